From an optimization exercise on the open Yosys and OpenROAD flow, aimed at small area, a short achievable clock period and few clock cycles per item; shortcuts taken in it are not production practice.
At most, simulation tests tie the RTL to the original design; equivalence was not proved.
The runs stand in the order in which they began. Some may have run side by side, so a run need not build on the results above it, and the first need not be the original design.
The series may have gaps, and a smaller design here may also do less where the tests do not look.
Function not checked in runs 5 to 9, 11, 12, 15, 17 to 22, 26 to 31, 38, 39, 42 to 44, 52 to 55, 60, 61, 65, 67, 69, 70, 81 and 82: the RTL went through the layout flow alone.
Power figures rest on the tool's default switching activity, not on a simulated workload.

## flow/run.sh

```bash
#!/bin/bash
# synth_recipe.tcl (not shown) runs the flow's synth.tcl, then flattens the netlist and writes it again
# the make line also repeats each setting of config.mk as NAME=value (left out here)
make -C /OpenROAD-flow-scripts/flow DESIGN_CONFIG=/design/flow/config.mk WORK_HOME=/design/flow/orfs CLKGATE_MAP_FILE= SYNTH_SCRIPT=/design/flow/synth_recipe.tcl finish
```

## flow/config.mk

```make
export PLATFORM = sky130hd
export DESIGN_NAME = fetch_top
export DESIGN_NICKNAME = fetch_top
export VERILOG_FILES = /design/flow/design.v
export SDC_FILE = /design/flow/constraint.sdc
export NUM_CORES = 4
export LEC_CHECK = 0
export CAP_MARGIN = 20
export CORE_MARGIN = 8
export CORE_UTILIZATION = 40
export SLEW_MARGIN = 20
```

## flow/constraint.sdc

```tcl
create_clock -name core_clock -period 6.0 [get_ports {clk_in}]
set_input_delay 1.2000 -clock core_clock [delete_from_list [all_inputs] [get_ports {clk_in}]]
set_output_delay 1.2000 -clock core_clock [all_outputs]
set_load 0.01 [all_outputs]
```

## flow/design.v

```verilog
`timescale 1ns/100ps
`default_nettype none
module ifetch (
    input  logic         clk_in,
    input  logic         br_reset,
    input  logic         stall,
    input  logic         redirect_valid,
    input  logic [31:0]  redirect_pc,
    output logic         fm_req,
    output logic [31:0]  fm_addr,
    input  logic         fm_ack,
    input  logic [31:0]  fm_data,
    output logic [31:0]  query_pc,
    output logic [31:0]  query_ins,
    input  logic [31:0]  pred_pc,
    output logic         out_valid,
    output logic [31:0]  out_ins,
    output logic [31:0]  out_pc,
    output logic [31:0]  out_pred_pc
);
    localparam logic [6:0] OP_JAL = 7'b1101111;
    localparam logic [1:0] IDLE     = 2'd0;
    localparam logic [1:0] WAIT_ACK = 2'd1;
    localparam logic [1:0] DROP_ACK = 2'd2;    
    function automatic logic [31:0] imm_j(input logic [31:0] ins);
        imm_j = {{12{ins[31]}}, ins[19:12], ins[20], ins[30:21], 1'b0};
    endfunction
    logic [1:0] state;
    logic [31:0]  pc;
    logic [31:0]  next_pc;
    logic [6:0] opcode;
    logic         launch;    
    logic         deliver;   
    assign query_pc  = pc;
    assign query_ins = fm_data;
    assign opcode    = fm_data[6:0];
    assign next_pc = (opcode == OP_JAL) ? pc + imm_j(fm_data) : pred_pc;
    assign launch  = (state == IDLE) && !stall && !redirect_valid;
    assign deliver = (state == WAIT_ACK) && fm_ack && !stall && !redirect_valid;
    always_ff @(posedge clk_in) begin
        if (br_reset) begin
            state     <= IDLE;
            pc        <= '0;
            fm_req    <= 1'b0;
            out_valid <= 1'b0;
        end else begin
            out_valid <= 1'b0;   
            if (redirect_valid) begin
                pc <= redirect_pc;
                if (state != IDLE) begin
                    state <= DROP_ACK;
                end
                if (fm_req && fm_ack) begin
                    fm_req <= 1'b0;
                end
            end else begin
                case (state)
                    IDLE: begin
                        if (launch) begin
                            fm_req <= 1'b1;
                            state  <= WAIT_ACK;
                        end
                    end
                    WAIT_ACK: begin
                        if (deliver) begin
                            fm_req    <= 1'b0;
                            pc        <= next_pc;
                            out_valid <= 1'b1;
                            state     <= DROP_ACK;    
                        end
                    end
                    DROP_ACK: begin
                        if (fm_req && fm_ack) begin
                            fm_req <= 1'b0;
                        end else if (!fm_req && !fm_ack) begin
                            state <= IDLE;
                        end
                    end
                    default: state <= IDLE;
                endcase
            end
        end
    end
    always_ff @(posedge clk_in) begin
        if (launch) begin
            fm_addr <= pc;
        end
        if (deliver) begin
            out_ins     <= fm_data;
            out_pc      <= pc;
            out_pred_pc <= next_pc;
        end
    end
endmodule
`default_nettype wire
`timescale 1ns/100ps
`default_nettype none
module icache #(
    parameter int CACHE_INDEX_BITS = 4
) (
    input  logic       clk_in,
    input  logic       br_reset,
    input  logic       fm_req,
    input  logic [31:0] fm_addr,
    output logic       fm_ack,
    output logic [31:0] fm_data,
    output logic       mem_req,
    output logic [31:0] mem_addr,
    input  logic       mem_ack,
    input  logic [31:0] mem_data
);
    localparam logic [1:0] READY    = 2'd0;
    localparam logic [1:0] MEM_REQ  = 2'd1;
    localparam logic [1:0] MEM_DONE = 2'd2;
    localparam int LINES    = 1 << CACHE_INDEX_BITS;
    localparam int TAG_BITS = 30 - CACHE_INDEX_BITS;    
    typedef logic [CACHE_INDEX_BITS-1:0] index_t;
    typedef logic [TAG_BITS-1:0]         tag_t;
    logic [1:0]   state;
    logic [31:0]      data_mem [LINES];
    tag_t             tag_mem  [LINES];
    logic [LINES-1:0] valid_q;
    index_t req_idx;
    tag_t   req_tag;
    index_t fill_idx;
    tag_t   fill_tag;
    logic   hit;
    logic   new_req;
    logic   start_miss;
    logic   fill;
    assign req_idx  = fm_addr[CACHE_INDEX_BITS+1:2];
    assign req_tag  = fm_addr[31:CACHE_INDEX_BITS+2];
    assign fill_idx = mem_addr[CACHE_INDEX_BITS+1:2];
    assign fill_tag = mem_addr[31:CACHE_INDEX_BITS+2];
    assign hit        = valid_q[req_idx] && (tag_mem[req_idx] == req_tag);
    assign new_req    = (state == READY) && fm_req && !fm_ack;   
    assign start_miss = new_req && !hit;
    assign fill       = (state == MEM_REQ) && mem_ack;
    always_ff @(posedge clk_in) begin
        if (br_reset) begin
            state   <= READY;
            valid_q <= '0;
            fm_ack  <= 1'b0;
            mem_req <= 1'b0;
        end else begin
            case (state)
                READY: begin
                    if (new_req) begin
                        if (hit) begin
                            fm_ack <= 1'b1;
                        end else begin
                            mem_req <= 1'b1;
                            state   <= MEM_REQ;
                        end
                    end else if (!fm_req && fm_ack) begin
                        fm_ack <= 1'b0;      
                    end
                end
                MEM_REQ: begin
                    if (fill) begin
                        mem_req           <= 1'b0;
                        valid_q[fill_idx] <= 1'b1;
                        state             <= MEM_DONE;
                    end
                end
                MEM_DONE: begin
                    if (!mem_ack) begin
                        fm_ack <= 1'b1;
                        state  <= READY;
                    end
                end
                default: state <= READY;
            endcase
        end
    end
    always_ff @(posedge clk_in) begin
        if (new_req && hit) begin
            fm_data <= data_mem[req_idx];
        end
        if (start_miss) begin
            mem_addr <= fm_addr;
        end
        if (fill) begin
            data_mem[fill_idx] <= mem_data;
            tag_mem[fill_idx]  <= fill_tag;
            fm_data            <= mem_data;
        end
    end
endmodule
`default_nettype wire
`timescale 1ns/100ps
`default_nettype none
module branch_predictor #(
    parameter int BP_INDEX_BITS = 4
) (
    input  logic  clk_in,
    input  logic  br_reset,
    input  logic [31:0] query_pc,
    input  logic [31:0] query_ins,
    output logic [31:0] pred_pc,
    input  logic  upd_valid,
    input  logic [31:0] upd_pc,
    input  logic  upd_taken
);
    localparam logic [6:0] OP_BRANCH = 7'b1100011;
    function automatic logic [31:0] imm_b(input logic [31:0] ins);
        imm_b = {{20{ins[31]}}, ins[7], ins[30:25], ins[11:8], 1'b0};
    endfunction
    localparam int ENTRIES = 1 << BP_INDEX_BITS;
    typedef logic [1:0]               counter_t;
    typedef logic [BP_INDEX_BITS-1:0] bp_index_t;
    counter_t  ctr_q [ENTRIES];
    bp_index_t q_idx;
    bp_index_t u_idx;
    logic [6:0] opcode;
    logic      taken;
    assign q_idx  = query_pc[BP_INDEX_BITS+1:2];
    assign u_idx  = upd_pc[BP_INDEX_BITS+1:2];
    assign opcode = query_ins[6:0];
    assign taken = (opcode == OP_BRANCH) && ctr_q[q_idx][1];
    assign pred_pc = taken ? query_pc + imm_b(query_ins) : query_pc + 32'd4;
    always_ff @(posedge clk_in) begin
        if (br_reset) begin
            for (int i = 0; i < ENTRIES; i++) begin
                ctr_q[i] <= 2'b01;   
            end
        end else if (upd_valid) begin
            if (upd_taken) begin
                if (ctr_q[u_idx] != 2'b11) begin
                    ctr_q[u_idx] <= ctr_q[u_idx] + 2'b01;
                end
            end else begin
                if (ctr_q[u_idx] != 2'b00) begin
                    ctr_q[u_idx] <= ctr_q[u_idx] - 2'b01;
                end
            end
        end
    end
endmodule
`default_nettype wire
`timescale 1ns/100ps
`default_nettype none
module fetch_top #(
    parameter int CACHE_INDEX_BITS = 4,
    parameter int BP_INDEX_BITS    = 4
) (
    input  logic  clk_in,
    input  logic  br_reset,
    input  logic  stall,
    input  logic  redirect_valid,
    input  logic [31:0] redirect_pc,
    output logic  out_valid,
    output logic [31:0] out_ins,
    output logic [31:0] out_pc,
    output logic [31:0] out_pred_pc,
    input  logic  upd_valid,
    input  logic [31:0] upd_pc,
    input  logic  upd_taken,
    output logic  mem_req,
    output logic [31:0] mem_addr,
    input  logic  mem_ack,
    input  logic [31:0] mem_data
);
    logic [31:0] query_pc;
    logic [31:0] query_ins;
    logic [31:0] pred_pc;
    logic  fm_req;
    logic [31:0] fm_addr;
    logic  fm_ack;
    logic [31:0] fm_data;
    ifetch ifetch_i (
        .clk_in         (clk_in),
        .br_reset       (br_reset),
        .stall          (stall),
        .redirect_valid (redirect_valid),
        .redirect_pc    (redirect_pc),
        .fm_req         (fm_req),
        .fm_addr        (fm_addr),
        .fm_ack         (fm_ack),
        .fm_data        (fm_data),
        .query_pc       (query_pc),
        .query_ins      (query_ins),
        .pred_pc        (pred_pc),
        .out_valid      (out_valid),
        .out_ins        (out_ins),
        .out_pc         (out_pc),
        .out_pred_pc    (out_pred_pc)
    );
    icache #(
        .CACHE_INDEX_BITS (CACHE_INDEX_BITS)
    ) icache_i (
        .clk_in   (clk_in),
        .br_reset (br_reset),
        .fm_req   (fm_req),
        .fm_addr  (fm_addr),
        .fm_ack   (fm_ack),
        .fm_data  (fm_data),
        .mem_req  (mem_req),
        .mem_addr (mem_addr),
        .mem_ack  (mem_ack),
        .mem_data (mem_data)
    );
    branch_predictor #(
        .BP_INDEX_BITS (BP_INDEX_BITS)
    ) branch_predictor_i (
        .clk_in    (clk_in),
        .br_reset  (br_reset),
        .query_pc  (query_pc),
        .query_ins (query_ins),
        .pred_pc   (pred_pc),
        .upd_valid (upd_valid),
        .upd_pc    (upd_pc),
        .upd_taken (upd_taken)
    );
endmodule
`default_nettype wire
```

==> results of run 1 <==
-- power by group through the flow --
stage | registers, mW | clock network (mW) | logic (mW)
floorplan | 9.61 | 0 | 0.820
detailed placement | 9.71 | 0 | 1.19
finish | 9.54 | 8.01 | 1.20
global placement | 9.71 | 0 | 1.18
CTS | 9.54 | 8.18 | 1.20
global route | 9.55 | 8.48 | 1.28
-- worst max-delay path, stage by stage (launching register included) --
cell       delay [ns]
dfxtp_4          0.77
buf_4            0.40
mux4_2           0.55
mux4_2           0.47
xnor2_1          0.28
o2111ai_1        0.19
a2111oi_2        0.86
nand2_1          0.21
o21ai_4          0.16
buf_4            0.52
-- cells by family after synthesis --
logic type      Yosys count  share of synthesized area (%)
compound gates          326                           4.42
flops                  1215                           71.8
mux                     344                           14.3
buf+inv                 169                           1.53
simple gates            535                           5.09
xor+xnor                 90                           1.58
fa+ha+maj                51                           1.31
-- sequential cells by signal, indices dropped and copies added, names as in the netlist, 31 cells and up, named ones only --
signal and flops:
branch_predictor_i.ctr_q 32, icache_i.data_mem 512, icache_i.fm_data 32, icache_i.mem_addr 32, icache_i.tag_mem 416, ifetch_i.fm_addr 32, ifetch_i.out_ins 32, ifetch_i.out_pc 31
ifetch_i.out_pred_pc 32, ifetch_i.pc 32
-- worst min path at each step --
| stage | from | end | slack, ns | depth (start not counted) |
|---|---|---|---|---|
| 2_1_floorplan | ifetch_i.fm_addr[0]$_DFFE_PP_ | icache_i.mem_addr[0]$_DFFE_PP_ | 0.40 | 0 |
| 3_3_place_gp | ifetch_i.fm_addr[0]$_DFFE_PP_ | icache_i.mem_addr[0]$_DFFE_PP_ | 0.41 | 0 |
| 3_5_place_dp | ifetch_i.fm_addr[0]$_DFFE_PP_ | icache_i.mem_addr[0]$_DFFE_PP_ | 0.42 | 0 |
| 4_1_cts | ifetch_i.fm_addr[0]$_DFFE_PP_ | icache_i.mem_addr[0]$_DFFE_PP_ | 0.43 | 0 |
| 5_1_grt | ifetch_i.fm_addr[0]$_DFFE_PP_ | icache_i.mem_addr[0]$_DFFE_PP_ | 0.45 | 0 |
| 6_report | ifetch_i.fm_addr[0]$_DFFE_PP_ | icache_i.mem_addr[0]$_DFFE_PP_ | 0.43 | 0 |
-- per-layer routing --
| layer | vias up | global-route usage, % | part of all wire, % |
|---|---|---|---|
| met5 | - | 0 | 0.058 |
| met3 | 198 | 5.15 | 9.0 |
| met4 | 12 | 4.88 | 1.9 |
| met2 | 1216 | 31.9 | 48 |
| li1 | 11700 | - | - |
| met1 | 14500 | 27.4 | 41 |
-- placed cells by master, fill, tap and decap left out, drive strengths merged, types with 13 or more instances in the layout --
master            n
clkdlybuf4s50   202
inv              43
a211oi           14
nor3             46
clkinv           49
nand4            20
a21oi            88
buf              76
a221o            13
ha               49
dfxtp            64
clkbuf          163
nand2b           18
a21o             26
nand2           200
nand3            32
o22ai            14
o21ai            65
mux4            292
or3              16
edfxtp         1151
nor4             15
nor2            128
mux2i            44
xor2             39
xnor2            51
-- final cells by class --
cell class / count / area share (%)
antenna: 3 / 0.0128
clock buffer: 163 / 5.93
clock inverter: 72 / 1.39
inverter: 35 / 0.225
multi-input combinational: 1346 / 23.1
sequential: 1215 / 61.3
tap: 1637 / 3.50
timing repair buffer: 278 / 4.59
-- metrics by stage --
stage               util (%)  instances
global route            47.2       4747
CTS                     47.2       4745
detailed placement      43.8       4510
global placement        43.8       4510
finish                  47.2       4749
floorplan                  -       2730
==> results_dict.tcl, run 1 <==
set metrics [dict create \
    max_freq_mhz 206 \
    syn2layout_area_growth_pct 17.2 \
    power.internal_mw 14.5 \
    pwr-share-comb_pct 6.4 \
    path_max_fanout 32 \
    drv_cap 0 \
    slew-limit-headroom_pct 25.0 \
    clockBufferDepth 3 \
    setup_violations 0 \
    reg2reg_depth 9 \
    cts_hold_buf 0 \
    ys_types 86 \
    slew_violations 0 \
    clkTransAtPathRegs_ns 0.07 \
    grt_first_pass_wirelength_mm 199 \
    ys_seq_elements 1215 \
    synth-edff-count 1151 \
    die_y_um 369 \
    via_per_inst 5.81 \
    hp-class "flip-flop to flip-flop" \
    power_switching_mw 4.20 \
    row_count 129 \
    design_area_mm2 0.0585 \
    ys_seq_area_share_pct 71.8 \
    htreeDepth 4 \
    fin_setup_tns_ns 0 \
    fill_cells 10200 \
    critical_path_class "flip-flop to flip-flop" \
    grt_pass1_vias 27900 \
    drive_above_1_share_pct 20.0 \
    seqCellArea_mm2 0.0359 \
    hold_viol 0 \
    ir_worst_vdd_v 0.000260 \
    yosys_most_used_dff "edfxtp_1" \
    period_share_pct 80.9 \
    grt_max_degree 125 \
    worstSkewPairLatency_ns 0.77 \
    switching_share_pct 22.4 \
    power.leakage_nw 18.9 \
    p_clk_share_pct 42.7 \
    power.density_mw_per_mm2 320 \
    synth_top_cell_area_share_pct 69.2 \
    syn_area_mm2 0.0499 \
    p_seq_share_pct 50.9 \
    cts_setup_buffers 0 \
    cts.sinks 1215 \
    r2r-end "icache_i.fm_data[23]$_DFFE_PP_" \
    drtAntennaViolNets 0 \
    portBuffers 204 \
    cts_tree "done" \
    rsz0062_at_grt "false" \
    numCtsBuffers 130 \
    hold_slack_ns 0.427 \
    pin_count 233 \
    core_area_mm2 0.124 \
    arrival_ns 5.23 \
    root_buffer "clkbuf_16" \
    dieArea_mm2 0.136 \
    start_util_pct 40.3 \
    cts_resized 0 \
    first_pass_iters 6 \
    required_ns 6.38 \
    multiInputGateArea_mm2 0.0135 \
    drc 0 \
    worst_slack_ns 1.15 \
    grt_usage_pct 19.9 \
    wirelength_mm 138 \
    postSynthCellCount 2730 \
    antenna_found_initial 16 \
    hpwl_mm 83.3 \
    vias 27600 \
    postSynthAreaPerCell_um2 18.3 \
    gp_congestion 0.873 \
    synth_top_area_cell "edfxtp_1" \
    drt_iter0_drc 3093 \
    dp_slack_ns 0.850 \
    power_mw 18.7 \
    die_x_um 369 \
    cp-start-kind "flip-flop" \
    status "timing/DRC/antenna clean" \
    min_period_ns 4.85 \
    worst_slew_pin_slew_ns 1.12 \
    wl_per_cell_um 29.1 \
    dpl_cell_area_mm2 0.0542 \
    overflow 0 \
    synth_most_common_cell "edfxtp_1" \
    r2r_slack_ns 1.15 \
    netlist_top_cells_count "edfxtp_1 (1,151), mux4_2 (289), nand2_1 (198), nor2_1 (126), a21oi_1 (88)" \
    final_nets 3160 \
    cp-endpoint "icache_i.fm_data[23]$_DFFE_PP_" \
    fin_skew_ns 0.0295 \
    synth-async-reset-ratio_pct 0 \
    synth-warning-count 3 \
    netlist_top_cells_area "edfxtp_1 (69%), mux4_2 (13%), dfxtp_1 (2.6%)" \
    end_kind "flip-flop" \
]
Testbench counts, summed over its fixed seeds: cycles 107,074, items 14,446.
==> run 2, diff against run 1 <==
==> flow/design.v (replaced) <==
`timescale 1ns/100ps
`default_nettype none
module fetch_top (
    input  logic  clk_in,
    input  logic  br_reset,
    input  logic  stall,
    input  logic  redirect_valid,
    input  logic [31:0] redirect_pc,
    output logic  out_valid,
    output logic [31:0] out_ins,
    output logic [31:0] out_pc,
    output logic [31:0] out_pred_pc,
    input  logic  upd_valid,
    input  logic [31:0] upd_pc,
    input  logic  upd_taken,
    output logic  mem_req,
    output logic [31:0] mem_addr,
    input  logic  mem_ack,
    input  logic [31:0] mem_data
);
    localparam logic [6:0] OP_JAL    = 7'b1101111;
    localparam logic [6:0] OP_BRANCH = 7'b1100011;
    logic [1:0]  ctr_q [16];
    logic [31:2] addr_q;      
    logic [31:2] np_q;        
    logic        stale_q;     
    logic        discard;
    logic        deliver;
    logic        taken;
    logic [31:2] imm;
    logic [31:2] next_pc;
    assign mem_addr    = {addr_q, 2'b00};
    assign out_pc      = {addr_q, 2'b00};
    assign out_pred_pc = {np_q, 2'b00};
    assign discard = mem_req && mem_ack && (stale_q || redirect_valid);
    assign deliver = mem_req && mem_ack && !stale_q && !redirect_valid && !stall;
    always_comb begin
        taken = 1'b0;
        imm   = 30'd1;
        if (mem_data[6:0] == OP_JAL) begin
            taken = 1'b1;
            imm   = {{12{mem_data[31]}}, mem_data[19:12], mem_data[20], mem_data[30:22]};
        end else if (mem_data[6:0] == OP_BRANCH && ctr_q[addr_q[5:2]][1]) begin
            taken = 1'b1;
            imm   = {{20{mem_data[31]}}, mem_data[7], mem_data[30:25], mem_data[11:9]};
        end
    end
    assign next_pc = addr_q + imm;
    always_ff @(posedge clk_in) begin
        if (br_reset) begin
            mem_req   <= 1'b0;
            out_valid <= 1'b0;
            stale_q   <= 1'b0;
            addr_q    <= '0;
            np_q      <= '0;
        end else begin
            out_valid <= deliver;
            if (!mem_req) begin
                mem_req <= 1'b1;
                stale_q <= 1'b0;
                addr_q  <= redirect_valid ? redirect_pc[31:2] : np_q;
            end else begin
                if (redirect_valid) begin
                    np_q    <= redirect_pc[31:2];
                    stale_q <= 1'b1;
                end
                if (discard) begin
                    mem_req <= 1'b0;
                end
                if (deliver) begin
                    mem_req <= 1'b0;
                    np_q    <= next_pc;
                end
            end
        end
    end
    always_ff @(posedge clk_in) begin
        if (deliver) begin
            out_ins <= mem_data;
        end
    end
    always_ff @(posedge clk_in) begin
        if (br_reset) begin
            for (int i = 0; i < 16; i++) begin
                ctr_q[i] <= 2'b01;
            end
        end else if (upd_valid) begin
            if (upd_taken) begin
                if (ctr_q[upd_pc[5:2]] != 2'b11) begin
                    ctr_q[upd_pc[5:2]] <= ctr_q[upd_pc[5:2]] + 2'b01;
                end
            end else begin
                if (ctr_q[upd_pc[5:2]] != 2'b00) begin
                    ctr_q[upd_pc[5:2]] <= ctr_q[upd_pc[5:2]] - 2'b01;
                end
            end
        end
    end
endmodule
`default_nettype wire
==> results_dict.tcl, run 2 <==
set metrics [dict create \
    status "timing/DRC/antenna clean" \
    buf_share_pct 20.3 \
    syn2layout_area_growth_pct 33.1 \
    power.density_mw_per_mm2 239 \
    overflow 0 \
    grt_max_degree 68 \
    worst_slack_ns 1.28 \
    power.leakage_nw 3.78 \
    path_max_fanout 9 \
    dominant_cells "multi-input gates" \
    dpl.cell_count 1123 \
    slew_violations 0 \
    cts_tree "done" \
    design_area_mm2 0.00996 \
    first_pass_iters 5 \
    cts.sinks 131 \
    final_nets 1041 \
    rsz0062_at_grt "false" \
    fin_util_pct 53.8 \
    die_y_um 153 \
    well_tap_count 234 \
    netlist_top_cells_area "edfxtp_1 (26%), dfxtp_1 (18%), nor2_1 (5.2%)" \
    period_share_pct 78.7 \
    buffers 205 \
    p_seq_share_pct 42.1 \
    grt_pass1_vias 6412 \
    fin_skew_ns 0.0187 \
    hold_slack_ns 0.493 \
    layoutNonFillerInstCount 1155 \
    layout_common_cells "clkdlybuf4s50_1 (194), nor2_1 (103), dfxtp_1 (66)" \
    nNonClkInverters 12 \
    pin_count 233 \
    synth_top_area_cell "edfxtp_1" \
    maxPowerGroup "clock" \
    core_area_mm2 0.0185 \
    yosys_most_used_dff "dfxtp_1" \
    cp-start-kind "input pin" \
    cts_setup_buffers 0 \
    synth_most_common_cell "nor2_1" \
    vias 6460 \
    max_freq_mhz 212 \
    drive_above_1_share_pct 7.27 \
    gp_congestion 0.887 \
    grt_usage_pct 19.4 \
    pwr-share-comb_pct 14.5 \
    clockBufferDepth 2 \
    synth_top_cell_area_share_pct 25.7 \
    fill_cells 1661 \
    synth-warning-count 1 \
    hpwl_mm 16.9 \
    numCtsBuffers 17 \
    slew-limit-headroom_pct 36.9 \
    setup_violations 0 \
    postSynthAreaPerCell_um2 9.84 \
    powerComb_mw 0.346 \
    syn_area_mm2 0.00748 \
    htreeDepth 4 \
    power_switching_mw 0.621 \
    arrival_ns 5.01 \
    start_util_pct 40.4 \
    power.internal_mw 1.76 \
    drt_iter0_drc 365 \
    p_clk_share_pct 43.4 \
    drc 0 \
    power_mw 2.38 \
    crit_buf_inv 1 \
    clkTransAtPathRegs_ns 0.06 \
    drtAntennaViolNets 0 \
    hold_viol 0 \
    pg_seq_mw 1.00 \
    cts_resized 0 \
]
==> run 2: path summary, 6_finish.rpt <==
kind	slack, ns	cells past startpoint	startpoint	to
setup reg to reg	1.73	14	flip-flop	np_q[23]$_SDFFE_PP0P_
setup / recovery	1.28	14	mem_data[3]	np_q[23]$_SDFFE_PP0P_
hold / removal	0.49	2	np_q[2]$_SDFFE_PP0P_	np_q[2]$_SDFFE_PP0P_
hold reg to reg	0.49	2	np_q[2]$_SDFFE_PP0P_	np_q[2]$_SDFFE_PP0P_
==> run 2: per-layer routing <==
layer,share of wire [%],track usage (%),vias to the layer above
met5,0,0,-
met4,1.2,5.70,0
met3,5.5,4.54,17
met2,49,32.7,250
met1,44,24.2,3120
li1,-,-,3073
==> run 2: kinds of logic (layout without fill, tap and decap cells) <==
group / after synthesis / after routing / share of synthesized area (%)
and+or+nand+nor: 228 / 228 / 14.4
AOI/OAI and AO/OA: 207 / 207 / 18.9
DFF: 131 / 131 / 43.6
buffers and inverters: 93 / 249 / 6.59
muxes: 48 / 48 / 8.68
adders and majority gates: 30 / 30 / 5.12
xor gates and xnor gates: 22 / 22 / 2.58
other: 1 / 6 / 0.0501
Testbench counts for the RTL of run 2, summed over its fixed seeds: cycles 50,559, items 14,446.
==> run 3, diff against run 2 <==
--- a/flow/config.mk
+++ b/flow/config.mk
@@ -5,7 +5,9 @@
 export SDC_FILE = /design/flow/constraint.sdc
 export NUM_CORES = 4
 export LEC_CHECK = 0
+export ABC_CLOCK_PERIOD_IN_PS = 3000
 export CAP_MARGIN = 20
 export CORE_MARGIN = 8
 export CORE_UTILIZATION = 40
+export SETUP_SLACK_MARGIN = 3.0
 export SLEW_MARGIN = 20
==> results_dict.tcl, run 3 <==
set metrics [dict create \
    status "timing/DRC/antenna clean" \
    gp_congestion 0.883 \
    synth_top_cell_area_share_pct 25.7 \
    yosys_most_used_dff "dfxtp_1" \
    synthMuxAreaShare_pct 8.68 \
    power_switching_mw 0.612 \
    worstSkewPairLatency_ns 0.42 \
    setup_violations 0 \
    syn2layout_area_growth_pct 50.8 \
    cp-start-kind "input pin" \
    cp-endpoint "np_q[10]$_SDFFE_PP0P_" \
    fin_util_pct 60.9 \
    root_buffer "clkbuf_16" \
    synth-xor-area-share_pct 2.58 \
    dpl_cell_area_mm2 0.00949 \
    power_mw 2.45 \
    fin_skew_ns 0.00765 \
    period_share_pct 63.4 \
    p_clk_share_pct 42.3 \
    cts_resized 141 \
    dieArea_mm2 0.0233 \
    ys_seq_area_share_pct 43.6 \
    ys_types 63 \
    first_pass_iters 5 \
    ys_seq_elements 131 \
    highest_layer "met4" \
    clk-power_mw 1.04 \
    ir_worst_vdd_v 0.000209 \
    grt_usage_pct 20.6 \
    r2r_start "ctr_q[11][1]$_SDFFCE_PN0P_" \
    power.density_mw_per_mm2 217 \
    cpPeakStageDelay_ns 0.34 \
    power.leakage_nw 4.21 \
    required_ns 6.32 \
    cts_tree "done" \
    hold_path_end "mem_req$_SDFF_PP0_" \
    worst_slew_pin_slew_ns 0.953 \
    yosys.area_share.simple_pct 14.4 \
    numCtsBuffers 17 \
    drv_cap 0 \
    max_freq_mhz 263 \
    overflow 0 \
    core_area_mm2 0.0185 \
    final_common_cell "clkdlybuf4s50_1" \
    row_count 50 \
    top_regs "ctr_q (32), out_ins (32)" \
    antenna_cells 0 \
    layoutNonFillerInstCount 1211 \
    postSynthCellCount 760 \
]
==> run 3: cell counts after synthesis <==
Identical to the previous run, type by type.
==> run 3: area by class of cell <==
cell class / instances / area (um^2)
flip-flops and latches: 131 / 3270
well taps: 234 / 293
clock inverters: 11 / 136
fillers: 1477 / 7240
multi-input cells: 542 / 4500
inverters: 12 / 47.5
repair buffers: 260 / 2580
clock buffers: 21 / 450
==> run 3: worst reg2reg max path, stage by stage (launching register included) <==
cell	delay [ns]
edfxtp_1	0.40
mux4_2	0.48
mux2_4	0.30
nand3_4	0.09
and2_4	0.21
o21ai_4	0.08
buf_12	0.14
o21a_1	0.13
ha_4	0.32
nand4_1	0.20
nor2_2	0.27
nand2_1	0.09
o211ai_1	0.18
buf_4	0.16
o211ai_1	0.14
buf_4	0.17
a311o_1	0.29
==> run 3: logic make-up (layout without fill, tap and decap cells) <==
kind of cell,count (synthesis),in the layout
compound gates,207,207
xor+xnor,22,22
fa+ha+maj,30,30
buf+inv,93,304
flops,131,131
mux,48,48
other cells,1,6
simple gates,228,229
==> run 4, diff against run 3 <==
==> flow/config.mk (replaced) <==
export PLATFORM = sky130hd
export DESIGN_NAME = fetch_top
export DESIGN_NICKNAME = fetch_top
export VERILOG_FILES = /design/flow/design.v
export SDC_FILE = /design/flow/constraint.sdc
export NUM_CORES = 4
export LEC_CHECK = 0
export ABC_CLOCK_PERIOD_IN_PS = 2500
export CAP_MARGIN = 20
export CORE_MARGIN = 8
export CORE_UTILIZATION = 40
export SETUP_SLACK_MARGIN = 3.5
export SLEW_MARGIN = 20
==> results_dict.tcl, run 4 <==
set metrics [dict create \
    synth-edff-count 64 \
    final_common_cell "dlygate4sd2_1" \
    crit_family "compound AO/OA/AOI/OAI gates" \
    required_ns 6.31 \
    drive_above_1_share_pct 27.8 \
    pin_count 233 \
    yosys_most_used_dff "dfxtp_1" \
    met2_length_mm 13.4 \
    arrival_ns 4.18 \
    multiInputGateArea_mm2 0.00450 \
    dieArea_mm2 0.0233 \
    dpl.cell_count 1120 \
    gp_congestion 0.874 \
    overflow 0 \
    power.leakage_nw 5.00 \
    top_regs "ctr_q (32), out_ins (32)" \
    r2r_start "ctr_q[11][1]$_SDFFCE_PN0P_" \
    core_area_mm2 0.0185 \
    netlist_top_cells_area "edfxtp_1 (26%), dfxtp_1 (18%), nor2_1 (5.2%)" \
    row_count 50 \
    use_met1_pct 25.1 \
    crit_buf_inv 3 \
    reg2reg_depth 17 \
    antenna_found_initial 1 \
    cpMaxStageDelayCell "or3_4" \
    syn2layout_area_growth_pct 54.4 \
    first_pass_iters 5 \
    drt_iter0_drc 512 \
    critical_path_class "input pin to flip-flop" \
    fin_skew_ns 0.0106 \
    ys_types 63 \
    synth-warning-count 1 \
    drv_cap 0 \
    synth-async-reset-ratio_pct 0 \
    cpPeakStageDelay_ns 0.44 \
    start_util_pct 40.4 \
    dpl_cell_area_mm2 0.00948 \
    max_freq_mhz 259 \
    slew_violations 0 \
    layoutNonFillerInstCount 1230 \
    root_buffer "clkbuf_16" \
    path_max_fanout 4 \
    power.density_mw_per_mm2 223 \
    status "timing/DRC/antenna clean" \
    ir_worst_vdd_v 0.000196 \
    hpwl_mm 16.5 \
    cp.depth 14 \
    grt.busiest_layer "met2" \
    clkTransAtPathRegs_ns 0.06 \
]
==> run 4: report_power, final <==
group | switching, mW | leakage, nW | internal (mW) | total (mW)
combinational | 0.206 | 3.56 | 0.200 | 0.406
sequential | 0.0319 | 1.12 | 0.973 | 1.00
clock | 0.412 | 0.314 | 0.749 | 1.16
==> run 4: cell families (layout without fill, tap and decap cells) <==
kind of cell | count (synthesis) | in the layout | synth area share, %
AND/OR/NAND/NOR | 228 | 228 | 14.4
AO/OA/AOI/OAI | 207 | 207 | 18.9
flip-flops | 131 | 131 | 43.6
buffers and inverters | 93 | 323 | 6.59
multiplexers | 48 | 48 | 8.68
adder cells (fa/ha/maj) | 30 | 30 | 5.12
XOR/XNOR | 22 | 22 | 2.58
other | 1 | 7 | 0.0501
==> run 4: area by class of cell <==
type / instances / area share, %
well taps: 234 / 2.53
clock inverters: 13 / 1.79
clock buffers: 19 / 3.83
repair buffers: 279 / 24.0
diodes: 1 / 0.0217
flip-flops and latches: 131 / 28.5
multi-input cells: 541 / 39.0
inverters: 12 / 0.390
==> run 4: timing repair <==
action / CTS / global route
pin swaps: 60 / 70
resized for setup: 285 / 87
setup buffers: 49 / 24
setup endpoints to repair: 231 / 122
gates cloned: 3 / 1
==> run 5, diff against run 4 <==
--- a/flow/design.v
+++ b/flow/design.v
@@ -26,26 +26,42 @@
     logic        stale_q;     
     logic        discard;
     logic        deliver;
-    logic        taken;
-    logic [31:2] imm;
     logic [31:2] next_pc;
     assign mem_addr    = {addr_q, 2'b00};
     assign out_pc      = {addr_q, 2'b00};
     assign out_pred_pc = {np_q, 2'b00};
     assign discard = mem_req && mem_ack && (stale_q || redirect_valid);
     assign deliver = mem_req && mem_ack && !stale_q && !redirect_valid && !stall;
+    logic        is_jal, is_br;
+    logic [18:0] j_imm;       
+    logic [10:0] b_imm;       
+    logic [18:0] j_lo;
+    logic        j_c;
+    logic [10:0] b_lo;
+    logic        b_c;
+    logic [10:0] j_hi;
+    logic [18:0] b_hi;
+    logic [29:0] seq_pc;
+    assign is_jal = (mem_data[6:0] == OP_JAL);
+    assign is_br  = (mem_data[6:0] == OP_BRANCH) && ctr_q[addr_q[5:2]][1];
+    assign j_imm  = {mem_data[31], mem_data[19:12], mem_data[20], mem_data[30:22]};
+    assign b_imm  = {mem_data[31], mem_data[7], mem_data[30:25], mem_data[11:9]};
+    pfx_add #(.N(19)) j_add (.a(addr_q[20:2]), .b(j_imm), .s(j_lo), .co(j_c));
+    pfx_add #(.N(11)) b_add (.a(addr_q[12:2]), .b(b_imm), .s(b_lo), .co(b_c));
     always_comb begin
-        taken = 1'b0;
-        imm   = 30'd1;
-        if (mem_data[6:0] == OP_JAL) begin
-            taken = 1'b1;
-            imm   = {{12{mem_data[31]}}, mem_data[19:12], mem_data[20], mem_data[30:22]};
-        end else if (mem_data[6:0] == OP_BRANCH && ctr_q[addr_q[5:2]][1]) begin
-            taken = 1'b1;
-            imm   = {{20{mem_data[31]}}, mem_data[7], mem_data[30:25], mem_data[11:9]};
-        end
+        case ({j_imm[18], j_c})
+            2'b01:   j_hi = addr_q[31:21] + 11'd1;
+            2'b10:   j_hi = addr_q[31:21] - 11'd1;
+            default: j_hi = addr_q[31:21];
+        endcase
+        case ({b_imm[10], b_c})
+            2'b01:   b_hi = addr_q[31:13] + 19'd1;
+            2'b10:   b_hi = addr_q[31:13] - 19'd1;
+            default: b_hi = addr_q[31:13];
+        endcase
     end
-    assign next_pc = addr_q + imm;
+    assign seq_pc = addr_q + 30'd1;
+    assign next_pc = is_jal ? {j_hi, j_lo} : is_br ? {b_hi, b_lo} : seq_pc;
     always_ff @(posedge clk_in) begin
         if (br_reset) begin
             mem_req   <= 1'b0;
@@ -97,4 +113,34 @@
         end
     end
 endmodule
+module pfx_add #(
+    parameter int N = 8
+) (
+    input  logic [N-1:0] a,
+    input  logic [N-1:0] b,
+    output logic [N-1:0] s,
+    output logic         co
+);
+    localparam int L = $clog2(N);
+    logic [N-1:0] g [L+1];
+    logic [N-1:0] p [L+1];
+    logic [N-1:0] x;
+    assign x    = a ^ b;
+    assign g[0] = a & b;
+    assign p[0] = x;
+    for (genvar l = 0; l < L; l++) begin : lvl
+        for (genvar i = 0; i < N; i++) begin : bit_
+            if ((i >> l) & 1) begin : comb
+                localparam int J = ((i >> l) << l) - 1;
+                assign g[l+1][i] = g[l][i] | (p[l][i] & g[l][J]);
+                assign p[l+1][i] = p[l][i] & p[l][J];
+            end else begin : pass
+                assign g[l+1][i] = g[l][i];
+                assign p[l+1][i] = p[l][i];
+            end
+        end
+    end
+    assign s  = x ^ {g[L][N-2:0], 1'b0};
+    assign co = g[L][N-1];
+endmodule
 `default_nettype wire
==> flow/config.mk (replaced) <==
export PLATFORM = sky130hd
export DESIGN_NAME = fetch_top
export DESIGN_NICKNAME = fetch_top
export VERILOG_FILES = /design/flow/design.v
export SDC_FILE = /design/flow/constraint.sdc
export NUM_CORES = 4
export LEC_CHECK = 0
export ABC_CLOCK_PERIOD_IN_PS = 3000
export CAP_MARGIN = 20
export CORE_MARGIN = 8
export CORE_UTILIZATION = 40
export SETUP_SLACK_MARGIN = 3.0
export SLEW_MARGIN = 20
==> results_dict.tcl, run 5 <==
set metrics [dict create \
    cpPeakStageDelay_ns 0.39 \
    cp.depth 23 \
    top_regs "ctr_q (32), out_ins (32)" \
    cp-start-kind "input pin" \
    arrival_ns 5.10 \
    clockBufferDepth 2 \
    overflow 0 \
    fin_skew_ns 0.0144 \
    multi_input_area_share_pct 47.5 \
    dominant_cells "multi-input gates" \
    grt_usage_pct 22.6 \
    fill_cells 1999 \
    ir_worst_vdd_v 0.000162 \
    drt_iter0_drc 625 \
    cts_tree "done" \
    antenna_found_initial 1 \
    synth_most_common_cell "nor2_1" \
    status "timing/DRC/antenna clean" \
    seqCellArea_mm2 0.00327 \
    drv_cap 0 \
    sh_seq_area_pct 23.5 \
    crit_path_start "mem_data[22]" \
    drc 0 \
    hp-start "np_q[7]$_SDFFE_PP0P_" \
    grt_max_degree 74 \
    pin_count 233 \
    nNonClkInverters 16 \
    synthMuxAreaShare_pct 7.07 \
    hold_path_end "np_q[7]$_SDFFE_PP0P_" \
    critical_path_class "input pin to flip-flop" \
    final_nets 1431 \
    die_x_um 169 \
    root_buffer "clkbuf_16" \
    crit_path_frequent_cell "ha_4" \
    max_freq_mhz 209 \
    grt_pass1_vias 8850 \
    r2r-end "np_q[31]$_SDFFE_PP0P_" \
    hpwl_mm 22.1 \
    die_y_um 169 \
    synthAdderAreaFrac_pct 9.23 \
    ys_seq_elements 131 \
    clkTransAtPathRegs_ns 0.06 \
    first_pass_iters 5 \
    multiInputGateArea_mm2 0.00661 \
    design_area_mm2 0.0139 \
    htreeDepth 4 \
    well_tap_count 290 \
    synth-async-reset-ratio_pct 0 \
    r2r_slack_ns 1.53 \
    end_kind "flip-flop" \
    drtAntennaViolNets 0 \
    synth_top_cell_area_share_pct 20.7 \
    power.density_mw_per_mm2 208 \
    start_util_pct 40.2 \
    slew-limit-headroom_pct 32.3 \
    dieArea_mm2 0.0284 \
    synth-warning-count 7 \
    synth-edff-count 64 \
    worstSkewPairLatency_ns 0.44 \
    hold_viol 0 \
    final-clk-cell-share_pct 4.12 \
    multi_input_cells 795 \
    cts.sinks 131 \
    postSynthAreaPerCell_um2 9.03 \
    synth-xor-area-share_pct 4.14 \
    period_share_pct 79.7 \
    yosys_most_used_dff "dfxtp_1" \
    vias 9013 \
    slew_violations 0 \
    antenna_cells 0 \
    drive_above_1_share_pct 28.0 \
]
==> run 5: through the flow <==
step	setup slack [ns]	hold slack, ns	utilization [%]	std cells
after CTS	1.20	0.513	57.1	1527
final	1.22	0.512	60.2	1569
after floorplan	1.18	0.519	-	1035
after global routing	1.08	0.552	60.2	1569
after detailed placement	0.116	0.504	50.4	1447
after global placement	0.171	0.487	50.4	1447
==> run 5: what timing repair did <==
item,4_1_cts,5_1_grt
gates cloned,2,1
pin swaps,72,88
resized for setup,169,112
setup buffers,46,41
hold endpoints to repair,0,0
endpoints found under the setup margin,113,101
==> run 5: per-layer routing <==
| metal | track usage (%) | vias to the layer above | wire (um) |
|---|---|---|---|
| met3 | 4.17 | 33 | 1980 |
| met5 | 0 | - | 15 |
| met4 | 5.05 | 2 | 394 |
| li1 | - | 4277 | - |
| met1 | 29.7 | 4390 | 14800 |
| met2 | 38.1 | 311 | 16100 |
==> run 5: power breakdown <==
group / switching (mW) / total (mW) / internal [mW]
Sequential: 0.0643 / 1.04 / 0.976
Clock: 0.461 / 1.04 / 0.583
Combinational: 0.391 / 0.810 / 0.419
==> run 6, diff against run 5 <==
==> flow/config.mk (replaced) <==
export PLATFORM = sky130hd
export DESIGN_NAME = fetch_top
export DESIGN_NICKNAME = fetch_top
export VERILOG_FILES = /design/flow/design.v
export SDC_FILE = /design/flow/constraint.sdc
export NUM_CORES = 4
export LEC_CHECK = 0
export ABC_CLOCK_PERIOD_IN_PS = 2400
export CAP_MARGIN = 20
export CORE_MARGIN = 8
export CORE_UTILIZATION = 40
export SETUP_SLACK_MARGIN = 3.6
export SLEW_MARGIN = 20
==> results_dict.tcl, run 6 <==
set metrics [dict create \
    netlist_top_cells_area "edfxtp_1 (21%), dfxtp_1 (14%), ha_1 (6.9%)" \
    synth-warning-count 7 \
    path_max_fanout 4 \
    critical_path_class "input pin to flip-flop" \
    worst_slack_ns 1.23 \
    min_period_ns 4.77 \
    cts.sinks 131 \
    nNonClkInverters 16 \
    crit_family "compound AO/OA/AOI/OAI gates" \
    final-clk-cell-share_pct 3.96 \
    multi_input_area_share_pct 46.8 \
    status "timing/DRC/antenna clean" \
    p_seq_share_pct 34.7 \
    crit_path_start "mem_data[26]" \
    clkTransAtPathRegs_ns 0.07 \
    hp-start "np_q[18]$_SDFFE_PP0P_" \
    fin_setup_tns_ns 0 \
    die_x_um 169 \
    use_met2_pct 39.0 \
    cpPeakStageDelay_ns 0.41 \
    sh_seq_area_pct 23.1 \
    reg2reg_depth 21 \
    maxPowerGroup "clock" \
    period_share_pct 79.6 \
    netlist_top_cells_count "nor2_1 (114), nand2_1 (85), a21oi_1 (84), dfxtp_1 (67), edfxtp_1 (64)" \
    ir_worst_vdd_v 0.000158 \
    dieArea_mm2 0.0284 \
    seq_cells 131 \
    dpl_cell_area_mm2 0.0117 \
    max_freq_mhz 209 \
    well_tap_count 290 \
    htreeDepth 4 \
    overflow 0 \
    numCtsBuffers 17 \
    power_mw 2.96 \
    hold_path_end "np_q[18]$_SDFFE_PP0P_" \
    met2_length_mm 17.0 \
    cp-start-kind "input pin" \
    final_nets 1487 \
    multi_input_cells 795 \
    wl_per_cell_um 21.5 \
    hold_viol 0 \
    grt_usage_pct 23.3 \
    fin_skew_ns 0.0112 \
    portBuffers 196 \
    power.internal_mw 2.03 \
    fin_util_pct 63.4 \
    grt_use_met3_pct 5.05 \
    hp-class "flip-flop to flip-flop" \
]
==> run 6: cell types whose count changed in the layout (fill, tap and decap cells not counted), moves of 17 or more <==
cell / before / now
buf_4: 70 / 108
buf_6: 29 / 46
clkdlybuf4s50_1: 171 / 45
dfxtp_1: 60 / 35
dfxtp_4: 0 / 30
dlygate4sd2_1: 7 / 106
==> run 6: kinds of logic (layout without fill, tap and decap cells) <==
group | after synthesis | count (layout) | share of synthesized area (%)
multiplexers | 49 | 49 | 7.07
flip-flops | 131 | 131 | 35.1
buffers and inverters | 110 | 409 | 6.13
AO/OA/AOI/OAI | 301 | 302 | 21.6
AND/OR/NAND/NOR | 332 | 332 | 16.7
other | 1 | 7 | 0.0403
adder cells (fa/ha/maj) | 62 | 62 | 9.23
XOR/XNOR | 44 | 44 | 4.14
==> run 6: repair_timing <==
item	CTS	global route
setup buffers	63	74
gates resized for setup	404	164
endpoints found under the setup margin	250	125
hold buffers	0	0
pin swaps	102	97
gates cloned	3	3
==> run 7, diff against run 6 <==
--- a/flow/design.v
+++ b/flow/design.v
@@ -48,19 +48,23 @@
     assign b_imm  = {mem_data[31], mem_data[7], mem_data[30:25], mem_data[11:9]};
     pfx_add #(.N(19)) j_add (.a(addr_q[20:2]), .b(j_imm), .s(j_lo), .co(j_c));
     pfx_add #(.N(11)) b_add (.a(addr_q[12:2]), .b(b_imm), .s(b_lo), .co(b_c));
+    logic [10:0] j_inc, j_dec;
+    logic [18:0] b_inc, b_dec;
+    incdec #(.N(11)) j_id (.x(addr_q[31:21]), .inc(j_inc), .dec(j_dec));
+    incdec #(.N(19)) b_id (.x(addr_q[31:13]), .inc(b_inc), .dec(b_dec));
+    incdec #(.N(30)) s_id (.x(addr_q[31:2]),  .inc(seq_pc), .dec());
     always_comb begin
         case ({j_imm[18], j_c})
-            2'b01:   j_hi = addr_q[31:21] + 11'd1;
-            2'b10:   j_hi = addr_q[31:21] - 11'd1;
+            2'b01:   j_hi = j_inc;
+            2'b10:   j_hi = j_dec;
             default: j_hi = addr_q[31:21];
         endcase
         case ({b_imm[10], b_c})
-            2'b01:   b_hi = addr_q[31:13] + 19'd1;
-            2'b10:   b_hi = addr_q[31:13] - 19'd1;
+            2'b01:   b_hi = b_inc;
+            2'b10:   b_hi = b_dec;
             default: b_hi = addr_q[31:13];
         endcase
     end
-    assign seq_pc = addr_q + 30'd1;
     assign next_pc = is_jal ? {j_hi, j_lo} : is_br ? {b_hi, b_lo} : seq_pc;
     always_ff @(posedge clk_in) begin
         if (br_reset) begin
@@ -143,4 +147,22 @@
     assign s  = x ^ {g[L][N-2:0], 1'b0};
     assign co = g[L][N-1];
 endmodule
+module incdec #(
+    parameter int N = 8
+) (
+    input  logic [N-1:0] x,
+    output logic [N-1:0] inc,
+    output logic [N-1:0] dec
+);
+    logic [N-1:0] ones;      
+    logic [N-1:0] zeros;     
+    assign ones[0]  = 1'b1;
+    assign zeros[0] = 1'b1;
+    for (genvar i = 1; i < N; i++) begin : bit_
+        assign ones[i]  = &x[i-1:0];
+        assign zeros[i] = ~|x[i-1:0];
+    end
+    assign inc = x ^ ones;
+    assign dec = x ^ zeros;
+endmodule
 `default_nettype wire
==> results_dict.tcl, run 7 <==
set metrics [dict create \
    postSynthAreaPerCell_um2 9.21 \
    wirelength_mm 32.7 \
    synth-async-reset-ratio_pct 0 \
    power_mw 2.84 \
    die_x_um 162 \
    power.internal_mw 2.05 \
    ys_seq_elements 131 \
    drtAntennaViolNets 0 \
    synth-warning-count 7 \
    syn2layout_area_growth_pct 55.2 \
    yosys_most_used_dff "dfxtp_1" \
    use_met1_pct 30.5 \
    buf_share_pct 24.5 \
    dpl.cell_count 1325 \
    first_pass_iters 5 \
    cts_hold_buf 0 \
    root_buffer "clkbuf_16" \
    drv_cap 0 \
    met1Wirelength_mm 13.9 \
    status "timing/DRC/antenna clean" \
    drive_above_1_share_pct 31.1 \
    end_kind "flip-flop" \
    crit_buf_inv 1 \
    dieArea_mm2 0.0264 \
    core_area_mm2 0.0210 \
    setup_violations 0 \
    grt_usage_pct 22.9 \
    numCtsBuffers 17 \
    power_switching_mw 0.794 \
    antenna_cells 0 \
    maxPowerGroup "clock" \
    final_nets 1341 \
    clkTransAtPathRegs_ns 0.06 \
    row_count 53 \
    required_ns 6.36 \
    p_seq_share_pct 36.2 \
    cts_tree "done" \
    well_tap_count 275 \
    clk-power_mw 1.17 \
    pwr-share-comb_pct 22.6 \
    seqCellArea_mm2 0.00336 \
    multi_input_cells 696 \
    hpwl_mm 19.8 \
    sh_seq_area_pct 25.3 \
    synth_most_common_cell "nor2_1" \
    synth_top_cell_area_share_pct 22.4 \
    layout_common_cells "dlygate4sd2_1 (123), nor2_1 (98), buf_4 (76)" \
    cpMaxStageDelayCell "or4_4" \
    buffers 340 \
]
[run 7: cell count changes in the layout (fill, tap and decap cells not counted), moves of 15 or more]
cell           previous run  this run
a21o_1                   28        10
a21oi_1                  62        40
buf_4                   108        76
buf_6                    46        66
dlygate4sd2_1           106       123
nand2_2                  17         2
[run 7: worst paths after layout]
check / to / start / cells after the start
worst max-delay path: np_q[29]$_SDFFE_PP0P_ / mem_data[26] / 15
worst min-delay path: np_q[2]$_SDFFE_PP0P_ / np_q[2]$_SDFFE_PP0P_ / 2
worst max register to register: np_q[29]$_SDFFE_PP0P_ / addr_q[2]$_SDFFE_PP0N_ / 16
worst min register to register: np_q[2]$_SDFFE_PP0P_ / np_q[2]$_SDFFE_PP0P_ / 2
[run 7: timing repair]
item                                    in CTS  in global routing
gates resized for setup                    390                105
pin swaps                                   68                 61
gates cloned                                 6                  0
setup buffers                               81                 44
endpoints found under the setup margin     251                117
[run 7: kinds of logic after synthesis]
kind of cell / count (synthesis) / synth area share, %
xor+xnor: 19 / 1.94
flops: 131 / 38.1
buf+inv: 110 / 6.50
other cells: 1 / 0.0438
simple gates: 346 / 20.7
fa+ha+maj: 38 / 6.34
mux: 56 / 8.00
compound gates: 229 / 18.4
==> run 8, diff against run 7 <==
==> flow/config.mk (replaced) <==
export PLATFORM = sky130hd
export DESIGN_NAME = fetch_top
export DESIGN_NICKNAME = fetch_top
export VERILOG_FILES = /design/flow/design.v
export SDC_FILE = /design/flow/constraint.sdc
export NUM_CORES = 4
export LEC_CHECK = 0
export ABC_CLOCK_PERIOD_IN_PS = 3000
export CAP_MARGIN = 20
export CORE_MARGIN = 8
export CORE_UTILIZATION = 40
export SETUP_SLACK_MARGIN = 3.0
export SLEW_MARGIN = 20
==> results_dict.tcl, run 8 <==
set metrics [dict create \
    clkTransAtPathRegs_ns 0.07 \
    cp-start-kind "input pin" \
    crit_path_start "mem_data[9]" \
    start_util_pct 40.8 \
    whs_path_depth 2 \
    path_max_fanout 3 \
    grt_usage_pct 22.6 \
    slew_violations 0 \
    wirelength_mm 30.9 \
    p_clk_share_pct 38.0 \
    crit_family "compound AO/OA/AOI/OAI gates" \
    hp-class "flip-flop to flip-flop" \
    cts_hold_buf 0 \
    grt_pass1_vias 8078 \
    antenna_found_initial 3 \
    setup_violations 0 \
    numCtsBuffers 17 \
    maxPowerGroup "registers" \
    hold_slack_ns 0.549 \
    postSynthAreaPerCell_um2 9.21 \
    cts_resized 168 \
    cts_setup_buffers 64 \
    dieArea_mm2 0.0264 \
    synth-async-reset-ratio_pct 0 \
    die_x_um 162 \
    met2_length_mm 14.0 \
    fin_skew_ns 0.0126 \
    fill_cells 1772 \
    power_switching_mw 0.806 \
    worst_slew_pin_slew_ns 0.773 \
    pin_count 233 \
    drt_iter0_drc 688 \
    highest_layer "met5" \
    synth_most_common_cell "nor2_1" \
    rsz0062_at_grt "true" \
    worstPathCellList "buf_6 -> ha_4 -> fa_2 -> a21oi_4 -> o21bai_4 -> a21oi_4 -> nor2_4 -> a31o_4 -> a21oi_4 -> ha_4 -> or3b_4 -> nor4_4 -> buf_4 -> nand4_1 -> a21oi_2 -> buf_4 -> buf_4 -> buf_6 -> nand2b_4 -> a31o_4 -> and3_4" \
    met1Wirelength_mm 13.5 \
    grt_use_met3_pct 7.03 \
    yosys_most_used_dff "dfxtp_1" \
    portBuffers 196 \
    status "timing/DRC/antenna clean" \
    row_count 53 \
    clockBufferDepth 2 \
    synth-edff-count 64 \
    wl_per_cell_um 21.3 \
    min_period_ns 4.39 \
    final_nets 1301 \
    r2r_start "addr_q[2]$_SDFFE_PP0N_" \
    grt.busiest_layer "met2" \
]
-- run 8: kinds of logic (layout without fill, tap and decap cells) --
logic type,after synthesis,count (layout),share of synthesized area [%]
AO/OA/AOI/OAI,229,229,18.4
XOR/XNOR,19,19,1.94
adder cells (fa/ha/maj),38,38,6.34
buffers and inverters,110,347,6.50
flip-flops,131,131,38.1
multiplexers,56,56,8.00
other,1,9,0.0438
AND/OR/NAND/NOR,346,347,20.7
-- run 8: cell type report --
| type | count | area share, % |
|---|---|---|
| inverters | 14 | 0.529 |
| flip-flops and latches | 131 | 25.6 |
| well taps | 275 | 2.69 |
| clock inverters | 14 | 0.940 |
| clock buffers | 18 | 3.44 |
| repair buffers | 301 | 23.5 |
| multi-input cells | 695 | 43.3 |
| diodes | 3 | 0.0587 |
-- run 8: stage by stage --
step | std cells | util, % | worst slack (ns) | cell area (um^2)
5_1_grt | 1450 | 60.8 | 1.50 | 12800
2_1_floorplan | 935 | - | 1.58 | 8730
6_report | 1451 | 60.8 | 1.61 | 12800
3_3_place_gp | 1326 | 50.5 | 0.432 | 10600
3_5_place_dp | 1326 | 50.5 | 0.442 | 10600
4_1_cts | 1429 | 59.0 | 1.55 | 12400
==> run 9, diff against run 8 <==
==> flow/config.mk (replaced) <==
export PLATFORM = sky130hd
export DESIGN_NAME = fetch_top
export DESIGN_NICKNAME = fetch_top
export VERILOG_FILES = /design/flow/design.v
export SDC_FILE = /design/flow/constraint.sdc
export NUM_CORES = 4
export LEC_CHECK = 0
export ABC_CLOCK_PERIOD_IN_PS = 1500
export CAP_MARGIN = 20
export CORE_MARGIN = 8
export CORE_UTILIZATION = 40
export SETUP_SLACK_MARGIN = 3.3
export SLEW_MARGIN = 20
==> results_dict.tcl, run 9 <==
set metrics [dict create \
    status "timing/DRC/antenna clean" \
    cts_hold_buf 0 \
    postSynthCellCount 930 \
    use_met2_pct 36.2 \
    cp-start-kind "input pin" \
    setup_violations 0 \
    hpwl_mm 19.9 \
    antenna_cells 0 \
    clockBufferDepth 2 \
    ys_seq_area_share_pct 38.1 \
    via_per_inst 5.89 \
    hp-class "flip-flop to flip-flop" \
    min_period_ns 4.38 \
    cp-endpoint "np_q[22]$_SDFFE_PP0P_" \
    yosys_most_used_dff "dfxtp_1" \
    root_buffer "clkbuf_16" \
    cpMaxStageDelayCell "or3b_4" \
    reg2reg_depth 16 \
    dieArea_mm2 0.0264 \
    end_kind "flip-flop" \
    arrival_ns 4.69 \
    clk-power_mw 1.01 \
    layoutNonFillerInstCount 1454 \
    design_area_mm2 0.0130 \
    drc 0 \
    r2r_start "addr_q[2]$_SDFFE_PP0N_" \
    numCtsBuffers 17 \
    synth-async-reset-ratio_pct 0 \
    switching_share_pct 30.9 \
    ys_seq_elements 131 \
    dpl.cell_count 1321 \
    fin_skew_ns 0.0102 \
    cts_resized 212 \
    cpPeakStageDelay_ns 0.41 \
    dp_slack_ns 0.429 \
    vias 8569 \
    synth_most_common_cell "nor2_1" \
    max_freq_mhz 228 \
    postSynthAreaPerCell_um2 9.21 \
    grt_usage_pct 23.1 \
    hold_path_end "np_q[2]$_SDFFE_PP0P_" \
    power.internal_mw 1.85 \
    dpl_cell_area_mm2 0.0106 \
    period_share_pct 73.0 \
    highest_layer "met4" \
    netlist_top_cells_area "edfxtp_1 (22%), dfxtp_1 (16%), mux2i_1 (5.4%)" \
    use_met1_pct 31.4 \
    power_switching_mw 0.826 \
    first_pass_iters 7 \
]
[run 9: cell counts after synthesis]
No cell type changed its count.
[run 9: final cells by class]
cell class / instances / area share, %
sequential: 131 / 25.8
multi-input combinational: 696 / 43.7
timing repair buffer: 306 / 23.1
tap: 275 / 2.65
inverter: 14 / 0.501
clock inverter: 14 / 0.925
clock buffer: 18 / 3.38
[run 9: kinds of logic after synthesis]
family                   Yosys count  share of synthesized area, %
AO/OA/AOI/OAI                    229                          18.4
other                              1                        0.0438
AND/OR/NAND/NOR                  346                          20.7
adder cells (fa/ha/maj)           38                          6.34
flip-flops                       131                          38.1
buffers and inverters            110                          6.50
multiplexers                      56                          8.00
XOR/XNOR                          19                          1.94
[run 9: critical path: cells and delay by family]
| kind | cells | cell delay, ns |
|---|---|---|
| AND/OR/NAND/NOR | 7 | 1.60 |
| adder cells (fa/ha/maj) | 3 | 0.66 |
| buffers and inverters | 1 | 0.10 |
| AO/OA/AOI/OAI | 6 | 1.10 |
[run 9: metrics by stage]
stage	hold WS (ns)	power (mW)
after global placement	0.516	1.53
after detailed placement	0.518	1.53
after global routing	0.591	2.77
after CTS	0.549	2.63
after floorplan	0.516	1.34
final	0.542	2.68
==> run 10, diff against run 9 <==
==> flow/design.v: back to that of run 2 <==
==> results_dict.tcl, run 10 <==
set metrics [dict create \
    status "timing/DRC/antenna clean" \
    crit_buf_inv 4 \
    grt_first_pass_wirelength_mm 38.5 \
    use_met2_pct 35.1 \
    dominant_cells "multi-input gates" \
    r2r-end "np_q[31]$_SDFFE_PP0P_" \
    crit_family "compound AO/OA/AOI/OAI gates" \
    path_max_fanout 4 \
    synth-async-reset-ratio_pct 0 \
    grt.busiest_layer "met2" \
    synth-xor-area-share_pct 2.58 \
    root_buffer "clkbuf_16" \
    postSynthCellCount 760 \
    synth_comb_area_leader "compound AO/OA/AOI/OAI gates" \
    required_ns 6.32 \
    ys_seq_elements 131 \
    postSynthAreaPerCell_um2 9.84 \
    setup_violations 0 \
    fin_setup_tns_ns 0 \
    htreeDepth 4 \
    hold_slack_ns 0.518 \
    syn_area_mm2 0.00748 \
    cpMaxStageDelayCell "o32a_1" \
    r2r_slack_ns 2.25 \
    power.density_mw_per_mm2 223 \
    pg_seq_mw 1.01 \
    ys_types 63 \
    wl_met3_mm 1.52 \
    die_x_um 153 \
    synth_most_common_cell "nor2_1" \
    ir_worst_vdd_v 0.000193 \
    seqCellArea_mm2 0.00327 \
    fin_util_pct 61.0 \
    synthAdderAreaFrac_pct 5.12 \
    pin_count 233 \
    worstSkewPairLatency_ns 0.42 \
    power.leakage_nw 4.24 \
    drtAntennaViolNets 0 \
    buffers 263 \
    yosys.area_share.simple_pct 14.4 \
    crit_path_frequent_cell "o21a_1" \
    cp-start-kind "input pin" \
    powerComb_mw 0.414 \
    power_mw 2.52 \
    reg2reg_depth 15 \
    synthMuxAreaShare_pct 8.68 \
    fin_skew_ns 0.00844 \
    grt_pass1_vias 6811 \
    synth_top_area_cell "edfxtp_1" \
]
-- run 10: cell types whose count changed in the layout (fill, tap and decap cells not counted), moves of 15 or more --
cell,change
dfxtp_1,+27
dfxtp_4,-16
buf_4,-24
nor3_1,-15
a21o_1,+18
nand2_1,-22
or3_1,-17
clkdlybuf4s50_1,+15
-- run 10: timing repair --
item,CTS,global route
setup buffers,30,28
setup endpoints to repair,96,96
pin swaps,39,53
cloned,4,0
gates resized for setup,129,72
hold buffers,0,0
-- run 10: how the worst max path moves through the flow --
| stage | to | cells past startpoint | start |
|---|---|---|---|
| finish | np_q[10]$_SDFFE_PP0P_ | 17 | mem_data[2] |
| global route | np_q[29]$_SDFFE_PP0P_ | 17 | ctr_q[11][1]$_SDFFCE_PN0P_ |
| CTS | np_q[28]$_SDFFE_PP0P_ | 16 | mem_data[2] |
| detailed placement | np_q[23]$_SDFFE_PP0P_ | 14 | mem_data[3] |
| global placement | np_q[23]$_SDFFE_PP0P_ | 14 | mem_data[3] |
| floorplan | np_q[31]$_SDFFE_PP0P_ | 12 | mem_data[1] |
-- run 10: tightest hold or removal path: stages (launching register included) --
cell      delay, ns
dfxtp_1        0.33
inv_1          0.06
a221oi_1       0.07
Testbench counts for the RTL of run 10, summed over its fixed seeds: cycles 50,559, items 14,446.
==> run 11, diff against run 10 <==
==> flow/design.v: back to that of run 7 <==
==> flow/config.mk (replaced) <==
export PLATFORM = sky130hd
export DESIGN_NAME = fetch_top
export DESIGN_NICKNAME = fetch_top
export VERILOG_FILES = /design/flow/design.v
export SDC_FILE = /design/flow/constraint.sdc
export NUM_CORES = 4
export LEC_CHECK = 0
export ABC_CLOCK_PERIOD_IN_PS = 2000
export CAP_MARGIN = 20
export CORE_MARGIN = 8
export CORE_UTILIZATION = 40
export SETUP_SLACK_MARGIN = 3.5
export SLEW_MARGIN = 20
export SYNTH_HIERARCHICAL = 1
export SYNTH_MINIMUM_KEEP_SIZE = 0
==> results_dict.tcl, run 11 <==
set metrics [dict create \
    status "timing/DRC/antenna clean" \
    ir_worst_vdd_v 0.000171 \
    dieArea_mm2 0.0311 \
    critical_path_class "input pin to flip-flop" \
    highest_layer "met4" \
    drive_above_1_share_pct 28.0 \
    layout_common_cells "nor2_1 (170), dlygate4sd2_1 (116), a21oi_1 (98)" \
    gp_congestion 0.875 \
    seqCellArea_mm2 0.00335 \
    clockBufferDepth 2 \
    multi_input_area_share_pct 48.3 \
    path_max_fanout 3 \
    pin_count 233 \
    power.internal_mw 1.99 \
    use_met1_pct 28.6 \
    r2r-end "np_q[18]$_SDFFE_PP0P_" \
    sh_seq_area_pct 22.7 \
    p_clk_share_pct 35.5 \
    max_freq_mhz 280 \
    die_x_um 176 \
    pwr-share-comb_pct 30.1 \
    reg2reg_depth 13 \
    cp-endpoint "np_q[18]$_SDFFE_PP0P_" \
    top_regs "ctr_q (32), out_ins (32)" \
    power.density_mw_per_mm2 203 \
    hp-start "np_q[30]$_SDFFE_PP0P_" \
    wirelength_mm 37.7 \
    maxPowerGroup "clock" \
    cts.sinks 131 \
    grt_use_met3_pct 4.21 \
    required_ns 6.31 \
    r2r_start "addr_q[2]$_SDFFE_PP0N_" \
    period_share_pct 59.5 \
    slew_violations 0 \
    rsz0062_at_grt "true" \
    fin_setup_tns_ns 0 \
    antenna_cells 4 \
    final_common_cell "nor2_1" \
    arrival_ns 3.89 \
    vias 9864 \
    postSynthAreaPerCell_um2 8.79 \
    worst_slew_pin_slew_ns 1.05 \
    first_pass_iters 5 \
    whs_path_depth 2 \
    cts_tree "done" \
    die_y_um 176 \
    met1Wirelength_mm 15.7 \
    use_met2_pct 39.2 \
    postSynthCellCount 1169 \
    setup_violations 0 \
    worstSkewPairLatency_ns 0.44 \
    via_per_inst 5.64 \
    final-clk-cell-share_pct 3.94 \
    drt_iter0_drc 701 \
    powerComb_mw 0.906 \
    cts_resized 348 \
    multiInputGateArea_mm2 0.00714 \
    grt.busiest_layer "met2" \
    start_util_pct 40.8 \
    buf_share_pct 21.0 \
    clkTransAtPathRegs_ns 0.06 \
    syn_area_mm2 0.0103 \
    switching_share_pct 33.7 \
    cts_hold_buf 0 \
    overflow 0 \
    hpwl_mm 23.3 \
    well_tap_count 330 \
    power_switching_mw 1.01 \
    power.leakage_nw 6.28 \
    final_nets 1571 \
    wl_met3_mm 2.43 \
]
-- run 11: changes by cell type in the layout (fill, tap and decap cells not counted), sizes merged, moves of 31 or more --
| cell | change |
|---|---|
| clkdlybuf4s50 | -142 |
| dlygate4sd2 | +114 |
| nor2 | +79 |
| a21oi | +54 |
| buf | +54 |
| nand2 | +48 |
| inv | +38 |
| xnor2 | +31 |
-- run 11: stage by stage --
step | cell area, um^2 | instances | worst slack, ns | power [mW] | util (%)
2_1_floorplan | 10600 | 1174 | 2.33 | 1.55 | -
3_3_place_gp | 12300 | 1603 | 1.18 | 1.78 | 48.8
3_5_place_dp | 12300 | 1603 | 1.10 | 1.79 | 48.8
4_1_cts | 14000 | 1703 | 2.46 | 2.95 | 55.8
5_1_grt | 14800 | 1750 | 2.33 | 3.14 | 58.7
6_report | 14800 | 1750 | 2.43 | 3.01 | 58.7
-- run 11: worst max-delay path, stage by stage --
cell,delay (ns)
buf_8,0.08
ha_4,0.12
fa_2,0.23
a21oi_4,0.08
o211a_4,0.26
or3_4,0.37
buf_6,0.14
a2111oi_4,0.37
nor3_2,0.10
fa_1,0.53
inv_1,0.05
a21o_1,0.16
a22oi_2,0.12
o21ai_1,0.08
==> run 12, diff against run 11 <==
--- a/flow/design.v
+++ b/flow/design.v
@@ -21,17 +21,14 @@
     localparam logic [6:0] OP_JAL    = 7'b1101111;
     localparam logic [6:0] OP_BRANCH = 7'b1100011;
     logic [1:0]  ctr_q [16];
-    logic [31:2] addr_q;      
-    logic [31:2] np_q;        
+    logic [31:2] ma_q;        
+    logic [31:2] pc_q;        
+    logic        have_q;      
     logic        stale_q;     
-    logic        discard;
-    logic        deliver;
     logic [31:2] next_pc;
-    assign mem_addr    = {addr_q, 2'b00};
-    assign out_pc      = {addr_q, 2'b00};
-    assign out_pred_pc = {np_q, 2'b00};
-    assign discard = mem_req && mem_ack && (stale_q || redirect_valid);
-    assign deliver = mem_req && mem_ack && !stale_q && !redirect_valid && !stall;
+    assign mem_addr    = {ma_q, 2'b00};
+    assign out_pred_pc = {ma_q, 2'b00};
+    assign out_pc      = {pc_q, 2'b00};
     logic        is_jal, is_br;
     logic [18:0] j_imm;       
     logic [10:0] b_imm;       
@@ -42,27 +39,27 @@
     logic [10:0] j_hi;
     logic [18:0] b_hi;
     logic [29:0] seq_pc;
-    assign is_jal = (mem_data[6:0] == OP_JAL);
-    assign is_br  = (mem_data[6:0] == OP_BRANCH) && ctr_q[addr_q[5:2]][1];
-    assign j_imm  = {mem_data[31], mem_data[19:12], mem_data[20], mem_data[30:22]};
-    assign b_imm  = {mem_data[31], mem_data[7], mem_data[30:25], mem_data[11:9]};
-    pfx_add #(.N(19)) j_add (.a(addr_q[20:2]), .b(j_imm), .s(j_lo), .co(j_c));
-    pfx_add #(.N(11)) b_add (.a(addr_q[12:2]), .b(b_imm), .s(b_lo), .co(b_c));
+    assign is_jal = (out_ins[6:0] == OP_JAL);
+    assign is_br  = (out_ins[6:0] == OP_BRANCH) && ctr_q[ma_q[5:2]][1];
+    assign j_imm  = {out_ins[31], out_ins[19:12], out_ins[20], out_ins[30:22]};
+    assign b_imm  = {out_ins[31], out_ins[7], out_ins[30:25], out_ins[11:9]};
+    pfx_add #(.N(19)) j_add (.a(ma_q[20:2]), .b(j_imm), .s(j_lo), .co(j_c));
+    pfx_add #(.N(11)) b_add (.a(ma_q[12:2]), .b(b_imm), .s(b_lo), .co(b_c));
     logic [10:0] j_inc, j_dec;
     logic [18:0] b_inc, b_dec;
-    incdec #(.N(11)) j_id (.x(addr_q[31:21]), .inc(j_inc), .dec(j_dec));
-    incdec #(.N(19)) b_id (.x(addr_q[31:13]), .inc(b_inc), .dec(b_dec));
-    incdec #(.N(30)) s_id (.x(addr_q[31:2]),  .inc(seq_pc), .dec());
+    incdec #(.N(11)) j_id (.x(ma_q[31:21]), .inc(j_inc), .dec(j_dec));
+    incdec #(.N(19)) b_id (.x(ma_q[31:13]), .inc(b_inc), .dec(b_dec));
+    incdec #(.N(30)) s_id (.x(ma_q[31:2]),  .inc(seq_pc), .dec());
     always_comb begin
         case ({j_imm[18], j_c})
             2'b01:   j_hi = j_inc;
             2'b10:   j_hi = j_dec;
-            default: j_hi = addr_q[31:21];
+            default: j_hi = ma_q[31:21];
         endcase
         case ({b_imm[10], b_c})
             2'b01:   b_hi = b_inc;
             2'b10:   b_hi = b_dec;
-            default: b_hi = addr_q[31:13];
+            default: b_hi = ma_q[31:13];
         endcase
     end
     assign next_pc = is_jal ? {j_hi, j_lo} : is_br ? {b_hi, b_lo} : seq_pc;
@@ -70,32 +67,44 @@
         if (br_reset) begin
             mem_req   <= 1'b0;
             out_valid <= 1'b0;
+            have_q    <= 1'b0;
             stale_q   <= 1'b0;
-            addr_q    <= '0;
-            np_q      <= '0;
+            ma_q      <= '0;
         end else begin
-            out_valid <= deliver;
-            if (!mem_req) begin
-                mem_req <= 1'b1;
-                stale_q <= 1'b0;
-                addr_q  <= redirect_valid ? redirect_pc[31:2] : np_q;
-            end else begin
+            out_valid <= 1'b0;
+            if (mem_req) begin
                 if (redirect_valid) begin
-                    np_q    <= redirect_pc[31:2];
+                    pc_q    <= redirect_pc[31:2];
                     stale_q <= 1'b1;
                 end
-                if (discard) begin
+                if (mem_ack) begin
                     mem_req <= 1'b0;
+                    have_q  <= !stale_q && !redirect_valid;
                 end
-                if (deliver) begin
-                    mem_req <= 1'b0;
-                    np_q    <= next_pc;
+            end else if (redirect_valid) begin
+                mem_req <= 1'b1;
+                ma_q    <= redirect_pc[31:2];
+                have_q  <= 1'b0;
+                stale_q <= 1'b0;
+            end else if (stale_q) begin
+                mem_req <= 1'b1;
+                ma_q    <= pc_q;
+                stale_q <= 1'b0;
+            end else if (have_q) begin
+                if (!stall) begin
+                    out_valid <= 1'b1;
+                    pc_q      <= ma_q;
+                    ma_q      <= next_pc;
+                    mem_req   <= 1'b1;
+                    have_q    <= 1'b0;
                 end
+            end else begin
+                mem_req <= 1'b1;
             end
         end
     end
     always_ff @(posedge clk_in) begin
-        if (deliver) begin
+        if (mem_req) begin
             out_ins <= mem_data;
         end
     end
==> results_dict.tcl, run 12 <==
set metrics [dict create \
    syn_area_mm2 0.0104 \
    cp-start-kind "flip-flop" \
    cts_tree "done" \
    cpPeakStageDelay_ns 0.40 \
    synth-warning-count 13 \
    cts_resized 273 \
    layoutNonFillerInstCount 1599 \
    cp-endpoint "ma_q[22]$_SDFFE_PP0P_" \
    wirelength_mm 33.5 \
    drc 0 \
    drtAntennaViolNets 0 \
    hold_path_end "have_q$_SDFFE_PP0P_" \
    reg2reg_depth 14 \
    grt_max_degree 55 \
    worst_slack_ns 2.71 \
    syn2layout_area_growth_pct 37.6 \
    postSynthAreaPerCell_um2 9.89 \
    status "timing/DRC/antenna clean" \
    final_common_cell "dlygate4sd2_1" \
    rsz0062_at_grt "true" \
    htreeDepth 4 \
    worstSkewPairLatency_ns 0.43 \
    slew_violations 0 \
    cp.depth 14 \
    postSynthCellCount 1053 \
    fin_skew_ns 0.0123 \
    grt_first_pass_wirelength_mm 50.5 \
    slew-limit-headroom_pct 29.8 \
    drive_above_1_share_pct 26.6 \
    dieArea_mm2 0.0315 \
    top_regs "ctr_q (32), out_ins (32)" \
    final_nets 1416 \
    crit_path_start "out_ins[22]$_DFFE_PP_" \
    via_per_inst 5.56 \
    hp-start "have_q$_SDFFE_PP0P_" \
    grt_usage_pct 20.4 \
    antenna_found_initial 1 \
    gp_congestion 0.840 \
    power.leakage_nw 5.61 \
    die_y_um 177 \
    cts_setup_buffers 56 \
    ir_worst_vdd_v 0.000145 \
    first_pass_iters 5 \
    max_freq_mhz 304 \
    setup_violations 0 \
    clockBufferDepth 2 \
    crit_family "compound AO/OA/AOI/OAI gates" \
    critical_path_class "flip-flop to flip-flop" \
    r2r_start "out_ins[22]$_DFFE_PP_" \
]
[run 12: cell count changes in the layout (fill, tap and decap cells not counted), moves of 19 or more]
cell / previous run / this run
mux2i_1: 27 / 65
mux2_2: 14 / 33
dlymetal6s2s_1: 19 / 0
edfxtp_1: 64 / 94
clkdlybuf4s50_1: 39 / 74
a21oi_1: 98 / 30
buf_4: 71 / 52
a22oi_2: 21 / 0
a311oi_1: 0 / 29
dfxtp_1: 39 / 5
nor2_1: 170 / 67
[run 12: report_power, final]
| part | switching (mW) | internal, mW | leakage (nW) |
|---|---|---|---|
| clock | 0.446 | 0.588 | 0.272 |
| sequential | 0.0791 | 1.04 | 1.20 |
| combinational | 0.461 | 0.453 | 4.14 |
| total | 0.986 | 2.08 | 5.61 |
[run 12: layer usage]
layer	global-route usage, %	routed length [um]	vias to the layer above
li1	-	-	4257
met1	26.8	15300	4329
met2	33.0	15700	266
met3	5.23	2050	36
met4	5.28	468	2
met5	0	13	-
[run 12: final cells by class]
class                      count  area (um^2)
fill                        2343        11500
sequential                   132         3690
inverter                      45          169
clock inverter                13          123
tap                          335          419
timing repair buffer         276         2700
multi-input combinational    779         6780
clock buffer                  19          443
==> run 13, diff against run 12 <==
==> flow/design.v: back to that of run 2 <==
==> flow/config.mk (replaced) <==
export PLATFORM = sky130hd
export DESIGN_NAME = fetch_top
export DESIGN_NICKNAME = fetch_top
export VERILOG_FILES = /design/flow/design.v
export SDC_FILE = /design/flow/constraint.sdc
export NUM_CORES = 4
export LEC_CHECK = 0
export ABC_CLOCK_PERIOD_IN_PS = 3000
export CAP_MARGIN = 20
export CORE_MARGIN = 8
export CORE_UTILIZATION = 40
export CTS_BUF_LIST = sky130_fd_sc_hd__clkbuf_4 sky130_fd_sc_hd__clkbuf_8
export CTS_CLUSTER_SIZE = 30
export SETUP_SLACK_MARGIN = 3.0
export SLEW_MARGIN = 20
==> results_dict.tcl, run 13 <==
set metrics [dict create \
    worst_slew_pin_slew_ns 0.944 \
    clockBufferDepth 2 \
    synth_top_area_cell "edfxtp_1" \
    syn_area_mm2 0.00748 \
    hold_path_end "mem_req$_SDFF_PP0_" \
    cts.sinks 131 \
    hp-class "flip-flop to flip-flop" \
    hpwl_mm 16.4 \
    postSynthCellCount 760 \
    die_y_um 153 \
    slew-limit-headroom_pct 37.1 \
    dpl_cell_area_mm2 0.00949 \
    synth-edff-count 64 \
    setup_violations 0 \
    worst_slack_ns 2.26 \
    r2r-end "np_q[28]$_SDFFE_PP0P_" \
    ir_worst_vdd_v 0.000143 \
    yosys_most_used_dff "dfxtp_1" \
    synthMuxAreaShare_pct 8.68 \
    critical_path_class "input pin to flip-flop" \
    netlist_top_cells_area "edfxtp_1 (26%), dfxtp_1 (18%), nor2_1 (5.2%)" \
    overflow 0 \
    max_freq_mhz 267 \
    portBuffers 196 \
    hold_viol 0 \
    cts_hold_buf 0 \
    dpl.cell_count 1121 \
    required_ns 6.34 \
    highest_layer "met4" \
    met2_length_mm 12.2 \
    fin_skew_ns 0.0129 \
    ys_seq_area_share_pct 43.6 \
    htreeDepth 4 \
    antenna_cells 0 \
    layoutNonFillerInstCount 1215 \
    synth_top_cell_area_share_pct 25.7 \
    synthAdderAreaFrac_pct 5.12 \
    cts_resized 137 \
    layout_common_cells "clkdlybuf4s50_1 (183), nor2_1 (85), dfxtp_1 (65)" \
    cp-start-kind "input pin" \
    crit_family "compound AO/OA/AOI/OAI gates" \
    worstSkewPairLatency_ns 0.45 \
    hp-start "mem_req$_SDFF_PP0_" \
    synth_comb_area_leader "compound AO/OA/AOI/OAI gates" \
    min_period_ns 3.74 \
    cp.depth 16 \
    final_nets 1101 \
    crit_buf_inv 3 \
    wirelength_mm 24.4 \
    gp_congestion 0.883 \
    slew_violations 0 \
    grt_pass1_vias 7014 \
    antenna_found_initial 0 \
    reg2reg_depth 15 \
    wl_per_cell_um 20.1 \
    start_util_pct 40.4 \
    ys_seq_elements 131 \
    syn2layout_area_growth_pct 47.3 \
    end_kind "flip-flop" \
    r2r_slack_ns 2.27 \
    synth_compound_area_share_pct 18.9 \
    cts_setup_buffers 41 \
    status "timing/DRC/antenna clean" \
    grt_max_degree 65 \
    wl_met3_mm 1.40 \
    row_count 50 \
    fin_setup_tns_ns 0 \
    path_max_fanout 4 \
    met1Wirelength_mm 10.1 \
    rsz0062_at_grt "true" \
    clkTransAtPathRegs_ns 0.08 \
]
-- run 13: cell count changes in the layout (fill, tap and decap cells not counted), moves of 33 or more --
cell	previous run	this run
dfxtp_1	5	65
dlygate4sd2_1	109	1
inv_1	45	10
xnor2_1	40	7
clkdlybuf4s50_1	74	183
-- run 13: layer usage --
layer  vias up  GRT usage (%)
met1      3305           23.7
met5         -              0
li1       3189              -
met3        52           4.48
met2       276           34.9
met4         0           9.85
-- run 13: where the power goes --
part / switching [mW] / total (mW) / internal [mW]
registers: 0.0328 / 1.00 / 0.971
logic: 0.197 / 0.405 / 0.208
clock network: 0.349 / 0.780 / 0.431
total: 0.579 / 2.19 / 1.61
-- run 13: layout make-up --
| cell class | count | area, um^2 |
|---|---|---|
| Fill cell | 1523 | 7500 |
| Multi-Input combinational cell | 542 | 4430 |
| Sequential cell | 131 | 3270 |
| Timing Repair Buffer | 264 | 2570 |
| Tap cell | 234 | 293 |
| Clock buffer | 21 | 270 |
| Clock inverter | 11 | 136 |
| Inverter | 12 | 47.5 |
Testbench counts for the RTL of run 13, summed over its fixed seeds: cycles 50,559, items 14,446.
==> run 14, diff against run 13 <==
==> flow/flow/run.sh (new file) <==
#!/bin/bash
# The standard layout, with the ports buffered by the smallest buffer
# instead of the flow's default pick; repair still resizes them as needed.
set -euo pipefail
export BUFFER_PORTS_ARGS="-buffer_cell sky130_fd_sc_hd__buf_1"
bash standard.sh > standard.log 2>&1
==> flow/standard.sh (new file) <==
#!/bin/bash
# synth_recipe.tcl (not shown) runs the flow's synth.tcl, then flattens the netlist and writes it again
# the make line also repeats each setting of config.mk as NAME=value (left out here)
make -C /OpenROAD-flow-scripts/flow DESIGN_CONFIG=/design/flow/config.mk WORK_HOME=/design/flow/orfs CLKGATE_MAP_FILE= SYNTH_SCRIPT=/design/flow/synth_recipe.tcl "${@:-finish}"
--- a/flow/config.mk
+++ b/flow/config.mk
@@ -9,7 +9,5 @@
 export CAP_MARGIN = 20
 export CORE_MARGIN = 8
 export CORE_UTILIZATION = 40
-export CTS_BUF_LIST = sky130_fd_sc_hd__clkbuf_4 sky130_fd_sc_hd__clkbuf_8
-export CTS_CLUSTER_SIZE = 30
 export SETUP_SLACK_MARGIN = 3.0
 export SLEW_MARGIN = 20
removed: flow/run.sh
==> results_dict.tcl, run 14 <==
set metrics [dict create \
    drc 0 \
    fin_setup_tns_ns 0 \
    final_common_cell "buf_1" \
    met2_length_mm 12.0 \
    wl_per_cell_um 19.4 \
    row_count 50 \
    hpwl_mm 15.9 \
    pin_count 233 \
    numCtsBuffers 17 \
    gp_congestion 0.845 \
    drt_iter0_drc 470 \
    portBuffers 196 \
    synth-warning-count 1 \
    top_regs "ctr_q (32), out_ins (32)" \
    start_util_pct 40.4 \
    wl_met3_mm 1.21 \
    cp.depth 18 \
    maxPowerGroup "registers" \
    power.internal_mw 1.70 \
    use_met1_pct 24.0 \
    worstPathCellList "mux4_2 -> mux2_4 -> nand3_2 -> and2_4 -> buf_12 -> nor2_4 -> a22o_1 -> ha_2 -> nand3_1 -> nor2_2 -> a21oi_4 -> buf_6 -> buf_6 -> buf_6 -> a211oi_4 -> o21ai_2 -> a211o_1 -> o211ai_1" \
    min_period_ns 3.85 \
    first_pass_iters 5 \
    overflow 0 \
    layout_common_cells "buf_1 (184), nor2_1 (85), dfxtp_1 (65)" \
    antenna_found_initial 0 \
    yosys_most_used_dff "dfxtp_1" \
    core_area_mm2 0.0185 \
    worst_slack_ns 2.15 \
    cts_hold_buf 0 \
    status "timing/DRC/antenna clean" \
    cts_tree "done" \
    powerComb_mw 0.339 \
    worstSkewPairLatency_ns 0.43 \
    hold_path_end "np_q[2]$_SDFFE_PP0P_" \
    synthMuxAreaShare_pct 8.68 \
    clockBufferDepth 2 \
    cts.sinks 131 \
    synth_top_area_cell "edfxtp_1" \
    synth-async-reset-ratio_pct 0 \
    r2r-end "np_q[26]$_SDFFE_PP0P_" \
    layoutNonFillerInstCount 1229 \
    htreeDepth 4 \
    grt_pass1_vias 6760 \
    power.density_mw_per_mm2 227 \
    critical_path_class "flip-flop to flip-flop" \
    crit_family "compound AO/OA/AOI/OAI gates" \
    cpMaxStageDelayCell "mux4_2" \
    fin_util_pct 55.0 \
]
-- run 14: cell count changes in the layout (fill, tap and decap cells not counted), sizes merged --
| cell | change |
|---|---|
| clkinvlp | -1 |
| clkbuf | +5 |
| dlygate4sd2 | -1 |
| buf | +196 |
| clkdlybuf4s50 | -183 |
| bufinv | -2 |
-- run 14: cell type report --
type	instances	area [um^2]
fillers	1654	8340
repair buffers	278	1590
well taps	234	293
multi-input cells	542	4450
flip-flops and latches	131	3270
clock inverters	8	63.8
clock buffers	24	472
inverters	12	47.5
-- run 14: what timing repair did --
action                                 in CTS  in global routing
endpoints found under the hold margin       0                  0
cloned                                      2                  0
setup buffers                              56                 18
pin swaps                                  57                 53
gates resized for setup                   109                 72
setup endpoints to repair                  93                 93
-- run 14: tightest hold or removal path: cells and delay by family, from the launching register on --
family	cells	cell delay [ns]
flops	1	0.32
compound gates	1	0.06
buf+inv	1	0.05
-- run 14: cell families after synthesis --
kind of cell / Yosys count
compound gates: 207
xor+xnor: 22
fa+ha+maj: 30
buf+inv: 93
flops: 131
mux: 48
other cells: 1
simple gates: 228
==> run 15, diff against run 14 <==
==> flow/design.v: back to that of run 12 <==
==> flow/config.mk (replaced) <==
export PLATFORM = sky130hd
export DESIGN_NAME = fetch_top
export DESIGN_NICKNAME = fetch_top
export VERILOG_FILES = /design/flow/design.v
export SDC_FILE = /design/flow/constraint.sdc
export NUM_CORES = 4
export LEC_CHECK = 0
export ABC_CLOCK_PERIOD_IN_PS = 2500
export CAP_MARGIN = 20
export CORE_MARGIN = 8
export CORE_UTILIZATION = 40
export CTS_BUF_LIST = sky130_fd_sc_hd__clkbuf_4 sky130_fd_sc_hd__clkbuf_8
export CTS_CLUSTER_SIZE = 30
export SETUP_SLACK_MARGIN = 3.5
export SLEW_MARGIN = 20
==> results_dict.tcl, run 15 <==
set metrics [dict create \
    rsz0062_at_grt "true" \
    core_area_mm2 0.0216 \
    cts_setup_buffers 37 \
    yosys_most_used_dff "edfxtp_1" \
    grt.busiest_layer "met2" \
    synth-edff-count 94 \
    crit_buf_inv 2 \
    first_pass_iters 7 \
    switching_share_pct 31.9 \
    r2r-end "ma_q[23]$_SDFFE_PP0P_" \
    gp_congestion 0.874 \
    synth_most_common_cell "edfxtp_1" \
    ys_types 73 \
    synth_top_cell_area_share_pct 32.4 \
    grt_first_pass_wirelength_mm 43.2 \
    portBuffers 196 \
    hold_path_end "have_q$_SDFFE_PP0P_" \
    crit_path_frequent_cell "a21oi_2" \
    cp-endpoint "ma_q[23]$_SDFFE_PP0P_" \
    final_nets 1281 \
    cp-start-kind "flip-flop" \
    r2r_slack_ns 1.98 \
    fin_skew_ns 0.00871 \
    wl_met3_mm 2.41 \
    syn2layout_area_growth_pct 35.3 \
    worstSkewPairLatency_ns 0.46 \
    end_kind "flip-flop" \
    pg_seq_mw 1.11 \
    power_switching_mw 0.830 \
    ys_seq_area_share_pct 41.2 \
    reg2reg_depth 17 \
    status "timing/DRC/antenna clean" \
    maxPowerGroup "registers" \
    wirelength_mm 29.7 \
    setup_violations 0 \
    hold_slack_ns 0.532 \
    power.leakage_nw 4.21 \
    power.internal_mw 1.77 \
    postSynthAreaPerCell_um2 9.63 \
    power.density_mw_per_mm2 221 \
    synth_top_area_cell "edfxtp_1" \
    fin_util_pct 54.5 \
    highest_layer "met5" \
    met2_length_mm 13.9 \
    drive_above_1_share_pct 29.5 \
    critical_path_class "flip-flop to flip-flop" \
    via_per_inst 5.73 \
    die_x_um 164 \
    cts.sinks 132 \
]
run 15: changes by cell type after synthesis, moves of 11 or more:
cell,change
nand2b_1,+14
nor2_1,-34
a21o_1,-18
xnor2_1,+11
o21ai_0,+24
edfxtp_1,+30
dfxtp_1,-29
mux2_2,+26
o21a_1,-13
nand3_1,+16
mux2i_1,-19
nor3_1,+28
or2_1,-15
nand2_1,+52
run 15: final cells by class:
| class | count | area (um^2) | share of cell area, % |
|---|---|---|---|
| clock buffers | 19 | 255 | 2.17 |
| clock inverters | 13 | 154 | 1.31 |
| inverters | 16 | 60.1 | 0.510 |
| multi-input cells | 669 | 5490 | 46.6 |
| flip-flops and latches | 132 | 3610 | 30.6 |
| well taps | 280 | 350 | 2.97 |
| repair buffers | 305 | 1860 | 15.8 |
run 15: cell families (layout without fill, tap and decap cells):
kind of cell,after synthesis,after routing,synth area share [%]
flops,132,132,41.2
fa+ha+maj,37,37,6.09
compound gates,223,223,17.3
mux,52,52,7.82
xor+xnor,29,29,2.92
buf+inv,108,353,6.44
other cells,1,6,0.0431
simple gates,322,322,18.2
==> run 16, diff against run 15 <==
==> flow/design.v: back to that of run 2 <==
==> flow/config.mk (replaced) <==
export PLATFORM = sky130hd
export DESIGN_NAME = fetch_top
export DESIGN_NICKNAME = fetch_top
export VERILOG_FILES = /design/flow/design.v
export SDC_FILE = /design/flow/constraint.sdc
export NUM_CORES = 4
export LEC_CHECK = 0
export ABC_CLOCK_PERIOD_IN_PS = 3000
export CAP_MARGIN = 20
export CORE_MARGIN = 8
export CORE_UTILIZATION = 40
export CTS_BUF_LIST = sky130_fd_sc_hd__clkbuf_4 sky130_fd_sc_hd__clkbuf_8
export CTS_CLUSTER_SIZE = 30
export SETUP_SLACK_MARGIN = 3.0
export SLEW_MARGIN = 20
==> results_dict.tcl, run 16 <==
set metrics [dict create \
    status "timing/DRC/antenna clean" \
    drtAntennaViolNets 0 \
    arrival_ns 4.10 \
    sh_seq_area_pct 33.8 \
    grt_use_met3_pct 4.45 \
    synth-async-reset-ratio_pct 0 \
    met2_length_mm 11.1 \
    r2r-end "np_q[31]$_SDFFE_PP0P_" \
    power_mw 2.04 \
    root_buffer "clkbuf_8" \
    vias 6575 \
    final_nets 1093 \
    synth_top_area_cell "edfxtp_1" \
    syn2layout_area_growth_pct 29.5 \
    multiInputGateArea_mm2 0.00436 \
    wl_met3_mm 1.16 \
    worst_slack_ns 2.26 \
    pin_count 233 \
    fin_util_pct 52.3 \
    multi_input_area_share_pct 45.0 \
    drive_above_1_share_pct 21.5 \
    crit_path_start "mem_data[2]" \
    buffers 257 \
    wl_per_cell_um 18.8 \
    drt_iter0_drc 367 \
    synth-edff-count 64 \
    ir_worst_vdd_v 0.000130 \
    clock_buffers 24 \
    hp-start "np_q[2]$_SDFFE_PP0P_" \
    ys_seq_area_share_pct 43.6 \
    clockBufferDepth 2 \
    clkTransAtPathRegs_ns 0.08 \
    cts_hold_buf 0 \
    min_period_ns 3.74 \
    fin_skew_ns 0.0127 \
    setup_violations 0 \
    wirelength_mm 22.7 \
    portBuffers 196 \
    hold_viol 0 \
    required_ns 6.36 \
    critical_path_class "input pin to flip-flop" \
    end_kind "flip-flop" \
    worst_slew_pin_slew_ns 0.956 \
    period_share_pct 62.4 \
    r2r_start "ctr_q[15][1]$_SDFFCE_PN0P_" \
    row_count 50 \
    slew-limit-headroom_pct 36.3 \
    slew_violations 0 \
    hpwl_mm 15.9 \
]
[run 16: cell types whose count changed after synthesis, sizes merged, moves of 19 or more]
cell    before  now
dfxtp       38   67
nand2       84   32
edfxtp      94   64
o21ai       41   16
mux2        28    2
nor3        35    7
nor2        71  104
mux2i       14   33
[run 16: cells by family (layout without fill, tap and decap cells)]
logic type,count (synthesis),after routing,synth area share [%]
buffers and inverters,93,301,6.59
DFF,131,131,43.6
other,1,6,0.0501
adders and majority gates,30,30,5.12
and+or+nand+nor,228,228,14.4
xor gates and xnor gates,22,22,2.58
muxes,48,48,8.68
AOI/OAI and AO/OA,207,207,18.9
[run 16: critical path, cell delays in order]
cell and delay (ns):
buf_8 0.10, nor3_2 0.13, nand4b_1 0.13, and2_4 0.19, o32a_1 0.37, ha_4 0.18
inv_2 0.05, fa_2 0.21, nor2b_2 0.05, o31a_1 0.28, a21oi_4 0.20, o211ai_1 0.12
buf_4 0.16, o211ai_1 0.28, a2111oi_2 0.12, a311o_1 0.31
[run 16: power by group]
| part | internal [mW] | switching [mW] | total [mW] |
|---|---|---|---|
| combinational | 0.135 | 0.186 | 0.320 |
| clock | 0.366 | 0.348 | 0.714 |
| sequential | 0.971 | 0.0352 | 1.01 |
Testbench counts for the RTL of run 16, summed over its fixed seeds: cycles 50,559, items 14,446.
==> run 17, diff against run 16 <==
--- a/flow/design.v
+++ b/flow/design.v
@@ -51,7 +51,6 @@
             mem_req   <= 1'b0;
             out_valid <= 1'b0;
             stale_q   <= 1'b0;
-            addr_q    <= '0;
             np_q      <= '0;
         end else begin
             out_valid <= deliver;
@@ -75,9 +74,7 @@
         end
     end
     always_ff @(posedge clk_in) begin
-        if (deliver) begin
-            out_ins <= mem_data;
-        end
+        out_ins <= mem_data;
     end
     always_ff @(posedge clk_in) begin
         if (br_reset) begin
==> results_dict.tcl, run 17 <==
set metrics [dict create \
    status "timing/DRC/antenna clean" \
    setup_violations 0 \
    worst_slew_pin_slew_ns 0.808 \
    grt_pass1_vias 6092 \
    synth-async-reset-ratio_pct 0 \
    hp-class "flip-flop to flip-flop" \
    synth-edff-count 62 \
    syn2layout_area_growth_pct 35.8 \
    syn_area_mm2 0.00719 \
    min_period_ns 4.01 \
    start_util_pct 40.5 \
    synth_top_area_cell "edfxtp_1" \
    multi_input_area_share_pct 45.6 \
    htreeDepth 4 \
    drt_iter0_drc 366 \
    hpwl_mm 15.0 \
    layout_common_cells "buf_1 (193), dfxtp_1 (68), edfxtp_1 (62)" \
    dominant_cells "multi-input gates" \
    cts_resized 78 \
    ir_worst_vdd_v 0.000133 \
    drive_above_1_share_pct 31.6 \
    reg2reg_depth 18 \
    power.internal_mw 1.62 \
    power_mw 2.22 \
    met2_length_mm 10.7 \
    hold_viol 0 \
    worstSkewPairLatency_ns 0.45 \
    root_buffer "clkbuf_8" \
    grt.busiest_layer "met2" \
    top_regs "ctr_q (32), out_ins (32)" \
    final-clk-cell-share_pct 4.46 \
    power.density_mw_per_mm2 227 \
    use_met1_pct 22.9 \
    cp-start-kind "input pin" \
    yosys_most_used_dff "dfxtp_1" \
    grt_first_pass_wirelength_mm 32.4 \
    end_kind "flip-flop" \
    dpl_cell_area_mm2 0.00813 \
    ys_types 75 \
    gp_congestion 0.820 \
    seqCellArea_mm2 0.00325 \
    grt_use_met3_pct 3.82 \
    p_seq_share_pct 46.3 \
    synth_most_common_cell "dfxtp_1" \
    required_ns 6.33 \
    die_x_um 150 \
    netlist_top_cells_area "edfxtp_1 (26%), dfxtp_1 (19%), ha_1 (5.0%)" \
    postSynthCellCount 686 \
    path_max_fanout 8 \
]
-- run 17: final timing paths --
check / from / endpoint / slack [ns]
max: mem_data[4] / np_q[27]$_SDFFE_PP0P_ / 1.99
min: np_q[5]$_SDFFE_PP0P_ / np_q[5]$_SDFFE_PP0P_ / 0.49
max reg2reg: flip-flop / np_q[30]$_SDFFE_PP0P_ / 2.06
min reg2reg: np_q[5]$_SDFFE_PP0P_ / np_q[5]$_SDFFE_PP0P_ / 0.49
-- run 17: power by group through the flow --
stage | logic, mW | registers, mW | clock network (mW)
6_report | 0.363 | 1.03 | 0.829
2_1_floorplan | 0.207 | 1.05 | 0
3_5_place_dp | 0.307 | 1.05 | 0
4_1_cts | 0.333 | 1.03 | 0.841
3_3_place_gp | 0.306 | 1.04 | 0
5_1_grt | 0.394 | 1.03 | 0.881
-- run 17: logic make-up (layout without fill, tap and decap cells) --
kind of cell,count (synthesis),count (layout)
xor gates and xnor gates,17,17
and+or+nand+nor,206,206
AOI/OAI and AO/OA,169,169
other,1,6
buffers and inverters,80,303
muxes,52,52
DFF,131,131
adders and majority gates,30,30
==> run 18, diff against run 17 <==
--- a/flow/design.v
+++ b/flow/design.v
@@ -26,26 +26,25 @@
     logic        stale_q;     
     logic        discard;
     logic        deliver;
-    logic        taken;
-    logic [31:2] imm;
     logic [31:2] next_pc;
     assign mem_addr    = {addr_q, 2'b00};
     assign out_pc      = {addr_q, 2'b00};
     assign out_pred_pc = {np_q, 2'b00};
     assign discard = mem_req && mem_ack && (stale_q || redirect_valid);
     assign deliver = mem_req && mem_ack && !stale_q && !redirect_valid && !stall;
-    always_comb begin
-        taken = 1'b0;
-        imm   = 30'd1;
-        if (mem_data[6:0] == OP_JAL) begin
-            taken = 1'b1;
-            imm   = {{12{mem_data[31]}}, mem_data[19:12], mem_data[20], mem_data[30:22]};
-        end else if (mem_data[6:0] == OP_BRANCH && ctr_q[addr_q[5:2]][1]) begin
-            taken = 1'b1;
-            imm   = {{20{mem_data[31]}}, mem_data[7], mem_data[30:25], mem_data[11:9]};
-        end
-    end
-    assign next_pc = addr_q + imm;
+    logic        is_jal, is_br, taken;
+    logic [29:0] off;
+    logic [29:0] tgt_pc;
+    logic [29:0] seq_pc;
+    assign is_jal = (mem_data[6:0] == OP_JAL);
+    assign is_br  = (mem_data[6:0] == OP_BRANCH);
+    assign taken  = is_jal || (is_br && ctr_q[addr_q[5:2]][1]);
+    assign off    = mem_data[2]
+                  ? {{12{mem_data[31]}}, mem_data[19:12], mem_data[20], mem_data[30:22]}
+                  : {{20{mem_data[31]}}, mem_data[7], mem_data[30:25], mem_data[11:9]};
+    assign tgt_pc = addr_q + off;
+    assign seq_pc = addr_q + 30'd1;
+    assign next_pc = ({30{taken}} & tgt_pc) | ({30{!taken}} & seq_pc);
     always_ff @(posedge clk_in) begin
         if (br_reset) begin
             mem_req   <= 1'b0;
==> results_dict.tcl, run 18 <==
set metrics [dict create \
    fin_setup_tns_ns 0 \
    drt_iter0_drc 389 \
    clkTransAtPathRegs_ns 0.08 \
    drive_above_1_share_pct 24.3 \
    r2r-end "np_q[26]$_SDFFE_PP0P_" \
    final_common_cell "buf_1" \
    hp-class "flip-flop to flip-flop" \
    power.internal_mw 1.69 \
    dpl_cell_area_mm2 0.00875 \
    syn_area_mm2 0.00772 \
    status "timing/DRC/antenna clean" \
    die_y_um 155 \
    wirelength_mm 23.6 \
    vias 6787 \
    ys_types 62 \
    dpl.cell_count 1208 \
    die_x_um 155 \
    ir_worst_vdd_v 0.000135 \
    cp-start-kind "input pin" \
    cpPeakStageDelay_ns 0.37 \
    first_pass_iters 5 \
    start_util_pct 40.2 \
    htreeDepth 4 \
    grt_max_degree 55 \
    fin_skew_ns 0.0165 \
    overflow 0 \
    crit_buf_inv 3 \
    p_clk_share_pct 32.5 \
    root_buffer "clkbuf_8" \
    synth-edff-count 62 \
    final_nets 1140 \
    postSynthCellCount 801 \
    yosys_most_used_dff "dfxtp_1" \
    synth_comb_area_leader "simple AND/OR/NAND/NOR gates" \
    core_area_mm2 0.0192 \
    cts_setup_buffers 34 \
    grt_usage_pct 19.5 \
    cts_resized 105 \
    netlist_top_cells_count "nand2_1 (88), nor2_1 (72), dfxtp_1 (69), edfxtp_1 (62), a21oi_1 (47)" \
    reg2reg_depth 11 \
    period_share_pct 58.7 \
    max_freq_mhz 284 \
    antenna_cells 0 \
    pin_count 233 \
    min_period_ns 3.52 \
    slew-limit-headroom_pct 52.0 \
    design_area_mm2 0.0102 \
    end_kind "flip-flop" \
    rsz0062_at_grt "true" \
]
run 18: final cells by class:
class,instances,area (um^2)
fillers,1750,9040
clock inverters,11,135
clock buffers,21,270
repair buffers,252,1320
inverters,12,45.0
well taps,265,332
multi-input cells,592,4820
flip-flops and latches,131,3240
run 18: power by group through the flow:
stage / registers (mW) / clock network (mW) / logic [mW]
2_1_floorplan: 1.06 / 0 / 0.350
3_3_place_gp: 1.06 / 0 / 0.482
3_5_place_dp: 1.06 / 0 / 0.484
4_1_cts: 1.04 / 0.809 / 0.571
5_1_grt: 1.05 / 0.849 / 0.651
6_report: 1.04 / 0.789 / 0.597
run 18: metrics by stage:
stage | utilization, % | hold slack [ns] | worst slack (ns)
floorplan | - | 0.485 | 2.35
global placement | 45.6 | 0.488 | 1.43
detailed placement | 45.6 | 0.492 | 1.43
CTS | 51.8 | 0.504 | 2.45
global route | 52.9 | 0.533 | 2.42
finish | 52.9 | 0.495 | 2.48
run 18: routing by layer:
layer / track usage, % / wire length, um
met3: 4.74 / 1460
met1: 24.3 / 10200
met4: 6.21 / 358
met5: 0 / 0
met2: 32.7 / 11500
==> run 19, diff against run 18 <==
--- a/flow/design.v
+++ b/flow/design.v
@@ -26,25 +26,26 @@
     logic        stale_q;     
     logic        discard;
     logic        deliver;
+    logic        taken;
+    logic [31:2] imm;
     logic [31:2] next_pc;
     assign mem_addr    = {addr_q, 2'b00};
     assign out_pc      = {addr_q, 2'b00};
     assign out_pred_pc = {np_q, 2'b00};
     assign discard = mem_req && mem_ack && (stale_q || redirect_valid);
     assign deliver = mem_req && mem_ack && !stale_q && !redirect_valid && !stall;
-    logic        is_jal, is_br, taken;
-    logic [29:0] off;
-    logic [29:0] tgt_pc;
-    logic [29:0] seq_pc;
-    assign is_jal = (mem_data[6:0] == OP_JAL);
-    assign is_br  = (mem_data[6:0] == OP_BRANCH);
-    assign taken  = is_jal || (is_br && ctr_q[addr_q[5:2]][1]);
-    assign off    = mem_data[2]
-                  ? {{12{mem_data[31]}}, mem_data[19:12], mem_data[20], mem_data[30:22]}
-                  : {{20{mem_data[31]}}, mem_data[7], mem_data[30:25], mem_data[11:9]};
-    assign tgt_pc = addr_q + off;
-    assign seq_pc = addr_q + 30'd1;
-    assign next_pc = ({30{taken}} & tgt_pc) | ({30{!taken}} & seq_pc);
+    always_comb begin
+        taken = 1'b0;
+        imm   = 30'd1;
+        if (mem_data[6:0] == OP_JAL) begin
+            taken = 1'b1;
+            imm   = {{12{mem_data[31]}}, mem_data[19:12], mem_data[20], mem_data[30:22]};
+        end else if (mem_data[6:0] == OP_BRANCH && ctr_q[addr_q[5:2]][1]) begin
+            taken = 1'b1;
+            imm   = {{20{mem_data[31]}}, mem_data[7], mem_data[30:25], mem_data[11:9]};
+        end
+    end
+    assign next_pc = addr_q + imm;
     always_ff @(posedge clk_in) begin
         if (br_reset) begin
             mem_req   <= 1'b0;
@@ -75,20 +76,17 @@
     always_ff @(posedge clk_in) begin
         out_ins <= mem_data;
     end
-    always_ff @(posedge clk_in) begin
-        if (br_reset) begin
-            for (int i = 0; i < 16; i++) begin
+    for (genvar i = 0; i < 16; i++) begin : ctr_
+        logic [1:0] c;
+        logic [1:0] c_next;
+        assign c = ctr_q[i];
+        assign c_next = upd_taken ? {c[1] | c[0], c[1] | !c[0]}
+                                  : {c[1] & c[0], c[1] & !c[0]};
+        always_ff @(posedge clk_in) begin
+            if (br_reset) begin
                 ctr_q[i] <= 2'b01;
-            end
-        end else if (upd_valid) begin
-            if (upd_taken) begin
-                if (ctr_q[upd_pc[5:2]] != 2'b11) begin
-                    ctr_q[upd_pc[5:2]] <= ctr_q[upd_pc[5:2]] + 2'b01;
-                end
-            end else begin
-                if (ctr_q[upd_pc[5:2]] != 2'b00) begin
-                    ctr_q[upd_pc[5:2]] <= ctr_q[upd_pc[5:2]] - 2'b01;
-                end
+            end else if (upd_valid && upd_pc[5:2] == i) begin
+                ctr_q[i] <= c_next;
             end
         end
     end
==> results_dict.tcl, run 19 <==
set metrics [dict create \
    required_ns 6.38 \
    fin_util_pct 51.9 \
    max_freq_mhz 235 \
    antenna_found_initial 1 \
    cts_hold_buf 0 \
    cp.depth 19 \
    power.internal_mw 1.50 \
    synth-warning-count 2 \
    pg_seq_mw 0.994 \
    drive_above_1_share_pct 21.7 \
    worst_slew_pin_slew_ns 1.01 \
    drt_iter0_drc 360 \
    synth_top_cell_area_share_pct 27.6 \
    start_util_pct 40.8 \
    dieArea_mm2 0.0221 \
    use_met2_pct 28.4 \
    postSynthCellCount 749 \
    clk-power_mw 0.778 \
    wirelength_mm 20.2 \
    layoutNonFillerInstCount 1178 \
    synth_most_common_cell "dfxtp_1" \
    ys_types 75 \
    netlist_top_cells_count "dfxtp_1 (97), nand2_1 (63), nor2_1 (62), a21oi_1 (55), o21ai_0 (37)" \
    grt_first_pass_wirelength_mm 31.6 \
    period_share_pct 71.0 \
    die_y_um 149 \
    root_buffer "clkbuf_8" \
    ir_worst_vdd_v 0.000141 \
    slew-limit-headroom_pct 33.0 \
    synth_comb_area_leader "compound AO/OA/AOI/OAI gates" \
    cts_setup_buffers 26 \
    status "timing/DRC/antenna clean" \
    switching_share_pct 29.0 \
    synth_compound_area_share_pct 22.7 \
    whs_path_depth 2 \
    netlist_top_cells_area "dfxtp_1 (28%), edfxtp_1 (13%), ha_1 (5.2%)" \
    hp-class "flip-flop to flip-flop" \
    syn_area_mm2 0.00703 \
    dpl.cell_count 1111 \
    final_nets 1073 \
    numCtsBuffers 17 \
    rsz0062_at_grt "true" \
    yosys_most_used_dff "dfxtp_1" \
    fin_setup_tns_ns 0 \
    cpMaxStageDelayCell "o41ai_4" \
    grt_usage_pct 17.8 \
    path_max_fanout 5 \
    vias 6238 \
    drtAntennaViolNets 0 \
]
[run 19: changes by cell type in the layout (fill, tap and decap cells not counted), moves of 13 or more]
cell      before  now
edfxtp_1      62   30
dfxtp_1       68   96
buf_6         21    1
nand2_1       74   58
o21ai_4       16    0
xnor2_1       22    7
a21o_1        15   28
[run 19: layout make-up]
cell class / count / area [um^2] / share of cell area [%]
sequential: 127 / 2840 / 31.8
timing repair buffer: 236 / 1080 / 12.1
clock buffer: 18 / 241 / 2.70
inverter: 15 / 56.3 / 0.629
clock inverter: 14 / 164 / 1.83
tap: 225 / 282 / 3.14
multi-input combinational: 543 / 4280 / 47.8
[run 19: worst paths after layout]
check / from / end / slack, ns
worst max-delay path: addr_q[2]$_DFFE_PP_ / np_q[28]$_SDFFE_PP0P_ / 1.74
worst min-delay path: ctr_q[5][0]$_SDFFE_PP1P_ / ctr_q[5][1]$_SDFFE_PP0P_ / 0.48
worst max register to register: addr_q[2]$_DFFE_PP_ / np_q[28]$_SDFFE_PP0P_ / 1.74
worst min register to register: ctr_q[5][0]$_SDFFE_PP1P_ / ctr_q[5][1]$_SDFFE_PP0P_ / 0.48
==> run 20, diff against run 19 <==
--- a/flow/design.v
+++ b/flow/design.v
@@ -26,26 +26,31 @@
     logic        stale_q;     
     logic        discard;
     logic        deliver;
-    logic        taken;
-    logic [31:2] imm;
     logic [31:2] next_pc;
     assign mem_addr    = {addr_q, 2'b00};
     assign out_pc      = {addr_q, 2'b00};
     assign out_pred_pc = {np_q, 2'b00};
     assign discard = mem_req && mem_ack && (stale_q || redirect_valid);
     assign deliver = mem_req && mem_ack && !stale_q && !redirect_valid && !stall;
-    always_comb begin
-        taken = 1'b0;
-        imm   = 30'd1;
-        if (mem_data[6:0] == OP_JAL) begin
-            taken = 1'b1;
-            imm   = {{12{mem_data[31]}}, mem_data[19:12], mem_data[20], mem_data[30:22]};
-        end else if (mem_data[6:0] == OP_BRANCH && ctr_q[addr_q[5:2]][1]) begin
-            taken = 1'b1;
-            imm   = {{20{mem_data[31]}}, mem_data[7], mem_data[30:25], mem_data[11:9]};
-        end
-    end
-    assign next_pc = addr_q + imm;
+    logic        is_jal, is_br, taken;
+    logic [18:0] t_lo;
+    logic        t_c;
+    logic [10:0] hi_inc, hi_dec, t_hi;
+    logic [29:0] seq_pc;
+    logic [29:0] tgt_pc;
+    logic        up, down;
+    assign is_jal = (mem_data[6:0] == OP_JAL);
+    assign is_br  = (mem_data[6:0] == OP_BRANCH);
+    assign taken  = is_jal || (is_br && ctr_q[addr_q[5:2]][1]);
+    tgt_add tgt_add_i (.a(addr_q[20:2]), .ins(mem_data), .s(t_lo), .co(t_c));
+    incdec #(.N(11)) hi_id (.x(addr_q[31:21]), .inc(hi_inc), .dec(hi_dec));
+    inc #(.N(30)) seq_i (.x(addr_q[31:2]), .y(seq_pc));
+    assign up   = t_c && !mem_data[31];
+    assign down = !t_c && mem_data[31];
+    assign t_hi = ({11{up}} & hi_inc) | ({11{down}} & hi_dec)
+                | ({11{!up && !down}} & addr_q[31:21]);
+    assign tgt_pc  = {t_hi, t_lo};
+    assign next_pc = ({30{taken}} & tgt_pc) | ({30{!taken}} & seq_pc);
     always_ff @(posedge clk_in) begin
         if (br_reset) begin
             mem_req   <= 1'b0;
@@ -91,4 +96,62 @@
         end
     end
 endmodule
+module tgt_add (
+    input  logic [18:0] a,
+    input  logic [31:0] ins,
+    output logic [18:0] s,
+    output logic        co
+);
+    logic [18:0] b;
+    assign b = ins[2] ? {ins[31], ins[19:12], ins[20], ins[30:22]}
+                      : {{9{ins[31]}}, ins[7], ins[30:25], ins[11:9]};
+    ks_add #(.N(19)) add_i (.a(a), .b(b), .s(s), .co(co));
+endmodule
+module ks_add #(
+    parameter int N = 8
+) (
+    input  logic [N-1:0] a,
+    input  logic [N-1:0] b,
+    output logic [N-1:0] s,
+    output logic         co
+);
+    localparam int L = $clog2(N);
+    logic [N-1:0] g [L+1];
+    logic [N-1:0] p [L+1];
+    logic [N-1:0] x;
+    assign x    = a ^ b;
+    assign g[0] = a & b;
+    assign p[0] = x;
+    for (genvar l = 0; l < L; l++) begin : lvl
+        for (genvar i = 0; i < N; i++) begin : bit_
+            if (i >= (1 << l)) begin : comb
+                assign g[l+1][i] = g[l][i] | (p[l][i] & g[l][i-(1<<l)]);
+                assign p[l+1][i] = p[l][i] & p[l][i-(1<<l)];
+            end else begin : pass
+                assign g[l+1][i] = g[l][i];
+                assign p[l+1][i] = p[l][i];
+            end
+        end
+    end
+    assign s  = x ^ {g[L][N-2:0], 1'b0};
+    assign co = g[L][N-1];
+endmodule
+module incdec #(
+    parameter int N = 8
+) (
+    input  logic [N-1:0] x,
+    output logic [N-1:0] inc,
+    output logic [N-1:0] dec
+);
+    assign inc = x + 1'b1;
+    assign dec = x - 1'b1;
+endmodule
+module inc #(
+    parameter int N = 8
+) (
+    input  logic [N-1:0] x,
+    output logic [N-1:0] y
+);
+    assign y = x + 1'b1;
+endmodule
 `default_nettype wire
--- a/flow/config.mk
+++ b/flow/config.mk
@@ -13,3 +13,5 @@
 export CTS_CLUSTER_SIZE = 30
 export SETUP_SLACK_MARGIN = 3.0
 export SLEW_MARGIN = 20
+export SYNTH_HIERARCHICAL = 1
+export SYNTH_MINIMUM_KEEP_SIZE = 0
==> results_dict.tcl, run 20 <==
set metrics [dict create \
    worst_slack_ns 2.51 \
    drv_cap 0 \
    power_switching_mw 0.731 \
    rsz0062_at_grt "true" \
    numCtsBuffers 17 \
    worst_slew_pin_slew_ns 0.960 \
    met1Wirelength_mm 11.3 \
    vias 7390 \
    cpMaxStageDelayCell "a222oi_1" \
    design_area_mm2 0.00942 \
    r2r-end "np_q[30]$_SDFFE_PP0P_" \
    fin_util_pct 47.1 \
    status "timing/DRC/antenna clean" \
    seqCellArea_mm2 0.00284 \
    critical_path_class "input pin to flip-flop" \
    switching_share_pct 31.4 \
    synthAdderAreaFrac_pct 3.98 \
    synth_comb_area_leader "compound AO/OA/AOI/OAI gates" \
    ir_worst_vdd_v 0.000134 \
    period_share_pct 58.2 \
    slew-limit-headroom_pct 36.0 \
    cp-endpoint "np_q[30]$_SDFFE_PP0P_" \
    synth-async-reset-ratio_pct 0 \
    worstSkewPairLatency_ns 0.45 \
    clkTransAtPathRegs_ns 0.08 \
    wirelength_mm 24.9 \
    synth-warning-count 11 \
    core_area_mm2 0.0200 \
    power.internal_mw 1.60 \
    synthMuxAreaShare_pct 7.28 \
    drtAntennaViolNets 0 \
    grt_pass1_vias 7467 \
    wl_met3_mm 1.58 \
    syn2layout_area_growth_pct 17.0 \
    clockBufferDepth 2 \
    grt.busiest_layer "met2" \
    fill_cells 1950 \
    overflow 0 \
    cts_hold_buf 0 \
    postSynthAreaPerCell_um2 9.51 \
    path_max_fanout 11 \
    drive_above_1_share_pct 17.4 \
    powerComb_mw 0.513 \
    crit_buf_inv 2 \
    synth_top_area_cell "dfxtp_1" \
    first_pass_iters 7 \
    cts_tree "done" \
    hpwl_mm 16.6 \
    pg_seq_mw 1.01 \
    top_regs "ctr_q (32), out_ins (32)" \
    grt_first_pass_wirelength_mm 39.5 \
    dp_slack_ns 1.15 \
    cts.sinks 127 \
    dpl_cell_area_mm2 0.00876 \
    p_seq_share_pct 43.4 \
    fin_skew_ns 0.0104 \
    end_kind "flip-flop" \
    wl_per_cell_um 19.4 \
    required_ns 6.32 \
    root_buffer "clkbuf_8" \
    p_clk_share_pct 34.5 \
    final_common_cell "buf_1" \
    cp.depth 12 \
    reg2reg_depth 10 \
    htreeDepth 4 \
    netlist_top_cells_area "dfxtp_1 (24%), edfxtp_1 (11%), mux2_2 (4.9%)" \
    arrival_ns 3.81 \
    die_x_um 158 \
    layoutNonFillerInstCount 1288 \
    cp-start-kind "input pin" \
    pwr-share-comb_pct 22.0 \
]
run 20: cell types whose count changed after synthesis, moves of 11 or more:
cell / before / now
a222oi_1: 1 / 37
a22oi_1: 11 / 0
a21o_1: 28 / 16
o211ai_1: 4 / 16
nand4_1: 6 / 47
nor2_1: 62 / 48
xnor2_1: 11 / 40
a21oi_1: 55 / 43
run 20: per-module statistics from Yosys (local to each module, per instance), excerpt:
| module | flip-flops and latches | copies in the design | cell area (um^2) | cells inside |
|---|---|---|---|---|
| fetch_top | 127 | 1 | 5950 | 569 |
| tgt_add | 0 | 1 | 184 | 13 |
run 20: final cells by class:
type / instances / share of cell area, %
sequential: 127 / 30.2
inverter: 16 / 0.638
clock buffer: 21 / 2.94
timing repair buffer: 222 / 10.2
clock inverter: 10 / 1.46
multi-input combinational: 622 / 51.0
tap: 270 / 3.59
run 20: metrics by stage:
step | power [mW] | hold WS, ns
detailed placement | 1.51 | 0.467
global placement | 1.51 | 0.462
CTS | 2.33 | 0.478
finish | 2.33 | 0.473
floorplan | 1.38 | 0.446
global route | 2.44 | 0.506
==> run 21, diff against run 20 <==
--- a/flow/design.v
+++ b/flow/design.v
@@ -26,7 +26,6 @@
     logic        stale_q;     
     logic        discard;
     logic        deliver;
-    logic [31:2] next_pc;
     assign mem_addr    = {addr_q, 2'b00};
     assign out_pc      = {addr_q, 2'b00};
     assign out_pred_pc = {np_q, 2'b00};
@@ -35,28 +34,42 @@
     logic        is_jal, is_br, taken;
     logic [18:0] t_lo;
     logic        t_c;
-    logic [10:0] hi_inc, hi_dec, t_hi;
+    logic [10:0] hi_inc, hi_dec;
     logic [29:0] seq_pc;
-    logic [29:0] tgt_pc;
-    logic        up, down;
     assign is_jal = (mem_data[6:0] == OP_JAL);
     assign is_br  = (mem_data[6:0] == OP_BRANCH);
     assign taken  = is_jal || (is_br && ctr_q[addr_q[5:2]][1]);
     tgt_add tgt_add_i (.a(addr_q[20:2]), .ins(mem_data), .s(t_lo), .co(t_c));
     incdec #(.N(11)) hi_id (.x(addr_q[31:21]), .inc(hi_inc), .dec(hi_dec));
     inc #(.N(30)) seq_i (.x(addr_q[31:2]), .y(seq_pc));
-    assign up   = t_c && !mem_data[31];
-    assign down = !t_c && mem_data[31];
-    assign t_hi = ({11{up}} & hi_inc) | ({11{down}} & hi_dec)
-                | ({11{!up && !down}} & addr_q[31:21]);
-    assign tgt_pc  = {t_hi, t_lo};
-    assign next_pc = ({30{taken}} & tgt_pc) | ({30{!taken}} & seq_pc);
+    logic [29:0] np_hold;     
+    logic        take;        
+    logic [10:0] hi_c1, hi_c0;
+    logic [10:0] np_hi_c1, np_hi_c0;
+    logic [29:0] np_d;
+    always_comb begin
+        if (br_reset) begin
+            np_hold = '0;
+        end else if (mem_req && redirect_valid) begin
+            np_hold = redirect_pc[31:2];
+        end else if (deliver) begin
+            np_hold = seq_pc;
+        end else begin
+            np_hold = np_q;
+        end
+    end
+    assign take  = deliver && taken && !br_reset;
+    assign hi_c1 = mem_data[31] ? addr_q[31:21] : hi_inc;
+    assign hi_c0 = mem_data[31] ? hi_dec : addr_q[31:21];
+    assign np_hi_c1 = take ? hi_c1 : np_hold[29:19];
+    assign np_hi_c0 = take ? hi_c0 : np_hold[29:19];
+    sel2 #(.N(19)) lo_sel (.s(take), .a(t_lo), .b(np_hold[18:0]), .y(np_d[18:0]));
+    sel2 #(.N(11)) hi_sel (.s(t_c), .a(np_hi_c1), .b(np_hi_c0), .y(np_d[29:19]));
     always_ff @(posedge clk_in) begin
         if (br_reset) begin
             mem_req   <= 1'b0;
             out_valid <= 1'b0;
             stale_q   <= 1'b0;
-            np_q      <= '0;
         end else begin
             out_valid <= deliver;
             if (!mem_req) begin
@@ -65,7 +78,6 @@
                 addr_q  <= redirect_valid ? redirect_pc[31:2] : np_q;
             end else begin
                 if (redirect_valid) begin
-                    np_q    <= redirect_pc[31:2];
                     stale_q <= 1'b1;
                 end
                 if (discard) begin
@@ -73,10 +85,12 @@
                 end
                 if (deliver) begin
                     mem_req <= 1'b0;
-                    np_q    <= next_pc;
                 end
             end
         end
+    end
+    always_ff @(posedge clk_in) begin
+        np_q <= np_d;
     end
     always_ff @(posedge clk_in) begin
         out_ins <= mem_data;
@@ -154,4 +168,14 @@
 );
     assign y = x + 1'b1;
 endmodule
+module sel2 #(
+    parameter int N = 8
+) (
+    input  logic         s,
+    input  logic [N-1:0] a,
+    input  logic [N-1:0] b,
+    output logic [N-1:0] y
+);
+    assign y = s ? a : b;
+endmodule
 `default_nettype wire
==> results_dict.tcl, run 21 <==
set metrics [dict create \
    netlist_top_cells_count "dfxtp_1 (97), nor2_1 (86), nand2_1 (74), o21ai_0 (68), a21oi_1 (47)" \
    cts_resized 42 \
    netlist_top_cells_area "dfxtp_1 (23%), edfxtp_1 (11%), mux2_2 (5.7%)" \
    arrival_ns 3.39 \
    synth_top_cell_area_share_pct 23.0 \
    required_ns 6.34 \
    synth_compound_area_share_pct 17.1 \
    highest_layer "met4" \
    dpl_cell_area_mm2 0.00918 \
    dp_slack_ns 1.25 \
    fin_skew_ns 0.0134 \
    path_max_fanout 7 \
    core_area_mm2 0.0209 \
    power_switching_mw 0.852 \
    status "timing/DRC/antenna clean" \
    cts_hold_buf 0 \
    slew_violations 0 \
    use_met2_pct 30.4 \
    wl_per_cell_um 18.4 \
    worst_slack_ns 2.95 \
    slew-limit-headroom_pct 31.7 \
    ys_seq_elements 127 \
    wl_met3_mm 2.12 \
    grt_pass1_vias 7413 \
    drc 0 \
    via_per_inst 5.50 \
    syn_area_mm2 0.00846 \
    period_share_pct 50.8 \
    crit_buf_inv 2 \
    reg2reg_depth 7 \
    r2r_slack_ns 3.19 \
    maxPowerGroup "registers" \
    fin_setup_tns_ns 0 \
    hpwl_mm 17.1 \
    cp-start-kind "input pin" \
    grt.busiest_layer "met2" \
    final_nets 1234 \
    r2r-end "np_q[29]$_DFF_P_" \
    grt_usage_pct 19.1 \
    power_mw 2.59 \
    critical_path_class "input pin to flip-flop" \
    synth-warning-count 11 \
    max_freq_mhz 328 \
    ys_seq_area_share_pct 33.6 \
    vias 7677 \
    r2r_start "addr_q[2]$_DFFE_PP_" \
    postSynthCellCount 932 \
    yosys_most_used_dff "dfxtp_1" \
    power.density_mw_per_mm2 254 \
]
==> run 21: cell types whose count changed after synthesis, sizes merged, moves of 9 or more <==
cell and change:
a222oi -37, a311oi +19, a31oi +13, clkbuf +10
mux2 +27, mux2i +20, nand2b -13, nand3 +12
nand4 -30, nor2 +37, o211ai -26, o21ai +58
o311ai -9
==> run 21: area by class of cell <==
type | count | area [um^2]
fill | 1987 | 10700
multi-input combinational | 705 | 5340
sequential | 127 | 2840
timing repair buffer | 243 | 1180
tap | 275 | 344
clock buffer | 17 | 234
clock inverter | 15 | 208
inverter | 14 | 61.3
==> run 21: logic make-up (layout without fill, tap and decap cells) <==
group                      count (synthesis)  count (layout)
DFF                                      127             127
AOI/OAI and AO/OA                        230             232
muxes                                     99              99
other                                      1               6
buffers and inverters                    107             289
adders and majority gates                 23              23
and+or+nand+nor                          284             284
xor gates and xnor gates                  61              61
==> run 21: modules after synthesis (local to each module, per instance), a selection <==
| module | times used | cell area (um^2) | cells |
|---|---|---|---|
| fetch_top | 1 | 5930 | 624 |
| tgt_add | 1 | 184 | 13 |
==> run 22, diff against run 21 <==
--- a/flow/config.mk
+++ b/flow/config.mk
@@ -11,7 +11,7 @@
 export CORE_UTILIZATION = 40
 export CTS_BUF_LIST = sky130_fd_sc_hd__clkbuf_4 sky130_fd_sc_hd__clkbuf_8
 export CTS_CLUSTER_SIZE = 30
-export SETUP_SLACK_MARGIN = 3.0
+export SETUP_SLACK_MARGIN = 2.7
 export SLEW_MARGIN = 20
 export SYNTH_HIERARCHICAL = 1
 export SYNTH_MINIMUM_KEEP_SIZE = 0
==> results_dict.tcl, run 22 <==
set metrics [dict create \
    grt_usage_pct 18.9 \
    drc 0 \
    postSynthAreaPerCell_um2 9.08 \
    ys_seq_area_share_pct 33.6 \
    clk-power_mw 0.826 \
    clkTransAtPathRegs_ns 0.08 \
    end_kind "flip-flop" \
    synth-xor-area-share_pct 6.32 \
    synth-warning-count 11 \
    root_buffer "clkbuf_8" \
    drtAntennaViolNets 0 \
    top_regs "ctr_q (32), out_ins (32)" \
    switching_share_pct 32.2 \
    p_seq_share_pct 42.0 \
    cts_resized 15 \
    crit_buf_inv 3 \
    layoutNonFillerInstCount 1369 \
    power_mw 2.53 \
    first_pass_iters 6 \
    hold_slack_ns 0.500 \
    numCtsBuffers 17 \
    synth_comb_area_leader "compound AO/OA/AOI/OAI gates" \
    wl_met3_mm 1.62 \
    core_area_mm2 0.0209 \
    synth-edff-count 30 \
    fin_util_pct 47.1 \
    fin_setup_tns_ns 0 \
    grt.busiest_layer "met2" \
    die_y_um 161 \
    via_per_inst 5.48 \
    cts_hold_buf 0 \
    path_max_fanout 4 \
    crit_path_frequent_cell "buf_4" \
    use_met2_pct 31.3 \
    synth_compound_area_share_pct 17.1 \
    synth_most_common_cell "dfxtp_1" \
    slew_violations 0 \
    wl_per_cell_um 18.8 \
    status "timing/DRC/antenna clean" \
    synthMuxAreaShare_pct 14.6 \
    grt_pass1_vias 7362 \
    portBuffers 196 \
    setup_violations 0 \
    synthAdderAreaFrac_pct 3.49 \
    met2_length_mm 11.9 \
    dieArea_mm2 0.0261 \
    start_util_pct 40.5 \
    final_nets 1207 \
    layout_common_cells "buf_1 (191), dfxtp_1 (97), nor2_1 (83)" \
]
## run 22: cell count changes in the layout (fill, tap and decap cells not counted), moves of 3 or more
cell / before / now
clkinv_2: 1 / 4
clkinvlp_4: 3 / 0
clkbuf_8: 18 / 21
buf_4: 43 / 21
inv_6: 6 / 0
## run 22: final timing paths
kind,start,endpoint,slack (ns),cells after the start
setup / recovery,mem_data[2],np_q[20]$_DFF_P_,2.75,13
hold / removal,ctr_q[15][0]$_SDFFE_PP1P_,ctr_q[15][1]$_SDFFE_PP0P_,0.50,2
setup reg to reg,addr_q[4]$_DFFE_PP_,np_q[21]$_DFF_P_,3.02,9
hold reg to reg,ctr_q[15][0]$_SDFFE_PP1P_,ctr_q[15][1]$_SDFFE_PP0P_,0.50,2
## run 22: cell type report
cell class	instances	area (um^2)
Clock buffer	22	297
Clock inverter	10	131
Fill cell	2094	11000
Inverter	14	60.1
Multi-Input combinational cell	705	5270
Sequential cell	127	2840
Tap cell	275	344
Timing Repair Buffer	216	901
## run 22: Yosys stat by module, one instance, submodules excluded, excerpt
module / cell area (um^2) / times used / cells inside / flops+latches
tgt_add: 184 / 1 / 13 / 0
fetch_top: 5930 / 1 / 624 / 127
==> run 23, diff against run 22 <==
--- a/flow/design.v
+++ b/flow/design.v
@@ -129,7 +129,7 @@
     output logic [N-1:0] s,
     output logic         co
 );
-    localparam int L = $clog2(N);
+    localparam int L = (N > 16) ? 5 : (N > 8) ? 4 : (N > 4) ? 3 : (N > 2) ? 2 : 1;
     logic [N-1:0] g [L+1];
     logic [N-1:0] p [L+1];
     logic [N-1:0] x;
--- a/flow/config.mk
+++ b/flow/config.mk
@@ -11,7 +11,7 @@
 export CORE_UTILIZATION = 40
 export CTS_BUF_LIST = sky130_fd_sc_hd__clkbuf_4 sky130_fd_sc_hd__clkbuf_8
 export CTS_CLUSTER_SIZE = 30
-export SETUP_SLACK_MARGIN = 2.7
+export SETUP_SLACK_MARGIN = 3.0
 export SLEW_MARGIN = 20
 export SYNTH_HIERARCHICAL = 1
 export SYNTH_MINIMUM_KEEP_SIZE = 0
==> results_dict.tcl, run 23 <==
set metrics [dict create \
    fin_util_pct 48.9 \
    cts_setup_buffers 20 \
    top_regs "ctr_q (32), out_ins (32)" \
    nNonClkInverters 14 \
    synth_compound_area_share_pct 17.1 \
    die_y_um 161 \
    final_common_cell "buf_1" \
    htreeDepth 4 \
    grt_use_met3_pct 5.37 \
    power.leakage_nw 3.79 \
    worst_slack_ns 2.95 \
    clock_buffers 17 \
    clockBufferDepth 2 \
    portBuffers 196 \
    synthAdderAreaFrac_pct 3.49 \
    synth_comb_area_leader "compound AO/OA/AOI/OAI gates" \
    grt_max_degree 65 \
    seqCellArea_mm2 0.00284 \
    dieArea_mm2 0.0261 \
    cts_tree "done" \
    drt_iter0_drc 472 \
    crit_buf_inv 2 \
    fill_cells 1987 \
    design_area_mm2 0.0102 \
    synth-xor-area-share_pct 6.32 \
    max_freq_mhz 328 \
    critical_path_class "input pin to flip-flop" \
    netlist_top_cells_area "dfxtp_1 (23%), edfxtp_1 (11%), mux2_2 (5.7%)" \
    status "timing/DRC/antenna clean" \
    synth-async-reset-ratio_pct 0 \
    root_buffer "clkbuf_8" \
    synth_most_common_cell "dfxtp_1" \
    wirelength_mm 25.6 \
    layoutNonFillerInstCount 1396 \
    p_seq_share_pct 41.0 \
    seq_cells 127 \
    ir_worst_vdd_v 0.000137 \
    fin_skew_ns 0.0134 \
    pin_count 233 \
    dpl.cell_count 1325 \
    drtAntennaViolNets 0 \
    worstSkewPairLatency_ns 0.46 \
    required_ns 6.34 \
    cpMaxStageDelayCell "a41o_4" \
    cts.sinks 127 \
    multi_input_cells 705 \
    die_x_um 161 \
    drive_above_1_share_pct 19.5 \
    well_tap_count 275 \
    power.density_mw_per_mm2 254 \
    syn2layout_area_growth_pct 20.7 \
    slew-limit-headroom_pct 31.7 \
    cts_resized 42 \
    grt_usage_pct 19.1 \
    dpl_cell_area_mm2 0.00918 \
    grt_first_pass_wirelength_mm 40.3 \
    pwr-share-comb_pct 26.0 \
    first_pass_iters 7 \
    synthMuxAreaShare_pct 14.6 \
    overflow 0 \
    cts_hold_buf 0 \
    drc 0 \
    core_area_mm2 0.0209 \
    path_max_fanout 7 \
    slew_violations 0 \
    power_mw 2.59 \
    yosys_most_used_dff "dfxtp_1" \
    gp_congestion 0.827 \
    row_count 53 \
    synth-warning-count 11 \
    crit_family "compound AO/OA/AOI/OAI gates" \
]
-- run 23: path summary, 6_finish.rpt --
check / start / end / slack, ns / cells past startpoint
worst max-delay path: mem_data[2] / np_q[30]$_DFF_P_ / 2.95 / 10
worst min-delay path: ctr_q[11][1]$_SDFFE_PP0P_ / ctr_q[11][1]$_SDFFE_PP0P_ / 0.51 / 2
worst max register to register: addr_q[2]$_DFFE_PP_ / np_q[29]$_DFF_P_ / 3.19 / 7
worst min register to register: ctr_q[11][1]$_SDFFE_PP0P_ / ctr_q[11][1]$_SDFFE_PP0P_ / 0.51 / 2
-- run 23: power groups by stage --
stage,clock network (mW),registers [mW],logic [mW]
5_1_grt,0.912,1.08,0.738
2_1_floorplan,0,1.08,0.451
3_3_place_gp,0,1.08,0.594
3_5_place_dp,0,1.09,0.602
6_report,0.856,1.06,0.673
4_1_cts,0.875,1.06,0.653
-- run 23: cell families after synthesis --
group,Yosys count
AND/OR/NAND/NOR,284
AO/OA/AOI/OAI,230
other,1
buffers and inverters,107
adder cells (fa/ha/maj),23
multiplexers,99
flip-flops,127
XOR/XNOR,61
Testbench counts for the RTL of run 23, summed over its fixed seeds: cycles 50,559, items 14,446.
==> run 24, diff against run 23 <==
--- a/flow/config.mk
+++ b/flow/config.mk
@@ -8,7 +8,7 @@
 export ABC_CLOCK_PERIOD_IN_PS = 3000
 export CAP_MARGIN = 20
 export CORE_MARGIN = 8
-export CORE_UTILIZATION = 40
+export CORE_UTILIZATION = 65
 export CTS_BUF_LIST = sky130_fd_sc_hd__clkbuf_4 sky130_fd_sc_hd__clkbuf_8
 export CTS_CLUSTER_SIZE = 30
 export SETUP_SLACK_MARGIN = 3.0
==> results_dict.tcl, run 24 <==
set metrics [dict create \
    status "timing/DRC/antenna clean" \
    worstSkewPairLatency_ns 0.45 \
    ir_worst_vdd_v 0.000339 \
    use_met1_pct 35.1 \
    hpwl_mm 15.7 \
    met1Wirelength_mm 10.2 \
    min_period_ns 3.16 \
    fin_skew_ns 0.00994 \
    cts_tree "done" \
    grt_max_degree 65 \
    ys_seq_elements 127 \
    drc 0 \
    crit_path_frequent_cell "mux2_4" \
    netlist_top_cells_area "dfxtp_1 (23%), edfxtp_1 (11%), mux2_2 (5.7%)" \
    grt_use_met3_pct 7.02 \
    max_freq_mhz 316 \
    critical_path_class "input pin to flip-flop" \
    cts.sinks 127 \
    grt_first_pass_wirelength_mm 38.5 \
    power_mw 2.64 \
    power.density_mw_per_mm2 262 \
    maxPowerGroup "registers" \
    reg2reg_depth 11 \
    vias 7855 \
    clkTransAtPathRegs_ns 0.08 \
    cpPeakStageDelay_ns 0.36 \
    p_clk_share_pct 33.6 \
    wl_per_cell_um 19.6 \
    setup_violations 0 \
    arrival_ns 3.50 \
    drt_iter0_drc 844 \
    die_x_um 130 \
    dpl.cell_count 1222 \
    highest_layer "met4" \
    syn_area_mm2 0.00846 \
    wl_met3_mm 2.10 \
    hold_slack_ns 0.503 \
    layout_common_cells "buf_1 (191), dfxtp_1 (97), nor2_1 (82)" \
    syn2layout_area_growth_pct 19.1 \
    design_area_mm2 0.0101 \
    antenna_cells 0 \
    synth-warning-count 11 \
    end_kind "flip-flop" \
    numCtsBuffers 17 \
    pwr-share-comb_pct 26.1 \
    first_pass_iters 6 \
    dpl_cell_area_mm2 0.00905 \
    switching_share_pct 31.4 \
    wirelength_mm 25.2 \
]
-- run 24: worst paths after layout --
check	from	endpoint	slack [ns]
max reg2reg	addr_q[2]$_DFFE_PP_	np_q[28]$_DFF_P_	3.03
max	mem_data[2]	np_q[31]$_DFF_P_	2.84
min	ctr_q[10][0]$_SDFFE_PP1P_	ctr_q[10][1]$_SDFFE_PP0P_	0.50
min reg2reg	ctr_q[10][0]$_SDFFE_PP1P_	ctr_q[10][1]$_SDFFE_PP0P_	0.50
-- run 24: logic make-up after synthesis --
group                      Yosys count  share of synthesized area [%]
AOI/OAI and AO/OA                  230                           17.1
DFF                                127                           33.6
adders and majority gates           23                           3.49
and+or+nand+nor                    284                           17.1
buffers and inverters              107                           7.76
other                                1                         0.0443
xor gates and xnor gates            61                           6.32
muxes                               99                           14.6
-- run 24: layout make-up --
class	count	area, um^2
multi-input cells	705	5390
flip-flops and latches	127	2840
fillers	912	2600
repair buffers	231	1090
clock buffers	20	275
well taps	172	215
clock inverters	12	204
inverters	14	61.3
-- run 24: what timing repair did --
item	in CTS	in global routing
pin swaps	23	16
setup buffers	19	5
resized for setup	42	17
gates cloned	3	0
setup endpoints to repair	30	28
==> run 25, diff against run 24 <==
--- a/flow/flow/run.sh
+++ b/flow/flow/run.sh
@@ -3,4 +3,5 @@
 # instead of the flow's default pick; repair still resizes them as needed.
 set -euo pipefail
 export BUFFER_PORTS_ARGS="-buffer_cell sky130_fd_sc_hd__buf_1"
+export RECOVER_POWER=100
 bash standard.sh > standard.log 2>&1
--- a/flow/config.mk
+++ b/flow/config.mk
@@ -8,7 +8,7 @@
 export ABC_CLOCK_PERIOD_IN_PS = 3000
 export CAP_MARGIN = 20
 export CORE_MARGIN = 8
-export CORE_UTILIZATION = 65
+export CORE_UTILIZATION = 40
 export CTS_BUF_LIST = sky130_fd_sc_hd__clkbuf_4 sky130_fd_sc_hd__clkbuf_8
 export CTS_CLUSTER_SIZE = 30
 export SETUP_SLACK_MARGIN = 3.0
==> results_dict.tcl, run 25 <==
set metrics [dict create \
    status "complete, but fails checks" \
    so_faults "max-capacitance violations, max-slew violations" \
    synth-xor-area-share_pct 6.32 \
    slew_violations 163 \
    drv_cap 4 \
    pin_count 233 \
    r2r-end "np_q[30]$_DFF_P_" \
    wirelength_mm 25.6 \
    grt_max_degree 65 \
    portBuffers 196 \
    drive_above_1_share_pct 17.3 \
    cp-endpoint "np_q[27]$_DFF_P_" \
    min_period_ns 4.33 \
    yosys.area_share.simple_pct 17.1 \
    fin_setup_tns_ns 0 \
    synth_top_area_cell "dfxtp_1" \
    final_common_cell "buf_1" \
    grt.busiest_layer "met2" \
    arrival_ns 4.68 \
    top_regs "ctr_q (32), out_ins (32)" \
    ys_types 74 \
    power.density_mw_per_mm2 256 \
    hp-start "ctr_q[8][1]$_SDFFE_PP0P_" \
    grt_first_pass_wirelength_mm 40.3 \
    rsz0062_at_grt "true" \
    via_per_inst 5.48 \
    cp-start-kind "input pin" \
    clockBufferDepth 2 \
    gp_congestion 0.827 \
    synth_compound_area_share_pct 17.1 \
    root_buffer "clkbuf_8" \
    layout_common_cells "buf_1 (191), dfxtp_1 (97), nor2_1 (84)" \
    fin_util_pct 48.3 \
    drc 0 \
    grt_usage_pct 19.1 \
    critical_path_class "input pin to flip-flop" \
    setup_violations 0 \
    hold_viol 0 \
    power.leakage_nw 3.71 \
    r2r_start "addr_q[2]$_DFFE_PP_" \
    cts_tree "done" \
    numCtsBuffers 17 \
    synth_top_cell_area_share_pct 23.0 \
    wl_met3_mm 1.99 \
    met2_length_mm 11.9 \
    antenna_cells 0 \
    vias 7652 \
    synth_most_common_cell "dfxtp_1" \
    required_ns 6.35 \
    r2r_slack_ns 2.89 \
    overflow 0 \
    cts.sinks 127 \
    crit_path_start "redirect_valid" \
    htreeDepth 4 \
    slew-limit-headroom_pct -97.3 \
    ys_seq_elements 127 \
    ys_seq_area_share_pct 33.6 \
    synth-edff-count 30 \
    die_x_um 161 \
    yosys_most_used_dff "dfxtp_1" \
    first_pass_iters 5 \
    start_util_pct 40.5 \
    synth-warning-count 11 \
    synth-async-reset-ratio_pct 0 \
    syn_area_mm2 0.00846 \
    postSynthAreaPerCell_um2 9.08 \
    end_kind "flip-flop" \
    syn2layout_area_growth_pct 19.3 \
    row_count 53 \
    worst_slew_pin_slew_ns 2.95 \
    hpwl_mm 17.1 \
]
## run 25: cell type report
type / instances / area [um^2]
fillers: 2009 / 10800
multi-input cells: 705 / 5280
flip-flops and latches: 127 / 2840
repair buffers: 243 / 1110
well taps: 275 / 344
clock buffers: 17 / 234
clock inverters: 15 / 208
inverters: 14 / 61.3
## run 25: worst max-delay path, stage by stage
cell and delay (ns):
clkbuf_1 0.19, clkbuf_1 1.54, nand2_2 0.46, buf_4 0.47
nor2_1 0.20, a31oi_1 0.08, o21ai_0 0.15, o21ai_1 0.10
mux2_4 0.27
## run 25: stage by stage
step | area, um^2 | instances | power, mW | hold WS (ns) | setup slack (ns)
after floorplan | 8630 | 937 | 1.53 | 0.461 | 2.69
after global placement | 9180 | 1325 | 1.68 | 0.484 | 1.27
after detailed placement | 9180 | 1325 | 1.69 | 0.492 | 1.25
after CTS | 10000 | 1380 | 2.59 | 0.505 | 2.96
after global routing | 10100 | 1396 | 2.71 | 0.529 | 1.46
final | 10100 | 1396 | 2.58 | 0.507 | 1.67
## run 25: where the power goes
part	internal [mW]	switching (mW)
clock	0.460	0.399
combinational	0.306	0.355
sequential	0.964	0.0988
total	1.73	0.853
==> run 26, diff against run 25 <==
==> flow/design.v (replaced) <==
`timescale 1ns/100ps
`default_nettype none
module fetch_top (
    input  logic  clk_in,
    input  logic  br_reset,
    input  logic  stall,
    input  logic  redirect_valid,
    input  logic [31:0] redirect_pc,
    output logic  out_valid,
    output logic [31:0] out_ins,
    output logic [31:0] out_pc,
    output logic [31:0] out_pred_pc,
    input  logic  upd_valid,
    input  logic [31:0] upd_pc,
    input  logic  upd_taken,
    output logic  mem_req,
    output logic [31:0] mem_addr,
    input  logic  mem_ack,
    input  logic [31:0] mem_data
);
    localparam logic [6:0] OP_JAL    = 7'b1101111;
    localparam logic [6:0] OP_BRANCH = 7'b1100011;
    logic [1:0]  ctr_q [16];
    logic [31:2] ma_q;        
    logic [31:2] pc_q;        
    logic        have_q;      
    logic        stale_q;     
    logic [11:0] offm_q;      
    assign mem_addr    = {ma_q, 2'b00};
    assign out_pred_pc = {ma_q, 2'b00};
    assign out_pc      = {pc_q, 2'b00};
    logic launch_rd;          
    logic launch_st;          
    logic dsel;               
    assign launch_rd = !mem_req && redirect_valid;
    assign launch_st = !mem_req && !redirect_valid && stale_q;
    assign dsel      = !br_reset && !mem_req && !redirect_valid && !stale_q
                    && have_q && !stall;
    always_ff @(posedge clk_in) begin
        if (br_reset) begin
            mem_req   <= 1'b0;
            out_valid <= 1'b0;
            have_q    <= 1'b0;
            stale_q   <= 1'b0;
        end else begin
            out_valid <= dsel;
            if (mem_req) begin
                if (redirect_valid) begin
                    stale_q <= 1'b1;
                end
                if (mem_ack) begin
                    mem_req <= 1'b0;
                    have_q  <= !stale_q && !redirect_valid;
                end
            end else if (redirect_valid) begin
                mem_req <= 1'b1;
                have_q  <= 1'b0;
                stale_q <= 1'b0;
            end else if (stale_q) begin
                mem_req <= 1'b1;
                stale_q <= 1'b0;
            end else if (have_q) begin
                if (!stall) begin
                    mem_req <= 1'b1;
                    have_q  <= 1'b0;
                end
            end else begin
                mem_req <= 1'b1;
            end
        end
    end
    always_ff @(posedge clk_in) begin
        if (mem_req && redirect_valid) begin
            pc_q <= redirect_pc[31:2];
        end else if (dsel) begin
            pc_q <= ma_q;
        end
    end
    always_ff @(posedge clk_in) begin
        if (mem_req) begin
            out_ins <= mem_data;
            offm_q  <= mem_data[2]
                     ? {mem_data[19:12], mem_data[20], mem_data[24:22]}
                     : {{8{mem_data[31]}}, mem_data[7], mem_data[11:9]};
        end
    end
    logic        is_jal, is_br, taken;
    logic [18:0] off;
    logic [18:0] t_lo;
    logic        t_c;
    logic [10:0] hi_inc, hi_dec;
    logic [29:0] seq_pc;
    assign is_jal = (out_ins[6:0] == OP_JAL);
    assign is_br  = (out_ins[6:0] == OP_BRANCH);
    assign taken  = is_jal || (is_br && ctr_q[ma_q[5:2]][1]);
    assign off    = {out_ins[31], offm_q[11:3], out_ins[30:25], offm_q[2:0]};
    ks_add #(.N(19)) tgt_add_i (.a(ma_q[20:2]), .b(off), .s(t_lo), .co(t_c));
    incdec #(.N(11)) hi_id (.x(ma_q[31:21]), .inc(hi_inc), .dec(hi_dec));
    inc #(.N(30)) seq_i (.x(ma_q[31:2]), .y(seq_pc));
    logic [29:0] ma_hold;     
    logic        take;        
    logic [10:0] hi_c1, hi_c0;
    logic [10:0] ma_hi_c1, ma_hi_c0;
    logic [29:0] ma_d;
    always_comb begin
        if (br_reset) begin
            ma_hold = '0;
        end else if (launch_rd) begin
            ma_hold = redirect_pc[31:2];
        end else if (launch_st) begin
            ma_hold = pc_q;
        end else if (dsel) begin
            ma_hold = seq_pc;
        end else begin
            ma_hold = ma_q;
        end
    end
    assign take  = dsel && taken;
    assign hi_c1 = out_ins[31] ? ma_q[31:21] : hi_inc;
    assign hi_c0 = out_ins[31] ? hi_dec : ma_q[31:21];
    assign ma_hi_c1 = take ? hi_c1 : ma_hold[29:19];
    assign ma_hi_c0 = take ? hi_c0 : ma_hold[29:19];
    sel2 #(.N(19)) lo_sel (.s(take), .a(t_lo), .b(ma_hold[18:0]), .y(ma_d[18:0]));
    sel2 #(.N(11)) hi_sel (.s(t_c), .a(ma_hi_c1), .b(ma_hi_c0), .y(ma_d[29:19]));
    always_ff @(posedge clk_in) begin
        ma_q <= ma_d;
    end
    for (genvar i = 0; i < 16; i++) begin : ctr_
        logic [1:0] c;
        logic [1:0] c_next;
        assign c = ctr_q[i];
        assign c_next = upd_taken ? {c[1] | c[0], c[1] | !c[0]}
                                  : {c[1] & c[0], c[1] & !c[0]};
        always_ff @(posedge clk_in) begin
            if (br_reset) begin
                ctr_q[i] <= 2'b01;
            end else if (upd_valid && upd_pc[5:2] == i) begin
                ctr_q[i] <= c_next;
            end
        end
    end
endmodule
module ks_add #(
    parameter int N = 8
) (
    input  logic [N-1:0] a,
    input  logic [N-1:0] b,
    output logic [N-1:0] s,
    output logic         co
);
    localparam int L = (N > 16) ? 5 : (N > 8) ? 4 : (N > 4) ? 3 : (N > 2) ? 2 : 1;
    logic [N-1:0] g [L+1];
    logic [N-1:0] p [L+1];
    logic [N-1:0] x;
    assign x    = a ^ b;
    assign g[0] = a & b;
    assign p[0] = x;
    for (genvar l = 0; l < L; l++) begin : lvl
        for (genvar i = 0; i < N; i++) begin : bit_
            if (i >= (1 << l)) begin : comb
                assign g[l+1][i] = g[l][i] | (p[l][i] & g[l][i-(1<<l)]);
                assign p[l+1][i] = p[l][i] & p[l][i-(1<<l)];
            end else begin : pass
                assign g[l+1][i] = g[l][i];
                assign p[l+1][i] = p[l][i];
            end
        end
    end
    assign s  = x ^ {g[L][N-2:0], 1'b0};
    assign co = g[L][N-1];
endmodule
module incdec #(
    parameter int N = 8
) (
    input  logic [N-1:0] x,
    output logic [N-1:0] inc,
    output logic [N-1:0] dec
);
    assign inc = x + 1'b1;
    assign dec = x - 1'b1;
endmodule
module inc #(
    parameter int N = 8
) (
    input  logic [N-1:0] x,
    output logic [N-1:0] y
);
    assign y = x + 1'b1;
endmodule
module sel2 #(
    parameter int N = 8
) (
    input  logic         s,
    input  logic [N-1:0] a,
    input  logic [N-1:0] b,
    output logic [N-1:0] y
);
    assign y = s ? a : b;
endmodule
`default_nettype wire
==> flow/flow/run.sh (replaced) <==
#!/bin/bash
# The standard layout, with the ports buffered by the smallest buffer
# instead of the flow's default pick; repair still resizes them as needed.
set -euo pipefail
export BUFFER_PORTS_ARGS="-buffer_cell sky130_fd_sc_hd__buf_1"
bash standard.sh > standard.log 2>&1
==> results_dict.tcl, run 26 <==
set metrics [dict create \
    end_kind "flip-flop" \
    ys_types 69 \
    cts_resized 14 \
    synth-xor-area-share_pct 5.57 \
    highest_layer "met5" \
    syn2layout_area_growth_pct 12.3 \
    yosys_most_used_dff "edfxtp_1" \
    drtAntennaViolNets 0 \
    synth_comb_area_leader "simple AND/OR/NAND/NOR gates" \
    gp_congestion 0.866 \
    slew_violations 0 \
    postSynthAreaPerCell_um2 9.34 \
    drc 0 \
    path_max_fanout 30 \
    power.leakage_nw 3.86 \
    synth_most_common_cell "nor2_1" \
    min_period_ns 2.97 \
    use_met1_pct 23.8 \
    grt.busiest_layer "met2" \
    power_mw 2.63 \
    portBuffers 196 \
    wl_per_cell_um 18.4 \
    cts_setup_buffers 7 \
    top_regs "ctr_q (32), out_ins (32)" \
    ys_seq_area_share_pct 36.9 \
    synthAdderAreaFrac_pct 3.08 \
    synth_top_area_cell "edfxtp_1" \
    final_common_cell "buf_1" \
    hp-class "flip-flop to flip-flop" \
    dieArea_mm2 0.0292 \
    critical_path_class "input pin to flip-flop" \
    design_area_mm2 0.0108 \
    cp-start-kind "input pin" \
    core_area_mm2 0.0235 \
    hold_viol 0 \
    drt_iter0_drc 631 \
    vias 8183 \
    period_share_pct 49.5 \
    grt_max_degree 69 \
    worstSkewPairLatency_ns 0.45 \
    crit_path_start "redirect_valid" \
    antenna_cells 0 \
    syn_area_mm2 0.00960 \
    dp_slack_ns 1.43 \
    first_pass_iters 5 \
    status "timing/DRC/antenna clean" \
    layoutNonFillerInstCount 1486 \
    hold_slack_ns 0.473 \
    numCtsBuffers 17 \
    final_nets 1280 \
    grt_use_met3_pct 4.75 \
    layout_common_cells "buf_1 (194), nor2_1 (87), edfxtp_1 (74)" \
    worst_slack_ns 3.03 \
    die_x_um 171 \
    netlist_top_cells_area "edfxtp_1 (23%), dfxtp_1 (14%), mux2_2 (5.2%)" \
    met2_length_mm 12.7 \
    r2r_slack_ns 3.20 \
    ir_worst_vdd_v 0.000121 \
    arrival_ns 3.30 \
    power.density_mw_per_mm2 244 \
    dpl.cell_count 1440 \
    drv_cap 0 \
    via_per_inst 5.51 \
    row_count 56 \
    wirelength_mm 27.3 \
    dpl_cell_area_mm2 0.0101 \
    use_met2_pct 29.3 \
    r2r-end "ma_q[23]$_DFF_P_" \
    postSynthCellCount 1028 \
    synth-edff-count 74 \
    cts.sinks 140 \
]
==> run 26: how the worst max path moves through the flow <==
stage                             to  slack [ns]  depth (start not counted)
floorplan           ma_q[10]$_DFF_P_        2.84                          9
global placement     ma_q[8]$_DFF_P_        1.48                          8
detailed placement  ma_q[20]$_DFF_P_        1.43                          8
CTS                 ma_q[24]$_DFF_P_        3.01                          9
global route         ma_q[4]$_DFF_P_        2.98                          9
finish               ma_q[4]$_DFF_P_        3.03                          9
==> run 26: power by group <==
part	internal, mW	switching [mW]
Sequential	1.08	0.126
Clock	0.508	0.390
Combinational	0.235	0.289
==> run 26: worst max-delay path: stages <==
cell and delay, ns:
buf_1 0.10, buf_6 0.18, or4b_4 0.58, nor4_4 0.17, o211ai_1 0.16, buf_4 0.17
o21a_4 0.25, inv_12 0.14, mux2_2 0.34
==> run 26: layout make-up <==
| class | instances | area, um^2 |
|---|---|---|
| fill | 2320 | 12800 |
| sequential | 140 | 3560 |
| clock inverter | 13 | 215 |
| multi-input combinational | 767 | 5410 |
| timing repair buffer | 215 | 885 |
| clock buffer | 19 | 249 |
| tap | 319 | 399 |
| inverter | 13 | 61.3 |
==> run 27, diff against run 26 <==
==> flow/design.v (replaced) <==
`timescale 1ns/100ps
`default_nettype none
module fetch_top (
    input  logic  clk_in,
    input  logic  br_reset,
    input  logic  stall,
    input  logic  redirect_valid,
    input  logic [31:0] redirect_pc,
    output logic  out_valid,
    output logic [31:0] out_ins,
    output logic [31:0] out_pc,
    output logic [31:0] out_pred_pc,
    input  logic  upd_valid,
    input  logic [31:0] upd_pc,
    input  logic  upd_taken,
    output logic  mem_req,
    output logic [31:0] mem_addr,
    input  logic  mem_ack,
    input  logic [31:0] mem_data
);
    localparam logic [6:0] OP_JAL    = 7'b1101111;
    localparam logic [6:0] OP_BRANCH = 7'b1100011;
    logic [1:0]  ctr_q [16];
    logic [31:2] addr_q;      
    logic [31:2] np_q;        
    logic        stale_q;     
    logic        discard;
    logic        deliver;
    assign mem_addr    = {addr_q, 2'b00};
    assign out_pc      = {addr_q, 2'b00};
    assign out_pred_pc = {np_q, 2'b00};
    assign discard = mem_req && mem_ack && (stale_q || redirect_valid);
    assign deliver = mem_req && mem_ack && !stale_q && !redirect_valid && !stall;
    logic        is_jal, is_br, taken;
    logic [18:0] t_lo;
    logic        t_c;
    logic [10:0] hi_inc, hi_dec;
    logic [29:0] seq_pc;
    assign is_jal = (mem_data[6:0] == OP_JAL);
    assign is_br  = (mem_data[6:0] == OP_BRANCH);
    assign taken  = is_jal || (is_br && ctr_q[addr_q[5:2]][1]);
    tgt_add tgt_add_i (.a(addr_q[20:2]), .ins(mem_data), .s(t_lo), .co(t_c));
    incdec #(.N(11)) hi_id (.x(addr_q[31:21]), .inc(hi_inc), .dec(hi_dec));
    inc #(.N(30)) seq_i (.x(addr_q[31:2]), .y(seq_pc));
    logic [29:0] np_hold;     
    logic        take;        
    logic [10:0] hi_c1, hi_c0;
    logic [10:0] np_hi_c1, np_hi_c0;
    logic [29:0] np_d;
    always_comb begin
        if (br_reset) begin
            np_hold = '0;
        end else if (mem_req && redirect_valid) begin
            np_hold = redirect_pc[31:2];
        end else if (deliver) begin
            np_hold = seq_pc;
        end else begin
            np_hold = np_q;
        end
    end
    assign take  = deliver && taken && !br_reset;
    assign hi_c1 = mem_data[31] ? addr_q[31:21] : hi_inc;
    assign hi_c0 = mem_data[31] ? hi_dec : addr_q[31:21];
    assign np_hi_c1 = take ? hi_c1 : np_hold[29:19];
    assign np_hi_c0 = take ? hi_c0 : np_hold[29:19];
    sel2 #(.N(19)) lo_sel (.s(take), .a(t_lo), .b(np_hold[18:0]), .y(np_d[18:0]));
    sel2 #(.N(11)) hi_sel (.s(t_c), .a(np_hi_c1), .b(np_hi_c0), .y(np_d[29:19]));
    always_ff @(posedge clk_in) begin
        if (br_reset) begin
            mem_req   <= 1'b0;
            out_valid <= 1'b0;
            stale_q   <= 1'b0;
        end else begin
            out_valid <= deliver;
            if (!mem_req) begin
                mem_req <= 1'b1;
                stale_q <= 1'b0;
            end else begin
                if (redirect_valid) begin
                    stale_q <= 1'b1;
                end
                if (discard) begin
                    mem_req <= 1'b0;
                end
                if (deliver) begin
                    mem_req <= 1'b0;
                end
            end
        end
    end
    always_ff @(posedge clk_in) begin
        np_q <= np_d;
    end
    logic [29:0] launch_pc;
    logic [29:0] addr_d;
    assign launch_pc = redirect_valid ? redirect_pc[31:2] : np_q;
    sel2 #(.N(30)) addr_sel (.s(mem_req), .a(addr_q), .b(launch_pc), .y(addr_d));
    always_ff @(posedge clk_in) begin
        addr_q <= addr_d;
    end
    always_ff @(posedge clk_in) begin
        out_ins <= mem_data;
    end
    for (genvar i = 0; i < 16; i++) begin : ctr_
        logic [1:0] c;
        logic [1:0] c_next;
        assign c = ctr_q[i];
        assign c_next = upd_taken ? {c[1] | c[0], c[1] | !c[0]}
                                  : {c[1] & c[0], c[1] & !c[0]};
        always_ff @(posedge clk_in) begin
            if (br_reset) begin
                ctr_q[i] <= 2'b01;
            end else if (upd_valid && upd_pc[5:2] == i) begin
                ctr_q[i] <= c_next;
            end
        end
    end
endmodule
module tgt_add (
    input  logic [18:0] a,
    input  logic [31:0] ins,
    output logic [18:0] s,
    output logic        co
);
    logic [18:0] b;
    assign b[18]    = ins[31];
    assign b[17:13] = ins[2] ? ins[19:15] : {5{ins[31]}};
    assign b[12:10] = ins[3] ? ins[14:12] : {3{ins[31]}};
    assign b[9]     = ins[3] ? ins[20] : ins[7];
    assign b[8:3]   = ins[30:25];
    assign b[2:0]   = ins[2] ? ins[24:22] : ins[11:9];
    ks_add #(.N(19)) add_i (.a(a), .b(b), .s(s), .co(co));
endmodule
module ks_add #(
    parameter int N = 8
) (
    input  logic [N-1:0] a,
    input  logic [N-1:0] b,
    output logic [N-1:0] s,
    output logic         co
);
    localparam int L = (N > 16) ? 5 : (N > 8) ? 4 : (N > 4) ? 3 : (N > 2) ? 2 : 1;
    logic [N-1:0] g [L+1];
    logic [N-1:0] p [L+1];
    logic [N-1:0] x;
    assign x    = a ^ b;
    assign g[0] = a & b;
    assign p[0] = x;
    for (genvar l = 0; l < L; l++) begin : lvl
        for (genvar i = 0; i < N; i++) begin : bit_
            if (i >= (1 << l)) begin : comb
                assign g[l+1][i] = g[l][i] | (p[l][i] & g[l][i-(1<<l)]);
                assign p[l+1][i] = p[l][i] & p[l][i-(1<<l)];
            end else begin : pass
                assign g[l+1][i] = g[l][i];
                assign p[l+1][i] = p[l][i];
            end
        end
    end
    assign s  = x ^ {g[L][N-2:0], 1'b0};
    assign co = g[L][N-1];
endmodule
module incdec #(
    parameter int N = 8
) (
    input  logic [N-1:0] x,
    output logic [N-1:0] inc,
    output logic [N-1:0] dec
);
    assign inc = x + 1'b1;
    assign dec = x - 1'b1;
endmodule
module inc #(
    parameter int N = 8
) (
    input  logic [N-1:0] x,
    output logic [N-1:0] y
);
    assign y = x + 1'b1;
endmodule
module sel2 #(
    parameter int N = 8
) (
    input  logic         s,
    input  logic [N-1:0] a,
    input  logic [N-1:0] b,
    output logic [N-1:0] y
);
    assign y = s ? a : b;
endmodule
`default_nettype wire
==> results_dict.tcl, run 27 <==
set metrics [dict create \
    status "timing/DRC/antenna clean" \
    synth_comb_area_leader "multiplexers" \
    grt_max_degree 65 \
    start_util_pct 40.7 \
    drc 0 \
    slew-limit-headroom_pct 30.5 \
    cp.depth 10 \
    powerComb_mw 0.993 \
    crit_family "compound AO/OA/AOI/OAI gates" \
    synth-async-reset-ratio_pct 0 \
    path_max_fanout 7 \
    critical_path_class "input pin to flip-flop" \
    pwr-share-comb_pct 33.0 \
    syn_area_mm2 0.00859 \
    power.density_mw_per_mm2 300 \
    cts_setup_buffers 14 \
    ys_types 62 \
    drive_above_1_share_pct 22.1 \
    whs_path_depth 2 \
    wirelength_mm 24.5 \
    ys_seq_area_share_pct 29.6 \
    grt_pass1_vias 7210 \
    fin_setup_tns_ns 0 \
    hp-start "ctr_q[4][1]$_SDFFE_PP0P_" \
    cpPeakStageDelay_ns 0.38 \
    buffers 224 \
    wl_per_cell_um 18.1 \
    htreeDepth 4 \
    hold_viol 0 \
    via_per_inst 5.37 \
    slew_violations 0 \
    final_nets 1191 \
    syn2layout_area_growth_pct 16.8 \
    top_regs "ctr_q (32), out_ins (32)" \
    yosys.area_share.simple_pct 14.7 \
    synth_compound_area_share_pct 13.7 \
    cpMaxStageDelayCell "mux2_2" \
    multiInputGateArea_mm2 0.00565 \
    max_freq_mhz 323 \
    power_switching_mw 1.08 \
    numCtsBuffers 17 \
    wl_met3_mm 1.32 \
    synth-warning-count 11 \
    die_x_um 163 \
    cts.sinks 127 \
    ir_worst_vdd_v 0.000119 \
    power.leakage_nw 3.92 \
    dp_slack_ns 1.45 \
    synth_top_cell_area_share_pct 29.6 \
]
-- run 27: cell types whose count changed in the layout (fill, tap and decap cells not counted), sizes merged, moves of 29 or more --
cell	before	now
edfxtp	74	0
mux2i	23	53
dfxtp	66	127
mux2	64	114
o21ai	77	26
a311oi	29	0
nand3	50	19
-- run 27: how the worst max path moves through the flow --
| stage | from | end | slack (ns) |
|---|---|---|---|
| after floorplan | mem_data[2] | np_q[21]$_DFF_P_ | 2.70 |
| after CTS | mem_data[2] | np_q[26]$_DFF_P_ | 2.87 |
| final | mem_data[3] | np_q[18]$_DFF_P_ | 2.91 |
| after global placement | mem_data[31] | np_q[29]$_DFF_P_ | 1.44 |
| after detailed placement | mem_data[31] | np_q[29]$_DFF_P_ | 1.45 |
| after global routing | mem_data[2] | np_q[31]$_DFF_P_ | 2.79 |
-- run 27: metrics by stage --
step           total power, mW  util, %  hold WS [ns]  std cells  area, um^2
2_1_floorplan             1.88        -         0.462        912        8690
3_3_place_gp              2.06     43.6         0.487       1301        9200
3_5_place_dp              2.08     43.6         0.487       1301        9200
4_1_cts                   3.00     47.0         0.499       1347        9920
5_1_grt                   3.18     47.6         0.521       1353       10000
6_report                  3.01     47.6         0.500       1353       10000
==> run 28, diff against run 27 <==
--- a/flow/config.mk
+++ b/flow/config.mk
@@ -11,7 +11,8 @@
 export CORE_UTILIZATION = 40
 export CTS_BUF_LIST = sky130_fd_sc_hd__clkbuf_4 sky130_fd_sc_hd__clkbuf_8
 export CTS_CLUSTER_SIZE = 30
-export SETUP_SLACK_MARGIN = 3.0
+export SETUP_SLACK_MARGIN = 3.4
 export SLEW_MARGIN = 20
 export SYNTH_HIERARCHICAL = 1
 export SYNTH_MINIMUM_KEEP_SIZE = 0
+export TNS_END_PERCENT = 10
==> results_dict.tcl, run 28 <==
set metrics [dict create \
    via_per_inst 5.34 \
    drive_above_1_share_pct 20.6 \
    critical_path_class "input pin to flip-flop" \
    hp-class "flip-flop to flip-flop" \
    status "timing/DRC/antenna clean" \
    path_max_fanout 31 \
    die_y_um 163 \
    layoutNonFillerInstCount 1344 \
    required_ns 6.40 \
    synth_most_common_cell "dfxtp_1" \
    wirelength_mm 24.4 \
    antenna_found_initial 0 \
    arrival_ns 3.57 \
    crit_path_frequent_cell "mux2_2" \
    rsz0062_at_grt "true" \
    p_clk_share_pct 26.7 \
    ys_seq_area_share_pct 29.6 \
    ys_types 62 \
    whs_path_depth 2 \
    cp.depth 10 \
    syn_area_mm2 0.00859 \
    final_nets 1183 \
    hold_slack_ns 0.502 \
    setup_violations 0 \
    fin_util_pct 46.6 \
    clkTransAtPathRegs_ns 0.08 \
    power.density_mw_per_mm2 293 \
    cts.sinks 127 \
    slew-limit-headroom_pct 37.9 \
    max_freq_mhz 316 \
    grt_use_met3_pct 3.97 \
    crit_buf_inv 2 \
    synth-edff-count 0 \
    netlist_top_cells_area "dfxtp_1 (30%), mux2_4 (10%), mux2_2 (7.1%)" \
    start_util_pct 40.7 \
    power.internal_mw 1.82 \
    use_met1_pct 23.3 \
    layout_common_cells "buf_1 (191), dfxtp_1 (123), nor2_1 (73)" \
    drc 0 \
    portBuffers 196 \
    pg_seq_mw 1.15 \
    pin_count 233 \
    slew_violations 0 \
    postSynthAreaPerCell_um2 9.47 \
    wl_per_cell_um 18.1 \
    ys_seq_elements 127 \
    power.leakage_nw 3.84 \
    row_count 53 \
    dpl.cell_count 1303 \
]
[run 28: cell counts after synthesis]
Identical to the previous run, type by type.
[run 28: what timing repair did]
| item | 4_1_cts | 5_1_grt |
|---|---|---|
| setup buffers | 6 | 3 |
| hold buffers | 0 | 0 |
| gates resized for setup | 31 | 7 |
| cloned | 1 | 0 |
| setup endpoints to repair | 49 | 44 |
| pin swaps | 6 | 6 |
[run 28: layout make-up]
cell class / count / area [um^2]
sequential: 127 / 2550
fill: 2084 / 11300
tap: 275 / 344
timing repair buffer: 215 / 895
inverter: 14 / 52.6
clock inverter: 11 / 116
multi-input combinational: 682 / 5610
clock buffer: 20 / 269
[run 28: per-layer routing]
| metal | wire (um) | vias to the layer above |
|---|---|---|
| met4 | 335 | 0 |
| met3 | 1400 | 25 |
| li1 | - | 3565 |
| met2 | 11200 | 195 |
| met5 | 0 | - |
| met1 | 11400 | 3398 |
[run 28: per-module statistics from Yosys, one instance, submodules excluded, excerpt]
module | cell area [um^2] | flops+latches | cells inside | times used
fetch_top | 5590 | 127 | 566 | 1
tgt_add | 176 | 0 | 13 | 1
==> run 29, diff against run 28 <==
--- a/flow/config.mk
+++ b/flow/config.mk
@@ -15,4 +15,3 @@
 export SLEW_MARGIN = 20
 export SYNTH_HIERARCHICAL = 1
 export SYNTH_MINIMUM_KEEP_SIZE = 0
-export TNS_END_PERCENT = 10
==> results_dict.tcl, run 29 <==
set metrics [dict create \
    grt_pass1_vias 7163 \
    synth-edff-count 0 \
    period_share_pct 51.7 \
    ir_worst_vdd_v 0.000143 \
    drc 0 \
    max_freq_mhz 322 \
    synth-xor-area-share_pct 6.22 \
    first_pass_iters 5 \
    drv_cap 0 \
    power.density_mw_per_mm2 295 \
    antenna_cells 0 \
    seqCellArea_mm2 0.00256 \
    power.leakage_nw 4.01 \
    dpl_cell_area_mm2 0.00922 \
    ys_seq_elements 127 \
    hold_path_end "ctr_q[7][1]$_SDFFE_PP0P_" \
    drtAntennaViolNets 0 \
    slew_violations 0 \
    grt_first_pass_wirelength_mm 38.8 \
    grt_max_degree 65 \
    synth_top_area_cell "dfxtp_1" \
    start_util_pct 40.7 \
    wl_per_cell_um 18.5 \
    syn_area_mm2 0.00859 \
    slew-limit-headroom_pct 34.7 \
    layout_common_cells "buf_1 (190), dfxtp_1 (116), nor2_1 (72)" \
    clkTransAtPathRegs_ns 0.08 \
    row_count 53 \
    fin_util_pct 48.5 \
    die_x_um 163 \
    critical_path_class "input pin to flip-flop" \
    cp-start-kind "input pin" \
    portBuffers 196 \
    dpl.cell_count 1303 \
    core_area_mm2 0.0211 \
    numCtsBuffers 17 \
    vias 7414 \
    cpPeakStageDelay_ns 0.43 \
    cp.depth 9 \
    crit_family "compound AO/OA/AOI/OAI gates" \
    worstPathCellList "buf_8 -> buf_8 -> buf_4 -> mux2_4 -> ha_2 -> nand4_1 -> o221ai_4 -> a41o_4 -> mux2_4" \
    antenna_found_initial 1 \
    hold_slack_ns 0.500 \
    end_kind "flip-flop" \
    hpwl_mm 16.2 \
    status "timing/DRC/antenna clean" \
    arrival_ns 3.44 \
    top_regs "ctr_q (32), out_ins (32)" \
    final_common_cell "buf_1" \
]
run 29: cell counts after synthesis:
Identical to the previous run, type by type.
run 29: layout make-up:
| class | instances | share of cell area, % |
|---|---|---|
| multi-input cells | 683 | 56.1 |
| flip-flops and latches | 127 | 25.1 |
| repair buffers | 229 | 10.7 |
| well taps | 275 | 3.37 |
| clock buffers | 21 | 2.58 |
| clock inverters | 11 | 1.60 |
| inverters | 14 | 0.514 |
run 29: timing repair:
| item | in CTS | in global routing |
|---|---|---|
| setup buffers | 16 | 5 |
| endpoints found under the setup margin | 47 | 34 |
| pin swaps | 20 | 11 |
| gates cloned | 3 | 1 |
| hold endpoints to repair | 0 | 0 |
| resized for setup | 62 | 23 |
run 29: Yosys stat by module, one instance, submodules excluded, a selection:
module     cells inside  copies in the design
tgt_add              13                     1
fetch_top           566                     1
run 29: routing by layer:
metal  track usage, %  part of all wire [%]  vias up
li1                 -                     -     3620
met1             23.5                    46     3534
met2             30.6                    46      237
met3             3.44                   6.4       23
met4             5.63                   1.4        0
met5                0                     0        -
run 29: power breakdown:
group	leakage, nW	internal [mW]	switching [mW]
sequential	1.06	0.951	0.200
clock	0.218	0.469	0.373
combinational	2.74	0.518	0.504
==> run 30, diff against run 29 <==
==> flow/design.v: back to that of run 26 <==
--- a/flow/config.mk
+++ b/flow/config.mk
@@ -11,7 +11,7 @@
 export CORE_UTILIZATION = 40
 export CTS_BUF_LIST = sky130_fd_sc_hd__clkbuf_4 sky130_fd_sc_hd__clkbuf_8
 export CTS_CLUSTER_SIZE = 30
-export SETUP_SLACK_MARGIN = 3.4
+export SETUP_SLACK_MARGIN = 3.5
 export SLEW_MARGIN = 20
 export SYNTH_HIERARCHICAL = 1
 export SYNTH_MINIMUM_KEEP_SIZE = 0
==> results_dict.tcl, run 30 <==
set metrics [dict create \
    pin_count 233 \
    worst_slew_pin_slew_ns 1.08 \
    r2r_slack_ns 3.30 \
    buffers 239 \
    seq_cells 140 \
    grt_usage_pct 19.1 \
    use_met2_pct 31.1 \
    synth-edff-count 74 \
    met2_length_mm 13.6 \
    synth-async-reset-ratio_pct 0 \
    status "timing/DRC/antenna clean" \
    worstSkewPairLatency_ns 0.47 \
    gp_congestion 0.845 \
    power.internal_mw 1.74 \
    synth_compound_area_share_pct 17.2 \
    antenna_cells 0 \
    drive_above_1_share_pct 18.6 \
    well_tap_count 319 \
    seqCellArea_mm2 0.00359 \
    end_kind "flip-flop" \
    final_nets 1309 \
    synth-warning-count 11 \
    grt_max_degree 67 \
    postSynthCellCount 1028 \
    drt_iter0_drc 579 \
    cts_hold_buf 0 \
    synthMuxAreaShare_pct 11.4 \
    sh_seq_area_pct 32.1 \
    postSynthAreaPerCell_um2 9.34 \
    dominant_cells "multi-input gates" \
    via_per_inst 5.61 \
    clock_buffers 19 \
    netlist_top_cells_area "edfxtp_1 (23%), dfxtp_1 (14%), mux2_2 (5.2%)" \
    hp-class "flip-flop to flip-flop" \
    layout_common_cells "buf_1 (193), nor2_1 (87), edfxtp_1 (74)" \
    final_common_cell "buf_1" \
    fill_cells 2327 \
    buf_share_pct 10.6 \
    root_buffer "clkbuf_8" \
    nNonClkInverters 16 \
    pwr-share-comb_pct 22.3 \
    slew-limit-headroom_pct 28.0 \
    period_share_pct 47.8 \
    clk-power_mw 0.802 \
    required_ns 6.36 \
    die_y_um 171 \
    synth_comb_area_leader "simple AND/OR/NAND/NOR gates" \
    crit_buf_inv 3 \
    min_period_ns 2.87 \
]
## run 30: timing repair
item	in CTS	in global routing
setup endpoints to repair	115	63
cloned	6	4
pin swaps	8	8
setup buffers	21	12
resized for setup	61	22
## run 30: worst max path at each step
stage / from / slack [ns] / cells past startpoint / end
after floorplan: redirect_valid / 2.84 / 9 / ma_q[10]$_DFF_P_
after global placement: redirect_valid / 1.48 / 8 / ma_q[8]$_DFF_P_
after detailed placement: redirect_valid / 1.45 / 8 / ma_q[4]$_DFF_P_
after CTS: redirect_valid / 3.09 / 9 / ma_q[24]$_DFF_P_
after global routing: redirect_valid / 3.05 / 9 / ma_q[24]$_DFF_P_
final: redirect_valid / 3.13 / 9 / ma_q[24]$_DFF_P_
## run 30: through the flow
stage | total power [mW] | instance area (um^2) | std cells | worst slack (ns) | util, %
finish | 2.58 | 11200 | 1515 | 3.13 | 47.5
global route | 2.71 | 11200 | 1515 | 3.05 | 47.5
CTS | 2.57 | 11000 | 1499 | 3.09 | 46.6
detailed placement | 1.75 | 10100 | 1440 | 1.45 | 43.1
global placement | 1.74 | 10100 | 1440 | 1.48 | 43.1
floorplan | 1.62 | 9650 | 1033 | 2.84 | -
==> run 31, diff against run 30 <==
--- a/flow/config.mk
+++ b/flow/config.mk
@@ -15,3 +15,4 @@
 export SLEW_MARGIN = 20
 export SYNTH_HIERARCHICAL = 1
 export SYNTH_MINIMUM_KEEP_SIZE = 0
+export TNS_END_PERCENT = 10
==> results_dict.tcl, run 31 <==
set metrics [dict create \
    worstSkewPairLatency_ns 0.46 \
    pg_seq_mw 1.21 \
    synth-async-reset-ratio_pct 0 \
    drive_above_1_share_pct 15.8 \
    hpwl_mm 19.0 \
    grt_first_pass_wirelength_mm 42.5 \
    crit_buf_inv 3 \
    hold_slack_ns 0.474 \
    ys_seq_area_share_pct 36.9 \
    rsz0062_at_grt "true" \
    well_tap_count 319 \
    hold_viol 0 \
    postSynthAreaPerCell_um2 9.34 \
    power.internal_mw 1.84 \
    multiInputGateArea_mm2 0.00545 \
    met1Wirelength_mm 12.3 \
    cp-start-kind "input pin" \
    synth_most_common_cell "nor2_1" \
    power_switching_mw 0.814 \
    pin_count 233 \
    netlist_top_cells_count "nor2_1 (88), edfxtp_1 (74), a21oi_1 (72), nand2_1 (69), dfxtp_1 (66)" \
    drc 0 \
    clock_buffers 19 \
    vias 8289 \
    slew-limit-headroom_pct 36.5 \
    power_mw 2.65 \
    wl_per_cell_um 18.5 \
    status "timing/DRC/antenna clean" \
    required_ns 6.34 \
    syn_area_mm2 0.00960 \
    p_clk_share_pct 34.0 \
    portBuffers 196 \
    max_freq_mhz 349 \
    p_seq_share_pct 45.6 \
    use_met1_pct 24.6 \
    drv_cap 0 \
    start_util_pct 40.8 \
    highest_layer "met5" \
    use_met2_pct 29.9 \
    hp-class "flip-flop to flip-flop" \
    met2_length_mm 12.9 \
    synth-warning-count 11 \
    seqCellArea_mm2 0.00356 \
    period_share_pct 47.8 \
    power.density_mw_per_mm2 241 \
    dpl_cell_area_mm2 0.0101 \
    fill_cells 2296 \
    multi_input_area_share_pct 49.5 \
    syn2layout_area_growth_pct 14.7 \
]
[run 31: metrics by stage]
step / util [%] / cells
global placement: 43.0 / 1440
global route: 46.7 / 1502
floorplan: - / 1033
finish: 46.7 / 1502
CTS: 46.3 / 1494
detailed placement: 43.0 / 1440
[run 31: cells by family (layout without fill, tap and decap cells)]
group / Yosys count / after routing / synth area share (%)
multiplexers: 90 / 90 / 11.4
flip-flops: 140 / 140 / 36.9
other: 1 / 6 / 0.0391
buffers and inverters: 128 / 276 / 7.81
AND/OR/NAND/NOR: 327 / 328 / 18.0
XOR/XNOR: 61 / 61 / 5.57
adder cells (fa/ha/maj): 23 / 23 / 3.08
AO/OA/AOI/OAI: 258 / 259 / 17.2
[run 31: path summary, 6_finish.rpt]
path / startpoint / endpoint / cells past startpoint
setup / recovery: redirect_valid / ma_q[11]$_DFF_P_ / 8
setup reg to reg: out_ins[25]$_DFFE_PP_ / ma_q[23]$_DFF_P_ / 8
hold / removal: ctr_q[3][0]$_SDFFE_PP1P_ / ctr_q[3][1]$_SDFFE_PP0P_ / 2
hold reg to reg: ctr_q[3][0]$_SDFFE_PP1P_ / ctr_q[3][1]$_SDFFE_PP0P_ / 2
==> run 32, diff against run 31 <==
==> flow/design.v (replaced) <==
`timescale 1ns/100ps
`default_nettype none
module fetch_top (
    input  logic  clk_in,
    input  logic  br_reset,
    input  logic  stall,
    input  logic  redirect_valid,
    input  logic [31:0] redirect_pc,
    output logic  out_valid,
    output logic [31:0] out_ins,
    output logic [31:0] out_pc,
    output logic [31:0] out_pred_pc,
    input  logic  upd_valid,
    input  logic [31:0] upd_pc,
    input  logic  upd_taken,
    output logic  mem_req,
    output logic [31:0] mem_addr,
    input  logic  mem_ack,
    input  logic [31:0] mem_data
);
    localparam logic [6:0] OP_JAL    = 7'b1101111;
    localparam logic [6:0] OP_BRANCH = 7'b1100011;
    logic [1:0]  ctr_q [16];
    logic [31:2] addr_q;      
    logic [31:2] np_q;        
    logic        stale_q;     
    logic        discard;
    logic        deliver;
    assign mem_addr    = {addr_q, 2'b00};
    assign out_pc      = {addr_q, 2'b00};
    assign out_pred_pc = {np_q, 2'b00};
    assign discard = mem_req && mem_ack && (stale_q || redirect_valid);
    assign deliver = mem_req && mem_ack && !stale_q && !redirect_valid && !stall;
    logic        is_jal, is_br, taken;
    logic [18:0] t_lo;
    logic        t_c;
    logic [10:0] hi_inc, hi_dec;
    logic [29:0] seq_pc;
    assign is_jal = (mem_data[6:0] == OP_JAL);
    assign is_br  = (mem_data[6:0] == OP_BRANCH);
    assign taken  = is_jal || (is_br && ctr_q[addr_q[5:2]][1]);
    tgt_add tgt_add_i (.a(addr_q[20:2]), .ins(mem_data), .s(t_lo), .co(t_c));
    incdec #(.N(11)) hi_id (.x(addr_q[31:21]), .inc(hi_inc), .dec(hi_dec));
    logic [18:0] seq_lo;
    logic        seq_c;
    inc #(.N(19)) seq_i (.x(addr_q[20:2]), .y(seq_lo), .co(seq_c));
    assign seq_pc = {seq_c ? hi_inc : addr_q[31:21], seq_lo};
    logic [29:0] np_hold;     
    logic        take;        
    logic [10:0] hi_c1, hi_c0;
    logic [10:0] np_hi_c1, np_hi_c0;
    logic [29:0] np_d;
    always_comb begin
        if (br_reset) begin
            np_hold = '0;
        end else if (redirect_valid) begin
            np_hold = redirect_pc[31:2];
        end else if (deliver) begin
            np_hold = seq_pc;
        end else begin
            np_hold = np_q;
        end
    end
    assign take  = deliver && taken && !br_reset;
    assign hi_c1 = mem_data[31] ? addr_q[31:21] : hi_inc;
    assign hi_c0 = mem_data[31] ? hi_dec : addr_q[31:21];
    assign np_hi_c1 = take ? hi_c1 : np_hold[29:19];
    assign np_hi_c0 = take ? hi_c0 : np_hold[29:19];
    sel2 #(.N(19)) lo_sel (.s(take), .a(t_lo), .b(np_hold[18:0]), .y(np_d[18:0]));
    sel2 #(.N(11)) hi_sel (.s(t_c), .a(np_hi_c1), .b(np_hi_c0), .y(np_d[29:19]));
    always_ff @(posedge clk_in) begin
        if (br_reset) begin
            mem_req   <= 1'b0;
            out_valid <= 1'b0;
            stale_q   <= 1'b0;
        end else begin
            out_valid <= deliver;
            if (!mem_req) begin
                if (!redirect_valid) begin
                    mem_req <= 1'b1;
                    stale_q <= 1'b0;
                end
            end else begin
                if (redirect_valid) begin
                    stale_q <= 1'b1;
                end
                if (discard) begin
                    mem_req <= 1'b0;
                end
                if (deliver) begin
                    mem_req <= 1'b0;
                end
            end
        end
    end
    always_ff @(posedge clk_in) begin
        np_q <= np_d;
    end
    logic [29:0] addr_d;
    sel2 #(.N(30)) addr_sel (.s(mem_req || redirect_valid), .a(addr_q), .b(np_q), .y(addr_d));
    always_ff @(posedge clk_in) begin
        addr_q <= addr_d;
    end
    always_ff @(posedge clk_in) begin
        out_ins <= mem_data;
    end
    for (genvar i = 0; i < 16; i++) begin : ctr_
        logic [1:0] c;
        logic [1:0] c_next;
        assign c = ctr_q[i];
        assign c_next = upd_taken ? {c[1] | c[0], c[1] | !c[0]}
                                  : {c[1] & c[0], c[1] & !c[0]};
        always_ff @(posedge clk_in) begin
            if (br_reset) begin
                ctr_q[i] <= 2'b01;
            end else if (upd_valid && upd_pc[5:2] == i) begin
                ctr_q[i] <= c_next;
            end
        end
    end
endmodule
module tgt_add (
    input  logic [18:0] a,
    input  logic [31:0] ins,
    output logic [18:0] s,
    output logic        co
);
    logic [18:0] b;
    assign b[18]    = ins[31];
    assign b[17:13] = ins[2] ? ins[19:15] : {5{ins[31]}};
    assign b[12:10] = ins[3] ? ins[14:12] : {3{ins[31]}};
    assign b[9]     = ins[3] ? ins[20] : ins[7];
    assign b[8:3]   = ins[30:25];
    assign b[2:0]   = ins[2] ? ins[24:22] : ins[11:9];
    ks_add #(.N(19)) add_i (.a(a), .b(b), .s(s), .co(co));
endmodule
module ks_add #(
    parameter int N = 8
) (
    input  logic [N-1:0] a,
    input  logic [N-1:0] b,
    output logic [N-1:0] s,
    output logic         co
);
    localparam int L = (N > 16) ? 5 : (N > 8) ? 4 : (N > 4) ? 3 : (N > 2) ? 2 : 1;
    logic [N-1:0] g [L+1];
    logic [N-1:0] p [L+1];
    logic [N-1:0] x;
    assign x    = a ^ b;
    assign g[0] = a & b;
    assign p[0] = x;
    for (genvar l = 0; l < L; l++) begin : lvl
        for (genvar i = 0; i < N; i++) begin : bit_
            if (i >= (1 << l)) begin : comb
                assign g[l+1][i] = g[l][i] | (p[l][i] & g[l][i-(1<<l)]);
                assign p[l+1][i] = p[l][i] & p[l][i-(1<<l)];
            end else begin : pass
                assign g[l+1][i] = g[l][i];
                assign p[l+1][i] = p[l][i];
            end
        end
    end
    assign s  = x ^ {g[L][N-2:0], 1'b0};
    assign co = g[L][N-1];
endmodule
module incdec #(
    parameter int N = 8
) (
    input  logic [N-1:0] x,
    output logic [N-1:0] inc,
    output logic [N-1:0] dec
);
    assign inc = x + 1'b1;
    assign dec = x - 1'b1;
endmodule
module inc #(
    parameter int N = 8
) (
    input  logic [N-1:0] x,
    output logic [N-1:0] y,
    output logic         co
);
    assign {co, y} = {1'b0, x} + 1'b1;
endmodule
module sel2 #(
    parameter int N = 8
) (
    input  logic         s,
    input  logic [N-1:0] a,
    input  logic [N-1:0] b,
    output logic [N-1:0] y
);
    assign y = s ? a : b;
endmodule
`default_nettype wire
--- a/flow/config.mk
+++ b/flow/config.mk
@@ -11,8 +11,7 @@
 export CORE_UTILIZATION = 40
 export CTS_BUF_LIST = sky130_fd_sc_hd__clkbuf_4 sky130_fd_sc_hd__clkbuf_8
 export CTS_CLUSTER_SIZE = 30
-export SETUP_SLACK_MARGIN = 3.5
+export SETUP_SLACK_MARGIN = 3.0
 export SLEW_MARGIN = 20
 export SYNTH_HIERARCHICAL = 1
 export SYNTH_MINIMUM_KEEP_SIZE = 0
-export TNS_END_PERCENT = 10
==> results_dict.tcl, run 32 <==
set metrics [dict create \
    worst_slack_ns 2.85 \
    worstPathCellList "buf_1 -> buf_6 -> mux2_4 -> ha_4 -> a21oi_2 -> o211ai_1 -> a21oi_2 -> o221ai_4 -> a41o_4 -> mux2_4" \
    cts_setup_buffers 9 \
    grt_max_degree 65 \
    r2r_start "addr_q[11]$_DFF_P_" \
    antenna_found_initial 0 \
    dpl.cell_count 1259 \
    fin_skew_ns 0.0191 \
    synth_comb_area_leader "multiplexers" \
    final_common_cell "buf_1" \
    cts_tree "done" \
    gp_congestion 0.780 \
    worstSkewPairLatency_ns 0.46 \
    status "timing/DRC/antenna clean" \
    portBuffers 196 \
    clockBufferDepth 2 \
    synth_top_area_cell "dfxtp_1" \
    hp-class "flip-flop to flip-flop" \
    syn2layout_area_growth_pct 17.9 \
    power.internal_mw 1.82 \
    required_ns 6.34 \
    arrival_ns 3.49 \
    crit_path_start "mem_data[2]" \
    ys_seq_area_share_pct 30.6 \
    start_util_pct 40.9 \
    drc 0 \
    whs_path_depth 2 \
    pwr-share-comb_pct 29.9 \
    nNonClkInverters 17 \
    final_nets 1153 \
    grt_usage_pct 17.5 \
    well_tap_count 270 \
    r2r_slack_ns 3.11 \
    period_share_pct 52.5 \
    final-clk-cell-share_pct 4.66 \
    rsz0062_at_grt "true" \
    drive_above_1_share_pct 18.9 \
    dp_slack_ns 1.60 \
    switching_share_pct 34.5 \
    yosys.area_share.simple_pct 14.5 \
    cp.depth 10 \
    yosys_most_used_dff "dfxtp_1" \
    wl_met3_mm 1.32 \
    cpPeakStageDelay_ns 0.37 \
    hold_viol 0 \
    slew-limit-headroom_pct 29.0 \
    synth-xor-area-share_pct 5.27 \
    top_regs "ctr_q (32), out_ins (32)" \
    hpwl_mm 15.8 \
]
[run 32: cell count changes in the layout (fill, tap and decap cells not counted), sizes merged, moves of 13 or more]
cell and delta:
edfxtp -74, a311oi -29, nor2 -18, nand2 -32
o21ai -52, a211oi +21, mux2i +53, a31oi +13
nand3 -33, dfxtp +61
[run 32: metrics by stage]
| step | hold slack (ns) | area [um^2] |
|---|---|---|
| after floorplan | 0.462 | 8400 |
| after global placement | 0.483 | 8890 |
| after detailed placement | 0.492 | 8890 |
| after CTS | 0.504 | 9660 |
| after global routing | 0.532 | 9800 |
| final | 0.504 | 9800 |
[run 32: power groups by stage]
stage | sequential [mW] | clock [mW] | combinational, mW
2_1_floorplan | 1.08 | 0 | 0.616
3_3_place_gp | 1.10 | 0 | 0.747
6_report | 1.08 | 0.869 | 0.833
4_1_cts | 1.08 | 0.895 | 0.811
3_5_place_dp | 1.10 | 0 | 0.754
5_1_grt | 1.10 | 0.933 | 0.913
[run 32: routing by layer]
| metal | vias to the layer above | GRT usage, % |
|---|---|---|
| met3 | 17 | 4.99 |
| met5 | - | 0 |
| met1 | 3362 | 21.5 |
| met4 | 0 | 3.99 |
| li1 | 3439 | - |
| met2 | 183 | 29.6 |
Testbench counts for the RTL of run 32, summed over its fixed seeds: cycles 51,127, items 14,446.
==> run 33, diff against run 32 <==
--- a/flow/config.mk
+++ b/flow/config.mk
@@ -9,8 +9,9 @@
 export CAP_MARGIN = 20
 export CORE_MARGIN = 8
 export CORE_UTILIZATION = 40
-export CTS_BUF_LIST = sky130_fd_sc_hd__clkbuf_4 sky130_fd_sc_hd__clkbuf_8
-export CTS_CLUSTER_SIZE = 30
+export CTS_BUF_LIST = sky130_fd_sc_hd__clkbuf_8
+export CTS_CLUSTER_DIAMETER = 100
+export CTS_CLUSTER_SIZE = 40
 export SETUP_SLACK_MARGIN = 3.0
 export SLEW_MARGIN = 20
 export SYNTH_HIERARCHICAL = 1
==> results_dict.tcl, run 33 <==
set metrics [dict create \
    pin_count 233 \
    pwr-share-comb_pct 29.9 \
    numCtsBuffers 17 \
    setup_violations 0 \
    max_freq_mhz 318 \
    grt_pass1_vias 7095 \
    syn2layout_area_growth_pct 17.9 \
    wirelength_mm 23.1 \
    crit_path_start "mem_data[2]" \
    antenna_found_initial 0 \
    status "timing/DRC/antenna clean" \
    design_area_mm2 0.00980 \
    cp-endpoint "np_q[22]$_DFF_P_" \
    switching_share_pct 34.5 \
    power_switching_mw 0.960 \
    fin_util_pct 48.3 \
    path_max_fanout 6 \
    r2r-end "np_q[23]$_DFF_P_" \
    syn_area_mm2 0.00831 \
    via_per_inst 5.35 \
    ys_seq_elements 127 \
    htreeDepth 4 \
    dpl.cell_count 1259 \
    crit_buf_inv 2 \
    ys_seq_area_share_pct 30.6 \
    netlist_top_cells_area "dfxtp_1 (31%), mux2_4 (10%), mux2i_1 (9.2%)" \
    gp_congestion 0.780 \
    postSynthAreaPerCell_um2 9.56 \
    fin_setup_tns_ns 0 \
    p_clk_share_pct 31.2 \
    hp-class "flip-flop to flip-flop" \
    dp_slack_ns 1.60 \
    period_share_pct 52.5 \
    power_mw 2.78 \
    cpMaxStageDelayCell "a41o_4" \
    end_kind "flip-flop" \
    rsz0062_at_grt "true" \
    yosys_most_used_dff "dfxtp_1" \
    synth_top_cell_area_share_pct 30.6 \
    drc 0 \
    clockBufferDepth 2 \
    top_regs "ctr_q (32), out_ins (32)" \
    arrival_ns 3.49 \
    hold_viol 0 \
    grt_first_pass_wirelength_mm 37.0 \
    power.internal_mw 1.82 \
    whs_path_depth 2 \
    die_y_um 160 \
    drv_cap 0 \
]
-- run 33: cell counts in the layout (fill, tap and decap cells not counted) --
No cell type changed its count.
-- run 33: repair_timing --
item,4_1_cts,5_1_grt
setup buffers,9,7
pin swaps,10,9
gates resized for setup,44,13
gates cloned,1,1
setup endpoints to repair,30,29
-- run 33: cell type report --
class,count,area (um^2)
fill,2018,10500
tap,270,338
clock inverter,12,181
timing repair buffer,221,985
multi-input combinational,642,5410
clock buffer,20,275
inverter,17,63.8
sequential,127,2550
-- run 33: logic make-up (layout without fill, tap and decap cells) --
| group | Yosys count | in the layout | share of synthesized area, % |
|---|---|---|---|
| buf+inv | 106 | 270 | 8.45 |
| compound gates | 192 | 193 | 15.1 |
| other cells | 1 | 6 | 0.0452 |
| fa+ha+maj | 24 | 24 | 3.71 |
| mux | 151 | 151 | 22.4 |
| xor+xnor | 50 | 50 | 5.27 |
| flops | 127 | 127 | 30.6 |
| simple gates | 218 | 218 | 14.5 |
-- run 33: per-layer routing --
layer,track usage [%],wire [um],up-vias
li1,-,-,3439
met1,21.5,10700,3362
met5,0,0,-
met3,4.99,1320,17
met2,29.6,10900,183
met4,3.99,211,0
==> run 34, diff against run 33 <==
--- a/flow/design.v
+++ b/flow/design.v
@@ -96,10 +96,10 @@
     always_ff @(posedge clk_in) begin
         np_q <= np_d;
     end
-    logic [29:0] addr_d;
-    sel2 #(.N(30)) addr_sel (.s(mem_req || redirect_valid), .a(addr_q), .b(np_q), .y(addr_d));
     always_ff @(posedge clk_in) begin
-        addr_q <= addr_d;
+        if (!mem_req && !redirect_valid) begin
+            addr_q <= np_q;
+        end
     end
     always_ff @(posedge clk_in) begin
         out_ins <= mem_data;
--- a/flow/config.mk
+++ b/flow/config.mk
@@ -9,9 +9,8 @@
 export CAP_MARGIN = 20
 export CORE_MARGIN = 8
 export CORE_UTILIZATION = 40
-export CTS_BUF_LIST = sky130_fd_sc_hd__clkbuf_8
-export CTS_CLUSTER_DIAMETER = 100
-export CTS_CLUSTER_SIZE = 40
+export CTS_BUF_LIST = sky130_fd_sc_hd__clkbuf_4 sky130_fd_sc_hd__clkbuf_8
+export CTS_CLUSTER_SIZE = 30
 export SETUP_SLACK_MARGIN = 3.0
 export SLEW_MARGIN = 20
 export SYNTH_HIERARCHICAL = 1
==> results_dict.tcl, run 34 <==
set metrics [dict create \
    status "timing/DRC/antenna clean" \
    hp-class "flip-flop to flip-flop" \
    drive_above_1_share_pct 16.8 \
    die_y_um 158 \
    nNonClkInverters 16 \
    vias 6804 \
    dp_slack_ns 1.58 \
    cp.depth 11 \
    grt_max_degree 65 \
    met2_length_mm 11.1 \
    synth_top_cell_area_share_pct 23.9 \
    drv_cap 0 \
    critical_path_class "input pin to flip-flop" \
    grt_use_met3_pct 3.96 \
    fin_setup_tns_ns 0 \
    drc 0 \
    crit_buf_inv 3 \
    cts_resized 39 \
    root_buffer "clkbuf_8" \
    hpwl_mm 15.6 \
    layout_common_cells "buf_1 (191), dfxtp_1 (97), mux2i_1 (76)" \
    ys_seq_elements 127 \
    multi_input_area_share_pct 50.4 \
    pin_count 233 \
    period_share_pct 51.9 \
    htreeDepth 4 \
    worst_slack_ns 2.88 \
    arrival_ns 3.45 \
    hold_viol 0 \
    required_ns 6.33 \
    postSynthAreaPerCell_um2 9.73 \
    synth_top_area_cell "dfxtp_1" \
    worst_slew_pin_slew_ns 1.04 \
    buffers 235 \
    fin_util_pct 48.3 \
    cp-start-kind "input pin" \
    first_pass_iters 7 \
    power.density_mw_per_mm2 246 \
    seq_cells 127 \
    buf_share_pct 12.1 \
    gp_congestion 0.845 \
    cts_tree "done" \
    netlist_top_cells_count "dfxtp_1 (97), mux2i_1 (76), nor2_1 (70), a21oi_1 (60), buf_4 (39)" \
    slew-limit-headroom_pct 30.1 \
    path_max_fanout 6 \
    cpMaxStageDelayCell "mux2_4" \
    wirelength_mm 23.3 \
    dpl.cell_count 1231 \
    end_kind "flip-flop" \
]
run 34: cells by family (layout without fill, tap and decap cells):
group	Yosys count	after routing	share of synthesized area (%)
compound gates	192	192	15.4
simple gates	218	218	14.8
xor+xnor	50	50	5.39
fa+ha+maj	24	24	3.79
other cells	1	6	0.0462
flops	127	127	35.0
buf+inv	102	283	8.18
mux	121	121	17.4
run 34: path summary, 6_finish.rpt:
kind	start	to	slack (ns)
worst max-delay path	mem_data[2]	np_q[21]$_DFF_P_	2.88
worst min-delay path	np_q[26]$_DFF_P_	addr_q[26]$_DFFE_PP_	0.46
worst max register to register	addr_q[10]$_DFFE_PP_	np_q[25]$_DFF_P_	3.20
worst min register to register	np_q[26]$_DFF_P_	addr_q[26]$_DFFE_PP_	0.46
run 34: worst register-to-register path, delay by kind of cell, from the launching register on:
kind / cells / cell delay, ns
AO/OA/AOI/OAI: 2 / 0.33
multiplexers: 3 / 0.64
AND/OR/NAND/NOR: 3 / 1.14
flip-flops: 1 / 0.58
run 34: power breakdown:
part | leakage, nW | internal, mW | switching (mW)
clock | 0.190 | 0.391 | 0.377
sequential | 1.10 | 0.949 | 0.0813
combinational | 2.42 | 0.273 | 0.320
Testbench counts for the RTL of run 34, summed over its fixed seeds: cycles 51,127, items 14,446.
==> run 35, diff against run 34 <==
--- a/flow/config.mk
+++ b/flow/config.mk
@@ -5,7 +5,7 @@
 export SDC_FILE = /design/flow/constraint.sdc
 export NUM_CORES = 4
 export LEC_CHECK = 0
-export ABC_CLOCK_PERIOD_IN_PS = 3000
+export ABC_CLOCK_PERIOD_IN_PS = 800
 export CAP_MARGIN = 20
 export CORE_MARGIN = 8
 export CORE_UTILIZATION = 40
==> results_dict.tcl, run 35 <==
set metrics [dict create \
    power_switching_mw 0.779 \
    synth_compound_area_share_pct 15.4 \
    hp-class "flip-flop to flip-flop" \
    cts_hold_buf 0 \
    pwr-share-comb_pct 24.8 \
    reg2reg_depth 8 \
    netlist_top_cells_count "dfxtp_1 (97), mux2i_1 (76), nor2_1 (70), a21oi_1 (60), buf_4 (39)" \
    die_y_um 158 \
    r2r-end "np_q[25]$_DFF_P_" \
    sh_seq_area_pct 29.3 \
    layout_common_cells "buf_1 (191), dfxtp_1 (97), mux2i_1 (76)" \
    buffers 235 \
    fin_skew_ns 0.0166 \
    dominant_cells "multi-input gates" \
    htreeDepth 4 \
    switching_share_pct 32.6 \
    end_kind "flip-flop" \
    grt_max_degree 65 \
    min_period_ns 3.12 \
    worstPathCellList "buf_8 -> buf_8 -> mux2_4 -> ha_4 -> nand3_2 -> o211ai_1 -> a21oi_2 -> o221ai_2 -> a41o_4 -> buf_12 -> mux2_4" \
    row_count 52 \
    clock_buffers 19 \
    wl_per_cell_um 18.1 \
    syn_area_mm2 0.00812 \
    syn2layout_area_growth_pct 19.6 \
    cp-endpoint "np_q[21]$_DFF_P_" \
    ys_seq_elements 127 \
    ir_worst_vdd_v 0.000115 \
    ys_seq_area_share_pct 35.0 \
    cts_tree "done" \
    nNonClkInverters 16 \
    synthAdderAreaFrac_pct 3.79 \
    cp-start-kind "input pin" \
    netlist_top_cells_area "dfxtp_1 (24%), edfxtp_1 (11%), mux2i_1 (9.4%)" \
    cpPeakStageDelay_ns 0.31 \
    final-clk-cell-share_pct 4.12 \
    final_common_cell "buf_1" \
    dp_slack_ns 1.58 \
    worstSkewPairLatency_ns 0.45 \
    cts_setup_buffers 18 \
    path_max_fanout 6 \
    status "timing/DRC/antenna clean" \
    numCtsBuffers 17 \
    met1Wirelength_mm 10.4 \
    grt_first_pass_wirelength_mm 34.9 \
    power.density_mw_per_mm2 246 \
    postSynthCellCount 835 \
    hold_path_end "addr_q[26]$_DFFE_PP_" \
    cts.sinks 127 \
]
[run 35: cell counts after synthesis]
Identical to the previous run, type by type.
[run 35: critical path, delay by kind of cell]
| family | cells | cell delay, ns |
|---|---|---|
| AOI/OAI and AO/OA | 4 | 0.90 |
| buffers and inverters | 3 | 0.37 |
| muxes | 2 | 0.60 |
| and+or+nand+nor | 1 | 0.08 |
| adders and majority gates | 1 | 0.28 |
[run 35: power groups by stage]
stage | Combinational [mW] | Clock, mW | Sequential (mW)
after CTS | 0.574 | 0.784 | 1.03
final | 0.593 | 0.768 | 1.03
after floorplan | 0.393 | 0 | 1.05
after global routing | 0.646 | 0.824 | 1.04
after global placement | 0.512 | 0 | 1.05
after detailed placement | 0.516 | 0 | 1.06
[run 35: stage by stage]
step                cells  utilization, %  cell area, um^2  power, mW
detailed placement   1231            43.6             8760       1.57
CTS                  1283            47.6             9570       2.39
finish               1291            48.3             9710       2.39
floorplan             840               -             8220       1.45
global placement     1231            43.6             8760       1.57
global route         1291            48.3             9710       2.51
[run 35: metal layers]
metal	GRT usage, %	up-vias
met2	30.2	195
met4	5.57	0
met5	0	-
met3	3.96	25
met1	22.5	3210
li1	-	3374
==> run 36, diff against run 35 <==
==> flow/config.mk (replaced) <==
export PLATFORM = sky130hd
export DESIGN_NAME = fetch_top
export DESIGN_NICKNAME = fetch_top
export VERILOG_FILES = /design/flow/design.v
export SDC_FILE = /design/flow/constraint.sdc
export NUM_CORES = 4
export LEC_CHECK = 0
export ABC_CLOCK_PERIOD_IN_PS = 3000
export CAP_MARGIN = 20
export CORE_MARGIN = 8
export CORE_UTILIZATION = 40
export CTS_BUF_LIST = sky130_fd_sc_hd__clkbuf_4 sky130_fd_sc_hd__clkbuf_8
export CTS_CLUSTER_SIZE = 30
export SETUP_SLACK_MARGIN = 3.2
export SLEW_MARGIN = 20
export SYNTH_HIERARCHICAL = 1
export SYNTH_MINIMUM_KEEP_SIZE = 0
==> results_dict.tcl, run 36 <==
set metrics [dict create \
    power_switching_mw 0.767 \
    cp-start-kind "input pin" \
    start_util_pct 40.4 \
    grt_first_pass_wirelength_mm 36.0 \
    htreeDepth 4 \
    met1Wirelength_mm 10.6 \
    p_seq_share_pct 41.3 \
    final_nets 1138 \
    grt.busiest_layer "met2" \
    power.leakage_nw 3.77 \
    crit_family "compound AO/OA/AOI/OAI gates" \
    wirelength_mm 23.5 \
    crit_path_start "mem_data[2]" \
    ys_types 69 \
    cts.sinks 127 \
    antenna_found_initial 0 \
    synthMuxAreaShare_pct 17.4 \
    crit_buf_inv 2 \
    cp-endpoint "np_q[25]$_DFF_P_" \
    fill_cells 1926 \
    grt_pass1_vias 6740 \
    power_mw 2.51 \
    syn2layout_area_growth_pct 20.8 \
    whs_path_depth 0 \
    via_per_inst 5.33 \
    met2_length_mm 11.1 \
    drv_cap 0 \
    grt_usage_pct 18.4 \
    yosys.area_share.simple_pct 14.8 \
    status "timing/DRC/antenna clean" \
    pwr-share-comb_pct 24.3 \
    synth_most_common_cell "dfxtp_1" \
    use_met1_pct 23.5 \
    synth_comb_area_leader "multiplexers" \
    clkTransAtPathRegs_ns 0.08 \
    power.internal_mw 1.74 \
    yosys_most_used_dff "dfxtp_1" \
    cts_hold_buf 0 \
    root_buffer "clkbuf_8" \
    cpPeakStageDelay_ns 0.36 \
    r2r-end "np_q[29]$_DFF_P_" \
    cp.depth 10 \
    layout_common_cells "buf_1 (192), dfxtp_1 (97), mux2i_1 (76)" \
    arrival_ns 3.47 \
    grt_max_degree 65 \
    hold_viol 0 \
    syn_area_mm2 0.00812 \
    die_y_um 158 \
    postSynthAreaPerCell_um2 9.73 \
]
==> run 36: through the flow <==
stage / setup WS [ns] / hold slack, ns / area, um^2 / instances
6_report: 2.86 / 0.456 / 9810 / 1293
5_1_grt: 2.81 / 0.474 / 9810 / 1293
4_1_cts: 2.87 / 0.458 / 9700 / 1285
3_5_place_dp: 1.60 / 0.439 / 8760 / 1229
3_3_place_gp: 1.60 / 0.440 / 8760 / 1229
2_1_floorplan: 2.70 / 0.461 / 8230 / 840
==> run 36: cells by family (layout without fill, tap and decap cells) <==
group / Yosys count / after routing
other cells: 1 / 6
simple gates: 218 / 218
compound gates: 192 / 193
xor+xnor: 50 / 50
flops: 127 / 127
buf+inv: 102 / 284
fa+ha+maj: 24 / 24
mux: 121 / 121
==> run 36: cell type report <==
| class | count | area (um^2) | area share, % |
|---|---|---|---|
| clock inverters | 6 | 134 | 1.36 |
| clock buffers | 25 | 313 | 3.19 |
| multi-input cells | 612 | 5000 | 50.9 |
| repair buffers | 237 | 1130 | 11.5 |
| inverters | 16 | 60.1 | 0.612 |
| well taps | 270 | 338 | 3.44 |
| flip-flops and latches | 127 | 2840 | 29.0 |
==> run 37, diff against run 36 <==
--- a/flow/config.mk
+++ b/flow/config.mk
@@ -11,7 +11,7 @@
 export CORE_UTILIZATION = 40
 export CTS_BUF_LIST = sky130_fd_sc_hd__clkbuf_4 sky130_fd_sc_hd__clkbuf_8
 export CTS_CLUSTER_SIZE = 30
-export SETUP_SLACK_MARGIN = 3.2
+export SETUP_SLACK_MARGIN = 2.8
 export SLEW_MARGIN = 20
 export SYNTH_HIERARCHICAL = 1
 export SYNTH_MINIMUM_KEEP_SIZE = 0
==> results_dict.tcl, run 37 <==
set metrics [dict create \
    worst_slew_pin_slew_ns 1.08 \
    grt_first_pass_wirelength_mm 34.1 \
    arrival_ns 3.50 \
    powerComb_mw 0.563 \
    die_y_um 158 \
    grt_use_met3_pct 4.21 \
    fin_setup_tns_ns 0 \
    end_kind "flip-flop" \
    power.leakage_nw 3.60 \
    hold_slack_ns 0.464 \
    crit_buf_inv 5 \
    power_switching_mw 0.750 \
    first_pass_iters 5 \
    wl_per_cell_um 17.6 \
    required_ns 6.32 \
    cts.sinks 127 \
    ir_worst_vdd_v 0.000121 \
    met2_length_mm 10.6 \
    min_period_ns 3.18 \
    pin_count 233 \
    synth-edff-count 30 \
    cts_hold_buf 0 \
    p_clk_share_pct 30.9 \
    synth_top_cell_area_share_pct 23.9 \
    hold_path_end "addr_q[24]$_DFFE_PP_" \
    dieArea_mm2 0.0251 \
    r2r-end "np_q[30]$_DFF_P_" \
    top_regs "ctr_q (32), out_ins (32)" \
    core_area_mm2 0.0201 \
    slew-limit-headroom_pct 28.0 \
    overflow 0 \
    grt.busiest_layer "met2" \
    rsz0062_at_grt "false" \
    numCtsBuffers 17 \
    gp_congestion 0.843 \
    postSynthCellCount 835 \
    root_buffer "clkbuf_8" \
    period_share_pct 53.0 \
    use_met1_pct 21.6 \
    layout_common_cells "buf_1 (192), dfxtp_1 (97), mux2i_1 (76)" \
    syn_area_mm2 0.00812 \
    use_met2_pct 29.2 \
    yosys_most_used_dff "dfxtp_1" \
    r2r_slack_ns 3.09 \
    status "timing/DRC/antenna clean" \
    critical_path_class "input pin to flip-flop" \
    fin_skew_ns 0.0162 \
    whs_path_depth 0 \
    reg2reg_depth 8 \
]
## run 37: cell counts after synthesis
No cell type changed its count.
## run 37: through the flow
step	power [mW]	util (%)	cells	area (um^2)	setup slack, ns
2_1_floorplan	1.44	-	840	8200	2.70
3_3_place_gp	1.56	43.4	1229	8730	1.58
3_5_place_dp	1.57	43.4	1229	8730	1.59
4_1_cts	2.31	45.9	1265	9230	2.80
5_1_grt	2.43	46.8	1278	9410	2.80
6_report	2.31	46.8	1278	9410	2.82
## run 37: cell families (layout without fill, tap and decap cells)
kind of cell,Yosys count,after routing,synth area share [%]
flip-flops,127,127,35.0
adder cells (fa/ha/maj),24,24,3.79
XOR/XNOR,50,50,5.39
AND/OR/NAND/NOR,218,218,14.8
other,1,6,0.0462
buffers and inverters,102,270,8.18
AO/OA/AOI/OAI,192,192,15.4
multiplexers,121,121,17.4
## run 37: final cells by class
type                    instances  area, um^2  share of cell area [%]
clock buffers                  21         270                    2.87
clock inverters                11        91.3                   0.970
inverters                      16        60.1                   0.638
multi-input cells             611        4820                    51.2
flip-flops and latches        127        2840                    30.2
well taps                     270         338                    3.59
repair buffers                222         987                    10.5
==> run 38, diff against run 37 <==
--- a/flow/design.v
+++ b/flow/design.v
@@ -104,17 +104,16 @@
     always_ff @(posedge clk_in) begin
         out_ins <= mem_data;
     end
+    logic [1:0]  upd_cur;
+    logic [1:0]  ctr_d;
+    assign upd_cur = ctr_q[upd_pc[5:2]];
+    assign ctr_d   = br_reset ? 2'b01
+                   : upd_taken ? {upd_cur[1] | upd_cur[0], upd_cur[1] | !upd_cur[0]}
+                               : {upd_cur[1] & upd_cur[0], upd_cur[1] & !upd_cur[0]};
     for (genvar i = 0; i < 16; i++) begin : ctr_
-        logic [1:0] c;
-        logic [1:0] c_next;
-        assign c = ctr_q[i];
-        assign c_next = upd_taken ? {c[1] | c[0], c[1] | !c[0]}
-                                  : {c[1] & c[0], c[1] & !c[0]};
         always_ff @(posedge clk_in) begin
-            if (br_reset) begin
-                ctr_q[i] <= 2'b01;
-            end else if (upd_valid && upd_pc[5:2] == i) begin
-                ctr_q[i] <= c_next;
+            if (br_reset || (upd_valid && upd_pc[5:2] == i)) begin
+                ctr_q[i] <= ctr_d;
             end
         end
     end
--- a/flow/config.mk
+++ b/flow/config.mk
@@ -11,7 +11,7 @@
 export CORE_UTILIZATION = 40
 export CTS_BUF_LIST = sky130_fd_sc_hd__clkbuf_4 sky130_fd_sc_hd__clkbuf_8
 export CTS_CLUSTER_SIZE = 30
-export SETUP_SLACK_MARGIN = 2.8
+export SETUP_SLACK_MARGIN = 3.0
 export SLEW_MARGIN = 20
 export SYNTH_HIERARCHICAL = 1
 export SYNTH_MINIMUM_KEEP_SIZE = 0
==> results_dict.tcl, run 38 <==
set metrics [dict create \
    status "timing/DRC/antenna clean" \
    die_x_um 157 \
    drive_above_1_share_pct 19.7 \
    max_freq_mhz 316 \
    die_y_um 157 \
    buffers 234 \
    worstPathCellList "buf_6 -> buf_12 -> buf_6 -> mux2_4 -> ha_4 -> nand4_1 -> or3_4 -> o21a_1 -> o211a_1 -> a211oi_2 -> mux2_4" \
    grt_max_degree 62 \
    clockBufferDepth 2 \
    crit_path_start "mem_data[2]" \
    wl_per_cell_um 19.4 \
    buf_share_pct 11.6 \
    cts_tree "done" \
    sh_seq_area_pct 32.8 \
    p_clk_share_pct 35.8 \
    syn_area_mm2 0.00792 \
    layout_common_cells "buf_1 (188), nand2_1 (79), a21oi_1 (78)" \
    pwr-share-comb_pct 22.7 \
    gp_congestion 0.829 \
    fin_skew_ns 0.0139 \
    slew-limit-headroom_pct 50.8 \
    layoutNonFillerInstCount 1251 \
    multi_input_cells 574 \
    power.internal_mw 1.79 \
    dieArea_mm2 0.0246 \
    seq_cells 127 \
    synth_comb_area_leader "simple AND/OR/NAND/NOR gates" \
    whs_path_depth 0 \
    drv_cap 0 \
    first_pass_iters 5 \
    final_common_cell "buf_1" \
    vias 6564 \
    synthMuxAreaShare_pct 13.5 \
    synth-edff-count 62 \
    slew_violations 0 \
    synth_top_area_cell "edfxtp_1" \
    switching_share_pct 30.1 \
    row_count 51 \
    ys_seq_area_share_pct 39.9 \
    antenna_cells 0 \
    cts.sinks 127 \
    cpPeakStageDelay_ns 0.42 \
    synth-async-reset-ratio_pct 0 \
    hp-class "flip-flop to flip-flop" \
    fill_cells 1844 \
    r2r_start "addr_q[11]$_DFFE_PP_" \
    p_seq_share_pct 41.5 \
    multi_input_area_share_pct 46.5 \
    numCtsBuffers 17 \
]
## run 38: cell count changes in the layout (fill, tap and decap cells not counted), moves of 23 or more
cell / delta
a211oi_1: -23
o21ai_0: +24
edfxtp_1: +32
nand2_1: +43
dfxtp_1: -32
a21oi_1: +24
nor2_1: -26
mux2i_1: -38
## run 38: metal layers
layer	vias up	routed length (um)
met3	27	1510
li1	3207	-
met4	2	323
met1	3116	10700
met2	212	11700
met5	-	13
## run 38: worst max-delay path: cells and delay by family
family                   cells  cell delay, ns
AND/OR/NAND/NOR              2            0.55
multiplexers                 2            0.49
AO/OA/AOI/OAI                3            0.66
adder cells (fa/ha/maj)      1            0.31
buffers and inverters        3            0.33
## run 38: Yosys stat by module (local to each module, per instance), a selection
| module | times used | flip-flops and latches | cells | cell area (um^2) |
|---|---|---|---|---|
| tgt_add | 1 | 0 | 13 | 176 |
| fetch_top | 1 | 127 | 520 | 5550 |
## run 38: through the flow
stage / total power, mW / utilization, % / hold slack, ns
global placement: 1.57 / 44.1 / 0.433
CTS: 2.54 / 48.3 / 0.463
finish: 2.56 / 49.6 / 0.460
floorplan: 1.45 / - / 0.494
global route: 2.67 / 49.6 / 0.463
detailed placement: 1.57 / 44.1 / 0.442
==> run 39, diff against run 38 <==
--- a/flow/flow/run.sh
+++ b/flow/flow/run.sh
@@ -3,4 +3,5 @@
 # instead of the flow's default pick; repair still resizes them as needed.
 set -euo pipefail
 export BUFFER_PORTS_ARGS="-buffer_cell sky130_fd_sc_hd__buf_1"
+export REMOVE_ABC_BUFFERS=1
 bash standard.sh > standard.log 2>&1
==> results_dict.tcl, run 39 <==
set metrics [dict create \
    hold_path_end "addr_q[7]$_DFFE_PP_" \
    dpl.cell_count 1189 \
    synth-warning-count 11 \
    pwr-share-comb_pct 23.4 \
    cts_tree "done" \
    ir_worst_vdd_v 0.000127 \
    synth-async-reset-ratio_pct 0 \
    max_freq_mhz 316 \
    wirelength_mm 23.2 \
    postSynthAreaPerCell_um2 9.94 \
    worstPathCellList "buf_1 -> buf_6 -> mux2_4 -> ha_4 -> a21o_1 -> a21oi_2 -> o211ai_1 -> a21oi_2 -> o221ai_4 -> a41o_4 -> mux2_4" \
    core_area_mm2 0.0195 \
    ys_types 75 \
    power_switching_mw 0.762 \
    rsz0062_at_grt "true" \
    root_buffer "clkbuf_8" \
    hold_slack_ns 0.455 \
    ys_seq_area_share_pct 39.9 \
    layoutNonFillerInstCount 1250 \
    power_mw 2.42 \
    worst_slack_ns 2.83 \
    die_x_um 157 \
    hp-class "flip-flop to flip-flop" \
    slew_violations 0 \
    synth-edff-count 62 \
    top_regs "ctr_q (32), out_ins (32)" \
    cts_setup_buffers 18 \
    vias 6609 \
    final_nets 1099 \
    cp-start-kind "input pin" \
    use_met1_pct 23.3 \
    fill_cells 1864 \
    via_per_inst 5.29 \
    fin_util_pct 48.8 \
    path_max_fanout 8 \
    worstSkewPairLatency_ns 0.45 \
    cp.depth 11 \
    cpMaxStageDelayCell "a41o_4" \
    grt_max_degree 62 \
    overflow 0 \
    grt_pass1_vias 6587 \
    antenna_found_initial 0 \
    cts_resized 64 \
    netlist_top_cells_area "edfxtp_1 (24%), dfxtp_1 (16%), a21oi_1 (5.3%)" \
    yosys_most_used_dff "dfxtp_1" \
    grt.busiest_layer "met2" \
    drt_iter0_drc 418 \
    met1Wirelength_mm 9.97 \
    power.leakage_nw 3.47 \
    hold_viol 0 \
    drive_above_1_share_pct 19.8 \
    status "timing/DRC/antenna clean" \
    cp-endpoint "np_q[25]$_DFF_P_" \
    syn_area_mm2 0.00792 \
    reg2reg_depth 10 \
    clockBufferDepth 2 \
    crit_path_start "mem_data[2]" \
    end_kind "flip-flop" \
    hp-start "np_q[7]$_DFF_P_" \
    grt_use_met3_pct 4.16 \
    cts.sinks 127 \
    power.density_mw_per_mm2 255 \
    final_common_cell "buf_1" \
    maxPowerGroup "registers" \
    hpwl_mm 15.7 \
    setup_violations 0 \
    required_ns 6.33 \
    pg_seq_mw 1.06 \
    arrival_ns 3.50 \
    highest_layer "met4" \
    portBuffers 196 \
]
-- run 39: cell counts after synthesis --
Identical to the previous run, type by type.
-- run 39: modules after synthesis, one instance, submodules excluded, a selection --
module,cells,copies in the design,flip-flops and latches
fetch_top,520,1,127
tgt_add,13,1,0
-- run 39: cell families after synthesis --
| logic type | share of synthesized area (%) |
|---|---|
| buffers and inverters | 8.39 |
| AOI/OAI and AO/OA | 13.8 |
| DFF | 39.9 |
| muxes | 13.5 |
| other | 0.0473 |
| and+or+nand+nor | 14.8 |
| xor gates and xnor gates | 5.53 |
| adders and majority gates | 3.89 |
-- run 39: layout make-up --
| class | count | area (um^2) | share of cell area (%) |
|---|---|---|---|
| Clock buffer | 18 | 241 | 2.54 |
| Multi-Input combinational cell | 573 | 4440 | 46.8 |
| Timing Repair Buffer | 234 | 1080 | 11.4 |
| Sequential cell | 127 | 3160 | 33.3 |
| Clock inverter | 14 | 168 | 1.77 |
| Tap cell | 265 | 332 | 3.49 |
| Inverter | 19 | 72.6 | 0.764 |
==> run 40, diff against run 39 <==
--- a/flow/design.v
+++ b/flow/design.v
@@ -104,16 +104,17 @@
     always_ff @(posedge clk_in) begin
         out_ins <= mem_data;
     end
-    logic [1:0]  upd_cur;
-    logic [1:0]  ctr_d;
-    assign upd_cur = ctr_q[upd_pc[5:2]];
-    assign ctr_d   = br_reset ? 2'b01
-                   : upd_taken ? {upd_cur[1] | upd_cur[0], upd_cur[1] | !upd_cur[0]}
-                               : {upd_cur[1] & upd_cur[0], upd_cur[1] & !upd_cur[0]};
     for (genvar i = 0; i < 16; i++) begin : ctr_
+        logic [1:0] c;
+        logic [1:0] c_next;
+        assign c = ctr_q[i];
+        assign c_next = upd_taken ? {c[1] | c[0], c[1] | !c[0]}
+                                  : {c[1] & c[0], c[1] & !c[0]};
         always_ff @(posedge clk_in) begin
-            if (br_reset || (upd_valid && upd_pc[5:2] == i)) begin
-                ctr_q[i] <= ctr_d;
+            if (br_reset) begin
+                ctr_q[i] <= 2'b01;
+            end else if (upd_valid && upd_pc[5:2] == i) begin
+                ctr_q[i] <= c_next;
             end
         end
     end
==> flow/flow/run.sh (replaced) <==
#!/bin/bash
# The standard layout, with the ports buffered by the smallest buffer
# instead of the flow's default pick; repair still resizes them as needed.
set -euo pipefail
export BUFFER_PORTS_ARGS="-buffer_cell sky130_fd_sc_hd__buf_1"
bash standard.sh > standard.log 2>&1
--- a/flow/config.mk
+++ b/flow/config.mk
@@ -11,7 +11,7 @@
 export CORE_UTILIZATION = 40
 export CTS_BUF_LIST = sky130_fd_sc_hd__clkbuf_4 sky130_fd_sc_hd__clkbuf_8
 export CTS_CLUSTER_SIZE = 30
-export SETUP_SLACK_MARGIN = 3.0
+export SETUP_SLACK_MARGIN = 2.5
 export SLEW_MARGIN = 20
 export SYNTH_HIERARCHICAL = 1
 export SYNTH_MINIMUM_KEEP_SIZE = 0
==> results_dict.tcl, run 40 <==
set metrics [dict create \
    drive_above_1_share_pct 11.5 \
    crit_family "compound AO/OA/AOI/OAI gates" \
    clockBufferDepth 2 \
    ys_seq_elements 127 \
    portBuffers 196 \
    ys_types 69 \
    hold_slack_ns 0.459 \
    dieArea_mm2 0.0251 \
    p_clk_share_pct 33.7 \
    r2r_slack_ns 2.70 \
    powerComb_mw 0.515 \
    overflow 0 \
    r2r_start "addr_q[5]$_DFFE_PP_" \
    critical_path_class "input pin to flip-flop" \
    setup_violations 0 \
    clk-power_mw 0.789 \
    grt_usage_pct 17.2 \
    hold_viol 0 \
    cpMaxStageDelayCell "ha_1" \
    vias 6640 \
    synth-async-reset-ratio_pct 0 \
    cts_hold_buf 0 \
    power.leakage_nw 3.53 \
    max_freq_mhz 296 \
    power_mw 2.34 \
    hp-class "flip-flop to flip-flop" \
    antenna_found_initial 1 \
    status "timing/DRC/antenna clean" \
    hpwl_mm 15.3 \
    top_regs "ctr_q (32), out_ins (32)" \
    cts_setup_buffers 0 \
    first_pass_iters 7 \
    pwr-share-comb_pct 22.0 \
    required_ns 6.32 \
    reg2reg_depth 8 \
    postSynthCellCount 835 \
    drt_iter0_drc 272 \
    htreeDepth 4 \
    arrival_ns 3.70 \
    ys_seq_area_share_pct 35.0 \
    slew-limit-headroom_pct 27.3 \
    final_common_cell "buf_1" \
    drc 0 \
    grt_max_degree 65 \
    core_area_mm2 0.0201 \
    ir_worst_vdd_v 0.000109 \
    dpl_cell_area_mm2 0.00867 \
    syn_area_mm2 0.00812 \
    power_switching_mw 0.718 \
]
-- run 40: Yosys stat by module (local to each module, per instance), a selection --
module | times used | cells inside | flip-flops and latches
tgt_add | 1 | 13 | 0
fetch_top | 1 | 556 | 127
-- run 40: final cells by class --
type / count / area [um^2]
Timing Repair Buffer: 207 / 848
Tap cell: 270 / 338
Multi-Input combinational cell: 611 / 4660
Fill cell: 1991 / 10900
Inverter: 16 / 60.1
Clock buffer: 26 / 333
Sequential cell: 127 / 2840
Clock inverter: 6 / 81.3
-- run 40: layer usage --
layer / routed length [um] / up-vias / GRT usage (%)
li1: - / 3315 / -
met1: 9930 / 3109 / 21.5
met2: 10000 / 188 / 28.5
met3: 1450 / 26 / 4.56
met4: 368 / 2 / 5.52
met5: 16 / - / 0
-- run 40: logic make-up after synthesis --
logic type | after synthesis | synth area share [%]
mux | 121 | 17.4
xor+xnor | 50 | 5.39
simple gates | 218 | 14.8
buf+inv | 102 | 8.18
compound gates | 192 | 15.4
flops | 127 | 35.0
other cells | 1 | 0.0462
fa+ha+maj | 24 | 3.79
Testbench counts for the RTL of run 40, summed over its fixed seeds: cycles 51,127, items 14,446.
==> run 41, diff against run 40 <==
--- a/flow/config.mk
+++ b/flow/config.mk
@@ -11,7 +11,7 @@
 export CORE_UTILIZATION = 40
 export CTS_BUF_LIST = sky130_fd_sc_hd__clkbuf_4 sky130_fd_sc_hd__clkbuf_8
 export CTS_CLUSTER_SIZE = 30
-export SETUP_SLACK_MARGIN = 2.5
+export SETUP_SLACK_MARGIN = 2.0
 export SLEW_MARGIN = 20
 export SYNTH_HIERARCHICAL = 1
 export SYNTH_MINIMUM_KEEP_SIZE = 0
==> results_dict.tcl, run 41 <==
set metrics [dict create \
    status "timing/DRC/antenna clean" \
    cp-start-kind "input pin" \
    buffers 204 \
    layoutNonFillerInstCount 1260 \
    max_freq_mhz 269 \
    clockBufferDepth 2 \
    nNonClkInverters 16 \
    setup_violations 0 \
    arrival_ns 4.05 \
    cp-endpoint "np_q[29]$_DFF_P_" \
    synth_comb_area_leader "multiplexers" \
    multi_input_area_share_pct 51.0 \
    core_area_mm2 0.0201 \
    overflow 0 \
    synth-async-reset-ratio_pct 0 \
    sh_seq_area_pct 31.3 \
    row_count 52 \
    hold_path_end "addr_q[3]$_DFFE_PP_" \
    worstPathCellList "buf_1 -> mux2_2 -> ha_1 -> nand2_1 -> a211oi_1 -> a21oi_1 -> o221ai_1 -> a41o_2 -> mux2_2" \
    r2r_slack_ns 2.51 \
    drtAntennaViolNets 0 \
    fin_setup_tns_ns 0 \
    period_share_pct 61.9 \
    multiInputGateArea_mm2 0.00463 \
    synth_most_common_cell "dfxtp_1" \
    worst_slack_ns 2.28 \
    postSynthCellCount 835 \
    hp-class "flip-flop to flip-flop" \
    cpPeakStageDelay_ns 0.54 \
    cts_hold_buf 0 \
    antenna_found_initial 1 \
    synth-warning-count 11 \
    crit_path_frequent_cell "mux2_2" \
    dp_slack_ns 1.57 \
    drive_above_1_share_pct 10.7 \
    required_ns 6.33 \
    clkTransAtPathRegs_ns 0.07 \
    whs_path_depth 0 \
    netlist_top_cells_area "dfxtp_1 (24%), edfxtp_1 (11%), mux2i_1 (9.4%)" \
    wirelength_mm 21.6 \
    synth_compound_area_share_pct 15.4 \
    via_per_inst 5.23 \
    path_max_fanout 11 \
    slew_violations 0 \
    dieArea_mm2 0.0251 \
    cpMaxStageDelayCell "a41o_2" \
    power_mw 2.33 \
    synth_top_cell_area_share_pct 23.9 \
    ys_types 69 \
]
==> run 41: cell counts after synthesis <==
No cell type changed its count.
==> run 41: metal layers <==
layer / track usage [%] / routed length (um) / share of wire (%) / up-vias
met2: 28.7 / 10000 / 46 / 182
met5: 0 / 13 / 0.060 / -
met3: 4.61 / 1480 / 6.9 / 18
met1: 21.5 / 9920 / 46 / 3078
met4: 4.27 / 212 / 0.98 / 2
li1: - / - / - / 3305
==> run 41: per-module statistics from Yosys, one instance, submodules excluded, excerpt <==
module,cells,flip-flops and latches,area (um^2),copies in the design
fetch_top,556,127,5780,1
tgt_add,13,0,176,1
==> run 41: worst max-delay path, delay by kind of cell <==
family	cells	cell delay, ns
muxes	2	0.78
adders and majority gates	1	0.39
buffers and inverters	1	0.34
and+or+nand+nor	1	0.10
AOI/OAI and AO/OA	4	1.21
==> run 41: through the flow <==
step | cell area (um^2) | util [%]
6_report | 9090 | 45.2
5_1_grt | 9090 | 45.2
4_1_cts | 9090 | 45.2
3_5_place_dp | 8670 | 43.1
3_3_place_gp | 8670 | 43.1
2_1_floorplan | 8140 | -
==> run 41: power by group <==
group	switching (mW)	internal, mW
clock network	0.347	0.442
registers	0.0896	0.950
logic	0.277	0.223
==> run 42, diff against run 41 <==
--- a/flow/design.v
+++ b/flow/design.v
@@ -104,17 +104,16 @@
     always_ff @(posedge clk_in) begin
         out_ins <= mem_data;
     end
+    logic [1:0]  upd_cur;
+    logic [1:0]  ctr_d;
+    assign upd_cur = ctr_q[upd_pc[5:2]];
+    assign ctr_d   = br_reset ? 2'b01
+                   : upd_taken ? {upd_cur[1] | upd_cur[0], upd_cur[1] | !upd_cur[0]}
+                               : {upd_cur[1] & upd_cur[0], upd_cur[1] & !upd_cur[0]};
     for (genvar i = 0; i < 16; i++) begin : ctr_
-        logic [1:0] c;
-        logic [1:0] c_next;
-        assign c = ctr_q[i];
-        assign c_next = upd_taken ? {c[1] | c[0], c[1] | !c[0]}
-                                  : {c[1] & c[0], c[1] & !c[0]};
         always_ff @(posedge clk_in) begin
-            if (br_reset) begin
-                ctr_q[i] <= 2'b01;
-            end else if (upd_valid && upd_pc[5:2] == i) begin
-                ctr_q[i] <= c_next;
+            if (br_reset || (upd_valid && upd_pc[5:2] == i)) begin
+                ctr_q[i] <= ctr_d;
             end
         end
     end
--- a/flow/flow/run.sh
+++ b/flow/flow/run.sh
@@ -3,4 +3,5 @@
 # instead of the flow's default pick; repair still resizes them as needed.
 set -euo pipefail
 export BUFFER_PORTS_ARGS="-buffer_cell sky130_fd_sc_hd__buf_1"
+export REMOVE_ABC_BUFFERS=1
 bash standard.sh > standard.log 2>&1
--- a/flow/config.mk
+++ b/flow/config.mk
@@ -11,7 +11,7 @@
 export CORE_UTILIZATION = 40
 export CTS_BUF_LIST = sky130_fd_sc_hd__clkbuf_4 sky130_fd_sc_hd__clkbuf_8
 export CTS_CLUSTER_SIZE = 30
-export SETUP_SLACK_MARGIN = 2.0
+export SETUP_SLACK_MARGIN = 2.8
 export SLEW_MARGIN = 20
 export SYNTH_HIERARCHICAL = 1
 export SYNTH_MINIMUM_KEEP_SIZE = 0
==> results_dict.tcl, run 42 <==
set metrics [dict create \
    grt_first_pass_wirelength_mm 34.9 \
    use_met1_pct 22.9 \
    postSynthCellCount 797 \
    fin_setup_tns_ns 0 \
    wl_met3_mm 1.27 \
    worstSkewPairLatency_ns 0.45 \
    crit_buf_inv 2 \
    worst_slack_ns 2.76 \
    period_share_pct 54.0 \
    ys_seq_area_share_pct 39.9 \
    seq_cells 127 \
    hp-class "flip-flop to flip-flop" \
    power_switching_mw 0.749 \
    antenna_cells 0 \
    critical_path_class "input pin to flip-flop" \
    rsz0062_at_grt "false" \
    hold_viol 0 \
    clkTransAtPathRegs_ns 0.08 \
    vias 6474 \
    gp_congestion 0.806 \
    start_util_pct 40.7 \
    dpl.cell_count 1189 \
    overflow 0 \
    r2r-end "np_q[24]$_DFF_P_" \
    postSynthAreaPerCell_um2 9.94 \
    synth-xor-area-share_pct 5.53 \
    antenna_found_initial 0 \
    drtAntennaViolNets 0 \
    row_count 51 \
    layoutNonFillerInstCount 1231 \
    hpwl_mm 15.7 \
    cts_setup_buffers 3 \
    portBuffers 196 \
    clk-power_mw 0.793 \
    syn_area_mm2 0.00792 \
    well_tap_count 265 \
    maxPowerGroup "registers" \
    path_max_fanout 8 \
    grt_usage_pct 18.1 \
    pwr-share-comb_pct 22.1 \
    multiInputGateArea_mm2 0.00435 \
    die_y_um 157 \
    pin_count 233 \
    die_x_um 157 \
    crit_path_start "mem_data[2]" \
    dp_slack_ns 1.58 \
    buffers 215 \
    power.internal_mw 1.63 \
    drv_cap 0 \
    buf_share_pct 9.80 \
    whs_path_depth 0 \
    multi_input_area_share_pct 47.1 \
    required_ns 6.33 \
    crit_family "compound AO/OA/AOI/OAI gates" \
    drive_above_1_share_pct 17.2 \
    worstPathCellList "buf_1 -> buf_6 -> mux2_4 -> ha_4 -> a21o_1 -> a21oi_2 -> o211ai_1 -> a21oi_2 -> o221ai_4 -> a41o_4 -> mux2_4" \
    numCtsBuffers 17 \
    synth-warning-count 11 \
    status "timing/DRC/antenna clean" \
    final-clk-cell-share_pct 4.43 \
    hold_slack_ns 0.454 \
    r2r_slack_ns 3.06 \
    cp-start-kind "input pin" \
    max_freq_mhz 309 \
    arrival_ns 3.57 \
    cts_resized 28 \
    via_per_inst 5.26 \
    min_period_ns 3.24 \
    highest_layer "met4" \
    sh_seq_area_pct 34.3 \
    final_nets 1080 \
]
==> run 42: cell count changes in the layout (fill, tap and decap cells not counted), moves of 11 or more <==
| cell | change |
|---|---|
| nand2_1 | +41 |
| mux2i_1 | -38 |
| dfxtp_1 | -32 |
| edfxtp_1 | +32 |
| nor2_1 | -27 |
| a211oi_1 | -24 |
| o21ai_0 | +23 |
| a21oi_1 | +18 |
| a21oi_2 | +14 |
| o221ai_1 | -14 |
| nand2b_1 | -13 |
| nand3_1 | +12 |
| a31oi_1 | -11 |
==> run 42: metrics by stage <==
step	cell area, um^2	total power, mW
global placement	8490	1.55
detailed placement	8490	1.56
global route	9230	2.50
finish	9230	2.38
CTS	9040	2.37
floorplan	7350	1.37
==> run 42: how the worst max path moves through the flow <==
stage,endpoint,slack (ns),cells after the start
after floorplan,np_q[18]$_DFF_P_,0.79,5
after global placement,np_q[29]$_DFF_P_,1.60,9
after detailed placement,np_q[29]$_DFF_P_,1.58,9
after CTS,ctr_q[8][1]$_DFFE_PP_,2.75,7
after global routing,np_q[25]$_DFF_P_,2.77,11
final,np_q[25]$_DFF_P_,2.76,11
==> run 43, diff against run 42 <==
==> flow/design.v (replaced) <==
`timescale 1ns/100ps
`default_nettype none
module fetch_top (
    input  logic  clk_in,
    input  logic  br_reset,
    input  logic  stall,
    input  logic  redirect_valid,
    input  logic [31:0] redirect_pc,
    output logic  out_valid,
    output logic [31:0] out_ins,
    output logic [31:0] out_pc,
    output logic [31:0] out_pred_pc,
    input  logic  upd_valid,
    input  logic [31:0] upd_pc,
    input  logic  upd_taken,
    output logic  mem_req,
    output logic [31:0] mem_addr,
    input  logic  mem_ack,
    input  logic [31:0] mem_data
);
    localparam logic [6:0] OP_JAL    = 7'b1101111;
    localparam logic [6:0] OP_BRANCH = 7'b1100011;
    logic [1:0]  ctr_q [16];
    logic [31:2] ma_q;        
    logic [31:2] pc_q;        
    logic        have_q;      
    logic        stale_q;     
    logic [11:0] offm_q;      
    assign mem_addr    = {ma_q, 2'b00};
    assign out_pred_pc = {ma_q, 2'b00};
    assign out_pc      = {pc_q, 2'b00};
    logic launch_rd;          
    logic launch_st;          
    logic have_go;            
    logic dsel;               
    assign launch_rd = !mem_req && redirect_valid;
    assign launch_st = !mem_req && stale_q;
    assign have_go   = !mem_req && !stale_q && have_q && !stall;
    assign dsel      = have_go && !redirect_valid && !br_reset;
    always_ff @(posedge clk_in) begin
        if (br_reset) begin
            mem_req   <= 1'b0;
            out_valid <= 1'b0;
            have_q    <= 1'b0;
            stale_q   <= 1'b1;
        end else begin
            out_valid <= dsel;
            if (mem_req) begin
                if (redirect_valid) begin
                    stale_q <= 1'b1;
                end
                if (mem_ack) begin
                    mem_req <= 1'b0;
                    have_q  <= !stale_q && !redirect_valid;
                end
            end else if (redirect_valid) begin
                mem_req <= 1'b1;
                have_q  <= 1'b0;
                stale_q <= 1'b0;
            end else if (stale_q) begin
                mem_req <= 1'b1;
                stale_q <= 1'b0;
            end else if (have_q) begin
                if (!stall) begin
                    mem_req <= 1'b1;
                    have_q  <= 1'b0;
                end
            end else begin
                mem_req <= 1'b1;
            end
        end
    end
    always_ff @(posedge clk_in) begin
        if (br_reset) begin
            pc_q <= '0;
        end else if (mem_req && redirect_valid) begin
            pc_q <= redirect_pc[31:2];
        end else if (dsel) begin
            pc_q <= ma_q;
        end
    end
    always_ff @(posedge clk_in) begin
        if (mem_req) begin
            out_ins <= mem_data;
            offm_q  <= mem_data[2]
                     ? {mem_data[19:12], mem_data[20], mem_data[24:22]}
                     : {{8{mem_data[31]}}, mem_data[7], mem_data[11:9]};
        end
    end
    logic        is_jal, is_br, taken;
    logic [18:0] off;
    logic [18:0] t_lo;
    logic        t_c;
    logic [10:0] hi_inc, hi_dec;
    logic [29:0] seq_pc;
    logic [18:0] seq_lo;
    logic        seq_c;
    assign is_jal = (out_ins[6:0] == OP_JAL);
    assign is_br  = (out_ins[6:0] == OP_BRANCH);
    assign taken  = is_jal || (is_br && ctr_q[ma_q[5:2]][1]);
    assign off    = {out_ins[31], offm_q[11:3], out_ins[30:25], offm_q[2:0]};
    ks_add #(.N(19)) tgt_add_i (.a(ma_q[20:2]), .b(off), .s(t_lo), .co(t_c));
    incdec #(.N(11)) hi_id (.x(ma_q[31:21]), .inc(hi_inc), .dec(hi_dec));
    inc #(.N(19)) seq_i (.x(ma_q[20:2]), .y(seq_lo), .co(seq_c));
    assign seq_pc = {seq_c ? hi_inc : ma_q[31:21], seq_lo};
    logic [29:0] ma_keep;     
    logic [29:0] ma_other;    
    logic        take;        
    logic [10:0] hi_c1, hi_c0;
    logic [10:0] ma_hi_c1, ma_hi_c0;
    logic [29:0] ma_d;
    always_comb begin
        if (launch_st) begin
            ma_keep = pc_q;
        end else if (have_go) begin
            ma_keep = seq_pc;
        end else begin
            ma_keep = ma_q;
        end
    end
    assign ma_other = launch_rd ? redirect_pc[31:2] : ma_keep;
    assign take     = have_go && !redirect_valid && taken;
    assign hi_c1    = out_ins[31] ? ma_q[31:21] : hi_inc;
    assign hi_c0    = out_ins[31] ? hi_dec : ma_q[31:21];
    assign ma_hi_c1 = take ? hi_c1 : ma_other[29:19];
    assign ma_hi_c0 = take ? hi_c0 : ma_other[29:19];
    sel2 #(.N(19)) lo_sel (.s(take), .a(t_lo), .b(ma_other[18:0]), .y(ma_d[18:0]));
    sel2 #(.N(11)) hi_sel (.s(t_c), .a(ma_hi_c1), .b(ma_hi_c0), .y(ma_d[29:19]));
    always_ff @(posedge clk_in) begin
        ma_q <= ma_d;
    end
    logic [1:0]  upd_cur;
    logic [1:0]  ctr_d;
    assign upd_cur = ctr_q[upd_pc[5:2]];
    assign ctr_d   = br_reset ? 2'b01
                   : upd_taken ? {upd_cur[1] | upd_cur[0], upd_cur[1] | !upd_cur[0]}
                               : {upd_cur[1] & upd_cur[0], upd_cur[1] & !upd_cur[0]};
    for (genvar i = 0; i < 16; i++) begin : ctr_
        always_ff @(posedge clk_in) begin
            if (br_reset || (upd_valid && upd_pc[5:2] == i)) begin
                ctr_q[i] <= ctr_d;
            end
        end
    end
endmodule
module ks_add #(
    parameter int N = 8
) (
    input  logic [N-1:0] a,
    input  logic [N-1:0] b,
    output logic [N-1:0] s,
    output logic         co
);
    localparam int L = (N > 16) ? 5 : (N > 8) ? 4 : (N > 4) ? 3 : (N > 2) ? 2 : 1;
    logic [N-1:0] g [L+1];
    logic [N-1:0] p [L+1];
    logic [N-1:0] x;
    assign x    = a ^ b;
    assign g[0] = a & b;
    assign p[0] = x;
    for (genvar l = 0; l < L; l++) begin : lvl
        for (genvar i = 0; i < N; i++) begin : bit_
            if (i >= (1 << l)) begin : comb
                assign g[l+1][i] = g[l][i] | (p[l][i] & g[l][i-(1<<l)]);
                assign p[l+1][i] = p[l][i] & p[l][i-(1<<l)];
            end else begin : pass
                assign g[l+1][i] = g[l][i];
                assign p[l+1][i] = p[l][i];
            end
        end
    end
    assign s  = x ^ {g[L][N-2:0], 1'b0};
    assign co = g[L][N-1];
endmodule
module incdec #(
    parameter int N = 8
) (
    input  logic [N-1:0] x,
    output logic [N-1:0] inc,
    output logic [N-1:0] dec
);
    assign inc = x + 1'b1;
    assign dec = x - 1'b1;
endmodule
module inc #(
    parameter int N = 8
) (
    input  logic [N-1:0] x,
    output logic [N-1:0] y,
    output logic         co
);
    assign {co, y} = {1'b0, x} + 1'b1;
endmodule
module sel2 #(
    parameter int N = 8
) (
    input  logic         s,
    input  logic [N-1:0] a,
    input  logic [N-1:0] b,
    output logic [N-1:0] y
);
    assign y = s ? a : b;
endmodule
`default_nettype wire
--- a/flow/config.mk
+++ b/flow/config.mk
@@ -11,7 +11,7 @@
 export CORE_UTILIZATION = 40
 export CTS_BUF_LIST = sky130_fd_sc_hd__clkbuf_4 sky130_fd_sc_hd__clkbuf_8
 export CTS_CLUSTER_SIZE = 30
-export SETUP_SLACK_MARGIN = 2.8
+export SETUP_SLACK_MARGIN = 3.3
 export SLEW_MARGIN = 20
 export SYNTH_HIERARCHICAL = 1
 export SYNTH_MINIMUM_KEEP_SIZE = 0
==> results_dict.tcl, run 43 <==
set metrics [dict create \
    grt_use_met3_pct 4.54 \
    reg2reg_depth 11 \
    ys_types 75 \
    status "timing/DRC/antenna clean" \
    gp_congestion 0.856 \
    final_common_cell "buf_1" \
    row_count 55 \
    postSynthAreaPerCell_um2 9.95 \
    root_buffer "clkbuf_8" \
    switching_share_pct 35.3 \
    numCtsBuffers 17 \
    r2r_start "ma_q[2]$_DFF_P_" \
    powerComb_mw 0.893 \
    dp_slack_ns 1.87 \
    drive_above_1_share_pct 18.5 \
    grt_first_pass_wirelength_mm 40.1 \
    hpwl_mm 17.2 \
    die_y_um 166 \
    synth-xor-area-share_pct 4.84 \
    netlist_top_cells_area "edfxtp_1 (25%), dfxtp_1 (14%), mux2i_1 (9.3%)" \
    met2_length_mm 12.5 \
    synth-edff-count 76 \
    power.internal_mw 1.97 \
    grt_usage_pct 18.0 \
    hold_path_end "pc_q[10]$_SDFFE_PP0P_" \
    postSynthCellCount 910 \
    design_area_mm2 0.0108 \
    worst_slack_ns 3.20 \
    synth_top_area_cell "edfxtp_1" \
    slew-limit-headroom_pct 51.2 \
    worst_slew_pin_slew_ns 0.732 \
    portBuffers 196 \
    arrival_ns 2.98 \
    hold_viol 0 \
    cp-endpoint "ctr_q[11][1]$_DFFE_PP_" \
    synthMuxAreaShare_pct 16.1 \
    yosys_most_used_dff "edfxtp_1" \
    r2r_slack_ns 3.28 \
    drt_iter0_drc 379 \
    worstSkewPairLatency_ns 0.46 \
    cts.sinks 140 \
    syn_area_mm2 0.00905 \
    grt_pass1_vias 7482 \
    clockBufferDepth 2 \
    end_kind "flip-flop" \
    power.density_mw_per_mm2 282 \
    clk-power_mw 0.854 \
    fill_cells 2144 \
    wirelength_mm 25.6 \
]
## run 43: cell types whose count changed after synthesis, moves of 9 or more
cell / previous run / this run
nor2_1: 44 / 82
edfxtp_1: 62 / 76
a21oi_1: 84 / 75
mux2i_1: 38 / 84
nand2_1: 79 / 69
o21bai_1: 0 / 10
o22ai_1: 1 / 12
o21ai_0: 48 / 31
a211oi_1: 4 / 34
clkbuf_1: 24 / 38
nand3_1: 29 / 19
## run 43: worst max-delay path: stages
cell and delay (ns):
buf_6 0.07, buf_6 0.10, buf_6 0.10, mux4_2 0.50, and3_4 0.20, o32a_4 0.41, nand3b_1 0.26, nand2_4 0.14
## run 43: final cells by class
class / count / share of cell area, %
diodes: 1 / 0.0232
clock buffers: 17 / 2.16
clock inverters: 15 / 1.83
inverters: 19 / 0.660
multi-input cells: 652 / 46.7
flip-flops and latches: 140 / 33.2
well taps: 285 / 3.30
repair buffers: 241 / 12.1
## run 43: repair_timing
action	in CTS	in global routing
pin swaps	13	9
cloned	5	0
gates resized for setup	68	44
endpoints found under the setup margin	91	63
setup buffers	20	12
hold buffers	0	0
==> run 44, diff against run 43 <==
--- a/flow/config.mk
+++ b/flow/config.mk
@@ -11,7 +11,7 @@
 export CORE_UTILIZATION = 40
 export CTS_BUF_LIST = sky130_fd_sc_hd__clkbuf_4 sky130_fd_sc_hd__clkbuf_8
 export CTS_CLUSTER_SIZE = 30
-export SETUP_SLACK_MARGIN = 3.3
+export SETUP_SLACK_MARGIN = 3.6
 export SLEW_MARGIN = 20
 export SYNTH_HIERARCHICAL = 1
 export SYNTH_MINIMUM_KEEP_SIZE = 0
==> results_dict.tcl, run 44 <==
set metrics [dict create \
    power.density_mw_per_mm2 279 \
    overflow 0 \
    netlist_top_cells_area "edfxtp_1 (25%), dfxtp_1 (14%), mux2i_1 (9.3%)" \
    use_met2_pct 31.6 \
    power.leakage_nw 4.11 \
    arrival_ns 2.98 \
    root_buffer "clkbuf_8" \
    hpwl_mm 17.2 \
    ys_seq_elements 140 \
    status "timing/DRC/antenna clean" \
    grt_max_degree 61 \
    pin_count 233 \
    maxPowerGroup "registers" \
    top_regs "ctr_q (32), out_ins (32)" \
    cpPeakStageDelay_ns 0.50 \
    postSynthAreaPerCell_um2 9.95 \
    final_nets 1208 \
    core_area_mm2 0.0224 \
    syn2layout_area_growth_pct 22.7 \
    fin_skew_ns 0.0318 \
    ir_worst_vdd_v 0.000141 \
    pwr-share-comb_pct 29.9 \
    drt_iter0_drc 408 \
    fin_setup_tns_ns 0 \
    cpMaxStageDelayCell "mux4_2" \
    required_ns 6.17 \
    cp-start-kind "input pin" \
    min_period_ns 2.81 \
    max_freq_mhz 356 \
    dp_slack_ns 1.87 \
    grt_pass1_vias 7633 \
    die_x_um 166 \
    numCtsBuffers 17 \
    synth_most_common_cell "mux2i_1" \
    power_mw 3.10 \
    crit_family "simple AND/OR/NAND/NOR gates" \
    met1Wirelength_mm 12.1 \
    crit_path_frequent_cell "buf_6" \
    worst_slack_ns 3.19 \
    drtAntennaViolNets 0 \
    worstSkewPairLatency_ns 0.47 \
    use_met1_pct 23.1 \
    hold_slack_ns 0.574 \
    hp-class "flip-flop to flip-flop" \
    dpl_cell_area_mm2 0.00958 \
    rsz0062_at_grt "true" \
    highest_layer "met4" \
    worstPathCellList "buf_6 -> buf_6 -> buf_6 -> mux4_2 -> and3_4 -> o32a_4 -> nand3b_1 -> nand2_4" \
    hold_viol 0 \
]
==> run 44: worst paths after layout <==
path                          from                     to  slack, ns  cells after the start
min reg2reg  pc_q[10]$_SDFFE_PP0P_  pc_q[10]$_SDFFE_PP0P_       0.57                      2
min          pc_q[10]$_SDFFE_PP0P_  pc_q[10]$_SDFFE_PP0P_       0.57                      2
max                      upd_pc[2]  ctr_q[6][1]$_DFFE_PP_       3.19                      8
max reg2reg        ma_q[2]$_DFF_P_       ma_q[31]$_DFF_P_       3.26                      8
==> run 44: layout make-up <==
type	instances	area, um^2
diodes	1	2.50
inverters	19	71.3
clock buffers	17	234
multi-input cells	653	5090
repair buffers	251	1520
well taps	285	357
clock inverters	15	198
flip-flops and latches	140	3630
fillers	2113	11300
==> run 44: cells by family (layout without fill, tap and decap cells) <==
kind of cell / count (synthesis) / after routing / share of synthesized area (%)
xor gates and xnor gates: 50 / 50 / 4.84
DFF: 140 / 140 / 39.4
muxes: 125 / 125 / 16.1
buffers and inverters: 125 / 302 / 8.39
and+or+nand+nor: 247 / 248 / 14.3
other: 1 / 7 / 0.0414
AOI/OAI and AO/OA: 199 / 201 / 13.8
adders and majority gates: 23 / 23 / 3.26
==> run 45, diff against run 44 <==
==> flow/design.v: back to that of run 34 <==
--- a/flow/config.mk
+++ b/flow/config.mk
@@ -11,7 +11,7 @@
 export CORE_UTILIZATION = 40
 export CTS_BUF_LIST = sky130_fd_sc_hd__clkbuf_4 sky130_fd_sc_hd__clkbuf_8
 export CTS_CLUSTER_SIZE = 30
-export SETUP_SLACK_MARGIN = 3.6
+export SETUP_SLACK_MARGIN = 2.8
 export SLEW_MARGIN = 20
 export SYNTH_HIERARCHICAL = 1
 export SYNTH_MINIMUM_KEEP_SIZE = 0
==> results_dict.tcl, run 45 <==
set metrics [dict create \
    postSynthCellCount 835 \
    layoutNonFillerInstCount 1270 \
    synth-xor-area-share_pct 5.39 \
    critical_path_class "input pin to flip-flop" \
    yosys_most_used_dff "dfxtp_1" \
    min_period_ns 3.14 \
    status "timing/DRC/antenna clean" \
    required_ns 6.34 \
    slew-limit-headroom_pct 35.0 \
    ys_seq_elements 127 \
    crit_path_start "mem_data[2]" \
    antenna_found_initial 0 \
    dieArea_mm2 0.0251 \
    worst_slew_pin_slew_ns 0.972 \
    hp-class "flip-flop to flip-flop" \
    htreeDepth 4 \
    worstSkewPairLatency_ns 0.45 \
    dpl_cell_area_mm2 0.00868 \
    r2r_start "addr_q[5]$_DFFE_PP_" \
    hpwl_mm 15.9 \
    power.internal_mw 1.63 \
    grt_use_met3_pct 3.47 \
    grt_pass1_vias 6300 \
    numCtsBuffers 17 \
    die_y_um 158 \
    drt_iter0_drc 369 \
    reg2reg_depth 8 \
    syn2layout_area_growth_pct 14.9 \
    synth_comb_area_leader "multiplexers" \
    ys_types 69 \
    r2r_slack_ns 3.07 \
    final_common_cell "buf_1" \
    drive_above_1_share_pct 13.4 \
    cts_setup_buffers 2 \
    cp-endpoint "np_q[23]$_DFF_P_" \
    p_clk_share_pct 33.1 \
    pwr-share-comb_pct 23.0 \
    hold_path_end "addr_q[4]$_DFFE_PP_" \
    grt_max_degree 65 \
    period_share_pct 52.4 \
    clk-power_mw 0.785 \
    clockBufferDepth 2 \
    postSynthAreaPerCell_um2 9.73 \
    worstPathCellList "buf_6 -> mux2_4 -> ha_1 -> nand3_1 -> o211ai_1 -> a21oi_2 -> o221ai_2 -> a41o_4 -> buf_12 -> mux2_4" \
    r2r-end "np_q[21]$_DFF_P_" \
    synth_most_common_cell "dfxtp_1" \
    cts_hold_buf 0 \
    dp_slack_ns 1.44 \
    power.leakage_nw 3.57 \
]
[run 45: cell types whose count changed after synthesis, sizes merged, moves of 10 or more]
cell    change
a22oi      +11
o21bai     -10
o22ai      -10
o221ai     +13
nand3b     +11
nor2       -19
a31oi      +12
nand2      -32
edfxtp     -46
a21oi      -15
dfxtp      +33
buf        -11
[run 45: metal layers]
layer	routed length [um]	up-vias	part of all wire, %
met4	323	0	1.4
li1	-	3332	-
met2	10500	203	47
met1	10100	3157	45
met3	1560	18	7.0
met5	0	-	0
[run 45: final cells by class]
| class | instances | area, um^2 | area share, % |
|---|---|---|---|
| clock inverters | 11 | 140 | 1.50 |
| inverters | 16 | 60.1 | 0.644 |
| well taps | 270 | 338 | 3.62 |
| multi-input cells | 611 | 4770 | 51.1 |
| repair buffers | 214 | 922 | 9.88 |
| clock buffers | 21 | 264 | 2.83 |
| flip-flops and latches | 127 | 2840 | 30.5 |
[run 45: per-module statistics from Yosys, one instance, submodules excluded, a selection]
module | cells inside | flops+latches | cell area (um^2) | times used
tgt_add | 13 | 0 | 176 | 1
fetch_top | 556 | 127 | 5780 | 1
Testbench counts for the RTL of run 45, summed over its fixed seeds: cycles 51,127, items 14,446.
==> run 46, diff against run 45 <==
--- a/flow/config.mk
+++ b/flow/config.mk
@@ -11,6 +11,7 @@
 export CORE_UTILIZATION = 40
 export CTS_BUF_LIST = sky130_fd_sc_hd__clkbuf_4 sky130_fd_sc_hd__clkbuf_8
 export CTS_CLUSTER_SIZE = 30
+export GPL_TIMING_DRIVEN = 0
 export SETUP_SLACK_MARGIN = 2.8
 export SLEW_MARGIN = 20
 export SYNTH_HIERARCHICAL = 1
==> results_dict.tcl, run 46 <==
set metrics [dict create \
    status "timing/DRC/antenna clean" \
    top_regs "ctr_q (32), out_ins (32)" \
    antenna_cells 0 \
    crit_family "compound AO/OA/AOI/OAI gates" \
    dieArea_mm2 0.0251 \
    cts_setup_buffers 3 \
    ys_types 69 \
    ir_worst_vdd_v 0.000125 \
    vias 6761 \
    synth-edff-count 30 \
    hold_slack_ns 0.461 \
    crit_path_start "mem_data[2]" \
    hold_path_end "addr_q[6]$_DFFE_PP_" \
    worst_slew_pin_slew_ns 1.03 \
    pin_count 233 \
    core_area_mm2 0.0201 \
    die_y_um 158 \
    drv_cap 0 \
    drive_above_1_share_pct 14.0 \
    grt_pass1_vias 6307 \
    r2r_start "mem_req$_SDFF_PP0_" \
    postSynthAreaPerCell_um2 9.73 \
    netlist_top_cells_count "dfxtp_1 (97), mux2i_1 (76), nor2_1 (70), a21oi_1 (60), buf_4 (39)" \
    power.density_mw_per_mm2 252 \
    wirelength_mm 22.7 \
    clkTransAtPathRegs_ns 0.08 \
    via_per_inst 5.29 \
    synth-warning-count 11 \
    synthMuxAreaShare_pct 17.4 \
    cts_hold_buf 0 \
    cts_resized 21 \
    path_max_fanout 11 \
    slew_violations 0 \
    min_period_ns 3.14 \
    yosys.area_share.simple_pct 14.8 \
    hold_viol 0 \
    whs_path_depth 0 \
    overflow 0 \
    layout_common_cells "buf_1 (191), dfxtp_1 (97), mux2i_1 (76)" \
    numCtsBuffers 17 \
    grt_first_pass_wirelength_mm 33.8 \
    drtAntennaViolNets 0 \
    crit_buf_inv 2 \
    hpwl_mm 16.0 \
    start_util_pct 40.4 \
    final_common_cell "buf_1" \
    synth_top_cell_area_share_pct 23.9 \
    grt_usage_pct 17.1 \
    arrival_ns 3.47 \
]
[run 46: through the flow]
step | instance area [um^2] | std cells | worst slack, ns | power [mW]
after global routing | 9450 | 1277 | 2.79 | 2.51
after CTS | 9260 | 1260 | 2.83 | 2.38
after detailed placement | 8720 | 1225 | 1.31 | 1.57
after global placement | 8610 | 1220 | 0.114 | 1.56
after floorplan | 7540 | 754 | 1.47 | 1.38
final | 9450 | 1277 | 2.86 | 2.38
[run 46: power breakdown]
group / switching (mW) / internal, mW
combinational: 0.300 / 0.252
sequential: 0.0859 / 0.949
clock: 0.352 / 0.440
total: 0.738 / 1.64
[run 46: cell type report]
cell class | count | area [um^2]
clock inverters | 11 | 138
inverters | 16 | 60.1
well taps | 270 | 338
fillers | 1901 | 10700
clock buffers | 21 | 277
multi-input cells | 612 | 4770
flip-flops and latches | 127 | 2840
repair buffers | 220 | 1020
[run 46: routing by layer]
layer | vias to the layer above | share of wire (%) | GRT usage (%)
met3 | 17 | 6.2 | 3.53
met1 | 3196 | 46 | 22.4
met5 | - | 0 | 0
met4 | 0 | 1.3 | 4.98
met2 | 198 | 47 | 28.0
li1 | 3350 | - | -
==> run 47, diff against run 46 <==
--- a/flow/config.mk
+++ b/flow/config.mk
@@ -6,13 +6,12 @@
 export NUM_CORES = 4
 export LEC_CHECK = 0
 export ABC_CLOCK_PERIOD_IN_PS = 3000
-export CAP_MARGIN = 20
+export CAP_MARGIN = 5
 export CORE_MARGIN = 8
 export CORE_UTILIZATION = 40
 export CTS_BUF_LIST = sky130_fd_sc_hd__clkbuf_4 sky130_fd_sc_hd__clkbuf_8
 export CTS_CLUSTER_SIZE = 30
-export GPL_TIMING_DRIVEN = 0
 export SETUP_SLACK_MARGIN = 2.8
-export SLEW_MARGIN = 20
+export SLEW_MARGIN = 5
 export SYNTH_HIERARCHICAL = 1
 export SYNTH_MINIMUM_KEEP_SIZE = 0
==> results_dict.tcl, run 47 <==
set metrics [dict create \
    grt.busiest_layer "met2" \
    final_nets 1114 \
    power_mw 2.37 \
    syn_area_mm2 0.00812 \
    synth-warning-count 11 \
    period_share_pct 52.4 \
    htreeDepth 4 \
    portBuffers 196 \
    fill_cells 1971 \
    highest_layer "met4" \
    grt_max_degree 65 \
    synth_comb_area_leader "multiplexers" \
    hold_path_end "addr_q[4]$_DFFE_PP_" \
    grt_use_met3_pct 3.47 \
    crit_path_start "mem_data[2]" \
    syn2layout_area_growth_pct 14.9 \
    layout_common_cells "buf_1 (191), dfxtp_1 (97), mux2i_1 (76)" \
    synth-edff-count 30 \
    sh_seq_area_pct 30.5 \
    dp_slack_ns 1.44 \
    power.density_mw_per_mm2 254 \
    clock_buffers 21 \
    cp-endpoint "np_q[23]$_DFF_P_" \
    multi_input_cells 611 \
    end_kind "flip-flop" \
    cts.sinks 127 \
    yosys.area_share.simple_pct 14.8 \
    whs_path_depth 0 \
    r2r-end "np_q[21]$_DFF_P_" \
    synth-xor-area-share_pct 5.39 \
    reg2reg_depth 8 \
    numCtsBuffers 17 \
    crit_buf_inv 2 \
    grt_pass1_vias 6300 \
    buf_share_pct 9.88 \
    grt_usage_pct 17.3 \
    worst_slack_ns 2.86 \
    drc 0 \
    path_max_fanout 11 \
    synth_top_area_cell "dfxtp_1" \
    drt_iter0_drc 369 \
    gp_congestion 0.855 \
    postSynthAreaPerCell_um2 9.73 \
    fin_skew_ns 0.0135 \
    first_pass_iters 5 \
    seq_cells 127 \
    crit_family "compound AO/OA/AOI/OAI gates" \
    ys_types 69 \
    worst_slew_pin_slew_ns 0.972 \
    final_common_cell "buf_1" \
    core_area_mm2 0.0201 \
    clkTransAtPathRegs_ns 0.08 \
    p_clk_share_pct 33.1 \
    antenna_found_initial 0 \
    synthMuxAreaShare_pct 17.4 \
    cpMaxStageDelayCell "ha_1" \
    drive_above_1_share_pct 13.4 \
    power_switching_mw 0.742 \
    max_freq_mhz 318 \
    cp.depth 10 \
    switching_share_pct 31.4 \
    status "timing/DRC/antenna clean" \
    wl_met3_mm 1.56 \
    buffers 214 \
    min_period_ns 3.14 \
    use_met1_pct 22.5 \
    wirelength_mm 22.5 \
    setup_violations 0 \
    yosys_most_used_dff "dfxtp_1" \
    drv_cap 0 \
    die_y_um 158 \
]
==> run 47: cell counts after synthesis <==
Identical to the previous run, type by type.
==> run 47: through the flow <==
step           area, um^2  std cells
3_3_place_gp         8680       1228
2_1_floorplan        7540        754
4_1_cts              9160       1262
3_5_place_dp         8680       1228
5_1_grt              9330       1270
6_report             9330       1270
==> run 47: what timing repair did <==
action	4_1_cts	5_1_grt
setup buffers	2	8
gates resized for setup	14	20
pin swaps	1	4
hold endpoints to repair	0	0
setup endpoints to repair	30	22
==> run 47: per-module statistics from Yosys (local to each module, per instance), excerpt <==
| module | cells inside | cell area, um^2 | times used | flops+latches |
|---|---|---|---|---|
| fetch_top | 556 | 5780 | 1 | 127 |
| tgt_add | 13 | 176 | 1 | 0 |
==> run 47: power groups by stage <==
stage,clock network [mW],registers (mW),logic (mW)
3_5_place_dp,0,1.06,0.506
5_1_grt,0.842,1.05,0.600
2_1_floorplan,0,1.07,0.311
3_3_place_gp,0,1.06,0.502
4_1_cts,0.805,1.04,0.522
6_report,0.785,1.04,0.545
==> run 48, diff against run 47 <==
--- a/flow/config.mk
+++ b/flow/config.mk
@@ -6,12 +6,13 @@
 export NUM_CORES = 4
 export LEC_CHECK = 0
 export ABC_CLOCK_PERIOD_IN_PS = 3000
-export CAP_MARGIN = 5
+export CAP_MARGIN = 20
 export CORE_MARGIN = 8
 export CORE_UTILIZATION = 40
 export CTS_BUF_LIST = sky130_fd_sc_hd__clkbuf_4 sky130_fd_sc_hd__clkbuf_8
 export CTS_CLUSTER_SIZE = 30
 export SETUP_SLACK_MARGIN = 2.8
-export SLEW_MARGIN = 5
+export SLEW_MARGIN = 20
 export SYNTH_HIERARCHICAL = 1
 export SYNTH_MINIMUM_KEEP_SIZE = 0
+export TNS_END_PERCENT = 50
==> results_dict.tcl, run 48 <==
set metrics [dict create \
    dieArea_mm2 0.0251 \
    antenna_cells 0 \
    critical_path_class "input pin to flip-flop" \
    hp-start "np_q[4]$_DFF_P_" \
    fin_skew_ns 0.0135 \
    fin_util_pct 46.4 \
    root_buffer "clkbuf_8" \
    drt_iter0_drc 370 \
    synth-edff-count 30 \
    setup_violations 0 \
    r2r_slack_ns 3.07 \
    cts_tree "done" \
    hold_viol 0 \
    portBuffers 196 \
    pg_seq_mw 1.04 \
    min_period_ns 3.15 \
    status "timing/DRC/antenna clean" \
    drc 0 \
    max_freq_mhz 318 \
    use_met2_pct 27.9 \
    antenna_found_initial 0 \
    grt_max_degree 65 \
    gp_congestion 0.855 \
    ys_seq_elements 127 \
    crit_family "compound AO/OA/AOI/OAI gates" \
    hold_path_end "addr_q[4]$_DFFE_PP_" \
    synth_most_common_cell "dfxtp_1" \
    hpwl_mm 15.9 \
    wirelength_mm 22.5 \
    p_seq_share_pct 43.9 \
    drive_above_1_share_pct 13.3 \
    cts_hold_buf 0 \
    whs_path_depth 0 \
    synth-async-reset-ratio_pct 0 \
    power.density_mw_per_mm2 254 \
    end_kind "flip-flop" \
    fill_cells 1972 \
    path_max_fanout 11 \
    use_met1_pct 22.5 \
    met2_length_mm 10.5 \
    p_clk_share_pct 33.2 \
    arrival_ns 3.54 \
    hold_slack_ns 0.463 \
    slew-limit-headroom_pct 34.8 \
    highest_layer "met4" \
    synth_top_area_cell "dfxtp_1" \
    cp-start-kind "input pin" \
    seqCellArea_mm2 0.00284 \
    layout_common_cells "buf_1 (191), dfxtp_1 (97), mux2i_1 (76)" \
]
run 48: how the worst max path moves through the flow:
stage | from | end | cells after the start
detailed placement | mem_data[2] | np_q[29]$_DFF_P_ | 9
global placement | mem_data[2] | np_q[29]$_DFF_P_ | 9
finish | mem_data[2] | np_q[20]$_DFF_P_ | 12
CTS | mem_data[3] | np_q[25]$_DFF_P_ | 10
floorplan | stall | np_q[21]$_DFF_P_ | 6
global route | mem_data[2] | np_q[21]$_DFF_P_ | 10
run 48: per-stage QoR:
| step | instances | area (um^2) |
|---|---|---|
| after floorplan | 754 | 7540 |
| after global placement | 1228 | 8680 |
| after detailed placement | 1228 | 8680 |
| after CTS | 1262 | 9160 |
| after global routing | 1270 | 9330 |
| final | 1270 | 9330 |
run 48: what timing repair did:
item                                    in CTS  in global routing
setup buffers                                2                  8
endpoints found under the setup margin      30                 22
resized for setup                           14                 19
pin swaps                                    1                  4
hold endpoints to repair                     0                  0
run 48: cell type report:
cell class | instances | share of cell area, %
well taps | 270 | 3.62
clock buffers | 21 | 2.83
flip-flops and latches | 127 | 30.5
repair buffers | 214 | 9.89
multi-input cells | 611 | 51.0
clock inverters | 11 | 1.50
inverters | 16 | 0.644
==> run 49, diff against run 48 <==
--- a/flow/config.mk
+++ b/flow/config.mk
@@ -11,8 +11,8 @@
 export CORE_UTILIZATION = 40
 export CTS_BUF_LIST = sky130_fd_sc_hd__clkbuf_4 sky130_fd_sc_hd__clkbuf_8
 export CTS_CLUSTER_SIZE = 30
+export PLACE_DENSITY = 0.75
 export SETUP_SLACK_MARGIN = 2.8
 export SLEW_MARGIN = 20
 export SYNTH_HIERARCHICAL = 1
 export SYNTH_MINIMUM_KEEP_SIZE = 0
-export TNS_END_PERCENT = 50
==> results_dict.tcl, run 49 <==
set metrics [dict create \
    status "timing/DRC/antenna clean" \
    synth_comb_area_leader "multiplexers" \
    synth_compound_area_share_pct 15.4 \
    rsz0062_at_grt "true" \
    final_nets 1112 \
    arrival_ns 3.50 \
    clockBufferDepth 2 \
    root_buffer "clkbuf_8" \
    start_util_pct 40.4 \
    hpwl_mm 16.0 \
    period_share_pct 52.8 \
    power_mw 2.36 \
    slew_violations 0 \
    synth-edff-count 30 \
    power.leakage_nw 3.58 \
    syn2layout_area_growth_pct 15.5 \
    ys_seq_elements 127 \
    p_seq_share_pct 44.1 \
    row_count 52 \
    dpl.cell_count 1229 \
    highest_layer "met5" \
    fin_setup_tns_ns 0 \
    dpl_cell_area_mm2 0.00868 \
    drt_iter0_drc 399 \
    met2_length_mm 10.7 \
    drtAntennaViolNets 0 \
    postSynthCellCount 835 \
    min_period_ns 3.17 \
    synthAdderAreaFrac_pct 3.79 \
    powerComb_mw 0.551 \
    worst_slew_pin_slew_ns 0.950 \
    design_area_mm2 0.00938 \
    overflow 0 \
    drc 0 \
    synthMuxAreaShare_pct 17.4 \
    gp_congestion 0.853 \
    synth_top_cell_area_share_pct 23.9 \
    p_clk_share_pct 32.6 \
    pwr-share-comb_pct 23.4 \
    netlist_top_cells_area "dfxtp_1 (24%), edfxtp_1 (11%), mux2i_1 (9.4%)" \
    fin_util_pct 46.6 \
    yosys_most_used_dff "dfxtp_1" \
    grt_use_met3_pct 4.13 \
    dp_slack_ns 1.52 \
    cts.sinks 127 \
    yosys.area_share.simple_pct 14.8 \
    die_x_um 158 \
    netlist_top_cells_count "dfxtp_1 (97), mux2i_1 (76), nor2_1 (70), a21oi_1 (60), buf_4 (39)" \
    grt_usage_pct 17.4 \
]
-- run 49: worst paths after layout --
path	to	cells past startpoint	slack [ns]	startpoint
worst max-delay path	np_q[14]$_DFF_P_	13	2.83	mem_data[2]
worst min-delay path	addr_q[11]$_DFFE_PP_	0	0.46	np_q[11]$_DFF_P_
worst max register to register	np_q[28]$_DFF_P_	8	2.97	addr_q[5]$_DFFE_PP_
worst min register to register	addr_q[11]$_DFFE_PP_	0	0.46	np_q[11]$_DFF_P_
-- run 49: layout make-up --
type / instances / area (um^2)
Fill cell: 1868 / 10700
Clock buffer: 25 / 313
Timing Repair Buffer: 212 / 935
Antenna cell: 1 / 2.50
Multi-Input combinational cell: 611 / 4800
Clock inverter: 7 / 87.6
Sequential cell: 127 / 2840
Tap cell: 270 / 338
Inverter: 16 / 60.1
-- run 49: timing repair --
item	in CTS	in global routing
resized for setup	18	26
pin swaps	1	7
setup endpoints to repair	30	17
gates cloned	0	0
setup buffers	2	4
-- run 49: critical path, delay by kind of cell --
kind / cells / cell delay [ns]
compound gates: 1 / 0.18
mux: 2 / 0.44
fa+ha+maj: 2 / 0.54
xor+xnor: 1 / 0.14
simple gates: 4 / 0.66
buf+inv: 3 / 0.33
==> run 50, diff against run 49 <==
--- a/flow/config.mk
+++ b/flow/config.mk
@@ -11,8 +11,7 @@
 export CORE_UTILIZATION = 40
 export CTS_BUF_LIST = sky130_fd_sc_hd__clkbuf_4 sky130_fd_sc_hd__clkbuf_8
 export CTS_CLUSTER_SIZE = 30
-export PLACE_DENSITY = 0.75
-export SETUP_SLACK_MARGIN = 2.8
+export SETUP_SLACK_MARGIN = 3.2
 export SLEW_MARGIN = 20
 export SYNTH_HIERARCHICAL = 1
 export SYNTH_MINIMUM_KEEP_SIZE = 0
==> results_dict.tcl, run 50 <==
set metrics [dict create \
    buf_share_pct 13.6 \
    ys_types 69 \
    sh_seq_area_pct 28.6 \
    arrival_ns 3.37 \
    die_y_um 158 \
    overflow 0 \
    power.density_mw_per_mm2 246 \
    postSynthAreaPerCell_um2 9.73 \
    dpl_cell_area_mm2 0.00868 \
    critical_path_class "input pin to flip-flop" \
    dieArea_mm2 0.0251 \
    worstPathCellList "clkbuf_16 -> buf_12 -> mux2_4 -> ha_4 -> buf_6 -> buf_6 -> nand4_1 -> o221ai_2 -> a41o_4 -> buf_12 -> mux2_4" \
    crit_family "buffers and inverters" \
    top_regs "ctr_q (32), out_ins (32)" \
    die_x_um 158 \
    hold_viol 0 \
    max_freq_mhz 331 \
    syn2layout_area_growth_pct 22.4 \
    grt_first_pass_wirelength_mm 36.2 \
    end_kind "flip-flop" \
    cpPeakStageDelay_ns 0.32 \
    path_max_fanout 5 \
    drc 0 \
    rsz0062_at_grt "true" \
    fin_util_pct 49.5 \
    p_seq_share_pct 42.4 \
    clock_buffers 21 \
    period_share_pct 50.4 \
    worst_slew_pin_slew_ns 0.975 \
    dpl.cell_count 1228 \
    clockBufferDepth 2 \
    pg_seq_mw 1.04 \
    synth-xor-area-share_pct 5.39 \
    switching_share_pct 31.6 \
    dominant_cells "multi-input gates" \
    fin_setup_tns_ns 0 \
    root_buffer "clkbuf_8" \
    setup_violations 0 \
    synth_top_area_cell "dfxtp_1" \
    buffers 249 \
    powerComb_mw 0.622 \
    synth-async-reset-ratio_pct 0 \
    multiInputGateArea_mm2 0.00494 \
    p_clk_share_pct 32.2 \
    min_period_ns 3.02 \
    drt_iter0_drc 450 \
    nNonClkInverters 16 \
    hold_slack_ns 0.463 \
    status "timing/DRC/antenna clean" \
]
[run 50: metal layers]
metal  vias to the layer above  track usage, %  share of wire [%]  wire length, um
li1                       3393               -                  -                -
met2                       230            30.2                 47            11500
met5                         -               0                  0                0
met4                         0            5.43                1.1              264
met1                      3338            24.1                 45            10900
met3                        18            3.72                6.6             1590
[run 50: worst paths after layout]
check,start,end,slack (ns),cells after the start
hold / removal,np_q[7]$_DFF_P_,addr_q[7]$_DFFE_PP_,0.46,0
hold reg to reg,np_q[7]$_DFF_P_,addr_q[7]$_DFFE_PP_,0.46,0
setup / recovery,mem_data[31],np_q[23]$_DFF_P_,2.98,11
setup reg to reg,addr_q[5]$_DFFE_PP_,np_q[21]$_DFF_P_,3.26,8
[run 50: per-module statistics from Yosys (local to each module, per instance), excerpt]
module     area, um^2  flops+latches  times used  cells
tgt_add           176              0           1     13
fetch_top        5780            127           1    556
[run 50: timing repair]
item / CTS / global route
setup endpoints to repair: 30 / 22
setup buffers: 30 / 11
pin swaps: 21 / 21
cloned: 3 / 1
gates resized for setup: 76 / 14
hold buffers: 0 / 0
hold endpoints to repair: 0 / 0
==> run 51, diff against run 50 <==
--- a/flow/config.mk
+++ b/flow/config.mk
@@ -11,7 +11,7 @@
 export CORE_UTILIZATION = 40
 export CTS_BUF_LIST = sky130_fd_sc_hd__clkbuf_4 sky130_fd_sc_hd__clkbuf_8
 export CTS_CLUSTER_SIZE = 30
-export SETUP_SLACK_MARGIN = 3.2
+export SETUP_SLACK_MARGIN = 3.0
 export SLEW_MARGIN = 20
 export SYNTH_HIERARCHICAL = 1
 export SYNTH_MINIMUM_KEEP_SIZE = 0
==> results_dict.tcl, run 51 <==
set metrics [dict create \
    ys_seq_area_share_pct 35.0 \
    worstSkewPairLatency_ns 0.45 \
    antenna_cells 0 \
    vias 6921 \
    design_area_mm2 0.00976 \
    clock_buffers 21 \
    power_mw 2.41 \
    fin_util_pct 48.5 \
    multiInputGateArea_mm2 0.00487 \
    sh_seq_area_pct 29.1 \
    end_kind "flip-flop" \
    fin_setup_tns_ns 0 \
    status "timing/DRC/antenna clean" \
    setup_violations 0 \
    path_max_fanout 4 \
    yosys_most_used_dff "dfxtp_1" \
    synth-edff-count 30 \
    synth_top_area_cell "dfxtp_1" \
    min_period_ns 3.02 \
    overflow 0 \
    layoutNonFillerInstCount 1298 \
    use_met1_pct 23.5 \
    wirelength_mm 23.6 \
    cp-start-kind "input pin" \
    seq_cells 127 \
    crit_path_frequent_cell "mux2_4" \
    multi_input_area_share_pct 49.9 \
    grt_pass1_vias 6485 \
    max_freq_mhz 331 \
    cts_tree "done" \
    netlist_top_cells_area "dfxtp_1 (24%), edfxtp_1 (11%), mux2i_1 (9.4%)" \
    netlist_top_cells_count "dfxtp_1 (97), mux2i_1 (76), nor2_1 (70), a21oi_1 (60), buf_4 (39)" \
    antenna_found_initial 0 \
    die_x_um 158 \
    well_tap_count 270 \
    met2_length_mm 11.1 \
    postSynthCellCount 835 \
    syn2layout_area_growth_pct 20.1 \
    clkTransAtPathRegs_ns 0.08 \
    ys_seq_elements 127 \
    grt_first_pass_wirelength_mm 35.2 \
    crit_buf_inv 2 \
    critical_path_class "input pin to flip-flop" \
    highest_layer "met4" \
    hp-class "flip-flop to flip-flop" \
    grt_max_degree 65 \
    slew_violations 0 \
    cpMaxStageDelayCell "fa_2" \
    start_util_pct 40.4 \
    arrival_ns 3.37 \
    numCtsBuffers 17 \
    syn_area_mm2 0.00812 \
    rsz0062_at_grt "true" \
    power.density_mw_per_mm2 247 \
    gp_congestion 0.855 \
    power.leakage_nw 3.79 \
    dpl.cell_count 1228 \
    htreeDepth 4 \
    drt_iter0_drc 445 \
    hold_viol 0 \
    top_regs "ctr_q (32), out_ins (32)" \
    dieArea_mm2 0.0251 \
    via_per_inst 5.33 \
    core_area_mm2 0.0201 \
    worst_slack_ns 2.98 \
    fin_skew_ns 0.0103 \
    nNonClkInverters 16 \
    drive_above_1_share_pct 17.2 \
    row_count 52 \
    root_buffer "clkbuf_8" \
    cts_hold_buf 0 \
]
## run 51: final timing paths
path                       start                   to  slack (ns)  cells past startpoint
min              np_q[5]$_DFF_P_  addr_q[5]$_DFFE_PP_        0.46                      0
max reg2reg  addr_q[8]$_DFFE_PP_     np_q[21]$_DFF_P_        3.15                      8
max                 mem_data[22]     np_q[14]$_DFF_P_        2.98                     12
min reg2reg      np_q[5]$_DFF_P_  addr_q[5]$_DFFE_PP_        0.46                      0
## run 51: kinds of logic (layout without fill, tap and decap cells)
| group | after synthesis | count (layout) | synth area share [%] |
|---|---|---|---|
| flops | 127 | 127 | 35.0 |
| simple gates | 218 | 218 | 14.8 |
| fa+ha+maj | 24 | 24 | 3.79 |
| buf+inv | 102 | 290 | 8.18 |
| mux | 121 | 121 | 17.4 |
| compound gates | 192 | 192 | 15.4 |
| other cells | 1 | 6 | 0.0462 |
| xor+xnor | 50 | 50 | 5.39 |
## run 51: report_power, final
group	total (mW)	switching (mW)	leakage, nW	internal (mW)
clock	0.784	0.357	0.208	0.427
sequential	1.04	0.0853	1.10	0.950
combinational	0.594	0.314	2.48	0.280
total	2.41	0.757	3.79	1.66
==> run 52, diff against run 51 <==
--- a/flow/design.v
+++ b/flow/design.v
@@ -146,8 +146,8 @@
     logic [N-1:0] g [L+1];
     logic [N-1:0] p [L+1];
     logic [N-1:0] x;
-    assign x    = a ^ b;
-    assign g[0] = a & b;
+    bit_xor #(.N(N)) x_i (.a(a), .b(b), .y(x));
+    bit_and #(.N(N)) g_i (.a(a), .b(b), .y(g[0]));
     assign p[0] = x;
     for (genvar l = 0; l < L; l++) begin : lvl
         for (genvar i = 0; i < N; i++) begin : bit_
@@ -160,8 +160,26 @@
             end
         end
     end
-    assign s  = x ^ {g[L][N-2:0], 1'b0};
+    bit_xor #(.N(N)) s_i (.a(x), .b({g[L][N-2:0], 1'b0}), .y(s));
     assign co = g[L][N-1];
+endmodule
+module bit_xor #(
+    parameter int N = 8
+) (
+    input  logic [N-1:0] a,
+    input  logic [N-1:0] b,
+    output logic [N-1:0] y
+);
+    assign y = a ^ b;
+endmodule
+module bit_and #(
+    parameter int N = 8
+) (
+    input  logic [N-1:0] a,
+    input  logic [N-1:0] b,
+    output logic [N-1:0] y
+);
+    assign y = a & b;
 endmodule
 module incdec #(
     parameter int N = 8
==> results_dict.tcl, run 52 <==
set metrics [dict create \
    cts_hold_buf 0 \
    synthAdderAreaFrac_pct 0.626 \
    fin_util_pct 49.5 \
    htreeDepth 4 \
    top_regs "ctr_q (32), out_ins (32)" \
    wl_met3_mm 1.42 \
    worstPathCellList "buf_16 -> mux2_4 -> xor2_4 -> a21oi_4 -> o211ai_2 -> buf_4 -> nand4_1 -> a31oi_2 -> a221o_1 -> xor2_1 -> mux2_2" \
    grt_pass1_vias 6550 \
    overflow 0 \
    pin_count 233 \
    fin_skew_ns 0.0169 \
    root_buffer "clkbuf_8" \
    dpl_cell_area_mm2 0.00861 \
    slew_violations 0 \
    ys_seq_area_share_pct 35.5 \
    dieArea_mm2 0.0248 \
    yosys.area_share.simple_pct 15.6 \
    cpMaxStageDelayCell "mux2_4" \
    r2r_slack_ns 3.10 \
    hold_path_end "addr_q[24]$_DFFE_PP_" \
    max_freq_mhz 325 \
    grt_max_degree 65 \
    met1Wirelength_mm 10.6 \
    met2_length_mm 10.9 \
    design_area_mm2 0.00967 \
    drc 0 \
    r2r-end "np_q[23]$_DFF_P_" \
    portBuffers 196 \
    dpl.cell_count 1214 \
    layoutNonFillerInstCount 1278 \
    syn2layout_area_growth_pct 20.9 \
    status "timing/DRC/antenna clean" \
    start_util_pct 41.0 \
    crit_buf_inv 2 \
    row_count 51 \
    clkTransAtPathRegs_ns 0.08 \
    use_met2_pct 30.2 \
    drtAntennaViolNets 0 \
    numCtsBuffers 17 \
    power_mw 2.45 \
    cp.depth 11 \
    cts_resized 47 \
    hold_viol 0 \
    cp-endpoint "np_q[20]$_DFF_P_" \
    highest_layer "met4" \
    synth-async-reset-ratio_pct 0 \
    final_common_cell "buf_1" \
    yosys_most_used_dff "dfxtp_1" \
    end_kind "flip-flop" \
    final_nets 1107 \
    drt_iter0_drc 426 \
    postSynthCellCount 821 \
    min_period_ns 3.07 \
    core_area_mm2 0.0195 \
    arrival_ns 3.41 \
    required_ns 6.34 \
    r2r_start "addr_q[11]$_DFFE_PP_" \
    whs_path_depth 0 \
    synth-edff-count 30 \
    hp-class "flip-flop to flip-flop" \
    synth-warning-count 13 \
    via_per_inst 5.30 \
    hp-start "np_q[24]$_DFF_P_" \
    grt_first_pass_wirelength_mm 35.1 \
    antenna_found_initial 0 \
    period_share_pct 51.2 \
    cpPeakStageDelay_ns 0.34 \
    crit_path_start "mem_data[2]" \
    rsz0062_at_grt "true" \
    grt_use_met3_pct 2.69 \
    synth_most_common_cell "dfxtp_1" \
]
[run 52: cell count changes in the layout (fill, tap and decap cells not counted), moves of 6 or more]
cell,delta
ha_1,-10
xor2_4,+6
xor2_1,+22
and2_1,+19
xnor2_1,-10
a21oi_1,-10
nand2_1,-6
ha_4,-7
a21o_1,+10
[run 52: power breakdown]
group	switching (mW)	leakage (nW)	internal, mW
sequential	0.0891	1.10	0.950
combinational	0.304	2.51	0.260
clock	0.375	0.223	0.477
[run 52: final cells by class]
| cell class | count | area (um^2) |
|---|---|---|
| clock buffers | 19 | 262 |
| inverters | 12 | 45.0 |
| flip-flops and latches | 127 | 2840 |
| fillers | 1901 | 9860 |
| multi-input cells | 607 | 4860 |
| well taps | 265 | 332 |
| clock inverters | 13 | 183 |
| repair buffers | 235 | 1150 |
[run 52: worst register-to-register path: stages, from the launching register on]
cell and delay [ns]:
edfxtp_1 0.63, nand4_1 0.32, nor4_1 0.43, and4_4 0.46, mux2i_1 0.25, a31oi_1 0.10, a22oi_1 0.22, mux2i_1 0.12
mux2_4 0.27
==> run 53, diff against run 52 <==
--- a/flow/config.mk
+++ b/flow/config.mk
@@ -11,7 +11,7 @@
 export CORE_UTILIZATION = 40
 export CTS_BUF_LIST = sky130_fd_sc_hd__clkbuf_4 sky130_fd_sc_hd__clkbuf_8
 export CTS_CLUSTER_SIZE = 30
-export SETUP_SLACK_MARGIN = 3.0
+export SETUP_SLACK_MARGIN = 2.8
 export SLEW_MARGIN = 20
 export SYNTH_HIERARCHICAL = 1
 export SYNTH_MINIMUM_KEEP_SIZE = 0
==> results_dict.tcl, run 53 <==
set metrics [dict create \
    synth-async-reset-ratio_pct 0 \
    hp-start "np_q[24]$_DFF_P_" \
    use_met2_pct 29.1 \
    sh_seq_area_pct 30.4 \
    hpwl_mm 15.4 \
    slew_violations 0 \
    synth-warning-count 13 \
    multi_input_area_share_pct 50.9 \
    wl_per_cell_um 17.7 \
    grt_usage_pct 17.4 \
    via_per_inst 5.29 \
    root_buffer "clkbuf_8" \
    clk-power_mw 0.852 \
    antenna_cells 0 \
    setup_violations 0 \
    crit_path_frequent_cell "mux2_2" \
    yosys_most_used_dff "dfxtp_1" \
    top_regs "ctr_q (32), out_ins (32)" \
    buffers 213 \
    required_ns 6.34 \
    r2r_slack_ns 3.00 \
    synth_most_common_cell "dfxtp_1" \
    wl_met3_mm 1.31 \
    nNonClkInverters 12 \
    clockBufferDepth 2 \
    numCtsBuffers 17 \
    met1Wirelength_mm 10.4 \
    power_mw 2.42 \
    drv_cap 0 \
    status "timing/DRC/antenna clean" \
    buf_share_pct 9.88 \
    first_pass_iters 6 \
    synth_top_area_cell "dfxtp_1" \
    r2r_start "addr_q[11]$_DFFE_PP_" \
    multiInputGateArea_mm2 0.00475 \
    antenna_found_initial 0 \
    end_kind "flip-flop" \
    worst_slack_ns 2.83 \
    die_y_um 157 \
    power.leakage_nw 3.67 \
    cpPeakStageDelay_ns 0.41 \
    htreeDepth 4 \
    wirelength_mm 22.3 \
    period_share_pct 52.8 \
    ys_types 66 \
    postSynthCellCount 821 \
    max_freq_mhz 315 \
    switching_share_pct 31.2 \
    postSynthAreaPerCell_um2 9.74 \
    met2_length_mm 10.3 \
    seqCellArea_mm2 0.00284 \
    hold_viol 0 \
    pin_count 233 \
    fin_setup_tns_ns 0 \
    fin_skew_ns 0.0162 \
    netlist_top_cells_area "dfxtp_1 (24%), edfxtp_1 (11%), mux2i_1 (9.5%)" \
    pwr-share-comb_pct 21.8 \
    ys_seq_elements 127 \
    highest_layer "met4" \
    synth-edff-count 30 \
    hold_slack_ns 0.457 \
    fill_cells 1942 \
    die_x_um 157 \
    hp-class "flip-flop to flip-flop" \
    layoutNonFillerInstCount 1256 \
    pg_seq_mw 1.04 \
    r2r-end "np_q[23]$_DFF_P_" \
    clkTransAtPathRegs_ns 0.08 \
    cpMaxStageDelayCell "mux2_2" \
    power.density_mw_per_mm2 259 \
    row_count 51 \
]
run 53: cell types whose count changed in the layout (fill, tap and decap cells not counted), moves of 3 or more:
cell,delta
buf_4,-17
mux2_2,+3
mux2_4,-3
xor2_1,+4
xor2_4,-3
run 53: cells by family after synthesis:
family / synth area share [%]
AOI/OAI and AO/OA: 15.4
xor gates and xnor gates: 7.88
adders and majority gates: 0.626
buffers and inverters: 7.27
DFF: 35.5
muxes: 17.6
other: 0.0939
and+or+nand+nor: 15.6
run 53: timing repair:
item / 4_1_cts / 5_1_grt
resized for setup: 22 / 24
setup buffers: 0 / 9
pin swaps: 2 / 7
endpoints found under the setup margin: 30 / 25
gates cloned: 1 / 0
run 53: critical path: cells and delay by family:
family / cells / cell delay (ns)
AOI/OAI and AO/OA: 4 / 0.98
muxes: 2 / 0.67
xor gates and xnor gates: 2 / 0.38
buffers and inverters: 1 / 0.17
and+or+nand+nor: 1 / 0.10
run 53: Yosys stat by module, one instance, submodules excluded, excerpt:
module | cells inside | flip-flops and latches | cell area (um^2) | copies in the design
fetch_top | 556 | 127 | 5780 | 1
tgt_add | 13 | 0 | 176 | 1
==> run 54, diff against run 53 <==
--- a/flow/design.v
+++ b/flow/design.v
@@ -32,14 +32,15 @@
     assign discard = mem_req && mem_ack && (stale_q || redirect_valid);
     assign deliver = mem_req && mem_ack && !stale_q && !redirect_valid && !stall;
     logic        is_jal, is_br, taken;
-    logic [18:0] t_lo;
+    logic [18:0] t_x;         
+    logic [18:0] t_ci;        
     logic        t_c;
     logic [10:0] hi_inc, hi_dec;
     logic [29:0] seq_pc;
     assign is_jal = (mem_data[6:0] == OP_JAL);
     assign is_br  = (mem_data[6:0] == OP_BRANCH);
     assign taken  = is_jal || (is_br && ctr_q[addr_q[5:2]][1]);
-    tgt_add tgt_add_i (.a(addr_q[20:2]), .ins(mem_data), .s(t_lo), .co(t_c));
+    tgt_add tgt_add_i (.a(addr_q[20:2]), .ins(mem_data), .x(t_x), .ci(t_ci), .co(t_c));
     incdec #(.N(11)) hi_id (.x(addr_q[31:21]), .inc(hi_inc), .dec(hi_dec));
     logic [18:0] seq_lo;
     logic        seq_c;
@@ -66,7 +67,9 @@
     assign hi_c0 = mem_data[31] ? hi_dec : addr_q[31:21];
     assign np_hi_c1 = take ? hi_c1 : np_hold[29:19];
     assign np_hi_c0 = take ? hi_c0 : np_hold[29:19];
-    sel2 #(.N(19)) lo_sel (.s(take), .a(t_lo), .b(np_hold[18:0]), .y(np_d[18:0]));
+    logic [18:0] np_lo_q;
+    sel2 #(.N(19)) lo_sel (.s(take), .a(t_x), .b(np_hold[18:0]), .y(np_lo_q));
+    xor_and #(.N(19)) lo_sum (.q(np_lo_q), .t(take), .c(t_ci), .y(np_d[18:0]));
     sel2 #(.N(11)) hi_sel (.s(t_c), .a(np_hi_c1), .b(np_hi_c0), .y(np_d[29:19]));
     always_ff @(posedge clk_in) begin
         if (br_reset) begin
@@ -122,7 +125,8 @@
 module tgt_add (
     input  logic [18:0] a,
     input  logic [31:0] ins,
-    output logic [18:0] s,
+    output logic [18:0] x,
+    output logic [18:0] ci,
     output logic        co
 );
     logic [18:0] b;
@@ -132,20 +136,20 @@
     assign b[9]     = ins[3] ? ins[20] : ins[7];
     assign b[8:3]   = ins[30:25];
     assign b[2:0]   = ins[2] ? ins[24:22] : ins[11:9];
-    ks_add #(.N(19)) add_i (.a(a), .b(b), .s(s), .co(co));
-endmodule
-module ks_add #(
-    parameter int N = 8
-) (
-    input  logic [N-1:0] a,
-    input  logic [N-1:0] b,
-    output logic [N-1:0] s,
+    ks_carry #(.N(19)) add_i (.a(a), .b(b), .x(x), .ci(ci), .co(co));
+endmodule
+module ks_carry #(
+    parameter int N = 8
+) (
+    input  logic [N-1:0] a,
+    input  logic [N-1:0] b,
+    output logic [N-1:0] x,
+    output logic [N-1:0] ci,
     output logic         co
 );
     localparam int L = (N > 16) ? 5 : (N > 8) ? 4 : (N > 4) ? 3 : (N > 2) ? 2 : 1;
     logic [N-1:0] g [L+1];
     logic [N-1:0] p [L+1];
-    logic [N-1:0] x;
     bit_xor #(.N(N)) x_i (.a(a), .b(b), .y(x));
     bit_and #(.N(N)) g_i (.a(a), .b(b), .y(g[0]));
     assign p[0] = x;
@@ -160,7 +164,7 @@
             end
         end
     end
-    bit_xor #(.N(N)) s_i (.a(x), .b({g[L][N-2:0], 1'b0}), .y(s));
+    assign ci = {g[L][N-2:0], 1'b0};
     assign co = g[L][N-1];
 endmodule
 module bit_xor #(
@@ -200,6 +204,16 @@
 );
     assign {co, y} = {1'b0, x} + 1'b1;
 endmodule
+module xor_and #(
+    parameter int N = 8
+) (
+    input  logic [N-1:0] q,
+    input  logic         t,
+    input  logic [N-1:0] c,
+    output logic [N-1:0] y
+);
+    assign y = q ^ ({N{t}} & c);
+endmodule
 module sel2 #(
     parameter int N = 8
 ) (
==> results_dict.tcl, run 54 <==
set metrics [dict create \
    status "timing/DRC/antenna clean" \
    final_common_cell "buf_1" \
    synthAdderAreaFrac_pct 0.617 \
    via_per_inst 5.26 \
    portBuffers 196 \
    hold_path_end "addr_q[12]$_DFFE_PP_" \
    cts_hold_buf 0 \
    ys_seq_area_share_pct 35.0 \
    dp_slack_ns 1.79 \
    cts_tree "done" \
    cts.sinks 127 \
    rsz0062_at_grt "false" \
    worst_slack_ns 2.84 \
    synth_top_area_cell "dfxtp_1" \
    die_y_um 158 \
    row_count 52 \
    antenna_cells 0 \
    slew_violations 0 \
    yosys.area_share.simple_pct 16.3 \
    cp-endpoint "np_q[29]$_DFF_P_" \
    ir_worst_vdd_v 0.000125 \
    core_area_mm2 0.0200 \
    dieArea_mm2 0.0251 \
    met1Wirelength_mm 10.1 \
    min_period_ns 3.16 \
    grt_use_met3_pct 4.64 \
    slew-limit-headroom_pct 34.5 \
    hp-start "np_q[12]$_DFF_P_" \
    worstSkewPairLatency_ns 0.44 \
    max_freq_mhz 317 \
    syn_area_mm2 0.00811 \
    whs_path_depth 0 \
    first_pass_iters 4 \
    synth-warning-count 13 \
    period_share_pct 52.7 \
    grt_usage_pct 17.5 \
    hold_slack_ns 0.461 \
    wl_per_cell_um 17.6 \
    cpMaxStageDelayCell "mux2_4" \
    clockBufferDepth 2 \
    postSynthCellCount 843 \
    synth_most_common_cell "dfxtp_1" \
    crit_buf_inv 2 \
    power_mw 2.42 \
    fill_cells 1993 \
    r2r_start "addr_q[4]$_DFFE_PP_" \
    drv_cap 0 \
    end_kind "flip-flop" \
    syn2layout_area_growth_pct 16.7 \
    grt.busiest_layer "met2" \
    power.density_mw_per_mm2 255 \
    r2r-end "np_q[30]$_DFF_P_" \
    path_max_fanout 11 \
    ys_types 67 \
    reg2reg_depth 8 \
    fin_setup_tns_ns 0 \
    cts_setup_buffers 3 \
    start_util_pct 40.5 \
    fin_skew_ns 0.0132 \
    highest_layer "met5" \
    synth-async-reset-ratio_pct 0 \
    required_ns 6.32 \
    dpl_cell_area_mm2 0.00870 \
    gp_congestion 0.807 \
    ys_seq_elements 127 \
    wirelength_mm 22.6 \
    grt_first_pass_wirelength_mm 34.2 \
    synthMuxAreaShare_pct 17.4 \
    synth_compound_area_share_pct 15.2 \
    synth_top_cell_area_share_pct 23.9 \
    critical_path_class "input pin to flip-flop" \
]
==> run 54: cell count changes in the layout (fill, tap and decap cells not counted), moves of 2 or more <==
cell,previous run,this run
clkinv_1,2,0
xnor2_1,23,42
a21oi_2,5,3
xor2_1,43,25
clkinv_2,0,2
buf_8,0,3
xor2_4,3,1
buf_12,1,3
buf_6,4,2
nand2_1,31,50
==> run 54: kinds of logic (layout without fill, tap and decap cells) <==
logic type	count (synthesis)	count (layout)
adder cells (fa/ha/maj)	4	4
flip-flops	127	127
multiplexers	121	121
other	2	7
XOR/XNOR	72	72
buffers and inverters	95	259
AND/OR/NAND/NOR	239	239
AO/OA/AOI/OAI	183	184
==> run 54: power by group <==
| group | switching [mW] | internal [mW] |
|---|---|---|
| clock | 0.362 | 0.519 |
| combinational | 0.274 | 0.223 |
| sequential | 0.0902 | 0.950 |
| total | 0.726 | 1.69 |
==> run 54: layout make-up <==
type,instances,share of cell area [%]
clock buffer,19,2.76
clock inverter,13,2.18
inverter,12,0.476
timing repair buffer,215,10.1
multi-input combinational,627,50.9
sequential,127,30.0
tap,270,3.57
==> run 55, diff against run 54 <==
--- a/flow/config.mk
+++ b/flow/config.mk
@@ -11,7 +11,7 @@
 export CORE_UTILIZATION = 40
 export CTS_BUF_LIST = sky130_fd_sc_hd__clkbuf_4 sky130_fd_sc_hd__clkbuf_8
 export CTS_CLUSTER_SIZE = 30
-export SETUP_SLACK_MARGIN = 2.8
+export SETUP_SLACK_MARGIN = 3.0
 export SLEW_MARGIN = 20
 export SYNTH_HIERARCHICAL = 1
 export SYNTH_MINIMUM_KEEP_SIZE = 0
==> results_dict.tcl, run 55 <==
set metrics [dict create \
    status "timing/DRC/antenna clean" \
    netlist_top_cells_area "dfxtp_1 (24%), edfxtp_1 (11%), mux2i_1 (9.4%)" \
    cpMaxStageDelayCell "a2111oi_4" \
    cp-start-kind "input pin" \
    hp-start "np_q[20]$_DFF_P_" \
    portBuffers 196 \
    crit_family "compound AO/OA/AOI/OAI gates" \
    grt_first_pass_wirelength_mm 35.3 \
    cp.depth 10 \
    postSynthAreaPerCell_um2 9.62 \
    core_area_mm2 0.0200 \
    start_util_pct 40.5 \
    switching_share_pct 30.1 \
    cp-endpoint "np_q[29]$_DFF_P_" \
    first_pass_iters 4 \
    powerComb_mw 0.533 \
    synth-warning-count 13 \
    ir_worst_vdd_v 0.000125 \
    pwr-share-comb_pct 21.7 \
    synth_top_area_cell "dfxtp_1" \
    synth_compound_area_share_pct 15.2 \
    crit_buf_inv 2 \
    hp-class "flip-flop to flip-flop" \
    r2r-end "np_q[30]$_DFF_P_" \
    drv_cap 0 \
    ys_seq_area_share_pct 35.0 \
    die_y_um 158 \
    setup_violations 0 \
    period_share_pct 50.4 \
    worst_slack_ns 2.98 \
    met2_length_mm 11.0 \
    hold_viol 0 \
    p_clk_share_pct 36.0 \
    clkTransAtPathRegs_ns 0.07 \
    hold_path_end "addr_q[20]$_DFFE_PP_" \
    wl_per_cell_um 18.0 \
    dieArea_mm2 0.0251 \
    rsz0062_at_grt "true" \
    power_switching_mw 0.740 \
    crit_path_start "mem_data[3]" \
    cpPeakStageDelay_ns 0.41 \
    final_common_cell "buf_1" \
    slew-limit-headroom_pct 35.5 \
    syn_area_mm2 0.00811 \
    cts_hold_buf 0 \
    cts.sinks 127 \
    reg2reg_depth 8 \
    arrival_ns 3.35 \
    r2r_slack_ns 3.20 \
]
[run 55: cell types whose count changed in the layout (fill, tap and decap cells not counted), sizes merged]
cell    change
buf        +21
bufbuf      +1
clkbuf      +1
[run 55: what timing repair did]
action	4_1_cts	5_1_grt
gates resized for setup	44	17
pin swaps	9	12
cloned	5	0
setup endpoints to repair	30	14
setup buffers	13	17
[run 55: through the flow]
| stage | instances | power [mW] |
|---|---|---|
| after floorplan | 765 | 1.35 |
| after global placement | 1239 | 1.52 |
| after detailed placement | 1239 | 1.53 |
| after CTS | 1289 | 2.45 |
| after global routing | 1306 | 2.58 |
| final | 1306 | 2.45 |
[run 55: routing by layer]
| layer | vias to the layer above | track usage, % |
|---|---|---|
| li1 | 3375 | - |
| met1 | 3258 | 23.1 |
| met2 | 216 | 29.6 |
| met3 | 31 | 4.53 |
| met4 | 2 | 5.84 |
| met5 | - | 0 |
[run 55: area by class of cell]
type / instances / area [um^2]
Clock buffer: 19 / 262
Clock inverter: 13 / 206
Fill cell: 1966 / 10300
Inverter: 12 / 45.0
Multi-Input combinational cell: 627 / 4870
Sequential cell: 127 / 2840
Tap cell: 270 / 338
Timing Repair Buffer: 238 / 1200
==> run 56, diff against run 55 <==
==> flow/design.v: back to that of run 34 <==
--- a/flow/config.mk
+++ b/flow/config.mk
@@ -5,13 +5,14 @@
 export SDC_FILE = /design/flow/constraint.sdc
 export NUM_CORES = 4
 export LEC_CHECK = 0
+export ABC_AREA = 1
 export ABC_CLOCK_PERIOD_IN_PS = 3000
 export CAP_MARGIN = 20
 export CORE_MARGIN = 8
 export CORE_UTILIZATION = 40
 export CTS_BUF_LIST = sky130_fd_sc_hd__clkbuf_4 sky130_fd_sc_hd__clkbuf_8
 export CTS_CLUSTER_SIZE = 30
-export SETUP_SLACK_MARGIN = 3.0
+export SETUP_SLACK_MARGIN = 2.8
 export SLEW_MARGIN = 20
 export SYNTH_HIERARCHICAL = 1
 export SYNTH_MINIMUM_KEEP_SIZE = 0
==> results_dict.tcl, run 56 <==
set metrics [dict create \
    worst_slew_pin_slew_ns 1.03 \
    numCtsBuffers 17 \
    fin_setup_tns_ns 0 \
    dpl_cell_area_mm2 0.00897 \
    drc 0 \
    overflow 0 \
    drv_cap 0 \
    power_switching_mw 0.812 \
    final_nets 1540 \
    use_met1_pct 23.7 \
    end_kind "flip-flop" \
    clkTransAtPathRegs_ns 0.08 \
    grt.busiest_layer "met2" \
    worst_slack_ns 2.99 \
    antenna_found_initial 0 \
    wl_per_cell_um 14.8 \
    cpMaxStageDelayCell "clkinv_2" \
    drt_iter0_drc 453 \
    clockBufferDepth 2 \
    synthAdderAreaFrac_pct 3.68 \
    layout_common_cells "nand2_1 (399), buf_1 (193), inv_1 (126)" \
    cts_hold_buf 0 \
    postSynthCellCount 1260 \
    netlist_top_cells_count "nand2_1 (400), inv_1 (127), nand3_1 (99), dfxtp_1 (97), nor2_1 (91)" \
    antenna_cells 0 \
    rsz0062_at_grt "false" \
    power.density_mw_per_mm2 239 \
    highest_layer "met4" \
    crit_family "buffers and inverters" \
    hpwl_mm 18.1 \
    top_regs "ctr_q (32), out_ins (32)" \
    htreeDepth 4 \
    status "timing/DRC/antenna clean" \
    gp_congestion 0.867 \
    power.internal_mw 1.46 \
    use_met2_pct 32.8 \
    met2_length_mm 11.6 \
    clk-power_mw 0.771 \
    synth_compound_area_share_pct 12.1 \
    p_seq_share_pct 43.9 \
    min_period_ns 3.01 \
    final_common_cell "nand2_1" \
    ys_seq_elements 127 \
    die_x_um 161 \
    synthMuxAreaShare_pct 0 \
    grt_max_degree 62 \
    max_freq_mhz 332 \
    dieArea_mm2 0.0258 \
    via_per_inst 4.84 \
]
-- run 56: cell type report --
class                           instances  area (um^2)
Timing Repair Buffer                  210          867
Sequential cell                       127         2840
Tap cell                              275          344
Fill cell                            2179        11300
Timing Repair inverter                  1         5.00
Clock buffer                           17          234
Inverter                              139          534
Clock inverter                         15          161
Multi-Input combinational cell        917         4500
-- run 56: how the worst max path moves through the flow --
stage	start	to	slack (ns)	cells past startpoint
final	redirect_valid	np_q[9]$_DFF_P_	2.99	11
after global routing	redirect_valid	np_q[20]$_DFF_P_	2.80	11
after CTS	mem_data[31]	np_q[27]$_DFF_P_	2.84	16
after detailed placement	mem_data[2]	np_q[19]$_DFF_P_	1.70	8
after global placement	mem_data[2]	np_q[10]$_DFF_P_	1.77	8
after floorplan	mem_ack	np_q[10]$_DFF_P_	2.05	9
-- run 56: timing repair --
action,4_1_cts,5_1_grt
hold endpoints to repair,0,0
endpoints found under the setup margin,30,30
gates cloned,1,0
gates resized for setup,6,6
setup buffers,8,0
-- run 56: worst reg2reg max path, delay by kind of cell (launching register included) --
family	cells	cell delay, ns
AND/OR/NAND/NOR	12	1.33
buffers and inverters	3	0.89
flip-flops	1	0.45
Testbench counts for the RTL of run 56, summed over its fixed seeds: cycles 51,127, items 14,446.
==> run 57, diff against run 56 <==
--- a/flow/config.mk
+++ b/flow/config.mk
@@ -12,7 +12,7 @@
 export CORE_UTILIZATION = 40
 export CTS_BUF_LIST = sky130_fd_sc_hd__clkbuf_4 sky130_fd_sc_hd__clkbuf_8
 export CTS_CLUSTER_SIZE = 30
-export SETUP_SLACK_MARGIN = 2.8
+export SETUP_SLACK_MARGIN = 3.1
 export SLEW_MARGIN = 20
 export SYNTH_HIERARCHICAL = 1
 export SYNTH_MINIMUM_KEEP_SIZE = 0
==> results_dict.tcl, run 57 <==
set metrics [dict create \
    status "timing/DRC/antenna clean" \
    end_kind "flip-flop" \
    fin_util_pct 46.3 \
    pin_count 233 \
    grt_pass1_vias 8152 \
    gp_congestion 0.867 \
    slew-limit-headroom_pct 39.7 \
    crit_path_start "mem_data[2]" \
    p_seq_share_pct 43.7 \
    required_ns 6.34 \
    grt_max_degree 62 \
    r2r_start "addr_q[3]$_DFFE_PP_" \
    crit_buf_inv 3 \
    drv_cap 0 \
    layoutNonFillerInstCount 1705 \
    numCtsBuffers 17 \
    hp-start "np_q[9]$_DFF_P_" \
    core_area_mm2 0.0208 \
    netlist_top_cells_count "nand2_1 (400), inv_1 (127), nand3_1 (99), dfxtp_1 (97), nor2_1 (91)" \
    maxPowerGroup "registers" \
    grt_first_pass_wirelength_mm 40.8 \
    grt_use_met3_pct 5.32 \
    power.leakage_nw 4.53 \
    r2r_slack_ns 3.51 \
    start_util_pct 40.3 \
    ir_worst_vdd_v 0.000124 \
    power_mw 2.28 \
    rsz0062_at_grt "false" \
    dieArea_mm2 0.0258 \
    wirelength_mm 25.6 \
    postSynthAreaPerCell_um2 6.65 \
    hpwl_mm 18.1 \
    max_freq_mhz 359 \
    final_nets 1544 \
    crit_family "simple AND/OR/NAND/NOR gates" \
    cts_setup_buffers 9 \
    switching_share_pct 35.9 \
    design_area_mm2 0.00960 \
    worstSkewPairLatency_ns 0.45 \
    drt_iter0_drc 412 \
    netlist_top_cells_area "dfxtp_1 (23%), nand2_1 (18%), edfxtp_1 (11%)" \
    worst_slew_pin_slew_ns 0.903 \
    critical_path_class "input pin to flip-flop" \
    cts.sinks 127 \
    cp-endpoint "np_q[27]$_DFF_P_" \
    ys_seq_elements 127 \
    fin_setup_tns_ns 0 \
    hold_path_end "addr_q[9]$_DFFE_PP_" \
    arrival_ns 3.12 \
]
==> run 57: changes by cell type in the layout (fill, tap and decap cells not counted), moves of 2 or more <==
cell        delta
ha_1           -2
nand2_2        +3
clkinvlp_4     +3
nand2_8        +2
nand2_1        -3
buf_4          +3
ha_4           +3
==> run 57: logic make-up (layout without fill, tap and decap cells) <==
logic type	Yosys count	in the layout	share of synthesized area, %
DFF	127	127	33.9
and+or+nand+nor	672	673	34.3
xor gates and xnor gates	30	30	3.14
adders and majority gates	24	24	3.68
other	1	6	0.0448
buffers and inverters	221	385	12.8
AOI/OAI and AO/OA	185	185	12.1
==> run 57: Yosys stat by module, one instance, submodules excluded, a selection <==
module | times used | flip-flops and latches | area, um^2
tgt_add | 1 | 0 | 149
fetch_top | 1 | 127 | 5750
==> run 57: final cells by class <==
type	count	area, um^2
Clock buffer	17	234
Tap cell	275	344
Clock inverter	15	161
Timing Repair Buffer	212	877
Timing Repair inverter	2	15.0
Multi-Input combinational cell	918	4580
Inverter	139	551
Sequential cell	127	2840
Fill cell	2165	11200
==> run 57: per-layer routing <==
metal	vias to the layer above	share of wire, %
met1	3690	46
met4	0	1.3
li1	4331	-
met2	256	46
met5	-	0
met3	21	6.8
==> run 58, diff against run 57 <==
--- a/flow/config.mk
+++ b/flow/config.mk
@@ -12,7 +12,7 @@
 export CORE_UTILIZATION = 40
 export CTS_BUF_LIST = sky130_fd_sc_hd__clkbuf_4 sky130_fd_sc_hd__clkbuf_8
 export CTS_CLUSTER_SIZE = 30
-export SETUP_SLACK_MARGIN = 3.1
+export SETUP_SLACK_MARGIN = 3.3
 export SLEW_MARGIN = 20
 export SYNTH_HIERARCHICAL = 1
 export SYNTH_MINIMUM_KEEP_SIZE = 0
==> results_dict.tcl, run 58 <==
set metrics [dict create \
    status "timing/DRC/antenna clean" \
    grt_usage_pct 19.7 \
    hpwl_mm 18.1 \
    ir_worst_vdd_v 0.000124 \
    dp_slack_ns 1.70 \
    power_mw 2.31 \
    design_area_mm2 0.00975 \
    dpl.cell_count 1659 \
    synthAdderAreaFrac_pct 3.68 \
    crit_buf_inv 2 \
    buffers 214 \
    synthMuxAreaShare_pct 0 \
    drc 0 \
    grt_use_met3_pct 5.50 \
    synth-warning-count 11 \
    hold_slack_ns 0.460 \
    wirelength_mm 25.9 \
    fill_cells 2136 \
    drive_above_1_share_pct 10.1 \
    well_tap_count 275 \
    seq_cells 127 \
    vias 8340 \
    fin_skew_ns 0.0168 \
    use_met2_pct 33.3 \
    multi_input_area_share_pct 48.1 \
    grt_max_degree 62 \
    gp_congestion 0.867 \
    final_nets 1547 \
    synth_most_common_cell "nand2_1" \
    hp-class "flip-flop to flip-flop" \
    slew_violations 0 \
    clkTransAtPathRegs_ns 0.08 \
    dieArea_mm2 0.0258 \
    max_freq_mhz 383 \
    dominant_cells "multi-input gates" \
    crit_path_frequent_cell "nand2_1" \
    met2_length_mm 12.0 \
    fin_util_pct 47.0 \
    wl_met3_mm 1.60 \
    use_met1_pct 23.9 \
    buf_share_pct 9.30 \
    row_count 53 \
    clockBufferDepth 2 \
    fin_setup_tns_ns 0 \
    period_share_pct 43.6 \
    grt.busiest_layer "met2" \
    hold_viol 0 \
    layoutNonFillerInstCount 1708 \
    postSynthCellCount 1260 \
]
run 58: cell counts after synthesis:
Identical to the previous run, type by type.
run 58: repair_timing:
action                     in CTS  in global routing
resized for setup              32                 25
pin swaps                       1                  4
hold buffers                    0                  0
hold endpoints to repair        0                  0
setup endpoints to repair      62                 60
cloned                          3                  1
setup buffers                  11                  2
run 58: path summary, 6_finish.rpt:
check,start,end,slack (ns),cells after the start
setup / recovery,mem_data[31],np_q[27]$_DFF_P_,3.39,13
hold / removal,np_q[9]$_DFF_P_,addr_q[9]$_DFFE_PP_,0.46,0
setup reg to reg,addr_q[2]$_DFFE_PP_,np_q[24]$_DFF_P_,3.56,18
hold reg to reg,np_q[9]$_DFF_P_,addr_q[9]$_DFFE_PP_,0.46,0
run 58: Yosys stat by module (local to each module, per instance), a selection:
module / area, um^2 / flops+latches / cells inside / copies in the design
tgt_add: 149 / 0 / 33 / 1
fetch_top: 5750 / 127 / 747 / 1
run 58: power by group:
group	internal [mW]	switching (mW)	total, mW	leakage [nW]
combinational	0.192	0.345	0.536	3.25
clock	0.350	0.422	0.772	0.201
sequential	0.935	0.0640	0.999	1.10
==> run 59, diff against run 58 <==
--- a/flow/config.mk
+++ b/flow/config.mk
@@ -12,7 +12,7 @@
 export CORE_UTILIZATION = 40
 export CTS_BUF_LIST = sky130_fd_sc_hd__clkbuf_4 sky130_fd_sc_hd__clkbuf_8
 export CTS_CLUSTER_SIZE = 30
-export SETUP_SLACK_MARGIN = 3.3
+export SETUP_SLACK_MARGIN = 3.5
 export SLEW_MARGIN = 20
 export SYNTH_HIERARCHICAL = 1
 export SYNTH_MINIMUM_KEEP_SIZE = 0
==> results_dict.tcl, run 59 <==
set metrics [dict create \
    cp-start-kind "input pin" \
    highest_layer "met4" \
    drive_above_1_share_pct 14.2 \
    cts_hold_buf 0 \
    cts_tree "done" \
    syn2layout_area_growth_pct 23.5 \
    top_regs "ctr_q (32), out_ins (32)" \
    hp-start "np_q[9]$_DFF_P_" \
    clkTransAtPathRegs_ns 0.08 \
    layout_common_cells "nand2_1 (381), buf_1 (189), inv_1 (123)" \
    clockBufferDepth 2 \
    final_nets 1589 \
    pin_count 233 \
    use_met2_pct 34.2 \
    first_pass_iters 7 \
    overflow 0 \
    critical_path_class "input pin to flip-flop" \
    dominant_cells "multi-input gates" \
    gp_congestion 0.867 \
    r2r_start "addr_q[8]$_DFFE_PP_" \
    power.leakage_nw 4.84 \
    worst_slew_pin_slew_ns 0.895 \
    crit_family "compound AO/OA/AOI/OAI gates" \
    drtAntennaViolNets 0 \
    vias 8596 \
    synth_most_common_cell "nand2_1" \
    wl_per_cell_um 15.4 \
    maxPowerGroup "registers" \
    postSynthAreaPerCell_um2 6.65 \
    fill_cells 2066 \
    wirelength_mm 27.0 \
    synth_top_area_cell "dfxtp_1" \
    pg_seq_mw 0.990 \
    fin_setup_tns_ns 0 \
    drt_iter0_drc 486 \
    clk-power_mw 0.769 \
    drc 0 \
    reg2reg_depth 17 \
    netlist_top_cells_count "nand2_1 (400), inv_1 (127), nand3_1 (99), dfxtp_1 (97), nor2_1 (91)" \
    hold_path_end "addr_q[9]$_DFFE_PP_" \
    via_per_inst 4.91 \
    buf_share_pct 13.2 \
    status "timing/DRC/antenna clean" \
    r2r_slack_ns 3.68 \
    syn_area_mm2 0.00837 \
    cts.sinks 127 \
    root_buffer "clkbuf_8" \
    postSynthCellCount 1260 \
    power_switching_mw 0.848 \
]
run 59: through the flow:
| step | hold slack [ns] | cell area (um^2) | util (%) | setup slack [ns] |
|---|---|---|---|---|
| 6_report | 0.461 | 10300 | 49.8 | 3.52 |
| 5_1_grt | 0.479 | 10300 | 49.8 | 3.47 |
| 4_1_cts | 0.464 | 9960 | 48.0 | 3.47 |
| 3_5_place_dp | 0.438 | 8970 | 43.2 | 1.70 |
| 3_3_place_gp | 0.437 | 8970 | 43.2 | 1.77 |
| 2_1_floorplan | 0.455 | 7850 | - | 2.05 |
run 59: worst reg2reg max path, delay by kind of cell (launching register included):
| kind | cells | cell delay (ns) |
|---|---|---|
| AND/OR/NAND/NOR | 12 | 1.23 |
| flip-flops | 1 | 0.55 |
| buffers and inverters | 3 | 0.35 |
| AO/OA/AOI/OAI | 2 | 0.16 |
run 59: cells by family after synthesis:
family	Yosys count	share of synthesized area, %
simple gates	672	34.3
buf+inv	221	12.8
compound gates	185	12.1
flops	127	33.9
xor+xnor	30	3.14
fa+ha+maj	24	3.68
other cells	1	0.0448
run 59: Yosys stat by module, one instance, submodules excluded, a selection:
module / times used / area [um^2]
fetch_top: 1 / 5750
tgt_add: 1 / 149
==> run 60, diff against run 59 <==
==> flow/design.v: back to that of run 54 <==
--- a/flow/config.mk
+++ b/flow/config.mk
@@ -12,7 +12,7 @@
 export CORE_UTILIZATION = 40
 export CTS_BUF_LIST = sky130_fd_sc_hd__clkbuf_4 sky130_fd_sc_hd__clkbuf_8
 export CTS_CLUSTER_SIZE = 30
-export SETUP_SLACK_MARGIN = 3.5
+export SETUP_SLACK_MARGIN = 3.2
 export SLEW_MARGIN = 20
 export SYNTH_HIERARCHICAL = 1
 export SYNTH_MINIMUM_KEEP_SIZE = 0
==> results_dict.tcl, run 60 <==
set metrics [dict create \
    dp_slack_ns 1.77 \
    ys_seq_area_share_pct 32.0 \
    max_freq_mhz 369 \
    synth_top_cell_area_share_pct 22.6 \
    grt_max_degree 61 \
    required_ns 6.32 \
    hold_viol 0 \
    setup_violations 0 \
    clockBufferDepth 2 \
    status "timing/DRC/antenna clean" \
    drc 0 \
    die_x_um 165 \
    reg2reg_depth 16 \
    whs_path_depth 0 \
    crit_family "buffers and inverters" \
    synth-warning-count 13 \
    use_met2_pct 33.8 \
    crit_buf_inv 6 \
    first_pass_iters 6 \
    ys_types 37 \
    hpwl_mm 19.7 \
    worstPathCellList "buf_1 -> nor2_1 -> nand2_1 -> buf_8 -> nor2_4 -> buf_6 -> nand2_8 -> clkinvlp_4 -> buf_4 -> clkbuf_16 -> nand3_1 -> nand2_1" \
    yosys_most_used_dff "dfxtp_1" \
    drtAntennaViolNets 0 \
    worst_slew_pin_slew_ns 1.03 \
    crit_path_frequent_cell "nand2_1" \
    slew_violations 0 \
    cts_resized 17 \
    worst_slack_ns 3.29 \
    cts_tree "done" \
    fin_setup_tns_ns 0 \
    synthAdderAreaFrac_pct 0.563 \
    switching_share_pct 34.5 \
    hp-start "np_q[17]$_DFF_P_" \
    row_count 54 \
    cp.depth 12 \
    synth_top_area_cell "nand2_1" \
    wl_met3_mm 1.72 \
    p_clk_share_pct 33.0 \
    dpl_cell_area_mm2 0.00949 \
    r2r_start "addr_q[3]$_DFFE_PP_" \
    core_area_mm2 0.0218 \
    antenna_cells 0 \
    cpPeakStageDelay_ns 0.29 \
    grt_usage_pct 19.7 \
    antenna_found_initial 1 \
    wl_per_cell_um 14.5 \
    multiInputGateArea_mm2 0.00475 \
    htreeDepth 4 \
]
## run 60: cell count changes after synthesis, moves of 3 or more
| cell | before | now |
|---|---|---|
| inv_2 | 9 | 14 |
| nand3_1 | 99 | 113 |
| xnor2_1 | 10 | 7 |
| xor2_1 | 20 | 14 |
| inv_1 | 127 | 196 |
| ha_1 | 23 | 4 |
| a21oi_1 | 64 | 60 |
| nand2_1 | 400 | 536 |
| o21ai_0 | 86 | 83 |
## run 60: stage by stage
step                      hold WS (ns)  power (mW)
after floorplan                  0.455        1.30
after global placement           0.439        1.47
after detailed placement         0.446        1.48
after CTS                        0.466        2.22
after global routing             0.474        2.34
final                            0.464        2.21
## run 60: area by class of cell
type	count	area share, %
clock buffer	20	2.59
clock inverter	12	1.08
inverter	213	8.11
multi-input combinational	1033	46.8
sequential	127	28.0
tap	280	3.45
timing repair buffer	221	9.94
## run 60: power by group through the flow
stage / sequential, mW / combinational, mW / clock (mW)
6_report: 0.995 / 0.484 / 0.728
5_1_grt: 1.00 / 0.549 / 0.783
4_1_cts: 0.995 / 0.473 / 0.752
3_5_place_dp: 1.02 / 0.460 / 0
3_3_place_gp: 1.02 / 0.456 / 0
2_1_floorplan: 1.03 / 0.271 / 0
==> run 61, diff against run 60 <==
==> flow/design.v: back to that of run 52 <==
==> results_dict.tcl, run 61 <==
set metrics [dict create \
    overflow 0 \
    hp-class "flip-flop to flip-flop" \
    cp.depth 14 \
    ys_seq_elements 127 \
    syn_area_mm2 0.00883 \
    min_period_ns 2.60 \
    worstSkewPairLatency_ns 0.46 \
    cpPeakStageDelay_ns 0.25 \
    hold_viol 0 \
    fin_util_pct 46.2 \
    postSynthAreaPerCell_um2 6.10 \
    slew_violations 0 \
    layoutNonFillerInstCount 1904 \
    dpl.cell_count 1857 \
    status "timing/DRC/antenna clean" \
    netlist_top_cells_area "nand2_1 (23%), dfxtp_1 (22%), edfxtp_1 (10%)" \
    postSynthCellCount 1448 \
    cts.sinks 127 \
    synth_top_area_cell "nand2_1" \
    crit_path_start "mem_data[2]" \
    r2r_slack_ns 3.57 \
    numCtsBuffers 17 \
    core_area_mm2 0.0218 \
    synth-xor-area-share_pct 2.08 \
    required_ns 6.35 \
    power.density_mw_per_mm2 226 \
    vias 9006 \
    period_share_pct 43.3 \
    wl_per_cell_um 14.3 \
    worstPathCellList "buf_4 -> inv_6 -> nand2_4 -> nand2_1 -> inv_1 -> nand2_1 -> nand2_1 -> a21oi_1 -> nand2_1 -> a21oi_1 -> nand3_4 -> buf_4 -> nand2_1 -> nand2_1" \
    portBuffers 196 \
    ir_worst_vdd_v 0.000123 \
    top_regs "ctr_q (32), out_ins (32)" \
    grt_first_pass_wirelength_mm 42.5 \
    ys_seq_area_share_pct 32.2 \
    end_kind "flip-flop" \
    row_count 54 \
    worst_slack_ns 3.40 \
    cpMaxStageDelayCell "a21oi_1" \
    synth-edff-count 30 \
    synthAdderAreaFrac_pct 0.567 \
    synth_top_cell_area_share_pct 22.8 \
    arrival_ns 2.95 \
    yosys.area_share.simple_pct 37.8 \
    slew-limit-headroom_pct 37.7 \
    via_per_inst 4.73 \
    cts_hold_buf 0 \
    hold_path_end "addr_q[21]$_DFFE_PP_" \
    cts_tree "done" \
]
==> run 61: cell types whose count changed in the layout (fill, tap and decap cells not counted), moves of 2 or more <==
cell and delta:
clkinv_4 +3, buf_4 +4, inv_6 -2, clkbuf_4 -3, nand3_1 -19, buf_12 -4, inv_1 +19, buf_2 -2
==> run 61: final cells by class <==
| cell class | count | area [um^2] |
|---|---|---|
| clock buffers | 17 | 234 |
| clock inverters | 15 | 163 |
| fillers | 2367 | 11700 |
| inverters | 232 | 885 |
| multi-input cells | 1014 | 4650 |
| flip-flops and latches | 127 | 2840 |
| well taps | 280 | 350 |
| repair buffers | 218 | 923 |
| repair inverters | 1 | 7.51 |
==> run 61: per-layer routing <==
| metal | wire [um] | track usage (%) | part of all wire (%) |
|---|---|---|---|
| met5 | 11 | 0 | 0.041 |
| met4 | 586 | 7.08 | 2.2 |
| met3 | 1340 | 3.71 | 4.9 |
| met2 | 13200 | 34.7 | 49 |
| met1 | 12000 | 23.8 | 44 |
==> run 61: report_power, final <==
group / total, mW / internal [mW] / switching [mW]
registers: 0.993 / 0.933 / 0.0598
logic: 0.501 / 0.167 / 0.334
clock network: 0.782 / 0.375 / 0.407
total: 2.28 / 1.47 / 0.801
==> run 62, diff against run 61 <==
--- a/flow/design.v
+++ b/flow/design.v
@@ -146,8 +146,8 @@
     logic [N-1:0] g [L+1];
     logic [N-1:0] p [L+1];
     logic [N-1:0] x;
-    bit_xor #(.N(N)) x_i (.a(a), .b(b), .y(x));
-    bit_and #(.N(N)) g_i (.a(a), .b(b), .y(g[0]));
+    assign x    = a ^ b;
+    assign g[0] = a & b;
     assign p[0] = x;
     for (genvar l = 0; l < L; l++) begin : lvl
         for (genvar i = 0; i < N; i++) begin : bit_
@@ -160,26 +160,8 @@
             end
         end
     end
-    bit_xor #(.N(N)) s_i (.a(x), .b({g[L][N-2:0], 1'b0}), .y(s));
+    assign s  = x ^ {g[L][N-2:0], 1'b0};
     assign co = g[L][N-1];
-endmodule
-module bit_xor #(
-    parameter int N = 8
-) (
-    input  logic [N-1:0] a,
-    input  logic [N-1:0] b,
-    output logic [N-1:0] y
-);
-    assign y = a ^ b;
-endmodule
-module bit_and #(
-    parameter int N = 8
-) (
-    input  logic [N-1:0] a,
-    input  logic [N-1:0] b,
-    output logic [N-1:0] y
-);
-    assign y = a & b;
 endmodule
 module incdec #(
     parameter int N = 8
==> flow/flow/run.sh (replaced) <==
#!/bin/bash
# The standard layout (standard.sh), with two changes to how it is made:
# the ports are buffered by the smallest buffer instead of the flow's default
# pick (repair still resizes them as needed), and the buffers that synthesis
# inserted are removed at floorplan so that repair places its own.
set -euo pipefail
export BUFFER_PORTS_ARGS="-buffer_cell sky130_fd_sc_hd__buf_1"
export REMOVE_ABC_BUFFERS=1
bash standard.sh > standard.log 2>&1
--- a/flow/config.mk
+++ b/flow/config.mk
@@ -12,7 +12,7 @@
 export CORE_UTILIZATION = 40
 export CTS_BUF_LIST = sky130_fd_sc_hd__clkbuf_4 sky130_fd_sc_hd__clkbuf_8
 export CTS_CLUSTER_SIZE = 30
-export SETUP_SLACK_MARGIN = 3.2
+export SETUP_SLACK_MARGIN = 3.3
 export SLEW_MARGIN = 20
 export SYNTH_HIERARCHICAL = 1
 export SYNTH_MINIMUM_KEEP_SIZE = 0
==> results_dict.tcl, run 62 <==
set metrics [dict create \
    ys_types 38 \
    status "timing/DRC/antenna clean" \
    worst_slew_pin_slew_ns 0.893 \
    slew-limit-headroom_pct 40.4 \
    met2_length_mm 12.0 \
    hp-class "flip-flop to flip-flop" \
    use_met2_pct 33.3 \
    drive_above_1_share_pct 10.1 \
    grt_max_degree 62 \
    min_period_ns 2.61 \
    synth-edff-count 30 \
    drt_iter0_drc 454 \
    cts.sinks 127 \
    switching_share_pct 36.0 \
    grt_use_met3_pct 5.50 \
    grt_usage_pct 19.7 \
    arrival_ns 2.95 \
    critical_path_class "input pin to flip-flop" \
    synth_compound_area_share_pct 12.1 \
    syn_area_mm2 0.00837 \
    power_mw 2.31 \
    r2r_start "addr_q[2]$_DFFE_PP_" \
    synth_top_cell_area_share_pct 23.2 \
    worstPathCellList "clkbuf_16 -> nand2_4 -> nand2_1 -> ha_4 -> nand4_1 -> nor3_1 -> nand2_1 -> nand2_2 -> nand2_4 -> nand2_8 -> clkinv_8 -> nand2_1 -> nand2_1" \
    crit_path_frequent_cell "nand2_1" \
    p_seq_share_pct 43.3 \
    pg_seq_mw 0.999 \
    cp-endpoint "np_q[27]$_DFF_P_" \
    final_common_cell "nand2_1" \
    overflow 0 \
    setup_violations 0 \
    maxPowerGroup "registers" \
    required_ns 6.34 \
    slew_violations 0 \
    drv_cap 0 \
    grt_pass1_vias 8227 \
    dieArea_mm2 0.0258 \
    dpl_cell_area_mm2 0.00897 \
    cp.depth 13 \
    rsz0062_at_grt "false" \
    start_util_pct 40.3 \
    multiInputGateArea_mm2 0.00469 \
    pin_count 233 \
    syn2layout_area_growth_pct 16.4 \
    die_y_um 161 \
    antenna_found_initial 0 \
    reg2reg_depth 18 \
    postSynthAreaPerCell_um2 6.65 \
    synth-async-reset-ratio_pct 0 \
]
## run 62: cell count changes after synthesis, moves of 3 or more
cell     previous run  this run
a21oi_1            60        64
xnor2_1             7        10
ha_1                4        23
inv_2              14         9
inv_1             215       127
xor2_1             14        20
nand3_1            94        99
o21ai_0            83        86
nand2_1           536       400
## run 62: cell families after synthesis
logic type / count (synthesis)
XOR/XNOR: 30
adder cells (fa/ha/maj): 24
flip-flops: 127
other: 1
buffers and inverters: 221
AO/OA/AOI/OAI: 185
AND/OR/NAND/NOR: 672
## run 62: Yosys stat by module, one instance, submodules excluded, a selection
module     cell area, um^2  cells  copies in the design
tgt_add                149     33                     1
fetch_top             5750    747                     1
## run 62: cell type report
cell class / instances / area share [%]
well taps: 275 / 3.53
clock inverters: 15 / 1.66
multi-input cells: 918 / 48.1
flip-flops and latches: 127 / 29.2
inverters: 139 / 5.66
repair buffers: 214 / 9.30
clock buffers: 17 / 2.40
repair inverters: 3 / 0.244
## run 62: repair_timing
action | 4_1_cts | 5_1_grt
gates cloned | 3 | 1
setup buffers | 11 | 2
resized for setup | 32 | 25
setup endpoints to repair | 62 | 60
pin swaps | 1 | 4
Testbench counts for the RTL of run 62, summed over its fixed seeds: cycles 51,127, items 14,446.
==> run 63, diff against run 62 <==
--- a/flow/design.v
+++ b/flow/design.v
@@ -96,10 +96,10 @@
     always_ff @(posedge clk_in) begin
         np_q <= np_d;
     end
+    logic [29:0] addr_d;
+    sel2 #(.N(30)) addr_sel (.s(mem_req || redirect_valid), .a(addr_q), .b(np_q), .y(addr_d));
     always_ff @(posedge clk_in) begin
-        if (!mem_req && !redirect_valid) begin
-            addr_q <= np_q;
-        end
+        addr_q <= addr_d;
     end
     always_ff @(posedge clk_in) begin
         out_ins <= mem_data;
==> flow/flow/run.sh (replaced) <==
#!/bin/bash
# The standard layout, with the ports buffered by the smallest buffer
# instead of the flow's default pick; repair still resizes them as needed.
set -euo pipefail
export BUFFER_PORTS_ARGS="-buffer_cell sky130_fd_sc_hd__buf_1"
export REMOVE_ABC_BUFFERS=1
bash standard.sh > standard.log 2>&1
--- a/flow/config.mk
+++ b/flow/config.mk
@@ -12,7 +12,7 @@
 export CORE_UTILIZATION = 40
 export CTS_BUF_LIST = sky130_fd_sc_hd__clkbuf_4 sky130_fd_sc_hd__clkbuf_8
 export CTS_CLUSTER_SIZE = 30
-export SETUP_SLACK_MARGIN = 3.3
+export SETUP_SLACK_MARGIN = 3.5
 export SLEW_MARGIN = 20
 export SYNTH_HIERARCHICAL = 1
 export SYNTH_MINIMUM_KEEP_SIZE = 0
==> results_dict.tcl, run 63 <==
set metrics [dict create \
    status "timing/DRC/antenna clean" \
    synthAdderAreaFrac_pct 3.63 \
    worst_slew_pin_slew_ns 0.645 \
    p_seq_share_pct 40.6 \
    cts_hold_buf 0 \
    htreeDepth 4 \
    drive_above_1_share_pct 13.3 \
    power.internal_mw 1.54 \
    synth-async-reset-ratio_pct 0 \
    core_area_mm2 0.0209 \
    setup_violations 0 \
    clkTransAtPathRegs_ns 0.09 \
    crit_buf_inv 4 \
    synth_top_area_cell "dfxtp_1" \
    hpwl_mm 18.8 \
    min_period_ns 2.46 \
    maxPowerGroup "registers" \
    nNonClkInverters 142 \
    end_kind "flip-flop" \
    powerComb_mw 0.772 \
    multi_input_area_share_pct 51.2 \
    use_met1_pct 26.2 \
    crit_family "simple AND/OR/NAND/NOR gates" \
    buffers 230 \
    hold_viol 0 \
    drt_iter0_drc 683 \
    postSynthAreaPerCell_um2 6.24 \
    power.leakage_nw 4.88 \
    grt.busiest_layer "met2" \
    clk-power_mw 0.724 \
    cts_tree "done" \
    clockBufferDepth 2 \
    critical_path_class "input pin to flip-flop" \
    cts.sinks 127 \
    crit_path_frequent_cell "nand2_1" \
    ir_worst_vdd_v 0.000136 \
    numCtsBuffers 17 \
    fin_setup_tns_ns 0 \
    synth_most_common_cell "nand2_1" \
    top_regs "ctr_q (32), out_ins (32)" \
    pin_count 233 \
    drtAntennaViolNets 0 \
    power_mw 2.52 \
    overflow 0 \
    path_max_fanout 8 \
    multi_input_cells 1010 \
    cpPeakStageDelay_ns 0.22 \
    portBuffers 196 \
    drc 0 \
    die_x_um 162 \
    power.density_mw_per_mm2 247 \
    multiInputGateArea_mm2 0.00523 \
    wl_per_cell_um 15.6 \
    pwr-share-comb_pct 30.6 \
    dieArea_mm2 0.0261 \
    switching_share_pct 39.1 \
    start_util_pct 40.6 \
    layoutNonFillerInstCount 1814 \
    period_share_pct 41.0 \
    yosys.area_share.simple_pct 38.3 \
    final_nets 1655 \
    grt_usage_pct 20.7 \
    final_common_cell "nand2_1" \
    dpl.cell_count 1754 \
    ys_seq_area_share_pct 30.0 \
    wirelength_mm 28.3 \
    final-clk-cell-share_pct 3.49 \
    worst_slack_ns 3.54 \
    worstSkewPairLatency_ns 0.46 \
    postSynthCellCount 1359 \
    power_switching_mw 0.985 \
]
==> run 63: routing by layer <==
layer	vias up	share of wire [%]
li1	4623	-
met1	4153	45
met2	278	47
met3	21	6.6
met4	0	0.79
met5	-	0
==> run 63: final timing paths <==
kind / from / end / cells past startpoint
max: mem_data[3] / np_q[29]$_DFF_P_ / 17
min: np_q[26]$_DFF_P_ / addr_q[26]$_DFF_P_ / 2
max reg2reg: addr_q[17]$_DFF_P_ / np_q[31]$_DFF_P_ / 14
min reg2reg: np_q[26]$_DFF_P_ / addr_q[26]$_DFF_P_ / 2
==> run 63: timing repair <==
item                                   4_1_cts  5_1_grt
gates resized for setup                     65       72
setup endpoints to repair                   66       52
setup buffers                                6       16
cloned                                       4        4
endpoints found under the hold margin        0        0
pin swaps                                    6       18
==> run 63: modules after synthesis, one instance, submodules excluded, a selection <==
module | cells | flops+latches | area (um^2) | times used
fetch_top | 749 | 127 | 5480 | 1
tgt_add | 33 | 0 | 149 | 1
==> run 63: worst min-delay path, delay by kind of cell (launching register included) <==
kind,cells,cell delay (ns)
flops,1,0.33
simple gates,2,0.11
Testbench counts for the RTL of run 63, summed over its fixed seeds: cycles 51,127, items 14,446.
==> run 64, diff against run 63 <==
--- a/flow/design.v
+++ b/flow/design.v
@@ -96,10 +96,10 @@
     always_ff @(posedge clk_in) begin
         np_q <= np_d;
     end
-    logic [29:0] addr_d;
-    sel2 #(.N(30)) addr_sel (.s(mem_req || redirect_valid), .a(addr_q), .b(np_q), .y(addr_d));
     always_ff @(posedge clk_in) begin
-        addr_q <= addr_d;
+        if (!mem_req && !redirect_valid) begin
+            addr_q <= np_q;
+        end
     end
     always_ff @(posedge clk_in) begin
         out_ins <= mem_data;
--- a/flow/config.mk
+++ b/flow/config.mk
@@ -12,7 +12,5 @@
 export CORE_UTILIZATION = 40
 export CTS_BUF_LIST = sky130_fd_sc_hd__clkbuf_4 sky130_fd_sc_hd__clkbuf_8
 export CTS_CLUSTER_SIZE = 30
-export SETUP_SLACK_MARGIN = 3.5
+export SETUP_SLACK_MARGIN = 3.3
 export SLEW_MARGIN = 20
-export SYNTH_HIERARCHICAL = 1
-export SYNTH_MINIMUM_KEEP_SIZE = 0
==> results_dict.tcl, run 64 <==
set metrics [dict create \
    p_seq_share_pct 43.9 \
    buffers 245 \
    cts_hold_buf 0 \
    hp-class "flip-flop to flip-flop" \
    cts_tree "done" \
    nNonClkInverters 89 \
    cp.depth 15 \
    required_ns 6.21 \
    vias 8072 \
    ys_seq_elements 127 \
    r2r_start "addr_q[3]$_DFFE_PP_" \
    crit_path_frequent_cell "nand2_1" \
    clk-power_mw 0.741 \
    numCtsBuffers 17 \
    cp-start-kind "input pin" \
    fill_cells 1963 \
    layout_common_cells "nand2_1 (303), buf_1 (193), nor2_1 (88)" \
    use_met1_pct 26.6 \
    fin_setup_tns_ns 0 \
    ir_worst_vdd_v 0.000150 \
    status "timing/DRC/antenna clean" \
    multiInputGateArea_mm2 0.00455 \
    switching_share_pct 34.3 \
    grt.busiest_layer "met2" \
    worstSkewPairLatency_ns 0.46 \
    critical_path_class "input pin to flip-flop" \
    end_kind "flip-flop" \
    r2r-end "np_q[15]$_DFFE_PP_" \
    pg_seq_mw 1.01 \
    cp-endpoint "np_q[20]$_DFFE_PP_" \
    grt_first_pass_wirelength_mm 40.6 \
    synth-async-reset-ratio_pct 0 \
    seq_cells 127 \
    dpl_cell_area_mm2 0.00857 \
    slew-limit-headroom_pct 32.4 \
    hp-start "np_q[17]$_DFFE_PP_" \
    hpwl_mm 18.6 \
    dominant_cells "multi-input gates" \
    cts_setup_buffers 19 \
    final_nets 1423 \
    drt_iter0_drc 563 \
    postSynthAreaPerCell_um2 7.21 \
    drc 0 \
    crit_family "simple AND/OR/NAND/NOR gates" \
    synth-edff-count 49 \
    antenna_cells 0 \
    netlist_top_cells_area "dfxtp_1 (20%), edfxtp_1 (19%), nand2_1 (16%)" \
    clockBufferDepth 2 \
    setup_violations 0 \
]
[run 64: changes by cell type after synthesis, moves of 12 or more]
cell	change
a221oi_1	+12
dfxtp_1	-49
edfxtp_1	+49
inv_1	-40
nand2_1	-155
nand2_2	-21
nand3_1	-17
nand4_1	+21
nor3_1	-18
o211ai_1	-21
o21ai_0	-21
o21ai_1	+15
[run 64: cells by family (layout without fill, tap and decap cells)]
| group | count (synthesis) | after routing |
|---|---|---|
| compound gates | 175 | 175 |
| xor+xnor | 22 | 22 |
| fa+ha+maj | 28 | 28 |
| buf+inv | 158 | 366 |
| flops | 127 | 127 |
| other cells | 1 | 6 |
| simple gates | 579 | 581 |
[run 64: how the worst min path moves through the flow]
stage | to | slack, ns | depth (start not counted)
finish | addr_q[17]$_DFFE_PP_ | 0.44 | 0
global route | addr_q[17]$_DFFE_PP_ | 0.46 | 0
CTS | addr_q[17]$_DFFE_PP_ | 0.44 | 0
detailed placement | addr_q[15]$_DFFE_PP_ | 0.43 | 0
global placement | addr_q[15]$_DFFE_PP_ | 0.43 | 0
floorplan | stale_q$_SDFFE_PP0P_ | 0.46 | 2
Testbench counts for the RTL of run 64, summed over its fixed seeds: cycles 51,127, items 14,446.
==> run 65, diff against run 64 <==
==> flow/design.v: back to that of run 43 <==
--- a/flow/config.mk
+++ b/flow/config.mk
@@ -12,5 +12,7 @@
 export CORE_UTILIZATION = 40
 export CTS_BUF_LIST = sky130_fd_sc_hd__clkbuf_4 sky130_fd_sc_hd__clkbuf_8
 export CTS_CLUSTER_SIZE = 30
-export SETUP_SLACK_MARGIN = 3.3
+export SETUP_SLACK_MARGIN = 3.5
 export SLEW_MARGIN = 20
+export SYNTH_HIERARCHICAL = 1
+export SYNTH_MINIMUM_KEEP_SIZE = 0
==> results_dict.tcl, run 65 <==
set metrics [dict create \
    status "timing/DRC/antenna clean" \
    yosys_most_used_dff "edfxtp_1" \
    hold_path_end "have_q$_SDFFE_PP0P_" \
    portBuffers 196 \
    synth_top_cell_area_share_pct 23.5 \
    clkTransAtPathRegs_ns 0.09 \
    ir_worst_vdd_v 0.000152 \
    postSynthCellCount 1403 \
    multiInputGateArea_mm2 0.00524 \
    grt_max_degree 51 \
    final_nets 1680 \
    drt_iter0_drc 519 \
    ys_types 37 \
    first_pass_iters 7 \
    drive_above_1_share_pct 10.1 \
    grt_use_met3_pct 5.53 \
    hp-class "flip-flop to flip-flop" \
    layout_common_cells "nand2_1 (509), buf_1 (189), nand3_1 (143)" \
    netlist_top_cells_count "nand2_1 (510), nand3_1 (144), nor2_1 (100), inv_1 (95), edfxtp_1 (76)" \
    grt.busiest_layer "met2" \
    grt_usage_pct 21.0 \
    p_clk_share_pct 26.3 \
    hpwl_mm 20.9 \
    required_ns 6.16 \
    pg_seq_mw 1.34 \
    postSynthAreaPerCell_um2 6.91 \
    cp-start-kind "input pin" \
    reg2reg_depth 15 \
    cp-endpoint "ctr_q[10][0]$_DFFE_PP_" \
    netlist_top_cells_area "edfxtp_1 (24%), nand2_1 (20%), dfxtp_1 (13%)" \
    maxPowerGroup "registers" \
    synth-warning-count 11 \
    met1Wirelength_mm 13.2 \
    cts_tree "done" \
    crit_path_frequent_cell "nand2_1" \
    wl_per_cell_um 16.8 \
    gp_congestion 0.878 \
    htreeDepth 4 \
    dp_slack_ns 2.20 \
    core_area_mm2 0.0240 \
    hold_viol 0 \
    whs_path_depth 2 \
    worstPathCellList "clkbuf_2 -> inv_1 -> nor2_2 -> nand3_1 -> nand2_1 -> inv_1 -> nand2_1 -> nor2_1 -> nand3_1 -> nand2_1 -> nand2_1 -> nand3_4" \
    ys_seq_elements 140 \
    wirelength_mm 31.8 \
    fin_skew_ns 0.0167 \
    dieArea_mm2 0.0295 \
    synth-async-reset-ratio_pct 0 \
    root_buffer "clkbuf_8" \
]
run 65: changes by cell type after synthesis, sizes merged, moves of 20 or more:
cell	previous run	this run
nand2	343	526
nand3	84	150
a31oi	2	30
edfxtp	49	76
buf	52	73
nand4	28	8
run 65: what timing repair did:
| item | in CTS | in global routing |
|---|---|---|
| setup buffers | 10 | 10 |
| pin swaps | 3 | 0 |
| endpoints found under the setup margin | 103 | 97 |
| gates resized for setup | 40 | 36 |
| cloned | 5 | 2 |
run 65: area by class of cell:
cell class / instances / share of cell area [%]
clock inverters: 11 / 1.69
clock buffers: 21 / 2.46
inverters: 103 / 3.65
flip-flops and latches: 140 / 32.0
repair inverters: 2 / 0.111
repair buffers: 229 / 9.93
well taps: 324 / 3.61
multi-input cells: 1061 / 46.6
run 65: per-stage QoR:
| step | power (mW) | util (%) | instances | instance area (um^2) |
|---|---|---|---|---|
| global placement | 2.52 | 42.7 | 1832 | 10300 |
| global route | 3.75 | 46.8 | 1891 | 11200 |
| detailed placement | 2.53 | 42.7 | 1832 | 10300 |
| finish | 3.51 | 46.8 | 1891 | 11200 |
| floorplan | 2.14 | - | 1301 | 9030 |
| CTS | 3.50 | 45.9 | 1879 | 11000 |
==> run 66, diff against run 65 <==
==> flow/design.v: back to that of run 32 <==
--- a/flow/config.mk
+++ b/flow/config.mk
@@ -12,7 +12,7 @@
 export CORE_UTILIZATION = 40
 export CTS_BUF_LIST = sky130_fd_sc_hd__clkbuf_4 sky130_fd_sc_hd__clkbuf_8
 export CTS_CLUSTER_SIZE = 30
-export SETUP_SLACK_MARGIN = 3.5
+export SETUP_SLACK_MARGIN = 3.7
 export SLEW_MARGIN = 20
 export SYNTH_HIERARCHICAL = 1
 export SYNTH_MINIMUM_KEEP_SIZE = 0
==> results_dict.tcl, run 66 <==
set metrics [dict create \
    status "timing/DRC/antenna clean" \
    maxPowerGroup "registers" \
    hp-class "flip-flop to flip-flop" \
    yosys_most_used_dff "dfxtp_1" \
    layout_common_cells "nand2_1 (452), buf_1 (171), inv_1 (120)" \
    met2_length_mm 14.0 \
    cts_hold_buf 0 \
    cpMaxStageDelayCell "ha_1" \
    die_y_um 162 \
    cp.depth 13 \
    dp_slack_ns 1.77 \
    grt_use_met3_pct 5.88 \
    grt.busiest_layer "met2" \
    synth_comb_area_leader "simple AND/OR/NAND/NOR gates" \
    crit_family "simple AND/OR/NAND/NOR gates" \
    synth-warning-count 11 \
    critical_path_class "input pin to flip-flop" \
    drtAntennaViolNets 0 \
    use_met1_pct 27.1 \
    netlist_top_cells_area "dfxtp_1 (30%), nand2_1 (22%), nand3_1 (5.9%)" \
    numCtsBuffers 17 \
    synth-xor-area-share_pct 3.10 \
    max_freq_mhz 401 \
    worst_slew_pin_slew_ns 0.559 \
    hold_slack_ns 0.453 \
    yosys.area_share.simple_pct 38.3 \
    pin_count 233 \
    worstSkewPairLatency_ns 0.47 \
    required_ns 6.36 \
    antenna_found_initial 0 \
    cp-start-kind "input pin" \
    grt_first_pass_wirelength_mm 45.9 \
    power.density_mw_per_mm2 243 \
    highest_layer "met4" \
    synth_top_cell_area_share_pct 30.0 \
    wirelength_mm 29.9 \
    cp-endpoint "np_q[31]$_DFF_P_" \
    drv_cap 0 \
    hold_viol 0 \
    layoutNonFillerInstCount 1841 \
    r2r_start "addr_q[3]$_DFF_P_" \
    row_count 53 \
    setup_violations 0 \
    ir_worst_vdd_v 0.000135 \
    worst_slack_ns 3.51 \
    drt_iter0_drc 701 \
    fin_setup_tns_ns 0 \
    dieArea_mm2 0.0261 \
    start_util_pct 40.6 \
]
==> run 66: cell type report <==
cell class              count  area [um^2]
flip-flops and latches    127         2640
clock inverters            12          115
well taps                 275          344
multi-input cells        1011         5440
repair inverters            2         18.8
inverters                 140          581
repair buffers            256         1410
clock buffers              18          241
fillers                  2114        10100
==> run 66: worst min path at each step <==
stage | startpoint | endpoint | slack, ns | cells past startpoint
after floorplan | stale_q$_SDFFE_PP0P_ | stale_q$_SDFFE_PP0P_ | 0.46 | 2
after global placement | np_q[18]$_DFF_P_ | addr_q[18]$_DFF_P_ | 0.45 | 2
after detailed placement | np_q[22]$_DFF_P_ | addr_q[22]$_DFF_P_ | 0.45 | 2
after CTS | np_q[22]$_DFF_P_ | addr_q[22]$_DFF_P_ | 0.45 | 2
after global routing | np_q[26]$_DFF_P_ | addr_q[26]$_DFF_P_ | 0.46 | 2
final | np_q[22]$_DFF_P_ | addr_q[22]$_DFF_P_ | 0.45 | 2
==> run 66: repair_timing <==
action | in CTS | in global routing
resized for setup | 163 | 91
setup buffers | 37 | 10
pin swaps | 41 | 36
endpoints found under the setup margin | 121 | 101
cloned | 9 | 1
Testbench counts for the RTL of run 66, summed over its fixed seeds: cycles 51,127, items 14,446.
==> run 67, diff against run 66 <==
==> flow/design.v: back to that of run 19 <==
--- a/flow/config.mk
+++ b/flow/config.mk
@@ -12,7 +12,5 @@
 export CORE_UTILIZATION = 40
 export CTS_BUF_LIST = sky130_fd_sc_hd__clkbuf_4 sky130_fd_sc_hd__clkbuf_8
 export CTS_CLUSTER_SIZE = 30
-export SETUP_SLACK_MARGIN = 3.7
+export SETUP_SLACK_MARGIN = 3.3
 export SLEW_MARGIN = 20
-export SYNTH_HIERARCHICAL = 1
-export SYNTH_MINIMUM_KEEP_SIZE = 0
==> results_dict.tcl, run 67 <==
set metrics [dict create \
    p_seq_share_pct 47.4 \
    grt_usage_pct 19.1 \
    ir_worst_vdd_v 0.000131 \
    drtAntennaViolNets 0 \
    r2r_slack_ns 2.61 \
    grt.busiest_layer "met2" \
    highest_layer "met4" \
    antenna_found_initial 0 \
    powerComb_mw 0.298 \
    p_clk_share_pct 37.8 \
    grt_use_met3_pct 4.75 \
    path_max_fanout 8 \
    pg_seq_mw 0.958 \
    fin_util_pct 51.7 \
    worst_slew_pin_slew_ns 0.939 \
    die_y_um 150 \
    cts_tree "done" \
    drv_cap 0 \
    start_util_pct 40.5 \
    hpwl_mm 15.2 \
    cpMaxStageDelayCell "nor4_4" \
    gp_congestion 0.898 \
    arrival_ns 3.96 \
    final_nets 1316 \
    yosys_most_used_dff "dfxtp_1" \
    min_period_ns 3.62 \
    status "timing/DRC/antenna clean" \
    power.density_mw_per_mm2 219 \
    synth-warning-count 2 \
    slew_violations 0 \
    crit_buf_inv 1 \
    syn_area_mm2 0.00723 \
    worstSkewPairLatency_ns 0.46 \
    drc 0 \
    power.internal_mw 1.41 \
    fin_skew_ns 0.0184 \
    synth_top_cell_area_share_pct 26.9 \
    htreeDepth 4 \
    top_regs "ctr_q (32), out_ins (32)" \
    synth-edff-count 30 \
    final_common_cell "buf_1" \
    clkTransAtPathRegs_ns 0.08 \
    postSynthCellCount 975 \
    pin_count 233 \
    cp-start-kind "input pin" \
    fin_setup_tns_ns 0 \
    via_per_inst 5.02 \
    maxPowerGroup "registers" \
    synthMuxAreaShare_pct 0.277 \
]
[run 67: cell types whose count changed after synthesis, sizes merged, moves of 23 or more]
cell,previous run,this run
nand2,519,204
edfxtp,0,30
inv,138,105
dfxtp,127,97
or2,1,27
a21oi,63,86
nand3,105,50
[run 67: worst max path at each step]
stage                           start                    end  slack, ns
after CTS                 mem_data[4]  np_q[27]$_SDFFE_PP0P_       2.50
after detailed placement  mem_data[3]  np_q[27]$_SDFFE_PP0P_       1.71
after global placement    mem_data[3]  np_q[27]$_SDFFE_PP0P_       1.70
after global routing      mem_data[4]  np_q[27]$_SDFFE_PP0P_       2.24
final                     mem_data[4]  np_q[23]$_SDFFE_PP0P_       2.38
after floorplan              br_reset   np_q[2]$_SDFFE_PP0P_       2.19
[run 67: area by class of cell]
cell class	count	area (um^2)
sequential	127	2840
timing repair buffer	248	1160
multi-input combinational	683	4130
fill	1715	8610
timing repair inverter	1	7.51
tap	229	287
clock buffer	22	297
clock inverter	10	100
inverter	105	408
[run 67: what timing repair did]
item / 4_1_cts / 5_1_grt
setup buffers: 30 / 16
gates cloned: 1 / 0
hold buffers: 0 / 0
setup endpoints to repair: 29 / 29
gates resized for setup: 89 / 42
pin swaps: 32 / 24
==> run 68, diff against run 67 <==
==> flow/design.v: back to that of run 32 <==
--- a/flow/config.mk
+++ b/flow/config.mk
@@ -14,3 +14,5 @@
 export CTS_CLUSTER_SIZE = 30
 export SETUP_SLACK_MARGIN = 3.3
 export SLEW_MARGIN = 20
+export SYNTH_HIERARCHICAL = 1
+export SYNTH_MINIMUM_KEEP_SIZE = 0
==> results_dict.tcl, run 68 <==
set metrics [dict create \
    wl_met3_mm 1.69 \
    vias 8898 \
    fin_skew_ns 0.0118 \
    grt_max_degree 62 \
    dominant_cells "multi-input gates" \
    crit_path_start "redirect_valid" \
    ys_types 38 \
    clkTransAtPathRegs_ns 0.08 \
    final_nets 1631 \
    drv_cap 0 \
    dpl_cell_area_mm2 0.00905 \
    seq_cells 127 \
    power_mw 2.45 \
    r2r_slack_ns 3.63 \
    use_met2_pct 34.6 \
    grt.busiest_layer "met2" \
    end_kind "flip-flop" \
    grt_usage_pct 20.3 \
    dieArea_mm2 0.0261 \
    multiInputGateArea_mm2 0.00503 \
    synth-edff-count 0 \
    hold_slack_ns 0.459 \
    postSynthCellCount 1359 \
    hp-start "np_q[2]$_DFF_P_" \
    arrival_ns 2.99 \
    worstSkewPairLatency_ns 0.46 \
    grt_use_met3_pct 4.94 \
    max_freq_mhz 386 \
    r2r_start "addr_q[15]$_DFF_P_" \
    buf_share_pct 8.76 \
    power.leakage_nw 4.64 \
    design_area_mm2 0.00969 \
    netlist_top_cells_count "nand2_1 (490), dfxtp_1 (127), inv_1 (126), nand3_1 (100), nor2_1 (91)" \
    path_max_fanout 61 \
    clock_buffers 18 \
    slew-limit-headroom_pct 39.8 \
    gp_congestion 0.891 \
    htreeDepth 4 \
    status "timing/DRC/antenna clean" \
    drtAntennaViolNets 0 \
    antenna_found_initial 0 \
    powerComb_mw 0.708 \
    wl_per_cell_um 15.0 \
    synth-warning-count 11 \
    pwr-share-comb_pct 28.9 \
    synth_top_area_cell "dfxtp_1" \
    multi_input_cells 1010 \
    cp-start-kind "input pin" \
    cts_resized 31 \
]
[run 68: cell count changes after synthesis, moves of 8 or more]
cell	change
a21oi_1	-22
dfxtp_1	+30
or2_2	-27
nand2_2	+24
nand3_1	+50
o211ai_1	+20
nor2_2	+11
edfxtp_1	-30
a221oi_1	-8
inv_1	+26
nor3_1	+11
nand2_1	+290
[run 68: worst min path at each step]
stage	end
floorplan	stale_q$_SDFFE_PP0P_
global placement	addr_q[18]$_DFF_P_
detailed placement	addr_q[22]$_DFF_P_
CTS	addr_q[22]$_DFF_P_
global route	addr_q[26]$_DFF_P_
finish	addr_q[2]$_DFF_P_
[run 68: per-module statistics from Yosys, one instance, submodules excluded, excerpt]
| module | flip-flops and latches | cells | copies in the design | area (um^2) |
|---|---|---|---|---|
| tgt_add | 0 | 33 | 1 | 149 |
| fetch_top | 127 | 749 | 1 | 5480 |
[run 68: cell families after synthesis]
group | count (synthesis) | synth area share (%)
AO/OA/AOI/OAI | 183 | 11.9
XOR/XNOR | 30 | 3.10
adder cells (fa/ha/maj) | 24 | 3.63
buffers and inverters | 228 | 13.1
flip-flops | 127 | 30.0
other | 1 | 0.0442
AND/OR/NAND/NOR | 766 | 38.3
Testbench counts for the RTL of run 68, summed over its fixed seeds: cycles 51,127, items 14,446.
==> run 69, diff against run 68 <==
--- a/flow/design.v
+++ b/flow/design.v
@@ -32,23 +32,20 @@
     assign discard = mem_req && mem_ack && (stale_q || redirect_valid);
     assign deliver = mem_req && mem_ack && !stale_q && !redirect_valid && !stall;
     logic        is_jal, is_br, taken;
-    logic [18:0] t_lo;
-    logic        t_c;
-    logic [10:0] hi_inc, hi_dec;
+    logic [29:0] tgt_pc;
+    logic [10:0] hi_inc;
     logic [29:0] seq_pc;
+    logic [18:0] seq_lo;
+    logic        seq_c;
     assign is_jal = (mem_data[6:0] == OP_JAL);
     assign is_br  = (mem_data[6:0] == OP_BRANCH);
     assign taken  = is_jal || (is_br && ctr_q[addr_q[5:2]][1]);
-    tgt_add tgt_add_i (.a(addr_q[20:2]), .ins(mem_data), .s(t_lo), .co(t_c));
-    incdec #(.N(11)) hi_id (.x(addr_q[31:21]), .inc(hi_inc), .dec(hi_dec));
-    logic [18:0] seq_lo;
-    logic        seq_c;
+    tgt_add tgt_add_i (.a(addr_q[31:2]), .ins(mem_data), .s(tgt_pc));
+    inc #(.N(11)) hi_i (.x(addr_q[31:21]), .y(hi_inc), .co());
     inc #(.N(19)) seq_i (.x(addr_q[20:2]), .y(seq_lo), .co(seq_c));
     assign seq_pc = {seq_c ? hi_inc : addr_q[31:21], seq_lo};
     logic [29:0] np_hold;     
     logic        take;        
-    logic [10:0] hi_c1, hi_c0;
-    logic [10:0] np_hi_c1, np_hi_c0;
     logic [29:0] np_d;
     always_comb begin
         if (br_reset) begin
@@ -61,13 +58,8 @@
             np_hold = np_q;
         end
     end
-    assign take  = deliver && taken && !br_reset;
-    assign hi_c1 = mem_data[31] ? addr_q[31:21] : hi_inc;
-    assign hi_c0 = mem_data[31] ? hi_dec : addr_q[31:21];
-    assign np_hi_c1 = take ? hi_c1 : np_hold[29:19];
-    assign np_hi_c0 = take ? hi_c0 : np_hold[29:19];
-    sel2 #(.N(19)) lo_sel (.s(take), .a(t_lo), .b(np_hold[18:0]), .y(np_d[18:0]));
-    sel2 #(.N(11)) hi_sel (.s(t_c), .a(np_hi_c1), .b(np_hi_c0), .y(np_d[29:19]));
+    assign take = deliver && taken && !br_reset;
+    sel2 #(.N(30)) np_sel (.s(take), .a(tgt_pc), .b(np_hold), .y(np_d));
     always_ff @(posedge clk_in) begin
         if (br_reset) begin
             mem_req   <= 1'b0;
@@ -96,10 +88,10 @@
     always_ff @(posedge clk_in) begin
         np_q <= np_d;
     end
-    logic [29:0] addr_d;
-    sel2 #(.N(30)) addr_sel (.s(mem_req || redirect_valid), .a(addr_q), .b(np_q), .y(addr_d));
     always_ff @(posedge clk_in) begin
-        addr_q <= addr_d;
+        if (!mem_req && !redirect_valid) begin
+            addr_q <= np_q;
+        end
     end
     always_ff @(posedge clk_in) begin
         out_ins <= mem_data;
@@ -120,19 +112,18 @@
     end
 endmodule
 module tgt_add (
-    input  logic [18:0] a,
+    input  logic [29:0] a,
     input  logic [31:0] ins,
-    output logic [18:0] s,
-    output logic        co
+    output logic [29:0] s
 );
-    logic [18:0] b;
-    assign b[18]    = ins[31];
+    logic [29:0] b;
+    assign b[29:18] = {12{ins[31]}};
     assign b[17:13] = ins[2] ? ins[19:15] : {5{ins[31]}};
     assign b[12:10] = ins[3] ? ins[14:12] : {3{ins[31]}};
     assign b[9]     = ins[3] ? ins[20] : ins[7];
     assign b[8:3]   = ins[30:25];
     assign b[2:0]   = ins[2] ? ins[24:22] : ins[11:9];
-    ks_add #(.N(19)) add_i (.a(a), .b(b), .s(s), .co(co));
+    ks_add #(.N(30)) add_i (.a(a), .b(b), .s(s), .co());
 endmodule
 module ks_add #(
     parameter int N = 8
@@ -163,16 +154,6 @@
     assign s  = x ^ {g[L][N-2:0], 1'b0};
     assign co = g[L][N-1];
 endmodule
-module incdec #(
-    parameter int N = 8
-) (
-    input  logic [N-1:0] x,
-    output logic [N-1:0] inc,
-    output logic [N-1:0] dec
-);
-    assign inc = x + 1'b1;
-    assign dec = x - 1'b1;
-endmodule
 module inc #(
     parameter int N = 8
 ) (
==> results_dict.tcl, run 69 <==
set metrics [dict create \
    status "timing/DRC/antenna clean" \
    multiInputGateArea_mm2 0.00485 \
    arrival_ns 3.02 \
    switching_share_pct 34.5 \
    slew_violations 0 \
    cts_tree "done" \
    pg_seq_mw 0.979 \
    buffers 218 \
    grt_max_degree 63 \
    hold_viol 0 \
    rsz0062_at_grt "true" \
    min_period_ns 2.62 \
    cts_hold_buf 0 \
    r2r_slack_ns 3.59 \
    final_nets 1617 \
    power.internal_mw 1.52 \
    dieArea_mm2 0.0265 \
    multi_input_cells 942 \
    row_count 53 \
    maxPowerGroup "registers" \
    worst_slack_ns 3.38 \
    required_ns 6.40 \
    power_mw 2.31 \
    drive_above_1_share_pct 8.71 \
    wl_per_cell_um 15.3 \
    cts.sinks 127 \
    postSynthCellCount 1308 \
    slew-limit-headroom_pct 56.4 \
    grt_usage_pct 20.1 \
    layoutNonFillerInstCount 1768 \
    period_share_pct 43.6 \
    worstSkewPairLatency_ns 0.46 \
    r2r-end "np_q[24]$_DFF_P_" \
    core_area_mm2 0.0211 \
    gp_congestion 0.894 \
    hp-class "flip-flop to flip-flop" \
    drtAntennaViolNets 0 \
    ir_worst_vdd_v 0.000119 \
    layout_common_cells "nand2_1 (453), buf_1 (193), inv_1 (169)" \
    drv_cap 0 \
    fin_skew_ns 0.0145 \
    cts_resized 28 \
    grt_pass1_vias 8288 \
    p_seq_share_pct 42.3 \
    dominant_cells "multi-input gates" \
    multi_input_area_share_pct 48.2 \
    clockBufferDepth 2 \
    syn2layout_area_growth_pct 16.8 \
    fin_setup_tns_ns 0 \
    reg2reg_depth 14 \
    die_x_um 163 \
    grt_first_pass_wirelength_mm 42.4 \
    p_clk_share_pct 33.2 \
    end_kind "flip-flop" \
    r2r_start "addr_q[5]$_DFFE_PP_" \
    clkTransAtPathRegs_ns 0.07 \
    cts_setup_buffers 6 \
    drc 0 \
    path_max_fanout 8 \
    design_area_mm2 0.0101 \
    start_util_pct 40.8 \
    hold_slack_ns 0.459 \
    whs_path_depth 0 \
    power.density_mw_per_mm2 230 \
    dpl_cell_area_mm2 0.00930 \
    pin_count 233 \
    pwr-share-comb_pct 24.5 \
    final_common_cell "nand2_1" \
    cp-start-kind "input pin" \
    antenna_cells 0 \
    clk-power_mw 0.768 \
]
==> run 69: worst max-delay path by stage <==
stage	start	depth (start not counted)	endpoint	slack, ns
final	mem_data[3]	14	np_q[18]$_DFF_P_	3.38
after global routing	mem_data[3]	14	np_q[18]$_DFF_P_	3.26
after CTS	mem_data[3]	14	np_q[18]$_DFF_P_	3.30
after detailed placement	redirect_valid	11	np_q[9]$_DFF_P_	1.89
after global placement	redirect_valid	11	np_q[9]$_DFF_P_	1.96
after floorplan	redirect_valid	9	np_q[10]$_DFF_P_	1.51
==> run 69: worst max-delay path, cell delays in order <==
cell and delay, ns:
clkbuf_4 0.19, inv_1 0.09, nand2_1 0.10, nand2_1 0.10, ha_4 0.31, nand2_1 0.06
inv_1 0.08, nand2_1 0.13, nor3_2 0.24, nand2_1 0.08, nand2_1 0.13, xor2_1 0.17
nand2_1 0.07, nand2_1 0.06
==> run 69: metal layers <==
metal	track usage [%]	share of wire [%]	up-vias
met5	0	0	-
met4	6.26	1.5	0
met3	3.77	5.0	30
met2	35.7	50	205
met1	23.9	44	3845
li1	-	-	4448
==> run 70, diff against run 69 <==
==> flow/design.v: back to that of run 38 <==
==> results_dict.tcl, run 70 <==
set metrics [dict create \
    top_regs "ctr_q (32), out_ins (32)" \
    required_ns 6.35 \
    dpl.cell_count 1627 \
    final_nets 1514 \
    cts.sinks 127 \
    syn_area_mm2 0.00844 \
    ys_seq_elements 127 \
    power.leakage_nw 4.64 \
    ys_types 44 \
    arrival_ns 2.95 \
    highest_layer "met5" \
    postSynthAreaPerCell_um2 6.92 \
    cts_setup_buffers 9 \
    grt.busiest_layer "met2" \
    seqCellArea_mm2 0.00316 \
    crit_path_start "mem_ack" \
    hold_viol 0 \
    grt_pass1_vias 7941 \
    use_met2_pct 32.8 \
    dpl_cell_area_mm2 0.00908 \
    worstSkewPairLatency_ns 0.46 \
    die_x_um 161 \
    fin_util_pct 47.4 \
    first_pass_iters 5 \
    overflow 0 \
    use_met1_pct 26.5 \
    ir_worst_vdd_v 0.000128 \
    numCtsBuffers 17 \
    period_share_pct 43.4 \
    fin_skew_ns 0.0145 \
    vias 8162 \
    wl_met3_mm 1.59 \
    gp_congestion 0.873 \
    multiInputGateArea_mm2 0.00452 \
    min_period_ns 2.61 \
    pwr-share-comb_pct 23.7 \
    whs_path_depth 0 \
    antenna_found_initial 1 \
    grt_first_pass_wirelength_mm 41.8 \
    drive_above_1_share_pct 11.4 \
    cp-endpoint "np_q[12]$_DFF_P_" \
    synth_most_common_cell "nand2_1" \
    power_mw 2.44 \
    layoutNonFillerInstCount 1675 \
    hpwl_mm 19.1 \
    cpMaxStageDelayCell "nor4_4" \
    crit_family "simple AND/OR/NAND/NOR gates" \
    core_area_mm2 0.0209 \
    hold_slack_ns 0.467 \
    maxPowerGroup "registers" \
    max_freq_mhz 384 \
    postSynthCellCount 1221 \
    power_switching_mw 0.859 \
    dieArea_mm2 0.0260 \
    synth_top_area_cell "edfxtp_1" \
    final_common_cell "nand2_1" \
    cp.depth 12 \
    layout_common_cells "nand2_1 (448), buf_1 (191), nand3_1 (119)" \
    synth_comb_area_leader "simple AND/OR/NAND/NOR gates" \
    start_util_pct 40.4 \
    fin_setup_tns_ns 0 \
    root_buffer "clkbuf_8" \
    cp-start-kind "input pin" \
    status "timing/DRC/antenna clean" \
    r2r_start "addr_q[2]$_DFFE_PP_" \
    reg2reg_depth 16 \
    ys_seq_area_share_pct 37.5 \
    path_max_fanout 32 \
    design_area_mm2 0.00991 \
    power.internal_mw 1.58 \
    r2r_slack_ns 3.56 \
]
-- run 70: cell count changes in the layout (fill, tap and decap cells not counted), moves of 13 or more --
cell | previous run | this run
o21ai_0 | 57 | 31
dfxtp_1 | 97 | 65
inv_2 | 1 | 14
a21oi_1 | 50 | 26
nor3_1 | 19 | 5
inv_1 | 169 | 109
nor2_2 | 3 | 18
nand3_1 | 79 | 119
edfxtp_1 | 30 | 62
-- run 70: area by class of cell --
cell class	instances	share of cell area, %
Timing Repair Buffer	216	9.71
Multi-Input combinational cell	896	45.6
Clock buffer	17	2.36
Sequential cell	127	31.9
Inverter	128	5.10
Clock inverter	15	1.77
Tap cell	275	3.47
Timing Repair inverter	1	0.0884
-- run 70: per-module statistics from Yosys (local to each module, per instance), excerpt --
module     flops+latches  copies in the design  cells inside
tgt_add                0                     1            33
fetch_top            127                     1           706
-- run 70: logic make-up (layout without fill, tap and decap cells) --
group	after synthesis	count (layout)
and+or+nand+nor	745	747
buffers and inverters	205	377
DFF	127	127
AOI/OAI and AO/OA	89	89
xor gates and xnor gates	30	30
adders and majority gates	24	24
other	1	6
==> run 71, diff against run 70 <==
--- a/flow/design.v
+++ b/flow/design.v
@@ -104,16 +104,17 @@
     always_ff @(posedge clk_in) begin
         out_ins <= mem_data;
     end
-    logic [1:0]  upd_cur;
-    logic [1:0]  ctr_d;
-    assign upd_cur = ctr_q[upd_pc[5:2]];
-    assign ctr_d   = br_reset ? 2'b01
-                   : upd_taken ? {upd_cur[1] | upd_cur[0], upd_cur[1] | !upd_cur[0]}
-                               : {upd_cur[1] & upd_cur[0], upd_cur[1] & !upd_cur[0]};
     for (genvar i = 0; i < 16; i++) begin : ctr_
+        logic [1:0] c;
+        logic [1:0] c_next;
+        assign c = ctr_q[i];
+        assign c_next = upd_taken ? {c[1] | c[0], c[1] | !c[0]}
+                                  : {c[1] & c[0], c[1] & !c[0]};
         always_ff @(posedge clk_in) begin
-            if (br_reset || (upd_valid && upd_pc[5:2] == i)) begin
-                ctr_q[i] <= ctr_d;
+            if (br_reset) begin
+                ctr_q[i] <= 2'b01;
+            end else if (upd_valid && upd_pc[5:2] == i) begin
+                ctr_q[i] <= c_next;
             end
         end
     end
--- a/flow/config.mk
+++ b/flow/config.mk
@@ -15,4 +15,4 @@
 export SETUP_SLACK_MARGIN = 3.3
 export SLEW_MARGIN = 20
 export SYNTH_HIERARCHICAL = 1
-export SYNTH_MINIMUM_KEEP_SIZE = 0
+export SYNTH_MINIMUM_KEEP_SIZE = 60
==> results_dict.tcl, run 71 <==
set metrics [dict create \
    required_ns 6.41 \
    worstPathCellList "buf_12 -> inv_8 -> or2_4 -> o21ai_4 -> inv_2 -> ha_4 -> nand3_2 -> nand3_2 -> nand2_2 -> nand2_2 -> nand2_2 -> nand2_2 -> nand2_2 -> nand2_4 -> clkinvlp_4 -> buf_6 -> a21oi_2 -> nand2_1 -> nand2_1 -> nand3_1 -> nand2_1" \
    clk-power_mw 0.751 \
    pwr-share-comb_pct 22.9 \
    cts_hold_buf 0 \
    grt_max_degree 57 \
    pg_seq_mw 1.00 \
    ys_seq_elements 127 \
    drtAntennaViolNets 0 \
    wl_per_cell_um 16.2 \
    powerComb_mw 0.521 \
    row_count 51 \
    synth_top_area_cell "dfxtp_1" \
    dpl.cell_count 1527 \
    cts_tree "done" \
    overflow 0 \
    hold_viol 0 \
    worstSkewPairLatency_ns 0.46 \
    ir_worst_vdd_v 0.000143 \
    cp-endpoint "np_q[29]$_DFF_P_" \
    via_per_inst 5.08 \
    synth_most_common_cell "nand2_1" \
    drive_above_1_share_pct 14.2 \
    slew-limit-headroom_pct 32.4 \
    power.density_mw_per_mm2 232 \
    vias 8083 \
    yosys_most_used_dff "dfxtp_1" \
    buf_share_pct 11.3 \
    core_area_mm2 0.0195 \
    grt_pass1_vias 7824 \
    pin_count 233 \
    grt_usage_pct 20.8 \
    buffers 232 \
    power.internal_mw 1.49 \
    switching_share_pct 34.6 \
    die_y_um 157 \
    arrival_ns 3.27 \
    worst_slack_ns 3.14 \
    postSynthCellCount 1130 \
    cts.sinks 127 \
    min_period_ns 2.86 \
    hpwl_mm 18.1 \
    grt.busiest_layer "met2" \
    grt_use_met3_pct 4.06 \
    layoutNonFillerInstCount 1590 \
    status "timing/DRC/antenna clean" \
    die_x_um 157 \
    top_regs "ctr_q (32), out_ins (32)" \
    fin_skew_ns 0.0162 \
]
==> run 71: cell types whose count changed in the layout (fill, tap and decap cells not counted), moves of 9 or more <==
cell / before / now
nor2_2: 18 / 5
dfxtp_1: 65 / 78
inv_1: 109 / 90
nor2_1: 96 / 82
a21oi_1: 26 / 60
nand2_1: 448 / 324
buf_4: 15 / 28
nand3_1: 119 / 107
o21ai_0: 31 / 47
a21oi_2: 4 / 15
edfxtp_1: 62 / 49
o211ai_1: 19 / 10
==> run 71: cells by family (layout without fill, tap and decap cells) <==
| family | Yosys count | count (layout) | synth area share [%] |
|---|---|---|---|
| AOI/OAI and AO/OA | 174 | 174 | 12.4 |
| xor gates and xnor gates | 18 | 18 | 1.98 |
| adders and majority gates | 28 | 28 | 4.48 |
| buffers and inverters | 179 | 368 | 10.8 |
| DFF | 127 | 127 | 38.0 |
| other | 1 | 6 | 0.0470 |
| and+or+nand+nor | 603 | 604 | 32.4 |
==> run 71: what timing repair did <==
| action | CTS | global route |
|---|---|---|
| setup buffers | 18 | 11 |
| resized for setup | 103 | 30 |
| pin swaps | 39 | 19 |
| endpoints found under the setup margin | 49 | 49 |
| gates cloned | 2 | 0 |
Testbench counts for the RTL of run 71, summed over its fixed seeds: cycles 51,127, items 14,446.
==> run 72, diff against run 71 <==
--- a/flow/config.mk
+++ b/flow/config.mk
@@ -15,4 +15,4 @@
 export SETUP_SLACK_MARGIN = 3.3
 export SLEW_MARGIN = 20
 export SYNTH_HIERARCHICAL = 1
-export SYNTH_MINIMUM_KEEP_SIZE = 60
+export SYNTH_MINIMUM_KEEP_SIZE = 200
==> results_dict.tcl, run 72 <==
set metrics [dict create \
    power.leakage_nw 4.33 \
    ys_seq_elements 127 \
    hold_viol 0 \
    nNonClkInverters 104 \
    final_common_cell "nand2_1" \
    grt_use_met3_pct 4.06 \
    layoutNonFillerInstCount 1590 \
    root_buffer "clkbuf_8" \
    buf_share_pct 11.3 \
    postSynthCellCount 1130 \
    max_freq_mhz 349 \
    cpPeakStageDelay_ns 0.27 \
    use_met1_pct 27.1 \
    ys_seq_area_share_pct 38.0 \
    power.internal_mw 1.49 \
    pin_count 233 \
    synth_comb_area_leader "simple AND/OR/NAND/NOR gates" \
    clockBufferDepth 2 \
    required_ns 6.41 \
    via_per_inst 5.08 \
    dpl_cell_area_mm2 0.00865 \
    cts_hold_buf 0 \
    slew-limit-headroom_pct 32.4 \
    path_max_fanout 6 \
    die_y_um 157 \
    yosys.area_share.simple_pct 32.4 \
    multi_input_area_share_pct 46.3 \
    pwr-share-comb_pct 22.9 \
    critical_path_class "input pin to flip-flop" \
    postSynthAreaPerCell_um2 7.06 \
    arrival_ns 3.27 \
    vias 8083 \
    drtAntennaViolNets 0 \
    core_area_mm2 0.0195 \
    dieArea_mm2 0.0247 \
    drive_above_1_share_pct 14.2 \
    status "timing/DRC/antenna clean" \
    slew_violations 0 \
    hp-class "flip-flop to flip-flop" \
    power_switching_mw 0.788 \
    well_tap_count 265 \
    gp_congestion 0.930 \
    r2r_slack_ns 3.42 \
    netlist_top_cells_count "nand2_1 (353), nand3_1 (110), inv_1 (96), nor2_1 (85), dfxtp_1 (78)" \
    sh_seq_area_pct 31.0 \
    portBuffers 196 \
    grt_max_degree 57 \
    hp-start "np_q[9]$_DFFE_PP_" \
    r2r-end "np_q[29]$_DFF_P_" \
    wirelength_mm 25.7 \
    drc 0 \
    start_util_pct 40.9 \
    hold_slack_ns 0.452 \
    design_area_mm2 0.00980 \
    antenna_found_initial 0 \
    rsz0062_at_grt "true" \
    grt_first_pass_wirelength_mm 40.6 \
    worst_slack_ns 3.14 \
    dominant_cells "multi-input gates" \
    synth_most_common_cell "nand2_1" \
    synthAdderAreaFrac_pct 4.48 \
    yosys_most_used_dff "dfxtp_1" \
    syn_area_mm2 0.00798 \
    seqCellArea_mm2 0.00303 \
    crit_path_frequent_cell "nand2_2" \
    ys_types 44 \
    dp_slack_ns 1.38 \
    cp-endpoint "np_q[29]$_DFF_P_" \
    multi_input_cells 830 \
    antenna_cells 0 \
    crit_path_start "mem_data[2]" \
]
[run 72: cell counts in the layout (fill, tap and decap cells not counted)]
Identical to the previous run, type by type.
[run 72: worst min-delay path by stage]
stage               slack, ns  depth (start not counted)              endpoint
floorplan                0.46                          2  stale_q$_SDFFE_PP0P_
global placement         0.43                          0  addr_q[10]$_DFFE_PP_
detailed placement       0.44                          0  addr_q[10]$_DFFE_PP_
CTS                      0.45                          0   addr_q[9]$_DFFE_PP_
global route             0.47                          0   addr_q[2]$_DFFE_PP_
finish                   0.45                          0   addr_q[9]$_DFFE_PP_
[run 72: timing repair]
item,CTS,global route
pin swaps,39,19
endpoints found under the setup margin,49,49
gates cloned,2,0
resized for setup,103,30
setup buffers,18,11
[run 72: power by group through the flow]
| stage | clock [mW] | combinational [mW] | sequential [mW] |
|---|---|---|---|
| floorplan | 0 | 0.242 | 1.03 |
| global placement | 0 | 0.416 | 1.02 |
| detailed placement | 0 | 0.419 | 1.02 |
| CTS | 0.766 | 0.490 | 1.00 |
| global route | 0.808 | 0.578 | 1.01 |
| finish | 0.751 | 0.521 | 1.00 |
==> run 73, diff against run 72 <==
--- a/flow/design.v
+++ b/flow/design.v
@@ -96,10 +96,10 @@
     always_ff @(posedge clk_in) begin
         np_q <= np_d;
     end
+    logic [29:0] addr_d;
+    sel2 #(.N(30)) addr_sel (.s(mem_req || redirect_valid), .a(addr_q), .b(np_q), .y(addr_d));
     always_ff @(posedge clk_in) begin
-        if (!mem_req && !redirect_valid) begin
-            addr_q <= np_q;
-        end
+        addr_q <= addr_d;
     end
     always_ff @(posedge clk_in) begin
         out_ins <= mem_data;
--- a/flow/config.mk
+++ b/flow/config.mk
@@ -12,7 +12,8 @@
 export CORE_UTILIZATION = 40
 export CTS_BUF_LIST = sky130_fd_sc_hd__clkbuf_4 sky130_fd_sc_hd__clkbuf_8
 export CTS_CLUSTER_SIZE = 30
-export SETUP_SLACK_MARGIN = 3.3
+export SETUP_SLACK_MARGIN = 3.5
 export SLEW_MARGIN = 20
 export SYNTH_HIERARCHICAL = 1
-export SYNTH_MINIMUM_KEEP_SIZE = 200
+export SYNTH_MINIMUM_KEEP_SIZE = 0
+export TNS_END_PERCENT = 20
==> results_dict.tcl, run 73 <==
set metrics [dict create \
    status "timing/DRC/antenna clean" \
    start_util_pct 40.6 \
    clkTransAtPathRegs_ns 0.08 \
    power.leakage_nw 4.86 \
    die_x_um 162 \
    multi_input_area_share_pct 51.1 \
    seqCellArea_mm2 0.00256 \
    min_period_ns 2.48 \
    ys_seq_elements 127 \
    ys_types 38 \
    multi_input_cells 1010 \
    crit_buf_inv 1 \
    drc 0 \
    hpwl_mm 18.8 \
    netlist_top_cells_count "nand2_1 (490), dfxtp_1 (127), inv_1 (126), nand3_1 (100), nor2_1 (91)" \
    dominant_cells "multi-input gates" \
    fill_cells 2186 \
    crit_path_start "addr_q[27]$_DFF_P_" \
    first_pass_iters 5 \
    design_area_mm2 0.0102 \
    path_max_fanout 11 \
    wl_per_cell_um 15.5 \
    hold_slack_ns 0.462 \
    well_tap_count 275 \
    row_count 53 \
    synth-warning-count 11 \
    fin_skew_ns 0.0111 \
    setup_violations 0 \
    postSynthAreaPerCell_um2 6.24 \
    synth_most_common_cell "nand2_1" \
    cp.depth 1 \
    crit_family "flip-flops" \
    worstSkewPairLatency_ns 0.47 \
    power.density_mw_per_mm2 247 \
    cpPeakStageDelay_ns 0.62 \
    htreeDepth 4 \
    via_per_inst 4.99 \
    whs_path_depth 2 \
    slew-limit-headroom_pct 56.4 \
    cts.sinks 127 \
    hold_viol 0 \
    drt_iter0_drc 637 \
    synth_top_area_cell "dfxtp_1" \
    rsz0062_at_grt "true" \
    clock_buffers 18 \
    synth-async-reset-ratio_pct 0 \
    critical_path_class "flip-flop to primary output" \
    syn2layout_area_growth_pct 20.4 \
    dieArea_mm2 0.0261 \
    hp-start "np_q[22]$_DFF_P_" \
    max_freq_mhz 403 \
    multiInputGateArea_mm2 0.00522 \
    required_ns 4.80 \
    wirelength_mm 28.2 \
    cp-start-kind "flip-flop" \
    worst_slack_ns 3.52 \
    buf_share_pct 11.0 \
    dp_slack_ns 1.77 \
    top_regs "ctr_q (32), out_ins (32)" \
    nNonClkInverters 142 \
    dpl.cell_count 1754 \
    antenna_cells 0 \
    gp_congestion 0.891 \
    grt_pass1_vias 8315 \
    yosys_most_used_dff "dfxtp_1" \
    seq_cells 127 \
    pin_count 233 \
    synth-edff-count 0 \
    layoutNonFillerInstCount 1815 \
    dpl_cell_area_mm2 0.00905 \
    core_area_mm2 0.0209 \
]
==> run 73: final timing paths <==
| path | to | slack (ns) |
|---|---|---|
| max | mem_addr[27] | 3.52 |
| min reg2reg | addr_q[22]$_DFF_P_ | 0.46 |
| min | addr_q[22]$_DFF_P_ | 0.46 |
| max reg2reg | np_q[21]$_DFF_P_ | 3.80 |
==> run 73: routing by layer <==
metal	track usage (%)	part of all wire, %	vias up
met3	4.73	6.8	22
met2	35.3	47	279
met5	0	0	-
met4	4.08	1.0	0
li1	-	-	4624
met1	26.2	45	4130
==> run 73: cells by family after synthesis <==
logic type               share of synthesized area, %
AND/OR/NAND/NOR                                  38.3
buffers and inverters                            13.1
AO/OA/AOI/OAI                                    11.9
flip-flops                                       30.0
XOR/XNOR                                         3.10
adder cells (fa/ha/maj)                          3.63
other                                          0.0442
==> run 73: what timing repair did <==
item | CTS | global route
hold endpoints to repair | 0 | 0
resized for setup | 58 | 71
setup buffers | 5 | 18
endpoints found under the setup margin | 66 | 81
pin swaps | 6 | 22
gates cloned | 4 | 4
==> run 73: report_power, final <==
group	internal, mW	leakage [nW]	switching [mW]
logic	0.295	3.63	0.479
clock network	0.330	0.175	0.392
registers	0.912	1.06	0.111
Testbench counts for the RTL of run 73, summed over its fixed seeds: cycles 51,127, items 14,446.
==> run 74, diff against run 73 <==
--- a/flow/config.mk
+++ b/flow/config.mk
@@ -12,8 +12,7 @@
 export CORE_UTILIZATION = 40
 export CTS_BUF_LIST = sky130_fd_sc_hd__clkbuf_4 sky130_fd_sc_hd__clkbuf_8
 export CTS_CLUSTER_SIZE = 30
-export SETUP_SLACK_MARGIN = 3.5
+export SETUP_SLACK_MARGIN = 3.4
 export SLEW_MARGIN = 20
 export SYNTH_HIERARCHICAL = 1
 export SYNTH_MINIMUM_KEEP_SIZE = 0
-export TNS_END_PERCENT = 20
==> results_dict.tcl, run 74 <==
set metrics [dict create \
    root_buffer "clkbuf_8" \
    portBuffers 196 \
    dpl.cell_count 1754 \
    drt_iter0_drc 656 \
    drtAntennaViolNets 0 \
    crit_buf_inv 3 \
    cpMaxStageDelayCell "ha_4" \
    hp-class "flip-flop to flip-flop" \
    grt_first_pass_wirelength_mm 42.9 \
    numCtsBuffers 17 \
    final_common_cell "nand2_1" \
    arrival_ns 2.89 \
    path_max_fanout 24 \
    power.leakage_nw 4.75 \
    power_mw 2.48 \
    ys_seq_elements 127 \
    die_y_um 162 \
    synth-edff-count 0 \
    synth_top_cell_area_share_pct 30.0 \
    met2_length_mm 13.1 \
    final_nets 1646 \
    status "timing/DRC/antenna clean" \
    htreeDepth 4 \
    hp-start "np_q[2]$_DFF_P_" \
    synth_most_common_cell "nand2_1" \
    worst_slew_pin_slew_ns 0.903 \
    antenna_found_initial 0 \
    rsz0062_at_grt "true" \
    cts_setup_buffers 3 \
    cts.sinks 127 \
    syn_area_mm2 0.00848 \
    grt.busiest_layer "met2" \
    worstSkewPairLatency_ns 0.47 \
    use_met2_pct 35.0 \
    netlist_top_cells_area "dfxtp_1 (30%), nand2_1 (22%), nand3_1 (5.9%)" \
    cts_tree "done" \
    crit_path_start "mem_data[31]" \
    drc 0 \
    synth-async-reset-ratio_pct 0 \
    row_count 53 \
    ir_worst_vdd_v 0.000137 \
    start_util_pct 40.6 \
    drv_cap 0 \
    power.density_mw_per_mm2 250 \
    via_per_inst 5.01 \
    setup_violations 0 \
    multiInputGateArea_mm2 0.00509 \
    gp_congestion 0.891 \
    r2r_start "addr_q[16]$_DFF_P_" \
]
[run 74: cell type report]
type / count / area share, %
multi-input cells: 1010 / 51.2
flip-flops and latches: 127 / 25.7
repair buffers: 221 / 10.3
inverters: 140 / 5.68
well taps: 275 / 3.46
clock buffers: 18 / 2.42
clock inverters: 12 / 1.16
repair inverters: 2 / 0.163
[run 74: cells by family after synthesis]
| kind of cell | after synthesis | share of synthesized area, % |
|---|---|---|
| AND/OR/NAND/NOR | 766 | 38.3 |
| buffers and inverters | 228 | 13.1 |
| AO/OA/AOI/OAI | 183 | 11.9 |
| flip-flops | 127 | 30.0 |
| XOR/XNOR | 30 | 3.10 |
| adder cells (fa/ha/maj) | 24 | 3.63 |
| other | 1 | 0.0442 |
[run 74: path summary, 6_finish.rpt]
path / cells after the start / endpoint / slack, ns
worst max-delay path: 14 / np_q[30]$_DFF_P_ / 3.48
worst min register to register: 2 / addr_q[2]$_DFF_P_ / 0.46
worst min-delay path: 2 / addr_q[2]$_DFF_P_ / 0.46
worst max register to register: 15 / np_q[31]$_DFF_P_ / 3.76
[run 74: modules after synthesis (local to each module, per instance), a selection]
module     area, um^2  flops+latches  times used  cells inside
fetch_top        5480            127           1           749
tgt_add           149              0           1            33
==> run 75, diff against run 74 <==
==> flow/flow/run.sh (replaced) <==
#!/bin/bash
# The standard layout (standard.sh), with two changes to how it is made:
# the ports are buffered by the smallest buffer instead of the flow's default
# pick (repair still resizes them as needed), and the buffers that synthesis
# inserted are removed at floorplan so that repair places its own.
set -euo pipefail
export BUFFER_PORTS_ARGS="-buffer_cell sky130_fd_sc_hd__buf_1"
export REMOVE_ABC_BUFFERS=1
bash standard.sh > standard.log 2>&1
==> results_dict.tcl, run 75 <==
set metrics [dict create \
    max_freq_mhz 397 \
    power_mw 2.48 \
    power.leakage_nw 4.75 \
    synthMuxAreaShare_pct 0 \
    crit_buf_inv 3 \
    wl_per_cell_um 15.4 \
    clockBufferDepth 2 \
    dpl_cell_area_mm2 0.00905 \
    rsz0062_at_grt "true" \
    die_y_um 162 \
    yosys_most_used_dff "dfxtp_1" \
    final_nets 1646 \
    portBuffers 196 \
    crit_path_start "mem_data[31]" \
    netlist_top_cells_count "nand2_1 (490), dfxtp_1 (127), inv_1 (126), nand3_1 (100), nor2_1 (91)" \
    required_ns 6.37 \
    cp.depth 14 \
    grt_use_met3_pct 4.71 \
    arrival_ns 2.89 \
    drc 0 \
    grt_pass1_vias 8236 \
    slew_violations 0 \
    yosys.area_share.simple_pct 38.3 \
    min_period_ns 2.52 \
    synth_compound_area_share_pct 11.9 \
    wl_met3_mm 1.86 \
    overflow 0 \
    cp-endpoint "np_q[30]$_DFF_P_" \
    ys_seq_elements 127 \
    synthAdderAreaFrac_pct 3.63 \
    status "timing/DRC/antenna clean" \
    design_area_mm2 0.00996 \
    via_per_inst 5.01 \
    grt_usage_pct 20.4 \
    grt.busiest_layer "met2" \
    crit_path_frequent_cell "nand2_4" \
    vias 9038 \
    pin_count 233 \
    critical_path_class "input pin to flip-flop" \
    cpMaxStageDelayCell "ha_4" \
    drt_iter0_drc 656 \
    cp-start-kind "input pin" \
    postSynthCellCount 1359 \
    worst_slew_pin_slew_ns 0.903 \
    final_common_cell "nand2_1" \
    antenna_cells 0 \
    cts_resized 49 \
    end_kind "flip-flop" \
    ys_types 38 \
]
-- run 75: Yosys stat by module, one instance, submodules excluded, a selection --
module / flops+latches / cell area (um^2) / copies in the design / cells inside
tgt_add: 0 / 149 / 1 / 33
fetch_top: 127 / 5480 / 1 / 749
-- run 75: report_power, final --
part	leakage [nW]	switching (mW)	internal (mW)
combinational	3.52	0.464	0.275
sequential	1.06	0.111	0.911
clock	0.175	0.394	0.330
total	4.75	0.969	1.52
-- run 75: layout make-up --
type | count | area [um^2] | area share [%]
inverters | 140 | 566 | 5.68
clock buffers | 18 | 241 | 2.42
multi-input cells | 1010 | 5090 | 51.2
repair inverters | 2 | 16.3 | 0.163
well taps | 275 | 344 | 3.46
repair buffers | 221 | 1020 | 10.3
clock inverters | 12 | 115 | 1.16
flip-flops and latches | 127 | 2560 | 25.7
-- run 75: worst min-delay path, delay by kind of cell (launching register included) --
kind | cells | cell delay [ns]
AND/OR/NAND/NOR | 2 | 0.10
flip-flops | 1 | 0.33
==> run 76, diff against run 75 <==
==> flow/flow/run.sh (replaced) <==
#!/bin/bash
# The standard layout, with the ports buffered by the smallest buffer
# instead of the flow's default pick; repair still resizes them as needed.
set -euo pipefail
export BUFFER_PORTS_ARGS="-buffer_cell sky130_fd_sc_hd__buf_1"
export REMOVE_ABC_BUFFERS=1
bash standard.sh > standard.log 2>&1
--- a/flow/config.mk
+++ b/flow/config.mk
@@ -9,7 +9,7 @@
 export ABC_CLOCK_PERIOD_IN_PS = 3000
 export CAP_MARGIN = 20
 export CORE_MARGIN = 8
-export CORE_UTILIZATION = 40
+export CORE_UTILIZATION = 55
 export CTS_BUF_LIST = sky130_fd_sc_hd__clkbuf_4 sky130_fd_sc_hd__clkbuf_8
 export CTS_CLUSTER_SIZE = 30
 export SETUP_SLACK_MARGIN = 3.4
==> results_dict.tcl, run 76 <==
set metrics [dict create \
    drtAntennaViolNets 0 \
    pwr-share-comb_pct 27.5 \
    p_clk_share_pct 33.3 \
    hpwl_mm 17.3 \
    via_per_inst 5.20 \
    drive_above_1_share_pct 9.97 \
    synth-async-reset-ratio_pct 0 \
    p_seq_share_pct 39.2 \
    multi_input_area_share_pct 51.8 \
    ys_seq_elements 127 \
    multi_input_cells 1010 \
    nNonClkInverters 142 \
    wirelength_mm 25.0 \
    whs_path_depth 2 \
    required_ns 6.35 \
    gp_congestion 0.863 \
    overflow 0 \
    fin_skew_ns 0.00823 \
    grt_pass1_vias 8327 \
    ys_types 38 \
    netlist_top_cells_count "nand2_1 (490), dfxtp_1 (127), inv_1 (126), nand3_1 (100), nor2_1 (91)" \
    core_area_mm2 0.0151 \
    synth-edff-count 0 \
    final_nets 1638 \
    crit_path_start "mem_data[31]" \
    wl_per_cell_um 14.6 \
    final-clk-cell-share_pct 4.64 \
    row_count 45 \
    die_y_um 140 \
    period_share_pct 42.3 \
    powerComb_mw 0.715 \
    cts.sinks 127 \
    postSynthAreaPerCell_um2 6.24 \
    grt_first_pass_wirelength_mm 40.5 \
    synth_top_area_cell "dfxtp_1" \
    ys_seq_area_share_pct 30.0 \
    cts_resized 32 \
    buf_share_pct 9.13 \
    cp-endpoint "np_q[28]$_DFF_P_" \
    min_period_ns 2.54 \
    syn_area_mm2 0.00848 \
    path_max_fanout 7 \
    hp-class "flip-flop to flip-flop" \
    design_area_mm2 0.00974 \
    multiInputGateArea_mm2 0.00504 \
    sh_seq_area_pct 26.2 \
    end_kind "flip-flop" \
    layoutNonFillerInstCount 1712 \
    critical_path_class "input pin to flip-flop" \
    slew-limit-headroom_pct 39.6 \
    final_common_cell "nand2_1" \
    clockBufferDepth 2 \
    status "timing/DRC/antenna clean" \
    power.leakage_nw 4.73 \
    r2r_start "addr_q[15]$_DFF_P_" \
    hold_viol 0 \
    rsz0062_at_grt "true" \
    cts_setup_buffers 4 \
    layout_common_cells "nand2_1 (482), buf_1 (193), inv_1 (123), dfxtp_1 (123), nand3_1 (99)" \
    dpl.cell_count 1668 \
    pin_count 233 \
    worst_slack_ns 3.46 \
    drt_iter0_drc 603 \
    power_mw 2.60 \
    switching_share_pct 36.7 \
    clk-power_mw 0.864 \
    vias 8894 \
    synth-warning-count 11 \
    cts_tree "done" \
    hp-start "np_q[25]$_DFF_P_" \
    yosys_most_used_dff "dfxtp_1" \
]
==> run 76: cell counts after synthesis <==
Identical to the previous run, type by type.
==> run 76: critical path, stage by stage <==
cell	delay (ns)
clkbuf_2	0.18
nand2_4	0.14
nand2_1	0.10
ha_4	0.32
nand4_1	0.18
nor3_2	0.16
nand2_1	0.11
nand2_2	0.10
nand2_4	0.10
nand2_8	0.13
inv_6	0.06
nand2_1	0.05
nand2_1	0.04
==> run 76: metal layers <==
layer  vias to the layer above  global-route usage [%]  wire length [um]
met5                         -                       0                 0
met4                         0                    8.46               460
met3                        29                    5.61              1590
met2                       274                    42.2             11600
met1                      4003                    31.3             11400
li1                       4588                       -                 -
==> run 76: kinds of logic (layout without fill, tap and decap cells) <==
group / after synthesis / after routing / synth area share (%)
other cells: 1 / 6 / 0.0442
compound gates: 183 / 183 / 11.9
xor+xnor: 30 / 30 / 3.10
fa+ha+maj: 24 / 24 / 3.63
flops: 127 / 127 / 30.0
buf+inv: 228 / 387 / 13.1
simple gates: 766 / 767 / 38.3
==> run 77, diff against run 76 <==
==> flow/flow/run.sh (replaced) <==
#!/bin/bash
# The standard layout, with the ports buffered by the smallest buffer
# instead of the flow's default pick; repair still resizes them as needed.
set -euo pipefail
export BUFFER_PORTS_ARGS="-buffer_cell sky130_fd_sc_hd__buf_1"
bash standard.sh > standard.log 2>&1
--- a/flow/config.mk
+++ b/flow/config.mk
@@ -9,7 +9,7 @@
 export ABC_CLOCK_PERIOD_IN_PS = 3000
 export CAP_MARGIN = 20
 export CORE_MARGIN = 8
-export CORE_UTILIZATION = 55
+export CORE_UTILIZATION = 40
 export CTS_BUF_LIST = sky130_fd_sc_hd__clkbuf_4 sky130_fd_sc_hd__clkbuf_8
 export CTS_CLUSTER_SIZE = 30
 export SETUP_SLACK_MARGIN = 3.4
==> results_dict.tcl, run 77 <==
set metrics [dict create \
    status "timing/DRC/antenna clean" \
    postSynthCellCount 1359 \
    core_area_mm2 0.0209 \
    met1Wirelength_mm 12.6 \
    hpwl_mm 19.6 \
    ys_seq_elements 127 \
    design_area_mm2 0.00986 \
    synthAdderAreaFrac_pct 3.63 \
    cts_hold_buf 0 \
    numCtsBuffers 17 \
    gp_congestion 0.907 \
    slew_violations 0 \
    synth_top_cell_area_share_pct 30.0 \
    maxPowerGroup "registers" \
    row_count 53 \
    drtAntennaViolNets 0 \
    power.internal_mw 1.56 \
    synth_comb_area_leader "simple AND/OR/NAND/NOR gates" \
    dp_slack_ns 1.98 \
    synth_top_area_cell "dfxtp_1" \
    wl_per_cell_um 15.5 \
    vias 8974 \
    grt_usage_pct 21.1 \
    dieArea_mm2 0.0261 \
    synth-edff-count 0 \
    first_pass_iters 5 \
    grt_max_degree 62 \
    cpMaxStageDelayCell "ha_4" \
    setup_violations 0 \
    met2_length_mm 13.3 \
    worstSkewPairLatency_ns 0.45 \
    grt_use_met3_pct 4.86 \
    final_common_cell "nand2_1" \
    clk-power_mw 0.801 \
    cpPeakStageDelay_ns 0.25 \
    grt_first_pass_wirelength_mm 44.2 \
    highest_layer "met4" \
    overflow 0 \
    p_seq_share_pct 40.4 \
    synth-xor-area-share_pct 3.10 \
    wirelength_mm 28.0 \
    min_period_ns 2.52 \
    via_per_inst 4.99 \
    synth_compound_area_share_pct 11.9 \
    use_met2_pct 36.7 \
    drv_cap 0 \
    hp-class "flip-flop to flip-flop" \
    grt.busiest_layer "met2" \
    p_clk_share_pct 31.4 \
    start_util_pct 40.6 \
    max_freq_mhz 397 \
    cts_tree "done" \
    grt_pass1_vias 8489 \
    period_share_pct 42.0 \
    dpl_cell_area_mm2 0.00915 \
    syn_area_mm2 0.00848 \
    drive_above_1_share_pct 10.4 \
    use_met1_pct 25.9 \
    switching_share_pct 38.9 \
    portBuffers 196 \
    drt_iter0_drc 601 \
    cts.sinks 127 \
    yosys_most_used_dff "dfxtp_1" \
    antenna_found_initial 0 \
    rsz0062_at_grt "true" \
    final_nets 1638 \
    power.leakage_nw 4.71 \
    drc 0 \
    wl_met3_mm 1.69 \
    dpl.cell_count 1753 \
    fin_setup_tns_ns 0 \
]
run 77: cell types whose count changed in the layout (fill, tap and decap cells not counted), moves of 3 or more:
cell and change:
buf_12 +4, dfxtp_1 -4, nand2_2 +4, dfxtp_2 +3
nand2_1 -3
run 77: path summary, 6_finish.rpt:
| kind | depth (start not counted) | start | slack, ns | end |
|---|---|---|---|---|
| max reg2reg | 14 | addr_q[14]$_DFF_P_ | 3.69 | np_q[31]$_DFF_P_ |
| min | 2 | np_q[26]$_DFF_P_ | 0.47 | addr_q[26]$_DFF_P_ |
| min reg2reg | 2 | np_q[26]$_DFF_P_ | 0.47 | addr_q[26]$_DFF_P_ |
| max | 14 | mem_data[31] | 3.48 | np_q[31]$_DFF_P_ |
run 77: area by class of cell:
| cell class | count | area, um^2 |
|---|---|---|
| clock inverters | 15 | 173 |
| repair buffers | 214 | 967 |
| inverters | 140 | 552 |
| fillers | 2252 | 11000 |
| repair inverters | 2 | 15.0 |
| flip-flops and latches | 127 | 2560 |
| multi-input cells | 1009 | 5010 |
| clock buffers | 17 | 234 |
| well taps | 275 | 344 |
==> run 78, diff against run 77 <==
--- a/flow/flow/run.sh
+++ b/flow/flow/run.sh
@@ -3,4 +3,5 @@
 # instead of the flow's default pick; repair still resizes them as needed.
 set -euo pipefail
 export BUFFER_PORTS_ARGS="-buffer_cell sky130_fd_sc_hd__buf_1"
+export REMOVE_ABC_BUFFERS=1
 bash standard.sh > standard.log 2>&1
--- a/flow/config.mk
+++ b/flow/config.mk
@@ -12,6 +12,7 @@
 export CORE_UTILIZATION = 40
 export CTS_BUF_LIST = sky130_fd_sc_hd__clkbuf_4 sky130_fd_sc_hd__clkbuf_8
 export CTS_CLUSTER_SIZE = 30
+export GPL_ROUTABILITY_DRIVEN = 0
 export SETUP_SLACK_MARGIN = 3.4
 export SLEW_MARGIN = 20
 export SYNTH_HIERARCHICAL = 1
==> results_dict.tcl, run 78 <==
set metrics [dict create \
    setup_violations 0 \
    cts_resized 38 \
    met2_length_mm 12.5 \
    clockBufferDepth 2 \
    drive_above_1_share_pct 10.7 \
    wirelength_mm 27.0 \
    status "timing/DRC/antenna clean" \
    worst_slew_pin_slew_ns 0.908 \
    p_seq_share_pct 39.6 \
    synth-edff-count 0 \
    grt.busiest_layer "met2" \
    dieArea_mm2 0.0261 \
    drtAntennaViolNets 0 \
    crit_path_frequent_cell "nand2_1" \
    cp.depth 16 \
    wl_met3_mm 1.90 \
    final_common_cell "nand2_1" \
    synth_top_area_cell "dfxtp_1" \
    ys_seq_elements 127 \
    antenna_cells 0 \
    r2r-end "np_q[5]$_DFF_P_" \
    pwr-share-comb_pct 28.3 \
    cts.sinks 127 \
    antenna_found_initial 0 \
    min_period_ns 2.51 \
    drt_iter0_drc 572 \
    synth-warning-count 11 \
    crit_buf_inv 3 \
    power_switching_mw 1.00 \
    r2r_start "addr_q[3]$_DFF_P_" \
    fill_cells 2191 \
    first_pass_iters 6 \
    r2r_slack_ns 3.67 \
    path_max_fanout 12 \
    pin_count 233 \
    layout_common_cells "nand2_1 (479), buf_1 (193), dfxtp_1 (123)" \
    hold_viol 0 \
    postSynthAreaPerCell_um2 6.24 \
    cpMaxStageDelayCell "ha_4" \
    numCtsBuffers 17 \
    hp-class "flip-flop to flip-flop" \
    htreeDepth 4 \
    grt_first_pass_wirelength_mm 42.4 \
    overflow 0 \
    vias 8826 \
    critical_path_class "input pin to flip-flop" \
    worstSkewPairLatency_ns 0.47 \
    synth_most_common_cell "nand2_1" \
    portBuffers 196 \
    use_met2_pct 34.2 \
    ys_types 38 \
    power.leakage_nw 4.74 \
    maxPowerGroup "registers" \
    switching_share_pct 38.8 \
    max_freq_mhz 398 \
    cp-endpoint "np_q[31]$_DFF_P_" \
    hpwl_mm 18.4 \
    cts_hold_buf 0 \
    synth-async-reset-ratio_pct 0 \
    slew-limit-headroom_pct 39.4 \
    fin_skew_ns 0.0155 \
    met1Wirelength_mm 12.3 \
    power_mw 2.58 \
    pg_seq_mw 1.02 \
    drv_cap 0 \
    cp-start-kind "input pin" \
    netlist_top_cells_area "dfxtp_1 (30%), nand2_1 (22%), nand3_1 (5.9%)" \
    period_share_pct 41.8 \
    core_area_mm2 0.0209 \
    end_kind "flip-flop" \
    crit_family "simple AND/OR/NAND/NOR gates" \
]
-- run 78: kinds of logic after synthesis --
family / synth area share, %
AO/OA/AOI/OAI: 11.9
XOR/XNOR: 3.10
adder cells (fa/ha/maj): 3.63
buffers and inverters: 13.1
flip-flops: 30.0
other: 0.0442
AND/OR/NAND/NOR: 38.3
-- run 78: worst min-delay path by stage --
stage                           endpoint  slack, ns  cells past startpoint
global route          addr_q[16]$_DFF_P_       0.48                      2
global placement      addr_q[22]$_DFF_P_       0.45                      2
CTS                   addr_q[16]$_DFF_P_       0.47                      2
detailed placement    addr_q[24]$_DFF_P_       0.46                      2
finish                addr_q[16]$_DFF_P_       0.46                      2
floorplan           stale_q$_SDFFE_PP0P_       0.46                      2
-- run 78: cell type report --
cell class | instances | area [um^2] | share of cell area (%)
multi-input combinational | 1010 | 5080 | 51.2
sequential | 127 | 2550 | 25.7
timing repair buffer | 214 | 932 | 9.39
inverter | 140 | 571 | 5.75
tap | 275 | 344 | 3.47
clock buffer | 18 | 248 | 2.50
clock inverter | 14 | 173 | 1.74
timing repair inverter | 3 | 23.8 | 0.240
==> run 79, diff against run 78 <==
--- a/flow/design.v
+++ b/flow/design.v
@@ -38,13 +38,13 @@
     logic [29:0] seq_pc;
     assign is_jal = (mem_data[6:0] == OP_JAL);
     assign is_br  = (mem_data[6:0] == OP_BRANCH);
-    assign taken  = is_jal || (is_br && ctr_q[addr_q[5:2]][1]);
-    tgt_add tgt_add_i (.a(addr_q[20:2]), .ins(mem_data), .s(t_lo), .co(t_c));
-    incdec #(.N(11)) hi_id (.x(addr_q[31:21]), .inc(hi_inc), .dec(hi_dec));
+    assign taken  = is_jal || (is_br && ctr_q[np_q[5:2]][1]);
+    tgt_add tgt_add_i (.a(np_q[20:2]), .ins(mem_data), .s(t_lo), .co(t_c));
+    incdec #(.N(11)) hi_id (.x(np_q[31:21]), .inc(hi_inc), .dec(hi_dec));
     logic [18:0] seq_lo;
     logic        seq_c;
-    inc #(.N(19)) seq_i (.x(addr_q[20:2]), .y(seq_lo), .co(seq_c));
-    assign seq_pc = {seq_c ? hi_inc : addr_q[31:21], seq_lo};
+    inc #(.N(19)) seq_i (.x(np_q[20:2]), .y(seq_lo), .co(seq_c));
+    assign seq_pc = {seq_c ? hi_inc : np_q[31:21], seq_lo};
     logic [29:0] np_hold;     
     logic        take;        
     logic [10:0] hi_c1, hi_c0;
@@ -62,8 +62,8 @@
         end
     end
     assign take  = deliver && taken && !br_reset;
-    assign hi_c1 = mem_data[31] ? addr_q[31:21] : hi_inc;
-    assign hi_c0 = mem_data[31] ? hi_dec : addr_q[31:21];
+    assign hi_c1 = mem_data[31] ? np_q[31:21] : hi_inc;
+    assign hi_c0 = mem_data[31] ? hi_dec : np_q[31:21];
     assign np_hi_c1 = take ? hi_c1 : np_hold[29:19];
     assign np_hi_c0 = take ? hi_c0 : np_hold[29:19];
     sel2 #(.N(19)) lo_sel (.s(take), .a(t_lo), .b(np_hold[18:0]), .y(np_d[18:0]));
==> flow/flow/run.sh (replaced) <==
#!/bin/bash
# The standard layout, with the ports buffered by the smallest buffer
# instead of the flow's default pick; repair still resizes them as needed.
set -euo pipefail
export BUFFER_PORTS_ARGS="-buffer_cell sky130_fd_sc_hd__buf_1"
bash standard.sh > standard.log 2>&1
--- a/flow/config.mk
+++ b/flow/config.mk
@@ -12,7 +12,6 @@
 export CORE_UTILIZATION = 40
 export CTS_BUF_LIST = sky130_fd_sc_hd__clkbuf_4 sky130_fd_sc_hd__clkbuf_8
 export CTS_CLUSTER_SIZE = 30
-export GPL_ROUTABILITY_DRIVEN = 0
 export SETUP_SLACK_MARGIN = 3.4
 export SLEW_MARGIN = 20
 export SYNTH_HIERARCHICAL = 1
==> results_dict.tcl, run 79 <==
set metrics [dict create \
    overflow 0 \
    grt_usage_pct 19.0 \
    hold_viol 0 \
    core_area_mm2 0.0208 \
    fin_skew_ns 0.00814 \
    use_met2_pct 32.0 \
    postSynthCellCount 1371 \
    dp_slack_ns 1.32 \
    die_x_um 161 \
    pin_count 233 \
    htreeDepth 4 \
    min_period_ns 2.50 \
    dpl.cell_count 1766 \
    gp_congestion 0.868 \
    slew_violations 0 \
    portBuffers 196 \
    hold_path_end "addr_q[30]$_DFF_P_" \
    clk-power_mw 0.846 \
    via_per_inst 4.81 \
    synth_comb_area_leader "simple AND/OR/NAND/NOR gates" \
    yosys_most_used_dff "dfxtp_1" \
    switching_share_pct 34.7 \
    netlist_top_cells_area "dfxtp_1 (30%), nand2_1 (22%), inv_1 (6.3%)" \
    r2r-end "np_q[19]$_DFF_P_" \
    grt_first_pass_wirelength_mm 40.5 \
    met2_length_mm 11.8 \
    ys_seq_area_share_pct 30.2 \
    met1Wirelength_mm 11.8 \
    syn2layout_area_growth_pct 16.9 \
    path_max_fanout 12 \
    synthMuxAreaShare_pct 0 \
    sh_seq_area_pct 25.9 \
    power_switching_mw 0.839 \
    ys_seq_elements 127 \
    root_buffer "clkbuf_8" \
    dpl_cell_area_mm2 0.00912 \
    reg2reg_depth 14 \
    top_regs "ctr_q (32), out_ins (32)" \
    slew-limit-headroom_pct 59.0 \
    dieArea_mm2 0.0260 \
    syn_area_mm2 0.00843 \
    ys_types 39 \
    final_nets 1647 \
    powerComb_mw 0.582 \
    first_pass_iters 6 \
    cp-start-kind "input pin" \
    synth_compound_area_share_pct 11.2 \
    drtAntennaViolNets 0 \
    antenna_found_initial 0 \
    synth-xor-area-share_pct 3.12 \
    worst_slew_pin_slew_ns 0.611 \
    cts.sinks 127 \
    hp-start "addr_q[30]$_DFF_P_" \
    status "timing/DRC/antenna clean" \
    r2r_slack_ns 3.72 \
    vias 8700 \
    whs_path_depth 2 \
    layoutNonFillerInstCount 1808 \
    numCtsBuffers 17 \
    design_area_mm2 0.00985 \
    postSynthAreaPerCell_um2 6.15 \
    final-clk-cell-share_pct 4.48 \
    clockBufferDepth 2 \
    setup_violations 0 \
    worst_slack_ns 3.50 \
    synth-edff-count 0 \
    period_share_pct 41.7 \
    critical_path_class "input pin to flip-flop" \
    cts_tree "done" \
    clkTransAtPathRegs_ns 0.08 \
    power.leakage_nw 4.83 \
]
[run 79: worst max-delay path by stage]
stage                 startpoint          endpoint  slack, ns  cells past startpoint
floorplan            mem_data[2]  np_q[18]$_DFF_P_       3.25                     17
global placement     mem_data[2]  np_q[14]$_DFF_P_       1.38                      8
detailed placement   mem_data[2]  np_q[15]$_DFF_P_       1.32                      8
CTS                 mem_data[31]  np_q[30]$_DFF_P_       3.41                     16
global route         mem_data[3]  np_q[23]$_DFF_P_       3.40                     17
finish              mem_data[31]  np_q[22]$_DFF_P_       3.50                     16
[run 79: critical path: stages]
cell and delay (ns):
clkbuf_16 0.16, nand2_8 0.08, nand2_2 0.06, ha_4 0.26
nand2_4 0.08, inv_1 0.04, nand2_1 0.06, and2_4 0.14
nor2_1 0.04, nor2_1 0.12, nand2_1 0.10, nand2_2 0.13
nand2_8 0.10, buf_12 0.16, nand2_1 0.05, nand2_1 0.05
[run 79: kinds of logic (layout without fill, tap and decap cells)]
group	count (synthesis)	count (layout)
AOI/OAI and AO/OA	179	179
xor gates and xnor gates	30	30
adders and majority gates	24	24
buffers and inverters	239	395
DFF	127	127
other	1	6
and+or+nand+nor	771	772
Testbench counts for the RTL of run 79, summed over its fixed seeds: cycles 51,127, items 14,446.
==> run 80, diff against run 79 <==
--- a/flow/config.mk
+++ b/flow/config.mk
@@ -12,7 +12,7 @@
 export CORE_UTILIZATION = 40
 export CTS_BUF_LIST = sky130_fd_sc_hd__clkbuf_4 sky130_fd_sc_hd__clkbuf_8
 export CTS_CLUSTER_SIZE = 30
-export SETUP_SLACK_MARGIN = 3.4
+export SETUP_SLACK_MARGIN = 3.6
 export SLEW_MARGIN = 20
 export SYNTH_HIERARCHICAL = 1
 export SYNTH_MINIMUM_KEEP_SIZE = 0
==> results_dict.tcl, run 80 <==
set metrics [dict create \
    status "timing/DRC/antenna clean" \
    seq_cells 127 \
    grt_usage_pct 20.2 \
    well_tap_count 275 \
    root_buffer "clkbuf_8" \
    use_met1_pct 26.3 \
    slew_violations 0 \
    ir_worst_vdd_v 0.000123 \
    crit_family "simple AND/OR/NAND/NOR gates" \
    die_y_um 161 \
    dominant_cells "multi-input gates" \
    layout_common_cells "nand2_1 (447), buf_1 (192), inv_1 (136)" \
    cts_hold_buf 0 \
    end_kind "flip-flop" \
    grt_pass1_vias 8353 \
    netlist_top_cells_count "nand2_1 (486), inv_1 (141), dfxtp_1 (127), nor2_1 (127), o21ai_0 (87)" \
    fill_cells 2183 \
    die_x_um 161 \
    antenna_cells 0 \
    arrival_ns 2.83 \
    syn_area_mm2 0.00843 \
    fin_util_pct 50.4 \
    whs_path_depth 2 \
    power.leakage_nw 5.11 \
    period_share_pct 40.4 \
    wl_per_cell_um 15.0 \
    cpMaxStageDelayCell "ha_4" \
    final-clk-cell-share_pct 3.65 \
    multiInputGateArea_mm2 0.00528 \
    yosys.area_share.simple_pct 38.2 \
    synth_comb_area_leader "simple AND/OR/NAND/NOR gates" \
    r2r_slack_ns 3.90 \
    min_period_ns 2.42 \
    netlist_top_cells_area "dfxtp_1 (30%), nand2_1 (22%), inv_1 (6.3%)" \
    hold_viol 0 \
    drc 0 \
    numCtsBuffers 17 \
    hold_path_end "addr_q[30]$_DFF_P_" \
    via_per_inst 4.94 \
    required_ns 6.41 \
    overflow 0 \
    path_max_fanout 6 \
    cpPeakStageDelay_ns 0.28 \
    multi_input_cells 1013 \
    first_pass_iters 5 \
    yosys_most_used_dff "dfxtp_1" \
    dpl_cell_area_mm2 0.00914 \
    met1Wirelength_mm 12.9 \
    synth-async-reset-ratio_pct 0 \
]
## run 80: cell types whose count changed in the layout (fill, tap and decap cells not counted), moves of 4 or more
cell,previous run,this run
clkbuf_8,17,21
inv_6,7,2
dfxtp_2,1,21
dfxtp_1,124,103
nand2_4,4,13
buf_4,7,33
ha_4,7,12
clkinv_4,1,5
ha_1,15,10
nand2_1,473,447
nand2_2,23,39
## run 80: per-module statistics from Yosys (local to each module, per instance), excerpt
module,flip-flops and latches,area [um^2],times used
tgt_add,0,149,1
fetch_top,127,5430,1
## run 80: kinds of logic (layout without fill, tap and decap cells)
kind of cell,after synthesis,count (layout)
xor+xnor,30,30
fa+ha+maj,24,24
simple gates,771,774
other cells,1,6
buf+inv,239,427
flops,127,127
compound gates,179,179
## run 80: stage by stage
stage | worst slack [ns] | power (mW)
global route | 3.51 | 2.53
detailed placement | 1.83 | 1.57
global placement | 1.86 | 1.57
finish | 3.58 | 2.38
floorplan | 3.25 | 1.43
CTS | 3.55 | 2.36
## run 80: power breakdown
part	internal (mW)	leakage [nW]	switching, mW
Clock	0.355	0.184	0.389
Sequential	0.910	1.06	0.0813
Combinational	0.246	3.86	0.403
==> run 81, diff against run 80 <==
--- a/flow/design.v
+++ b/flow/design.v
@@ -40,11 +40,11 @@
     assign is_br  = (mem_data[6:0] == OP_BRANCH);
     assign taken  = is_jal || (is_br && ctr_q[np_q[5:2]][1]);
     tgt_add tgt_add_i (.a(np_q[20:2]), .ins(mem_data), .s(t_lo), .co(t_c));
-    incdec #(.N(11)) hi_id (.x(np_q[31:21]), .inc(hi_inc), .dec(hi_dec));
+    incdec #(.N(11)) hi_id (.x(addr_q[31:21]), .inc(hi_inc), .dec(hi_dec));
     logic [18:0] seq_lo;
     logic        seq_c;
-    inc #(.N(19)) seq_i (.x(np_q[20:2]), .y(seq_lo), .co(seq_c));
-    assign seq_pc = {seq_c ? hi_inc : np_q[31:21], seq_lo};
+    inc #(.N(19)) seq_i (.x(addr_q[20:2]), .y(seq_lo), .co(seq_c));
+    assign seq_pc = {seq_c ? hi_inc : addr_q[31:21], seq_lo};
     logic [29:0] np_hold;     
     logic        take;        
     logic [10:0] hi_c1, hi_c0;
@@ -62,8 +62,8 @@
         end
     end
     assign take  = deliver && taken && !br_reset;
-    assign hi_c1 = mem_data[31] ? np_q[31:21] : hi_inc;
-    assign hi_c0 = mem_data[31] ? hi_dec : np_q[31:21];
+    assign hi_c1 = mem_data[31] ? addr_q[31:21] : hi_inc;
+    assign hi_c0 = mem_data[31] ? hi_dec : addr_q[31:21];
     assign np_hi_c1 = take ? hi_c1 : np_hold[29:19];
     assign np_hi_c0 = take ? hi_c0 : np_hold[29:19];
     sel2 #(.N(19)) lo_sel (.s(take), .a(t_lo), .b(np_hold[18:0]), .y(np_d[18:0]));
--- a/flow/config.mk
+++ b/flow/config.mk
@@ -12,7 +12,7 @@
 export CORE_UTILIZATION = 40
 export CTS_BUF_LIST = sky130_fd_sc_hd__clkbuf_4 sky130_fd_sc_hd__clkbuf_8
 export CTS_CLUSTER_SIZE = 30
-export SETUP_SLACK_MARGIN = 3.6
+export SETUP_SLACK_MARGIN = 3.4
 export SLEW_MARGIN = 20
 export SYNTH_HIERARCHICAL = 1
 export SYNTH_MINIMUM_KEEP_SIZE = 0
==> results_dict.tcl, run 81 <==
set metrics [dict create \
    status "timing/DRC/antenna clean" \
    maxPowerGroup "registers" \
    hpwl_mm 18.8 \
    synth-warning-count 11 \
    top_regs "ctr_q (32), out_ins (32)" \
    power_mw 2.39 \
    power.internal_mw 1.50 \
    reg2reg_depth 17 \
    max_freq_mhz 396 \
    grt_use_met3_pct 4.45 \
    cts_tree "done" \
    synth-xor-area-share_pct 3.08 \
    highest_layer "met4" \
    fin_util_pct 47.3 \
    critical_path_class "input pin to flip-flop" \
    power.density_mw_per_mm2 240 \
    syn2layout_area_growth_pct 16.3 \
    hold_path_end "addr_q[25]$_DFF_P_" \
    start_util_pct 40.7 \
    power.leakage_nw 4.69 \
    hold_slack_ns 0.463 \
    worstSkewPairLatency_ns 0.46 \
    synth-async-reset-ratio_pct 0 \
    slew-limit-headroom_pct 46.7 \
    ys_seq_area_share_pct 29.8 \
    r2r_start "addr_q[8]$_DFF_P_" \
    wirelength_mm 26.4 \
    root_buffer "clkbuf_8" \
    end_kind "flip-flop" \
    synth_most_common_cell "nand2_1" \
    numCtsBuffers 17 \
    dp_slack_ns 1.84 \
    drtAntennaViolNets 0 \
    synth_top_area_cell "dfxtp_1" \
    cp-start-kind "input pin" \
    clkTransAtPathRegs_ns 0.08 \
    row_count 53 \
    grt_usage_pct 19.2 \
    crit_buf_inv 2 \
    gp_congestion 0.875 \
    fill_cells 2251 \
    synthAdderAreaFrac_pct 3.61 \
    fin_skew_ns 0.0104 \
    setup_violations 0 \
    layout_common_cells "nand2_1 (472), buf_1 (193), dfxtp_1 (125)" \
    powerComb_mw 0.638 \
    min_period_ns 2.52 \
    slew_violations 0 \
    syn_area_mm2 0.00853 \
]
run 81: final cells by class:
cell class | instances | area share (%)
tap | 275 | 3.47
timing repair inverter | 2 | 0.164
timing repair buffer | 208 | 8.88
inverter | 141 | 6.02
sequential | 127 | 25.6
multi-input combinational | 1013 | 51.9
clock buffer | 19 | 2.64
clock inverter | 13 | 1.30
run 81: tightest hold or removal path, cell delays in order (launching register included):
cell	delay (ns)
dfxtp_1	0.32
nand2_1	0.06
nand2_1	0.04
run 81: timing repair:
item	4_1_cts	5_1_grt
cloned	2	2
setup buffers	2	6
endpoints found under the setup margin	62	56
gates resized for setup	26	41
pin swaps	2	10
run 81: worst max-delay path by stage:
stage          slack [ns]                  to  depth (start not counted)            from
4_1_cts              3.21    np_q[23]$_DFF_P_                         16    mem_data[31]
2_1_floorplan        3.25    np_q[18]$_DFF_P_                         17     mem_data[2]
5_1_grt              3.39    np_q[23]$_DFF_P_                         16     mem_data[2]
3_3_place_gp         1.89  addr_q[21]$_DFF_P_                          7  redirect_valid
3_5_place_dp         1.84   addr_q[4]$_DFF_P_                          7  redirect_valid
6_report             3.48    np_q[28]$_DFF_P_                         13    mem_data[31]
==> run 82, diff against run 81 <==
--- a/flow/config.mk
+++ b/flow/config.mk
@@ -12,7 +12,7 @@
 export CORE_UTILIZATION = 40
 export CTS_BUF_LIST = sky130_fd_sc_hd__clkbuf_4 sky130_fd_sc_hd__clkbuf_8
 export CTS_CLUSTER_SIZE = 30
-export SETUP_SLACK_MARGIN = 3.4
+export SETUP_SLACK_MARGIN = 3.5
 export SLEW_MARGIN = 20
 export SYNTH_HIERARCHICAL = 1
 export SYNTH_MINIMUM_KEEP_SIZE = 0
==> results_dict.tcl, run 82 <==
set metrics [dict create \
    layout_common_cells "nand2_1 (467), buf_1 (192), dfxtp_1 (122)" \
    die_y_um 162 \
    cts_hold_buf 0 \
    final-clk-cell-share_pct 4.28 \
    worstSkewPairLatency_ns 0.46 \
    final_common_cell "nand2_1" \
    required_ns 6.36 \
    highest_layer "met4" \
    drt_iter0_drc 448 \
    grt_usage_pct 20.1 \
    fill_cells 2259 \
    start_util_pct 40.7 \
    syn2layout_area_growth_pct 17.9 \
    status "timing/DRC/antenna clean" \
    pin_count 233 \
    portBuffers 196 \
    well_tap_count 275 \
    use_met1_pct 24.6 \
    grt_use_met3_pct 4.91 \
    slew-limit-headroom_pct 46.0 \
    slew_violations 0 \
    hold_viol 0 \
    critical_path_class "input pin to flip-flop" \
    core_area_mm2 0.0210 \
    clkTransAtPathRegs_ns 0.08 \
    wl_per_cell_um 14.7 \
    synth-async-reset-ratio_pct 0 \
    gp_congestion 0.876 \
    sh_seq_area_pct 25.3 \
    end_kind "flip-flop" \
    synth_top_cell_area_share_pct 29.8 \
    syn_area_mm2 0.00853 \
    buf_share_pct 9.90 \
    postSynthAreaPerCell_um2 6.27 \
    synth_compound_area_share_pct 12.0 \
    fin_util_pct 48.0 \
    fin_skew_ns 0.0136 \
    design_area_mm2 0.0101 \
    min_period_ns 2.46 \
    drtAntennaViolNets 0 \
    cts_setup_buffers 4 \
    vias 8808 \
    met2_length_mm 12.6 \
    synthMuxAreaShare_pct 0 \
    synth-xor-area-share_pct 3.08 \
    root_buffer "clkbuf_8" \
    antenna_found_initial 0 \
    grt_max_degree 58 \
    crit_buf_inv 5 \
]
-- run 82: cell count changes in the layout (fill, tap and decap cells not counted), sizes merged --
cell / delta
nand2: -1
inv: -2
clkinv: -1
clkbuf: +3
buf: +6
bufinv: +1
clkinvlp: -2
-- run 82: power by group --
group / switching [mW] / internal, mW
Sequential: 0.101 / 0.907
Combinational: 0.402 / 0.241
Clock: 0.377 / 0.445
-- run 82: metrics by stage --
| step | setup WS (ns) | cells | hold slack (ns) |
|---|---|---|---|
| after floorplan | 3.25 | 1366 | 0.455 |
| after global placement | 2.19 | 1755 | 0.455 |
| after detailed placement | 2.14 | 1755 | 0.457 |
| after CTS | 3.47 | 1792 | 0.468 |
| after global routing | 3.44 | 1802 | 0.483 |
| final | 3.54 | 1802 | 0.460 |
-- run 82: final timing paths --
check / start / endpoint / slack [ns] / cells past startpoint
max: mem_data[2] / np_q[16]$_DFF_P_ / 3.54 / 16
min: np_q[23]$_DFF_P_ / addr_q[23]$_DFF_P_ / 0.46 / 2
max reg2reg: addr_q[7]$_DFF_P_ / np_q[30]$_DFF_P_ / 3.74 / 17
min reg2reg: np_q[23]$_DFF_P_ / addr_q[23]$_DFF_P_ / 0.46 / 2
==> run 83, diff against run 82 <==
--- a/flow/design.v
+++ b/flow/design.v
@@ -40,11 +40,11 @@
     assign is_br  = (mem_data[6:0] == OP_BRANCH);
     assign taken  = is_jal || (is_br && ctr_q[np_q[5:2]][1]);
     tgt_add tgt_add_i (.a(np_q[20:2]), .ins(mem_data), .s(t_lo), .co(t_c));
-    incdec #(.N(11)) hi_id (.x(addr_q[31:21]), .inc(hi_inc), .dec(hi_dec));
+    incdec #(.N(11)) hi_id (.x(np_q[31:21]), .inc(hi_inc), .dec(hi_dec));
     logic [18:0] seq_lo;
     logic        seq_c;
-    inc #(.N(19)) seq_i (.x(addr_q[20:2]), .y(seq_lo), .co(seq_c));
-    assign seq_pc = {seq_c ? hi_inc : addr_q[31:21], seq_lo};
+    inc #(.N(19)) seq_i (.x(np_q[20:2]), .y(seq_lo), .co(seq_c));
+    assign seq_pc = {seq_c ? hi_inc : np_q[31:21], seq_lo};
     logic [29:0] np_hold;     
     logic        take;        
     logic [10:0] hi_c1, hi_c0;
@@ -62,8 +62,8 @@
         end
     end
     assign take  = deliver && taken && !br_reset;
-    assign hi_c1 = mem_data[31] ? addr_q[31:21] : hi_inc;
-    assign hi_c0 = mem_data[31] ? hi_dec : addr_q[31:21];
+    assign hi_c1 = mem_data[31] ? np_q[31:21] : hi_inc;
+    assign hi_c0 = mem_data[31] ? hi_dec : np_q[31:21];
     assign np_hi_c1 = take ? hi_c1 : np_hold[29:19];
     assign np_hi_c0 = take ? hi_c0 : np_hold[29:19];
     sel2 #(.N(19)) lo_sel (.s(take), .a(t_lo), .b(np_hold[18:0]), .y(np_d[18:0]));
==> flow/flow/run.sh (replaced) <==
#!/bin/bash
# The standard layout (standard.sh), with the ports buffered by the smallest
# buffer instead of the flow's default pick; repair still resizes them as
# needed.
set -euo pipefail
export BUFFER_PORTS_ARGS="-buffer_cell sky130_fd_sc_hd__buf_1"
bash standard.sh > standard.log 2>&1
--- a/flow/config.mk
+++ b/flow/config.mk
@@ -12,7 +12,7 @@
 export CORE_UTILIZATION = 40
 export CTS_BUF_LIST = sky130_fd_sc_hd__clkbuf_4 sky130_fd_sc_hd__clkbuf_8
 export CTS_CLUSTER_SIZE = 30
-export SETUP_SLACK_MARGIN = 3.5
+export SETUP_SLACK_MARGIN = 3.4
 export SLEW_MARGIN = 20
 export SYNTH_HIERARCHICAL = 1
 export SYNTH_MINIMUM_KEEP_SIZE = 0
==> results_dict.tcl, run 83 <==
set metrics [dict create \
    status "timing/DRC/antenna clean" \
    cts_tree "done" \
    via_per_inst 4.81 \
    die_y_um 161 \
    min_period_ns 2.50 \
    vias 8700 \
    period_share_pct 41.7 \
    yosys.area_share.simple_pct 38.2 \
    pwr-share-comb_pct 24.1 \
    sh_seq_area_pct 25.9 \
    grt_first_pass_wirelength_mm 40.5 \
    r2r_start "np_q[3]$_DFF_P_" \
    dp_slack_ns 1.32 \
    multiInputGateArea_mm2 0.00499 \
    power.leakage_nw 4.83 \
    final-clk-cell-share_pct 4.48 \
    syn_area_mm2 0.00843 \
    seq_cells 127 \
    reg2reg_depth 14 \
    cp-start-kind "input pin" \
    layout_common_cells "nand2_1 (473), buf_1 (193), inv_1 (136)" \
    cpPeakStageDelay_ns 0.26 \
    dpl_cell_area_mm2 0.00912 \
    seqCellArea_mm2 0.00255 \
    worst_slack_ns 3.50 \
    ir_worst_vdd_v 0.000131 \
    crit_path_start "mem_data[31]" \
    synth_comb_area_leader "simple AND/OR/NAND/NOR gates" \
    required_ns 6.34 \
    ys_seq_elements 127 \
    overflow 0 \
    worst_slew_pin_slew_ns 0.611 \
    first_pass_iters 6 \
    synth_top_cell_area_share_pct 30.2 \
    cpMaxStageDelayCell "ha_4" \
    crit_path_frequent_cell "nand2_1" \
    ys_seq_area_share_pct 30.2 \
    gp_congestion 0.868 \
    power.internal_mw 1.58 \
    antenna_found_initial 0 \
    antenna_cells 0 \
    cp.depth 16 \
    synth-async-reset-ratio_pct 0 \
    crit_family "simple AND/OR/NAND/NOR gates" \
    synthMuxAreaShare_pct 0 \
    pg_seq_mw 0.989 \
    switching_share_pct 34.7 \
    power_mw 2.42 \
    grt_usage_pct 19.0 \
]
[run 83: changes by cell type in the layout (fill, tap and decap cells not counted), sizes merged, moves of 2 or more]
cell | previous run | this run
nor2 | 114 | 144
o21ai | 94 | 96
inv | 142 | 155
nand3 | 100 | 89
buf | 214 | 207
clkbuf | 22 | 18
clkinvlp | 4 | 7
o211ai | 26 | 15
nand2 | 514 | 503
[run 83: Yosys stat by module, one instance, submodules excluded, a selection]
module     cells inside  flops+latches  copies in the design  area, um^2
fetch_top           761            127                     1        5430
tgt_add              33              0                     1         149
[run 83: path summary, 6_finish.rpt]
path | slack [ns] | end
worst max-delay path | 3.50 | np_q[22]$_DFF_P_
worst min-delay path | 0.46 | addr_q[30]$_DFF_P_
worst max register to register | 3.72 | np_q[19]$_DFF_P_
worst min register to register | 0.46 | addr_q[30]$_DFF_P_
[run 83: metal layers]
| metal | share of wire [%] | global-route usage (%) | vias to the layer above |
|---|---|---|---|
| li1 | - | - | 4574 |
| met1 | 46 | 23.8 | 3858 |
| met2 | 46 | 32.0 | 251 |
| met3 | 7.0 | 5.17 | 17 |
| met4 | 1.1 | 4.42 | 0 |
| met5 | 0 | 0 | - |
Testbench counts for the RTL of run 83, summed over its fixed seeds: cycles 51,127, items 14,446.
==> run 84, diff against run 83 <==
==> flow/flow/run.sh (replaced) <==
#!/bin/bash
# The standard layout, with the ports buffered by the smallest buffer
# instead of the flow's default pick; repair still resizes them as needed.
set -euo pipefail
export BUFFER_PORTS_ARGS="-buffer_cell sky130_fd_sc_hd__buf_1"
bash standard.sh > standard.log 2>&1
--- a/flow/config.mk
+++ b/flow/config.mk
@@ -12,7 +12,7 @@
 export CORE_UTILIZATION = 40
 export CTS_BUF_LIST = sky130_fd_sc_hd__clkbuf_4 sky130_fd_sc_hd__clkbuf_8
 export CTS_CLUSTER_SIZE = 30
-export SETUP_SLACK_MARGIN = 3.4
+export SETUP_SLACK_MARGIN = 3.5
 export SLEW_MARGIN = 20
 export SYNTH_HIERARCHICAL = 1
 export SYNTH_MINIMUM_KEEP_SIZE = 0
==> results_dict.tcl, run 84 <==
set metrics [dict create \
    status "timing/DRC/antenna clean" \
    wl_met3_mm 1.74 \
    die_x_um 161 \
    postSynthCellCount 1371 \
    power_mw 2.45 \
    drtAntennaViolNets 0 \
    cp-start-kind "input pin" \
    clkTransAtPathRegs_ns 0.08 \
    hpwl_mm 18.6 \
    synth-warning-count 11 \
    core_area_mm2 0.0208 \
    drc 0 \
    antenna_cells 0 \
    hold_slack_ns 0.464 \
    buffers 234 \
    final_nets 1677 \
    drt_iter0_drc 566 \
    r2r_start "np_q[8]$_DFF_P_" \
    min_period_ns 2.59 \
    synth-xor-area-share_pct 3.12 \
    clockBufferDepth 2 \
    grt_usage_pct 20.2 \
    max_freq_mhz 385 \
    grt_first_pass_wirelength_mm 42.5 \
    met2_length_mm 13.1 \
    synthAdderAreaFrac_pct 3.65 \
    power.leakage_nw 5.08 \
    r2r-end "np_q[27]$_DFF_P_" \
    hp-class "flip-flop to flip-flop" \
    path_max_fanout 7 \
    antenna_found_initial 0 \
    hp-start "addr_q[31]$_DFF_P_" \
    multi_input_cells 1013 \
    crit_path_start "mem_data[31]" \
    ir_worst_vdd_v 0.000125 \
    die_y_um 161 \
    multi_input_area_share_pct 50.1 \
    syn2layout_area_growth_pct 23.2 \
    fin_util_pct 49.9 \
    end_kind "flip-flop" \
    synth_top_area_cell "dfxtp_1" \
    synth-async-reset-ratio_pct 0 \
    yosys_most_used_dff "dfxtp_1" \
    root_buffer "clkbuf_8" \
    slew-limit-headroom_pct 60.4 \
    setup_violations 0 \
    required_ns 6.35 \
    critical_path_class "input pin to flip-flop" \
    r2r_slack_ns 3.78 \
]
[run 84: cell types whose count changed in the layout (fill, tap and decap cells not counted), moves of 4 or more]
cell	change
nand2_2	+11
buf_4	+21
dfxtp_2	+6
dfxtp_1	-6
inv_4	+4
nand2_1	-19
buf_12	+5
nand2_4	+7
[run 84: routing by layer]
metal	GRT usage, %	up-vias
met5	0	-
met4	5.13	0
met3	3.92	29
met2	35.1	269
met1	25.1	4032
li1	-	4640
[run 84: worst max-delay path: stages]
cell and delay (ns):
buf_12 0.10, buf_12 0.13, nand2_8 0.06, nand2_4 0.05, ha_4 0.30, nand2_4 0.06
buf_4 0.14, nor3_2 0.22, nand2_2 0.11, nand2_2 0.10, nand2_4 0.09, nand2_8 0.14
clkinv_8 0.11, nand2_4 0.08, nand2_1 0.04
[run 84: what timing repair did]
item / in CTS / in global routing
endpoints found under the setup margin: 65 / 52
setup buffers: 15 / 15
pin swaps: 16 / 26
resized for setup: 56 / 67
hold buffers: 0 / 0
gates cloned: 7 / 3
[run 84: power breakdown]
part           internal (mW)  switching, mW  total, mW
Combinational          0.244          0.401      0.645
Sequential             0.908         0.0859      0.994
Clock                  0.396          0.412      0.809
==> run 85, diff against run 84 <==
--- a/flow/flow/run.sh
+++ b/flow/flow/run.sh
@@ -3,4 +3,5 @@
 # instead of the flow's default pick; repair still resizes them as needed.
 set -euo pipefail
 export BUFFER_PORTS_ARGS="-buffer_cell sky130_fd_sc_hd__buf_1"
+export REMOVE_ABC_BUFFERS=1
 bash standard.sh > standard.log 2>&1
--- a/flow/config.mk
+++ b/flow/config.mk
@@ -12,7 +12,7 @@
 export CORE_UTILIZATION = 40
 export CTS_BUF_LIST = sky130_fd_sc_hd__clkbuf_4 sky130_fd_sc_hd__clkbuf_8
 export CTS_CLUSTER_SIZE = 30
-export SETUP_SLACK_MARGIN = 3.5
+export SETUP_SLACK_MARGIN = 3.4
 export SLEW_MARGIN = 20
 export SYNTH_HIERARCHICAL = 1
 export SYNTH_MINIMUM_KEEP_SIZE = 0
==> results_dict.tcl, run 85 <==
set metrics [dict create \
    critical_path_class "input pin to flip-flop" \
    cpPeakStageDelay_ns 0.31 \
    synth-edff-count 0 \
    hpwl_mm 18.2 \
    min_period_ns 2.59 \
    power_mw 2.34 \
    top_regs "ctr_q (32), out_ins (32)" \
    final_common_cell "nand2_1" \
    postSynthCellCount 1371 \
    yosys_most_used_dff "dfxtp_1" \
    synth_compound_area_share_pct 11.2 \
    portBuffers 196 \
    hp-class "flip-flop to flip-flop" \
    grt_pass1_vias 8251 \
    clockBufferDepth 2 \
    ys_types 39 \
    power.leakage_nw 4.95 \
    synth-warning-count 11 \
    synth_top_cell_area_share_pct 30.2 \
    htreeDepth 4 \
    cts_resized 41 \
    grt.busiest_layer "met2" \
    drt_iter0_drc 543 \
    cp-endpoint "np_q[22]$_DFF_P_" \
    r2r_start "np_q[3]$_DFF_P_" \
    hold_path_end "stale_q$_SDFFE_PP0P_" \
    die_x_um 161 \
    worstSkewPairLatency_ns 0.46 \
    rsz0062_at_grt "true" \
    r2r_slack_ns 3.67 \
    final_nets 1663 \
    ys_seq_area_share_pct 30.2 \
    syn2layout_area_growth_pct 19.5 \
    wirelength_mm 26.3 \
    worst_slew_pin_slew_ns 0.753 \
    numCtsBuffers 17 \
    period_share_pct 43.2 \
    synth-xor-area-share_pct 3.12 \
    cts.sinks 127 \
    end_kind "flip-flop" \
    path_max_fanout 11 \
    start_util_pct 40.5 \
    grt_use_met3_pct 4.58 \
    netlist_top_cells_area "dfxtp_1 (30%), nand2_1 (22%), inv_1 (6.3%)" \
    slew_violations 0 \
    status "timing/DRC/antenna clean" \
    via_per_inst 4.85 \
    grt_usage_pct 19.3 \
    ys_seq_elements 127 \
]
run 85: final cells by class:
cell class,count,area [um^2],share of cell area (%)
Tap cell,275,344,3.42
Clock buffer,20,263,2.61
Multi-Input combinational cell,1012,5150,51.1
Clock inverter,11,116,1.16
Inverter,153,616,6.11
Sequential cell,127,2550,25.3
Timing Repair inverter,1,7.51,0.0745
Timing Repair Buffer,224,1030,10.2
run 85: critical path: cells and delay by family:
kind	cells	cell delay, ns
AND/OR/NAND/NOR	10	1.09
buffers and inverters	4	0.34
adder cells (fa/ha/maj)	1	0.29
run 85: power breakdown:
| part | total (mW) | switching [mW] | internal (mW) |
|---|---|---|---|
| registers | 0.988 | 0.0806 | 0.908 |
| clock network | 0.744 | 0.360 | 0.384 |
| logic | 0.611 | 0.384 | 0.227 |
| total | 2.34 | 0.824 | 1.52 |
run 85: through the flow:
step	instance area, um^2	std cells	hold slack [ns]	setup WS [ns]
final	10100	1823	0.458	3.41
after global routing	10100	1823	0.487	3.31
after CTS	9620	1806	0.467	3.33
after detailed placement	9010	1767	0.454	1.80
after global placement	9010	1767	0.441	1.82
after floorplan	7890	1290	0.431	1.85
==> run 86, diff against run 85 <==
==> flow/flow/run.sh (replaced) <==
#!/bin/bash
# The standard layout, with the ports buffered by the smallest buffer
# instead of the flow's default pick; repair still resizes them as needed.
set -euo pipefail
export BUFFER_PORTS_ARGS="-buffer_cell sky130_fd_sc_hd__buf_1"
bash standard.sh > standard.log 2>&1
--- a/flow/config.mk
+++ b/flow/config.mk
@@ -9,7 +9,7 @@
 export ABC_CLOCK_PERIOD_IN_PS = 3000
 export CAP_MARGIN = 20
 export CORE_MARGIN = 8
-export CORE_UTILIZATION = 40
+export CORE_UTILIZATION = 55
 export CTS_BUF_LIST = sky130_fd_sc_hd__clkbuf_4 sky130_fd_sc_hd__clkbuf_8
 export CTS_CLUSTER_SIZE = 30
 export SETUP_SLACK_MARGIN = 3.4
==> results_dict.tcl, run 86 <==
set metrics [dict create \
    status "timing/DRC/antenna clean" \
    layoutNonFillerInstCount 1723 \
    synth-async-reset-ratio_pct 0 \
    r2r_start "np_q[3]$_DFF_P_" \
    hold_slack_ns 0.461 \
    ys_types 39 \
    cpPeakStageDelay_ns 0.39 \
    die_x_um 140 \
    cp.depth 11 \
    synth_top_cell_area_share_pct 30.2 \
    hpwl_mm 17.6 \
    cts_tree "done" \
    grt_usage_pct 24.7 \
    synth-edff-count 0 \
    cp-endpoint "np_q[22]$_DFF_P_" \
    fin_util_pct 64.4 \
    multi_input_area_share_pct 51.8 \
    worst_slack_ns 3.46 \
    numCtsBuffers 17 \
    core_area_mm2 0.0151 \
    min_period_ns 2.54 \
    sh_seq_area_pct 26.2 \
    root_buffer "clkbuf_8" \
    synth_compound_area_share_pct 11.2 \
    synth-xor-area-share_pct 3.12 \
    nNonClkInverters 153 \
    drtAntennaViolNets 0 \
    dp_slack_ns 1.94 \
    buf_share_pct 9.43 \
    netlist_top_cells_area "dfxtp_1 (30%), nand2_1 (22%), inv_1 (6.3%)" \
    grt_pass1_vias 7980 \
    buffers 211 \
    setup_violations 0 \
    hp-class "flip-flop to flip-flop" \
    crit_buf_inv 2 \
    die_y_um 140 \
    yosys_most_used_dff "dfxtp_1" \
    rsz0062_at_grt "true" \
    multi_input_cells 1012 \
    synthMuxAreaShare_pct 0 \
    required_ns 6.41 \
    design_area_mm2 0.00971 \
    clock_buffers 19 \
    dieArea_mm2 0.0195 \
    dpl_cell_area_mm2 0.00901 \
    portBuffers 196 \
    worstPathCellList "clkbuf_16 -> nand2_4 -> nand2_2 -> ha_1 -> a21oi_2 -> o21bai_1 -> a21oi_4 -> nand2_8 -> clkinv_8 -> nand2_1 -> nand2_1" \
    start_util_pct 55.9 \
    synth-warning-count 11 \
]
-- run 86: cell types whose count changed in the layout (fill, tap and decap cells not counted), sizes merged --
cell / change
inv: +5
buf: -11
bufinv: -1
clkbuf: -3
clkinv: -3
-- run 86: power breakdown --
group	internal, mW	leakage [nW]	total, mW	switching [mW]
sequential	0.908	1.05	0.989	0.0813
clock	0.344	0.183	0.725	0.381
combinational	0.217	3.62	0.595	0.378
total	1.47	4.86	2.31	0.840
-- run 86: logic make-up after synthesis --
family / count (synthesis)
and+or+nand+nor: 771
buffers and inverters: 239
AOI/OAI and AO/OA: 179
DFF: 127
xor gates and xnor gates: 30
adders and majority gates: 24
other: 1
-- run 86: per-layer routing --
metal  part of all wire (%)  GRT usage (%)
met1                     44           29.6
met2                     48           42.4
met3                    7.0           4.92
met4                    1.6           9.60
met5                      0              0
-- run 86: per-module statistics from Yosys (local to each module, per instance), excerpt --
module     cells inside  copies in the design  cell area, um^2
tgt_add              33                     1              149
fetch_top           761                     1             5430
-- run 86: what timing repair did --
item,4_1_cts,5_1_grt
endpoints found under the setup margin,62,62
gates resized for setup,25,28
pin swaps,3,5
setup buffers,1,7
cloned,2,1
==> run 87, diff against run 86 <==
--- a/flow/config.mk
+++ b/flow/config.mk
@@ -9,10 +9,11 @@
 export ABC_CLOCK_PERIOD_IN_PS = 3000
 export CAP_MARGIN = 20
 export CORE_MARGIN = 8
-export CORE_UTILIZATION = 55
+export CORE_UTILIZATION = 40
 export CTS_BUF_LIST = sky130_fd_sc_hd__clkbuf_4 sky130_fd_sc_hd__clkbuf_8
 export CTS_CLUSTER_SIZE = 30
 export SETUP_SLACK_MARGIN = 3.4
 export SLEW_MARGIN = 20
 export SYNTH_HIERARCHICAL = 1
 export SYNTH_MINIMUM_KEEP_SIZE = 0
+export TNS_END_PERCENT = 50
==> results_dict.tcl, run 87 <==
set metrics [dict create \
    seq_cells 127 \
    synth-xor-area-share_pct 3.12 \
    well_tap_count 275 \
    synth-edff-count 0 \
    via_per_inst 4.96 \
    synthAdderAreaFrac_pct 3.65 \
    yosys.area_share.simple_pct 38.2 \
    hpwl_mm 19.4 \
    worstSkewPairLatency_ns 0.46 \
    worst_slack_ns 3.46 \
    buf_share_pct 9.84 \
    drc 0 \
    max_freq_mhz 393 \
    fill_cells 2230 \
    dpl.cell_count 1767 \
    power_switching_mw 0.855 \
    final_nets 1655 \
    antenna_found_initial 1 \
    multi_input_area_share_pct 50.6 \
    wirelength_mm 27.3 \
    worst_slew_pin_slew_ns 0.611 \
    clkTransAtPathRegs_ns 0.08 \
    buffers 216 \
    postSynthAreaPerCell_um2 6.15 \
    start_util_pct 40.5 \
    period_share_pct 42.4 \
    status "timing/DRC/antenna clean" \
    wl_met3_mm 2.09 \
    ys_seq_elements 127 \
    core_area_mm2 0.0208 \
    arrival_ns 2.90 \
    cts_resized 31 \
    seqCellArea_mm2 0.00255 \
    grt_usage_pct 19.9 \
    htreeDepth 4 \
    use_met1_pct 25.0 \
    multiInputGateArea_mm2 0.00505 \
    pg_seq_mw 0.990 \
    top_regs "ctr_q (32), out_ins (32)" \
    netlist_top_cells_count "nand2_1 (486), inv_1 (141), dfxtp_1 (127), nor2_1 (127), o21ai_0 (87)" \
    synth_top_cell_area_share_pct 30.2 \
    grt_use_met3_pct 4.45 \
    grt_pass1_vias 8328 \
    ir_worst_vdd_v 0.000135 \
    hold_viol 0 \
    die_x_um 161 \
    p_seq_share_pct 40.8 \
    ys_seq_area_share_pct 30.2 \
    min_period_ns 2.54 \
    dieArea_mm2 0.0260 \
    synth_comb_area_leader "simple AND/OR/NAND/NOR gates" \
    highest_layer "met5" \
    die_y_um 161 \
    hp-class "flip-flop to flip-flop" \
    grt.busiest_layer "met2" \
    yosys_most_used_dff "dfxtp_1" \
    use_met2_pct 33.5 \
    rsz0062_at_grt "true" \
    cts.sinks 127 \
    fin_util_pct 47.9 \
    drt_iter0_drc 656 \
    critical_path_class "input pin to flip-flop" \
    netlist_top_cells_area "dfxtp_1 (30%), nand2_1 (22%), inv_1 (6.3%)" \
    clk-power_mw 0.833 \
    grt_first_pass_wirelength_mm 42.2 \
    fin_skew_ns 0.0212 \
    drv_cap 0 \
    portBuffers 196 \
    hold_slack_ns 0.464 \
    gp_congestion 0.876 \
    vias 9001 \
]
==> run 87: cell counts after synthesis <==
No cell type changed its count.
==> run 87: Yosys stat by module, one instance, submodules excluded, excerpt <==
module	copies in the design	area, um^2	cells
fetch_top	1	5430	761
tgt_add	1	149	33
==> run 87: critical path: stages <==
cell,delay (ns)
buf_16,0.13
inv_8,0.08
nand2_2,0.05
nand2_2,0.10
ha_4,0.16
inv_2,0.04
fa_2,0.37
inv_2,0.09
nand3_2,0.07
nand3_2,0.09
nand2_1,0.07
nand2_2,0.09
nand2_1,0.08
nand3_1,0.07
nand2_1,0.06
nand2_1,0.08
nand2_1,0.05
==> run 87: path summary, 6_finish.rpt <==
kind / start / cells past startpoint / slack (ns) / endpoint
worst min register to register: stale_q$_SDFFE_PP0P_ / 2 / 0.46 / stale_q$_SDFFE_PP0P_
worst max register to register: np_q[5]$_DFF_P_ / 15 / 3.59 / np_q[26]$_DFF_P_
worst min-delay path: stale_q$_SDFFE_PP0P_ / 2 / 0.46 / stale_q$_SDFFE_PP0P_
worst max-delay path: mem_data[2] / 17 / 3.46 / np_q[18]$_DFF_P_
==> run 88, diff against run 87 <==
--- a/flow/config.mk
+++ b/flow/config.mk
@@ -12,8 +12,7 @@
 export CORE_UTILIZATION = 40
 export CTS_BUF_LIST = sky130_fd_sc_hd__clkbuf_4 sky130_fd_sc_hd__clkbuf_8
 export CTS_CLUSTER_SIZE = 30
-export SETUP_SLACK_MARGIN = 3.4
+export SETUP_SLACK_MARGIN = 3.3
 export SLEW_MARGIN = 20
 export SYNTH_HIERARCHICAL = 1
 export SYNTH_MINIMUM_KEEP_SIZE = 0
-export TNS_END_PERCENT = 50
==> results_dict.tcl, run 88 <==
set metrics [dict create \
    multi_input_area_share_pct 50.6 \
    grt_pass1_vias 8231 \
    synth_most_common_cell "nand2_1" \
    p_seq_share_pct 41.8 \
    slew_violations 0 \
    synth-async-reset-ratio_pct 0 \
    dominant_cells "multi-input gates" \
    via_per_inst 4.80 \
    min_period_ns 2.60 \
    switching_share_pct 35.3 \
    grt_first_pass_wirelength_mm 41.3 \
    wl_met3_mm 1.38 \
    multiInputGateArea_mm2 0.00494 \
    hp-class "flip-flop to flip-flop" \
    gp_congestion 0.861 \
    r2r-end "np_q[21]$_DFF_P_" \
    reg2reg_depth 14 \
    power.leakage_nw 4.83 \
    hold_path_end "stale_q$_SDFFE_PP0P_" \
    postSynthAreaPerCell_um2 6.15 \
    worst_slack_ns 3.40 \
    drt_iter0_drc 461 \
    slew-limit-headroom_pct 64.6 \
    use_met2_pct 32.6 \
    clkTransAtPathRegs_ns 0.08 \
    clock_buffers 21 \
    power_mw 2.37 \
    ys_seq_elements 127 \
    drive_above_1_share_pct 8.73 \
    drc 0 \
    drtAntennaViolNets 0 \
    final_nets 1649 \
    core_area_mm2 0.0208 \
    hpwl_mm 18.6 \
    critical_path_class "input pin to flip-flop" \
    worstSkewPairLatency_ns 0.46 \
    die_x_um 161 \
    dp_slack_ns 1.30 \
    power_switching_mw 0.835 \
    fin_setup_tns_ns 0 \
    whs_path_depth 2 \
    well_tap_count 275 \
    postSynthCellCount 1371 \
    synth_top_area_cell "dfxtp_1" \
    hold_slack_ns 0.453 \
    layoutNonFillerInstCount 1810 \
    worst_slew_pin_slew_ns 0.531 \
    row_count 53 \
    cpPeakStageDelay_ns 0.22 \
    seq_cells 127 \
    status "timing/DRC/antenna clean" \
    synth-edff-count 0 \
    r2r_start "np_q[15]$_DFF_P_" \
    maxPowerGroup "registers" \
    ys_types 39 \
    first_pass_iters 5 \
    top_regs "ctr_q (32), out_ins (32)" \
    antenna_cells 0 \
    design_area_mm2 0.00978 \
    syn_area_mm2 0.00843 \
    start_util_pct 40.5 \
    setup_violations 0 \
    crit_path_frequent_cell "nand2_1" \
    multi_input_cells 1011 \
    power.density_mw_per_mm2 242 \
    powerComb_mw 0.575 \
    worstPathCellList "buf_6 -> inv_1 -> nand2_4 -> nand2_1 -> ha_4 -> nand2_2 -> inv_1 -> nand2_1 -> and2_4 -> nor2_4 -> nor2_2 -> nand2_1 -> nand2_1 -> nand2_4 -> buf_12 -> nand2_1 -> nand2_1" \
    fill_cells 2255 \
    clk-power_mw 0.801 \
    period_share_pct 43.3 \
    rsz0062_at_grt "true" \
]
run 88: changes by cell type in the layout (fill, tap and decap cells not counted), sizes merged:
cell,change
buf,-3
bufinv,-1
clkbuf,-1
clkinvlp,-1
inv,+1
nand2,-1
run 88: critical path: cells and delay by family:
kind          cells  cell delay (ns)
buf+inv           4             0.45
fa+ha+maj         1             0.22
simple gates     12             1.06
run 88: cell families after synthesis:
| logic type | synth area share [%] |
|---|---|
| AND/OR/NAND/NOR | 38.2 |
| buffers and inverters | 13.6 |
| AO/OA/AOI/OAI | 11.2 |
| flip-flops | 30.2 |
| XOR/XNOR | 3.12 |
| adder cells (fa/ha/maj) | 3.65 |
| other | 0.0445 |
run 88: modules after synthesis (local to each module, per instance), excerpt:
module / times used / area, um^2 / cells inside
fetch_top: 1 / 5430 / 761
tgt_add: 1 / 149 / 33
run 88: repair_timing:
item,CTS,global route
gates resized for setup,22,27
pin swaps,2,3
setup endpoints to repair,62,60
gates cloned,2,1
setup buffers,5,2

re-timing with driven ports:
The results above use ideal ports. As a check the final layouts listed here were re-extracted and re-timed, cells and wires unchanged.
Step 1 (the two cells are an assumption about what drives the block):
set clk [get_ports {clk_in}]
set_driving_cell -lib_cell sky130_fd_sc_hd__clkbuf_16 $clk
set_driving_cell -lib_cell sky130_fd_sc_hd__buf_2 [delete_from_list [all_inputs] $clk]
Step 2 moves the port delays by t, midway between the first and last clock arrival at a register: inputs arrive t later, outputs are due t later. That takes back most of the time a late clock gives input paths.
Slacks: ideal ports / drivers / drivers and shift; pairs: ideal ports / drivers.
| run | shift t [ns] | setup WS [ns] | worst setup path after step 2 | worst data-port slew with drivers (ns) | pins driven straight from the clock port |
|---|---|---|---|---|---|
| run 1 | 0.825 | 1.149 / 1.149 / 0.857 | input to register | 0.15 | 1 |
| run 2 | 0.461 | 1.281 / 1.293 / 0.833 | input to register | 0.08 | 1 |
| run 3 | 0.457 | 2.197 / 2.189 / 1.732 | input to register | 0.16 | 1 |
| run 4 | 0.470 | 2.139 / 2.132 / 1.662 | input to register | 0.17 | 1 |
| run 5 | 0.474 | 1.219 / 1.216 / 0.742 | input to register | 0.16 | 1 |
| run 6 | 0.478 | 1.225 / 1.240 / 0.761 | input to register | 0.17 | 1 |
| run 7 | 0.469 | 1.668 / 1.676 / 1.207 | input to register | 0.16 | 1 |
| run 8 | 0.480 | 1.613 / 1.612 / 1.132 | input to register | 0.17 | 1 |
| run 9 | 0.477 | 1.623 / 1.619 / 1.142 | input to register | 0.16 | 1 |
| run 10 | 0.460 | 2.199 / 2.192 / 1.732 | input to register | 0.17 | 1 |
| run 11 | 0.477 | 2.428 / 2.413 / 1.936 | input to register | 0.18 | 1 |
| run 12 | 0.471 | 2.710 / 2.710 / 2.639 | input to register | 0.20 | 1 |
| run 13 | 0.485 | 2.259 / 2.245 / 1.760 | input to register | 0.16 | 1 |
| run 14 | 0.470 | 2.155 / 2.153 / 1.684 | input to register | 0.17 | 1 |
| run 15 | 0.494 | 1.975 / 1.975 / 1.975 | register to register | 0.15 | 1 |
| run 16 | 0.497 | 2.257 / 2.250 / 1.752 | input to register | 0.17 | 1 |
| run 17 | 0.476 | 1.985 / 1.997 / 1.521 | input to register | 0.06 | 1 |
| run 18 | 0.485 | 2.476 / 2.471 / 1.986 | input to register | 0.15 | 1 |
| run 19 | 0.474 | 1.742 / 1.742 / 1.285 | input to register | 0.07 | 1 |
| run 20 | 0.484 | 2.509 / 2.460 / 1.976 | input to register | 0.09 | 1 |
| run 21 | 0.494 | 2.954 / 2.900 / 2.406 | input to register | 0.09 | 1 |
| run 22 | 0.490 | 2.755 / 2.769 / 2.279 | input to register | 0.06 | 1 |
| run 23 | 0.494 | 2.954 / 2.900 / 2.406 | input to register | 0.09 | 1 |
| run 24 | 0.481 | 2.839 / 2.834 / 2.353 | input to register | 0.06 | 1 |
| run 25 | 0.498 | 1.672 / 1.675 / 1.177 | input to register | 0.05 | 1 |
| run 26 | 0.485 | 3.028 / 3.043 / 2.558 | input to register | 0.07 | 1 |
| run 27 | 0.479 | 2.908 / 2.919 / 2.440 | input to register | 0.06 | 1 |
| run 28 | 0.497 | 2.833 / 2.842 / 2.345 | input to register | 0.06 | 1 |
| run 29 | 0.493 | 2.898 / 2.897 / 2.404 | input to register | 0.05 | 1 |
| run 30 | 0.500 | 3.133 / 3.124 / 2.624 | input to register | 0.08 | 1 |
| run 31 | 0.490 | 3.135 / 3.100 / 2.640 | input to register | 0.07 | 1 |
| run 32 | 0.485 | 2.851 / 2.861 / 2.376 | input to register | 0.04 | 1 |
| run 33 | 0.485 | 2.851 / 2.861 / 2.376 | input to register | 0.04 | 1 |
| run 34 | 0.477 | 2.883 / 2.876 / 2.399 | input to register | 0.06 | 1 |
| run 35 | 0.477 | 2.883 / 2.876 / 2.399 | input to register | 0.06 | 1 |
| run 36 | 0.481 | 2.864 / 2.876 / 2.394 | input to register | 0.06 | 1 |
| run 37 | 0.468 | 2.822 / 2.834 / 2.366 | input to register | 0.04 | 1 |
| run 38 | 0.484 | 2.835 / 2.838 / 2.353 | input to register | 0.07 | 1 |
| run 39 | 0.483 | 2.831 / 2.840 / 2.356 | input to register | 0.05 | 1 |
| run 40 | 0.470 | 2.624 / 2.637 / 2.167 | input to register | 0.06 | 1 |
| run 41 | 0.478 | 2.284 / 2.294 / 1.815 | input to register | 0.06 | 1 |
| run 42 | 0.482 | 2.761 / 2.769 / 2.287 | input to register | 0.05 | 1 |
| run 43 | 0.493 | 3.198 / 3.195 / 2.702 | input to register | 0.08 | 1 |
| run 44 | 0.490 | 3.191 / 3.187 / 2.697 | input to register | 0.09 | 1 |
| run 45 | 0.481 | 2.859 / 2.851 / 2.370 | input to register | 0.05 | 1 |
| run 46 | 0.474 | 2.861 / 2.843 / 2.369 | input to register | 0.05 | 1 |
| run 47 | 0.481 | 2.859 / 2.851 / 2.370 | input to register | 0.05 | 1 |
| run 48 | 0.482 | 2.854 / 2.856 / 2.374 | input to register | 0.05 | 1 |
| run 49 | 0.478 | 2.834 / 2.830 / 2.351 | input to register | 0.10 | 1 |
| run 50 | 0.486 | 2.976 / 2.961 / 2.475 | input to register | 0.08 | 1 |
| run 51 | 0.482 | 2.976 / 2.926 / 2.444 | input to register | 0.13 | 1 |
| run 52 | 0.476 | 2.925 / 2.786 / 2.311 | input to register | 0.19 | 1 |
| run 53 | 0.474 | 2.830 / 2.825 / 2.352 | input to register | 0.07 | 1 |
| run 54 | 0.479 | 2.840 / 2.815 / 2.336 | input to register | 0.08 | 1 |
| run 55 | 0.481 | 2.978 / 2.921 / 2.440 | input to register | 0.15 | 1 |
| run 56 | 0.487 | 2.991 / 3.008 / 2.521 | input to register | 0.08 | 1 |
| run 57 | 0.486 | 3.215 / 3.229 / 2.743 | input to register | 0.07 | 1 |
| run 58 | 0.487 | 3.386 / 3.385 / 2.898 | input to register | 0.08 | 1 |
| run 59 | 0.487 | 3.523 / 3.423 / 2.936 | input to register | 0.22 | 1 |
| run 60 | 0.476 | 3.287 / 3.288 / 2.813 | input to register | 0.07 | 1 |
| run 61 | 0.492 | 3.402 / 3.412 / 2.920 | input to register | 0.09 | 1 |
| run 62 | 0.487 | 3.386 / 3.385 / 2.898 | input to register | 0.08 | 1 |
| run 63 | 0.499 | 3.543 / 3.424 / 2.925 | input to register | 0.20 | 1 |
| run 64 | 0.495 | 3.218 / 3.231 / 2.736 | input to register | 0.08 | 1 |
| run 65 | 0.493 | 3.548 / 3.522 / 3.057 | input to register | 0.07 | 1 |
| run 66 | 0.502 | 3.508 / 3.449 / 2.947 | input to register | 0.20 | 1 |
| run 67 | 0.489 | 2.383 / 2.399 / 1.909 | input to register | 0.06 | 1 |
| run 68 | 0.498 | 3.412 / 3.425 / 2.927 | input to register | 0.06 | 1 |
| run 69 | 0.494 | 3.381 / 3.361 / 2.867 | input to register | 0.07 | 1 |
| run 70 | 0.491 | 3.394 / 3.376 / 2.919 | input to register | 0.07 | 1 |
| run 71 | 0.494 | 3.139 / 3.111 / 2.617 | input to register | 0.06 | 1 |
| run 72 | 0.494 | 3.139 / 3.111 / 2.617 | input to register | 0.06 | 1 |
| run 73 | 0.500 | 3.519 / 3.438 / 2.938 | input to register | 0.20 | 1 |
| run 74 | 0.503 | 3.478 / 3.383 / 2.880 | input to register | 0.17 | 1 |
| run 75 | 0.503 | 3.478 / 3.383 / 2.880 | input to register | 0.17 | 1 |
| run 76 | 0.495 | 3.460 / 3.474 / 2.979 | input to register | 0.06 | 1 |
| run 77 | 0.484 | 3.483 / 3.383 / 2.899 | input to register | 0.15 | 1 |
| run 78 | 0.508 | 3.490 / 3.460 / 2.952 | input to register | 0.17 | 1 |
| run 79 | 0.483 | 3.499 / 3.367 / 2.884 | input to register | 0.21 | 1 |
| run 80 | 0.485 | 3.576 / 3.444 / 2.958 | input to register | 0.18 | 1 |
| run 81 | 0.493 | 3.477 / 3.455 / 2.961 | input to register | 0.09 | 1 |
| run 82 | 0.497 | 3.542 / 3.480 / 2.983 | input to register | 0.19 | 1 |
| run 83 | 0.483 | 3.499 / 3.367 / 2.884 | input to register | 0.21 | 1 |
| run 84 | 0.484 | 3.405 / 3.393 / 2.908 | input to register | 0.08 | 1 |
| run 85 | 0.494 | 3.410 / 3.360 / 2.866 | input to register | 0.17 | 1 |
| run 86 | 0.502 | 3.462 / 3.393 / 2.891 | input to register | 0.17 | 1 |
| run 87 | 0.491 | 3.455 / 3.354 / 2.863 | input to register | 0.20 | 1 |
| run 88 | 0.500 | 3.403 / 3.339 / 2.838 | input to register | 0.15 | 1 |
